Source: an optimization exercise on an open RTL-to-GDS flow (aim: small area and a short achievable clock period). Production flows keep margins and buffers that such runs may drop. RTL that was checked went through simulation tests only; none was proved equivalent to the original. Runs are listed by start time; runs that overlapped did not see each other's results, and the first one shown may already differ from the original design. Some runs may be left out. An edit can pass the tests and still lose a function that they never use. For runs 4 to 10 and 14 to 17, only the layout was checked, not whether the RTL still works. No activity file was given, so power comes from the tool's default toggle rates.

File: design.v
`default_nettype none
package fft_types_pkg;
	localparam int SAMPLE_W = 16;
	typedef logic signed [SAMPLE_W-1:0] sample_t;
	localparam int ACC_W = 32;
	typedef logic signed [ACC_W-1:0] acc_t;
	localparam int MAX_LOG2_POINTS = 4;
	localparam int MIN_LOG2_POINTS = 2;
	localparam logic CAP_IDLE = 1'b0;
	localparam logic CAP_COLLECT = 1'b1;
endpackage
`default_nettype wire
`default_nettype none
package fft_twiddle_pkg;
	localparam int FRAC_BITS = 13;
	localparam int TWIDDLE_COUNT = 8;
	localparam logic [16*TWIDDLE_COUNT-1:0] TWIDDLE_RE = {
		16'hE270,
		16'hE95F,
		16'hF3C1,
		16'h0000,
		16'h0C3F,
		16'h16A1,
		16'h1D90,
		16'h2000
	};
	localparam logic [16*TWIDDLE_COUNT-1:0] TWIDDLE_IM = {
		16'hF3C1,
		16'hE95F,
		16'hE270,
		16'hE000,
		16'hE270,
		16'hE95F,
		16'hF3C1,
		16'h0000
	};
endpackage
`default_nettype wire
`default_nettype none
module fft_top (
	input wire clk,
	input wire rst_n,
	input wire stb,
	input wire sop_in,
	input wire [15:0] x_re,
	input wire [15:0] x_im,
	output wire valid_out,
	output wire sop_out,
	output wire [15:0] y_re,
	output wire [15:0] y_im
);
	reg coll;
	reg [2:0] m;
	reg xv;
	reg [2:0] xm;
	reg [12:1] ph;
	reg vo, so;
	wire [2:0] idx = coll ? m : 3'd0;
	wire acc = stb & (coll | sop_in);
	always @(posedge clk or negedge rst_n) begin
		if (!rst_n) begin
			coll <= 1'b0;
			m <= 3'd0;
			xv <= 1'b0;
			xm <= 3'd0;
			ph <= 12'd0;
			vo <= 1'b0;
			so <= 1'b0;
		end else begin
			xv <= acc;
			xm <= idx;
			if (acc) begin
				coll <= (idx != 3'd7);
				m <= idx + 3'd1;
			end
			ph <= {ph[11:1], xv & (xm == 3'd7)};
			vo <= |ph[12:5];
			so <= ph[5];
		end
	end
	assign valid_out = vo;
	assign sop_out = so;
	reg [15:0] xr, xi;
	always @(posedge clk) begin
		xr <= x_re;
		xi <= x_im;
	end
	reg [63:0] lo_r, lo_i, hi_r, hi_i;
	wire p3 = ph[3];
	wire p4 = ph[4];
	wire ps = ph[1] | ph[2];
	wire w2 = p3 | p4;
	wire [15:0] p1r = p3 ? hi_r[32 +: 16] : p4 ? hi_r[48 +: 16] : lo_r[48 +: 16];
	wire [15:0] p1i = p3 ? hi_i[32 +: 16] : p4 ? hi_i[48 +: 16] : lo_i[48 +: 16];
	wire [15:0] f1r = ps ? lo_r[16 +: 16] : p3 ? hi_i[0 +: 16] : p4 ? hi_i[16 +: 16] : xr;
	wire [15:0] f1i = ps ? lo_i[16 +: 16] : p3 ? hi_r[0 +: 16] : p4 ? hi_r[16 +: 16] : xi;
	wire [16:0] sr = {p1r[15], p1r} + {f1r[15], f1r};
	wire [16:0] dr = {p1r[15], p1r} - {f1r[15], f1r};
	wire [16:0] si = {p1i[15], p1i} + {f1i[15], f1i};
	wire [16:0] di = {p1i[15], p1i} - {f1i[15], f1i};
	wire [15:0] a1r = {sr[16], sr[14:0]};
	wire [15:0] b1r = {dr[16], dr[14:0]};
	wire [15:0] a1i = w2 ? {di[16], di[14:0]} : {si[16], si[14:0]};
	wire [15:0] b1i = w2 ? {si[16], si[14:0]} : {di[16], di[14:0]};
	always @(posedge clk) begin
		if (xv | ph[1]) begin
			lo_r <= {lo_r[47:0], xm[2] ? a1r : xr};
			lo_i <= {lo_i[47:0], xm[2] ? a1i : xi};
		end
	end
	always @(posedge clk) begin
		if (xv & xm[2]) begin
			hi_r <= {hi_r[47:0], b1r};
			hi_i <= {hi_i[47:0], b1i};
		end
	end
	reg [63:0] al_r, al_i;
	reg [95:0] bl_r, bl_i;
	always @(posedge clk) begin
		al_r <= {al_r[47:0], a1r};
		al_i <= {al_i[47:0], a1i};
		bl_r <= {bl_r[79:0], b1r};
		bl_i <= {bl_i[79:0], b1i};
	end
	wire [15:0] tqr = p4 ? al_r[0 +: 16] : bl_r[32 +: 16];
	wire [15:0] tqi = p4 ? al_i[0 +: 16] : bl_i[32 +: 16];
	wire [16:0] tu = {tqr[15], tqr} + {tqi[15], tqi};
	wire [16:0] tv = {tqi[15], tqi} - {tqr[15], tqr};
	reg [16:0] ux, uy;
	always @(posedge clk) begin
		ux <= p4 ? tu : tv;
		uy <= p4 ? tv : tu;
	end
	function automatic [29:0] mulc(input [16:0] v);
		reg [29:0] e;
		begin
			e = {{13{v[16]}}, v};
			mulc = (e << 12) + (e << 10) + (e << 9) + (e << 7) + (e << 5) + e;
		end
	endfunction
	wire [29:0] px = mulc(ux);
	wire [29:0] py = mulc(uy);
	reg [16:0] fx, fy;
	reg nx, ny;
	always @(posedge clk) begin
		fx <= px[29:13];
		fy <= py[29:13];
		nx <= |ux[12:0];
		ny <= |uy[12:0];
	end
	wire c5 = ph[5];
	wire c6 = ph[6];
	wire c7 = ph[7];
	wire c8 = ph[8];
	wire cw = c6 | c8;
	wire [15:0] p2r = c5 ? al_r[48 +: 16] : c6 ? al_r[16 +: 16] : c7 ? bl_r[80 +: 16] : bl_r[48 +: 16];
	wire [15:0] p2i = c5 ? al_i[48 +: 16] : c6 ? al_i[16 +: 16] : c7 ? bl_i[80 +: 16] : bl_i[48 +: 16];
	wire [16:0] f2r = c5 ? {al_r[47], al_r[32 +: 16]} : c7 ? {bl_i[79], bl_i[64 +: 16]} : fx;
	wire [16:0] f2i = c5 ? {al_i[47], al_i[32 +: 16]} : c7 ? {bl_r[79], bl_r[64 +: 16]} : fy;
	wire n2r = cw & nx;
	wire n2i = cw & ny;
	wire flip = c7 | c8;
	wire [17:0] e2r = {{2{p2r[15]}}, p2r};
	wire [17:0] e2i = {{2{p2i[15]}}, p2i};
	wire [17:0] g2r = {f2r[16], f2r};
	wire [17:0] g2i = flip ? ~{f2i[16], f2i} : {f2i[16], f2i};
	wire [17:0] ar = e2r + g2r;
	wire [17:0] br = e2r + ~g2r + {17'd0, ~n2r};
	wire [17:0] ai = e2i + g2i + {17'd0, flip & ~n2i};
	wire [17:0] bi = e2i + ~g2i + {17'd0, ~flip & ~n2i};
	reg [63:0] xl_r, xl_i;
	reg [15:0] yr, yi;
	wire cc = c5 | c6 | c7 | c8;
	always @(posedge clk) begin
		xl_r <= {xl_r[47:0], br[17], br[14:0]};
		xl_i <= {xl_i[47:0], bi[17], bi[14:0]};
		yr <= cc ? {ar[17], ar[14:0]} : xl_r[48 +: 16];
		yi <= cc ? {ai[17], ai[14:0]} : xl_i[48 +: 16];
	end
	assign y_re = yr;
	assign y_im = yi;
endmodule
`default_nettype wire
File: run.sh
#!/bin/bash
# synth_recipe.tcl (not shown) runs the flow's synth.tcl, then flattens the netlist and writes it again
# the make line also repeats each setting of config.mk as NAME=value (left out here)
make -C /OpenROAD-flow-scripts/flow DESIGN_CONFIG=/design/flow/config.mk WORK_HOME=/design/flow/orfs CLKGATE_MAP_FILE= SYNTH_SCRIPT=/design/flow/synth_recipe.tcl finish
File: config.mk
export PLATFORM = sky130hd
export DESIGN_NAME = fft_top
export DESIGN_NICKNAME = fft_top
export VERILOG_FILES = /design/flow/design.v
export SDC_FILE = /design/flow/constraint.sdc
export NUM_CORES = 4
export LEC_CHECK = 0
export CAP_MARGIN = 20
export CORE_MARGIN = 2
export CORE_UTILIZATION = 40
export SLEW_MARGIN = 20
File: constraint.sdc
create_clock -name core_clock -period 8.0 [get_ports {clk}]
set_input_delay 1.6000 -clock core_clock [delete_from_list [all_inputs] [get_ports {clk}]]
set_output_delay 1.6000 -clock core_clock [all_outputs]
set_load 0.01 [all_outputs]
==> metrics.md, run 1 <==
| Metric | Value |
|---|---|
| Area share of and/or/nand/nor cells after synthesis | `8.83%` |
| Number of detailed-routing iterations run before antenna repair | `6` |
| Synth Cell Area | `roughly 0.038 mm²` |
| Portion of the post-synthesis area used by sequential elements | `between 50% and 60%` |
| Worst hold path cell count | `0` |
| Result of the run | `complete, no violations` |
| Final WL | `~80 mm` |
| Worst max-slew margin expressed relative to the limit | `27.5%` |
| Cts bufs inserted | `86` |
| Top cells by instance count after synthesis | `573 x sky130_fd_sc_hd__dfxtp_1, 353 x sky130_fd_sc_hd__inv_1, 287 x sky130_fd_sc_hd__nand2_1` |
| Cell repeated most along the worst path | `sky130_fd_sc_hd__fa_1` |
| Initial standard-cell utilization of the core | `40.4%` |
| Critical path cell sequence | `buf_4 > mux2_2 > a22o_1 > a21oi_1 > fa_1 > inv_1 > fa_1 > nor2b_1 > o21a_1 > o211ai_1 > a31oi_1 > a41oi_1 > a2111oi_0 > nor3_1 > o31ai_1` |
| Total vias in the final route | `about 23000` |
| Arr. time, crit path | `5620 ps` |
| Routability cong. | `around 0.86` |
| Critical path required time | `8560 ps` |
| Delay contributed by the slowest stage of the critical path | `~800 ps` |
| Layout-stage area growth over the synthesis result | `13.3%` |
| Max cap viols | `0` |
| Wire length of the first global-routing pass | `127 mm` |
| Number of hold violations in the final report | `0` |
| Crit Path Category | `reg2reg` |
| Synthesis Warnings | `1` |
| Portion of netlist area occupied by mux cells | `about 5.7%` |
| Final antenna-violating net count | `0` |
| Share of final-layout standard cells stronger than drive strength 1 | `7.23%` |
| Vias in the first global route | `22500` |
| Number of nets at the end of the flow | `3859` |
| Transition time of the tightest slew-check pin | `1090 ps` |
| HPWL after detailed placement | `roughly 60 mm` |
| Clock transition at the registers of the reported paths | `60 ps` |
| Antenna violations before repair | `2` |
| Overflow left after global routing | `0` |
| Largest net degree at the start of global routing | `79` |
| # hold bufs at CTS | `0` |
| Core footprint | `0.0935 mm²` |
| Number of gates on the worst path with buffers counted | `15` |
| Yosys top cell area share | `between 30 and 40%` |
| Total setup violations reported at the end of the flow | `0` |
| Detail-routed net length per standard cell | `16.8 µm` |
| Share of the synthesized netlist area taken by xor and xnor gates | `3.87%` |
| Number of DRC violations after detailed routing | `0` |
| Global-route total usage across every layer | `between 10% and 20%` |
| Count of state elements after synthesis | `850` |
| Die Footprint | `between 0.09 and 0.1 mm²` |
| EDFF count, synth | `256` |
| Total negative setup slack | `0 ps` |
| Path class of the lowest-slack min-delay path | `reg2reg` |
| Number of buffer cells added on primary ports | `69` |
| Post-cts repair resize count | `0` |
| Maximum clock rate | `approximately 200 MHz` |
| Number of unique standard cell types used by synthesis | `77` |
| Most frequently used flop master after synthesis | `sky130_fd_sc_hd__dfxtp_1` |
| Drt initial violations | `roughly 1100` |
| Cells after DPL | `4621` |
| Standard cell with the maximum stage delay on the critical path | `sky130_fd_sc_hd__dfrtp_4` |
| Main combinational cell family by area after synthesis | `adder cells` |
| Post-Synthesis Cells | `~3400` |
| Cell taking the most area after synthesis | `sky130_fd_sc_hd__dfxtp_1` |
| Clk latency of the worst-skew pair | `670 ps` |
| Number of buffers and inverters on the critical path | `2` |
| CTS tree | `done` |
| I/O pin total | `70` |
| Worst clock skew | `39.3 ps` |
| Sinks on Clock Net | `850` |
| Top post-synthesis cells by area | `sky130_fd_sc_hd__dfxtp_1 30%, sky130_fd_sc_hd__edfxtp_1 20%, sky130_fd_sc_hd__ha_1 8.1%` |
| Clock period minus worst slack | `roughly 5100 ps` |
| Post-synthesis share of cell area spent on full adders, half adders and majority gates | `between 10% and 20%` |
| Mean Syn Cell Area | `11.1 µm²` |
| Post-route fraction of the period consumed by the critical path | `63.2%` |
| Setup Buffers After CTS | `0` |
| Element type at the critical path start | `flop` |
| Largest delay contributor family on the critical path | `compound AO/OA/AOI/OAI gates` |
| Post-DR vias/cell | `between 4 and 5` |
| Share of flip-flops with an asynchronous set or reset after synthesis | `2.47%` |
| Non-filler instance count after layout | `4786` |
| Depth of the most critical reg-to-reg path | `15` |
| Complex-gate fraction of the synthesized area | `9.94%` |
| Setup repair after global routing missed its margin | `no` |
| Net count after synthesis | `approximately 3800` |
| Maximum clock path buffer count | `3` |
| Width of the die | `311 µm` |
| Most used standard cell by instance count after synthesis | `sky130_fd_sc_hd__dfxtp_1` |
| Num rows | `about 110` |
| Worst-path fanout max | `74` |
| Number of pins with negative max-slew slack in the final report | `0` |
| Element type at the critical path end | `flop` |
| Buffer type at the clock tree root | `sky130_fd_sc_hd__clkbuf_16` |
| Max H-tree Level | `3` |
| Floorplan die height | `311 µm` |
==> path summary, 6_finish.rpt <==
check | endpoint | startpoint | slack (ps)
hold reg to reg | bl_i[24] | bl_i[8] | 320
setup reg to reg | yi[14] | ph[5] | 2940
hold / removal | bl_i[24] | bl_i[8] | 320
min in group asynchronous | ph[4] | rst_n | 1320
setup / recovery | yi[14] | ph[5] | 2940
max in group asynchronous | ph[7] | rst_n | 6360
==> sequential cells by signal (all words and copies together), names as in the netlist, 3 cells and up <==
signal and cells:
ph 12, yr 16, hi_r 64, m 3, fx 17, ux 16
al_i 63, lo_i 64, uy 17, fy 17, hi_i 64, bl_r 96
xi 16, xr 16, xl_i 64, al_r 60, bl_i 93, xl_r 64
yi 16, lo_r 64, xm 3
==> per-stage QoR <==
step                hold WS (ps)  cell area (µm²)  utilization [%]  worst slack [ps]
floorplan                    310            37800                -              3810
global placement             310            39700             42.4              2920
detailed placement           312            39700             42.4              2810
CTS                          322            42800             45.8              2800
global route                 328            42800             45.8              2400
finish                       317            42800             45.8              2940
==> cells in the final DEF (no fill, tap or decap), types with 12 or more instances in the layout <==
cell type,Yosys,layout
sky130_fd_sc_hd__nor2_1,192,189
sky130_fd_sc_hd__nand2_1,287,287
sky130_fd_sc_hd__o21a_1,22,22
sky130_fd_sc_hd__nor3_1,46,45
sky130_fd_sc_hd__nand2b_1,20,20
sky130_fd_sc_hd__edfxtp_1,256,256
sky130_fd_sc_hd__and2_1,53,52
sky130_fd_sc_hd__inv_1,353,353
sky130_fd_sc_hd__clkinv_2,1,16
sky130_fd_sc_hd__clkbuf_8,0,12
sky130_fd_sc_hd__buf_4,1,15
sky130_fd_sc_hd__clkdlybuf4s50_1,0,69
sky130_fd_sc_hd__o21bai_1,27,27
sky130_fd_sc_hd__mux2i_1,150,150
sky130_fd_sc_hd__a211oi_1,12,12
sky130_fd_sc_hd__clkbuf_16,0,90
sky130_fd_sc_hd__xor2_1,40,40
sky130_fd_sc_hd__dfxtp_1,573,573
sky130_fd_sc_hd__nand3_1,25,25
sky130_fd_sc_hd__a21o_1,35,35
sky130_fd_sc_hd__fa_1,123,123
sky130_fd_sc_hd__o31ai_1,18,18
sky130_fd_sc_hd__mux2_2,59,59
sky130_fd_sc_hd__or3_1,14,14
sky130_fd_sc_hd__a31oi_1,17,17
sky130_fd_sc_hd__ha_1,245,245
sky130_fd_sc_hd__o21ai_0,156,156
sky130_fd_sc_hd__xnor2_1,127,127
sky130_fd_sc_hd__a22oi_1,15,15
sky130_fd_sc_hd__a21oi_1,172,172
sky130_fd_sc_hd__o21ai_1,26,26
sky130_fd_sc_hd__nor2b_1,44,44
sky130_fd_sc_hd__dfrtp_1,21,16
==> per-layer routing <==
layer	track usage, %	wire length, µm	up-vias
met5	0	0	-
li1	-	-	11600
met3	2.24	3180	131
met2	26.1	35600	424
met4	5.01	2040	0
met1	23.6	39700	10900
==> final cells by class <==
class	count	area, µm²
diodes	3	7.51
clock buffers	111	2450
clock inverters	51	657
fillers	8653	50700
inverters	356	1340
multi-input cells	2077	16300
flip-flops and latches	850	19700
well taps	1254	1570
repair buffers	84	803
==> worst reg2reg max path, cell delays in order, from the launching register on <==
cell and delay, ps:
sky130_fd_sc_hd__dfrtp_4 820, sky130_fd_sc_hd__buf_4 630, sky130_fd_sc_hd__mux2_2 390, sky130_fd_sc_hd__a22o_1 230, sky130_fd_sc_hd__a21oi_1 320, sky130_fd_sc_hd__fa_1 270, sky130_fd_sc_hd__inv_1 60, sky130_fd_sc_hd__fa_1 450
sky130_fd_sc_hd__nor2b_1 130, sky130_fd_sc_hd__o21a_1 140, sky130_fd_sc_hd__o211ai_1 100, sky130_fd_sc_hd__a31oi_1 330, sky130_fd_sc_hd__a41oi_1 230, sky130_fd_sc_hd__a2111oi_0 540, sky130_fd_sc_hd__nor3_1 110, sky130_fd_sc_hd__o31ai_1 230
==> cell families after synthesis <==
group / Yosys count
XOR/XNOR: 167
flip-flops: 850
multiplexers: 209
adder cells (fa/ha/maj): 368
AND/OR/NAND/NOR: 735
buffers and inverters: 486
AO/OA/AOI/OAI: 598
Power of run 1 is not shown: default switching activity piles up to over one toggle a cycle in this logic, so the estimate is an artifact.
==> run 2: changes to the inputs <==
--- a/config.mk
+++ b/config.mk
@@ -8,4 +8,5 @@
 export CAP_MARGIN = 20
 export CORE_MARGIN = 2
 export CORE_UTILIZATION = 40
+export SETUP_SLACK_MARGIN = 5
 export SLEW_MARGIN = 20
==> run 2 against run 1 <==
Against the previous run:
- still clean
- clock skew fell by 11 ps
- design area up 16%
- critical path depth up 3
- count of clock-buffer cells in the layout is 10 higher
- sequential cell count unchanged
==> metrics.md, run 2 <==
| Metric | Value |
|---|---|
| Worst-path fanout max | `3` |
| Number of nets at the end of the flow | `4184` |
| Number of hold violations in the final report | `0` |
| Width of the die | `between 300 and 400 µm` |
| Met2 routed WL | `44.7 mm` |
| Yosys top cell area share | `30.4%` |
| Arr. time, crit path | `4710 ps` |
| Largest regs | `bl_r x96, bl_i x93` |
| CTS tree | `done` |
| Post-Synthesis Cells | `3413` |
| Commonest non-fill, non-tap cells in the layout | `555 x sky130_fd_sc_hd__dfxtp_1, 320 x sky130_fd_sc_hd__inv_1, 282 x sky130_fd_sc_hd__nand2_1, 256 x sky130_fd_sc_hd__edfxtp_1, 213 x sky130_fd_sc_hd__buf_4` |
| Largest net degree at the start of global routing | `68` |
| HPWL after detailed placement | `60.6 mm` |
| Vias in the first global route | `25000` |
| Delay contributed by the slowest stage of the critical path | `490 ps` |
| Drt initial violations | `1716` |
| Top post-synthesis cells by area | `sky130_fd_sc_hd__dfxtp_1 30%, sky130_fd_sc_hd__edfxtp_1 20%, sky130_fd_sc_hd__ha_1 8.1%` |
| Num rows | `112` |
| Sinks on Clock Net | `850` |
| Cells after DPL | `between 4000 and 5000` |
| Max H-tree Level | `3` |
| Routability cong. | `0.886` |
| Die Footprint | `around 0.097 mm²` |
| Share of flip-flops with an asynchronous set or reset after synthesis | `roughly 2.5%` |
| Synth Cell Area | `0.0378 mm²` |
| Top routing layer used | `met4` |
| Number of buffer cells added on primary ports | `69` |
| Wire length of the first global-routing pass | `around 140 mm` |
| Initial standard-cell utilization of the core | `a little over 40%` |
| Number of gates on the worst path with buffers counted | `18` |
| Setup repair after global routing missed its margin | `yes` |
| Global-route total usage across every layer | `18.8%` |
| Element type at the critical path end | `flop` |
| Number of buffers and inverters on the critical path | `6` |
| Cts bufs inserted | `90` |
| Crit path setup slack, layout | `about 3900 ps` |
| Met1 Routed Length | `43.0 mm` |
| Worst max-slew margin expressed relative to the limit | `33.1%` |
| Core footprint | `between 0.09 and 0.1 mm²` |
| Commonest non-fill, non-tap cell in the layout | `sky130_fd_sc_hd__dfxtp_1` |
| Worst clock skew | `between 20 and 30 ps` |
| Buffer type at the clock tree root | `sky130_fd_sc_hd__clkbuf_16` |
| Depth of the most critical reg-to-reg path | `18` |
| I/O pin total | `70` |
| Post-DR vias/cell | `a little under 5` |
| Crit Path Category | `reg2reg` |
| Transition time of the tightest slew-check pin | `1000 ps` |
| Clock period minus worst slack | `4130 ps` |
| Path class of the lowest-slack min-delay path | `reg2reg` |
| Post-Place Worst Slack | `between 3000 and 4000 ps` |
| Mean Syn Cell Area | `11.1 µm²` |
| Cell repeated most along the worst path | `sky130_fd_sc_hd__fa_1` |
| Max cap viols | `0` |
| Number of unique standard cell types used by synthesis | `77` |
| Critical path cell sequence | `clkinvlp_4 > buf_12 > fa_1 > inv_1 > fa_1 > inv_1 > fa_1 > inv_2 > ha_4 > a211oi_2 > o31a_1 > o31ai_4 > buf_6 > o211a_1 > o21a_1 > or2_4 > a21oi_2 > xnor2_1` |
| Overflow left after global routing | `0` |
| Clock transition at the registers of the reported paths | `roughly 60 ps` |
| Flip-flop count of the largest register, all copies and words added | `96` |
| Detail-routed net length per standard cell | `18.6 µm` |
| Synthesis Warnings | `1` |
| Antenna violations before repair | `4` |
| Non-filler instance count after layout | `5115` |
| Total setup violations reported at the end of the flow | `0` |
| Critical path required time | `8580 ps` |
| Total vias in the final route | `approximately 25000` |
| Final WL | `95.3 mm` |
| Share of final-layout standard cells stronger than drive strength 1 | `27.3%` |
| Number of detailed-routing iterations run before antenna repair | `6` |
| Most frequently used flop master after synthesis | `sky130_fd_sc_hd__dfxtp_1` |
| Floorplan die height | `311 µm` |
| Top cells by instance count after synthesis | `573 x sky130_fd_sc_hd__dfxtp_1, 353 x sky130_fd_sc_hd__inv_1, 287 x sky130_fd_sc_hd__nand2_1` |
| Worst hold path cell count | `0` |
| Maximum clock rate | `242 MHz` |
| Number of fill cells | `7868` |
| EDFF count, synth | `256` |
| Maximum clock path buffer count | `3` |
| Number of pins with negative max-slew slack in the final report | `0` |
| Final antenna-violating net count | `0` |
| Count of state elements after synthesis | `between 800 and 900` |
| Number of DRC violations after detailed routing | `0` |
| Most used standard cell by instance count after synthesis | `sky130_fd_sc_hd__dfxtp_1` |
| Standard cell with the maximum stage delay on the critical path | `sky130_fd_sc_hd__fa_1` |
| Largest delay contributor family on the critical path | `adder cells` |
| Layout-stage area growth over the synthesis result | `30.9%` |
| Post-route fraction of the period consumed by the critical path | `between 50% and 60%` |
| Portion of the post-synthesis area used by sequential elements | `52.1%` |
| Clk latency of the worst-skew pair | `660 ps` |
| # hold bufs at CTS | `0` |
| Element type at the critical path start | `flop` |
| Routed met3 length | `between 4 and 5 mm` |
| Result of the run | `complete, no violations` |
| Cell taking the most area after synthesis | `sky130_fd_sc_hd__dfxtp_1` |
| Total negative setup slack | `0 ps` |
| Net count after synthesis | `3817` |
| Biggest register | `bl_r` |
run 2: cell counts after synthesis:
Identical to the previous run, type by type.
run 2: worst paths after layout:
check / startpoint / to / slack [ps]
max in group asynchronous: rst_n / ph[7] / 6360
min in group asynchronous: rst_n / ph[4] / 1310
hold reg to reg: bl_i[21] / bl_i[37] / 320
setup / recovery: uy[0] / fx[7] / 3870
setup reg to reg: uy[0] / fx[7] / 3870
hold / removal: bl_i[21] / bl_i[37] / 320
run 2: stage by stage:
step	hold WS [ps]	utilization (%)	cell area, µm²
2_1_floorplan	310	-	38800
3_3_place_gp	310	43.2	40300
3_5_place_dp	312	43.2	40300
4_1_cts	309	50.9	47500
5_1_grt	325	52.9	49400
6_report	321	52.9	49400
run 2: final cells by class:
class,instances,area [µm²],area share (%)
diodes,3,7.51,0.0152
clock buffers,121,2600,5.27
clock inverters,49,587,1.19
inverters,356,1350,2.73
multi-input cells,2079,19500,39.4
flip-flops and latches,850,19700,39.9
well taps,1254,1570,3.17
repair buffers,403,4110,8.32
run 2: metal layers:
| layer | global-route usage (%) | up-vias |
|---|---|---|
| met4 | 5.79 | 0 |
| met1 | 25.5 | 12400 |
| li1 | - | 12300 |
| met5 | 0 | - |
| met3 | 3.31 | 180 |
| met2 | 30.8 | 626 |
run 2: worst reg2reg max path, cell delays in order, from the launching register on:
cell	delay, ps
sky130_fd_sc_hd__dfxtp_4	360
sky130_fd_sc_hd__clkinvlp_4	120
sky130_fd_sc_hd__buf_12	150
sky130_fd_sc_hd__fa_1	480
sky130_fd_sc_hd__inv_1	60
sky130_fd_sc_hd__fa_1	480
sky130_fd_sc_hd__inv_1	50
sky130_fd_sc_hd__fa_1	490
sky130_fd_sc_hd__inv_2	40
sky130_fd_sc_hd__ha_4	210
sky130_fd_sc_hd__a211oi_2	180
sky130_fd_sc_hd__o31a_1	260
sky130_fd_sc_hd__o31ai_4	100
sky130_fd_sc_hd__buf_6	140
sky130_fd_sc_hd__o211a_1	210
sky130_fd_sc_hd__o21a_1	200
sky130_fd_sc_hd__or2_4	240
sky130_fd_sc_hd__a21oi_2	150
sky130_fd_sc_hd__xnor2_1	130
run 2: repair_timing:
item,4_1_cts,5_1_grt
endpoints found under the setup margin,264,191
resized for setup,477,249
pin swaps,226,198
setup buffers,206,101
cloned,14,0
run 2: cell families after synthesis:
family	Yosys count	synth area share (%)
AO/OA/AOI/OAI	598	9.94
buffers and inverters	486	4.87
multiplexers	209	5.73
adder cells (fa/ha/maj)	368	14.6
XOR/XNOR	167	3.87
AND/OR/NAND/NOR	735	8.83
flip-flops	850	52.1
Power of run 2 is left out for the same reason.
==> run 3: changes to the inputs <==
--- a/config.mk
+++ b/config.mk
@@ -7,6 +7,6 @@
 export LEC_CHECK = 0
 export CAP_MARGIN = 20
 export CORE_MARGIN = 2
-export CORE_UTILIZATION = 40
+export CORE_UTILIZATION = 65
 export SETUP_SLACK_MARGIN = 5
 export SLEW_MARGIN = 20
==> run 3 against run 2 <==
Against the previous run:
- sequential cell count stayed put
- via count is 13% higher
- clock skew is 6.7 ps lower
- die area is 38% lower
- design area is 0.70% lower
==> metrics.md, run 3 <==
| Metric | Value |
|---|---|
| Delay contributed by the slowest stage of the critical path | `510 ps` |
| Wire length of the first global-routing pass | `155 mm` |
| Number of detailed-routing iterations run before antenna repair | `6` |
| Critical path required time | `8520 ps` |
| Worst hold path cell count | `0` |
| Area share of and/or/nand/nor cells after synthesis | `8.83%` |
| Total vias in the final route | `28600` |
| EDFF count, synth | `roughly 260` |
| I/O pin total | `70` |
| Post-route fraction of the period consumed by the critical path | `52.4%` |
| Sinks on Clock Net | `850` |
| Post-DR vias/cell | `6.17` |
| Most used standard cell by instance count after synthesis | `sky130_fd_sc_hd__dfxtp_1` |
| Initial standard-cell utilization of the core | `65.6%` |
| Most frequently used flop master after synthesis | `sky130_fd_sc_hd__dfxtp_1` |
| Synthesis Warnings | `1` |
| Worst reg-to-reg setup slack | `3810 ps` |
| Biggest register | `bl_r` |
| Number of pins with negative max-slew slack in the final report | `0` |
| Worst clock skew | `~22 ps` |
| Element type at the critical path end | `flop` |
| Final antenna-violating net count | `0` |
| Post-synthesis share of cell area spent on full adders, half adders and majority gates | `14.6%` |
| Top post-synthesis cells by area | `sky130_fd_sc_hd__dfxtp_1 30%, sky130_fd_sc_hd__edfxtp_1 20%, sky130_fd_sc_hd__ha_1 8.1%` |
| Maximum clock path buffer count | `3` |
| Crit Path Category | `reg2reg` |
| Width of the die | `245 µm` |
| Transition time of the tightest slew-check pin | `898 ps` |
| Cell taking the most area after synthesis | `sky130_fd_sc_hd__dfxtp_1` |
| Share of final-layout standard cells stronger than drive strength 1 | `between 20% and 30%` |
| Non-filler instance count after layout | `4641` |
| Antenna violations before repair | `1` |
| Max cap viols | `0` |
| Cells after DPL | `4132` |
| Worst max-slew margin expressed relative to the limit | `40.1%` |
| Clock transition at the registers of the reported paths | `70 ps` |
| Vias in the first global route | `27500` |
| Largest net degree at the start of global routing | `a little under 80` |
| Number of unique standard cell types used by synthesis | `77` |
| Arr. time, crit path | `about 4700 ps` |
| Synth Cell Area | `0.0378 mm²` |
| Number of nets at the end of the flow | `~4200` |
| Result of the run | `complete, no violations` |
| Worst-path fanout max | `5` |
| Critical register-to-register path startpoint | `uy[4]` |
| Number of hold violations in the final report | `0` |
| Portion of netlist area occupied by mux cells | `5.73%` |
| Standard cell with the maximum stage delay on the critical path | `sky130_fd_sc_hd__fa_1` |
| Element type at the critical path start | `flop` |
| Critical path cell sequence | `inv_2 > fa_1 > inv_1 > fa_1 > inv_1 > fa_1 > inv_1 > ha_1 > nand3_1 > a211oi_2 > o31ai_4 > buf_4 > a21oi_2 > o31a_1 > mux2i_1 > nand2_1` |
| Overflow left after global routing | `0` |
| Portion of the post-synthesis area used by sequential elements | `roughly 52%` |
| Buffer type at the clock tree root | `sky130_fd_sc_hd__clkbuf_16` |
| Die Footprint | `0.0600 mm²` |
| Largest regs | `bl_r x96, bl_i x93` |
| N_diodes | `0` |
| Share of the synthesized netlist area taken by xor and xnor gates | `3.87%` |
| Number of DRC violations after detailed routing | `0` |
| Max H-tree Level | `3` |
| Floorplan die height | `about 250 µm` |
| Number of fill cells | `2667` |
| Core footprint | `0.0576 mm²` |
| Instance area after placement | `0.0397 mm²` |
| Capturing point of the worst reg2reg path | `fy[13]` |
| Post-Synthesis Cells | `3413` |
| Yosys top cell area share | `30.4%` |
| Depth of the most critical reg-to-reg path | `16` |
| Cts bufs inserted | `around 80` |
| Clk latency of the worst-skew pair | `650 ps` |
| Commonest non-fill, non-tap cell in the layout | `sky130_fd_sc_hd__dfxtp_1` |
| Hold Path Sink | `xl_i[41]` |
| Clock period minus worst slack | `around 4200 ps` |
| Main combinational cell family by area after synthesis | `adder cells` |
| HPWL after detailed placement | `61.8 mm` |
| Source of the worst hold timing path | `xl_i[25]` |
| Count of state elements after synthesis | `850` |
| Final WL | `119 mm` |
| Detail-routed net length per standard cell | `about 26 µm` |
| Setup repair after global routing missed its margin | `yes` |
| Total setup violations reported at the end of the flow | `0` |
| Complex-gate fraction of the synthesized area | `9.94%` |
| Path class of the lowest-slack min-delay path | `reg2reg` |
| Mean Syn Cell Area | `around 11 µm²` |
| Flip-flop count of the largest register, all copies and words added | `96` |
| Share of flip-flops with an asynchronous set or reset after synthesis | `2.47%` |
| Top cells by instance count after synthesis | `573 x sky130_fd_sc_hd__dfxtp_1, 353 x sky130_fd_sc_hd__inv_1, 287 x sky130_fd_sc_hd__nand2_1` |
| Num rows | `between 80 and 90` |
| Number of buffer cells added on primary ports | `69` |
| Routability cong. | `0.903` |
| Layout-stage area growth over the synthesis result | `30.0%` |
| Maximum clock rate | `239 MHz` |
| Drt initial violations | `2945` |
| Net count after synthesis | `roughly 3800` |
| Total negative setup slack | `0 ps` |
| Global-route total usage across every layer | `between 30% and 40%` |
| Cell area after layout | `0.0491 mm²` |
| CTS tree | `done` |
| Commonest non-fill, non-tap cells in the layout | `554 x sky130_fd_sc_hd__dfxtp_1, 324 x sky130_fd_sc_hd__inv_1, 271 x sky130_fd_sc_hd__nand2_1, 256 x sky130_fd_sc_hd__edfxtp_1, 229 x sky130_fd_sc_hd__buf_4` |
run 3: cell types whose count changed in the layout (fill, tap and decap cells not counted), moves of 6 or more:
cell / previous run / this run
sky130_fd_sc_hd__clkbuf_1: 12 / 19
sky130_fd_sc_hd__a21oi_1: 112 / 104
sky130_fd_sc_hd__buf_6: 81 / 92
sky130_fd_sc_hd__nand2_2: 4 / 11
sky130_fd_sc_hd__o31ai_4: 6 / 12
sky130_fd_sc_hd__xnor2_2: 31 / 38
sky130_fd_sc_hd__buf_4: 213 / 229
sky130_fd_sc_hd__nand2_1: 282 / 271
sky130_fd_sc_hd__ha_1: 174 / 180
sky130_fd_sc_hd__nor3_2: 17 / 10
run 3: final cells by class:
type	count	area, µm²	area share, %
clock buffers	119	2430	4.95
clock inverters	34	405	0.826
inverters	356	1350	2.76
multi-input cells	2081	19700	40.1
flip-flops and latches	850	19700	40.2
well taps	765	957	1.95
repair buffers	436	4510	9.20
run 3: cell families after synthesis:
family | count (synthesis)
buffers and inverters | 486
muxes | 209
DFF | 850
and+or+nand+nor | 735
AOI/OAI and AO/OA | 598
adders and majority gates | 368
xor gates and xnor gates | 167
run 3: what timing repair did:
action | 4_1_cts | 5_1_grt
endpoints found under the setup margin | 270 | 250
pin swaps | 216 | 214
setup buffers | 216 | 119
gates cloned | 16 | 4
resized for setup | 493 | 288
hold buffers | 0 | 0
run 3: critical path, delay by kind of cell, from the launching register on:
family          cells  cell delay, ps
compound gates      4             810
fa+ha+maj           4            1840
buf+inv             5             450
flops               1             500
mux                 1             220
simple gates        2             230
run 3: worst max path at each step:
stage	depth (start not counted)	start	slack [ps]	end
6_report	16	uy[4]	3810	fy[13]
4_1_cts	17	uy[0]	3830	fy[16]
5_1_grt	16	uy[4]	3650	fy[13]
3_5_place_dp	16	ph[4]	3270	lo_r[15]
3_3_place_gp	16	ph[4]	3380	lo_r[15]
2_1_floorplan	16	uy[0]	4060	fy[16]
run 3: routing by layer:
| metal | vias up | wire length, µm | part of all wire [%] | GRT usage (%) |
|---|---|---|---|---|
| met3 | 572 | 9920 | 8.3 | 4.70 |
| met4 | 4 | 8580 | 7.2 | 16.9 |
| met5 | - | 39 | 0.033 | 0 |
| met1 | 13900 | 43500 | 36 | 41.3 |
| met2 | 1845 | 57300 | 48 | 58.6 |
| li1 | 12300 | - | - | - |
run 3: through the flow:
stage | setup WS [ps] | utilization (%) | hold WS [ps]
after floorplan | 4060 | - | 310
final | 3810 | 85.2 | 321
after detailed placement | 3270 | 69.0 | 312
after global routing | 3650 | 85.2 | 328
after global placement | 3380 | 69.0 | 310
after CTS | 3830 | 81.1 | 314
Power of run 3 is left out for the same reason.
==> run 4: changes to the inputs <==
--- a/design.v
+++ b/design.v
@@ -93,15 +93,15 @@
 	wire [15:0] p1r = p3 ? hi_r[32 +: 16] : p4 ? hi_r[48 +: 16] : lo_r[48 +: 16];
 	wire [15:0] p1i = p3 ? hi_i[32 +: 16] : p4 ? hi_i[48 +: 16] : lo_i[48 +: 16];
 	wire [15:0] f1r = ps ? lo_r[16 +: 16] : p3 ? hi_i[0 +: 16] : p4 ? hi_i[16 +: 16] : xr;
-	wire [15:0] f1i = ps ? lo_i[16 +: 16] : p3 ? hi_r[0 +: 16] : p4 ? hi_r[16 +: 16] : xi;
+	wire [15:0] f1i = ps ? lo_i[16 +: 16] : p3 ? ~hi_r[0 +: 16] : p4 ? ~hi_r[16 +: 16] : xi;
 	wire [16:0] sr = {p1r[15], p1r} + {f1r[15], f1r};
-	wire [16:0] dr = {p1r[15], p1r} - {f1r[15], f1r};
-	wire [16:0] si = {p1i[15], p1i} + {f1i[15], f1i};
-	wire [16:0] di = {p1i[15], p1i} - {f1i[15], f1i};
+	wire [16:0] dr = {p1r[15], p1r} + ~{f1r[15], f1r} + 17'd1;
+	wire [16:0] si = {p1i[15], p1i} + {f1i[15], f1i} + {16'd0, w2};
+	wire [16:0] di = {p1i[15], p1i} + ~{f1i[15], f1i} + {16'd0, ~w2};
 	wire [15:0] a1r = {sr[16], sr[14:0]};
 	wire [15:0] b1r = {dr[16], dr[14:0]};
-	wire [15:0] a1i = w2 ? {di[16], di[14:0]} : {si[16], si[14:0]};
-	wire [15:0] b1i = w2 ? {si[16], si[14:0]} : {di[16], di[14:0]};
+	wire [15:0] a1i = {si[16], si[14:0]};
+	wire [15:0] b1i = {di[16], di[14:0]};
 	always @(posedge clk) begin
 		if (xv | ph[1]) begin
 			lo_r <= {lo_r[47:0], xm[2] ? a1r : xr};
@@ -126,20 +126,28 @@
 	wire [15:0] tqi = p4 ? al_i[0 +: 16] : bl_i[32 +: 16];
 	wire [16:0] tu = {tqr[15], tqr} + {tqi[15], tqi};
 	wire [16:0] tv = {tqi[15], tqi} - {tqr[15], tqr};
+	wire [19:0] er = {{4{tqr[15]}}, tqr};
+	wire [19:0] ei = {{4{tqi[15]}}, tqi};
+	wire [19:0] tu5 = er + (er << 2) + ei + (ei << 2);
+	wire [19:0] tv5 = ei + (ei << 2) - er - (er << 2);
 	reg [16:0] ux, uy;
+	reg [19:0] ux5, uy5;
 	always @(posedge clk) begin
 		ux <= p4 ? tu : tv;
 		uy <= p4 ? tv : tu;
+		ux5 <= p4 ? tu5 : tv5;
+		uy5 <= p4 ? tv5 : tu5;
 	end
-	function automatic [29:0] mulc(input [16:0] v);
-		reg [29:0] e;
+	function automatic [29:0] mulc(input [16:0] v, input [19:0] v5);
+		reg [29:0] e, e5;
 		begin
 			e = {{13{v[16]}}, v};
-			mulc = (e << 12) + (e << 10) + (e << 9) + (e << 7) + (e << 5) + e;
+			e5 = {{10{v5[19]}}, v5};
+			mulc = (e5 << 10) + (e5 << 5) + (e << 9) + e;
 		end
 	endfunction
-	wire [29:0] px = mulc(ux);
-	wire [29:0] py = mulc(uy);
+	wire [29:0] px = mulc(ux, ux5);
+	wire [29:0] py = mulc(uy, uy5);
 	reg [16:0] fx, fy;
 	reg nx, ny;
 	always @(posedge clk) begin
@@ -156,14 +164,14 @@
 	wire [15:0] p2r = c5 ? al_r[48 +: 16] : c6 ? al_r[16 +: 16] : c7 ? bl_r[80 +: 16] : bl_r[48 +: 16];
 	wire [15:0] p2i = c5 ? al_i[48 +: 16] : c6 ? al_i[16 +: 16] : c7 ? bl_i[80 +: 16] : bl_i[48 +: 16];
 	wire [16:0] f2r = c5 ? {al_r[47], al_r[32 +: 16]} : c7 ? {bl_i[79], bl_i[64 +: 16]} : fx;
-	wire [16:0] f2i = c5 ? {al_i[47], al_i[32 +: 16]} : c7 ? {bl_r[79], bl_r[64 +: 16]} : fy;
+	wire [16:0] f2i = c5 ? {al_i[47], al_i[32 +: 16]} : c7 ? ~{bl_r[79], bl_r[64 +: 16]} : c8 ? ~fy : fy;
 	wire n2r = cw & nx;
 	wire n2i = cw & ny;
 	wire flip = c7 | c8;
 	wire [17:0] e2r = {{2{p2r[15]}}, p2r};
 	wire [17:0] e2i = {{2{p2i[15]}}, p2i};
 	wire [17:0] g2r = {f2r[16], f2r};
-	wire [17:0] g2i = flip ? ~{f2i[16], f2i} : {f2i[16], f2i};
+	wire [17:0] g2i = {f2i[16], f2i};
 	wire [17:0] ar = e2r + g2r;
 	wire [17:0] br = e2r + ~g2r + {17'd0, ~n2r};
 	wire [17:0] ai = e2i + g2i + {17'd0, flip & ~n2i};
--- a/config.mk
+++ b/config.mk
@@ -7,6 +7,6 @@
 export LEC_CHECK = 0
 export CAP_MARGIN = 20
 export CORE_MARGIN = 2
-export CORE_UTILIZATION = 65
+export CORE_UTILIZATION = 40
 export SETUP_SLACK_MARGIN = 5
 export SLEW_MARGIN = 20
==> run 4 against run 3 <==
Against the previous run:
- still clean
- clock skew up 17 ps
- wire length shrank 7.2%
- count of clock-buffer cells in the layout up 9
- sequential cell count is 37 higher
- area after synthesis increased by 6.7%
- die area grew 72%
- fmax up 1.7%
- worst setup slack gained 70 ps
- critical path depth decreased by 2
- non-clock buffer count grew 44
- cell count is 18% higher
- sequential share of layout area fell by 2.5 points
- critical endpoint is now uy5[12]
==> metrics.md, run 4 <==
| Metric | Value |
|---|---|
| Cell taking the most area after synthesis | `sky130_fd_sc_hd__dfxtp_1` |
| Arr. time, crit path | `4700 ps` |
| Number of DRC violations after detailed routing | `0` |
| Most frequently used flop master after synthesis | `sky130_fd_sc_hd__dfxtp_1` |
| Vias in the first global route | `approximately 28000` |
| Top routing layer used | `met5` |
| Clock transition at the registers of the reported paths | `~70 ps` |
| Largest regs | `bl_r x96, bl_i x92` |
| Drt initial violations | `1715` |
| Synthesis Warnings | `1` |
| Routability cong. | `just under 0.9` |
| Wire length of the first global-routing pass | `about 170 mm` |
| Crit Path Category | `reg2reg` |
| Share of flip-flops with an asynchronous set or reset after synthesis | `2.37%` |
| Number of pins with negative max-slew slack in the final report | `0` |
| Commonest non-fill, non-tap cells in the layout | `581 x sky130_fd_sc_hd__dfxtp_1, 290 x sky130_fd_sc_hd__nand2_1, 270 x sky130_fd_sc_hd__buf_4, 263 x sky130_fd_sc_hd__inv_1, 256 x sky130_fd_sc_hd__edfxtp_1` |
| Multi-input gate area in the final layout | `0.0230 mm²` |
| Initial standard-cell utilization of the core | `slightly above 40%` |
| Met1 Routed Length | `49.7 mm` |
| EDFF count, synth | `256` |
| Total vias in the final route | `about 28000` |
| Transition time of the tightest slew-check pin | `approximately 1000 ps` |
| Maximum clock rate | `243 MHz` |
| Number of buffer cells added on primary ports | `69` |
| Count of state elements after synthesis | `887` |
| Final design utilization | `54.3%` |
| Routed met3 length | `4.39 mm` |
| Width of the die | `321 µm` |
| Commonest non-fill, non-tap cell in the layout | `sky130_fd_sc_hd__dfxtp_1` |
| Cell area after layout | `0.0543 mm²` |
| Worst max-slew margin expressed relative to the limit | `30.7%` |
| Net count after synthesis | `4092` |
| Total setup violations reported at the end of the flow | `0` |
| Most used standard cell by instance count after synthesis | `sky130_fd_sc_hd__dfxtp_1` |
| Clk latency of the worst-skew pair | `690 ps` |
| Max cap viols | `0` |
| Number of fill cells | `8207` |
| Worst-path fanout max | `5` |
| Result of the run | `complete, no violations` |
| Layout-stage area growth over the synthesis result | `34.8%` |
| Number of hold violations in the final report | `0` |
| Instance area after placement | `0.0429 mm²` |
| Flip-flop count of the largest register, all copies and words added | `96` |
| Clock period minus worst slack | `approximately 4100 ps` |
| Number of detailed-routing iterations run before antenna repair | `5` |
| Global-route total usage across every layer | `a little over a fifth` |
| Top post-synthesis cells by area | `sky130_fd_sc_hd__dfxtp_1 30%, sky130_fd_sc_hd__edfxtp_1 19%, sky130_fd_sc_hd__ha_1 8.2%` |
| Critical path required time | `8580 ps` |
| Antenna violations before repair | `7` |
| # hold bufs at CTS | `0` |
| Maximum clock path buffer count | `3` |
| Detail-routed net length per standard cell | `20.3 µm` |
| Cts bufs inserted | `91` |
| I/O pin total | `70` |
| Element type at the critical path end | `flop` |
| HPWL after detailed placement | `73.1 mm` |
| Floorplan die height | `321 µm` |
| CTS tree | `done` |
| Final antenna-violating net count | `0` |
| Flip-flop and latch area | `roughly 0.02 mm²` |
| Portion of the post-synthesis area used by sequential elements | `50.7%` |
| Final WL | `111 mm` |
| Yosys top cell area share | `30.3%` |
| Post-route fraction of the period consumed by the critical path | `51.5%` |
| Worst hold slack | `309 ps` |
| Buffer type at the clock tree root | `sky130_fd_sc_hd__clkbuf_16` |
| Largest net degree at the start of global routing | `83` |
| Max H-tree Level | `3` |
| Synth Cell Area | `approximately 0.040 mm²` |
| Met2 routed WL | `52.8 mm` |
| Post-Synthesis Cells | `approximately 3600` |
| Post-DR vias/cell | `between 5 and 6` |
| Mean Syn Cell Area | `11.0 µm²` |
| Num rows | `116` |
| Biggest register | `bl_r` |
| Element type at the critical path start | `flop` |
| Core footprint | `0.100 mm²` |
| Path class of the lowest-slack min-delay path | `reg2reg` |
| Die Footprint | `0.103 mm²` |
| Overflow left after global routing | `0` |
| Setup repair after global routing missed its margin | `yes` |
| Top cells by instance count after synthesis | `610 x sky130_fd_sc_hd__dfxtp_1, 329 x sky130_fd_sc_hd__inv_1, 310 x sky130_fd_sc_hd__nand2_1` |
| Number of unique standard cell types used by synthesis | `85` |
| Worst clock skew | `38.7 ps` |
| Total negative setup slack | `0 ps` |
| Share of final-layout standard cells stronger than drive strength 1 | `between 30 and 40%` |
| Number of nets at the end of the flow | `between 4000 and 5000` |
| Sinks on Clock Net | `887` |
[run 4: changes by cell type after synthesis, sizes merged, moves of 23 or more]
| cell | change |
|---|---|
| xor2 | +26 |
| nor2 | +32 |
| and2 | -30 |
| a211oi | +26 |
| dfxtp | +37 |
| inv | -26 |
| nand2 | +23 |
[run 4: path summary, 6_finish.rpt]
check,startpoint,endpoint,slack [ps],depth (start not counted)
max in group asynchronous,rst_n,ph[4],6330,2
setup / recovery,ph[4],uy5[12],3880,14
hold reg to reg,xl_r[26],xl_r[42],310,0
hold / removal,xl_r[26],xl_r[42],310,0
min in group asynchronous,rst_n,ph[8],1310,2
setup reg to reg,ph[4],uy5[12],3880,14
[run 4: cells by family (layout without fill, tap and decap cells)]
family                   Yosys count  count (layout)  synth area share (%)
flip-flops                       887             887                  50.7
buffers and inverters            461             976                  4.42
XOR/XNOR                         194             194                  4.22
AND/OR/NAND/NOR                  792             792                  8.83
multiplexers                     212             212                  5.46
AO/OA/AOI/OAI                    694             694                  11.0
adder cells (fa/ha/maj)          408             408                  15.4
other                              0               3                     0
[run 4: per-stage QoR]
step / cells / setup slack [ps]
2_1_floorplan: 3648 / 3950
3_3_place_gp: 4900 / 2900
3_5_place_dp: 4900 / 2850
4_1_cts: 5352 / 3860
5_1_grt: 5461 / 3780
6_report: 5464 / 3880
[run 4: final cells by class]
cell class	instances	area share, %
clock inverter	38	0.772
timing repair buffer	480	8.89
multi-input combinational	2300	42.3
tap	1298	2.99
antenna	3	0.0138
sequential	887	37.7
inverter	330	2.37
clock buffer	128	4.90
[run 4: what timing repair did]
item                                    CTS  global route
endpoints found under the setup margin  368           222
gates cloned                             15             0
resized for setup                       825           303
pin swaps                               307           215
setup buffers                           271           109
[run 4: layer usage]
layer	up-vias	track usage [%]
met4	2	7.21
met2	664	35.1
met3	204	2.61
met1	13700	28.2
li1	13400	-
met5	-	0
[run 4: critical path, stage by stage (launching register included)]
cell and delay, ps:
sky130_fd_sc_hd__dfrtp_4 580, sky130_fd_sc_hd__buf_16 180, sky130_fd_sc_hd__buf_12 130, sky130_fd_sc_hd__mux2i_4 190, sky130_fd_sc_hd__fa_2 640, sky130_fd_sc_hd__fa_2 490, sky130_fd_sc_hd__fa_2 390, sky130_fd_sc_hd__nor2b_4 160
sky130_fd_sc_hd__o2111ai_4 150, sky130_fd_sc_hd__a311oi_4 310, sky130_fd_sc_hd__buf_4 180, sky130_fd_sc_hd__o21a_1 180, sky130_fd_sc_hd__nor2_2 50, sky130_fd_sc_hd__xnor2_1 130, sky130_fd_sc_hd__mux2_2 270
Power of run 4 is left out for the same reason.
==> run 5: changes to the inputs <==
==> design.v (replaced) <==
`default_nettype none
package fft_types_pkg;
	localparam int SAMPLE_W = 16;
	typedef logic signed [SAMPLE_W-1:0] sample_t;
	localparam int ACC_W = 32;
	typedef logic signed [ACC_W-1:0] acc_t;
	localparam int MAX_LOG2_POINTS = 4;
	localparam int MIN_LOG2_POINTS = 2;
	localparam logic CAP_IDLE = 1'b0;
	localparam logic CAP_COLLECT = 1'b1;
endpackage
`default_nettype wire
`default_nettype none
package fft_twiddle_pkg;
	localparam int FRAC_BITS = 13;
	localparam int TWIDDLE_COUNT = 8;
	localparam logic [16*TWIDDLE_COUNT-1:0] TWIDDLE_RE = {
		16'hE270,
		16'hE95F,
		16'hF3C1,
		16'h0000,
		16'h0C3F,
		16'h16A1,
		16'h1D90,
		16'h2000
	};
	localparam logic [16*TWIDDLE_COUNT-1:0] TWIDDLE_IM = {
		16'hF3C1,
		16'hE95F,
		16'hE270,
		16'hE000,
		16'hE270,
		16'hE95F,
		16'hF3C1,
		16'h0000
	};
endpackage
`default_nettype wire
`default_nettype none
module fft_top (
	input wire clk,
	input wire rst_n,
	input wire stb,
	input wire sop_in,
	input wire [15:0] x_re,
	input wire [15:0] x_im,
	output wire valid_out,
	output wire sop_out,
	output wire [15:0] y_re,
	output wire [15:0] y_im
);
	reg coll;
	reg [2:0] m;
	reg xv;
	reg [2:0] xm;
	reg [12:1] ph;
	reg vo, so;
	wire [2:0] idx = coll ? m : 3'd0;
	wire acc = stb & (coll | sop_in);
	wire ph0 = xv & (xm == 3'd7);
	always @(posedge clk or negedge rst_n) begin
		if (!rst_n) begin
			coll <= 1'b0;
			m <= 3'd0;
			xv <= 1'b0;
			xm <= 3'd0;
			ph <= 12'd0;
			vo <= 1'b0;
			so <= 1'b0;
		end else begin
			xv <= acc;
			xm <= idx;
			if (acc) begin
				coll <= (idx != 3'd7);
				m <= idx + 3'd1;
			end
			ph <= {ph[11:1], ph0};
			vo <= |ph[12:5];
			so <= ph[5];
		end
	end
	assign valid_out = vo;
	assign sop_out = so;
	reg [15:0] xr, xi;
	always @(posedge clk) begin
		xr <= x_re;
		xi <= x_im;
	end
	reg [63:0] lo_r, lo_i, hi_r, hi_i;
	reg [15:0] p1r, p1i, f1r, f1i;
	reg w2;
	wire lo_sh = xv | ph[1];
	always @(posedge clk) begin
		if (ph[2]) begin
			p1r <= hi_r[32 +: 16];
			p1i <= hi_i[32 +: 16];
		end else if (ph[3]) begin
			p1r <= hi_r[48 +: 16];
			p1i <= hi_i[48 +: 16];
		end else if (lo_sh) begin
			p1r <= lo_r[32 +: 16];
			p1i <= lo_i[32 +: 16];
		end else begin
			p1r <= lo_r[48 +: 16];
			p1i <= lo_i[48 +: 16];
		end
		if (ph0 | ph[1]) begin
			f1r <= lo_r[0 +: 16];
			f1i <= lo_i[0 +: 16];
		end else if (ph[2]) begin
			f1r <= hi_i[0 +: 16];
			f1i <= ~hi_r[0 +: 16];
		end else if (ph[3]) begin
			f1r <= hi_i[16 +: 16];
			f1i <= ~hi_r[16 +: 16];
		end else begin
			f1r <= x_re;
			f1i <= x_im;
		end
		w2 <= ph[2] | ph[3];
	end
	wire [16:0] sr = {p1r[15], p1r} + {f1r[15], f1r};
	wire [16:0] dr = {p1r[15], p1r} + ~{f1r[15], f1r} + 17'd1;
	wire [16:0] si = {p1i[15], p1i} + {f1i[15], f1i} + {16'd0, w2};
	wire [16:0] di = {p1i[15], p1i} + ~{f1i[15], f1i} + {16'd0, ~w2};
	wire [15:0] a1r = {sr[16], sr[14:0]};
	wire [15:0] b1r = {dr[16], dr[14:0]};
	wire [15:0] a1i = {si[16], si[14:0]};
	wire [15:0] b1i = {di[16], di[14:0]};
	always @(posedge clk) begin
		if (lo_sh) begin
			lo_r <= {lo_r[47:0], xm[2] ? a1r : xr};
			lo_i <= {lo_i[47:0], xm[2] ? a1i : xi};
		end
	end
	always @(posedge clk) begin
		if (xv & xm[2]) begin
			hi_r <= {hi_r[47:0], b1r};
			hi_i <= {hi_i[47:0], b1i};
		end
	end
	reg [47:0] al_r, al_i;
	reg [79:0] bl_r, bl_i;
	always @(posedge clk) begin
		al_r <= {al_r[31:0], a1r};
		al_i <= {al_i[31:0], a1i};
		bl_r <= {bl_r[63:0], b1r};
		bl_i <= {bl_i[63:0], b1i};
	end
	reg [15:0] tqr, tqi;
	always @(posedge clk) begin
		tqr <= ph[3] ? a1r : bl_r[16 +: 16];
		tqi <= ph[3] ? a1i : bl_i[16 +: 16];
	end
	wire [19:0] er = {{4{tqr[15]}}, tqr};
	wire [19:0] ei = {{4{tqi[15]}}, tqi};
	reg [16:0] uu, uv;
	reg [19:0] uu5, uv5;
	always @(posedge clk) begin
		uu <= {tqr[15], tqr} + {tqi[15], tqi};
		uv <= {tqi[15], tqi} - {tqr[15], tqr};
		uu5 <= er + (er << 2) + ei + (ei << 2);
		uv5 <= ei + (ei << 2) - er - (er << 2);
	end
	function automatic [29:0] mulc(input [16:0] v, input [19:0] v5);
		reg [29:0] e, e5;
		begin
			e = {{13{v[16]}}, v};
			e5 = {{10{v5[19]}}, v5};
			mulc = (e5 << 10) + (e5 << 5) + (e << 9) + e;
		end
	endfunction
	wire [29:0] pu = mulc(uu, uu5);
	wire [29:0] pv = mulc(uv, uv5);
	wire [16:0] fu = pu[29:13];
	wire [16:0] fv = pv[29:13];
	wire nu = |uu[12:0];
	wire nv = |uv[12:0];
	reg [15:0] p2r, p2i;
	reg [16:0] f2r, f2i;
	reg crb, cia, cib;
	reg cc;
	always @(posedge clk) begin
		if (ph[4]) begin
			p2r <= al_r[32 +: 16];
			p2i <= al_i[32 +: 16];
			f2r <= {al_r[31], al_r[16 +: 16]};
			f2i <= {al_i[31], al_i[16 +: 16]};
			crb <= 1'b1;
			cia <= 1'b0;
			cib <= 1'b1;
		end else if (ph[5]) begin
			p2r <= al_r[0 +: 16];
			p2i <= al_i[0 +: 16];
			f2r <= fu;
			f2i <= fv;
			crb <= ~nu;
			cia <= 1'b0;
			cib <= ~nv;
		end else if (ph[6]) begin
			p2r <= bl_r[64 +: 16];
			p2i <= bl_i[64 +: 16];
			f2r <= {bl_i[63], bl_i[48 +: 16]};
			f2i <= ~{bl_r[63], bl_r[48 +: 16]};
			crb <= 1'b1;
			cia <= 1'b1;
			cib <= 1'b0;
		end else begin
			p2r <= bl_r[32 +: 16];
			p2i <= bl_i[32 +: 16];
			f2r <= fv;
			f2i <= ~fu;
			crb <= ~nv;
			cia <= ~nu;
			cib <= 1'b0;
		end
		cc <= ph[4] | ph[5] | ph[6] | ph[7];
	end
	wire [17:0] e2r = {{2{p2r[15]}}, p2r};
	wire [17:0] e2i = {{2{p2i[15]}}, p2i};
	wire [17:0] g2r = {f2r[16], f2r};
	wire [17:0] g2i = {f2i[16], f2i};
	wire [17:0] ar = e2r + g2r;
	wire [17:0] br = e2r + ~g2r + {17'd0, crb};
	wire [17:0] ai = e2i + g2i + {17'd0, cia};
	wire [17:0] bi = e2i + ~g2i + {17'd0, cib};
	reg [63:0] xl_r, xl_i;
	reg [15:0] yr, yi;
	always @(posedge clk) begin
		xl_r <= {xl_r[47:0], br[17], br[14:0]};
		xl_i <= {xl_i[47:0], bi[17], bi[14:0]};
		yr <= cc ? {ar[17], ar[14:0]} : xl_r[48 +: 16];
		yi <= cc ? {ai[17], ai[14:0]} : xl_i[48 +: 16];
	end
	assign y_re = yr;
	assign y_im = yi;
endmodule
`default_nettype wire
==> run 5 against run 4 <==
Against the previous run:
- utilization fell by 5.8 points
- critical endpoint is now f2i[12]
- via count fell by 6.3%
- sequential share of layout area rose by 7.2 points
- count of clock-buffer cells in the layout rose by 23
- clock skew fell by 12 ps
- die area rose by 0.91%
- synthesized cell count rose by 1.5%
- critical path type unchanged
- first-iteration DRC count rose by 1.0%
- worst setup slack improved by 360 ps
- cell count fell by 2.5%
- highest routed layer unchanged
==> metrics.md, run 5 <==
| Metric | Value |
|---|---|
| Arr. time, crit path | `4310 ps` |
| Total setup violations reported at the end of the flow | `0` |
| Number of buffers and inverters on the critical path | `3` |
| Commonest non-fill, non-tap cells in the layout | `650 x sky130_fd_sc_hd__dfxtp_1, 360 x sky130_fd_sc_hd__inv_1, 278 x sky130_fd_sc_hd__nand2_1, 261 x sky130_fd_sc_hd__a21oi_1, 256 x sky130_fd_sc_hd__edfxtp_1` |
| Overflow left after global routing | `0` |
| Num rows | `116` |
| Post-Synthesis Cells | `3703` |
| HPWL after detailed placement | `70.3 mm` |
| Most frequently used flop master after synthesis | `sky130_fd_sc_hd__dfxtp_1` |
| Total vias in the final route | `approximately 26000` |
| Die Footprint | `0.104 mm²` |
| Routability cong. | `0.883` |
| Number of fill cells | `9087` |
| Sinks on Clock Net | `958` |
| Crit Path Category | `reg2reg` |
| Share of flip-flops with an asynchronous set or reset after synthesis | `2.19%` |
| Total negative setup slack | `0 ps` |
| Vias in the first global route | `25800` |
| CTS tree | `done` |
| Delay contributed by the slowest stage of the critical path | `500 ps` |
| Drt initial violations | `1733` |
| Top cells by instance count after synthesis | `681 x sky130_fd_sc_hd__dfxtp_1, 402 x sky130_fd_sc_hd__inv_1, 305 x sky130_fd_sc_hd__a21oi_1` |
| Share of final-layout standard cells stronger than drive strength 1 | `about 17%` |
| Path class of the lowest-slack min-delay path | `reg2reg` |
| Final WL | `96.6 mm` |
| Post-DR vias/cell | `about 5` |
| Largest regs | `bl_i x80, bl_r x80` |
| Portion of the post-synthesis area used by sequential elements | `53.7%` |
| Critical path required time | `8550 ps` |
| Cts bufs inserted | `96` |
| Number of detailed-routing iterations run before antenna repair | `6` |
| Mean Syn Cell Area | `roughly 11 µm²` |
| Most used standard cell by instance count after synthesis | `sky130_fd_sc_hd__dfxtp_1` |
| Clock transition at the registers of the reported paths | `60 ps` |
| Floorplan die height | `323 µm` |
| Standard cell with the maximum stage delay on the critical path | `sky130_fd_sc_hd__fa_1` |
| Largest delay contributor family on the critical path | `compound AO/OA/AOI/OAI gates` |
| Net count after synthesis | `4145` |
| Global-route total usage across every layer | `between 15 and 20%` |
| Cell taking the most area after synthesis | `sky130_fd_sc_hd__dfxtp_1` |
| Layout-stage area growth over the synthesis result | `19.9%` |
| Critical path cell sequence | `inv_6 > fa_1 > inv_1 > fa_1 > ha_1 > o21a_1 > o211a_1 > a221oi_4 > buf_6 > a2bb2oi_4 > o211a_1 > o21bai_1 > xor2_1 > mux2i_1 > a221o_1` |
| Maximum clock path buffer count | `3` |
| Number of unique standard cell types used by synthesis | `88` |
| Clk latency of the worst-skew pair | `just under 700 ps` |
| Worst max-slew margin expressed relative to the limit | `28.5%` |
| Wire length of the first global-routing pass | `roughly 150 mm` |
| Post-route fraction of the period consumed by the critical path | `47.0%` |
| Initial standard-cell utilization of the core | `between 40% and 50%` |
| Flip-flop and latch area | `0.0219 mm²` |
| Number of pins with negative max-slew slack in the final report | `0` |
| Final antenna-violating net count | `0` |
| Synthesis Warnings | `1` |
| Width of the die | `323 µm` |
| Worst-path fanout max | `4` |
| Synth Cell Area | `0.0407 mm²` |
| Buffer type at the clock tree root | `sky130_fd_sc_hd__clkbuf_16` |
| Element type at the critical path end | `flop` |
| Max H-tree Level | `3` |
| Number of DRC violations after detailed routing | `0` |
| Maximum clock rate | `266 MHz` |
| Count of state elements after synthesis | `958` |
| Clock period minus worst slack | `3760 ps` |
| Core footprint | `approximately 0.10 mm²` |
| Result of the run | `complete, no violations` |
| Transition time of the tightest slew-check pin | `1060 ps` |
| Worst clock skew | `26.6 ps` |
| Yosys top cell area share | `33.5%` |
| Max cap viols | `0` |
| Commonest non-fill, non-tap cell in the layout | `sky130_fd_sc_hd__dfxtp_1` |
| Antenna violations before repair | `2` |
| I/O pin total | `70` |
| Setup repair after global routing missed its margin | `yes` |
| EDFF count, synth | `256` |
| Multi-input gate area in the final layout | `about 0.019 mm²` |
| Number of hold violations in the final report | `0` |
| Element type at the critical path start | `flop` |
| Largest net degree at the start of global routing | `77` |
| Number of nets at the end of the flow | `4326` |
| Top post-synthesis cells by area | `sky130_fd_sc_hd__dfxtp_1 34%, sky130_fd_sc_hd__edfxtp_1 19%, sky130_fd_sc_hd__ha_1 8.1%` |
| Detail-routed net length per standard cell | `roughly 18 µm` |
| Number of buffer cells added on primary ports | `69` |
[run 5: cell count changes in the layout (fill, tap and decap cells not counted), moves of 34 or more]
cell,change
sky130_fd_sc_hd__buf_4,-150
sky130_fd_sc_hd__o21ai_0,+63
sky130_fd_sc_hd__dfxtp_1,+69
sky130_fd_sc_hd__mux2i_1,-49
sky130_fd_sc_hd__inv_1,+97
sky130_fd_sc_hd__ha_1,+68
sky130_fd_sc_hd__buf_6,-78
sky130_fd_sc_hd__a21oi_2,-34
sky130_fd_sc_hd__a21oi_1,+171
sky130_fd_sc_hd__nor2_1,+63
sky130_fd_sc_hd__ha_4,-57
[run 5: final timing paths]
path / depth (start not counted) / slack [ps] / start / endpoint
worst min register to register: 0 / 320 / xl_i[16] / xl_i[32]
worst max-delay path: 15 / 4240 / uv5[0] / f2i[12]
min in group asynchronous: 1 / 1450 / rst_n / vo
worst min-delay path: 0 / 320 / xl_i[16] / xl_i[32]
worst max register to register: 15 / 4240 / uv5[0] / f2i[12]
max in group asynchronous: 1 / 5880 / rst_n / ph[2]
[run 5: area by class of cell]
type / instances / area share (%)
multi-input combinational: 2222 / 38.3
tap: 1357 / 3.48
clock inverter: 28 / 0.600
sequential: 958 / 45.0
inverter: 402 / 3.16
clock buffer: 151 / 5.99
antenna: 3 / 0.0154
timing repair buffer: 204 / 3.53
[run 5: layer usage]
layer	wire length (µm)	track usage, %	vias to the layer above
li1	-	-	12900
met1	47200	26.7	12500
met2	42500	28.5	546
met3	4560	3.40	155
met4	2290	4.80	2
met5	12	0	-
[run 5: kinds of logic (layout without fill, tap and decap cells)]
logic type,after synthesis,after routing,share of synthesized area (%)
muxes,97,97,2.46
adders and majority gates,406,406,15.2
DFF,958,958,53.7
xor gates and xnor gates,160,160,3.45
and+or+nand+nor,778,779,8.53
buffers and inverters,524,785,4.84
other,0,3,0
AOI/OAI and AO/OA,780,780,11.8
[run 5: metrics by stage]
stage	setup slack, ps	instances	utilization (%)	area [µm²]	hold slack (ps)
finish	4240	5325	48.5	48800	324
global route	4090	5322	48.5	48800	324
CTS	4250	5290	47.7	47900	325
detailed placement	4050	5023	42.9	43100	312
global placement	4130	5023	42.9	43100	310
floorplan	4340	3703	-	41000	310
[run 5: timing repair]
item	CTS	global route
setup buffers	87	32
cloned	1	0
pin swaps	167	131
hold buffers	0	0
gates resized for setup	255	143
endpoints found under the setup margin	229	122
[run 5: worst reg2reg max path: stages (launching register included)]
cell	delay, ps
sky130_fd_sc_hd__dfxtp_4	370
sky130_fd_sc_hd__inv_6	50
sky130_fd_sc_hd__fa_1	500
sky130_fd_sc_hd__inv_1	50
sky130_fd_sc_hd__fa_1	440
sky130_fd_sc_hd__ha_1	280
sky130_fd_sc_hd__o21a_1	190
sky130_fd_sc_hd__o211a_1	240
sky130_fd_sc_hd__a221oi_4	240
sky130_fd_sc_hd__buf_6	150
sky130_fd_sc_hd__a2bb2oi_4	190
sky130_fd_sc_hd__o211a_1	200
sky130_fd_sc_hd__o21bai_1	90
sky130_fd_sc_hd__xor2_1	250
sky130_fd_sc_hd__mux2i_1	110
sky130_fd_sc_hd__a221o_1	310
Power of run 5 is left out for the same reason.
==> run 6: changes to the inputs <==
--- a/config.mk
+++ b/config.mk
@@ -8,5 +8,4 @@
 export CAP_MARGIN = 20
 export CORE_MARGIN = 2
 export CORE_UTILIZATION = 40
-export SETUP_SLACK_MARGIN = 5
 export SLEW_MARGIN = 20
==> run 6 against run 5 <==
Against the previous run:
- largest cell class unchanged
- worst hold slack got worse by 13 ps
- sequential share of layout area up 2.5 points
- via count decreased by 3.1%
- utilization down 2.7 points
- synthesized cell count did not move
- fmax shrank 14%
- count of clock-buffer cells in the layout down 9
- worst setup slack got worse by 600 ps
- clock skew decreased by 5.5 ps
- die area is the same
==> metrics.md, run 6 <==
| Metric | Value |
|---|---|
| CTS tree | `done` |
| Top cells by instance count after synthesis | `681 x sky130_fd_sc_hd__dfxtp_1, 402 x sky130_fd_sc_hd__inv_1, 305 x sky130_fd_sc_hd__a21oi_1` |
| Portion of the post-synthesis area used by sequential elements | `53.7%` |
| Result of the run | `complete, no violations` |
| Max cap viols | `0` |
| Total vias in the final route | `~25000` |
| Top post-synthesis cells by area | `sky130_fd_sc_hd__dfxtp_1 34%, sky130_fd_sc_hd__edfxtp_1 19%, sky130_fd_sc_hd__ha_1 8.1%` |
| Antenna violations before repair | `1` |
| Drt initial violations | `1542` |
| Main combinational cell family by area after synthesis | `adder cells` |
| Worst-path fanout max | `9` |
| Number of pins with negative max-slew slack in the final report | `0` |
| Worst max-slew margin expressed relative to the limit | `32.3%` |
| Number of unique standard cell types used by synthesis | `88` |
| Setup Buffers After CTS | `0` |
| Share of flip-flops with an asynchronous set or reset after synthesis | `2.19%` |
| Delay contributed by the slowest stage of the critical path | `560 ps` |
| Critical path launch point | `uv[16]` |
| Setup repair after global routing missed its margin | `no` |
| Total setup violations reported at the end of the flow | `0` |
| Post-route fraction of the period consumed by the critical path | `54.5%` |
| Share of the synthesized netlist area taken by xor and xnor gates | `3.45%` |
| Clk latency of the worst-skew pair | `670 ps` |
| Standard cell with the maximum stage delay on the critical path | `sky130_fd_sc_hd__fa_1` |
| Number of DRC violations after detailed routing | `0` |
| Number of nets at the end of the flow | `4208` |
| Largest regs | `bl_i x80, bl_r x80` |
| Worst clock skew | `approximately 21 ps` |
| Instance area after placement | `0.0428 mm²` |
| Critical register-to-register path startpoint | `uv[16]` |
| Synth Cell Area | `0.0407 mm²` |
| Commonest non-fill, non-tap cell in the layout | `sky130_fd_sc_hd__dfxtp_1` |
| Portion of netlist area occupied by mux cells | `around 2.5%` |
| Number of detailed-routing iterations run before antenna repair | `8` |
| Wire length of the first global-routing pass | `between 100 and 150 mm` |
| Core footprint | `0.100 mm²` |
| Element type at the critical path start | `flop` |
| Buffer type at the clock tree root | `sky130_fd_sc_hd__clkbuf_16` |
| Initial standard-cell utilization of the core | `40.5%` |
| Post-synthesis share of cell area spent on full adders, half adders and majority gates | `15.2%` |
| Transition time of the tightest slew-check pin | `1020 ps` |
| Floorplan die height | `323 µm` |
| Critical path required time | `8610 ps` |
| Critical path cell sequence | `inv_1 > fa_1 > fa_1 > inv_1 > ha_1 > and4_1 > and3_1 > a41o_1 > a2111oi_1 > o21bai_1 > xor2_1 > nand2_1 > a221oi_1 > a21o_1` |
| Worst hold slack | `311 ps` |
| Width of the die | `323 µm` |
| Maximum clock path buffer count | `3` |
| Final WL | `between 90 and 100 mm` |
| Complex-gate fraction of the synthesized area | `11.8%` |
| Clock transition at the registers of the reported paths | `60 ps` |
| Num rows | `116` |
| Detail-routed net length per standard cell | `17.3 µm` |
| Mean Syn Cell Area | `11.0 µm²` |
| Synthesis Warnings | `1` |
| Cell area after layout | `0.0460 mm²` |
| Most frequently used flop master after synthesis | `sky130_fd_sc_hd__dfxtp_1` |
| Element type at the critical path end | `flop` |
| Yosys top cell area share | `33.5%` |
| Arr. time, crit path | `4980 ps` |
| Number of buffer cells added on primary ports | `69` |
| Share of final-layout standard cells stronger than drive strength 1 | `6.29%` |
| Commonest non-fill, non-tap cells in the layout | `680 x sky130_fd_sc_hd__dfxtp_1, 401 x sky130_fd_sc_hd__inv_1, 305 x sky130_fd_sc_hd__a21oi_1, 283 x sky130_fd_sc_hd__nand2_1, 262 x sky130_fd_sc_hd__ha_1` |
| Net count after synthesis | `a little over 4000` |
| I/O pin total | `70` |
| Overflow left after global routing | `0` |
| Max H-tree Level | `3` |
| Most used standard cell by instance count after synthesis | `sky130_fd_sc_hd__dfxtp_1` |
| Clock period minus worst slack | `4360 ps` |
| Layout-stage area growth over the synthesis result | `13.2%` |
| HPWL after detailed placement | `around 66 mm` |
| Largest net degree at the start of global routing | `122` |
| Post-DR vias/cell | `4.87` |
| Cell taking the most area after synthesis | `sky130_fd_sc_hd__dfxtp_1` |
| Cts bufs inserted | `97` |
| Path class of the lowest-slack min-delay path | `reg2reg` |
| Sinks on Clock Net | `between 900 and 1000` |
| Die Footprint | `0.104 mm²` |
| Area share of and/or/nand/nor cells after synthesis | `between 8 and 9%` |
| Routability cong. | `0.890` |
| Number of hold violations in the final report | `0` |
| EDFF count, synth | `256` |
| Maximum clock rate | `229 MHz` |
| Source of the worst hold timing path | `xl_r[41]` |
| Crit Path Category | `reg2reg` |
| Vias in the first global route | `24900` |
| Post-cts repair resize count | `0` |
| Post-Synthesis Cells | `3703` |
| # hold bufs at CTS | `0` |
| Count of state elements after synthesis | `958` |
| Final antenna-violating net count | `0` |
| Global-route total usage across every layer | `~17%` |
| Total negative setup slack | `0 ps` |
-- run 6: changes by cell type in the layout (fill, tap and decap cells not counted), sizes merged, moves of 5 or more --
cell,change
clkbuf,-9
dlygate4sd2,-33
buf,-119
clkinv,+5
clkdlybuf4s50,+34
-- run 6: routing by layer --
layer	global-route usage, %	wire length [µm]
met3	2.64	4180
met1	25.4	44800
met5	0	0
met4	4.79	1950
met2	27.1	39100
-- run 6: kinds of logic after synthesis --
kind of cell               after synthesis
DFF                                    958
adders and majority gates              406
xor gates and xnor gates               160
buffers and inverters                  524
AOI/OAI and AO/OA                      780
and+or+nand+nor                        778
muxes                                   97
-- run 6: final timing paths --
path | end | cells after the start | slack, ps
worst min register to register | xl_r[57] | 0 | 310
worst max-delay path | f2r[10] | 14 | 3640
min in group asynchronous | vo | 2 | 1310
worst min-delay path | xl_r[57] | 0 | 310
max in group asynchronous | ph[2] | 2 | 6400
worst max register to register | f2r[10] | 14 | 3640
-- run 6: cell type report --
type / instances / area [µm²]
well taps: 1357 / 1700
flip-flops and latches: 958 / 21900
inverters: 402 / 1510
multi-input cells: 2221 / 16800
repair buffers: 86 / 831
clock inverters: 37 / 388
clock buffers: 142 / 2880
diodes: 1 / 2.50
fillers: 9374 / 54400
-- run 6: worst max-delay path, delay by kind of cell (launching register included) --
family	cells	cell delay (ps)
and+or+nand+nor	3	500
adders and majority gates	3	1440
xor gates and xnor gates	1	180
DFF	1	490
buffers and inverters	2	370
AOI/OAI and AO/OA	5	1320
-- run 6: per-stage QoR --
step	setup slack [ps]	utilization (%)	std cells
finish	3640	45.8	5204
global placement	3680	42.6	5024
floorplan	3170	-	3703
global route	3270	45.8	5203
detailed placement	3630	42.6	5024
CTS	3630	45.8	5203
Power of run 6 is left out for the same reason.
==> run 7: changes to the inputs <==
--- a/design.v
+++ b/design.v
@@ -91,25 +91,25 @@
 	reg w2;
 	wire lo_sh = xv | ph[1];
 	always @(posedge clk) begin
-		if (ph[2]) begin
-			p1r <= hi_r[32 +: 16];
-			p1i <= hi_i[32 +: 16];
+		if (ph0) begin
+			p1r <= hi_r[16 +: 16];
+			p1i <= hi_i[16 +: 16];
 		end else if (ph[3]) begin
 			p1r <= hi_r[48 +: 16];
 			p1i <= hi_i[48 +: 16];
-		end else if (lo_sh) begin
+		end else if (lo_sh & ~ph[1] & ~ph[2]) begin
 			p1r <= lo_r[32 +: 16];
 			p1i <= lo_i[32 +: 16];
 		end else begin
 			p1r <= lo_r[48 +: 16];
 			p1i <= lo_i[48 +: 16];
 		end
-		if (ph0 | ph[1]) begin
-			f1r <= lo_r[0 +: 16];
-			f1i <= lo_i[0 +: 16];
-		end else if (ph[2]) begin
-			f1r <= hi_i[0 +: 16];
-			f1i <= ~hi_r[0 +: 16];
+		if (ph0) begin
+			f1r <= b1i;
+			f1i <= ~b1r;
+		end else if (ph[1] | ph[2]) begin
+			f1r <= lo_r[16 +: 16];
+			f1i <= lo_i[16 +: 16];
 		end else if (ph[3]) begin
 			f1r <= hi_i[16 +: 16];
 			f1i <= ~hi_r[16 +: 16];
@@ -117,7 +117,7 @@
 			f1r <= x_re;
 			f1i <= x_im;
 		end
-		w2 <= ph[2] | ph[3];
+		w2 <= ph0 | ph[3];
 	end
 	wire [16:0] sr = {p1r[15], p1r} + {f1r[15], f1r};
 	wire [16:0] dr = {p1r[15], p1r} + ~{f1r[15], f1r} + 17'd1;
@@ -139,79 +139,84 @@
 			hi_i <= {hi_i[47:0], b1i};
 		end
 	end
-	reg [47:0] al_r, al_i;
-	reg [79:0] bl_r, bl_i;
-	always @(posedge clk) begin
-		al_r <= {al_r[31:0], a1r};
-		al_i <= {al_i[31:0], a1i};
-		bl_r <= {bl_r[63:0], b1r};
-		bl_i <= {bl_i[63:0], b1i};
+	reg [31:0] al_r, al_i;
+	reg [63:0] bl_r, bl_i;
+	always @(posedge clk) begin
+		al_r <= {al_r[15:0], a1r};
+		al_i <= {al_i[15:0], a1i};
+		bl_r <= {bl_r[47:0], b1r};
+		bl_i <= {bl_i[47:0], b1i};
 	end
 	reg [15:0] tqr, tqi;
 	always @(posedge clk) begin
-		tqr <= ph[3] ? a1r : bl_r[16 +: 16];
-		tqi <= ph[3] ? a1i : bl_i[16 +: 16];
-	end
-	wire [19:0] er = {{4{tqr[15]}}, tqr};
-	wire [19:0] ei = {{4{tqi[15]}}, tqi};
-	reg [16:0] uu, uv;
-	reg [19:0] uu5, uv5;
-	always @(posedge clk) begin
-		uu <= {tqr[15], tqr} + {tqi[15], tqi};
-		uv <= {tqi[15], tqi} - {tqr[15], tqr};
-		uu5 <= er + (er << 2) + ei + (ei << 2);
-		uv5 <= ei + (ei << 2) - er - (er << 2);
-	end
-	function automatic [29:0] mulc(input [16:0] v, input [19:0] v5);
-		reg [29:0] e, e5;
-		begin
-			e = {{13{v[16]}}, v};
-			e5 = {{10{v5[19]}}, v5};
-			mulc = (e5 << 10) + (e5 << 5) + (e << 9) + e;
-		end
-	endfunction
-	wire [29:0] pu = mulc(uu, uu5);
-	wire [29:0] pv = mulc(uv, uv5);
-	wire [16:0] fu = pu[29:13];
-	wire [16:0] fv = pv[29:13];
-	wire nu = |uu[12:0];
-	wire nv = |uv[12:0];
+		if (ph[1]) begin
+			tqr <= a1r;
+			tqi <= a1i;
+		end else if (ph[3]) begin
+			tqr <= bl_r[16 +: 16];
+			tqi <= bl_i[16 +: 16];
+		end
+	end
+	reg tsub;
+	reg [16:0] tx;
+	always @(posedge clk) begin
+		tsub <= ph[2] | ph[4];
+		tx <= {tqi[15], tqi} + (tsub ? ~{tqr[15], tqr} : {tqr[15], tqr}) + {16'd0, tsub};
+	end
+	wire [20:0] ex = {{4{tx[16]}}, tx};
+	wire [24:0] ey = {{8{tx[16]}}, tx};
+	reg [20:0] m11;
+	reg [24:0] m161;
+	reg mn;
+	always @(posedge clk) begin
+		m11 <= (ex << 3) + (ex << 1) + ex;
+		m161 <= (ey << 7) + (ey << 5) + ey;
+		mn <= |tx[12:0];
+	end
+	wire [29:0] mp = {m11[20], m11, 9'd0} + {{5{m161[24]}}, m161};
+	wire [16:0] fx = mp[29:13];
+	reg [16:0] hf;
+	reg hn;
+	always @(posedge clk) begin
+		hf <= fx;
+		hn <= mn;
+	end
 	reg [15:0] p2r, p2i;
 	reg [16:0] f2r, f2i;
 	reg crb, cia, cib;
 	reg cc;
 	always @(posedge clk) begin
 		if (ph[4]) begin
-			p2r <= al_r[32 +: 16];
-			p2i <= al_i[32 +: 16];
-			f2r <= {al_r[31], al_r[16 +: 16]};
-			f2i <= {al_i[31], al_i[16 +: 16]};
+			p2r <= al_r[16 +: 16];
+			p2i <= al_i[16 +: 16];
+			f2r <= {al_r[15], al_r[0 +: 16]};
+			f2i <= {al_i[15], al_i[0 +: 16]};
 			crb <= 1'b1;
 			cia <= 1'b0;
 			cib <= 1'b1;
 		end else if (ph[5]) begin
 			p2r <= al_r[0 +: 16];
 			p2i <= al_i[0 +: 16];
-			f2r <= fu;
-			f2i <= fv;
-			crb <= ~nu;
+			f2r <= hf;
+			f2i <= fx;
+			crb <= ~hn;
 			cia <= 1'b0;
-			cib <= ~nv;
+			cib <= ~mn;
 		end else if (ph[6]) begin
-			p2r <= bl_r[64 +: 16];
-			p2i <= bl_i[64 +: 16];
-			f2r <= {bl_i[63], bl_i[48 +: 16]};
-			f2i <= ~{bl_r[63], bl_r[48 +: 16]};
+			p2r <= bl_r[48 +: 16];
+			p2i <= bl_i[48 +: 16];
+			f2r <= {bl_i[47], bl_i[32 +: 16]};
+			f2i <= ~{bl_r[47], bl_r[32 +: 16]};
 			crb <= 1'b1;
 			cia <= 1'b1;
 			cib <= 1'b0;
 		end else begin
 			p2r <= bl_r[32 +: 16];
 			p2i <= bl_i[32 +: 16];
-			f2r <= fv;
-			f2i <= ~fu;
-			crb <= ~nv;
-			cia <= ~nu;
+			f2r <= fx;
+			f2i <= ~hf;
+			crb <= ~mn;
+			cia <= ~hn;
 			cib <= 1'b0;
 		end
 		cc <= ph[4] | ph[5] | ph[6] | ph[7];
--- a/config.mk
+++ b/config.mk
@@ -8,4 +8,5 @@
 export CAP_MARGIN = 20
 export CORE_MARGIN = 2
 export CORE_UTILIZATION = 40
+export SETUP_SLACK_MARGIN = 5
 export SLEW_MARGIN = 20
==> run 7 against run 6 <==
Against the previous run:
- still clean on timing, DRC and antenna
- die area fell by 12%
- area after synthesis shrank 12%
- cell count is 14% lower
- register-to-register slack improved by 1400 ps
- worst hold slack barely moved
- via count fell by 12%
- global-route usage is 0.39 points higher
- design area is 10% lower
- critical path type unchanged
==> metrics.md, run 7 <==
| Metric | Value |
|---|---|
| Post-Synthesis Cells | `3128` |
| Power Density | `between 400 and 500 mW/mm²` |
| Net switching power of the design | `6.06 mW` |
| Result of the run | `complete, no violations` |
| Critical path cell sequence | `inv_2 > fa_1 > inv_1 > fa_2 > a21o_1 > a21oi_2 > o21bai_1 > a2111o_1 > nand4b_1 > nand2_2 > a2111o_1 > o2111ai_1` |
| Global-route total usage across every layer | `17.9%` |
| Worst max-slew margin expressed relative to the limit | `around 29%` |
| Number of buffers and inverters on the critical path | `2` |
| Die Footprint | `0.0914 mm²` |
| VDD IR-drop max | `0.263 mV` |
| I/O pin total | `70` |
| Largest net degree at the start of global routing | `109` |
| Commonest non-fill, non-tap cell in the layout | `sky130_fd_sc_hd__dfxtp_1` |
| Routability cong. | `0.865` |
| Capturing point of the worst reg2reg path | `m11[18]` |
| Int Power | `11.5 mW` |
| # hold bufs at CTS | `0` |
| Clock transition at the registers of the reported paths | `around 70 ps` |
| Floorplan die height | `302 µm` |
| Worst-path fanout max | `3` |
| Source of the worst hold timing path | `xl_r[27]` |
| Share of flip-flops with an asynchronous set or reset after synthesis | `~2.3%` |
| Final antenna-violating net count | `0` |
| Standard cell with the maximum stage delay on the critical path | `sky130_fd_sc_hd__fa_1` |
| Largest delay contributor family on the critical path | `compound AO/OA/AOI/OAI gates` |
| Portion of the post-synthesis area used by sequential elements | `59.0%` |
| Final WL | `81.4 mm` |
| Drt initial violations | `1657` |
| Setup repair after global routing missed its margin | `yes` |
| Number of unique standard cell types used by synthesis | `77` |
| Max cap viols | `0` |
| Cell area after layout | `0.0413 mm²` |
| Number of pins with negative max-slew slack in the final report | `0` |
| Sinks on Clock Net | `900` |
| Top post-synthesis cells by area | `sky130_fd_sc_hd__dfxtp_1 33%, sky130_fd_sc_hd__edfxtp_1 24%, sky130_fd_sc_hd__ha_1 7.0%` |
| Delay contributed by the slowest stage of the critical path | `540 ps` |
| HPWL after detailed placement | `56.7 mm` |
| Critical register-to-register path startpoint | `tx[0]` |
| Core footprint | `0.0882 mm²` |
| Path class of the lowest-slack min-delay path | `reg2reg` |
| Clk latency of the worst-skew pair | `680 ps` |
| Share of final-layout standard cells stronger than drive strength 1 | `9.85%` |
| Clk network pwr share | `between 20% and 30%` |
| Net count after synthesis | `3405` |
| GR Util met2 | `around 28%` |
| Mean Syn Cell Area | `11.4 µm²` |
| Depth of the most critical reg-to-reg path | `12` |
| Cts bufs inserted | `94` |
| Maximum clock rate | `335 MHz` |
| Number of buffer cells added on primary ports | `69` |
| Detail-routed net length per standard cell | `18.2 µm` |
| Post-DR vias/cell | `slightly below 5` |
| CTS tree | `done` |
| Transition time of the tightest slew-check pin | `around 1100 ps` |
| Worst reg-to-reg setup slack | `about 5000 ps` |
| Max H-tree Level | `3` |
| Cell repeated most along the worst path | `sky130_fd_sc_hd__a2111o_1` |
| Yosys top cell area share | `33.2%` |
| Instance area after placement | `0.0374 mm²` |
| Synth Cell Area | `0.0356 mm²` |
| Total setup violations reported at the end of the flow | `0` |
| Hold Path Sink | `xl_r[43]` |
| Buffer type at the clock tree root | `sky130_fd_sc_hd__clkbuf_16` |
| Most frequently used flop master after synthesis | `sky130_fd_sc_hd__dfxtp_1` |
| Number of detailed-routing iterations run before antenna repair | `5` |
| Total vias in the final route | `22200` |
| Element type at the critical path end | `flop` |
| Post-route fraction of the period consumed by the critical path | `a little under two fifths` |
| Critical path required time | `around 8600 ps` |
| Number of DRC violations after detailed routing | `0` |
| Num rows | `109` |
| Number of hold violations in the final report | `0` |
| Top cells by instance count after synthesis | `591 x sky130_fd_sc_hd__dfxtp_1, 288 x sky130_fd_sc_hd__edfxtp_1, 253 x sky130_fd_sc_hd__a21oi_1` |
| Width of the die | `around 300 µm` |
| Cell taking the most area after synthesis | `sky130_fd_sc_hd__dfxtp_1` |
| Leak pwr | `16.8 nW` |
| Count of state elements after synthesis | `900` |
| Maximum clock path buffer count | `3` |
| Element type at the critical path start | `flop` |
| Antenna violations before repair | `0` |
| Arr. time, crit path | `3580 ps` |
| Overflow left after global routing | `0` |
| Total negative setup slack | `0 ps` |
| Number of nets at the end of the flow | `3498` |
| Worst clock skew | `around 46 ps` |
| Wire length of the first global-routing pass | `approximately 130 mm` |
| Most used standard cell by instance count after synthesis | `sky130_fd_sc_hd__dfxtp_1` |
| Initial standard-cell utilization of the core | `40.3%` |
| Worst hold path cell count | `0` |
| Switching part of the total | `34.6%` |
| Vias in the first global route | `21300` |
| Synthesis Warnings | `1` |
| Commonest non-fill, non-tap cells in the layout | `575 x sky130_fd_sc_hd__dfxtp_1, 288 x sky130_fd_sc_hd__edfxtp_1, 246 x sky130_fd_sc_hd__a21oi_1, 231 x sky130_fd_sc_hd__nor2_1, 225 x sky130_fd_sc_hd__inv_1` |
| Global routing met3 resource utilization | `approximately 2.7%` |
| Relative contribution of combinational cells to total power | `around a third` |
| Clock period minus worst slack | `2990 ps` |
| Crit Path Category | `reg2reg` |
| Layer with the highest usage after global routing | `met2` |
| GR Util met1 | `25.5%` |
| Layout-stage area growth over the synthesis result | `16.1%` |
| EDFF count, synth | `288` |
| Sequential fraction of design power | `39.7%` |
==> run 7: changes by cell type after synthesis, moves of 20 or more <==
cell	delta
sky130_fd_sc_hd__a211oi_1	+25
sky130_fd_sc_hd__a21oi_1	-52
sky130_fd_sc_hd__dfxtp_1	-90
sky130_fd_sc_hd__edfxtp_1	+32
sky130_fd_sc_hd__fa_1	-102
sky130_fd_sc_hd__ha_1	-63
sky130_fd_sc_hd__inv_1	-175
sky130_fd_sc_hd__mux2i_1	+37
sky130_fd_sc_hd__nand2_1	-78
sky130_fd_sc_hd__nor2_1	-20
sky130_fd_sc_hd__o21ai_1	-22
==> run 7: final cells by class <==
type / count / area (µm²)
Antenna cell: 1 / 2.50
Clock inverter: 57 / 769
Multi-Input combinational cell: 1879 / 13600
Inverter: 229 / 860
Clock buffer: 118 / 2530
Fill cell: 7954 / 46900
Timing Repair Buffer: 117 / 1040
Tap cell: 1165 / 1460
Sequential cell: 900 / 21100
==> run 7: power by group through the flow <==
stage	Combinational [mW]	Sequential (mW)	Clock, mW
after floorplan	4.03	6.81	0
after global placement	5.73	7.02	0
after detailed placement	5.75	7.06	0
after CTS	5.82	6.96	4.74
after global routing	6.60	7.10	4.94
final	5.93	6.95	4.64
==> run 7: worst max-delay path by stage <==
stage / startpoint / endpoint / slack, ps / depth (start not counted)
finish: tx[0] / m11[18] / 5010 / 12
global route: tx[0] / m11[18] / 4890 / 12
CTS: ph[6] / sop_out / 4870 / 1
detailed placement: ph[6] / sop_out / 4570 / 1
global placement: ph[6] / sop_out / 4570 / 1
floorplan: tx[7] / m161[24] / 5000 / 12
==> run 7: logic make-up (layout without fill, tap and decap cells) <==
kind of cell | Yosys count | in the layout | synth area share, %
AOI/OAI and AO/OA | 689 | 689 | 11.9
xor gates and xnor gates | 162 | 162 | 3.99
adders and majority gates | 241 | 241 | 9.36
buffers and inverters | 351 | 521 | 3.72
DFF | 900 | 900 | 59.0
muxes | 132 | 132 | 3.79
other | 0 | 1 | 0
and+or+nand+nor | 653 | 655 | 8.26
==> run 7: what timing repair did <==
action                                  4_1_cts  5_1_grt
cloned                                        2        0
gates resized for setup                      68       42
setup buffers                                19       17
pin swaps                                     9       11
endpoints found under the setup margin      248      110
==> run 7: per-layer routing <==
metal / part of all wire [%] / vias up
met5: 0 / -
met4: 2.9 / 0
met3: 4.4 / 120
met2: 45 / 439
met1: 48 / 10600
li1: - / 11000
==> run 7: worst register-to-register path, cell delays in order, from the launching register on <==
cell and delay, ps:
sky130_fd_sc_hd__dfxtp_2 330, sky130_fd_sc_hd__inv_2 60, sky130_fd_sc_hd__fa_1 540, sky130_fd_sc_hd__inv_1 70, sky130_fd_sc_hd__fa_2 340, sky130_fd_sc_hd__a21o_1 190, sky130_fd_sc_hd__a21oi_2 150, sky130_fd_sc_hd__o21bai_1 110
sky130_fd_sc_hd__a2111o_1 420, sky130_fd_sc_hd__nand4b_1 120, sky130_fd_sc_hd__nand2_2 70, sky130_fd_sc_hd__a2111o_1 410, sky130_fd_sc_hd__o2111ai_1 110
==> run 7: stage by stage <==
step / hold slack (ps) / setup slack [ps] / instances / power [mW] / util (%)
after global placement: 310 / 4570 / 4252 / 12.8 / 42.4
after floorplan: 310 / 5000 / 3128 / 10.8 / -
after CTS: 305 / 4870 / 4448 / 17.5 / 46.5
final: 311 / 5010 / 4466 / 17.5 / 46.8
after global routing: 314 / 4890 / 4465 / 18.6 / 46.8
after detailed placement: 312 / 4570 / 4252 / 12.8 / 42.4
==> run 8: changes to the inputs <==
--- a/config.mk
+++ b/config.mk
@@ -7,6 +7,6 @@
 export LEC_CHECK = 0
 export CAP_MARGIN = 20
 export CORE_MARGIN = 2
-export CORE_UTILIZATION = 40
+export CORE_UTILIZATION = 60
 export SETUP_SLACK_MARGIN = 5
 export SLEW_MARGIN = 20
==> run 8 against run 7 <==
Against the previous run:
- critical endpoint unchanged
- critical path depth stayed put
- highest routed layer unchanged
- cell count decreased by 9.1%
- combinational power rose by 3%
- non-clock buffer count fell by 2
==> metrics.md, run 8 <==
| Metric | Value |
|---|---|
| Portion of the post-synthesis area used by sequential elements | `59.0%` |
| Post-Place Worst Slack | `4460 ps` |
| Worst hold path cell count | `0` |
| Critical register-to-register path startpoint | `tx[2]` |
| Mean Syn Cell Area | `11.4 µm²` |
| Worst-path fanout max | `4` |
| Layout-stage area growth over the synthesis result | `14.4%` |
| Cell area after layout | `0.0407 mm²` |
| Switching part of the total | `35.1%` |
| Max H-tree Level | `3` |
| CTS tree | `done` |
| Routability cong. | `around 0.9` |
| Buffer type at the clock tree root | `sky130_fd_sc_hd__clkbuf_16` |
| VDD IR-drop max | `0.305 mV` |
| Number of pins with negative max-slew slack in the final report | `0` |
| Share of final-layout standard cells stronger than drive strength 1 | `10.4%` |
| EDFF count, synth | `288` |
| Sinks on Clock Net | `900` |
| Clock transition at the registers of the reported paths | `60 ps` |
| Multi-input gate area in the final layout | `0.0138 mm²` |
| Vias in the first global route | `22300` |
| Crit path setup slack, layout | `4970 ps` |
| Count of state elements after synthesis | `900` |
| Post-route fraction of the period consumed by the critical path | `37.8%` |
| Path class of the lowest-slack min-delay path | `reg2reg` |
| Element type at the critical path end | `flop` |
| Clk network pwr share | `24.6%` |
| HPWL after detailed placement | `about 57 mm` |
| Standard cell with the maximum stage delay on the critical path | `sky130_fd_sc_hd__a2111o_1` |
| Commonest non-fill, non-tap cell in the layout | `sky130_fd_sc_hd__dfxtp_1` |
| Flip-flop and latch area | `0.0211 mm²` |
| Sequential fraction of design power | `40.1%` |
| Floorplan die height | `248 µm` |
| Synthesis Warnings | `1` |
| I/O pin total | `70` |
| Number of fill cells | `4329` |
| Worst reg-to-reg setup slack | `4970 ps` |
| Critical path cell sequence | `buf_6 > ha_1 > ha_2 > fa_2 > a21o_1 > a21oi_2 > o21bai_1 > a2111o_1 > nand4b_1 > nand2_2 > a2111o_1 > o2111ai_1` |
| Net count after synthesis | `3405` |
| Detail-routed net length per standard cell | `20.1 µm` |
| Commonest non-fill, non-tap cells in the layout | `571 x sky130_fd_sc_hd__dfxtp_1, 288 x sky130_fd_sc_hd__edfxtp_1, 244 x sky130_fd_sc_hd__a21oi_1, 231 x sky130_fd_sc_hd__nor2_1, 224 x sky130_fd_sc_hd__inv_1` |
| N_diodes | `0` |
| Die Footprint | `0.0613 mm²` |
| Crit Path Category | `reg2reg` |
| Yosys top cell area share | `33.2%` |
| Clk latency of the worst-skew pair | `around 650 ps` |
| Initial standard-cell utilization of the core | `60.5%` |
| Most used standard cell by instance count after synthesis | `sky130_fd_sc_hd__dfxtp_1` |
| Number of unique standard cell types used by synthesis | `77` |
| Int Power | `~11 mW` |
| Total vias in the final route | `22900` |
| Worst max-slew margin expressed relative to the limit | `24.4%` |
| Overflow left after global routing | `0` |
| # hold bufs at CTS | `0` |
| Wire length of the first global-routing pass | `approximately 120 mm` |
| Clock period minus worst slack | `3030 ps` |
| Drt initial violations | `1665` |
| Maximum clock rate | `330 MHz` |
| Capturing point of the worst reg2reg path | `m11[18]` |
| Global-route total usage across every layer | `26.5%` |
| Number of nets at the end of the flow | `3490` |
| Source of the worst hold timing path | `xl_r[8]` |
| Most frequently used flop master after synthesis | `sky130_fd_sc_hd__dfxtp_1` |
| Cell repeated most along the worst path | `sky130_fd_sc_hd__a2111o_1` |
| Worst clock skew | `20.5 ps` |
| Depth of the most critical reg-to-reg path | `12` |
| Synth Cell Area | `0.0356 mm²` |
| Antenna violations before repair | `1` |
| Final WL | `81.6 mm` |
| Power Density | `427 mW/mm²` |
| Width of the die | `248 µm` |
| Post-Synthesis Cells | `roughly 3100` |
| Total setup violations reported at the end of the flow | `0` |
| Critical path required time | `8550 ps` |
| Cts bufs inserted | `88` |
| Element type at the critical path start | `flop` |
| Core footprint | `0.0588 mm²` |
| Largest net degree at the start of global routing | `101` |
| Num rows | `89` |
| Transition time of the tightest slew-check pin | `1130 ps` |
| Share of flip-flops with an asynchronous set or reset after synthesis | `under 10%` |
| Final antenna-violating net count | `0` |
| Result of the run | `complete, no violations` |
| Number of DRC violations after detailed routing | `0` |
| Post-DR vias/cell | `5.63` |
| Leak pwr | `16.7 nW` |
| Net switching power of the design | `6.09 mW` |
| Total negative setup slack | `0 ps` |
| Number of hold violations in the final report | `0` |
| Arr. time, crit path | `3580 ps` |
| Hold Path Sink | `xl_r[24]` |
| Maximum clock path buffer count | `3` |
| Number of detailed-routing iterations run before antenna repair | `5` |
| Top cells by instance count after synthesis | `591 x sky130_fd_sc_hd__dfxtp_1, 288 x sky130_fd_sc_hd__edfxtp_1, 253 x sky130_fd_sc_hd__a21oi_1` |
| Max cap viols | `0` |
| Instance area after placement | `0.0369 mm²` |
| Number of buffer cells added on primary ports | `69` |
| Top post-synthesis cells by area | `sky130_fd_sc_hd__dfxtp_1 33%, sky130_fd_sc_hd__edfxtp_1 24%, sky130_fd_sc_hd__ha_1 7.0%` |
| Relative contribution of combinational cells to total power | `35.3%` |
| Setup repair after global routing missed its margin | `yes` |
| Delay contributed by the slowest stage of the critical path | `approximately 420 ps` |
| Cell taking the most area after synthesis | `sky130_fd_sc_hd__dfxtp_1` |
run 8: changes by cell type in the layout (fill, tap and decap cells not counted), moves of 5 or more:
cell	before	now
sky130_fd_sc_hd__buf_6	2	7
sky130_fd_sc_hd__dfxtp_4	6	12
sky130_fd_sc_hd__clkinv_2	14	24
sky130_fd_sc_hd__inv_6	9	2
sky130_fd_sc_hd__bufinv_16	16	8
sky130_fd_sc_hd__buf_4	43	38
run 8: kinds of logic (layout without fill, tap and decap cells):
logic type	Yosys count	in the layout	share of synthesized area [%]
AND/OR/NAND/NOR	653	655	8.26
buffers and inverters	351	506	3.72
AO/OA/AOI/OAI	689	689	11.9
multiplexers	132	132	3.79
adder cells (fa/ha/maj)	241	241	9.36
XOR/XNOR	162	162	3.99
flip-flops	900	900	59.0
run 8: layer usage:
metal | vias to the layer above | track usage (%) | part of all wire, %
met5 | - | 0 | 0
met4 | 0 | 8.86 | 3.5
met3 | 172 | 3.81 | 4.9
met2 | 648 | 44.0 | 47
met1 | 11000 | 36.0 | 44
li1 | 11000 | - | -
run 8: how the worst max path moves through the flow:
stage | slack, ps | cells past startpoint | startpoint | endpoint
floorplan | 5000 | 12 | tx[7] | m161[24]
global placement | 4590 | 8 | ph[1] | p1i[8]
detailed placement | 4460 | 12 | tx[7] | m161[24]
CTS | 4900 | 11 | tx[3] | m161[24]
global route | 4870 | 12 | tx[2] | m11[18]
finish | 4970 | 12 | tx[2] | m11[18]
run 8: stage by stage:
step                cells  util (%)  power [mW]  hold WS, ps
floorplan            3128         -        10.8          310
global placement     3861      62.8        12.6          310
detailed placement   3861      62.8        12.8          312
CTS                  4044      68.5        17.2          314
global route         4058      69.2        18.4          328
finish               4058      69.2        17.4          317
run 8: critical path: cells and delay by family (launching register included):
kind	cells	cell delay (ps)
simple gates	2	220
fa+ha+maj	3	870
compound gates	6	1370
buf+inv	1	130
flops	1	350
run 8: area by class of cell:
class / instances / area share [%]
tap: 773 / 2.38
inverter: 229 / 2.11
clock buffer: 118 / 6.24
timing repair buffer: 115 / 2.53
clock inverter: 44 / 1.17
sequential: 900 / 51.8
multi-input combinational: 1879 / 33.8
run 8: power groups by stage:
stage / Combinational, mW / Clock [mW] / Sequential [mW]
after floorplan: 4.03 / 0 / 6.81
after global placement: 5.62 / 0 / 7.02
after detailed placement: 5.74 / 0 / 7.07
after CTS: 5.87 / 4.33 / 6.98
after global routing: 6.76 / 4.50 / 7.11
final: 6.13 / 4.27 / 6.97
run 8: timing repair:
item                                    in CTS  in global routing
endpoints found under the setup margin     290                 90
pin swaps                                   13                 16
gates resized for setup                     88                 61
setup buffers                               20                 13
gates cloned                                 1                  1
==> run 9: changes to the inputs <==
--- a/config.mk
+++ b/config.mk
@@ -7,6 +7,8 @@
 export LEC_CHECK = 0
 export CAP_MARGIN = 20
 export CORE_MARGIN = 2
-export CORE_UTILIZATION = 60
+export CORE_UTILIZATION = 40
+export CTS_BUF_LIST = sky130_fd_sc_hd__clkbuf_8
+export CTS_CLUSTER_SIZE = 30
 export SETUP_SLACK_MARGIN = 5
 export SLEW_MARGIN = 20
==> run 9 against run 8 <==
Against the previous run:
- sequential power hardly changed
- global-route usage is 8.5 points lower
- clock skew is 36 ps higher
- via count is 1.3% lower
- total power is 2.0% lower
- critical path type is now reg2out
- worst hold slack worse by 21 ps
- first-iteration DRC count is 5.8% lower
- critical path depth is 11 lower
- still clean on timing, DRC and antenna
- register-to-register slack better by 30 ps
- utilization is 23 points lower
- sequential share of layout area is 0.55 points lower
- wire length is 0.36% higher
==> metrics.md, run 9 <==
| Metric | Value |
|---|---|
| Vias in the first global route | `21900` |
| Global-route total usage across every layer | `18.0%` |
| Final WL | `81.9 mm` |
| Cts bufs inserted | `approximately 150` |
| Drt initial violations | `1569` |
| Result of the run | `complete, no violations` |
| Final antenna-violating net count | `0` |
| Most frequently used flop master after synthesis | `sky130_fd_sc_hd__dfxtp_1` |
| Core footprint | `0.0882 mm²` |
| Buffer type at the clock tree root | `sky130_fd_sc_hd__clkbuf_8` |
| Clock period minus worst slack | `3030 ps` |
| Critical path cell sequence | `buf_6` |
| Number of nets at the end of the flow | `3553` |
| Detail-routed net length per standard cell | `17.9 µm` |
| Clk latency of the worst-skew pair | `820 ps` |
| Clock transition at the registers of the reported paths | `60 ps` |
| Element type at the critical path start | `flop` |
| Cell taking the most area after synthesis | `sky130_fd_sc_hd__dfxtp_1` |
| Max cap viols | `0` |
| EDFF count, synth | `288` |
| Layout-stage area growth over the synthesis result | `15.5%` |
| Share of flip-flops with an asynchronous set or reset after synthesis | `2.33%` |
| Floorplan die height | `302 µm` |
| HPWL after detailed placement | `56.7 mm` |
| Maximum clock path buffer count | `3` |
| Worst max-slew margin expressed relative to the limit | `between 20 and 30%` |
| Number of pins with negative max-slew slack in the final report | `0` |
| Largest net degree at the start of global routing | `109` |
| Share of the synthesized netlist area taken by xor and xnor gates | `3.99%` |
| Leak pwr | `16.9 nW` |
| Overflow left after global routing | `0` |
| Wire length of the first global-routing pass | `between 100 and 150 mm` |
| Largest delay contributor family on the critical path | `flip-flops` |
| Total vias in the final route | `between 20000 and 25000` |
| Number of fill cells | `8071` |
| Crit Path Category | `reg2out` |
| Crit path setup slack, layout | `4970 ps` |
| Top cells by instance count after synthesis | `591 x sky130_fd_sc_hd__dfxtp_1, 288 x sky130_fd_sc_hd__edfxtp_1, 253 x sky130_fd_sc_hd__a21oi_1` |
| Mean Syn Cell Area | `11.4 µm²` |
| Post-synthesis share of cell area spent on full adders, half adders and majority gates | `9.36%` |
| Element type at the critical path end | `output port` |
| Path class of the lowest-slack min-delay path | `reg2reg` |
| Num rows | `roughly 110` |
| Delay contributed by the slowest stage of the critical path | `500 ps` |
| Transition time of the tightest slew-check pin | `1070 ps` |
| Antenna violations before repair | `1` |
| Commonest non-fill, non-tap cells in the layout | `575 x sky130_fd_sc_hd__dfxtp_1, 288 x sky130_fd_sc_hd__edfxtp_1, 275 x sky130_fd_sc_hd__inv_1, 247 x sky130_fd_sc_hd__a21oi_1, 231 x sky130_fd_sc_hd__nor2_1` |
| Total negative setup slack | `0 ps` |
| Most used standard cell by instance count after synthesis | `sky130_fd_sc_hd__dfxtp_1` |
| Initial standard-cell utilization of the core | `40.3%` |
| Worst clock skew | `56.9 ps` |
| Worst-path fanout max | `2` |
| Number of DRC violations after detailed routing | `0` |
| Flip-flop and latch area | `0.0211 mm²` |
| Yosys top cell area share | `33.2%` |
| Cell area after layout | `0.0411 mm²` |
| Arr. time, crit path | `between 1000 and 1500 ps` |
| Share of final-layout standard cells stronger than drive strength 1 | `12.1%` |
| Die Footprint | `about 0.091 mm²` |
| Post-DR vias/cell | `4.94` |
| Total setup violations reported at the end of the flow | `0` |
| Standard cell with the maximum stage delay on the critical path | `sky130_fd_sc_hd__dfrtp_4` |
| Top post-synthesis cells by area | `sky130_fd_sc_hd__dfxtp_1 33%, sky130_fd_sc_hd__edfxtp_1 24%, sky130_fd_sc_hd__ha_1 7.0%` |
| Count of state elements after synthesis | `900` |
| CTS tree | `done` |
| Post-route fraction of the period consumed by the critical path | `between 30% and 40%` |
| Net count after synthesis | `3405` |
| Number of buffers and inverters on the critical path | `1` |
| Power Density | `~410 mW/mm²` |
| Synth Cell Area | `0.0356 mm²` |
| Number of detailed-routing iterations run before antenna repair | `5` |
| Routability cong. | `0.865` |
| Sinks on Clock Net | `900` |
| Portion of the post-synthesis area used by sequential elements | `roughly 60%` |
| Width of the die | `between 300 and 400 µm` |
| Post-Place Worst Slack | `4570 ps` |
| # hold bufs at CTS | `0` |
| Instance area after placement | `0.0374 mm²` |
| Commonest non-fill, non-tap cell in the layout | `sky130_fd_sc_hd__dfxtp_1` |
| VDD IR-drop max | `0.217 mV` |
| Number of hold violations in the final report | `0` |
| Multi-input gate area in the final layout | `between 0.01 and 0.015 mm²` |
| Portion of netlist area occupied by mux cells | `~3.8%` |
| Critical path required time | `6400 ps` |
| Number of unique standard cell types used by synthesis | `77` |
| Complex-gate fraction of the synthesized area | `11.9%` |
| Main combinational cell family by area after synthesis | `compound AO/OA/AOI/OAI gates` |
| I/O pin total | `70` |
| Max H-tree Level | `4` |
| Maximum clock rate | `around 330 MHz` |
| Synthesis Warnings | `1` |
| Post-Synthesis Cells | `between 3000 and 4000` |
| Number of buffer cells added on primary ports | `69` |
| Setup repair after global routing missed its margin | `yes` |
| Area share of and/or/nand/nor cells after synthesis | `8.26%` |
## run 9: where the power goes
group	total [mW]	switching, mW	internal (mW)
registers	6.95	0.673	6.28
logic	5.95	3.55	2.41
clock network	4.11	1.85	2.26
total	17.0	6.07	10.9
## run 9: cells by family after synthesis
group / count (synthesis)
flip-flops: 900
AO/OA/AOI/OAI: 689
AND/OR/NAND/NOR: 653
buffers and inverters: 351
adder cells (fa/ha/maj): 241
XOR/XNOR: 162
multiplexers: 132
## run 9: final timing paths
kind,startpoint,endpoint,slack [ps],depth (start not counted)
setup / recovery,ph[6],sop_out,4970,1
hold reg to reg,bl_i[2],bl_i[18],300,0
hold / removal,bl_i[2],bl_i[18],300,0
max in group asynchronous,rst_n,ph[5],6750,1
min in group asynchronous,rst_n,m[1],770,1
setup reg to reg,tx[2],m11[18],5000,12
## run 9: timing repair
item / CTS / global route
pin swaps: 14 / 10
endpoints found under the hold margin: 0 / 0
gates cloned: 2 / 0
resized for setup: 131 / 51
endpoints found under the setup margin: 248 / 134
setup buffers: 19 / 15
## run 9: layer usage
| layer | wire, µm | part of all wire [%] | global-route usage, % |
|---|---|---|---|
| met5 | 0 | 0 | 0 |
| met4 | 2140 | 2.6 | 6.49 |
| met3 | 4170 | 5.1 | 3.64 |
| met2 | 36800 | 45 | 27.9 |
| met1 | 38800 | 47 | 25.1 |
## run 9: final cells by class
| cell class | instances | share of cell area, % |
|---|---|---|
| timing repair buffer | 115 | 2.45 |
| antenna | 1 | 0.00609 |
| clock buffer | 177 | 5.93 |
| tap | 1165 | 3.55 |
| sequential | 900 | 51.2 |
| inverter | 229 | 2.09 |
| multi-input combinational | 1879 | 33.2 |
| clock inverter | 99 | 1.61 |
## run 9: through the flow
stage / power [mW] / util, % / hold slack, ps / cells
after floorplan: 10.8 / - / 310 / 3128
after global placement: 12.8 / 42.4 / 310 / 4252
after detailed placement: 12.8 / 42.4 / 312 / 4252
after CTS: 17.0 / 46.2 / 299 / 4549
after global routing: 18.2 / 46.6 / 313 / 4565
final: 17.0 / 46.6 / 296 / 4565
==> run 10: changes to the inputs <==
--- a/config.mk
+++ b/config.mk
@@ -8,7 +8,7 @@
 export CAP_MARGIN = 20
 export CORE_MARGIN = 2
 export CORE_UTILIZATION = 40
-export CTS_BUF_LIST = sky130_fd_sc_hd__clkbuf_8
-export CTS_CLUSTER_SIZE = 30
+export CTS_BUF_LIST = sky130_fd_sc_hd__clkbuf_4
+export CTS_CLUSTER_SIZE = 20
 export SETUP_SLACK_MARGIN = 5
 export SLEW_MARGIN = 20
==> run 10 against run 9 <==
Against the previous run:
- still clean on timing, DRC and antenna
- non-clock buffer count rose by 11
- register-to-register slack barely moved
- sequential share of layout area rose by 0.12 points
- count of clock-buffer cells in the layout rose by 147
- clock power fell by 7.1%
- via count rose by 2.4%
- area after synthesis did not move
- utilization fell by 0.095 points
- synthesized cell count did not move
- sequential power barely moved
- critical path type unchanged
- largest cell class unchanged
- largest power group unchanged
- highest routed layer unchanged
==> metrics.md, run 10 <==
| Metric | Value |
|---|---|
| Result of the run | `complete, no violations` |
| Max cap viols | `0` |
| HPWL after detailed placement | `approximately 57 mm` |
| Sequential fraction of design power | `41.4%` |
| Worst max-slew margin expressed relative to the limit | `between 20% and 30%` |
| Number of pins with negative max-slew slack in the final report | `0` |
| Synth Cell Area | `0.0356 mm²` |
| CTS tree | `done` |
| Delay contributed by the slowest stage of the critical path | `around 500 ps` |
| Setup repair after global routing missed its margin | `yes` |
| Crit path setup slack, layout | `roughly 4700 ps` |
| Num rows | `between 100 and 150` |
| Share of final-layout standard cells stronger than drive strength 1 | `16.4%` |
| I/O pin total | `70` |
| Worst hold slack | `slightly above 300 ps` |
| Int Power | `10.7 mW` |
| Count of state elements after synthesis | `900` |
| Clock transition at the registers of the reported paths | `about 70 ps` |
| Most used standard cell by instance count after synthesis | `sky130_fd_sc_hd__dfxtp_1` |
| Arr. time, crit path | `around 1700 ps` |
| Yosys top cell area share | `33.2%` |
| Routability cong. | `0.865` |
| Post-route fraction of the period consumed by the critical path | `41.0%` |
| Clock period minus worst slack | `3280 ps` |
| Clk network pwr share | `22.8%` |
| Flip-flop and latch area | `0.0211 mm²` |
| Net switching power of the design | `6.04 mW` |
| Antenna violations before repair | `4` |
| Maximum clock rate | `305 MHz` |
| Post-DR vias/cell | `between 4 and 5` |
| Most frequently used flop master after synthesis | `sky130_fd_sc_hd__dfxtp_1` |
| Portion of the post-synthesis area used by sequential elements | `59.0%` |
| Synthesis Warnings | `1` |
| Total setup violations reported at the end of the flow | `0` |
| Detail-routed net length per standard cell | `17.6 µm` |
| Buffer type at the clock tree root | `sky130_fd_sc_hd__clkbuf_4` |
| Standard cell with the maximum stage delay on the critical path | `sky130_fd_sc_hd__dfrtp_4` |
| Commonest non-fill, non-tap cells in the layout | `568 x sky130_fd_sc_hd__dfxtp_1, 324 x sky130_fd_sc_hd__clkbuf_4, 288 x sky130_fd_sc_hd__edfxtp_1, 247 x sky130_fd_sc_hd__a21oi_1, 231 x sky130_fd_sc_hd__nor2_1` |
| Final design utilization | `46.5%` |
| Initial standard-cell utilization of the core | `40.3%` |
| Drt initial violations | `between 1500 and 2000` |
| Transition time of the tightest slew-check pin | `1070 ps` |
| Number of unique standard cell types used by synthesis | `77` |
| Leak pwr | `16.9 nW` |
| Path class of the lowest-slack min-delay path | `reg2reg` |
| Cell taking the most area after synthesis | `sky130_fd_sc_hd__dfxtp_1` |
| Floorplan die height | `302 µm` |
| Number of DRC violations after detailed routing | `0` |
| VDD IR-drop max | `~0.19 mV` |
| Number of nets at the end of the flow | `3634` |
| Commonest non-fill, non-tap cell in the layout | `sky130_fd_sc_hd__dfxtp_1` |
| Share of flip-flops with an asynchronous set or reset after synthesis | `2.33%` |
| Final WL | `82.8 mm` |
| # hold bufs at CTS | `0` |
| Total negative setup slack | `0 ps` |
| Core footprint | `roughly 0.088 mm²` |
| Overflow left after global routing | `0` |
| Post-Place Worst Slack | `4570 ps` |
| Cts bufs inserted | `about 220` |
| Top cells by instance count after synthesis | `591 x sky130_fd_sc_hd__dfxtp_1, 288 x sky130_fd_sc_hd__edfxtp_1, 253 x sky130_fd_sc_hd__a21oi_1` |
| Width of the die | `302 µm` |
| Largest delay contributor family on the critical path | `flip-flops` |
| Final antenna-violating net count | `0` |
| Number of hold violations in the final report | `0` |
| Net count after synthesis | `approximately 3400` |
| Max H-tree Level | `4` |
| Multi-input gate area in the final layout | `approximately 0.014 mm²` |
| Element type at the critical path start | `flop` |
| Post-Synthesis Cells | `3128` |
| EDFF count, synth | `288` |
| Total vias in the final route | `23100` |
| Instance area after placement | `0.0374 mm²` |
| Critical path required time | `around 6400 ps` |
| Layout-stage area growth over the synthesis result | `15.3%` |
| Global-route total usage across every layer | `between 10% and 20%` |
| Worst-path fanout max | `2` |
| Worst clock skew | `71.7 ps` |
| Sinks on Clock Net | `900` |
| Clk latency of the worst-skew pair | `1080 ps` |
| Top post-synthesis cells by area | `sky130_fd_sc_hd__dfxtp_1 33%, sky130_fd_sc_hd__edfxtp_1 24%, sky130_fd_sc_hd__ha_1 7.0%` |
| Power Density | `roughly 410 mW/mm²` |
| Number of buffers and inverters on the critical path | `1` |
| Number of detailed-routing iterations run before antenna repair | `6` |
| Wire length of the first global-routing pass | `around 130 mm` |
| Number of buffer cells added on primary ports | `a little under 70` |
| Relative contribution of combinational cells to total power | `between 30% and 40%` |
| Largest net degree at the start of global routing | `around 110` |
| Vias in the first global route | `22500` |
| Crit Path Category | `reg2out` |
| Switching part of the total | `36.0%` |
| Element type at the critical path end | `output port` |
| Critical path cell sequence | `buf_6` |
| Cell area after layout | `0.0410 mm²` |
| Mean Syn Cell Area | `about 11 µm²` |
| Number of fill cells | `roughly 8000` |
| Die Footprint | `0.0914 mm²` |
| Maximum clock path buffer count | `3` |
-- run 10: cell counts after synthesis --
Identical to the previous run, type by type.
-- run 10: cell families after synthesis --
family                   after synthesis  synth area share [%]
AND/OR/NAND/NOR                      653                  8.26
multiplexers                         132                  3.79
AO/OA/AOI/OAI                        689                  11.9
XOR/XNOR                             162                  3.99
adder cells (fa/ha/maj)              241                  9.36
flip-flops                           900                  59.0
buffers and inverters                351                  3.72
-- run 10: power groups by stage --
stage / Sequential [mW] / Clock (mW) / Combinational (mW)
2_1_floorplan: 6.81 / 0 / 4.03
6_report: 6.95 / 3.82 / 6.00
3_3_place_gp: 7.02 / 0 / 5.73
3_5_place_dp: 7.06 / 0 / 5.75
4_1_cts: 6.96 / 3.94 / 5.82
5_1_grt: 7.10 / 4.20 / 6.67
-- run 10: what timing repair did --
item                       CTS  global route
setup endpoints to repair  254           127
pin swaps                   15            17
gates cloned                 2             0
resized for setup          182            60
setup buffers               19            25
-- run 10: final cells by class --
cell class	instances	area share, %
clock inverter	71	1.06
multi-input combinational	1879	33.4
inverter	229	2.10
sequential	900	51.3
antenna	7	0.0427
tap	1165	3.55
clock buffer	324	5.93
timing repair buffer	126	2.60
-- run 10: path summary, 6_finish.rpt --
check | from | endpoint | slack, ps | cells after the start
worst max-delay path | ph[6] | sop_out | 4720 | 1
worst min-delay path | xl_r[30] | xl_r[46] | 310 | 0
worst max register to register | tx[2] | m11[18] | 5010 | 12
worst min register to register | xl_r[30] | xl_r[46] | 310 | 0
max in group asynchronous | rst_n | ph[6] | 7020 | 1
min in group asynchronous | rst_n | m[2] | 510 | 1
-- run 10: layer usage --
layer / track usage, % / part of all wire [%] / vias to the layer above
li1: - / - / 11400
met1: 24.7 / 47 / 10900
met2: 28.0 / 45 / 611
met4: 6.72 / 2.3 / 0
met5: 0 / 0 / -
met3: 4.54 / 5.9 / 125
-- run 10: metrics by stage --
stage               total power [mW]  std cells
finish                          16.8       4701
detailed placement              12.8       4252
CTS                             16.7       4668
global route                    18.0       4697
global placement                12.8       4252
floorplan                       10.8       3128
==> run 11: changes to the inputs <==
--- a/design.v
+++ b/design.v
@@ -86,7 +86,8 @@
 		xr <= x_re;
 		xi <= x_im;
 	end
-	reg [63:0] lo_r, lo_i, hi_r, hi_i;
+	reg [63:0] lo_r, lo_i;
+	reg [47:0] hi_r, hi_i;
 	reg [15:0] p1r, p1i, f1r, f1i;
 	reg w2;
 	wire lo_sh = xv | ph[1];
@@ -95,8 +96,8 @@
 			p1r <= hi_r[16 +: 16];
 			p1i <= hi_i[16 +: 16];
 		end else if (ph[3]) begin
-			p1r <= hi_r[48 +: 16];
-			p1i <= hi_i[48 +: 16];
+			p1r <= hi_r[32 +: 16];
+			p1i <= hi_i[32 +: 16];
 		end else if (lo_sh & ~ph[1] & ~ph[2]) begin
 			p1r <= lo_r[32 +: 16];
 			p1i <= lo_i[32 +: 16];
@@ -111,8 +112,8 @@
 			f1r <= lo_r[16 +: 16];
 			f1i <= lo_i[16 +: 16];
 		end else if (ph[3]) begin
-			f1r <= hi_i[16 +: 16];
-			f1i <= ~hi_r[16 +: 16];
+			f1r <= hi_i[0 +: 16];
+			f1i <= ~hi_r[0 +: 16];
 		end else begin
 			f1r <= x_re;
 			f1i <= x_im;
@@ -134,9 +135,9 @@
 		end
 	end
 	always @(posedge clk) begin
-		if (xv & xm[2]) begin
-			hi_r <= {hi_r[47:0], b1r};
-			hi_i <= {hi_i[47:0], b1i};
+		if (xv & xm[2] & ~(xm[1] & xm[0])) begin
+			hi_r <= {hi_r[31:0], b1r};
+			hi_i <= {hi_i[31:0], b1i};
 		end
 	end
 	reg [31:0] al_r, al_i;
--- a/config.mk
+++ b/config.mk
@@ -8,7 +8,5 @@
 export CAP_MARGIN = 20
 export CORE_MARGIN = 2
 export CORE_UTILIZATION = 40
-export CTS_BUF_LIST = sky130_fd_sc_hd__clkbuf_4
-export CTS_CLUSTER_SIZE = 20
 export SETUP_SLACK_MARGIN = 5
 export SLEW_MARGIN = 20
==> run 11 against run 10 <==
Against the previous run:
- utilization increased by 0.37 points
- clock power grew 12%
- critical path depth up 11
- critical path type is now reg2reg
- wire length is 7.4% lower
- cell count shrank 6.3%
- area after synthesis fell by 2.6%
- register-to-register slack better by 20 ps
- sequential share of layout area is 1.2 points lower
- via count is 5.9% lower
- clock skew down 43 ps
- total power is essentially flat
==> metrics.md, run 11 <==
| Metric | Value |
|---|---|
| Standard cell with the maximum stage delay on the critical path | `sky130_fd_sc_hd__fa_1` |
| Leak pwr | `16.3 nW` |
| Top post-synthesis cells by area | `sky130_fd_sc_hd__dfxtp_1 34%, sky130_fd_sc_hd__edfxtp_1 22%, sky130_fd_sc_hd__ha_1 7.2%` |
| Count of state elements after synthesis | `~870` |
| Crit Path Category | `reg2reg` |
| VDD IR-drop max | `0.202 mV` |
| Result of the run | `complete, no violations` |
| Width of the die | `between 200 and 300 µm` |
| Net count after synthesis | `between 3000 and 4000` |
| Sequential fraction of design power | `approximately 40%` |
| Met1 Routed Length | `between 30 and 40 mm` |
| Number of buffer cells added on primary ports | `69` |
| Power Density | `419 mW/mm²` |
| Buffer type at the clock tree root | `sky130_fd_sc_hd__clkbuf_16` |
| Element type at the critical path end | `flop` |
| Largest delay contributor family on the critical path | `compound AO/OA/AOI/OAI gates` |
| Vias in the first global route | `21200` |
| Clk network pwr share | `between 20% and 30%` |
| Transition time of the tightest slew-check pin | `910 ps` |
| Maximum clock path buffer count | `3` |
| Synth Cell Area | `0.0347 mm²` |
| Element type at the critical path start | `flop` |
| Number of unique standard cell types used by synthesis | `76` |
| Post-Place Worst Slack | `4530 ps` |
| Synthesis Warnings | `1` |
| Maximum clock rate | `337 MHz` |
| Critical path required time | `8550 ps` |
| Wire length of the first global-routing pass | `120 mm` |
| Clock period minus worst slack | `2970 ps` |
| Floorplan die height | `298 µm` |
| Net switching power of the design | `5.76 mW` |
| Share of flip-flops with an asynchronous set or reset after synthesis | `around 2.4%` |
| Path class of the lowest-slack min-delay path | `reg2reg` |
| Cts bufs inserted | `89` |
| Non-filler instance count after layout | `4405` |
| Worst clock skew | `28.2 ps` |
| Commonest non-fill, non-tap cells in the layout | `575 x sky130_fd_sc_hd__dfxtp_1, 265 x sky130_fd_sc_hd__a21oi_1, 256 x sky130_fd_sc_hd__edfxtp_1, 250 x sky130_fd_sc_hd__nor2_1, 228 x sky130_fd_sc_hd__inv_1` |
| Largest net degree at the start of global routing | `94` |
| Overflow left after global routing | `0` |
| Layout-stage area growth over the synthesis result | `15.7%` |
| Worst max-slew margin expressed relative to the limit | `between 30% and 40%` |
| Most frequently used flop master after synthesis | `sky130_fd_sc_hd__dfxtp_1` |
| Post-DR vias/cell | `just under 5` |
| EDFF count, synth | `256` |
| Max H-tree Level | `3` |
| Number of pins with negative max-slew slack in the final report | `0` |
| Number of detailed-routing iterations run before antenna repair | `5` |
| Met2 routed WL | `34.7 mm` |
| Initial standard-cell utilization of the core | `40.5%` |
| Arr. time, crit path | `about 3500 ps` |
| Cells after DPL | `4210` |
| Top cells by instance count after synthesis | `591 x sky130_fd_sc_hd__dfxtp_1, 273 x sky130_fd_sc_hd__a21oi_1, 256 x sky130_fd_sc_hd__edfxtp_1` |
| N_diodes | `0` |
| Clock transition at the registers of the reported paths | `60 ps` |
| Num rows | `107` |
| Clk latency of the worst-skew pair | `650 ps` |
| Mean Syn Cell Area | `about 11 µm²` |
| Int Power | `11.0 mW` |
| # hold bufs at CTS | `0` |
| Number of hold violations in the final report | `0` |
| Routed met3 length | `around 3.1 mm` |
| HPWL after detailed placement | `53.7 mm` |
| Total negative setup slack | `0 ps` |
| I/O pin total | `70` |
| Antenna violations before repair | `0` |
| Crit path setup slack, layout | `5030 ps` |
| Sinks on Clock Net | `~870` |
| Post-Synthesis Cells | `just over 3000` |
| Delay contributed by the slowest stage of the critical path | `roughly 570 ps` |
| CTS tree | `done` |
| Cell taking the most area after synthesis | `sky130_fd_sc_hd__dfxtp_1` |
| Post-route fraction of the period consumed by the critical path | `37.1%` |
| Portion of the post-synthesis area used by sequential elements | `57.8%` |
| Total setup violations reported at the end of the flow | `0` |
| Number of DRC violations after detailed routing | `0` |
| Most used standard cell by instance count after synthesis | `sky130_fd_sc_hd__dfxtp_1` |
| Drt initial violations | `around 1300` |
| Max cap viols | `0` |
| Share of final-layout standard cells stronger than drive strength 1 | `9.48%` |
| Total vias in the final route | `21700` |
| Top routing layer used | `met4` |
| Routability cong. | `0.851` |
| Number of nets at the end of the flow | `3462` |
| Final antenna-violating net count | `0` |
| Commonest non-fill, non-tap cell in the layout | `sky130_fd_sc_hd__dfxtp_1` |
| Number of fill cells | `7790` |
| Number of buffers and inverters on the critical path | `2` |
| Yosys top cell area share | `34.1%` |
| Final WL | `76.6 mm` |
| Worst-path fanout max | `2` |
| Relative contribution of combinational cells to total power | `34.4%` |
| Setup repair after global routing missed its margin | `yes` |
| Critical path cell sequence | `inv_2 > fa_1 > inv_2 > fa_2 > a21o_1 > a21oi_2 > o21bai_1 > a2111o_1 > nand4b_1 > nand2_2 > a2111o_1 > o2111ai_2` |
| Detail-routed net length per standard cell | `17.4 µm` |
| Core footprint | `~0.086 mm²` |
| Switching part of the total | `34.3%` |
| Global-route total usage across every layer | `17.0%` |
| Die Footprint | `0.0890 mm²` |
## run 11: through the flow
step | hold WS [ps] | total power, mW | util [%] | instance area [µm²]
6_report | 315 | 16.8 | 46.9 | 40100
5_1_grt | 319 | 17.9 | 46.9 | 40100
4_1_cts | 320 | 16.8 | 46.5 | 39800
3_5_place_dp | 312 | 12.4 | 42.6 | 36500
3_3_place_gp | 310 | 12.4 | 42.6 | 36500
2_1_floorplan | 310 | 10.6 | - | 34700
## run 11: cell families (layout without fill, tap and decap cells)
| group | after synthesis | in the layout | synth area share, % |
|---|---|---|---|
| XOR/XNOR | 162 | 162 | 4.09 |
| adder cells (fa/ha/maj) | 241 | 241 | 9.61 |
| buffers and inverters | 359 | 512 | 3.91 |
| AO/OA/AOI/OAI | 688 | 688 | 12.1 |
| flip-flops | 868 | 868 | 57.8 |
| AND/OR/NAND/NOR | 658 | 658 | 8.56 |
| multiplexers | 132 | 132 | 3.89 |
## run 11: power groups by stage
stage	logic [mW]	registers (mW)	clock network, mW
final	5.78	6.73	4.27
after global routing	6.45	6.89	4.55
after CTS	5.67	6.75	4.37
after detailed placement	5.59	6.84	0
after global placement	5.56	6.80	0
after floorplan	4.03	6.60	0
## run 11: final timing paths
kind | from | endpoint | slack (ps) | depth (start not counted)
max in group asynchronous | rst_n | ph[6] | 6370 | 2
hold / removal | xl_i[14] | xl_i[30] | 310 | 0
setup / recovery | tx[2] | m11[18] | 5030 | 12
min in group asynchronous | rst_n | m[2] | 1330 | 2
hold reg to reg | xl_i[14] | xl_i[30] | 310 | 0
setup reg to reg | tx[2] | m11[18] | 5030 | 12
## run 11: cell type report
type | count | area, µm² | area share, %
Clock inverter | 37 | 460 | 1.15
Multi-Input combinational cell | 1881 | 13600 | 34.0
Clock buffer | 130 | 2590 | 6.47
Tap cell | 1144 | 1430 | 3.57
Inverter | 233 | 875 | 2.18
Sequential cell | 868 | 20100 | 50.1
Timing Repair Buffer | 112 | 1020 | 2.54
## run 11: timing repair
item / in CTS / in global routing
pin swaps: 11 / 10
resized for setup: 68 / 45
setup buffers: 18 / 10
endpoints found under the setup margin: 208 / 68
endpoints found under the hold margin: 0 / 0
## run 11: per-layer routing
layer	GRT usage, %	vias up
li1	-	10900
met1	23.9	10300
met2	27.4	415
met3	2.53	120
met4	4.51	0
met5	0	-
==> run 12: changes to the inputs <==
--- a/config.mk
+++ b/config.mk
@@ -8,5 +8,7 @@
 export CAP_MARGIN = 20
 export CORE_MARGIN = 2
 export CORE_UTILIZATION = 40
+export CTS_CLUSTER_DIAMETER = 120
+export CTS_CLUSTER_SIZE = 30
 export SETUP_SLACK_MARGIN = 5
 export SLEW_MARGIN = 20
==> run 12 against run 11 <==
Against the previous run:
- critical path depth unchanged
- die area unchanged
- sequential power hardly changed
- combinational power barely moved
- wire length shrank 2.1%
- area after synthesis unchanged
- count of clock-buffer cells in the layout is 76 lower
- register-to-register slack about the same
- sequential cell count stayed put
- synthesized cell count stayed put
- still clean on timing, DRC and antenna
- via count down 2.0%
==> metrics.md, run 12 <==
| Metric | Value |
|---|---|
| Depth of the most critical reg-to-reg path | `12` |
| Mean Syn Cell Area | `11.2 µm²` |
| Clk latency of the worst-skew pair | `approximately 600 ps` |
| Die Footprint | `between 0.08 and 0.09 mm²` |
| Global-route total usage across every layer | `16.6%` |
| # hold bufs at CTS | `0` |
| Num rows | `between 100 and 150` |
| Maximum clock path buffer count | `3` |
| Top cells by instance count after synthesis | `591 x sky130_fd_sc_hd__dfxtp_1, 273 x sky130_fd_sc_hd__a21oi_1, 256 x sky130_fd_sc_hd__edfxtp_1` |
| CTS tree | `done` |
| Buffer type at the clock tree root | `sky130_fd_sc_hd__clkbuf_16` |
| Crit Path Category | `reg2reg` |
| Count of state elements after synthesis | `a little under 900` |
| Transition time of the tightest slew-check pin | `928 ps` |
| Number of buffer cells added on primary ports | `69` |
| Drt initial violations | `~1300` |
| Post-route fraction of the period consumed by the critical path | `37.3%` |
| Maximum clock rate | `335 MHz` |
| Element type at the critical path end | `flop` |
| Number of hold violations in the final report | `0` |
| N_diodes | `0` |
| Worst hold slack | `329 ps` |
| Sinks on Clock Net | `868` |
| Net count after synthesis | `approximately 3400` |
| Share of final-layout standard cells stronger than drive strength 1 | `6.57%` |
| Cts bufs inserted | `34` |
| Power Density | `386 mW/mm²` |
| Antenna violations before repair | `1` |
| Standard cell with the maximum stage delay on the critical path | `sky130_fd_sc_hd__fa_1` |
| EDFF count, synth | `about 260` |
| Arr. time, crit path | `3500 ps` |
| Floorplan die height | `just under 300 µm` |
| Post-DR vias/cell | `between 4 and 5` |
| Total negative setup slack | `0 ps` |
| Number of nets at the end of the flow | `3409` |
| Post-Synthesis Cells | `3108` |
| Commonest non-fill, non-tap cells in the layout | `575 x sky130_fd_sc_hd__dfxtp_1, 265 x sky130_fd_sc_hd__a21oi_1, 256 x sky130_fd_sc_hd__edfxtp_1, 250 x sky130_fd_sc_hd__nor2_1, 228 x sky130_fd_sc_hd__inv_1` |
| Max H-tree Level | `2` |
| Result of the run | `complete, no violations` |
| Number of DRC violations after detailed routing | `0` |
| Routability cong. | `0.851` |
| Top post-synthesis cells by area | `sky130_fd_sc_hd__dfxtp_1 34%, sky130_fd_sc_hd__edfxtp_1 22%, sky130_fd_sc_hd__ha_1 7.2%` |
| Final WL | `75.0 mm` |
| Layout-stage area growth over the synthesis result | `9.76%` |
| Delay contributed by the slowest stage of the critical path | `approximately 570 ps` |
| Number of fill cells | `7988` |
| Most frequently used flop master after synthesis | `sky130_fd_sc_hd__dfxtp_1` |
| Most used standard cell by instance count after synthesis | `sky130_fd_sc_hd__dfxtp_1` |
| Path class of the lowest-slack min-delay path | `reg2reg` |
| Synthesis Warnings | `1` |
| Total setup violations reported at the end of the flow | `0` |
| Worst-path fanout max | `2` |
| Critical path cell sequence | `inv_2 > fa_1 > inv_2 > fa_2 > a21o_1 > a21oi_2 > o21bai_1 > a2111o_1 > nand4b_1 > nand2_2 > a2111o_1 > o2111ai_2` |
| Detail-routed net length per standard cell | `approximately 17 µm` |
| Core footprint | `0.0855 mm²` |
| Setup repair after global routing missed its margin | `yes` |
| Total vias in the final route | `21300` |
| Overflow left after global routing | `0` |
| Element type at the critical path start | `flop` |
| Flip-flop and latch area | `0.0201 mm²` |
| Final antenna-violating net count | `0` |
| Synth Cell Area | `0.0347 mm²` |
| Worst clock skew | `16.2 ps` |
| Yosys top cell area share | `34.1%` |
| Share of flip-flops with an asynchronous set or reset after synthesis | `2.42%` |
| Number of unique standard cell types used by synthesis | `76` |
| Critical path required time | `8520 ps` |
| Portion of the post-synthesis area used by sequential elements | `57.8%` |
| Commonest non-fill, non-tap cell in the layout | `sky130_fd_sc_hd__dfxtp_1` |
| Wire length of the first global-routing pass | `117 mm` |
| Clock period minus worst slack | `2980 ps` |
| Vias in the first global route | `around 20000` |
| VDD IR-drop max | `0.168 mV` |
| HPWL after detailed placement | `53.7 mm` |
| Largest net degree at the start of global routing | `94` |
| I/O pin total | `70` |
| Max cap viols | `0` |
| Number of detailed-routing iterations run before antenna repair | `5` |
| Width of the die | `298 µm` |
| Worst max-slew margin expressed relative to the limit | `37.7%` |
| Worst hold path cell count | `0` |
| Multi-input gate area in the final layout | `0.0136 mm²` |
| Initial standard-cell utilization of the core | `40.5%` |
| Leak pwr | `15.3 nW` |
| Number of pins with negative max-slew slack in the final report | `0` |
| Cell taking the most area after synthesis | `sky130_fd_sc_hd__dfxtp_1` |
| Clock transition at the registers of the reported paths | `110 ps` |
run 12: cell counts after synthesis:
Identical to the previous run, type by type.
run 12: path summary, 6_finish.rpt:
check | from | end | slack, ps
max in group asynchronous | rst_n | ph[3] | 6350
setup / recovery | tx[2] | m11[18] | 5020
hold / removal | bl_i[9] | bl_i[25] | 330
hold reg to reg | bl_i[9] | bl_i[25] | 330
min in group asynchronous | rst_n | ph[5] | 1360
setup reg to reg | tx[2] | m11[18] | 5020
run 12: area by class of cell:
cell class	count	share of cell area, %
clock buffer	54	2.52
clock inverter	1	0.0230
inverter	233	2.30
multi-input combinational	1881	35.9
sequential	868	52.8
tap	1144	3.76
timing repair buffer	114	2.72
run 12: report_power, final:
part / switching [mW] / leakage, nW / total (mW) / internal (mW)
combinational: 3.39 / 7.21 / 5.81 / 2.42
sequential: 0.659 / 7.64 / 6.72 / 6.06
clock: 1.33 / 0.464 / 2.17 / 0.843
total: 5.38 / 15.3 / 14.7 / 9.32
run 12: layer usage:
metal	share of wire (%)	vias up	GRT usage, %
met5	0	-	0
met4	1.8	0	3.58
met3	4.0	72	2.05
met2	46	340	27.1
met1	49	10200	23.6
li1	-	10700	-
run 12: repair_timing:
action	CTS	global route
setup buffers	18	12
endpoints found under the setup margin	211	62
gates resized for setup	73	45
cloned	0	0
pin swaps	12	13
run 12: stage by stage:
stage          cells  util [%]  power [mW]  setup WS, ps  instance area, µm²
6_report        4295      44.5        14.7          5020               38000
5_1_grt         4295      44.5        15.8          4890               38000
4_1_cts         4283      44.1        14.6          4750               37700
3_5_place_dp    4210      42.6        12.4          4530               36500
3_3_place_gp    4210      42.6        12.4          4590               36500
2_1_floorplan   3108         -        10.6          5000               34700
run 12: cell families after synthesis:
group                      Yosys count  synth area share [%]
DFF                                868                  57.8
xor gates and xnor gates           162                  4.09
adders and majority gates          241                  9.61
AOI/OAI and AO/OA                  688                  12.1
and+or+nand+nor                    658                  8.56
muxes                              132                  3.89
buffers and inverters              359                  3.91
run 12: critical path: cells and delay by family (launching register included):
| family | cells | cell delay, ps |
|---|---|---|
| adder cells (fa/ha/maj) | 2 | 910 |
| AND/OR/NAND/NOR | 2 | 200 |
| buffers and inverters | 2 | 100 |
| flip-flops | 1 | 370 |
| AO/OA/AOI/OAI | 6 | 1310 |
==> run 13: changes to the inputs <==
--- a/config.mk
+++ b/config.mk
@@ -8,7 +8,7 @@
 export CAP_MARGIN = 20
 export CORE_MARGIN = 2
 export CORE_UTILIZATION = 40
-export CTS_CLUSTER_DIAMETER = 120
-export CTS_CLUSTER_SIZE = 30
+export CTS_CLUSTER_DIAMETER = 90
+export CTS_CLUSTER_SIZE = 22
 export SETUP_SLACK_MARGIN = 5
 export SLEW_MARGIN = 20
==> run 13 against run 12 <==
Against the previous run:
- design area increased by 0.83%
- clock skew increased by 2.4 ps
- via count decreased by 0.13%
- first-iteration DRC count decreased by 9.1%
- wire length increased by 0.37%
- count of clock-buffer cells in the layout increased by 17
- sequential power about the same
- critical path depth decreased by 1
- global-route usage increased by 0.10 points
- critical endpoint unchanged
- largest cell class unchanged
- largest power group unchanged
- highest routed layer is now met5
==> metrics.md, run 13 <==
| Metric | Value |
|---|---|
| Number of hold violations in the final report | `0` |
| Cell area after layout | `between 0.03 and 0.04 mm²` |
| Floorplan die height | `298 µm` |
| Max cap viols | `0` |
| Antenna violations before repair | `2` |
| Capturing point of the worst reg2reg path | `m11[18]` |
| Element type at the critical path start | `flop` |
| Overflow left after global routing | `0` |
| Complex-gate fraction of the synthesized area | `12.1%` |
| Top cells by instance count after synthesis | `591 x sky130_fd_sc_hd__dfxtp_1, 273 x sky130_fd_sc_hd__a21oi_1, 256 x sky130_fd_sc_hd__edfxtp_1` |
| Worst max-slew margin expressed relative to the limit | `39.5%` |
| Number of nets at the end of the flow | `3419` |
| Synthesis Warnings | `1` |
| Cell taking the most area after synthesis | `sky130_fd_sc_hd__dfxtp_1` |
| Final WL | `75.3 mm` |
| Yosys top cell area share | `about a third` |
| Transition time of the tightest slew-check pin | `901 ps` |
| Global-route total usage across every layer | `between 10% and 20%` |
| Detail-routed net length per standard cell | `17.5 µm` |
| Maximum clock path buffer count | `3` |
| Commonest non-fill, non-tap cell in the layout | `sky130_fd_sc_hd__dfxtp_1` |
| HPWL after detailed placement | `53.7 mm` |
| Share of flip-flops with an asynchronous set or reset after synthesis | `2.42%` |
| EDFF count, synth | `256` |
| Worst reg-to-reg setup slack | `5000 ps` |
| Depth of the most critical reg-to-reg path | `11` |
| Cts bufs inserted | `46` |
| Vias in the first global route | `20600` |
| Setup repair after global routing missed its margin | `yes` |
| Power Density | `392 mW/mm²` |
| Post-synthesis share of cell area spent on full adders, half adders and majority gates | `9.61%` |
| Worst clock skew | `18.6 ps` |
| Leak pwr | `15.5 nW` |
| Net count after synthesis | `3385` |
| Max H-tree Level | `2` |
| Width of the die | `298 µm` |
| Maximum clock rate | `334 MHz` |
| Worst hold slack | `around 320 ps` |
| Number of buffer cells added on primary ports | `69` |
| Post-route fraction of the period consumed by the critical path | `a little under two fifths` |
| Layout-stage area growth over the synthesis result | `10.7%` |
| Result of the run | `complete, no violations` |
| I/O pin total | `70` |
| Largest net degree at the start of global routing | `94` |
| Most frequently used flop master after synthesis | `sky130_fd_sc_hd__dfxtp_1` |
| CTS tree | `done` |
| Share of final-layout standard cells stronger than drive strength 1 | `6.94%` |
| Arr. time, crit path | `3530 ps` |
| Worst-path fanout max | `4` |
| N_diodes | `0` |
| Critical register-to-register path startpoint | `tx[3]` |
| Post-Synthesis Cells | `roughly 3100` |
| Wire length of the first global-routing pass | `117 mm` |
| Core footprint | `0.0855 mm²` |
| Buffer type at the clock tree root | `sky130_fd_sc_hd__clkbuf_16` |
| Number of DRC violations after detailed routing | `0` |
| Path class of the lowest-slack min-delay path | `reg2reg` |
| Critical path launch point | `tx[3]` |
| Count of state elements after synthesis | `868` |
| Crit Path Category | `reg2reg` |
| Critical path required time | `8530 ps` |
| Portion of the post-synthesis area used by sequential elements | `57.8%` |
| Commonest non-fill, non-tap cells in the layout | `575 x sky130_fd_sc_hd__dfxtp_1, 265 x sky130_fd_sc_hd__a21oi_1, 256 x sky130_fd_sc_hd__edfxtp_1, 250 x sky130_fd_sc_hd__nor2_1, 228 x sky130_fd_sc_hd__inv_1` |
| VDD IR-drop max | `~0.17 mV` |
| Number of detailed-routing iterations run before antenna repair | `5` |
| Mean Syn Cell Area | `11.2 µm²` |
| Die Footprint | `0.0890 mm²` |
| Overall power | `15.0 mW` |
| Portion of netlist area occupied by mux cells | `3.89%` |
| Area share of and/or/nand/nor cells after synthesis | `8.56%` |
| Clk latency of the worst-skew pair | `620 ps` |
| Total vias in the final route | `21300` |
| Clock period minus worst slack | `3000 ps` |
| Top post-synthesis cells by area | `sky130_fd_sc_hd__dfxtp_1 34%, sky130_fd_sc_hd__edfxtp_1 22%, sky130_fd_sc_hd__ha_1 7.2%` |
| Drt initial violations | `about 1200` |
| Num rows | `107` |
| Post-DR vias/cell | `4.93` |
| Number of unique standard cell types used by synthesis | `76` |
| Clock transition at the registers of the reported paths | `90 ps` |
| Final antenna-violating net count | `0` |
| Number of fill cells | `a little under 8000` |
| Number of pins with negative max-slew slack in the final report | `0` |
| Sinks on Clock Net | `868` |
| Total setup violations reported at the end of the flow | `0` |
| Main combinational cell family by area after synthesis | `compound AO/OA/AOI/OAI gates` |
| Element type at the critical path end | `flop` |
| Synth Cell Area | `0.0347 mm²` |
| Initial standard-cell utilization of the core | `40.5%` |
| Instance area after placement | `0.0365 mm²` |
| Total negative setup slack | `0 ps` |
| Crit path to | `m11[18]` |
| Share of the synthesized netlist area taken by xor and xnor gates | `4.09%` |
| Most used standard cell by instance count after synthesis | `sky130_fd_sc_hd__dfxtp_1` |
| Routability cong. | `~0.85` |
run 13: cell count changes in the layout (fill, tap and decap cells not counted), sizes merged:
cell,previous run,this run
inv,234,236
clkinv,0,3
dlymetal6s2s,1,0
buf,45,43
clkbuf,54,72
run 13: routing by layer:
metal,up-vias,track usage (%),part of all wire [%]
met2,391,27.2,45
li1,10800,-,-
met1,10100,23.6,48
met5,-,0,0.013
met4,2,3.89,1.9
met3,82,2.28,4.5
run 13: worst min-delay path by stage:
stage / startpoint / cells after the start / endpoint
3_5_place_dp: bl_i[8] / 0 / bl_i[24]
2_1_floorplan: bl_i[0] / 0 / bl_i[16]
5_1_grt: xl_r[18] / 0 / xl_r[34]
3_3_place_gp: bl_r[7] / 0 / bl_r[23]
6_report: xl_r[18] / 0 / xl_r[34]
4_1_cts: xl_r[18] / 0 / xl_r[34]
run 13: cell type report:
class	instances	area, µm²	share of cell area, %
Inverter	233	875	2.28
Timing Repair Buffer	112	1010	2.64
Clock inverter	6	51.3	0.134
Multi-Input combinational cell	1881	13600	35.5
Sequential cell	868	20100	52.4
Clock buffer	71	1280	3.33
Tap cell	1144	1430	3.73
run 13: kinds of logic (layout without fill, tap and decap cells):
logic type | after synthesis | in the layout
AOI/OAI and AO/OA | 688 | 688
xor gates and xnor gates | 162 | 162
adders and majority gates | 241 | 241
buffers and inverters | 359 | 422
DFF | 868 | 868
muxes | 132 | 132
and+or+nand+nor | 658 | 658
run 13: per-stage QoR:
stage / cells / setup slack (ps) / util [%]
after floorplan: 3108 / 5000 / -
after global placement: 4210 / 4590 / 42.6
after detailed placement: 4210 / 4530 / 42.6
after CTS: 4305 / 4960 / 44.5
after global routing: 4315 / 4880 / 44.8
final: 4315 / 5000 / 44.8
run 13: timing repair:
item | 4_1_cts | 5_1_grt
endpoints found under the setup margin | 209 | 69
setup buffers | 18 | 10
pin swaps | 12 | 12
endpoints found under the hold margin | 0 | 0
resized for setup | 72 | 44
hold buffers | 0 | 0
run 13: critical path, cell delays in order (launching register included):
cell,delay (ps)
sky130_fd_sc_hd__dfxtp_4,350
sky130_fd_sc_hd__buf_4,160
sky130_fd_sc_hd__fa_1,480
sky130_fd_sc_hd__ha_1,360
sky130_fd_sc_hd__a21o_1,200
sky130_fd_sc_hd__a21oi_2,140
sky130_fd_sc_hd__o21bai_1,110
sky130_fd_sc_hd__a2111o_1,430
sky130_fd_sc_hd__nand4b_1,130
sky130_fd_sc_hd__nand2_2,80
sky130_fd_sc_hd__a2111o_1,380
sky130_fd_sc_hd__o2111ai_2,90
run 13: power by group:
part           switching [mW]  internal [mW]  total (mW)  leakage [nW]
Clock                    1.40           1.11        2.52         0.642
Combinational            3.38           2.40        5.78          7.18
Sequential              0.662           6.06        6.72          7.64
Total                    5.45           9.58        15.0          15.5
==> run 14: changes to the inputs <==
--- a/design.v
+++ b/design.v
@@ -91,33 +91,24 @@
 	reg [15:0] p1r, p1i, f1r, f1i;
 	reg w2;
 	wire lo_sh = xv | ph[1];
-	always @(posedge clk) begin
-		if (ph0) begin
-			p1r <= hi_r[16 +: 16];
-			p1i <= hi_i[16 +: 16];
-		end else if (ph[3]) begin
-			p1r <= hi_r[32 +: 16];
-			p1i <= hi_i[32 +: 16];
-		end else if (lo_sh & ~ph[1] & ~ph[2]) begin
-			p1r <= lo_r[32 +: 16];
-			p1i <= lo_i[32 +: 16];
-		end else begin
-			p1r <= lo_r[48 +: 16];
-			p1i <= lo_i[48 +: 16];
-		end
-		if (ph0) begin
-			f1r <= b1i;
-			f1i <= ~b1r;
-		end else if (ph[1] | ph[2]) begin
-			f1r <= lo_r[16 +: 16];
-			f1i <= lo_i[16 +: 16];
-		end else if (ph[3]) begin
-			f1r <= hi_i[0 +: 16];
-			f1i <= ~hi_r[0 +: 16];
-		end else begin
-			f1r <= x_re;
-			f1i <= x_im;
-		end
+	wire bq = ph0 | ph[1] | ph[2] | ph[3];
+	wire sp_h1 = ph0;
+	wire sp_h2 = ph[3];
+	wire sp_l2 = lo_sh & ~bq;
+	wire sp_l3 = ~(sp_h1 | sp_h2 | sp_l2);
+	wire sf_b = ph0;
+	wire sf_l = ph[1] | ph[2];
+	wire sf_h = ph[3];
+	wire sf_x = ~bq;
+	always @(posedge clk) begin
+		p1r <= ({16{sp_h1}} & hi_r[16 +: 16]) | ({16{sp_h2}} & hi_r[32 +: 16]) |
+			({16{sp_l2}} & lo_r[32 +: 16]) | ({16{sp_l3}} & lo_r[48 +: 16]);
+		p1i <= ({16{sp_h1}} & hi_i[16 +: 16]) | ({16{sp_h2}} & hi_i[32 +: 16]) |
+			({16{sp_l2}} & lo_i[32 +: 16]) | ({16{sp_l3}} & lo_i[48 +: 16]);
+		f1r <= ({16{sf_b}} & b1i) | ({16{sf_l}} & lo_r[16 +: 16]) |
+			({16{sf_h}} & hi_i[0 +: 16]) | ({16{sf_x}} & x_re);
+		f1i <= ({16{sf_b}} & ~b1r) | ({16{sf_l}} & lo_i[16 +: 16]) |
+			({16{sf_h}} & ~hi_r[0 +: 16]) | ({16{sf_x}} & x_im);
 		w2 <= ph0 | ph[3];
 	end
 	wire [16:0] sr = {p1r[15], p1r} + {f1r[15], f1r};
@@ -186,40 +177,22 @@
 	reg [16:0] f2r, f2i;
 	reg crb, cia, cib;
 	reg cc;
-	always @(posedge clk) begin
-		if (ph[4]) begin
-			p2r <= al_r[16 +: 16];
-			p2i <= al_i[16 +: 16];
-			f2r <= {al_r[15], al_r[0 +: 16]};
-			f2i <= {al_i[15], al_i[0 +: 16]};
-			crb <= 1'b1;
-			cia <= 1'b0;
-			cib <= 1'b1;
-		end else if (ph[5]) begin
-			p2r <= al_r[0 +: 16];
-			p2i <= al_i[0 +: 16];
-			f2r <= hf;
-			f2i <= fx;
-			crb <= ~hn;
-			cia <= 1'b0;
-			cib <= ~mn;
-		end else if (ph[6]) begin
-			p2r <= bl_r[48 +: 16];
-			p2i <= bl_i[48 +: 16];
-			f2r <= {bl_i[47], bl_i[32 +: 16]};
-			f2i <= ~{bl_r[47], bl_r[32 +: 16]};
-			crb <= 1'b1;
-			cia <= 1'b1;
-			cib <= 1'b0;
-		end else begin
-			p2r <= bl_r[32 +: 16];
-			p2i <= bl_i[32 +: 16];
-			f2r <= fx;
-			f2i <= ~hf;
-			crb <= ~mn;
-			cia <= ~hn;
-			cib <= 1'b0;
-		end
+	wire c4 = ph[4];
+	wire c5 = ph[5];
+	wire c6 = ph[6];
+	wire c7 = ph[7];
+	always @(posedge clk) begin
+		p2r <= ({16{c4}} & al_r[16 +: 16]) | ({16{c5}} & al_r[0 +: 16]) |
+			({16{c6}} & bl_r[48 +: 16]) | ({16{c7}} & bl_r[32 +: 16]);
+		p2i <= ({16{c4}} & al_i[16 +: 16]) | ({16{c5}} & al_i[0 +: 16]) |
+			({16{c6}} & bl_i[48 +: 16]) | ({16{c7}} & bl_i[32 +: 16]);
+		f2r <= ({17{c4}} & {al_r[15], al_r[0 +: 16]}) | ({17{c5}} & hf) |
+			({17{c6}} & {bl_i[47], bl_i[32 +: 16]}) | ({17{c7}} & fx);
+		f2i <= ({17{c4}} & {al_i[15], al_i[0 +: 16]}) | ({17{c5}} & fx) |
+			({17{c6}} & ~{bl_r[47], bl_r[32 +: 16]}) | ({17{c7}} & ~hf);
+		crb <= c4 | c6 | (c5 & ~hn) | (c7 & ~mn);
+		cia <= c6 | (c7 & ~hn);
+		cib <= c4 | (c5 & ~mn);
 		cc <= ph[4] | ph[5] | ph[6] | ph[7];
 	end
 	wire [17:0] e2r = {{2{p2r[15]}}, p2r};
==> run 14 against run 13 <==
Against the previous run:
- clock power is essentially flat
- combinational power shrank 38%
- utilization grew 0.38 points
- largest cell class unchanged
- largest power group unchanged
- still clean on timing, DRC and antenna
- sequential power shrank 7.4%
- sequential cell count is the same
- worst hold slack gained 9.9 ps
==> metrics.md, run 14 <==
| Metric | Value |
|---|---|
| Result of the run | `complete, no violations` |
| Cell area after layout | `0.0372 mm²` |
| Synthesis Warnings | `1` |
| Transition time of the tightest slew-check pin | `just over 1000 ps` |
| Total negative setup slack | `0 ps` |
| Clk latency of the worst-skew pair | `620 ps` |
| Worst max-slew margin expressed relative to the limit | `30.6%` |
| Number of buffer cells added on primary ports | `69` |
| Worst-path fanout max | `3` |
| Detail-routed net length per standard cell | `19.7 µm` |
| Wire length of the first global-routing pass | `122 mm` |
| CTS tree | `done` |
| Synth Cell Area | `0.0334 mm²` |
| Worst clock skew | `21.9 ps` |
| Global-route total usage across every layer | `18.2%` |
| Portion of the post-synthesis area used by sequential elements | `~60%` |
| Post-route fraction of the period consumed by the critical path | `a little under two fifths` |
| Overflow left after global routing | `0` |
| Most frequently used flop master after synthesis | `sky130_fd_sc_hd__dfxtp_1` |
| Most used standard cell by instance count after synthesis | `sky130_fd_sc_hd__dfxtp_1` |
| Maximum clock path buffer count | `3` |
| Instance area after placement | `0.0352 mm²` |
| Power Density | `330 mW/mm²` |
| Post-Synthesis Cells | `2882` |
| Total vias in the final route | `21400` |
| Post-DR vias/cell | `5.31` |
| Cell taking the most area after synthesis | `sky130_fd_sc_hd__dfxtp_1` |
| Max H-tree Level | `2` |
| Floorplan die height | `293 µm` |
| Yosys top cell area share | `35.4%` |
| EDFF count, synth | `around 260` |
| Drt initial violations | `roughly 1700` |
| Vias in the first global route | `21100` |
| Layout-stage area growth over the synthesis result | `11.6%` |
| Sinks on Clock Net | `roughly 870` |
| Crit Path Category | `reg2reg` |
| Number of fill cells | `7437` |
| I/O pin total | `70` |
| Max cap viols | `0` |
| Path class of the lowest-slack min-delay path | `reg2reg` |
| Core footprint | `0.0824 mm²` |
| Non-filler instance count after layout | `between 4000 and 5000` |
| Multi-input gate area in the final layout | `between 0.01 and 0.015 mm²` |
| Count of state elements after synthesis | `868` |
| Overall power | `12.3 mW` |
| Initial standard-cell utilization of the core | `40.5%` |
| Number of DRC violations after detailed routing | `0` |
| Mean Syn Cell Area | `11.6 µm²` |
| Maximum clock rate | `~330 MHz` |
| Arr. time, crit path | `3500 ps` |
| Net count after synthesis | `3159` |
| Number of nets at the end of the flow | `3208` |
| Number of unique standard cell types used by synthesis | `73` |
| Num rows | `between 100 and 150` |
| Critical path required time | `8500 ps` |
| Total setup violations reported at the end of the flow | `0` |
| Die Footprint | `0.0858 mm²` |
| Buffer type at the clock tree root | `sky130_fd_sc_hd__clkbuf_16` |
| Number of pins with negative max-slew slack in the final report | `0` |
| Number of detailed-routing iterations run before antenna repair | `8` |
| Commonest non-fill, non-tap cell in the layout | `sky130_fd_sc_hd__dfxtp_1` |
| Share of final-layout standard cells stronger than drive strength 1 | `8.22%` |
| N_diodes | `0` |
| Routability cong. | `0.889` |
| Leak pwr | `15.1 nW` |
| Commonest non-fill, non-tap cells in the layout | `569 x sky130_fd_sc_hd__dfxtp_1, 256 x sky130_fd_sc_hd__edfxtp_1, 224 x sky130_fd_sc_hd__a21oi_1, 195 x sky130_fd_sc_hd__ha_1, 194 x sky130_fd_sc_hd__inv_1` |
| HPWL after detailed placement | `around 56 mm` |
| Clock transition at the registers of the reported paths | `90 ps` |
| Final antenna-violating net count | `0` |
| Setup repair after global routing missed its margin | `yes` |
| Element type at the critical path start | `flop` |
| Antenna violations before repair | `1` |
| Final WL | `79.3 mm` |
| Share of flip-flops with an asynchronous set or reset after synthesis | `2.42%` |
| Width of the die | `293 µm` |
| Cells after DPL | `about 3900` |
| Number of hold violations in the final report | `0` |
| Largest net degree at the start of global routing | `85` |
| Top post-synthesis cells by area | `sky130_fd_sc_hd__dfxtp_1 35%, sky130_fd_sc_hd__edfxtp_1 23%, sky130_fd_sc_hd__ha_1 7.5%` |
| VDD IR-drop max | `approximately 0.18 mV` |
| Cts bufs inserted | `46` |
| Final design utilization | `45.2%` |
| Element type at the critical path end | `flop` |
| Flip-flop and latch area | `0.0201 mm²` |
| Top cells by instance count after synthesis | `591 x sky130_fd_sc_hd__dfxtp_1, 256 x sky130_fd_sc_hd__edfxtp_1, 233 x sky130_fd_sc_hd__a21oi_1` |
| Clock period minus worst slack | `3000 ps` |
## run 14: changes by cell type after synthesis, sizes merged, moves of 42 or more
cell   before  now
nor2      251  180
nand3      26   77
mux2i     110    3
a21oi     275  233
a22oi       1   97
o21ai     167  109
## run 14: metrics by stage
stage / hold slack, ps / setup slack (ps)
floorplan: 310 / 5000
global placement: 310 / 4490
detailed placement: 312 / 4470
CTS: 331 / 4910
global route: 337 / 4920
finish: 326 / 5000
## run 14: cell families after synthesis
| family | Yosys count | synth area share (%) |
|---|---|---|
| compound gates | 695 | 13.6 |
| xor+xnor | 164 | 4.30 |
| mux | 23 | 0.765 |
| simple gates | 574 | 7.75 |
| buf+inv | 317 | 3.57 |
| flops | 868 | 60.1 |
| fa+ha+maj | 241 | 9.98 |
## run 14: critical path, cell delays in order (launching register included)
cell and delay (ps):
sky130_fd_sc_hd__dfxtp_2 330, sky130_fd_sc_hd__ha_4 170, sky130_fd_sc_hd__or3_4 390, sky130_fd_sc_hd__o221ai_4 270, sky130_fd_sc_hd__o22ai_4 130, sky130_fd_sc_hd__a221o_1 440
sky130_fd_sc_hd__a311oi_4 420, sky130_fd_sc_hd__o311ai_4 150, sky130_fd_sc_hd__xor2_2 220, sky130_fd_sc_hd__a221o_1 360
## run 14: cell type report
cell class                      count  area share (%)
Inverter                          201            2.03
Clock buffer                       67            3.32
Multi-Input combinational cell   1697            34.0
Timing Repair Buffer              117            2.79
Sequential cell                   868            54.0
Clock inverter                      7           0.262
Tap cell                         1070            3.59
## run 14: final timing paths
kind / from / endpoint / slack [ps] / depth (start not counted)
setup reg to reg: m161[12] / f2r[15] / 5000 / 9
hold / removal: bl_i[7] / bl_i[23] / 330 / 0
hold reg to reg: bl_i[7] / bl_i[23] / 330 / 0
max in group asynchronous: rst_n / ph[6] / 6510 / 1
setup / recovery: m161[12] / f2r[15] / 5000 / 9
min in group asynchronous: rst_n / m[0] / 1010 / 1
## run 14: what timing repair did
item / 4_1_cts / 5_1_grt
gates resized for setup: 89 / 86
pin swaps: 11 / 32
setup buffers: 7 / 22
setup endpoints to repair: 288 / 99
hold buffers: 0 / 0
## run 14: power breakdown
group | switching [mW] | internal [mW] | total, mW
Clock | 1.40 | 1.12 | 2.52
Sequential | 0.529 | 5.69 | 6.22
Combinational | 2.18 | 1.38 | 3.56
Total | 4.11 | 8.19 | 12.3
## run 14: per-layer routing
layer / vias to the layer above / part of all wire [%] / wire [µm] / GRT usage, %
li1: 10200 / - / - / -
met1: 10500 / 46 / 36200 / 25.3
met2: 602 / 46 / 36500 / 29.7
met3: 121 / 5.0 / 3960 / 2.05
met4: 2 / 3.3 / 2600 / 5.88
met5: - / 0.013 / 10 / 0
==> run 15: changes to the inputs <==
--- a/config.mk
+++ b/config.mk
@@ -8,7 +8,7 @@
 export CAP_MARGIN = 20
 export CORE_MARGIN = 2
 export CORE_UTILIZATION = 40
-export CTS_CLUSTER_DIAMETER = 90
-export CTS_CLUSTER_SIZE = 22
+export CTS_CLUSTER_DIAMETER = 100
+export CTS_CLUSTER_SIZE = 26
 export SETUP_SLACK_MARGIN = 5
 export SLEW_MARGIN = 20
==> run 15 against run 14 <==
Against the previous run:
- still clean
- non-clock buffer count decreased by 3
- sequential share of layout area rose by 0.30 points
- count of clock-buffer cells in the layout shrank 7
- via count about the same
- combinational power shrank 1%
- wire length shrank 0.66%
- area after synthesis unchanged
- clock skew fell by 3.6 ps
- worst hold slack is essentially flat
- critical endpoint unchanged
- highest routed layer unchanged
==> metrics.md, run 15 <==
| Metric | Value |
|---|---|
| Final antenna-violating net count | `0` |
| Number of hold violations in the final report | `0` |
| Most frequently used flop master after synthesis | `sky130_fd_sc_hd__dfxtp_1` |
| Commonest non-fill, non-tap cell in the layout | `sky130_fd_sc_hd__dfxtp_1` |
| Floorplan die height | `a little under 300 µm` |
| Buffer type at the clock tree root | `sky130_fd_sc_hd__clkbuf_16` |
| Initial standard-cell utilization of the core | `40.5%` |
| Total negative setup slack | `0 ps` |
| Synth Cell Area | `0.0334 mm²` |
| Arr. time, crit path | `3510 ps` |
| Post-synthesis share of cell area spent on full adders, half adders and majority gates | `9.98%` |
| Critical register-to-register path startpoint | `m161[12]` |
| Commonest non-fill, non-tap cells in the layout | `569 x sky130_fd_sc_hd__dfxtp_1, 256 x sky130_fd_sc_hd__edfxtp_1, 224 x sky130_fd_sc_hd__a21oi_1, 195 x sky130_fd_sc_hd__inv_1, 195 x sky130_fd_sc_hd__ha_1` |
| Element type at the critical path end | `flop` |
| Element type at the critical path start | `flop` |
| Layout-stage area growth over the synthesis result | `11.0%` |
| Global-route total usage across every layer | `18.1%` |
| Worst reg-to-reg setup slack | `4980 ps` |
| CTS tree | `done` |
| Mean Syn Cell Area | `11.6 µm²` |
| Worst clock skew | `18.3 ps` |
| # hold bufs at CTS | `0` |
| Cell taking the most area after synthesis | `sky130_fd_sc_hd__dfxtp_1` |
| Max H-tree Level | `2` |
| Synthesis Warnings | `1` |
| Max cap viols | `0` |
| Number of DRC violations after detailed routing | `0` |
| Total vias in the final route | `21400` |
| Cts bufs inserted | `39` |
| Net count after synthesis | `3159` |
| Sinks on Clock Net | `868` |
| Num rows | `between 100 and 150` |
| Complex-gate fraction of the synthesized area | `a little over an eighth` |
| Antenna violations before repair | `1` |
| HPWL after detailed placement | `56.4 mm` |
| Number of buffer cells added on primary ports | `69` |
| Clock transition at the registers of the reported paths | `about 100 ps` |
| Portion of the post-synthesis area used by sequential elements | `60.1%` |
| Hold Path Sink | `xl_i[36]` |
| Sequential fraction of design power | `51.5%` |
| Post-Synthesis Cells | `2882` |
| Top cells by instance count after synthesis | `591 x sky130_fd_sc_hd__dfxtp_1, 256 x sky130_fd_sc_hd__edfxtp_1, 233 x sky130_fd_sc_hd__a21oi_1` |
| Worst max-slew margin expressed relative to the limit | `31.4%` |
| Number of pins with negative max-slew slack in the final report | `0` |
| Most used standard cell by instance count after synthesis | `sky130_fd_sc_hd__dfxtp_1` |
| Critical path cell sequence | `ha_4 > or3_4 > o221ai_4 > o22ai_4 > a221o_1 > a311oi_4 > o311ai_4 > xor2_2 > a221o_1` |
| Post-route fraction of the period consumed by the critical path | `37.8%` |
| Yosys top cell area share | `between 30% and 40%` |
| Area share of and/or/nand/nor cells after synthesis | `7.75%` |
| Share of final-layout standard cells stronger than drive strength 1 | `7.81%` |
| Worst-path fanout max | `3` |
| Width of the die | `293 µm` |
| Clk latency of the worst-skew pair | `610 ps` |
| Source of the worst hold timing path | `xl_i[20]` |
| Share of flip-flops with an asynchronous set or reset after synthesis | `2.42%` |
| Top post-synthesis cells by area | `sky130_fd_sc_hd__dfxtp_1 35%, sky130_fd_sc_hd__edfxtp_1 23%, sky130_fd_sc_hd__ha_1 7.5%` |
| Clk network pwr share | `19.3%` |
| Vias in the first global route | `21000` |
| Final WL | `approximately 79 mm` |
| Relative contribution of combinational cells to total power | `29.1%` |
| I/O pin total | `70` |
| Leak pwr | `15.0 nW` |
| Count of state elements after synthesis | `a little under 900` |
| Path class of the lowest-slack min-delay path | `reg2reg` |
| Clock period minus worst slack | `3020 ps` |
| Setup repair after global routing missed its margin | `yes` |
| Drt initial violations | `approximately 1900` |
| Maximum clock path buffer count | `3` |
| Int Power | `8.03 mW` |
| Worst hold path cell count | `0` |
| Die Footprint | `0.0858 mm²` |
| Switching part of the total | `33.4%` |
| Depth of the most critical reg-to-reg path | `9` |
| Number of detailed-routing iterations run before antenna repair | `6` |
| Crit Path Category | `reg2reg` |
| Capturing point of the worst reg2reg path | `f2r[15]` |
| Largest net degree at the start of global routing | `85` |
| Overall power | `roughly 12 mW` |
| Core footprint | `0.0824 mm²` |
| Post-DR vias/cell | `5.33` |
| Total setup violations reported at the end of the flow | `0` |
| Transition time of the tightest slew-check pin | `approximately 1000 ps` |
| Critical path required time | `about 8500 ps` |
| Share of the synthesized netlist area taken by xor and xnor gates | `~4.3%` |
| Wire length of the first global-routing pass | `122 mm` |
| Detail-routed net length per standard cell | `19.6 µm` |
| Result of the run | `complete, no violations` |
| Portion of netlist area occupied by mux cells | `0.765%` |
| Main combinational cell family by area after synthesis | `compound AO/OA/AOI/OAI gates` |
| VDD IR-drop max | `~0.21 mV` |
| Delay contributed by the slowest stage of the critical path | `450 ps` |
| Cell repeated most along the worst path | `sky130_fd_sc_hd__a221o_1` |
| Net switching power of the design | `4.03 mW` |
| Standard cell with the maximum stage delay on the critical path | `sky130_fd_sc_hd__a221o_1` |
| Routability cong. | `0.889` |
| EDFF count, synth | `256` |
| Number of nets at the end of the flow | `3198` |
| Overflow left after global routing | `0` |
| Power Density | `326 mW/mm²` |
| Number of unique standard cell types used by synthesis | `between 70 and 80` |
| Worst hold slack | `327 ps` |
| Maximum clock rate | `331 MHz` |
[run 15: worst max-delay path by stage]
| stage | start | to | slack [ps] |
|---|---|---|---|
| 3_3_place_gp | xm[2] | f1i[8] | 4490 |
| 6_report | m161[12] | f2r[15] | 4980 |
| 4_1_cts | xm[2] | f1i[8] | 4900 |
| 5_1_grt | m161[10] | f2r[15] | 4900 |
| 3_5_place_dp | xm[2] | f1i[8] | 4470 |
| 2_1_floorplan | tx[1] | m161[18] | 5000 |
[run 15: metal layers]
metal / GRT usage (%) / up-vias / wire length (µm) / part of all wire [%]
met3: 1.97 / 113 / 3900 / 4.9
met5: 0 / - / 10 / 0.013
li1: - / 10200 / - / -
met4: 5.84 / 2 / 2500 / 3.2
met1: 25.4 / 10500 / 36200 / 46
met2: 29.4 / 617 / 36100 / 46
[run 15: repair_timing]
| item | in CTS | in global routing |
|---|---|---|
| setup buffers | 5 | 21 |
| endpoints found under the setup margin | 290 | 79 |
| pin swaps | 9 | 32 |
| gates resized for setup | 87 | 83 |
| gates cloned | 0 | 0 |
[run 15: cell type report]
type,count,area (µm²)
Multi-Input combinational cell,1697,12700
Clock inverter,4,36.3
Sequential cell,868,20100
Clock buffer,60,1120
Tap cell,1070,1340
Antenna cell,1,2.50
Inverter,201,757
Fill cell,7476,45300
Timing Repair Buffer,114,1030
[run 15: power groups by stage]
| stage | clock (mW) | combinational, mW | sequential [mW] |
|---|---|---|---|
| floorplan | 0 | 2.14 | 6.11 |
| global placement | 0 | 3.14 | 6.28 |
| detailed placement | 0 | 3.20 | 6.32 |
| CTS | 2.41 | 3.26 | 6.21 |
| global route | 2.55 | 3.83 | 6.33 |
| finish | 2.33 | 3.51 | 6.21 |
[run 15: cells by family (layout without fill, tap and decap cells)]
| logic type | after synthesis | after routing |
|---|---|---|
| compound gates | 695 | 695 |
| xor+xnor | 164 | 164 |
| fa+ha+maj | 241 | 241 |
| buf+inv | 317 | 379 |
| flops | 868 | 868 |
| mux | 23 | 23 |
| other cells | 0 | 1 |
| simple gates | 574 | 574 |
[run 15: worst max-delay path: cells and delay by family, from the launching register on]
family                   cells  cell delay, ps
AO/OA/AOI/OAI                6            1790
AND/OR/NAND/NOR              1             390
flip-flops                   1             340
XOR/XNOR                     1             220
adder cells (fa/ha/maj)      1             170
[run 15: per-stage QoR]
step	instance area, µm²	util, %	worst slack, ps	instances
after floorplan	33400	-	5000	2882
after global placement	35100	42.7	4490	3923
after detailed placement	35200	42.7	4470	3924
after CTS	36500	44.3	4900	3993
after global routing	37000	45.0	4900	4014
final	37000	45.0	4980	4015
==> run 16: changes to the inputs <==
--- a/design.v
+++ b/design.v
@@ -139,21 +139,17 @@
 		bl_r <= {bl_r[47:0], b1r};
 		bl_i <= {bl_i[47:0], b1i};
 	end
-	reg [15:0] tqr, tqi;
-	always @(posedge clk) begin
-		if (ph[1]) begin
-			tqr <= a1r;
-			tqi <= a1i;
-		end else if (ph[3]) begin
-			tqr <= bl_r[16 +: 16];
-			tqi <= bl_i[16 +: 16];
-		end
-	end
-	reg tsub;
+	wire t2 = ph[2];
+	wire t3 = ph[3];
+	wire t4 = ph[4];
+	wire t5 = ph[5];
+	wire [15:0] tqr = ({16{t2}} & al_r[0 +: 16]) | ({16{t3}} & ~al_r[16 +: 16]) |
+		({16{t4}} & bl_r[32 +: 16]) | ({16{t5}} & ~bl_r[48 +: 16]);
+	wire [15:0] tqi = ({16{t2}} & al_i[0 +: 16]) | ({16{t3}} & al_i[16 +: 16]) |
+		({16{t4}} & bl_i[32 +: 16]) | ({16{t5}} & bl_i[48 +: 16]);
 	reg [16:0] tx;
 	always @(posedge clk) begin
-		tsub <= ph[2] | ph[4];
-		tx <= {tqi[15], tqi} + (tsub ? ~{tqr[15], tqr} : {tqr[15], tqr}) + {16'd0, tsub};
+		tx <= {tqi[15], tqi} + {tqr[15], tqr} + {16'd0, t3 | t5};
 	end
 	wire [20:0] ex = {{4{tx[16]}}, tx};
 	wire [24:0] ey = {{8{tx[16]}}, tx};
==> run 16 against run 15 <==
Against the previous run:
- count of clock-buffer cells in the layout shrank 7
- synthesized cell count decreased by 1.7%
- critical path depth up 5
- worst setup slack better by 12 ps
- clock power grew 2%
- critical path type unchanged
- critical endpoint is now tx[14]
==> metrics.md, run 16 <==
| Metric | Value |
|---|---|
| Result of the run | `complete, no violations` |
| Final WL | `83.2 mm` |
| Delay contributed by the slowest stage of the critical path | `430 ps` |
| Number of unique standard cell types used by synthesis | `85` |
| Count of state elements after synthesis | `835` |
| Most used standard cell by instance count after synthesis | `sky130_fd_sc_hd__dfxtp_1` |
| HPWL after detailed placement | `between 50 and 60 mm` |
| Non-filler instance count after layout | `3997` |
| Path class of the lowest-slack min-delay path | `reg2reg` |
| Drt initial violations | `1900` |
| Number of buffers and inverters on the critical path | `2` |
| Share of flip-flops with an asynchronous set or reset after synthesis | `2.51%` |
| Mean Syn Cell Area | `~12 µm²` |
| Cell taking the most area after synthesis | `sky130_fd_sc_hd__dfxtp_1` |
| Cell area after layout | `0.0368 mm²` |
| Core footprint | `0.0808 mm²` |
| Total vias in the final route | `21800` |
| Net count after synthesis | `~3100` |
| VDD IR-drop max | `0.195 mV` |
| Sinks on Clock Net | `between 800 and 900` |
| Number of detailed-routing iterations run before antenna repair | `8` |
| Element type at the critical path end | `flop` |
| Maximum clock rate | `332 MHz` |
| Number of buffer cells added on primary ports | `69` |
| Vias in the first global route | `between 20000 and 25000` |
| Max cap viols | `0` |
| Most frequently used flop master after synthesis | `sky130_fd_sc_hd__dfxtp_1` |
| Clock period minus worst slack | `between 3000 and 4000 ps` |
| Post-Synthesis Cells | `2833` |
| Leak pwr | `15.1 nW` |
| Post-Place Worst Slack | `3990 ps` |
| Maximum clock path buffer count | `3` |
| Worst clock skew | `23.7 ps` |
| Critical path cell sequence | `buf_12 > a22o_1 > a221oi_2 > fa_2 > inv_2 > fa_2 > a21o_1 > a21oi_2 > o21ai_1 > o211a_1 > a41o_1 > a21o_1 > a21oi_2 > xnor2_1` |
| Synthesis Warnings | `1` |
| Layout-stage area growth over the synthesis result | `12.5%` |
| Detail-routed net length per standard cell | `20.8 µm` |
| Share of final-layout standard cells stronger than drive strength 1 | `10.2%` |
| Num rows | `roughly 100` |
| Top post-synthesis cells by area | `sky130_fd_sc_hd__dfxtp_1 36%, sky130_fd_sc_hd__edfxtp_1 21%, sky130_fd_sc_hd__ha_1 7.6%` |
| Setup repair after global routing missed its margin | `yes` |
| Largest delay contributor family on the critical path | `compound AO/OA/AOI/OAI gates` |
| Yosys top cell area share | `36.1%` |
| Number of hold violations in the final report | `0` |
| Power Density | `between 200 and 300 mW/mm²` |
| Largest net degree at the start of global routing | `82` |
| Wire length of the first global-routing pass | `approximately 130 mm` |
| Arr. time, crit path | `between 3000 and 4000 ps` |
| Clk latency of the worst-skew pair | `a little over 600 ps` |
| Number of DRC violations after detailed routing | `0` |
| Post-route fraction of the period consumed by the critical path | `37.6%` |
| Max H-tree Level | `2` |
| CTS tree | `done` |
| Top cells by instance count after synthesis | `590 x sky130_fd_sc_hd__dfxtp_1, 224 x sky130_fd_sc_hd__edfxtp_1, 207 x sky130_fd_sc_hd__nand2_1` |
| EDFF count, synth | `224` |
| Cts bufs inserted | `39` |
| Initial standard-cell utilization of the core | `40.5%` |
| Portion of the post-synthesis area used by sequential elements | `58.3%` |
| Crit path setup slack, layout | `4990 ps` |
| Instance area after placement | `0.0345 mm²` |
| Total negative setup slack | `0 ps` |
| Buffer type at the clock tree root | `sky130_fd_sc_hd__clkbuf_16` |
| Clock transition at the registers of the reported paths | `100 ps` |
| Element type at the critical path start | `flop` |
| I/O pin total | `70` |
| Number of pins with negative max-slew slack in the final report | `0` |
| Commonest non-fill, non-tap cell in the layout | `sky130_fd_sc_hd__dfxtp_1` |
| Final design utilization | `45.6%` |
| Critical path required time | `8540 ps` |
| Crit Path Category | `reg2reg` |
| Cells after DPL | `3865` |
| Antenna violations before repair | `4` |
| Post-DR vias/cell | `between 5 and 6` |
| Floorplan die height | `290 µm` |
| Standard cell with the maximum stage delay on the critical path | `sky130_fd_sc_hd__dfrtp_2` |
| Transition time of the tightest slew-check pin | `1020 ps` |
| Die Footprint | `0.0841 mm²` |
| Worst-path fanout max | `5` |
| Routability cong. | `0.974` |
| Final antenna-violating net count | `0` |
| # hold bufs at CTS | `0` |
| Synth Cell Area | `around 0.033 mm²` |
| Total setup violations reported at the end of the flow | `0` |
| Overflow left after global routing | `0` |
| Global-route total usage across every layer | `19.1%` |
| Width of the die | `between 200 and 300 µm` |
| Commonest non-fill, non-tap cells in the layout | `571 x sky130_fd_sc_hd__dfxtp_1, 224 x sky130_fd_sc_hd__edfxtp_1, 206 x sky130_fd_sc_hd__nand2_1, 192 x sky130_fd_sc_hd__ha_1, 176 x sky130_fd_sc_hd__inv_1` |
| Worst max-slew margin expressed relative to the limit | `between 30% and 40%` |
| Number of nets at the end of the flow | `3190` |
run 16: cells by family (layout without fill, tap and decap cells):
| logic type | Yosys count | after routing | synth area share [%] |
|---|---|---|---|
| flops | 835 | 835 | 58.3 |
| compound gates | 700 | 700 | 14.8 |
| simple gates | 570 | 571 | 7.92 |
| buf+inv | 301 | 401 | 3.49 |
| fa+ha+maj | 242 | 242 | 10.2 |
| xor+xnor | 144 | 144 | 3.85 |
| mux | 41 | 41 | 1.40 |
| other cells | 0 | 3 | 0 |
run 16: per-layer routing:
metal,GRT usage (%),up-vias,wire (µm)
met1,25.9,10700,36700
met2,32.0,761,39200
met5,0,-,23
met4,5.92,4,2860
li1,-,10200,-
met3,2.34,150,4410
run 16: cell type report:
type                       count  area (µm²)
antenna                        3        7.51
clock buffer                  53        1060
clock inverter                10         149
fill                        7291       44000
inverter                     188         716
multi-input combinational   1698       13000
sequential                   835       19100
tap                         1060        1330
timing repair buffer         149        1460
timing repair inverter         1        7.51
run 16: final timing paths:
| check | cells after the start | to | slack, ps | startpoint |
|---|---|---|---|---|
| worst max-delay path | 14 | tx[14] | 4990 | ph[2] |
| worst min-delay path | 0 | bl_i[23] | 330 | bl_i[7] |
| worst max register to register | 14 | tx[14] | 4990 | ph[2] |
| worst min register to register | 0 | bl_i[23] | 330 | bl_i[7] |
| max in group asynchronous | 1 | ph[3] | 5820 | rst_n |
| min in group asynchronous | 1 | coll | 1500 | rst_n |
run 16: worst reg2reg max path: cells and delay by family (launching register included):
family          cells  cell delay (ps)
compound gates      9             1580
flops               1              430
buf+inv             2              180
xor+xnor            1              120
fa+ha+maj           2              630
run 16: what timing repair did:
item                                    4_1_cts  5_1_grt
pin swaps                                    24       50
gates resized for setup                     106       67
endpoints found under the setup margin      120       50
setup buffers                                37       24
gates cloned                                  4        1
run 16: per-stage QoR:
stage	total power [mW]	hold slack, ps
after floorplan	6.95	310
after CTS	10.2	329
after global routing	10.7	338
final	10.2	330
after detailed placement	7.82	312
after global placement	7.74	310
run 16: report_power, final:
part	internal (mW)	total [mW]	leakage [nW]	switching, mW
Sequential	5.37	5.94	7.27	0.569
Clock	1.04	2.37	0.591	1.33
Combinational	0.724	1.90	7.29	1.17
Total	7.13	10.2	15.1	3.08
==> run 17: changes to the inputs <==
==> flow/run.sh (new file) <==
#!/bin/bash
set -euo pipefail
bash standard.sh SETUP_SLACK_MARGIN=5.25 finish > standard.log 2>&1
==> standard.sh (new file) <==
#!/bin/bash
# synth_recipe.tcl (not shown) runs the flow's synth.tcl, then flattens the netlist and writes it again
# the make line also repeats each setting of config.mk as NAME=value (left out here)
make -C /OpenROAD-flow-scripts/flow DESIGN_CONFIG=/design/flow/config.mk WORK_HOME=/design/flow/orfs CLKGATE_MAP_FILE= SYNTH_SCRIPT=/design/flow/synth_recipe.tcl "${@:-finish}"
removed: run.sh
==> run 17 against run 16 <==
Against the previous run:
- critical path type unchanged
- critical endpoint is now tx[10]
- still clean
- cell count grew 1.0%
- worst hold slack lost 3.0 ps
- clock power is essentially flat
- wire length grew 0.91%
- total power grew 1.7%
- critical path depth grew 1
- count of clock-buffer cells in the layout grew 4
- synthesized cell count is the same
==> metrics.md, run 17 <==
| Metric | Value |
|---|---|
| Result of the run | `complete, no violations` |
| CTS tree | `done` |
| Top cells by instance count after synthesis | `590 x sky130_fd_sc_hd__dfxtp_1, 224 x sky130_fd_sc_hd__edfxtp_1, 207 x sky130_fd_sc_hd__nand2_1` |
| Most frequently used flop master after synthesis | `sky130_fd_sc_hd__dfxtp_1` |
| Layout-stage area growth over the synthesis result | `15.6%` |
| Total setup violations reported at the end of the flow | `0` |
| Global-route total usage across every layer | `roughly a fifth` |
| Max H-tree Level | `2` |
| Count of state elements after synthesis | `835` |
| Synth Cell Area | `approximately 0.033 mm²` |
| Worst-path fanout max | `3` |
| Number of pins with negative max-slew slack in the final report | `0` |
| Top post-synthesis cells by area | `sky130_fd_sc_hd__dfxtp_1 36%, sky130_fd_sc_hd__edfxtp_1 21%, sky130_fd_sc_hd__ha_1 7.6%` |
| Worst hold path cell count | `0` |
| Core footprint | `0.0808 mm²` |
| Num rows | `around 100` |
| Yosys top cell area share | `36.1%` |
| Met2 routed WL | `around 40 mm` |
| Leak pwr | `15.5 nW` |
| Final antenna-violating net count | `0` |
| Worst reg-to-reg setup slack | `5020 ps` |
| Largest net degree at the start of global routing | `84` |
| Wire length of the first global-routing pass | `128 mm` |
| Number of nets at the end of the flow | `~3200` |
| Die Footprint | `0.0841 mm²` |
| Cts bufs inserted | `39` |
| Initial standard-cell utilization of the core | `40.5%` |
| Portion of the post-synthesis area used by sequential elements | `between 50% and 60%` |
| EDFF count, synth | `224` |
| Met1 Routed Length | `37.1 mm` |
| Clock transition at the registers of the reported paths | `110 ps` |
| Number of DRC violations after detailed routing | `0` |
| Final WL | `84.0 mm` |
| Max cap viols | `0` |
| Depth of the most critical reg-to-reg path | `15` |
| VDD IR-drop max | `0.158 mV` |
| Arr. time, crit path | `3530 ps` |
| Total negative setup slack | `0 ps` |
| Setup repair after global routing missed its margin | `yes` |
| Cell taking the most area after synthesis | `sky130_fd_sc_hd__dfxtp_1` |
| Share of flip-flops with an asynchronous set or reset after synthesis | `between 2 and 3%` |
| Mean Syn Cell Area | `11.5 µm²` |
| Source of the worst hold timing path | `bl_i[21]` |
| Element type at the critical path start | `flop` |
| Post-DR vias/cell | `5.42` |
| Most used standard cell by instance count after synthesis | `sky130_fd_sc_hd__dfxtp_1` |
| Maximum clock rate | `335 MHz` |
| Critical register-to-register path startpoint | `ph[3]` |
| Sinks on Clock Net | `approximately 840` |
| Worst hold slack | `326 ps` |
| Capturing point of the worst reg2reg path | `tx[10]` |
| Floorplan die height | `290 µm` |
| Worst max-slew margin expressed relative to the limit | `26.4%` |
| Crit Path Category | `reg2reg` |
| Width of the die | `290 µm` |
| Maximum clock path buffer count | `3` |
| Commonest non-fill, non-tap cell in the layout | `sky130_fd_sc_hd__dfxtp_1` |
| Hold Path Sink | `bl_i[37]` |
| Worst clock skew | `30.9 ps` |
| Total vias in the final route | `21900` |
| Critical path required time | `about 8600 ps` |
| Path class of the lowest-slack min-delay path | `reg2reg` |
| Vias in the first global route | `roughly 22000` |
| Element type at the critical path end | `flop` |
| Post-route fraction of the period consumed by the critical path | `37.3%` |
| Transition time of the tightest slew-check pin | `around 1100 ps` |
| Number of unique standard cell types used by synthesis | `85` |
| Detail-routed net length per standard cell | `20.8 µm` |
| Antenna violations before repair | `5` |
| Clock period minus worst slack | `just under 3000 ps` |
| Buffer type at the clock tree root | `sky130_fd_sc_hd__clkbuf_16` |
| Number of detailed-routing iterations run before antenna repair | `9` |
| I/O pin total | `70` |
| Routability cong. | `approximately 0.90` |
| Share of final-layout standard cells stronger than drive strength 1 | `16.4%` |
| Net count after synthesis | `3111` |
| Post-Synthesis Cells | `2833` |
| Number of fill cells | `7163` |
| Top routing layer used | `met5` |
| Overflow left after global routing | `0` |
| HPWL after detailed placement | `57.3 mm` |
| Routed met3 length | `around 4.7 mm` |
| Clk latency of the worst-skew pair | `620 ps` |
| Number of buffer cells added on primary ports | `69` |
| Commonest non-fill, non-tap cells in the layout | `556 x sky130_fd_sc_hd__dfxtp_1, 224 x sky130_fd_sc_hd__edfxtp_1, 205 x sky130_fd_sc_hd__nand2_1, 174 x sky130_fd_sc_hd__ha_1, 169 x sky130_fd_sc_hd__inv_1` |
| Overall power | `10.4 mW` |
| Number of hold violations in the final report | `0` |
| Synthesis Warnings | `1` |
| Drt initial violations | `approximately 2000` |
| Power Density | `about 270 mW/mm²` |
## run 17: cell counts after synthesis
No cell type changed its count.
## run 17: cell type report
cell class,count,area [µm²],share of cell area [%]
clock inverter,8,105,0.278
inverter,188,713,1.89
tap,1060,1330,3.51
antenna,2,5.00,0.0132
clock buffer,57,1080,2.87
multi-input combinational,1697,13700,36.1
sequential,835,19200,50.6
timing repair buffer,191,1770,4.67
## run 17: cell families (layout without fill, tap and decap cells)
| group | count (synthesis) | after routing | share of synthesized area [%] |
|---|---|---|---|
| other | 0 | 2 | 0 |
| buffers and inverters | 301 | 444 | 3.49 |
| flip-flops | 835 | 835 | 58.3 |
| AO/OA/AOI/OAI | 700 | 700 | 14.8 |
| multiplexers | 41 | 41 | 1.40 |
| XOR/XNOR | 144 | 144 | 3.85 |
| adder cells (fa/ha/maj) | 242 | 242 | 10.2 |
| AND/OR/NAND/NOR | 570 | 570 | 7.92 |
## run 17: what timing repair did
item	4_1_cts	5_1_grt
resized for setup	309	117
endpoints found under the setup margin	237	88
hold buffers	0	0
pin swaps	81	90
gates cloned	5	0
setup buffers	54	45
## run 17: metal layers
| metal | global-route usage (%) | vias up |
|---|---|---|
| met5 | 0 | - |
| met4 | 5.83 | 4 |
| met3 | 2.34 | 127 |
| met2 | 32.5 | 729 |
| met1 | 26.4 | 10700 |
| li1 | - | 10300 |
## run 17: metrics by stage
stage	utilization [%]	instances	instance area (µm²)	worst slack, ps
6_report	46.8	4038	37800	5020
5_1_grt	46.8	4036	37800	4900
4_1_cts	45.7	3991	36900	4990
3_5_place_dp	42.7	3867	34500	4200
3_3_place_gp	42.7	3867	34500	4310
2_1_floorplan	-	2833	32900	5070
## run 17: how the worst max path moves through the flow
stage	start	end	slack, ps
floorplan	ph[3]	tx[15]	5070
global placement	ph[4]	tx[15]	4310
detailed placement	ph[4]	tx[15]	4200
CTS	ph[3]	tx[14]	4990
global route	ph[3]	tx[14]	4900
finish	ph[3]	tx[10]	5020
## run 17: where the power goes
part / switching (mW) / total (mW) / internal, mW / leakage [nW]
clock network: 1.35 / 2.36 / 1.00 / 0.573
registers: 0.567 / 5.94 / 5.37 / 7.27
logic: 1.25 / 2.08 / 0.829 / 7.64
total: 3.17 / 10.4 / 7.20 / 15.5
## run 17: worst max-delay path, cell delays in order, from the launching register on
cell	delay (ps)
sky130_fd_sc_hd__dfrtp_4	530
sky130_fd_sc_hd__buf_12	140
sky130_fd_sc_hd__a22o_1	180
sky130_fd_sc_hd__a221oi_2	200
sky130_fd_sc_hd__fa_2	260
sky130_fd_sc_hd__inv_2	40
sky130_fd_sc_hd__fa_2	340
sky130_fd_sc_hd__a21o_1	180
sky130_fd_sc_hd__a21oi_2	150
sky130_fd_sc_hd__o21ai_1	90
sky130_fd_sc_hd__o211a_1	140
sky130_fd_sc_hd__buf_4	150
sky130_fd_sc_hd__a21oi_4	130
sky130_fd_sc_hd__o21ai_1	100
sky130_fd_sc_hd__a21oi_1	170
sky130_fd_sc_hd__xnor2_1	130
==> run 18: changes to the inputs <==
--- a/design.v
+++ b/design.v
@@ -136,8 +136,6 @@
 	always @(posedge clk) begin
 		al_r <= {al_r[15:0], a1r};
 		al_i <= {al_i[15:0], a1i};
-		bl_r <= {bl_r[47:0], b1r};
-		bl_i <= {bl_i[47:0], b1i};
 	end
 	wire t2 = ph[2];
 	wire t3 = ph[3];
@@ -199,13 +197,14 @@
 	wire [17:0] br = e2r + ~g2r + {17'd0, crb};
 	wire [17:0] ai = e2i + g2i + {17'd0, cia};
 	wire [17:0] bi = e2i + ~g2i + {17'd0, cib};
-	reg [63:0] xl_r, xl_i;
+	always @(posedge clk) begin
+		bl_r <= {bl_r[47:0], cc ? {br[17], br[14:0]} : b1r};
+		bl_i <= {bl_i[47:0], cc ? {bi[17], bi[14:0]} : b1i};
+	end
 	reg [15:0] yr, yi;
 	always @(posedge clk) begin
-		xl_r <= {xl_r[47:0], br[17], br[14:0]};
-		xl_i <= {xl_i[47:0], bi[17], bi[14:0]};
-		yr <= cc ? {ar[17], ar[14:0]} : xl_r[48 +: 16];
-		yi <= cc ? {ai[17], ai[14:0]} : xl_i[48 +: 16];
+		yr <= cc ? {ar[17], ar[14:0]} : bl_r[48 +: 16];
+		yi <= cc ? {ai[17], ai[14:0]} : bl_i[48 +: 16];
 	end
 	assign y_re = yr;
 	assign y_im = yi;
==> run.sh (new file) <==
#!/bin/bash
# synth_recipe.tcl (not shown) runs the flow's synth.tcl, then flattens the netlist and writes it again
# the make line also repeats each setting of config.mk as NAME=value (left out here)
make -C /OpenROAD-flow-scripts/flow DESIGN_CONFIG=/design/flow/config.mk WORK_HOME=/design/flow/orfs CLKGATE_MAP_FILE= SYNTH_SCRIPT=/design/flow/synth_recipe.tcl finish
removed: flow/run.sh
removed: standard.sh
==> run 18 against run 17 <==
Against the previous run:
- still clean on timing, DRC and antenna
- die area is 6.1% lower
- count of clock-buffer cells in the layout is 4 lower
- register-to-register slack worse by 160 ps
- critical endpoint is now tx[15]
==> metrics.md, run 18 <==
| Metric | Value |
|---|---|
| Yosys top cell area share | `30.3%` |
| Detail-routed net length per standard cell | `21.4 µm` |
| Standard cell with the maximum stage delay on the critical path | `sky130_fd_sc_hd__dfrtp_4` |
| Area share of and/or/nand/nor cells after synthesis | `under 10%` |
| Portion of the post-synthesis area used by sequential elements | `53.9%` |
| Number of unique standard cell types used by synthesis | `75` |
| Number of pins with negative max-slew slack in the final report | `0` |
| Initial standard-cell utilization of the core | `40.4%` |
| Synthesis Warnings | `1` |
| HPWL after detailed placement | `56.5 mm` |
| Result of the run | `complete, no violations` |
| Floorplan die height | `281 µm` |
| Core footprint | `0.0759 mm²` |
| Final WL | `a little over 80 mm` |
| Layout-stage area growth over the synthesis result | `12.2%` |
| Leak pwr | `~14 nW` |
| Top cells by instance count after synthesis | `464 x sky130_fd_sc_hd__dfxtp_1, 224 x sky130_fd_sc_hd__edfxtp_1, 204 x sky130_fd_sc_hd__nand2_1` |
| Number of nets at the end of the flow | `approximately 3100` |
| Post-synthesis share of cell area spent on full adders, half adders and majority gates | `a little over a tenth` |
| Drt initial violations | `between 2000 and 2500` |
| Share of final-layout standard cells stronger than drive strength 1 | `9.57%` |
| Net count after synthesis | `3060` |
| Buffer type at the clock tree root | `sky130_fd_sc_hd__clkbuf_16` |
| Multi-input gate area in the final layout | `approximately 0.014 mm²` |
| EDFF count, synth | `224` |
| Flip-flop and latch area | `0.0166 mm²` |
| Critical path required time | `around 8500 ps` |
| Commonest non-fill, non-tap cells in the layout | `445 x sky130_fd_sc_hd__dfxtp_1, 224 x sky130_fd_sc_hd__edfxtp_1, 203 x sky130_fd_sc_hd__nand2_1, 197 x sky130_fd_sc_hd__ha_1, 182 x sky130_fd_sc_hd__inv_1` |
| Critical path cell sequence | `buf_16 > a22o_1 > a221oi_2 > fa_2 > nor2b_1 > o31a_1 > o41a_1 > a21oi_2 > o21ai_1 > or4_1 > nand4_1` |
| Setup repair after global routing missed its margin | `yes` |
| Wire length of the first global-routing pass | `125 mm` |
| Die Footprint | `0.0789 mm²` |
| Instance area after placement | `roughly 0.032 mm²` |
| Critical register-to-register path startpoint | `ph[3]` |
| Global-route total usage across every layer | `a little over 20%` |
| Number of buffer cells added on primary ports | `69` |
| Post-route fraction of the period consumed by the critical path | `39.4%` |
| Maximum clock rate | `between 300 and 400 MHz` |
| Count of state elements after synthesis | `just over 700` |
| Num rows | `101` |
| Clock transition at the registers of the reported paths | `roughly 100 ps` |
| Worst clock skew | `30.2 ps` |
| Worst max-slew margin expressed relative to the limit | `33.9%` |
| Crit Path Category | `reg2reg` |
| Worst hold slack | `around 320 ps` |
| Portion of netlist area occupied by mux cells | `between 1.5 and 2%` |
| Number of fill cells | `around 7000` |
| Number of hold violations in the final report | `0` |
| Delay contributed by the slowest stage of the critical path | `590 ps` |
| CTS tree | `done` |
| Transition time of the tightest slew-check pin | `981 ps` |
| Total negative setup slack | `0 ps` |
| Power Density | `~270 mW/mm²` |
| Width of the die | `approximately 280 µm` |
| Final design utilization | `a little under half` |
| I/O pin total | `70` |
| Largest net degree at the start of global routing | `roughly 80` |
| Worst hold path cell count | `0` |
| Crit path setup slack, layout | `4850 ps` |
| Max H-tree Level | `2` |
| Most frequently used flop master after synthesis | `sky130_fd_sc_hd__dfxtp_1` |
| Arr. time, crit path | `about 3700 ps` |
| Total vias in the final route | `21500` |
| Antenna violations before repair | `2` |
| Complex-gate fraction of the synthesized area | `approximately 17%` |
| Commonest non-fill, non-tap cell in the layout | `sky130_fd_sc_hd__dfxtp_1` |
| Worst reg-to-reg setup slack | `4850 ps` |
| Worst-path fanout max | `5` |
| Number of DRC violations after detailed routing | `0` |
| # hold bufs at CTS | `0` |
| Clock period minus worst slack | `3150 ps` |
| Depth of the most critical reg-to-reg path | `11` |
| Element type at the critical path start | `flop` |
| N_diodes | `0` |
| Synth Cell Area | `0.0307 mm²` |
| Hold Path Sink | `bl_r[31]` |
| Routability cong. | `0.913` |
| Path class of the lowest-slack min-delay path | `reg2reg` |
| Cts bufs inserted | `35` |
| Mean Syn Cell Area | `around 11 µm²` |
| Sinks on Clock Net | `709` |
| Total setup violations reported at the end of the flow | `0` |
| Cell taking the most area after synthesis | `sky130_fd_sc_hd__dfxtp_1` |
| Element type at the critical path end | `flop` |
| Share of flip-flops with an asynchronous set or reset after synthesis | `approximately 3%` |
| Number of detailed-routing iterations run before antenna repair | `8` |
| Post-Place Worst Slack | `4200 ps` |
| Max cap viols | `0` |
| Post-Synthesis Cells | `2782` |
| Overflow left after global routing | `0` |
| Post-DR vias/cell | `about 5.5` |
| Final antenna-violating net count | `0` |
| Clk latency of the worst-skew pair | `600 ps` |
| Share of the synthesized netlist area taken by xor and xnor gates | `roughly 4.0%` |
| Cell area after layout | `0.0344 mm²` |
| Vias in the first global route | `20900` |
| Top post-synthesis cells by area | `sky130_fd_sc_hd__dfxtp_1 30%, sky130_fd_sc_hd__edfxtp_1 22%, sky130_fd_sc_hd__ha_1 8.1%` |
| Source of the worst hold timing path | `bl_r[15]` |
| Main combinational cell family by area after synthesis | `compound AO/OA/AOI/OAI gates` |
| Capturing point of the worst reg2reg path | `tx[15]` |
| Most used standard cell by instance count after synthesis | `sky130_fd_sc_hd__dfxtp_1` |
| VDD IR-drop max | `0.138 mV` |
| Maximum clock path buffer count | `3` |
run 18: critical path: cells and delay by family (launching register included):
| kind | cells | cell delay, ps |
|---|---|---|
| AND/OR/NAND/NOR | 3 | 580 |
| buffers and inverters | 1 | 190 |
| flip-flops | 1 | 590 |
| AO/OA/AOI/OAI | 6 | 1450 |
| adder cells (fa/ha/maj) | 1 | 280 |
run 18: how the worst max path moves through the flow:
stage               depth (start not counted)  startpoint  endpoint
finish                                     11       ph[3]    tx[15]
global route                               11       ph[3]    tx[15]
CTS                                        11       ph[3]    tx[15]
detailed placement                         12       ph[5]    tx[15]
global placement                           12       ph[5]    tx[15]
floorplan                                   4       xm[2]   hi_i[0]
run 18: per-stage QoR:
stage	cells	power (mW)
3_3_place_gp	3772	7.23
4_1_cts	3859	9.34
6_report	3871	9.33
3_5_place_dp	3772	7.28
5_1_grt	3871	9.78
2_1_floorplan	2782	6.26
run 18: report_power, final:
group          switching (mW)  leakage, nW  internal (mW)  total, mW
clock                    1.19        0.515          0.888       2.08
sequential              0.544         6.25           4.60       5.15
combinational            1.31         7.42          0.802       2.11
run 18: cell type report:
| cell class | instances | share of cell area (%) |
|---|---|---|
| Sequential cell | 709 | 48.2 |
| Multi-Input combinational cell | 1756 | 39.2 |
| Tap cell | 1030 | 3.74 |
| Timing Repair Buffer | 125 | 3.55 |
| Clock buffer | 53 | 2.87 |
| Inverter | 191 | 2.13 |
| Clock inverter | 7 | 0.229 |
run 18: cell families (layout without fill, tap and decap cells):
kind of cell	Yosys count	in the layout
compound gates	740	740
mux	56	56
xor+xnor	140	140
fa+ha+maj	242	242
buf+inv	318	376
flops	709	709
simple gates	577	578
run 18: routing by layer:
metal	wire length [µm]	up-vias	GRT usage, %
met2	39300	649	34.2
met5	0	-	0
met3	4220	115	2.47
met4	2610	0	6.49
met1	36900	10600	28.2
li1	-	10100	-
run 18: what timing repair did:
item | in CTS | in global routing
pin swaps | 15 | 32
setup buffers | 23 | 12
cloned | 4 | 0
gates resized for setup | 109 | 75
endpoints found under the setup margin | 145 | 127
==> run 19: changes to the inputs <==
--- a/config.mk
+++ b/config.mk
@@ -12,3 +12,4 @@
 export CTS_CLUSTER_SIZE = 26
 export SETUP_SLACK_MARGIN = 5
 export SLEW_MARGIN = 20
+export TNS_END_PERCENT = 0
==> run 19 against run 18 <==
Against the previous run:
- critical path depth grew 1
- worst hold slack better by 0.85 ps
- global-route usage down 0.37 points
- total power increased by 0.41%
- still clean
- register-to-register slack barely moved
- critical path type unchanged
- cell count fell by 0.26%
- combinational power about the same
- clock power increased by 2%
- sequential share of layout area increased by 0.46 points
==> metrics.md, run 19 <==
| Metric | Value |
|---|---|
| Maximum clock rate | `319 MHz` |
| Arr. time, crit path | `3620 ps` |
| Element type at the critical path end | `flop` |
| Number of fill cells | `~7000` |
| Vias in the first global route | `21000` |
| Share of the synthesized netlist area taken by xor and xnor gates | `4.00%` |
| Number of unique standard cell types used by synthesis | `75` |
| Post-synthesis share of cell area spent on full adders, half adders and majority gates | `between 10 and 15%` |
| Cell taking the most area after synthesis | `sky130_fd_sc_hd__dfxtp_1` |
| Layout-stage area growth over the synthesis result | `10.9%` |
| Commonest non-fill, non-tap cell in the layout | `sky130_fd_sc_hd__dfxtp_1` |
| Relative contribution of combinational cells to total power | `22.5%` |
| Post-route fraction of the period consumed by the critical path | `between 30% and 40%` |
| Maximum clock path buffer count | `3` |
| Post-Synthesis Cells | `about 2800` |
| Complex-gate fraction of the synthesized area | `16.7%` |
| Net count after synthesis | `about 3100` |
| Total setup violations reported at the end of the flow | `0` |
| Path class of the lowest-slack min-delay path | `reg2reg` |
| Sinks on Clock Net | `just over 700` |
| Result of the run | `complete, no violations` |
| Worst hold slack | `321 ps` |
| Critical path required time | `8490 ps` |
| Non-filler instance count after layout | `3861` |
| Buffer type at the clock tree root | `sky130_fd_sc_hd__clkbuf_16` |
| Switching part of the total | `32.3%` |
| Max H-tree Level | `2` |
| Synth Cell Area | `0.0307 mm²` |
| Int Power | `6.34 mW` |
| Critical register-to-register path startpoint | `ph[3]` |
| Main combinational cell family by area after synthesis | `compound AO/OA/AOI/OAI gates` |
| Clock period minus worst slack | `3130 ps` |
| Share of flip-flops with an asynchronous set or reset after synthesis | `2.96%` |
| Source of the worst hold timing path | `bl_r[30]` |
| Width of the die | `~280 µm` |
| Clk network pwr share | `22.6%` |
| Sequential fraction of design power | `54.9%` |
| Final antenna-violating net count | `0` |
| Number of nets at the end of the flow | `between 3000 and 4000` |
| Number of DRC violations after detailed routing | `0` |
| Net switching power of the design | `3.03 mW` |
| Number of hold violations in the final report | `0` |
| Worst hold path cell count | `0` |
| Transition time of the tightest slew-check pin | `1010 ps` |
| Portion of the post-synthesis area used by sequential elements | `between 50% and 60%` |
| Worst-path fanout max | `7` |
| Overflow left after global routing | `0` |
| Depth of the most critical reg-to-reg path | `12` |
| Clk latency of the worst-skew pair | `620 ps` |
| Post-DR vias/cell | `5.54` |
| Core footprint | `between 0.07 and 0.08 mm²` |
| Worst reg-to-reg setup slack | `4870 ps` |
| Cells after DPL | `3769` |
| Crit Path Category | `reg2reg` |
| Number of buffer cells added on primary ports | `69` |
| Total negative setup slack | `0 ps` |
| Yosys top cell area share | `30.3%` |
| Num rows | `101` |
| Element type at the critical path start | `flop` |
| Global-route total usage across every layer | `20.3%` |
| Most frequently used flop master after synthesis | `sky130_fd_sc_hd__dfxtp_1` |
| Total vias in the final route | `21400` |
| Number of pins with negative max-slew slack in the final report | `0` |
| CTS tree | `done` |
| Initial standard-cell utilization of the core | `40.4%` |
| VDD IR-drop max | `roughly 0.18 mV` |
| Count of state elements after synthesis | `709` |
| Final WL | `81.3 mm` |
| Area share of and/or/nand/nor cells after synthesis | `8.58%` |
| Floorplan die height | `281 µm` |
| Worst clock skew | `47.6 ps` |
| Top post-synthesis cells by area | `sky130_fd_sc_hd__dfxtp_1 30%, sky130_fd_sc_hd__edfxtp_1 22%, sky130_fd_sc_hd__ha_1 8.1%` |
| Max cap viols | `0` |
| Hold Path Sink | `bl_r[46]` |
| Portion of netlist area occupied by mux cells | `2.00%` |
| Wire length of the first global-routing pass | `123 mm` |
| I/O pin total | `70` |
| Most used standard cell by instance count after synthesis | `sky130_fd_sc_hd__dfxtp_1` |
| HPWL after detailed placement | `56.8 mm` |
| EDFF count, synth | `224` |
| Largest net degree at the start of global routing | `79` |
| Post-Place Worst Slack | `3920 ps` |
| Routability cong. | `between 0.8 and 0.9` |
| Mean Syn Cell Area | `11.0 µm²` |
| Synthesis Warnings | `1` |
| # hold bufs at CTS | `0` |
| Power Density | `approximately 280 mW/mm²` |
| Crit path setup slack, layout | `4870 ps` |
| Worst max-slew margin expressed relative to the limit | `approximately a third` |
| Leak pwr | `between 10 and 15 nW` |
| Capturing point of the worst reg2reg path | `tx[16]` |
| Cts bufs inserted | `35` |
| Number of detailed-routing iterations run before antenna repair | `5` |
| Detail-routed net length per standard cell | `between 20 and 25 µm` |
| Die Footprint | `0.0789 mm²` |
| Share of final-layout standard cells stronger than drive strength 1 | `7.67%` |
| Antenna violations before repair | `2` |
| Clock transition at the registers of the reported paths | `100 ps` |
| Setup repair after global routing missed its margin | `yes` |
| Commonest non-fill, non-tap cells in the layout | `450 x sky130_fd_sc_hd__dfxtp_1, 224 x sky130_fd_sc_hd__edfxtp_1, 203 x sky130_fd_sc_hd__nand2_1, 198 x sky130_fd_sc_hd__ha_1, 185 x sky130_fd_sc_hd__inv_1` |
| Drt initial violations | `approximately 1800` |
| Top cells by instance count after synthesis | `464 x sky130_fd_sc_hd__dfxtp_1, 224 x sky130_fd_sc_hd__edfxtp_1, 204 x sky130_fd_sc_hd__nand2_1` |
-- run 19: changes by cell type in the layout (fill, tap and decap cells not counted), sizes merged, moves of 3 or more --
cell           previous run  this run
bufbuf                    3         0
clkinv                    1         5
buf                      53        45
dlygate4sd2              33         1
inv                     196       192
clkdlybuf4s50            34        67
-- run 19: kinds of logic after synthesis --
| group | Yosys count |
|---|---|
| AO/OA/AOI/OAI | 740 |
| flip-flops | 709 |
| AND/OR/NAND/NOR | 577 |
| buffers and inverters | 318 |
| adder cells (fa/ha/maj) | 242 |
| XOR/XNOR | 140 |
| multiplexers | 56 |
-- run 19: routing by layer --
| layer | routed length, µm | GRT usage (%) |
|---|---|---|
| met4 | 2710 | 7.12 |
| met1 | 37000 | 27.9 |
| met3 | 3350 | 2.24 |
| met5 | 0 | 0 |
| met2 | 38300 | 33.2 |
-- run 19: how the worst max path moves through the flow --
| stage | from | end | slack, ps | cells after the start |
|---|---|---|---|---|
| floorplan | tx[8] | m161[22] | 4940 | 11 |
| global placement | xm[2] | p1r[11] | 4010 | 8 |
| detailed placement | xm[2] | p1i[14] | 3920 | 8 |
| CTS | p1r[0] | f1i[14] | 4790 | 11 |
| global route | ph[3] | tx[14] | 4740 | 13 |
| finish | ph[3] | tx[16] | 4870 | 12 |
-- run 19: power groups by stage --
| stage | logic (mW) | clock network [mW] | registers [mW] |
|---|---|---|---|
| after detailed placement | 2.04 | 0 | 5.23 |
| final | 2.11 | 2.12 | 5.14 |
| after floorplan | 1.22 | 0 | 5.04 |
| after global routing | 2.28 | 2.31 | 5.23 |
| after global placement | 2.01 | 0 | 5.20 |
| after CTS | 2.08 | 2.19 | 5.15 |
-- run 19: final cells by class --
| type | count | area [µm²] | area share, % |
|---|---|---|---|
| flip-flops and latches | 709 | 16600 | 48.7 |
| diodes | 1 | 2.50 | 0.00735 |
| inverters | 191 | 737 | 2.16 |
| clock inverters | 9 | 133 | 0.390 |
| repair buffers | 113 | 1080 | 3.18 |
| clock buffers | 53 | 975 | 2.86 |
| well taps | 1030 | 1290 | 3.79 |
| multi-input cells | 1755 | 13200 | 38.9 |
-- run 19: what timing repair did --
| item | 4_1_cts | 5_1_grt |
|---|---|---|
| hold endpoints to repair | 0 | 0 |
| gates resized for setup | 45 | 39 |
| cloned | 0 | 0 |
| setup buffers | 19 | 10 |
| pin swaps | 5 | 20 |
| setup endpoints to repair | 219 | 210 |
-- run 19: metrics by stage --
| stage | instance area, µm² | total power [mW] | util [%] |
|---|---|---|---|
| floorplan | 30700 | 6.26 | - |
| global placement | 32300 | 7.22 | 42.6 |
| detailed placement | 32300 | 7.27 | 42.6 |
| CTS | 33800 | 9.41 | 44.5 |
| global route | 34000 | 9.83 | 44.8 |
| finish | 34000 | 9.37 | 44.8 |
-- run 19: critical path, stage by stage, from the launching register on --
cell                       delay (ps)
sky130_fd_sc_hd__dfrtp_4          590
sky130_fd_sc_hd__inv_12           120
sky130_fd_sc_hd__buf_4            160
sky130_fd_sc_hd__o21ai_0           90
sky130_fd_sc_hd__a221o_1          260
sky130_fd_sc_hd__ha_1             360
sky130_fd_sc_hd__nand2_1           80
sky130_fd_sc_hd__o211ai_1         340
sky130_fd_sc_hd__nand2_1          190
sky130_fd_sc_hd__o311ai_2         330
sky130_fd_sc_hd__o21a_1           220
sky130_fd_sc_hd__o21ai_1           60
sky130_fd_sc_hd__a22o_1           180
==> run 20: changes to the inputs <==
--- a/design.v
+++ b/design.v
@@ -79,6 +79,15 @@
 			so <= ph[5];
 		end
 	end
+	reg [7:1] pc;
+	reg p0c, lsc, x2c, hec;
+	always @(posedge clk) begin
+		pc <= {ph[6:1], ph0};
+		p0c <= acc & (idx == 3'd7);
+		lsc <= acc | ph0;
+		x2c <= idx[2];
+		hec <= acc & idx[2] & ~(idx[1] & idx[0]);
+	end
 	assign valid_out = vo;
 	assign sop_out = so;
 	reg [15:0] xr, xi;
@@ -90,15 +99,15 @@
 	reg [47:0] hi_r, hi_i;
 	reg [15:0] p1r, p1i, f1r, f1i;
 	reg w2;
-	wire lo_sh = xv | ph[1];
-	wire bq = ph0 | ph[1] | ph[2] | ph[3];
-	wire sp_h1 = ph0;
-	wire sp_h2 = ph[3];
+	wire lo_sh = lsc;
+	wire bq = p0c | pc[1] | pc[2] | pc[3];
+	wire sp_h1 = p0c;
+	wire sp_h2 = pc[3];
 	wire sp_l2 = lo_sh & ~bq;
 	wire sp_l3 = ~(sp_h1 | sp_h2 | sp_l2);
-	wire sf_b = ph0;
-	wire sf_l = ph[1] | ph[2];
-	wire sf_h = ph[3];
+	wire sf_b = p0c;
+	wire sf_l = pc[1] | pc[2];
+	wire sf_h = pc[3];
 	wire sf_x = ~bq;
 	always @(posedge clk) begin
 		p1r <= ({16{sp_h1}} & hi_r[16 +: 16]) | ({16{sp_h2}} & hi_r[32 +: 16]) |
@@ -121,12 +130,12 @@
 	wire [15:0] b1i = {di[16], di[14:0]};
 	always @(posedge clk) begin
 		if (lo_sh) begin
-			lo_r <= {lo_r[47:0], xm[2] ? a1r : xr};
-			lo_i <= {lo_i[47:0], xm[2] ? a1i : xi};
+			lo_r <= {lo_r[47:0], x2c ? a1r : xr};
+			lo_i <= {lo_i[47:0], x2c ? a1i : xi};
 		end
 	end
 	always @(posedge clk) begin
-		if (xv & xm[2] & ~(xm[1] & xm[0])) begin
+		if (hec) begin
 			hi_r <= {hi_r[31:0], b1r};
 			hi_i <= {hi_i[31:0], b1i};
 		end
@@ -137,10 +146,10 @@
 		al_r <= {al_r[15:0], a1r};
 		al_i <= {al_i[15:0], a1i};
 	end
-	wire t2 = ph[2];
-	wire t3 = ph[3];
-	wire t4 = ph[4];
-	wire t5 = ph[5];
+	wire t2 = pc[2];
+	wire t3 = pc[3];
+	wire t4 = pc[4];
+	wire t5 = pc[5];
 	wire [15:0] tqr = ({16{t2}} & al_r[0 +: 16]) | ({16{t3}} & ~al_r[16 +: 16]) |
 		({16{t4}} & bl_r[32 +: 16]) | ({16{t5}} & ~bl_r[48 +: 16]);
 	wire [15:0] tqi = ({16{t2}} & al_i[0 +: 16]) | ({16{t3}} & al_i[16 +: 16]) |
@@ -171,10 +180,10 @@
 	reg [16:0] f2r, f2i;
 	reg crb, cia, cib;
 	reg cc;
-	wire c4 = ph[4];
-	wire c5 = ph[5];
-	wire c6 = ph[6];
-	wire c7 = ph[7];
+	wire c4 = pc[4];
+	wire c5 = pc[5];
+	wire c6 = pc[6];
+	wire c7 = pc[7];
 	always @(posedge clk) begin
 		p2r <= ({16{c4}} & al_r[16 +: 16]) | ({16{c5}} & al_r[0 +: 16]) |
 			({16{c6}} & bl_r[48 +: 16]) | ({16{c7}} & bl_r[32 +: 16]);
@@ -187,7 +196,7 @@
 		crb <= c4 | c6 | (c5 & ~hn) | (c7 & ~mn);
 		cia <= c6 | (c7 & ~hn);
 		cib <= c4 | (c5 & ~mn);
-		cc <= ph[4] | ph[5] | ph[6] | ph[7];
+		cc <= pc[4] | pc[5] | pc[6] | pc[7];
 	end
 	wire [17:0] e2r = {{2{p2r[15]}}, p2r};
 	wire [17:0] e2i = {{2{p2i[15]}}, p2i};
--- a/config.mk
+++ b/config.mk
@@ -12,4 +12,3 @@
 export CTS_CLUSTER_SIZE = 26
 export SETUP_SLACK_MARGIN = 5
 export SLEW_MARGIN = 20
-export TNS_END_PERCENT = 0
==> run 20 against run 19 <==
Against the previous run:
- still clean on timing, DRC and antenna
- synthesized cell count is 2.4% lower
- sequential cell count up 11
- via count fell by 1.7%
- clock skew is 18 ps lower
- critical path depth grew 2
- wire length is 2.0% lower
- area after synthesis is 0.63% lower
- global-route usage is 0.46 points lower
- register-to-register slack improved by 30 ps
- fmax up 0.85%
- design area is 0.74% higher
- count of clock-buffer cells in the layout unchanged
- critical endpoint is now tx[14]
- highest routed layer unchanged
==> metrics.md, run 20 <==
| Metric | Value |
|---|---|
| Max cap viols | `0` |
| Wire length of the first global-routing pass | `121 mm` |
| Total negative setup slack | `0 ps` |
| Number of pins with negative max-slew slack in the final report | `0` |
| Element type at the critical path start | `flop` |
| Die Footprint | `approximately 0.08 mm²` |
| EDFF count, synth | `around 220` |
| Routability cong. | `0.894` |
| Worst-path fanout max | `7` |
| Flip-flop and latch area | `0.0168 mm²` |
| # hold bufs at CTS | `0` |
| Largest net degree at the start of global routing | `73` |
| Cell taking the most area after synthesis | `sky130_fd_sc_hd__dfxtp_1` |
| Synth Cell Area | `roughly 0.03 mm²` |
| Number of unique standard cell types used by synthesis | `slightly above 80` |
| Crit Path Category | `reg2reg` |
| Cells after DPL | `approximately 3700` |
| Path class of the lowest-slack min-delay path | `reg2reg` |
| Post-Place Worst Slack | `approximately 4200 ps` |
| Number of fill cells | `6903` |
| Final WL | `79.7 mm` |
| Floorplan die height | `between 200 and 300 µm` |
| Result of the run | `complete, no violations` |
| Synthesis Warnings | `1` |
| Critical path required time | `8500 ps` |
| Most used standard cell by instance count after synthesis | `sky130_fd_sc_hd__dfxtp_1` |
| CTS tree | `done` |
| Commonest non-fill, non-tap cells in the layout | `445 x sky130_fd_sc_hd__dfxtp_1, 258 x sky130_fd_sc_hd__nand2_1, 224 x sky130_fd_sc_hd__edfxtp_1, 193 x sky130_fd_sc_hd__ha_1, 181 x sky130_fd_sc_hd__inv_1` |
| Most frequently used flop master after synthesis | `sky130_fd_sc_hd__dfxtp_1` |
| Core footprint | `0.0757 mm²` |
| Buffer type at the clock tree root | `sky130_fd_sc_hd__clkbuf_16` |
| Top post-synthesis cells by area | `sky130_fd_sc_hd__dfxtp_1 31%, sky130_fd_sc_hd__edfxtp_1 22%, sky130_fd_sc_hd__ha_1 8.2%` |
| Num rows | `101` |
| Post-DR vias/cell | `5.56` |
| Share of flip-flops with an asynchronous set or reset after synthesis | `under 10%` |
| Final design utilization | `between 40 and 50%` |
| Max H-tree Level | `2` |
| Net count after synthesis | `2994` |
| Layout-stage area growth over the synthesis result | `12.5%` |
| Portion of the post-synthesis area used by sequential elements | `about 55%` |
| Multi-input gate area in the final layout | `about 0.013 mm²` |
| Vias in the first global route | `20700` |
| Count of state elements after synthesis | `720` |
| Worst max-slew margin expressed relative to the limit | `31.6%` |
| Share of final-layout standard cells stronger than drive strength 1 | `11.0%` |
| Setup repair after global routing missed its margin | `yes` |
| Yosys top cell area share | `31.2%` |
| Transition time of the tightest slew-check pin | `1030 ps` |
| Maximum clock rate | `322 MHz` |
| Post-Synthesis Cells | `2716` |
| Number of detailed-routing iterations run before antenna repair | `7` |
| Clock period minus worst slack | `3110 ps` |
| Final antenna-violating net count | `0` |
| Sinks on Clock Net | `720` |
| Antenna violations before repair | `1` |
| Total setup violations reported at the end of the flow | `0` |
| Drt initial violations | `2087` |
| Overflow left after global routing | `0` |
| Initial standard-cell utilization of the core | `40.3%` |
| Clk latency of the worst-skew pair | `between 500 and 600 ps` |
| Number of buffer cells added on primary ports | `69` |
| Cts bufs inserted | `35` |
| Non-filler instance count after layout | `3785` |
| Width of the die | `around 280 µm` |
| Mean Syn Cell Area | `11.2 µm²` |
| Worst clock skew | `29.6 ps` |
| Maximum clock path buffer count | `3` |
| Number of nets at the end of the flow | `3059` |
| Crit path setup slack, layout | `slightly below 5000 ps` |
| I/O pin total | `70` |
| Total vias in the final route | `21000` |
| Clock transition at the registers of the reported paths | `100 ps` |
| Top cells by instance count after synthesis | `475 x sky130_fd_sc_hd__dfxtp_1, 259 x sky130_fd_sc_hd__nand2_1, 224 x sky130_fd_sc_hd__edfxtp_1` |
| Arr. time, crit path | `3610 ps` |
| Element type at the critical path end | `flop` |
| Global-route total usage across every layer | `19.8%` |
| Detail-routed net length per standard cell | `21.0 µm` |
| Number of hold violations in the final report | `0` |
| Post-route fraction of the period consumed by the critical path | `38.9%` |
| Commonest non-fill, non-tap cell in the layout | `sky130_fd_sc_hd__dfxtp_1` |
| HPWL after detailed placement | `54.5 mm` |
| Number of DRC violations after detailed routing | `0` |
run 20: worst paths after layout:
check | start | end | slack, ps | cells past startpoint
min in group asynchronous | rst_n | m[1] | 1510 | 1
worst max register to register | pc[2] | tx[14] | 4890 | 14
worst min register to register | bl_r[19] | bl_r[35] | 330 | 0
worst min-delay path | bl_r[19] | bl_r[35] | 330 | 0
max in group asynchronous | rst_n | ph[12] | 5900 | 1
worst max-delay path | pc[2] | tx[14] | 4890 | 14
run 20: cells by family (layout without fill, tap and decap cells):
kind of cell / Yosys count / after routing / share of synthesized area, %
xor+xnor: 138 / 138 / 3.96
flops: 720 / 720 / 55.0
compound gates: 708 / 708 / 16.2
simple gates: 557 / 557 / 8.09
mux: 46 / 46 / 1.68
other cells: 0 / 1 / 0
buf+inv: 305 / 395 / 4.10
fa+ha+maj: 242 / 242 / 11.0
run 20: critical path, cell delays in order, from the launching register on:
cell                       delay (ps)
sky130_fd_sc_hd__dfxtp_4          360
sky130_fd_sc_hd__buf_12           130
sky130_fd_sc_hd__a22o_1           230
sky130_fd_sc_hd__a221oi_4         210
sky130_fd_sc_hd__fa_2             280
sky130_fd_sc_hd__inv_2             40
sky130_fd_sc_hd__fa_2             350
sky130_fd_sc_hd__a21oi_2          210
sky130_fd_sc_hd__o21ai_2           80
sky130_fd_sc_hd__o311a_1          330
sky130_fd_sc_hd__o21a_1           210
sky130_fd_sc_hd__o21ai_2          150
sky130_fd_sc_hd__a211o_1          210
sky130_fd_sc_hd__o21ai_2          100
sky130_fd_sc_hd__a211oi_2         150
run 20: area by class of cell:
type,instances,area share [%]
multi-input cells,1691,38.0
well taps,978,3.57
diodes,1,0.00730
inverters,190,2.11
flip-flops and latches,720,49.1
clock buffers,53,2.81
clock inverters,9,0.365
repair buffers,143,3.97
run 20: timing repair:
action                     CTS  global route
setup buffers               28            25
setup endpoints to repair  123            53
pin swaps                   26            48
gates cloned                 2             1
resized for setup          123            72
run 20: metrics by stage:
step	hold slack [ps]	cell area, µm²
after floorplan	310	30600
after global placement	310	32100
after detailed placement	312	32100
after CTS	327	33800
after global routing	328	34300
final	326	34300
run 20: routing by layer:
layer	wire (µm)	vias to the layer above	track usage [%]
met2	38100	705	33.2
met5	0	-	0
met3	4370	141	2.33
met4	3000	0	7.58
met1	34200	10300	26.3
li1	-	9858	-
Power of run 20 is not shown: the default activity estimate is doubtful for this run.
==> run 21: changes to the inputs <==
--- a/config.mk
+++ b/config.mk
@@ -8,7 +8,7 @@
 export CAP_MARGIN = 20
 export CORE_MARGIN = 2
 export CORE_UTILIZATION = 40
-export CTS_CLUSTER_DIAMETER = 100
-export CTS_CLUSTER_SIZE = 26
+export CTS_CLUSTER_DIAMETER = 110
+export CTS_CLUSTER_SIZE = 30
 export SETUP_SLACK_MARGIN = 5
 export SLEW_MARGIN = 20
==> run 21 against run 20 <==
Against the previous run:
- still clean on timing, DRC and antenna
- sequential cell count is the same
- utilization is 0.27 points lower
- via count decreased by 0.88%
- non-clock buffer count down 9
- fmax down 1.9%
- design area shrank 0.61%
- cell count decreased by 0.40%
- register-to-register slack got worse by 60 ps
==> metrics.md, run 21 <==
| Metric | Value |
|---|---|
| Non-filler instance count after layout | `between 3000 and 4000` |
| HPWL after detailed placement | `54.5 mm` |
| Share of flip-flops with an asynchronous set or reset after synthesis | `2.92%` |
| Detail-routed net length per standard cell | `21.0 µm` |
| Element type at the critical path start | `flop` |
| Number of nets at the end of the flow | `3045` |
| Width of the die | `280 µm` |
| Area share of and/or/nand/nor cells after synthesis | `around 8%` |
| Number of DRC violations after detailed routing | `0` |
| Wire length of the first global-routing pass | `121 mm` |
| Worst max-slew margin expressed relative to the limit | `32.6%` |
| I/O pin total | `70` |
| Final antenna-violating net count | `0` |
| Number of hold violations in the final report | `0` |
| Commonest non-fill, non-tap cells in the layout | `446 x sky130_fd_sc_hd__dfxtp_1, 258 x sky130_fd_sc_hd__nand2_1, 224 x sky130_fd_sc_hd__edfxtp_1, 193 x sky130_fd_sc_hd__ha_1, 182 x sky130_fd_sc_hd__inv_1` |
| Post-route fraction of the period consumed by the critical path | `39.6%` |
| Vias in the first global route | `20700` |
| Drt initial violations | `slightly above 2000` |
| Worst-path fanout max | `7` |
| Worst reg-to-reg setup slack | `4830 ps` |
| Share of the synthesized netlist area taken by xor and xnor gates | `under 10%` |
| Delay contributed by the slowest stage of the critical path | `370 ps` |
| Standard cell with the maximum stage delay on the critical path | `sky130_fd_sc_hd__dfxtp_4` |
| Top cells by instance count after synthesis | `475 x sky130_fd_sc_hd__dfxtp_1, 259 x sky130_fd_sc_hd__nand2_1, 224 x sky130_fd_sc_hd__edfxtp_1` |
| Crit Path Category | `reg2reg` |
| Complex-gate fraction of the synthesized area | `16.2%` |
| Clk latency of the worst-skew pair | `680 ps` |
| Commonest non-fill, non-tap cell in the layout | `sky130_fd_sc_hd__dfxtp_1` |
| Routability cong. | `0.894` |
| Final design utilization | `45.0%` |
| Arr. time, crit path | `3700 ps` |
| Yosys top cell area share | `between 30% and 40%` |
| Worst clock skew | `43.9 ps` |
| Critical path cell sequence | `buf_12 > a22o_4 > a221oi_4 > fa_2 > inv_2 > fa_2 > a21oi_2 > o21ai_2 > o311a_1 > o21a_1 > o21ai_2 > a211o_1 > nand2b_4 > a211oi_2` |
| Portion of netlist area occupied by mux cells | `1.68%` |
| Critical path required time | `about 8500 ps` |
| Antenna violations before repair | `0` |
| Final WL | `around 79 mm` |
| Count of state elements after synthesis | `720` |
| CTS tree | `done` |
| Initial standard-cell utilization of the core | `40.3%` |
| Largest net degree at the start of global routing | `73` |
| Floorplan die height | `about 280 µm` |
| Path class of the lowest-slack min-delay path | `reg2reg` |
| Clock period minus worst slack | `between 3000 and 4000 ps` |
| Number of unique standard cell types used by synthesis | `83` |
| Net count after synthesis | `2994` |
| Max cap viols | `0` |
| Layout-stage area growth over the synthesis result | `11.8%` |
| Synthesis Warnings | `1` |
| Global-route total usage across every layer | `19.7%` |
| Result of the run | `complete, no violations` |
| Number of buffer cells added on primary ports | `69` |
| Element type at the critical path end | `flop` |
| Number of pins with negative max-slew slack in the final report | `0` |
| Max H-tree Level | `1` |
| Core footprint | `0.0757 mm²` |
| Num rows | `101` |
| Most frequently used flop master after synthesis | `sky130_fd_sc_hd__dfxtp_1` |
| Number of detailed-routing iterations run before antenna repair | `6` |
| Die Footprint | `0.0784 mm²` |
| Buffer type at the clock tree root | `sky130_fd_sc_hd__clkbuf_16` |
| Share of final-layout standard cells stronger than drive strength 1 | `a little over a tenth` |
| Setup repair after global routing missed its margin | `yes` |
| Cts bufs inserted | `30` |
| Maximum clock rate | `315 MHz` |
| Clock transition at the registers of the reported paths | `110 ps` |
| Cells after DPL | `between 3000 and 4000` |
| Main combinational cell family by area after synthesis | `compound AO/OA/AOI/OAI gates` |
| Total setup violations reported at the end of the flow | `0` |
| Maximum clock path buffer count | `3` |
| Total negative setup slack | `0 ps` |
| Mean Syn Cell Area | `11.2 µm²` |
| Total vias in the final route | `20800` |
| Top post-synthesis cells by area | `sky130_fd_sc_hd__dfxtp_1 31%, sky130_fd_sc_hd__edfxtp_1 22%, sky130_fd_sc_hd__ha_1 8.2%` |
| Post-synthesis share of cell area spent on full adders, half adders and majority gates | `between 10% and 20%` |
| Post-DR vias/cell | `5.53` |
| Cell taking the most area after synthesis | `sky130_fd_sc_hd__dfxtp_1` |
| Most used standard cell by instance count after synthesis | `sky130_fd_sc_hd__dfxtp_1` |
| Post-Synthesis Cells | `2716` |
| Overflow left after global routing | `0` |
| Sinks on Clock Net | `720` |
| Portion of the post-synthesis area used by sequential elements | `about 55%` |
| Transition time of the tightest slew-check pin | `approximately 1000 ps` |
| EDFF count, synth | `224` |
| Synth Cell Area | `just over 0.03 mm²` |
[run 21: logic make-up (layout without fill, tap and decap cells)]
group	Yosys count	after routing
buffers and inverters	305	378
AND/OR/NAND/NOR	557	557
flip-flops	720	720
adder cells (fa/ha/maj)	242	242
other	0	3
XOR/XNOR	138	138
multiplexers	46	46
AO/OA/AOI/OAI	708	708
[run 21: worst max-delay path: cells and delay by family (launching register included)]
kind / cells / cell delay (ps)
compound gates: 9 / 1730
simple gates: 1 / 160
fa+ha+maj: 2 / 630
buf+inv: 2 / 170
flops: 1 / 370
[run 21: worst paths after layout]
kind,start,endpoint,depth (start not counted)
max,pc[2],tx[14],14
max in group asynchronous,rst_n,ph[3],1
max reg2reg,pc[2],tx[14],14
min reg2reg,bl_r[8],bl_r[24],0
min in group asynchronous,rst_n,m[2],1
min,bl_r[8],bl_r[24],0
[run 21: cell type report]
type / instances / area (µm²)
flip-flops and latches: 720 / 16800
fillers: 6935 / 41600
multi-input cells: 1691 / 13100
clock buffers: 44 / 803
inverters: 190 / 724
repair buffers: 134 / 1290
diodes: 3 / 7.51
clock inverters: 10 / 136
well taps: 978 / 1220
[run 21: metrics by stage]
stage | cell area, µm² | worst slack (ps) | hold WS [ps]
final | 34100 | 4830 | 312
after global routing | 34100 | 4760 | 322
after CTS | 33700 | 4900 | 308
after detailed placement | 32100 | 4200 | 312
after global placement | 32100 | 4320 | 310
after floorplan | 30600 | 5030 | 310
[run 21: timing repair]
action / in CTS / in global routing
pin swaps: 25 / 48
gates resized for setup: 129 / 65
setup endpoints to repair: 124 / 51
cloned: 2 / 1
hold buffers: 0 / 0
setup buffers: 30 / 14
[run 21: layer usage]
layer | vias to the layer above | track usage [%] | share of wire [%] | wire, µm
met5 | - | 0 | 0 | 0
met4 | 0 | 6.88 | 3.5 | 2820
met3 | 124 | 2.30 | 5.3 | 4240
met2 | 621 | 33.1 | 48 | 38100
met1 | 10300 | 26.3 | 43 | 34200
li1 | 9830 | - | - | -
Power of run 21 is not shown: the default activity estimate is doubtful for this run.
==> run 22: changes to the inputs <==
--- a/design.v
+++ b/design.v
@@ -121,9 +121,12 @@
 		w2 <= ph0 | ph[3];
 	end
 	wire [16:0] sr = {p1r[15], p1r} + {f1r[15], f1r};
-	wire [16:0] dr = {p1r[15], p1r} + ~{f1r[15], f1r} + 17'd1;
-	wire [16:0] si = {p1i[15], p1i} + {f1i[15], f1i} + {16'd0, w2};
-	wire [16:0] di = {p1i[15], p1i} + ~{f1i[15], f1i} + {16'd0, ~w2};
+	wire [17:0] drx = {p1r[15], p1r, 1'b1} + {~f1r[15], ~f1r, 1'b1};
+	wire [17:0] six = {p1i[15], p1i, 1'b1} + {f1i[15], f1i, w2};
+	wire [17:0] dix = {p1i[15], p1i, 1'b1} + {~f1i[15], ~f1i, ~w2};
+	wire [16:0] dr = drx[17:1];
+	wire [16:0] si = six[17:1];
+	wire [16:0] di = dix[17:1];
 	wire [15:0] a1r = {sr[16], sr[14:0]};
 	wire [15:0] b1r = {dr[16], dr[14:0]};
 	wire [15:0] a1i = {si[16], si[14:0]};
@@ -155,8 +158,9 @@
 	wire [15:0] tqi = ({16{t2}} & al_i[0 +: 16]) | ({16{t3}} & al_i[16 +: 16]) |
 		({16{t4}} & bl_i[32 +: 16]) | ({16{t5}} & bl_i[48 +: 16]);
 	reg [16:0] tx;
-	always @(posedge clk) begin
-		tx <= {tqi[15], tqi} + {tqr[15], tqr} + {16'd0, t3 | t5};
+	wire [17:0] txs = {tqi[15], tqi, 1'b1} + {tqr[15], tqr, t3 | t5};
+	always @(posedge clk) begin
+		tx <= txs[17:1];
 	end
 	wire [20:0] ex = {{4{tx[16]}}, tx};
 	wire [24:0] ey = {{8{tx[16]}}, tx};
@@ -203,9 +207,12 @@
 	wire [17:0] g2r = {f2r[16], f2r};
 	wire [17:0] g2i = {f2i[16], f2i};
 	wire [17:0] ar = e2r + g2r;
-	wire [17:0] br = e2r + ~g2r + {17'd0, crb};
-	wire [17:0] ai = e2i + g2i + {17'd0, cia};
-	wire [17:0] bi = e2i + ~g2i + {17'd0, cib};
+	wire [18:0] brx = {e2r, 1'b1} + {~g2r, crb};
+	wire [18:0] aix = {e2i, 1'b1} + {g2i, cia};
+	wire [18:0] bix = {e2i, 1'b1} + {~g2i, cib};
+	wire [17:0] br = brx[18:1];
+	wire [17:0] ai = aix[18:1];
+	wire [17:0] bi = bix[18:1];
 	always @(posedge clk) begin
 		bl_r <= {bl_r[47:0], cc ? {br[17], br[14:0]} : b1r};
 		bl_i <= {bl_i[47:0], cc ? {bi[17], bi[14:0]} : b1i};
--- a/config.mk
+++ b/config.mk
@@ -8,7 +8,7 @@
 export CAP_MARGIN = 20
 export CORE_MARGIN = 2
 export CORE_UTILIZATION = 40
-export CTS_CLUSTER_DIAMETER = 110
-export CTS_CLUSTER_SIZE = 30
+export CTS_CLUSTER_DIAMETER = 100
+export CTS_CLUSTER_SIZE = 26
 export SETUP_SLACK_MARGIN = 5
 export SLEW_MARGIN = 20
==> run 22 against run 21 <==
Against the previous run:
- sequential share of layout area shrank 0.37 points
- non-clock buffer count shrank 14
- die area grew 0.77%
==> metrics.md, run 22 <==
| Metric | Value |
|---|---|
| Result of the run | `complete, no violations` |
| Share of flip-flops with an asynchronous set or reset after synthesis | `2.92%` |
| Total vias in the final route | `21100` |
| Number of hold violations in the final report | `0` |
| Width of the die | `281 µm` |
| Total negative setup slack | `0 ps` |
| Net count after synthesis | `3037` |
| Depth of the most critical reg-to-reg path | `10` |
| Clock period minus worst slack | `around 3000 ps` |
| Top cells by instance count after synthesis | `475 x sky130_fd_sc_hd__dfxtp_1, 257 x sky130_fd_sc_hd__nand2_1, 224 x sky130_fd_sc_hd__edfxtp_1` |
| Non-filler instance count after layout | `3850` |
| Cts bufs inserted | `34` |
| Drt initial violations | `just over 2000` |
| Commonest non-fill, non-tap cell in the layout | `sky130_fd_sc_hd__dfxtp_1` |
| Standard cell with the maximum stage delay on the critical path | `sky130_fd_sc_hd__or3b_1` |
| Routability cong. | `0.907` |
| Arr. time, crit path | `3320 ps` |
| Path class of the lowest-slack min-delay path | `reg2reg` |
| Sinks on Clock Net | `720` |
| Share of final-layout standard cells stronger than drive strength 1 | `9.12%` |
| Critical register-to-register path startpoint | `f1i[1]` |
| Cells after DPL | `3759` |
| Detail-routed net length per standard cell | `20.9 µm` |
| I/O pin total | `70` |
| Antenna violations before repair | `0` |
| Most used standard cell by instance count after synthesis | `sky130_fd_sc_hd__dfxtp_1` |
| Cell taking the most area after synthesis | `sky130_fd_sc_hd__dfxtp_1` |
| Number of unique standard cell types used by synthesis | `77` |
| Post-Synthesis Cells | `2760` |
| Complex-gate fraction of the synthesized area | `16.5%` |
| Global-route total usage across every layer | `19.9%` |
| Number of pins with negative max-slew slack in the final report | `0` |
| Critical path required time | `8350 ps` |
| Most frequently used flop master after synthesis | `sky130_fd_sc_hd__dfxtp_1` |
| Wire length of the first global-routing pass | `121 mm` |
| Clk latency of the worst-skew pair | `about 590 ps` |
| Post-route fraction of the period consumed by the critical path | `37.1%` |
| Floorplan die height | `281 µm` |
| Num rows | `101` |
| Number of detailed-routing iterations run before antenna repair | `8` |
| Clock transition at the registers of the reported paths | `~100 ps` |
| Number of nets at the end of the flow | `3073` |
| Critical path cell sequence | `inv_1 > ha_1 > or3b_1 > a31oi_2 > o31ai_4 > o21ai_1 > o41a_1 > nand2_1 > a22o_1 > mux2_2` |
| Max H-tree Level | `2` |
| HPWL after detailed placement | `56.4 mm` |
| Max cap viols | `0` |
| Area share of and/or/nand/nor cells after synthesis | `8.16%` |
| Layout-stage area growth over the synthesis result | `11.7%` |
| Synthesis Warnings | `1` |
| Share of the synthesized netlist area taken by xor and xnor gates | `between 4 and 5%` |
| Portion of netlist area occupied by mux cells | `1.70%` |
| Critical path launch point | `f1i[1]` |
| Number of fill cells | `6958` |
| Post-DR vias/cell | `5.47` |
| Yosys top cell area share | `between 30% and 40%` |
| Element type at the critical path end | `flop` |
| Crit path setup slack, layout | `5030 ps` |
| Number of DRC violations after detailed routing | `0` |
| Count of state elements after synthesis | `720` |
| Transition time of the tightest slew-check pin | `952 ps` |
| Maximum clock rate | `336 MHz` |
| Final WL | `80.4 mm` |
| Multi-input gate area in the final layout | `between 0.01 and 0.015 mm²` |
| Buffer type at the clock tree root | `sky130_fd_sc_hd__clkbuf_16` |
| Post-synthesis share of cell area spent on full adders, half adders and majority gates | `10.7%` |
| Capturing point of the worst reg2reg path | `lo_i[15]` |
| EDFF count, synth | `224` |
| Worst-path fanout max | `7` |
| Crit path to | `lo_i[15]` |
| Portion of the post-synthesis area used by sequential elements | `a little over half` |
| Crit Path Category | `reg2reg` |
| Delay contributed by the slowest stage of the critical path | `around 430 ps` |
| Worst reg-to-reg setup slack | `5030 ps` |
| Mean Syn Cell Area | `11.1 µm²` |
| Main combinational cell family by area after synthesis | `compound AO/OA/AOI/OAI gates` |
| Worst max-slew margin expressed relative to the limit | `roughly 37%` |
| CTS tree | `done` |
| Final antenna-violating net count | `0` |
| Number of buffer cells added on primary ports | `69` |
| Flip-flop and latch area | `0.0168 mm²` |
| Synth Cell Area | `about 0.031 mm²` |
| Top post-synthesis cells by area | `sky130_fd_sc_hd__dfxtp_1 31%, sky130_fd_sc_hd__edfxtp_1 22%, sky130_fd_sc_hd__ha_1 8.3%` |
| Commonest non-fill, non-tap cells in the layout | `449 x sky130_fd_sc_hd__dfxtp_1, 257 x sky130_fd_sc_hd__nand2_1, 224 x sky130_fd_sc_hd__edfxtp_1, 198 x sky130_fd_sc_hd__ha_1, 186 x sky130_fd_sc_hd__inv_1` |
| Worst clock skew | `28.7 ps` |
| Total setup violations reported at the end of the flow | `0` |
| Initial standard-cell utilization of the core | `between 40% and 50%` |
| Core footprint | `0.0759 mm²` |
| Die Footprint | `0.0790 mm²` |
| Post-Place Worst Slack | `4350 ps` |
| Element type at the critical path start | `flop` |
| Maximum clock path buffer count | `3` |
| Setup repair after global routing missed its margin | `yes` |
| Largest net degree at the start of global routing | `81` |
| Overflow left after global routing | `0` |
| Vias in the first global route | `roughly 21000` |
## run 22: cell types whose count changed after synthesis, sizes merged, moves of 9 or more
cell	change
nor2	+9
xnor2	+10
a21o	+10
o21ai	-11
o21bai	+13
nor3	-13
xor2	+11
## run 22: what timing repair did
| action | CTS | global route |
|---|---|---|
| gates cloned | 1 | 3 |
| setup buffers | 6 | 21 |
| pin swaps | 6 | 25 |
| resized for setup | 86 | 95 |
| endpoints found under the setup margin | 105 | 67 |
| hold buffers | 0 | 0 |
## run 22: per-layer routing
layer  vias up  track usage (%)  share of wire, %
met3       109             2.06               4.7
li1       9952                -                 -
met2       649             33.6                48
met5         -                0                 0
met1     10400             26.4                44
met4         0             7.01               3.2
## run 22: worst min-delay path by stage
stage	startpoint	to	slack, ps	depth (start not counted)
finish	bl_r[6]	bl_r[22]	330	0
floorplan	bl_i[0]	bl_i[16]	310	0
detailed placement	bl_i[11]	bl_i[27]	310	0
global route	bl_r[6]	bl_r[22]	340	0
global placement	bl_r[20]	bl_r[36]	310	0
CTS	bl_r[6]	bl_r[22]	330	0
## run 22: cell type report
class,instances,share of cell area [%]
diodes,2,0.0146
clock buffers,53,2.74
clock inverters,5,0.211
inverters,191,2.10
multi-input cells,1729,38.7
flip-flops and latches,720,49.1
well taps,1030,3.75
repair buffers,120,3.43
## run 22: through the flow
step	instance area, µm²	hold WS [ps]	utilization [%]
floorplan	30700	310	-
global placement	32400	310	42.7
detailed placement	32400	312	42.7
CTS	33700	331	44.3
global route	34300	337	45.2
finish	34300	330	45.2
## run 22: kinds of logic (layout without fill, tap and decap cells)
kind of cell               count (synthesis)  in the layout
AOI/OAI and AO/OA                        721            721
xor gates and xnor gates                 159            159
adders and majority gates                241            241
buffers and inverters                    311            369
DFF                                      720            720
muxes                                     47             47
other                                      0              2
and+or+nand+nor                          561            561
## run 22: critical path: cells and delay by family (launching register included)
| family | cells | cell delay, ps |
|---|---|---|
| compound gates | 5 | 1200 |
| fa+ha+maj | 1 | 370 |
| buf+inv | 1 | 40 |
| flops | 1 | 340 |
| mux | 1 | 250 |
| simple gates | 2 | 500 |
Power of run 22 is not shown: the default activity estimate is doubtful for this run.
==> run 23: changes to the inputs <==
==> flow/run.sh (new file) <==
#!/bin/bash
set -euo pipefail
bash standard.sh SETUP_SLACK_MARGIN=5.12 finish > standard.log 2>&1
==> standard.sh (new file) <==
#!/bin/bash
# synth_recipe.tcl (not shown) runs the flow's synth.tcl, then flattens the netlist and writes it again
# the make line also repeats each setting of config.mk as NAME=value (left out here)
make -C /OpenROAD-flow-scripts/flow DESIGN_CONFIG=/design/flow/config.mk WORK_HOME=/design/flow/orfs CLKGATE_MAP_FILE= SYNTH_SCRIPT=/design/flow/synth_recipe.tcl "${@:-finish}"
removed: run.sh
==> run 23 against run 22 <==
Against the previous run:
- area after synthesis unchanged
- sequential share of layout area down 0.66 points
- register-to-register slack better by 20 ps
- critical path depth up 2
- first-iteration DRC count up 8.8%
- critical path type unchanged
==> metrics.md, run 23 <==
| Metric | Value |
|---|---|
| N_diodes | `0` |
| Post-Synthesis Cells | `2760` |
| Worst hold slack | `about 320 ps` |
| Worst max-slew margin expressed relative to the limit | `32.9%` |
| I/O pin total | `70` |
| Number of buffer cells added on primary ports | `69` |
| Most frequently used flop master after synthesis | `sky130_fd_sc_hd__dfxtp_1` |
| Cell taking the most area after synthesis | `sky130_fd_sc_hd__dfxtp_1` |
| Standard cell with the maximum stage delay on the critical path | `sky130_fd_sc_hd__dfxtp_4` |
| Core footprint | `0.0759 mm²` |
| Mean Syn Cell Area | `11.1 µm²` |
| Top post-synthesis cells by area | `sky130_fd_sc_hd__dfxtp_1 31%, sky130_fd_sc_hd__edfxtp_1 22%, sky130_fd_sc_hd__ha_1 8.3%` |
| Number of hold violations in the final report | `0` |
| Die Footprint | `0.0790 mm²` |
| Critical path required time | `roughly 8400 ps` |
| Final WL | `81.1 mm` |
| Critical path cell sequence | `clkinvlp_4 > buf_8 > o21ai_2 > a221o_1 > ha_4 > nor2b_4 > o2111ai_2 > nand4_1 > a31o_4 > a2111oi_4 > o31a_1 > o211ai_1` |
| Width of the die | `roughly 280 µm` |
| Element type at the critical path end | `flop` |
| Largest net degree at the start of global routing | `99` |
| Commonest non-fill, non-tap cells in the layout | `445 x sky130_fd_sc_hd__dfxtp_1, 257 x sky130_fd_sc_hd__nand2_1, 224 x sky130_fd_sc_hd__edfxtp_1, 183 x sky130_fd_sc_hd__inv_1, 183 x sky130_fd_sc_hd__ha_1` |
| Wire length of the first global-routing pass | `123 mm` |
| Cts bufs inserted | `35` |
| Setup repair after global routing missed its margin | `yes` |
| Delay contributed by the slowest stage of the critical path | `420 ps` |
| Final antenna-violating net count | `0` |
| Result of the run | `complete, no violations` |
| Sinks on Clock Net | `720` |
| Share of final-layout standard cells stronger than drive strength 1 | `11.5%` |
| Antenna violations before repair | `1` |
| Transition time of the tightest slew-check pin | `1010 ps` |
| Yosys top cell area share | `30.9%` |
| Layout-stage area growth over the synthesis result | `13.2%` |
| Element type at the critical path start | `flop` |
| Crit path setup slack, layout | `5050 ps` |
| Most used standard cell by instance count after synthesis | `sky130_fd_sc_hd__dfxtp_1` |
| Buffer type at the clock tree root | `sky130_fd_sc_hd__clkbuf_16` |
| Number of pins with negative max-slew slack in the final report | `0` |
| Worst clock skew | `31.5 ps` |
| Arr. time, crit path | `between 3000 and 4000 ps` |
| Post-Place Worst Slack | `4440 ps` |
| Maximum clock path buffer count | `3` |
| Number of fill cells | `6943` |
| Routability cong. | `0.944` |
| Overflow left after global routing | `0` |
| EDFF count, synth | `224` |
| Drt initial violations | `2236` |
| Synthesis Warnings | `1` |
| Global-route total usage across every layer | `~20%` |
| Total negative setup slack | `0 ps` |
| Number of DRC violations after detailed routing | `0` |
| Vias in the first global route | `~21000` |
| Max H-tree Level | `2` |
| Net count after synthesis | `just over 3000` |
| Total vias in the final route | `roughly 21000` |
| Crit Path Category | `reg2reg` |
| Number of buffers and inverters on the critical path | `2` |
| Share of flip-flops with an asynchronous set or reset after synthesis | `between 2 and 3%` |
| Number of unique standard cell types used by synthesis | `77` |
| Final design utilization | `45.8%` |
| Portion of the post-synthesis area used by sequential elements | `~55%` |
| Number of detailed-routing iterations run before antenna repair | `10` |
| Post-DR vias/cell | `5.48` |
| HPWL after detailed placement | `56.9 mm` |
| Clock transition at the registers of the reported paths | `110 ps` |
| Largest delay contributor family on the critical path | `compound AO/OA/AOI/OAI gates` |
| Maximum clock rate | `roughly 340 MHz` |
| Top cells by instance count after synthesis | `475 x sky130_fd_sc_hd__dfxtp_1, 257 x sky130_fd_sc_hd__nand2_1, 224 x sky130_fd_sc_hd__edfxtp_1` |
| Commonest non-fill, non-tap cell in the layout | `sky130_fd_sc_hd__dfxtp_1` |
| Count of state elements after synthesis | `720` |
| Number of nets at the end of the flow | `3086` |
| Total setup violations reported at the end of the flow | `0` |
| Path class of the lowest-slack min-delay path | `reg2reg` |
| Floorplan die height | `281 µm` |
| Worst reg-to-reg setup slack | `5050 ps` |
| Clk latency of the worst-skew pair | `590 ps` |
| Initial standard-cell utilization of the core | `approximately two fifths` |
| Max cap viols | `0` |
| Worst-path fanout max | `8` |
| Clock period minus worst slack | `2950 ps` |
| CTS tree | `done` |
| Detail-routed net length per standard cell | `21.0 µm` |
| Synth Cell Area | `0.0307 mm²` |
| Num rows | `101` |
| Post-route fraction of the period consumed by the critical path | `36.9%` |
[run 23: logic make-up after synthesis]
kind of cell               synth area share, %
buffers and inverters                     3.83
AOI/OAI and AO/OA                         16.5
adders and majority gates                 10.7
DFF                                       54.6
and+or+nand+nor                           8.16
muxes                                     1.70
xor gates and xnor gates                  4.53
[run 23: layout make-up]
type | instances | area (µm²) | area share [%]
clock inverter | 9 | 114 | 0.327
inverter | 191 | 723 | 2.08
sequential | 720 | 16800 | 48.4
clock buffer | 51 | 940 | 2.70
multi-input combinational | 1729 | 13700 | 39.3
timing repair buffer | 132 | 1230 | 3.54
tap | 1030 | 1290 | 3.70
[run 23: path summary, 6_finish.rpt]
| path | endpoint | cells after the start | startpoint |
|---|---|---|---|
| max | tx[15] | 12 | pc[3] |
| min | bl_r[33] | 0 | bl_r[17] |
| max reg2reg | tx[15] | 12 | pc[3] |
| min reg2reg | bl_r[33] | 0 | bl_r[17] |
| max in group asynchronous | ph[12] | 1 | rst_n |
| min in group asynchronous | ph[5] | 1 | rst_n |
[run 23: metal layers]
metal  GRT usage [%]  wire (µm)  vias up
met5               0          0        -
met4            7.93       3260        0
met3            2.19       4100      135
met2            33.7      39300      614
met1            26.6      34500    10400
li1                -          -     9992
[run 23: what timing repair did]
action / CTS / global route
resized for setup: 128 / 121
hold buffers: 0 / 0
pin swaps: 20 / 47
cloned: 1 / 0
endpoints found under the setup margin: 145 / 83
setup buffers: 22 / 19
[run 23: per-stage QoR]
stage / area (µm²) / instances
after floorplan: 30700 / 2760
final: 34800 / 3862
after global routing: 34800 / 3862
after detailed placement: 32400 / 3760
after CTS: 34100 / 3843
after global placement: 32400 / 3760
Power of run 23 is not shown: the default activity estimate is doubtful for this run.
==> run 24: changes to the inputs <==
==> run.sh (new file) <==
#!/bin/bash
# synth_recipe.tcl (not shown) runs the flow's synth.tcl, then flattens the netlist and writes it again
# the make line also repeats each setting of config.mk as NAME=value (left out here)
make -C /OpenROAD-flow-scripts/flow DESIGN_CONFIG=/design/flow/config.mk WORK_HOME=/design/flow/orfs CLKGATE_MAP_FILE= SYNTH_SCRIPT=/design/flow/synth_recipe.tcl finish
--- a/config.mk
+++ b/config.mk
@@ -7,7 +7,7 @@
 export LEC_CHECK = 0
 export CAP_MARGIN = 20
 export CORE_MARGIN = 2
-export CORE_UTILIZATION = 40
+export CORE_UTILIZATION = 55
 export CTS_CLUSTER_DIAMETER = 100
 export CTS_CLUSTER_SIZE = 26
 export SETUP_SLACK_MARGIN = 5
removed: flow/run.sh
removed: standard.sh
==> run 24 against run 23 <==
Against the previous run:
- area after synthesis did not move
- die area is 27% lower
- cell count shrank 7.5%
- still clean
- non-clock buffer count decreased by 5
- critical endpoint is now lo_i[14]
- sequential share of layout area increased by 0.90 points
- sequential cell count did not move
- first-iteration DRC count down 3.1%
- worst setup slack about the same
- clock skew increased by 3.2 ps
- design area is 1.8% lower
==> metrics.md, run 24 <==
| Metric | Value |
|---|---|
| Main combinational cell family by area after synthesis | `compound AO/OA/AOI/OAI gates` |
| Transition time of the tightest slew-check pin | `1100 ps` |
| Clock period minus worst slack | `just under 3000 ps` |
| Width of the die | `240 µm` |
| Portion of netlist area occupied by mux cells | `under 10%` |
| Most used standard cell by instance count after synthesis | `sky130_fd_sc_hd__dfxtp_1` |
| Number of nets at the end of the flow | `slightly above 3000` |
| Synthesis Warnings | `1` |
| Maximum clock path buffer count | `3` |
| Number of hold violations in the final report | `0` |
| Number of unique standard cell types used by synthesis | `77` |
| I/O pin total | `70` |
| Share of flip-flops with an asynchronous set or reset after synthesis | `2.92%` |
| Drt initial violations | `2166` |
| Arr. time, crit path | `3290 ps` |
| Count of state elements after synthesis | `720` |
| Setup repair after global routing missed its margin | `yes` |
| CTS tree | `done` |
| HPWL after detailed placement | `~56 mm` |
| Num rows | `86` |
| Top cells by instance count after synthesis | `475 x sky130_fd_sc_hd__dfxtp_1, 257 x sky130_fd_sc_hd__nand2_1, 224 x sky130_fd_sc_hd__edfxtp_1` |
| Wire length of the first global-routing pass | `121 mm` |
| Commonest non-fill, non-tap cells in the layout | `448 x sky130_fd_sc_hd__dfxtp_1, 257 x sky130_fd_sc_hd__nand2_1, 224 x sky130_fd_sc_hd__edfxtp_1, 196 x sky130_fd_sc_hd__ha_1, 187 x sky130_fd_sc_hd__inv_1` |
| Top post-synthesis cells by area | `sky130_fd_sc_hd__dfxtp_1 31%, sky130_fd_sc_hd__edfxtp_1 22%, sky130_fd_sc_hd__ha_1 8.3%` |
| Total setup violations reported at the end of the flow | `0` |
| Crit Path Category | `reg2reg` |
| Die Footprint | `0.0578 mm²` |
| Area share of and/or/nand/nor cells after synthesis | `8.16%` |
| Overflow left after global routing | `0` |
| Buffer type at the clock tree root | `sky130_fd_sc_hd__clkbuf_16` |
| Worst clock skew | `roughly 35 ps` |
| Synth Cell Area | `0.0307 mm²` |
| Number of pins with negative max-slew slack in the final report | `0` |
| Yosys top cell area share | `30.9%` |
| Clock transition at the registers of the reported paths | `roughly 100 ps` |
| Global-route total usage across every layer | `27.7%` |
| Worst max-slew margin expressed relative to the limit | `26.9%` |
| Result of the run | `complete, no violations` |
| Max H-tree Level | `2` |
| Final WL | `81.6 mm` |
| Post-synthesis share of cell area spent on full adders, half adders and majority gates | `10.7%` |
| Post-Synthesis Cells | `2760` |
| Floorplan die height | `240 µm` |
| Share of the synthesized netlist area taken by xor and xnor gates | `4.53%` |
| Core footprint | `~0.055 mm²` |
| Final antenna-violating net count | `0` |
| Portion of the post-synthesis area used by sequential elements | `54.6%` |
| Clk latency of the worst-skew pair | `600 ps` |
| Post-DR vias/cell | `5.97` |
| Cell taking the most area after synthesis | `sky130_fd_sc_hd__dfxtp_1` |
| Total negative setup slack | `0 ps` |
| Worst-path fanout max | `7` |
| Number of buffer cells added on primary ports | `69` |
| Vias in the first global route | `20600` |
| Mean Syn Cell Area | `11.1 µm²` |
| Commonest non-fill, non-tap cell in the layout | `sky130_fd_sc_hd__dfxtp_1` |
| Most frequently used flop master after synthesis | `sky130_fd_sc_hd__dfxtp_1` |
| Routability cong. | `0.902` |
| Detail-routed net length per standard cell | `22.8 µm` |
| Total vias in the final route | `21300` |
| Antenna violations before repair | `0` |
| # hold bufs at CTS | `0` |
| Complex-gate fraction of the synthesized area | `16.5%` |
| Number of detailed-routing iterations run before antenna repair | `8` |
| Sinks on Clock Net | `720` |
| Max cap viols | `0` |
| Initial standard-cell utilization of the core | `55.7%` |
| Path class of the lowest-slack min-delay path | `reg2reg` |
| Number of DRC violations after detailed routing | `0` |
| Element type at the critical path end | `flop` |
| Post-route fraction of the period consumed by the critical path | `36.9%` |
| Layout-stage area growth over the synthesis result | `11.2%` |
| Cts bufs inserted | `34` |
| Maximum clock rate | `339 MHz` |
| Element type at the critical path start | `flop` |
| Share of final-layout standard cells stronger than drive strength 1 | `9.42%` |
| Largest net degree at the start of global routing | `between 70 and 80` |
| Critical path required time | `8340 ps` |
| Net count after synthesis | `3037` |
| EDFF count, synth | `224` |
run 24: logic make-up after synthesis:
family | after synthesis
simple gates | 561
mux | 47
xor+xnor | 159
compound gates | 721
flops | 720
buf+inv | 311
fa+ha+maj | 241
run 24: area by class of cell:
| type | instances | area (µm²) |
|---|---|---|
| multi-input combinational | 1729 | 13400 |
| antenna | 2 | 5.00 |
| fill | 4473 | 21000 |
| clock buffer | 52 | 940 |
| sequential | 720 | 16800 |
| clock inverter | 4 | 47.5 |
| tap | 748 | 936 |
| inverter | 191 | 721 |
| timing repair inverter | 1 | 7.51 |
| timing repair buffer | 127 | 1250 |
run 24: stage by stage:
step           worst slack, ps  hold slack, ps  utilization, %  cell area (µm²)  instances
2_1_floorplan             5000             310               -            30700       2760
3_3_place_gp              3940             310            58.1            32100       3473
3_5_place_dp              3880             312            58.1            32100       3473
4_1_cts                   4980             319            60.7            33500       3546
5_1_grt                   4900             330            61.9            34100       3572
6_report                  5050             313            61.9            34200       3574
run 24: final timing paths:
path,start,endpoint,slack (ps),cells after the start
worst max-delay path,f1i[1],lo_i[14],5050,9
worst max register to register,f1i[1],lo_i[14],5050,9
worst min register to register,bl_r[16],bl_r[32],310,0
max in group asynchronous,rst_n,ph[8],5890,1
worst min-delay path,bl_r[16],bl_r[32],310,0
min in group asynchronous,rst_n,ph[4],1520,1
run 24: per-layer routing:
metal | share of wire, % | vias to the layer above | global-route usage, %
li1 | - | 9979 | -
met1 | 45 | 10500 | 39.7
met2 | 46 | 707 | 43.8
met3 | 5.5 | 118 | 3.01
met4 | 3.2 | 0 | 9.81
met5 | 0 | - | 0
run 24: what timing repair did:
item | in CTS | in global routing
gates cloned | 2 | 2
endpoints found under the setup margin | 117 | 69
setup buffers | 15 | 24
pin swaps | 10 | 30
gates resized for setup | 108 | 83
run 24: critical path, stage by stage (launching register included):
cell and delay (ps):
sky130_fd_sc_hd__dfxtp_1 350, sky130_fd_sc_hd__inv_1 50, sky130_fd_sc_hd__ha_2 390, sky130_fd_sc_hd__or3b_1 200, sky130_fd_sc_hd__a31oi_4 130, sky130_fd_sc_hd__o31ai_2 510, sky130_fd_sc_hd__o21ai_2 130, sky130_fd_sc_hd__o41a_1 460
sky130_fd_sc_hd__xnor2_1 190, sky130_fd_sc_hd__mux2_2 280
Power of run 24 is not shown: the default activity estimate is doubtful for this run.
==> run 25: changes to the inputs <==
==> config.mk (replaced) <==
export PLATFORM = sky130hd
export DESIGN_NAME = fft_top
export DESIGN_NICKNAME = fft_top
export VERILOG_FILES = /design/flow/design.v
export SDC_FILE = /design/flow/constraint.sdc
export NUM_CORES = 4
export LEC_CHECK = 0
export CAP_MARGIN = 5
export CORE_MARGIN = 2
export CORE_UTILIZATION = 40
export CTS_CLUSTER_DIAMETER = 100
export CTS_CLUSTER_SIZE = 26
export SETUP_SLACK_MARGIN = 5
export SLEW_MARGIN = 5
==> run 25 against run 24 <==
Against the previous run:
- cell count grew 7.7%
- non-clock buffer count fell by 7
- worst hold slack improved by 17 ps
- synthesized cell count unchanged
- via count fell by 1.2%
- clock skew is 5.7 ps lower
- area after synthesis stayed put
- utilization fell by 17 points
- fmax shrank 0.73%
- count of clock-buffer cells in the layout is 1 higher
- critical path type unchanged
- critical endpoint is now lo_i[15]
- largest cell class unchanged
==> metrics.md, run 25 <==
| Metric | Value |
|---|---|
| Number of unique standard cell types used by synthesis | `77` |
| Die Footprint | `0.0790 mm²` |
| Total negative setup slack | `0 ps` |
| Commonest non-fill, non-tap cells in the layout | `449 x sky130_fd_sc_hd__dfxtp_1, 257 x sky130_fd_sc_hd__nand2_1, 224 x sky130_fd_sc_hd__edfxtp_1, 198 x sky130_fd_sc_hd__ha_1, 186 x sky130_fd_sc_hd__inv_1` |
| EDFF count, synth | `224` |
| Cts bufs inserted | `34` |
| Most used standard cell by instance count after synthesis | `sky130_fd_sc_hd__dfxtp_1` |
| Post-Synthesis Cells | `2760` |
| I/O pin total | `70` |
| Element type at the critical path start | `flop` |
| Worst max-slew margin expressed relative to the limit | `23.9%` |
| Worst reg-to-reg setup slack | `5030 ps` |
| Worst clock skew | `roughly 29 ps` |
| Final WL | `~80 mm` |
| Num rows | `a little over 100` |
| Routed met3 length | `around 3.7 mm` |
| Clock transition at the registers of the reported paths | `100 ps` |
| Met2 routed WL | `38.8 mm` |
| Number of buffer cells added on primary ports | `69` |
| Path class of the lowest-slack min-delay path | `reg2reg` |
| Maximum clock path buffer count | `3` |
| Total setup violations reported at the end of the flow | `0` |
| Max cap viols | `0` |
| Layout-stage area growth over the synthesis result | `11.7%` |
| Transition time of the tightest slew-check pin | `1140 ps` |
| Number of pins with negative max-slew slack in the final report | `0` |
| Capturing point of the worst reg2reg path | `lo_i[15]` |
| Portion of the post-synthesis area used by sequential elements | `54.6%` |
| Post-route fraction of the period consumed by the critical path | `37.2%` |
| Synthesis Warnings | `1` |
| Post-DR vias/cell | `5.47` |
| Critical register-to-register path startpoint | `f1i[1]` |
| Top post-synthesis cells by area | `sky130_fd_sc_hd__dfxtp_1 31%, sky130_fd_sc_hd__edfxtp_1 22%, sky130_fd_sc_hd__ha_1 8.3%` |
| Floorplan die height | `281 µm` |
| Core footprint | `0.0759 mm²` |
| Top routing layer used | `met4` |
| Buffer type at the clock tree root | `sky130_fd_sc_hd__clkbuf_16` |
| HPWL after detailed placement | `about 56 mm` |
| Antenna violations before repair | `0` |
| Worst hold path cell count | `0` |
| Net count after synthesis | `3037` |
| Drt initial violations | `2055` |
| Result of the run | `complete, no violations` |
| Maximum clock rate | `336 MHz` |
| Crit Path Category | `reg2reg` |
| Critical path required time | `about 8400 ps` |
| Clock period minus worst slack | `slightly below 3000 ps` |
| Yosys top cell area share | `30.9%` |
| Vias in the first global route | `20800` |
| Total vias in the final route | `21100` |
| # hold bufs at CTS | `0` |
| Global-route total usage across every layer | `19.9%` |
| Largest net degree at the start of global routing | `81` |
| Detail-routed net length per standard cell | `20.9 µm` |
| Clk latency of the worst-skew pair | `590 ps` |
| Most frequently used flop master after synthesis | `sky130_fd_sc_hd__dfxtp_1` |
| Count of state elements after synthesis | `between 700 and 800` |
| Met1 Routed Length | `35.3 mm` |
| Initial standard-cell utilization of the core | `40.5%` |
| Number of nets at the end of the flow | `3073` |
| Width of the die | `281 µm` |
| Number of detailed-routing iterations run before antenna repair | `8` |
| Max H-tree Level | `2` |
| Arr. time, crit path | `approximately 3300 ps` |
| Depth of the most critical reg-to-reg path | `10` |
| Mean Syn Cell Area | `11.1 µm²` |
| Setup repair after global routing missed its margin | `yes` |
| Top cells by instance count after synthesis | `475 x sky130_fd_sc_hd__dfxtp_1, 257 x sky130_fd_sc_hd__nand2_1, 224 x sky130_fd_sc_hd__edfxtp_1` |
| Element type at the critical path end | `flop` |
| Final antenna-violating net count | `0` |
| Synth Cell Area | `roughly 0.031 mm²` |
| Wire length of the first global-routing pass | `121 mm` |
| Overflow left after global routing | `0` |
| Number of DRC violations after detailed routing | `0` |
| Critical path launch point | `f1i[1]` |
| Commonest non-fill, non-tap cell in the layout | `sky130_fd_sc_hd__dfxtp_1` |
| Cell taking the most area after synthesis | `sky130_fd_sc_hd__dfxtp_1` |
| Routability cong. | `0.907` |
| Share of flip-flops with an asynchronous set or reset after synthesis | `2.92%` |
| Sinks on Clock Net | `720` |
| Worst-path fanout max | `7` |
| CTS tree | `done` |
| Share of final-layout standard cells stronger than drive strength 1 | `under 10%` |
| Crit path to | `lo_i[15]` |
| Number of hold violations in the final report | `0` |
==> run 25: cell counts after synthesis <==
No cell type changed its count.
==> run 25: cell type report <==
type	instances	area, µm²
Antenna cell	2	5.00
Clock buffer	53	942
Clock inverter	5	72.6
Fill cell	6958	41600
Inverter	191	721
Multi-Input combinational cell	1729	13300
Sequential cell	720	16800
Tap cell	1030	1290
Timing Repair Buffer	120	1180
==> run 25: logic make-up (layout without fill, tap and decap cells) <==
group           count (synthesis)  count (layout)  synth area share (%)
xor+xnor                      159             159                  4.53
buf+inv                       311             369                  3.83
other cells                     0               2                     0
compound gates                721             721                  16.5
mux                            47              47                  1.70
flops                         720             720                  54.6
fa+ha+maj                     241             241                  10.7
simple gates                  561             561                  8.16
==> run 25: timing repair <==
action | CTS | global route
setup endpoints to repair | 105 | 67
gates cloned | 1 | 3
gates resized for setup | 86 | 95
setup buffers | 6 | 21
pin swaps | 6 | 25
==> run 25: worst min path at each step <==
stage / startpoint / to
floorplan: bl_i[0] / bl_i[16]
global placement: bl_r[20] / bl_r[36]
detailed placement: bl_i[11] / bl_i[27]
CTS: bl_r[6] / bl_r[22]
global route: bl_r[6] / bl_r[22]
finish: bl_r[6] / bl_r[22]
==> run 25: per-layer routing <==
layer | vias up | global-route usage [%]
li1 | 9956 | -
met1 | 10400 | 26.4
met2 | 642 | 33.6
met3 | 111 | 2.06
met4 | 0 | 7.01
met5 | - | 0
==> run 25: stage by stage <==
step	hold WS [ps]	setup WS [ps]	utilization (%)	instances	area [µm²]
final	330	5030	45.2	3850	34300
after global routing	337	4890	45.2	3848	34300
after CTS	331	4920	44.3	3824	33700
after detailed placement	312	4350	42.7	3759	32400
after global placement	310	4420	42.7	3759	32400
after floorplan	310	5000	-	2760	30700
==> run 25: critical path, cell delays in order, from the launching register on <==
cell and delay, ps:
sky130_fd_sc_hd__dfxtp_1 340, sky130_fd_sc_hd__inv_1 40, sky130_fd_sc_hd__ha_1 370, sky130_fd_sc_hd__or3b_1 430, sky130_fd_sc_hd__a31oi_2 370, sky130_fd_sc_hd__o31ai_4 160, sky130_fd_sc_hd__o21ai_1 270, sky130_fd_sc_hd__o41a_1 210
sky130_fd_sc_hd__nand2_1 70, sky130_fd_sc_hd__a22o_1 190, sky130_fd_sc_hd__mux2_2 250
Power of run 25 is not shown: the default activity estimate is doubtful for this run.
==> run 26: changes to the inputs <==
==> config.mk (replaced) <==
export PLATFORM = sky130hd
export DESIGN_NAME = fft_top
export DESIGN_NICKNAME = fft_top
export VERILOG_FILES = /design/flow/design.v
export SDC_FILE = /design/flow/constraint.sdc
export NUM_CORES = 4
export LEC_CHECK = 0
export CAP_MARGIN = 20
export CORE_MARGIN = 2
export CORE_UTILIZATION = 50
export CTS_CLUSTER_DIAMETER = 100
export CTS_CLUSTER_SIZE = 24
export SETUP_SLACK_MARGIN = 5
export SLEW_MARGIN = 20
==> run 26 against run 25 <==
Against the previous run:
- wire length up 0.33%
- critical path type unchanged
- die area down 20%
- critical path depth up 3
- sequential share of layout area up 0.28 points
- cell count down 6.4%
- clock skew down 6.8 ps
- first-iteration DRC count down 5.0%
- still clean
- count of clock-buffer cells in the layout up 5
- worst hold slack worse by 9.0 ps
- largest cell class unchanged
==> metrics.md, run 26 <==
| Metric | Value |
|---|---|
| Result of the run | `complete, no violations` |
| Most used standard cell by instance count after synthesis | `sky130_fd_sc_hd__dfxtp_1` |
| Commonest non-fill, non-tap cell in the layout | `sky130_fd_sc_hd__dfxtp_1` |
| Crit Path Category | `reg2reg` |
| Total vias in the final route | `between 20000 and 25000` |
| Number of DRC violations after detailed routing | `0` |
| Clock transition at the registers of the reported paths | `100 ps` |
| Critical path required time | `8460 ps` |
| I/O pin total | `70` |
| Setup repair after global routing missed its margin | `yes` |
| Global-route total usage across every layer | `24.6%` |
| Vias in the first global route | `a little over 20000` |
| Die Footprint | `about 0.063 mm²` |
| Worst max-slew margin expressed relative to the limit | `about a third` |
| Antenna violations before repair | `3` |
| Number of unique standard cell types used by synthesis | `77` |
| CTS tree | `done` |
| Capturing point of the worst reg2reg path | `tx[15]` |
| Net count after synthesis | `3037` |
| Element type at the critical path start | `flop` |
| Count of state elements after synthesis | `720` |
| Transition time of the tightest slew-check pin | `1020 ps` |
| Wire length of the first global-routing pass | `120 mm` |
| Depth of the most critical reg-to-reg path | `13` |
| Top cells by instance count after synthesis | `475 x sky130_fd_sc_hd__dfxtp_1, 257 x sky130_fd_sc_hd__nand2_1, 224 x sky130_fd_sc_hd__edfxtp_1` |
| Commonest non-fill, non-tap cells in the layout | `449 x sky130_fd_sc_hd__dfxtp_1, 257 x sky130_fd_sc_hd__nand2_1, 224 x sky130_fd_sc_hd__edfxtp_1, 196 x sky130_fd_sc_hd__ha_1, 186 x sky130_fd_sc_hd__inv_1` |
| Total setup violations reported at the end of the flow | `0` |
| Synth Cell Area | `between 0.03 and 0.04 mm²` |
| Total negative setup slack | `0 ps` |
| # hold bufs at CTS | `0` |
| Path class of the lowest-slack min-delay path | `reg2reg` |
| Delay contributed by the slowest stage of the critical path | `between 400 and 500 ps` |
| Cts bufs inserted | `37` |
| Portion of the post-synthesis area used by sequential elements | `54.6%` |
| Floorplan die height | `252 µm` |
| Num rows | `90` |
| Clock period minus worst slack | `3000 ps` |
| Core footprint | `between 0.06 and 0.07 mm²` |
| Synthesis Warnings | `1` |
| Post-route fraction of the period consumed by the critical path | `between 30 and 40%` |
| Critical path cell sequence | `buf_16 > a22oi_1 > nand2_1 > inv_1 > fa_1 > nor2b_1 > o2111ai_2 > nand4_1 > a31o_4 > a2111oi_4 > o31a_1 > nand2_1 > o211ai_1` |
| Number of nets at the end of the flow | `3074` |
| Detail-routed net length per standard cell | `approximately 22 µm` |
| Cell taking the most area after synthesis | `sky130_fd_sc_hd__dfxtp_1` |
| Worst reg-to-reg setup slack | `approximately 5000 ps` |
| Final antenna-violating net count | `0` |
| Mean Syn Cell Area | `~11 µm²` |
| Clk latency of the worst-skew pair | `600 ps` |
| Post-DR vias/cell | `5.88` |
| Element type at the critical path end | `flop` |
| Top post-synthesis cells by area | `sky130_fd_sc_hd__dfxtp_1 31%, sky130_fd_sc_hd__edfxtp_1 22%, sky130_fd_sc_hd__ha_1 8.3%` |
| Post-Synthesis Cells | `2760` |
| Worst-path fanout max | `24` |
| Crit path to | `tx[15]` |
| Share of final-layout standard cells stronger than drive strength 1 | `under 10%` |
| Final WL | `approximately 81 mm` |
| Crit path setup slack, layout | `5000 ps` |
| Most frequently used flop master after synthesis | `sky130_fd_sc_hd__dfxtp_1` |
| Initial standard-cell utilization of the core | `50.7%` |
| Overflow left after global routing | `0` |
| Largest net degree at the start of global routing | `96` |
| Yosys top cell area share | `30.9%` |
| Routability cong. | `0.895` |
| Number of detailed-routing iterations run before antenna repair | `8` |
| Critical register-to-register path startpoint | `pc[5]` |
| Maximum clock rate | `334 MHz` |
| Number of hold violations in the final report | `0` |
| Standard cell with the maximum stage delay on the critical path | `sky130_fd_sc_hd__dfxtp_4` |
| EDFF count, synth | `224` |
| Sinks on Clock Net | `720` |
| Max cap viols | `0` |
| Width of the die | `252 µm` |
| Number of pins with negative max-slew slack in the final report | `0` |
| Number of buffer cells added on primary ports | `69` |
| Layout-stage area growth over the synthesis result | `11.1%` |
| Cell repeated most along the worst path | `sky130_fd_sc_hd__nand2_1` |
| Maximum clock path buffer count | `3` |
| HPWL after detailed placement | `55.8 mm` |
| Arr. time, crit path | `3460 ps` |
| Critical path launch point | `pc[5]` |
| Drt initial violations | `about 2000` |
| Share of flip-flops with an asynchronous set or reset after synthesis | `under 10%` |
| Max H-tree Level | `2` |
| Post-Place Worst Slack | `4350 ps` |
| Buffer type at the clock tree root | `sky130_fd_sc_hd__clkbuf_16` |
| N_diodes | `0` |
| Worst clock skew | `22.1 ps` |
run 26: cell counts after synthesis:
No cell type changed its count.
run 26: worst max-delay path: cells and delay by family, from the launching register on:
family | cells | cell delay (ps)
AO/OA/AOI/OAI | 6 | 1020
adder cells (fa/ha/maj) | 1 | 440
buffers and inverters | 2 | 300
flip-flops | 1 | 490
AND/OR/NAND/NOR | 4 | 610
run 26: layer usage:
metal	GRT usage [%]	vias to the layer above	routed length [µm]
met4	8.50	0	2490
met1	34.4	10500	36300
met5	0	-	0
met3	2.80	122	4120
li1	-	9964	-
met2	39.7	647	37700
run 26: layout make-up:
type	count	area [µm²]
Inverter	191	723
Timing Repair Buffer	118	1140
Sequential cell	720	16800
Fill cell	5182	26500
Multi-Input combinational cell	1729	13300
Clock inverter	6	67.6
Tap cell	782	978
Clock buffer	58	1050
run 26: worst min-delay path by stage:
stage | cells past startpoint | end | from
CTS | 0 | bl_i[17] | bl_i[1]
global route | 0 | bl_r[34] | bl_r[18]
global placement | 0 | bl_r[20] | bl_r[4]
detailed placement | 0 | bl_r[30] | bl_r[14]
floorplan | 0 | bl_i[16] | bl_i[0]
finish | 0 | bl_r[34] | bl_r[18]
run 26: logic make-up (layout without fill, tap and decap cells):
| group | Yosys count | after routing | synth area share, % |
|---|---|---|---|
| AND/OR/NAND/NOR | 561 | 561 | 8.16 |
| XOR/XNOR | 159 | 159 | 4.53 |
| adder cells (fa/ha/maj) | 241 | 241 | 10.7 |
| multiplexers | 47 | 47 | 1.70 |
| AO/OA/AOI/OAI | 721 | 721 | 16.5 |
| buffers and inverters | 311 | 373 | 3.83 |
| flip-flops | 720 | 720 | 54.6 |
run 26: metrics by stage:
| stage | util [%] | instance area [µm²] | instances | hold WS [ps] |
|---|---|---|---|---|
| global route | 56.3 | 34100 | 3604 | 333 |
| CTS | 55.2 | 33500 | 3580 | 325 |
| finish | 56.3 | 34100 | 3604 | 321 |
| detailed placement | 53.0 | 32100 | 3510 | 312 |
| floorplan | - | 30700 | 2760 | 310 |
| global placement | 53.0 | 32100 | 3510 | 310 |
run 26: timing repair:
action | 4_1_cts | 5_1_grt
cloned | 0 | 3
pin swaps | 7 | 20
setup endpoints to repair | 87 | 58
resized for setup | 94 | 79
setup buffers | 6 | 21
Power of run 26 is not shown: the default activity estimate is doubtful for this run.
==> run 27: changes to the inputs <==
--- a/config.mk
+++ b/config.mk
@@ -7,8 +7,9 @@
 export LEC_CHECK = 0
 export CAP_MARGIN = 20
 export CORE_MARGIN = 2
-export CORE_UTILIZATION = 50
+export CORE_UTILIZATION = 40
 export CTS_CLUSTER_DIAMETER = 100
-export CTS_CLUSTER_SIZE = 24
+export CTS_CLUSTER_SIZE = 26
+export PLACE_DENSITY = 0.75
 export SETUP_SLACK_MARGIN = 5
 export SLEW_MARGIN = 20
==> run 27 against run 26 <==
Against the previous run:
- global-route usage shrank 5.9 points
- synthesized cell count unchanged
- still clean on timing, DRC and antenna
- critical path depth unchanged
- fmax decreased by 0.16%
- register-to-register slack about the same
- non-clock buffer count decreased by 3
- critical endpoint is now bl_r[15]
==> metrics.md, run 27 <==
| Metric | Value |
|---|---|
| Result of the run | `complete, no violations` |
| Element type at the critical path end | `flop` |
| Number of unique standard cell types used by synthesis | `77` |
| Max cap viols | `0` |
| Antenna violations before repair | `1` |
| Most used standard cell by instance count after synthesis | `sky130_fd_sc_hd__dfxtp_1` |
| Post-route fraction of the period consumed by the critical path | `37.5%` |
| Number of DRC violations after detailed routing | `0` |
| Worst max-slew margin expressed relative to the limit | `37.8%` |
| CTS tree | `done` |
| Total vias in the final route | `21100` |
| I/O pin total | `70` |
| Vias in the first global route | `between 20000 and 25000` |
| Final WL | `76.9 mm` |
| Number of hold violations in the final report | `0` |
| Cell taking the most area after synthesis | `sky130_fd_sc_hd__dfxtp_1` |
| Cts bufs inserted | `36` |
| Max H-tree Level | `2` |
| Number of nets at the end of the flow | `a little over 3000` |
| Portion of the post-synthesis area used by sequential elements | `a little over half` |
| Clk latency of the worst-skew pair | `600 ps` |
| Path class of the lowest-slack min-delay path | `reg2reg` |
| Detail-routed net length per standard cell | `about 20 µm` |
| Initial standard-cell utilization of the core | `40.5%` |
| Top post-synthesis cells by area | `sky130_fd_sc_hd__dfxtp_1 31%, sky130_fd_sc_hd__edfxtp_1 22%, sky130_fd_sc_hd__ha_1 8.3%` |
| Core footprint | `0.0759 mm²` |
| Crit Path Category | `reg2reg` |
| Share of flip-flops with an asynchronous set or reset after synthesis | `between 2 and 3%` |
| Commonest non-fill, non-tap cells in the layout | `450 x sky130_fd_sc_hd__dfxtp_1, 257 x sky130_fd_sc_hd__nand2_1, 224 x sky130_fd_sc_hd__edfxtp_1, 200 x sky130_fd_sc_hd__ha_1, 188 x sky130_fd_sc_hd__inv_1` |
| Synth Cell Area | `~0.031 mm²` |
| Routability cong. | `0.897` |
| Top cells by instance count after synthesis | `475 x sky130_fd_sc_hd__dfxtp_1, 257 x sky130_fd_sc_hd__nand2_1, 224 x sky130_fd_sc_hd__edfxtp_1` |
| Crit path setup slack, layout | `5000 ps` |
| Sinks on Clock Net | `a little over 700` |
| Critical path required time | `8490 ps` |
| Non-filler instance count after layout | `3847` |
| Width of the die | `between 200 and 300 µm` |
| Share of final-layout standard cells stronger than drive strength 1 | `8.45%` |
| Net count after synthesis | `roughly 3000` |
| Most frequently used flop master after synthesis | `sky130_fd_sc_hd__dfxtp_1` |
| Number of buffer cells added on primary ports | `69` |
| Total negative setup slack | `0 ps` |
| Maximum clock rate | `333 MHz` |
| Worst hold slack | `321 ps` |
| Count of state elements after synthesis | `approximately 700` |
| Arr. time, crit path | `3490 ps` |
| Setup repair after global routing missed its margin | `yes` |
| EDFF count, synth | `224` |
| Layout-stage area growth over the synthesis result | `11.7%` |
| Worst-path fanout max | `3` |
| Total setup violations reported at the end of the flow | `0` |
| Number of detailed-routing iterations run before antenna repair | `6` |
| Mean Syn Cell Area | `11.1 µm²` |
| Commonest non-fill, non-tap cell in the layout | `sky130_fd_sc_hd__dfxtp_1` |
| Buffer type at the clock tree root | `sky130_fd_sc_hd__clkbuf_16` |
| Final antenna-violating net count | `0` |
| Wire length of the first global-routing pass | `114 mm` |
| Drt initial violations | `about 2400` |
| Num rows | `101` |
| Global-route total usage across every layer | `18.7%` |
| Cells after DPL | `3756` |
| Post-DR vias/cell | `5.49` |
| Synthesis Warnings | `1` |
| Yosys top cell area share | `30.9%` |
| Number of pins with negative max-slew slack in the final report | `0` |
| Element type at the critical path start | `flop` |
| Overflow left after global routing | `0` |
| Transition time of the tightest slew-check pin | `932 ps` |
| Die Footprint | `roughly 0.08 mm²` |
| Worst clock skew | `28.3 ps` |
| Post-Synthesis Cells | `2760` |
| Post-Place Worst Slack | `4070 ps` |
| Largest net degree at the start of global routing | `a little over 100` |
| Clock transition at the registers of the reported paths | `roughly 100 ps` |
| Maximum clock path buffer count | `3` |
| HPWL after detailed placement | `52.5 mm` |
| Clock period minus worst slack | `3000 ps` |
| Floorplan die height | `281 µm` |
==> run 27: cell counts after synthesis <==
No cell type changed its count.
==> run 27: final timing paths <==
kind	endpoint	depth (start not counted)	slack (ps)	from
worst max-delay path	bl_r[15]	13	5000	p1r[0]
worst min-delay path	bl_i[32]	0	320	bl_i[16]
worst max register to register	bl_r[15]	13	5000	p1r[0]
worst min register to register	bl_i[32]	0	320	bl_i[16]
max in group asynchronous	ph[11]	1	5950	rst_n
min in group asynchronous	m[0]	1	1500	rst_n
==> run 27: stage by stage <==
stage | instance area [µm²] | utilization, %
2_1_floorplan | 30700 | -
3_3_place_gp | 32400 | 42.7
3_5_place_dp | 32400 | 42.7
4_1_cts | 33700 | 44.4
5_1_grt | 34300 | 45.2
6_report | 34300 | 45.2
==> run 27: layer usage <==
metal	wire, µm	vias up	global-route usage (%)
li1	-	9961	-
met1	32300	10200	24.4
met2	36300	782	30.9
met3	4790	144	2.37
met4	3430	0	8.27
met5	0	-	0
==> run 27: cell type report <==
type	instances	area [µm²]
timing repair buffer	115	1130
timing repair inverter	1	7.51
clock buffer	52	961
inverter	191	721
antenna	1	2.50
fill	6873	41600
multi-input combinational	1729	13200
clock inverter	8	133
tap	1030	1290
sequential	720	16800
==> run 27: logic make-up after synthesis <==
group / count (synthesis) / synth area share (%)
AO/OA/AOI/OAI: 721 / 16.5
XOR/XNOR: 159 / 4.53
adder cells (fa/ha/maj): 241 / 10.7
buffers and inverters: 311 / 3.83
flip-flops: 720 / 54.6
multiplexers: 47 / 1.70
AND/OR/NAND/NOR: 561 / 8.16
==> run 27: what timing repair did <==
item	in CTS	in global routing
pin swaps	10	18
endpoints found under the hold margin	0	0
setup buffers	12	14
hold buffers	0	0
resized for setup	80	75
endpoints found under the setup margin	116	84
cloned	1	3
==> run 27: worst max-delay path: stages (launching register included) <==
cell                       delay [ps]
sky130_fd_sc_hd__dfxtp_1          350
sky130_fd_sc_hd__inv_1             50
sky130_fd_sc_hd__ha_1             200
sky130_fd_sc_hd__inv_1             70
sky130_fd_sc_hd__fa_1             220
sky130_fd_sc_hd__a21o_1           170
sky130_fd_sc_hd__a21oi_2           80
sky130_fd_sc_hd__nor2b_1          260
sky130_fd_sc_hd__o31ai_4          140
sky130_fd_sc_hd__buf_4            160
sky130_fd_sc_hd__o31ai_2          440
sky130_fd_sc_hd__a211oi_2         130
sky130_fd_sc_hd__mux2_4           320
sky130_fd_sc_hd__a211o_1          310
Power of run 27 is not shown: the default activity estimate is doubtful for this run.
==> run 28: changes to the inputs <==
--- a/config.mk
+++ b/config.mk
@@ -7,9 +7,8 @@
 export LEC_CHECK = 0
 export CAP_MARGIN = 20
 export CORE_MARGIN = 2
-export CORE_UTILIZATION = 40
+export CORE_UTILIZATION = 30
 export CTS_CLUSTER_DIAMETER = 100
 export CTS_CLUSTER_SIZE = 26
-export PLACE_DENSITY = 0.75
 export SETUP_SLACK_MARGIN = 5
 export SLEW_MARGIN = 20
==> run 28 against run 27 <==
Against the previous run:
- synthesized cell count unchanged
- worst hold slack worse by 8.9 ps
- global-route usage fell by 3.8 points
- fmax rose by 0.52%
- count of clock-buffer cells in the layout shrank 2
- via count fell by 1.8%
- critical endpoint is now lo_i[11]
- wire length grew 4.7%
==> metrics.md, run 28 <==
| Metric | Value |
|---|---|
| Worst max-slew margin expressed relative to the limit | `roughly 29%` |
| Wire length of the first global-routing pass | `~120 mm` |
| Top post-synthesis cells by area | `sky130_fd_sc_hd__dfxtp_1 31%, sky130_fd_sc_hd__edfxtp_1 22%, sky130_fd_sc_hd__ha_1 8.3%` |
| Total negative setup slack | `0 ps` |
| Result of the run | `complete, no violations` |
| Critical path required time | `8370 ps` |
| Antenna violations before repair | `1` |
| Die Footprint | `0.105 mm²` |
| Largest delay contributor family on the critical path | `simple AND/OR/NAND/NOR gates` |
| Delay contributed by the slowest stage of the critical path | `480 ps` |
| Share of flip-flops with an asynchronous set or reset after synthesis | `2.92%` |
| Worst-path fanout max | `8` |
| Clock transition at the registers of the reported paths | `100 ps` |
| Post-DR vias/cell | `4.95` |
| Share of the synthesized netlist area taken by xor and xnor gates | `4.53%` |
| EDFF count, synth | `224` |
| Element type at the critical path start | `flop` |
| Detail-routed net length per standard cell | `~19 µm` |
| Worst clock skew | `38.6 ps` |
| Final WL | `80.5 mm` |
| Most used standard cell by instance count after synthesis | `sky130_fd_sc_hd__dfxtp_1` |
| Arr. time, crit path | `between 3000 and 4000 ps` |
| Initial standard-cell utilization of the core | `just over 30%` |
| Floorplan die height | `around 320 µm` |
| Complex-gate fraction of the synthesized area | `16.5%` |
| Number of unique standard cell types used by synthesis | `77` |
| Critical path cell sequence | `inv_1 > ha_1 > or3_1 > nor2_4 > nor3_1 > o41ai_2 > a221o_1 > xnor2_1 > mux2_2` |
| Global-route total usage across every layer | `between 10 and 15%` |
| Number of detailed-routing iterations run before antenna repair | `6` |
| Drt initial violations | `about 1900` |
| Total setup violations reported at the end of the flow | `0` |
| Crit Path Category | `reg2reg` |
| Path class of the lowest-slack min-delay path | `reg2reg` |
| Cts bufs inserted | `35` |
| Element type at the critical path end | `flop` |
| Mean Syn Cell Area | `11.1 µm²` |
| Buffer type at the clock tree root | `sky130_fd_sc_hd__clkbuf_16` |
| Clk latency of the worst-skew pair | `approximately 610 ps` |
| Setup repair after global routing missed its margin | `yes` |
| Synth Cell Area | `between 0.03 and 0.04 mm²` |
| Core footprint | `0.102 mm²` |
| Cell taking the most area after synthesis | `sky130_fd_sc_hd__dfxtp_1` |
| CTS tree | `done` |
| Number of nets at the end of the flow | `3076` |
| Main combinational cell family by area after synthesis | `compound AO/OA/AOI/OAI gates` |
| Standard cell with the maximum stage delay on the critical path | `sky130_fd_sc_hd__or3_1` |
| Sinks on Clock Net | `720` |
| # hold bufs at CTS | `0` |
| Maximum clock path buffer count | `3` |
| Count of state elements after synthesis | `720` |
| Yosys top cell area share | `30.9%` |
| Maximum clock rate | `335 MHz` |
| Clock period minus worst slack | `roughly 3000 ps` |
| Portion of netlist area occupied by mux cells | `1.70%` |
| Post-route fraction of the period consumed by the critical path | `37.3%` |
| Share of final-layout standard cells stronger than drive strength 1 | `9.14%` |
| Width of the die | `324 µm` |
| Routability cong. | `between 0.8 and 0.9` |
| I/O pin total | `70` |
| Layout-stage area growth over the synthesis result | `13.0%` |
| Number of buffer cells added on primary ports | `69` |
| Total vias in the final route | `20700` |
| HPWL after detailed placement | `55.5 mm` |
| Final antenna-violating net count | `0` |
| Commonest non-fill, non-tap cell in the layout | `sky130_fd_sc_hd__dfxtp_1` |
| Transition time of the tightest slew-check pin | `1070 ps` |
| Number of DRC violations after detailed routing | `0` |
| Commonest non-fill, non-tap cells in the layout | `445 x sky130_fd_sc_hd__dfxtp_1, 257 x sky130_fd_sc_hd__nand2_1, 224 x sky130_fd_sc_hd__edfxtp_1, 197 x sky130_fd_sc_hd__ha_1, 187 x sky130_fd_sc_hd__inv_1` |
| Vias in the first global route | `between 15000 and 20000` |
| Number of pins with negative max-slew slack in the final report | `0` |
| Num rows | `117` |
| Post-Synthesis Cells | `2760` |
| Top cells by instance count after synthesis | `475 x sky130_fd_sc_hd__dfxtp_1, 257 x sky130_fd_sc_hd__nand2_1, 224 x sky130_fd_sc_hd__edfxtp_1` |
| Number of hold violations in the final report | `0` |
| Post-synthesis share of cell area spent on full adders, half adders and majority gates | `10.7%` |
| Most frequently used flop master after synthesis | `sky130_fd_sc_hd__dfxtp_1` |
| Synthesis Warnings | `1` |
| Portion of the post-synthesis area used by sequential elements | `54.6%` |
| Net count after synthesis | `approximately 3000` |
| Max H-tree Level | `2` |
| Area share of and/or/nand/nor cells after synthesis | `8.16%` |
| Largest net degree at the start of global routing | `69` |
| Max cap viols | `0` |
| Number of buffers and inverters on the critical path | `1` |
| Overflow left after global routing | `0` |
run 28: what timing repair did:
item | 4_1_cts | 5_1_grt
setup buffers | 7 | 28
setup endpoints to repair | 84 | 68
cloned | 2 | 0
resized for setup | 86 | 72
pin swaps | 4 | 20
run 28: path summary, 6_finish.rpt:
| kind | from | end | slack, ps | cells past startpoint |
|---|---|---|---|---|
| setup reg to reg | f1i[3] | lo_i[11] | 5010 | 9 |
| setup / recovery | f1i[3] | lo_i[11] | 5010 | 9 |
| hold reg to reg | bl_r[25] | bl_r[41] | 310 | 0 |
| max in group asynchronous | rst_n | ph[6] | 5800 | 1 |
| hold / removal | bl_r[25] | bl_r[41] | 310 | 0 |
| min in group asynchronous | rst_n | ph[7] | 1550 | 1 |
run 28: kinds of logic after synthesis:
family,Yosys count
simple gates,561
buf+inv,311
mux,47
fa+ha+maj,241
compound gates,721
flops,720
xor+xnor,159
run 28: final cells by class:
class,count,area [µm²]
tap,1368,1710
clock inverter,10,98.8
timing repair inverter,1,7.51
inverter,191,721
multi-input combinational,1729,13200
clock buffer,50,932
fill,10200,67000
sequential,720,16800
timing repair buffer,121,1160
antenna,3,7.51
run 28: layer usage:
layer / wire length (µm) / track usage [%]
met5: 0 / 0
met1: 36000 / 20.5
met4: 2130 / 4.20
met2: 38600 / 24.7
met3: 3720 / 1.44
run 28: metrics by stage:
stage	area, µm²	cells	setup slack (ps)	utilization [%]	hold WS [ps]
after floorplan	30700	2760	5000	-	310
after global placement	32800	4093	3850	32.3	310
after detailed placement	32800	4093	3780	32.3	312
after CTS	34100	4162	4960	33.6	325
after global routing	34700	4190	4930	34.1	330
final	34700	4193	5010	34.1	312
Power of run 28 is not shown: the default activity estimate is doubtful for this run.
==> run 29: changes to the inputs <==
--- a/config.mk
+++ b/config.mk
@@ -7,8 +7,8 @@
 export LEC_CHECK = 0
 export CAP_MARGIN = 20
 export CORE_MARGIN = 2
-export CORE_UTILIZATION = 30
-export CTS_CLUSTER_DIAMETER = 100
-export CTS_CLUSTER_SIZE = 26
+export CORE_UTILIZATION = 40
+export CTS_CLUSTER_DIAMETER = 80
+export CTS_CLUSTER_SIZE = 20
 export SETUP_SLACK_MARGIN = 5
 export SLEW_MARGIN = 20
==> run 29 against run 28 <==
Against the previous run:
- first-iteration DRC count down 2.4%
- global-route usage is 5.1 points higher
- non-clock buffer count did not move
- cell count decreased by 7.8%
- worst hold slack improved by 5.9 ps
- synthesized cell count unchanged
- utilization rose by 11 points
- count of clock-buffer cells in the layout up 15
- wire length about the same
==> metrics.md, run 29 <==
| Metric | Value |
|---|---|
| Initial standard-cell utilization of the core | `about two fifths` |
| Routability cong. | `0.907` |
| Number of detailed-routing iterations run before antenna repair | `6` |
| Portion of the post-synthesis area used by sequential elements | `a little over half` |
| Commonest non-fill, non-tap cells in the layout | `450 x sky130_fd_sc_hd__dfxtp_1, 257 x sky130_fd_sc_hd__nand2_1, 224 x sky130_fd_sc_hd__edfxtp_1, 200 x sky130_fd_sc_hd__ha_1, 186 x sky130_fd_sc_hd__inv_1` |
| Cts bufs inserted | `44` |
| Top cells by instance count after synthesis | `475 x sky130_fd_sc_hd__dfxtp_1, 257 x sky130_fd_sc_hd__nand2_1, 224 x sky130_fd_sc_hd__edfxtp_1` |
| Number of nets at the end of the flow | `3084` |
| Transition time of the tightest slew-check pin | `slightly below 1000 ps` |
| Result of the run | `complete, no violations` |
| Drt initial violations | `between 1500 and 2000` |
| Crit Path Category | `reg2reg` |
| Routed met3 length | `between 4 and 5 mm` |
| Clock period minus worst slack | `3000 ps` |
| Worst-path fanout max | `5` |
| Synth Cell Area | `between 0.03 and 0.04 mm²` |
| Worst clock skew | `39.0 ps` |
| Cells after DPL | `3759` |
| Maximum clock path buffer count | `3` |
| Post-route fraction of the period consumed by the critical path | `37.4%` |
| Num rows | `roughly 100` |
| Critical path required time | `8350 ps` |
| Number of unique standard cell types used by synthesis | `77` |
| Width of the die | `281 µm` |
| Buffer type at the clock tree root | `sky130_fd_sc_hd__clkbuf_16` |
| Element type at the critical path end | `flop` |
| Most frequently used flop master after synthesis | `sky130_fd_sc_hd__dfxtp_1` |
| I/O pin total | `70` |
| Number of hold violations in the final report | `0` |
| EDFF count, synth | `224` |
| Net count after synthesis | `3037` |
| Path class of the lowest-slack min-delay path | `reg2reg` |
| Maximum clock rate | `334 MHz` |
| Clock transition at the registers of the reported paths | `80 ps` |
| Die Footprint | `slightly below 0.08 mm²` |
| Final antenna-violating net count | `0` |
| Worst max-slew margin expressed relative to the limit | `36.0%` |
| Synthesis Warnings | `1` |
| HPWL after detailed placement | `56.4 mm` |
| Total negative setup slack | `0 ps` |
| Number of buffer cells added on primary ports | `69` |
| Met1 Routed Length | `35.1 mm` |
| Share of flip-flops with an asynchronous set or reset after synthesis | `2.92%` |
| Non-filler instance count after layout | `3867` |
| Global-route total usage across every layer | `between 10% and 20%` |
| Wire length of the first global-routing pass | `122 mm` |
| Top post-synthesis cells by area | `sky130_fd_sc_hd__dfxtp_1 31%, sky130_fd_sc_hd__edfxtp_1 22%, sky130_fd_sc_hd__ha_1 8.3%` |
| Met2 routed WL | `38.6 mm` |
| CTS tree | `done` |
| Floorplan die height | `281 µm` |
| Arr. time, crit path | `3350 ps` |
| Layout-stage area growth over the synthesis result | `12.4%` |
| Clk latency of the worst-skew pair | `610 ps` |
| Element type at the critical path start | `flop` |
| Number of pins with negative max-slew slack in the final report | `0` |
| Antenna violations before repair | `0` |
| Vias in the first global route | `around 21000` |
| Most used standard cell by instance count after synthesis | `sky130_fd_sc_hd__dfxtp_1` |
| Max cap viols | `0` |
| Largest net degree at the start of global routing | `between 80 and 90` |
| Top routing layer used | `met4` |
| Total vias in the final route | `21100` |
| Core footprint | `0.0759 mm²` |
| Yosys top cell area share | `30.9%` |
| Post-Synthesis Cells | `2760` |
| Setup repair after global routing missed its margin | `yes` |
| Overflow left after global routing | `0` |
| Final WL | `80.5 mm` |
| Mean Syn Cell Area | `between 10 and 15 µm²` |
| Max H-tree Level | `2` |
| Number of fill cells | `around 6900` |
| Sinks on Clock Net | `720` |
| Count of state elements after synthesis | `720` |
| Cell taking the most area after synthesis | `sky130_fd_sc_hd__dfxtp_1` |
| # hold bufs at CTS | `0` |
| Detail-routed net length per standard cell | `20.8 µm` |
| Post-DR vias/cell | `5.47` |
| Number of DRC violations after detailed routing | `0` |
| Commonest non-fill, non-tap cell in the layout | `sky130_fd_sc_hd__dfxtp_1` |
| Share of final-layout standard cells stronger than drive strength 1 | `approximately a tenth` |
| Total setup violations reported at the end of the flow | `0` |
run 29: logic make-up after synthesis:
group	share of synthesized area [%]
multiplexers	1.70
buffers and inverters	3.83
AND/OR/NAND/NOR	8.16
flip-flops	54.6
AO/OA/AOI/OAI	16.5
adder cells (fa/ha/maj)	10.7
XOR/XNOR	4.53
run 29: layout make-up:
type	count	area [µm²]	area share (%)
sequential	720	16800	48.7
multi-input combinational	1729	13200	38.3
tap	1030	1290	3.73
clock buffer	65	1210	3.51
timing repair buffer	121	1160	3.37
inverter	191	721	2.09
clock inverter	10	88.8	0.257
antenna	1	2.50	0.00724
run 29: worst paths after layout:
path / startpoint / endpoint / cells past startpoint / slack (ps)
min in group asynchronous: rst_n / ph[3] / 1 / 1500
worst min register to register: bl_r[1] / bl_r[17] / 0 / 320
worst min-delay path: bl_r[1] / bl_r[17] / 0 / 320
worst max register to register: f1r[8] / lo_r[11] / 10 / 5000
max in group asynchronous: rst_n / ph[10] / 1 / 5910
worst max-delay path: f1r[8] / lo_r[11] / 10 / 5000
run 29: metrics by stage:
stage               setup WS (ps)  cell area [µm²]  hold WS (ps)  utilization, %
finish                       5000            34500           318            45.5
global route                 4850            34500           328            45.5
CTS                          4940            34000           319            44.7
detailed placement           4350            32400           312            42.7
global placement             4420            32400           310            42.7
floorplan                    5000            30700           310               -
run 29: routing by layer:
| layer | vias up | track usage [%] |
|---|---|---|
| li1 | 9997 | - |
| met1 | 10400 | 26.5 |
| met2 | 642 | 33.6 |
| met3 | 131 | 2.17 |
| met4 | 0 | 7.21 |
| met5 | - | 0 |
run 29: what timing repair did:
action / in CTS / in global routing
resized for setup: 86 / 80
setup buffers: 6 / 23
gates cloned: 1 / 2
endpoints found under the setup margin: 97 / 62
pin swaps: 6 / 22
hold endpoints to repair: 0 / 0
run 29: critical path, stage by stage (launching register included):
cell and delay [ps]:
sky130_fd_sc_hd__dfxtp_1 350, sky130_fd_sc_hd__inv_1 50, sky130_fd_sc_hd__ha_1 380, sky130_fd_sc_hd__inv_1 160, sky130_fd_sc_hd__a2111oi_1 560, sky130_fd_sc_hd__nand2_1 150
sky130_fd_sc_hd__o221ai_1 300, sky130_fd_sc_hd__nand2b_1 100, sky130_fd_sc_hd__a21oi_1 190, sky130_fd_sc_hd__xnor2_1 200, sky130_fd_sc_hd__mux2_2 310
Power of run 29 is not shown: the default activity estimate is doubtful for this run.

[what the ideal ports hide]
In the flow no input, the clock included, has a driving cell. The finished layouts below were timed again as built, in two steps.
Step 1 sets driving cells, clkbuf_16 on the clock port and buf_2 on the other inputs (assumed; they add their load-dependent delay and slew).
Step 2 moves the port delays by t, midway between the first and last clock arrival at a register: inputs arrive t later, outputs are due t later. That takes back most of the time a late clock gives input paths.
Three values: ideal ports, drivers, drivers and shift; two values: the first two.
run	shift t [ns]	setup WS [ns]	worst hold slack (ns)	latest minus earliest clock arrival (ns)
run 1	0.720	2.941 / 2.941 / 2.941	0.317 / 0.317 / 0.317	0.050 / 0.050
run 2	0.720	3.869 / 3.869 / 3.869	0.321 / 0.321 / 0.321	0.038 / 0.038
run 3	0.698	3.812 / 3.812 / 3.812	0.321 / 0.321 / 0.321	0.026 / 0.026
run 4	0.740	3.882 / 3.882 / 3.882	0.309 / 0.309 / 0.309	0.040 / 0.041
run 5	0.736	4.240 / 4.240 / 4.240	0.324 / 0.324 / 0.324	0.031 / 0.031
run 6	0.728	3.636 / 3.636 / 3.636	0.311 / 0.311 / 0.311	0.021 / 0.021
run 7	0.722	5.014 / 5.002 / 5.014	0.311 / 0.311 / 0.311	0.049 / 0.049
run 8	0.699	4.974 / 4.974 / 4.974	0.317 / 0.317 / 0.317	0.025 / 0.025
run 9	0.852	4.971 / 4.909 / 5.000	0.296 / 0.296 / 0.296	0.061 / 0.062
run 10	1.100	4.723 / 4.661 / 5.010	0.312 / 0.312 / 0.312	0.080 / 0.080
run 11	0.694	5.034 / 5.000 / 5.034	0.315 / 0.315 / 0.315	0.028 / 0.029
run 12	0.657	5.019 / 5.019 / 5.019	0.329 / 0.329 / 0.329	0.020 / 0.019
run 13	0.671	5.005 / 5.005 / 5.005	0.317 / 0.317 / 0.317	0.027 / 0.027
run 14	0.671	4.995 / 4.995 / 4.995	0.326 / 0.326 / 0.326	0.028 / 0.028
run 15	0.659	4.979 / 4.979 / 4.979	0.327 / 0.327 / 0.327	0.022 / 0.022
run 16	0.660	4.992 / 4.984 / 4.992	0.330 / 0.330 / 0.330	0.031 / 0.032
run 17	0.670	5.015 / 5.015 / 5.015	0.326 / 0.326 / 0.326	0.033 / 0.034
run 18	0.651	4.852 / 4.852 / 4.852	0.320 / 0.320 / 0.320	0.033 / 0.032
run 19	0.659	4.865 / 4.837 / 4.865	0.321 / 0.321 / 0.321	0.055 / 0.055
run 20	0.646	4.892 / 4.892 / 4.892	0.326 / 0.326 / 0.326	0.034 / 0.034
run 21	0.723	4.830 / 4.830 / 4.830	0.312 / 0.312 / 0.312	0.047 / 0.046
run 22	0.648	5.028 / 5.028 / 4.874	0.330 / 0.330 / 0.330	0.038 / 0.038
run 23	0.643	5.049 / 5.049 / 4.974	0.321 / 0.321 / 0.321	0.035 / 0.035
run 24	0.638	5.049 / 5.049 / 4.878	0.313 / 0.313 / 0.313	0.036 / 0.036
run 25	0.647	5.027 / 5.027 / 4.875	0.330 / 0.330 / 0.330	0.037 / 0.037
run 26	0.648	5.003 / 5.003 / 4.925	0.321 / 0.321 / 0.321	0.026 / 0.026
run 27	0.648	4.998 / 4.998 / 4.956	0.321 / 0.321 / 0.321	0.045 / 0.044
run 28	0.655	5.014 / 5.014 / 4.868	0.312 / 0.312 / 0.312	0.049 / 0.049
run 29	0.661	5.004 / 5.004 / 4.861	0.318 / 0.318 / 0.318	0.045 / 0.045
After both steps every run listed still meets setup and hold. For run 24, which loses most, drivers alone change the setup slack by 0.000 ns; drivers and shift together by -0.171 ns.
